From an optimization exercise on the open Yosys and OpenROAD flow, aimed at small area, a short achievable clock period and few clock cycles per item; shortcuts taken in it are not production practice. Where RTL was checked, it was by simulation tests only, not by an equivalence proof against the original. Order is by start time. A run may have started before the one above it ended, and the first run may already hold edits. The series may have gaps, and a smaller design here may also do less where the tests do not look. No functional check of the RTL was part of runs 14, 19, 24 and 25.

### flow/config.mk
export PLATFORM = sky130hd
export DESIGN_NAME = mandel_iter_pipe
export DESIGN_NICKNAME = mandel_iter_pipe
export VERILOG_FILES = /design/flow/design.v
export SDC_FILE = /design/flow/constraint.sdc
export NUM_CORES = 4
export LEC_CHECK = 0
export CAP_MARGIN = 20
export CORE_MARGIN = 2
export CORE_UTILIZATION = 40
export SLEW_MARGIN = 20
### flow/constraint.sdc
create_clock -name core_clock -period 14.0 [get_ports {Clk}]
set_input_delay 2.8000 -clock core_clock [delete_from_list [all_inputs] [get_ports {Clk}]]
set_output_delay 2.8000 -clock core_clock [all_outputs]
set_load 0.01 [all_outputs]
### flow/design.v
module mandel_iter_pipe #(
    parameter int WIDTH  = 16,
    parameter int FRAC   = 13,
    parameter int ITER_W = 8,
    parameter int STAGES = 4
) (
    input  logic              Clk,
    input  logic              Reset,
    input  logic              in_valid,
    output logic              in_ready,
    input  logic [WIDTH-1:0]  in_x,
    input  logic [WIDTH-1:0]  in_y,
    input  logic [WIDTH-1:0]  in_c1,
    input  logic [WIDTH-1:0]  in_c2,
    input  logic [ITER_W-1:0] in_div,
    input  logic              in_done,
    input  logic [ITER_W-1:0] max_iter,
    output logic              out_valid,
    input  logic              out_ready,
    output logic [WIDTH-1:0]  out_x,
    output logic [WIDTH-1:0]  out_y,
    output logic [WIDTH-1:0]  out_c1,
    output logic [WIDTH-1:0]  out_c2,
    output logic [ITER_W-1:0] out_div,
    output logic              out_done
);
    localparam int XW = 2 * WIDTH + 2;
    localparam logic [2*WIDTH:0] ESC_LIM = (2 * WIDTH + 1)'(4) << (2 * FRAC);
    localparam int PW = 1 + 4 * WIDTH + ITER_W + 1;
    localparam int B_DONE  = 0;
    localparam int B_DIV   = 1;
    localparam int B_C2    = B_DIV + ITER_W;
    localparam int B_C1    = B_C2 + WIDTH;
    localparam int B_Y     = B_C1 + WIDTH;
    localparam int B_X     = B_Y + WIDTH;
    localparam int B_VALID = B_X + WIDTH;
    logic [PW-1:0] stage_q  [STAGES];
    logic [PW-1:0] stage_in [STAGES];
    logic [PW-1:0] stage_d  [STAGES];
    logic          en;
    function automatic logic [PW-1:0] step(input logic [PW-1:0] p, input logic [ITER_W-1:0] cap);
        logic signed [WIDTH-1:0]   px, py;
        logic        [WIDTH-1:0]   pc1, pc2;
        logic        [ITER_W-1:0]  pdiv;
        logic                      pdone;
        logic signed [2*WIDTH-1:0] xx, yy, xy;
        logic        [2*WIDTH:0]   mag;
        logic signed [XW-1:0]      xx_e, yy_e, xy_e, c1_e, c2_e, nx, ny;
        logic        [ITER_W:0]    div_inc;
        logic                      esc, ovf_x, ovf_y;
        logic        [PW-1:0]      r;
        px      = p[B_X +: WIDTH];
        py      = p[B_Y +: WIDTH];
        pc1     = p[B_C1 +: WIDTH];
        pc2     = p[B_C2 +: WIDTH];
        pdiv    = p[B_DIV +: ITER_W];
        pdone   = p[B_DONE];
        r       = p;
        xx      = px * px;
        yy      = py * py;
        xy      = px * py;
        mag     = {1'b0, xx} + {1'b0, yy};
        esc     = (mag >= ESC_LIM);
        xx_e    = {{2{xx[2*WIDTH-1]}}, xx};
        yy_e    = {{2{yy[2*WIDTH-1]}}, yy};
        xy_e    = {{2{xy[2*WIDTH-1]}}, xy};
        c1_e    = {{(XW-WIDTH){pc1[WIDTH-1]}}, pc1};
        c2_e    = {{(XW-WIDTH){pc2[WIDTH-1]}}, pc2};
        nx      = ((xx_e - yy_e) >>> FRAC) + c1_e;
        ny      = ((xy_e <<< 1) >>> FRAC) + c2_e;
        ovf_x   = !((&nx[XW-1:WIDTH-1]) || !(|nx[XW-1:WIDTH-1]));
        ovf_y   = !((&ny[XW-1:WIDTH-1]) || !(|ny[XW-1:WIDTH-1]));
        div_inc = {1'b0, pdiv} + 1'b1;
        if (pdone) begin
            r = p;
        end else if (esc || ovf_x || ovf_y) begin
            r[B_DONE] = 1'b1;
        end else if (&pdiv) begin
            r[B_DONE] = 1'b1;
        end else begin
            r[B_X +: WIDTH]    = nx[WIDTH-1:0];
            r[B_Y +: WIDTH]    = ny[WIDTH-1:0];
            r[B_DIV +: ITER_W] = div_inc[ITER_W-1:0];
            r[B_DONE]          = (div_inc >= {1'b0, cap});
        end
        step = r;
    endfunction
    assign en       = out_ready | ~out_valid;
    assign in_ready = en;
    assign stage_in[0] = {in_valid, in_x, in_y, in_c1, in_c2, in_div, in_done};
    genvar s;
    generate
        for (s = 0; s < STAGES; s++) begin : g_stage
            if (s > 0) begin : g_link
                assign stage_in[s] = stage_q[s-1];
            end
            assign stage_d[s] = step(stage_in[s], max_iter);
            always_ff @(posedge Clk or posedge Reset) begin
                if (Reset) begin
                    stage_q[s] <= '0;
                end else if (en) begin
                    stage_q[s] <= stage_d[s];
                end
            end
        end
    endgenerate
    assign out_valid = stage_q[STAGES-1][B_VALID];
    assign out_x     = stage_q[STAGES-1][B_X +: WIDTH];
    assign out_y     = stage_q[STAGES-1][B_Y +: WIDTH];
    assign out_c1    = stage_q[STAGES-1][B_C1 +: WIDTH];
    assign out_c2    = stage_q[STAGES-1][B_C2 +: WIDTH];
    assign out_div   = stage_q[STAGES-1][B_DIV +: ITER_W];
    assign out_done  = stage_q[STAGES-1][B_DONE];
endmodule
### flow/run.sh
#!/bin/bash
# synth_recipe.tcl (not shown) runs the flow's synth.tcl, then flattens the netlist and writes it again
# the make line also repeats each setting of config.mk as NAME=value (left out here)
make -C /OpenROAD-flow-scripts/flow DESIGN_CONFIG=/design/flow/config.mk WORK_HOME=/design/flow/orfs CLKGATE_MAP_FILE= SYNTH_SCRIPT=/design/flow/synth_recipe.tcl finish
==> results.json, run 1 <==
{
  "die_w_um": 591,
  "min_period_over_period_pct": 94.9,
  "wl_mm": 396,
  "cts-resized-gates": 0,
  "nFillCells": 34200,
  "pre_cts_ws_ns": 0.168,
  "synth_area_leaders": "fa_1 (43%), ha_1 (13%), inv_1 (11%), dfrtp_1 (5.4%), nand2_1 (5.2%)",
  "synth_top_area_share_pct": 43.0,
  "worstHoldStart": "stage_q[2][73]",
  "cts.sinks": 296,
  "drv_cap": 0,
  "cts_root_buf": "clkbuf_16",
  "required_ns": 14.52,
  "cts_buffer_depth": 3,
  "ff2ff_setup_slack_ns": 0.96,
  "holdPathStages": 2,
  "top_register": "stage_q",
  "clkTransAtPathRegs_ns": 0.06,
  "grt_overflow": 0,
  "tns_ns": 0,
  "io_buffers": 159,
  "hold_violations": 0,
  "drc_errors": 0,
  "numCtsBuffers": 44,
  "holdPathEnd": "stage_q[2][73]",
  "die_h_um": 591,
  "worstPathArrival_ns": 13.81,
  "io_pins": 160,
  "drive_gt1_share_pct": 3.15,
  "grt_max_degree": 90,
  "netlist_top_cells_count": "inv_1 (4022), fa_1 (2957), nand2_1 (1898)",
  "worst_pin_slew_ns": 1.16,
  "r2r_end": "stage_q[1][46]",
  "ctsHoldBuffers": 0,
  "rsz0062_at_grt": "no",
  "syn_nets": 20100,
  "wl_per_cell_um": 19.6,
  "hold_path_class": "flop to flop",
  "synth_cell_types": 96,
  "final_max_slew_viol_count": 0,
  "first_global_vias": 108000,
  "synth_edf_count": 0,
  "avgSynthCellArea_um2": 8.82,
  "antenna_found_initial": 10,
  "synth_warnings": 4,
  "syn_inst": 15600,
  "finalNetCount": 20100,
  "critPathMaxFanout": 23,
  "synth-seq-cells": 296,
  "cp_slowest_stage_delay_ns": 0.67,
  "postCtsSetupBuffers": 0,
  "cp-end-kind": "flop",
  "cts_max_level": 2,
  "start_kind": "input port",
  "initial_core_util_pct": 40.2,
  "firstDrtPassIters": 5,
  "finish.utilization_pct": 42.9,
  "fin_skew_ns": 0.0382,
  "cts_tree": "built",
  "yosys.area.top_type": "fa_1",
  "area_growth_pct": 6.70,
  "dr_total_vias": 101000,
  "critPathKind": "input port to flop",
  "synth_ff_type": "dfrtp_1",
  "rows": 215,
  "relSlewSlack_pct": 22.6,
  "synth.most_common_cell": "inv_1",
  "track_usage_pct": 23.3,
  "ant_nets": 0,
  "insertion_delay_ns": 0.69,
  "rr_worst_depth": 43,
  "r2r-start": "stage_q[0][44]",
  "status": "complete, no violations",
  "crit_path_frequent_cell": "o21ai_0",
  "fmax_ghz": 0.0752,
  "fin_ws_ns": 0.710,
  "worst_path_max_delay_cell": "clkdlybuf4s50_1",
  "async_reset_ff_share_pct": 100,
  "routabilityCongestion": 0.942,
  "ys_seq_area_share_pct": 5.38,
  "first_iter_violations": 6038,
  "place_hpwl_mm": 339,
  "post_drt_via_cell_ratio": 5.02,
  "die_area_um2": 349000,
  "largest_register_ff_count": 296,
  "finalSetupViolCount": 0,
  "core_um2": 343000,
  "reg.largest.list": "stage_q: 296 flops",
  "min_period_ns": 13.29,
  "grt_pass1_wl_mm": 626,
  "netlist_area_um2": 138000
}
worst max-delay path: cells and delay by family:
family	cells	cell delay (ns)
AO/OA/AOI/OAI	20	4.37
multiplexers	1	0.21
XOR/XNOR	2	0.53
AND/OR/NAND/NOR	5	0.73
buffers and inverters	10	1.74
adder cells (fa/ha/maj)	9	3.40
kinds of logic (layout without fill, tap and decap cells):
family / after synthesis / count (layout) / share of synthesized area (%)
adder cells (fa/ha/maj): 4416 / 4416 / 56.2
AO/OA/AOI/OAI: 1567 / 1567 / 7.48
multiplexers: 105 / 105 / 0.768
AND/OR/NAND/NOR: 3984 / 3984 / 13.3
flip-flops: 296 / 296 / 5.38
other: 0 / 3 / 0
XOR/XNOR: 664 / 664 / 4.25
buffers and inverters: 4594 / 4602 / 12.6
cells in the final DEF (no fill, tap or decap), types with 46 or more instances in the layout:
| cell type | Yosys | layout |
|---|---|---|
| xnor2_1 | 477 | 477 |
| a211oi_1 | 58 | 58 |
| and3_1 | 73 | 73 |
| o21ai_0 | 276 | 276 |
| mux2i_1 | 99 | 99 |
| a21o_1 | 174 | 174 |
| nand2b_1 | 170 | 170 |
| ha_1 | 1459 | 1459 |
| o21a_1 | 93 | 93 |
| nand3_1 | 135 | 135 |
| nand2_1 | 1898 | 1898 |
| inv_1 | 4022 | 4020 |
| or3_1 | 46 | 46 |
| xor2_1 | 184 | 184 |
| a21oi_1 | 441 | 441 |
| and2_1 | 644 | 644 |
| nor2b_1 | 89 | 88 |
| clkdlybuf4s50_1 | 0 | 158 |
| o21bai_1 | 74 | 74 |
| dfrtp_1 | 296 | 295 |
| fa_1 | 2957 | 2957 |
| nor3_1 | 114 | 114 |
| nor2_1 | 658 | 658 |
| buf_4 | 3 | 309 |
worst max-delay path by stage:
stage | from | to | slack [ns] | cells past startpoint
2_1_floorplan | in_y[3] | stage_q[0][0] | 1.63 | 46
3_3_place_gp | in_y[1] | stage_q[0][72] | 0.15 | 47
3_5_place_dp | in_y[1] | stage_q[0][57] | 0.17 | 47
4_1_cts | stage_q[2][44] | stage_q[3][56] | 0.53 | 42
5_1_grt | in_y[1] | stage_q[0][61] | 0.07 | 50
6_report | in_y[1] | stage_q[0][66] | 0.71 | 47
cell type report:
type	instances	area, µm²	share of cell area, %
flip-flops and latches	296	7410	5.04
clock inverters	28	362	0.246
clock buffers	52	1190	0.811
multi-input cells	10700	113000	76.9
repair buffers	476	4070	2.77
well taps	4557	5700	3.88
diodes	3	7.51	0.00511
inverters	4046	15200	10.3
layer usage:
metal / routed length (µm) / track usage, % / up-vias / share of wire (%)
li1: - / - / 46800 / -
met1: 166000 / 29.9 / 51600 / 42
met2: 189000 / 39.8 / 2400 / 48
met3: 19300 / 2.37 / 530 / 4.9
met4: 21100 / 10.2 / 4 / 5.3
met5: 25 / 0 / - / 0.0063
per-stage QoR:
stage,instances,cell area (µm²),hold slack [ns]
after floorplan,15600,138000,0.430
after global placement,20100,145000,0.440
after detailed placement,20100,145000,0.456
after CTS,20200,147000,0.470
after global routing,20200,147000,0.497
final,20200,147000,0.461
Testbench counts, summed over its fixed seeds: cycles 3,232, items 3,200.
Power of run 1 is left out: the tool's default activity adds up to more than one toggle a clock period on the data nets, which glitch-free logic cannot reach.
==> run 2: too many edits to list; what changed since run 1 <==
flow/design.v: 114 -> 1891 lines; modules unchanged: 0
  mandel_iter_pipe: edited, 114 -> 90 lines
  mandel_step: new, 1801 lines, shown in part
==> module mandel_iter_pipe as of run 2 <==
module mandel_iter_pipe #(
    parameter int WIDTH  = 16,
    parameter int FRAC   = 13,
    parameter int ITER_W = 8,
    parameter int STAGES = 4
) (
    input  logic              Clk,
    input  logic              Reset,
    input  logic              in_valid,
    output logic              in_ready,
    input  logic [WIDTH-1:0]  in_x,
    input  logic [WIDTH-1:0]  in_y,
    input  logic [WIDTH-1:0]  in_c1,
    input  logic [WIDTH-1:0]  in_c2,
    input  logic [ITER_W-1:0] in_div,
    input  logic              in_done,
    input  logic [ITER_W-1:0] max_iter,
    output logic              out_valid,
    input  logic              out_ready,
    output logic [WIDTH-1:0]  out_x,
    output logic [WIDTH-1:0]  out_y,
    output logic [WIDTH-1:0]  out_c1,
    output logic [WIDTH-1:0]  out_c2,
    output logic [ITER_W-1:0] out_div,
    output logic              out_done
);
    logic        v_q    [STAGES];
    logic [15:0] x_q    [STAGES];
    logic [15:0] y_q    [STAGES];
    logic [15:0] c1_q   [STAGES];
    logic [15:0] c2_q   [STAGES];
    logic [7:0]  div_q  [STAGES];
    logic        done_q [STAGES];
    logic        en;
    assign en       = out_ready | ~out_valid;
    assign in_ready = en;
    genvar s;
    generate
        for (s = 0; s < STAGES; s++) begin : g_stage
            logic [15:0] sx, sy, sc1, sc2, nx, ny;
            logic [7:0]  sdiv, ndiv;
            logic        sdone, ndone, sv;
            if (s == 0) begin : g_in
                assign sv = in_valid;
                assign sx = in_x;
                assign sy = in_y;
                assign sc1 = in_c1;
                assign sc2 = in_c2;
                assign sdiv = in_div;
                assign sdone = in_done;
            end else begin : g_link
                assign sv = v_q[s-1];
                assign sx = x_q[s-1];
                assign sy = y_q[s-1];
                assign sc1 = c1_q[s-1];
                assign sc2 = c2_q[s-1];
                assign sdiv = div_q[s-1];
                assign sdone = done_q[s-1];
            end
            mandel_step u_step (
                .px(sx), .py(sy), .pc1(sc1), .pc2(sc2), .pdiv(sdiv), .pdone(sdone),
                .cap(max_iter), .rx(nx), .ry(ny), .rdiv(ndiv), .rdone(ndone)
            );
            always_ff @(posedge Clk or posedge Reset) begin
                if (Reset) begin
                    v_q[s] <= 1'b0;
                end else if (en) begin
                    v_q[s] <= sv;
                end
            end
            always_ff @(posedge Clk) begin
                if (en) begin
                    x_q[s]    <= nx;
                    y_q[s]    <= ny;
                    c1_q[s]   <= sc1;
                    c2_q[s]   <= sc2;
                    div_q[s]  <= ndiv;
                    done_q[s] <= ndone;
                end
            end
        end
    endgenerate
    assign out_valid = v_q[STAGES-1];
    assign out_x     = x_q[STAGES-1];
    assign out_y     = y_q[STAGES-1];
    assign out_c1    = c1_q[STAGES-1];
    assign out_c2    = c2_q[STAGES-1];
    assign out_div   = div_q[STAGES-1];
    assign out_done  = done_q[STAGES-1];
endmodule
==> module mandel_step as of run 2, first 56 of 1801 lines <==
module mandel_step (
    input  logic [15:0] px,
    input  logic [15:0] py,
    input  logic [15:0] pc1,
    input  logic [15:0] pc2,
    input  logic [7:0]  pdiv,
    input  logic        pdone,
    input  logic [7:0]  cap,
    output logic [15:0] rx,
    output logic [15:0] ry,
    output logic [7:0]  rdiv,
    output logic        rdone
);
    wire big = (px[15] ^ px[14]) | (py[15] ^ py[14]);
    wire        sx = px[15];
    wire        sy = py[15];
    wire [13:0] ax = px[13:0] ^ {14{sx}};
    wire [13:0] ay = py[13:0] ^ {14{sy}};
    wire sqx_0 = ax[0];
    wire sqx_1 = sx;
    wire sqx_2 = (sx & ax[0]);
    wire sqx_3 = (ax[0] & ax[1]);
    wire sqx_4 = ax[1];
    wire sqx_5 = (sx & ax[1]);
    wire sqx_6 = (ax[0] & ax[2]);
    wire sqx_7 = (sx & ax[2]);
    wire sqx_8 = (ax[0] & ax[3]);
    wire sqx_9 = (ax[1] & ax[2]);
    wire sqx_10 = ax[2];
    wire sqx_11 = (sx & ax[3]);
    wire sqx_12 = (ax[0] & ax[4]);
    wire sqx_13 = (ax[1] & ax[3]);
    wire sqx_14 = (sx & ax[4]);
    wire sqx_15 = (ax[0] & ax[5]);
    wire sqx_16 = (ax[1] & ax[4]);
    wire sqx_17 = (ax[2] & ax[3]);
    wire sqx_18 = ax[3];
    wire sqx_19 = (sx & ax[5]);
    wire sqx_20 = (ax[0] & ax[6]);
    wire sqx_21 = (ax[1] & ax[5]);
    wire sqx_22 = (ax[2] & ax[4]);
    wire sqx_23 = (sx & ax[6]);
    wire sqx_24 = (ax[0] & ax[7]);
    wire sqx_25 = (ax[1] & ax[6]);
    wire sqx_26 = (ax[2] & ax[5]);
    wire sqx_27 = (ax[3] & ax[4]);
    wire sqx_28 = ax[4];
    wire sqx_29 = (sx & ax[7]);
    wire sqx_30 = (ax[0] & ax[8]);
    wire sqx_31 = (ax[1] & ax[7]);
    wire sqx_32 = (ax[2] & ax[6]);
    wire sqx_33 = (ax[3] & ax[5]);
    wire sqx_34 = (sx & ax[8]);
    wire sqx_35 = (ax[0] & ax[9]);
    wire sqx_36 = (ax[1] & ax[8]);
    wire sqx_37 = (ax[2] & ax[7]);
==> run 2 against run 1 <==
Compared with the run above: register-to-register slack improved by 2.5 ns; clock skew increased by 0.0099 ns; synthesized area down 42%; first-iteration DRC count decreased by 30%; flip-flop and latch count unchanged; wire length shrank 39%; synthesized cell count down 44%.
==> results.json, run 2 <==
{
  "synth_compound_area_share_pct": 5.65,
  "first_iter_violations": 4197,
  "netlist_top_cells_count": "inv_1 (2515), fa_1 (1680), nor2_1 (1019)",
  "grt_pass1_wl_mm": 374,
  "hold_violations": 0,
  "synth_xor_area_share_pct": 2.51,
  "synth_edf_count": 292,
  "synth_ff_type": "edfxtp_1",
  "critPathKind": "input port to flop",
  "io_buffers": 159,
  "synth_warnings": 9,
  "final_cell_mix": "inv_1 (2515), fa_1 (1680), nor2_1 (1018)",
  "finalSetupViolCount": 0,
  "rsz0062_at_grt": "no",
  "rows": 164,
  "first_global_vias": 62800,
  "insertion_delay_ns": 0.66,
  "netlist_area_um2": 80400,
  "synth-simple-area-share_pct": 12.8,
  "drv_cap": 0,
  "synth_adder_area_share_pct": 53.7,
  "cts-resized-gates": 0,
  "io_pins": 160,
  "syn_nets": 11300,
  "worstPathArrival_ns": 12.18,
  "cp-end-kind": "flop",
  "postCtsSetupBuffers": 0,
  "wl_per_cell_um": 21.1,
  "synth_comb_area_leader": "adder cells",
  "cts_tree": "built",
  "synth_cell_types": 97,
  "antenna_found_initial": 15,
  "fmax_ghz": 0.0847,
  "drc_errors": 0,
  "final_max_slew_viol_count": 0,
  "post_drt_via_cell_ratio": 5.05,
  "required_ns": 14.37,
  "wl_mm": 241,
  "track_usage_pct": 24.0,
  "synth_area_leaders": "fa_1 (42%), ha_1 (12%), inv_1 (12%), edfxtp_1 (11%), nor2_1 (4.8%)",
  "yosys.area.top_type": "fa_1",
  "finalNetCount": 11300,
  "numCtsBuffers": 41,
  "wl_met2_mm": 118,
  "fin_skew_ns": 0.0481,
  "core_um2": 200000,
  "top_layer": "met5",
  "worst_pin_slew_ns": 1.03,
  "critPathMaxFanout": 22,
  "syn_inst": 8781,
  "wl_met1_mm": 96.7,
  "synth_top_area_share_pct": 41.9,
  "start_kind": "input port",
  "firstDrtPassIters": 6,
  "die_area_um2": 204000,
  "area_growth_pct": 7.06,
  "async_reset_ff_share_pct": 1.35,
  "avgSynthCellArea_um2": 9.15,
  "relSlewSlack_pct": 31.3,
  "cts.sinks": 296,
  "routabilityCongestion": 0.939,
  "clkTransAtPathRegs_ns": 0.06,
  "synth-seq-cells": 296,
  "tns_ns": 0,
  "grt_overflow": 0,
  "min_period_ns": 11.80,
  "die_h_um": 452,
  "synth.most_common_cell": "inv_1",
  "cts_buffer_depth": 3,
  "ant_nets": 0,
  "dr_total_vias": 57800,
  "mostFrequentLayoutCell": "inv_1",
  "ys_seq_area_share_pct": 11.0,
  "status": "complete, no violations",
  "grt_max_degree": 130,
  "min_period_over_period_pct": 84.3,
  "ctsHoldBuffers": 0,
  "cts_max_level": 2,
  "wl_met3_mm": 13.9,
  "die_w_um": 452,
  "drive_gt1_share_pct": 5.36,
  "cts_root_buf": "clkbuf_16",
  "hold_path_class": "flop to flop",
  "initial_core_util_pct": 40.2,
  "muxShareOfSynthArea_pct": 1.04,
  "place_hpwl_mm": 203
}
==> run 2: changes by cell type after synthesis, moves of 341 or more <==
cell,delta
inv_1,-1507
nand2_1,-1442
fa_1,-1277
ha_1,-697
and2_1,-576
nor2_1,+361
xnor2_1,-341
==> run 2: area by class of cell <==
cell class / instances / area (µm²)
clock buffers: 45 / 1050
clock inverters: 29 / 327
well taps: 2656 / 3320
multi-input cells: 5671 / 60900
inverters: 2543 / 9550
fillers: 19600 / 114000
repair buffers: 214 / 2040
flip-flops and latches: 296 / 8870
diodes: 2 / 5.00
==> run 2: kinds of logic after synthesis <==
family / count (synthesis)
buf+inv: 2814
fa+ha+maj: 2442
simple gates: 2237
compound gates: 687
flops: 296
xor+xnor: 229
mux: 76
==> run 2: routing by layer <==
layer	GRT usage [%]	vias up
met3	3.18	473
met5	0	-
met1	30.0	29500
met4	10.5	20
li1	-	25900
met2	41.5	1909
==> run 2: through the flow <==
| step | hold WS (ns) | util, % | cell area [µm²] | std cells | setup WS [ns] |
|---|---|---|---|---|---|
| after global placement | 0.440 | 42.4 | 84600 | 11400 | 1.69 |
| after detailed placement | 0.434 | 42.4 | 84600 | 11400 | 1.57 |
| final | 0.448 | 43.1 | 86000 | 11500 | 2.20 |
| after floorplan | 0.426 | - | 80400 | 8781 | 1.26 |
| after CTS | 0.448 | 43.1 | 86000 | 11500 | 2.27 |
| after global routing | 0.466 | 43.1 | 86000 | 11500 | 1.93 |
==> run 2: final timing paths <==
| check | startpoint | to | slack (ns) | cells after the start |
|---|---|---|---|---|
| max | in_x[15] | y_q[0][11] | 2.20 | 25 |
| min | c2_q[2][1] | c2_q[3][1] | 0.45 | 0 |
| max reg2reg | x_q[1][12] | y_q[2][2] | 3.41 | 26 |
| min reg2reg | c2_q[2][1] | c2_q[3][1] | 0.45 | 0 |
| max in group asynchronous | Reset | v_q[2] | 11.52 | 2 |
| min in group asynchronous | Reset | v_q[0] | 2.33 | 2 |
==> run 2: worst max-delay path, stage by stage <==
cell	delay [ns]
clkdlybuf4s50_1	0.89
ha_1	0.78
or2_2	0.41
fa_1	0.54
inv_1	0.05
fa_1	0.42
fa_1	0.53
inv_1	0.06
fa_1	0.63
fa_1	0.53
fa_1	0.54
inv_1	0.05
ha_1	0.31
a21o_1	0.18
a21o_1	0.17
a21oi_1	0.16
o21ai_0	0.17
nor4b_1	0.46
o21a_1	0.19
a21oi_1	0.07
or3b_2	0.46
mux2_2	0.45
nor2_4	0.84
buf_4	0.33
mux2i_1	0.10
Testbench counts for the RTL of run 2, summed over its fixed seeds: cycles 3,232, items 3,200.
Power of run 2 is left out for the same reason.
## Run 3: large edit since run 2, in outline
flow/design.v: 1891 -> 1541 lines; modules unchanged: 0
  mandel_iter_pipe: edited, 90 -> 126 lines, not shown
  mandel_part_a: new, 859 lines, shown in part
  mandel_part_b: new, 556 lines, not shown
  removed: mandel_step
==> module mandel_part_a as of run 3, first 55 of 859 lines <==
module mandel_part_a (
    input  logic [15:0] px,
    input  logic [15:0] py,
    output logic        big,
    output logic [28:0] xx,
    output logic [28:0] yy,
    output logic [22:0] pl
);
    assign big = (px[15] ^ px[14]) | (py[15] ^ py[14]);
    wire xxt_0 = px[0];
    wire xxt_1 = (px[0] & px[1]);
    wire xxt_2 = px[1];
    wire xxt_3 = (px[0] & px[2]);
    wire xxt_4 = (px[0] & px[3]);
    wire xxt_5 = (px[1] & px[2]);
    wire xxt_6 = px[2];
    wire xxt_7 = (px[0] & px[4]);
    wire xxt_8 = (px[1] & px[3]);
    wire xxt_9 = (px[0] & px[5]);
    wire xxt_10 = (px[1] & px[4]);
    wire xxt_11 = (px[2] & px[3]);
    wire xxt_12 = px[3];
    wire xxt_13 = (px[0] & px[6]);
    wire xxt_14 = (px[1] & px[5]);
    wire xxt_15 = (px[2] & px[4]);
    wire xxt_16 = (px[0] & px[7]);
    wire xxt_17 = (px[1] & px[6]);
    wire xxt_18 = (px[2] & px[5]);
    wire xxt_19 = (px[3] & px[4]);
    wire xxt_20 = px[4];
    wire xxt_21 = (px[0] & px[8]);
    wire xxt_22 = (px[1] & px[7]);
    wire xxt_23 = (px[2] & px[6]);
    wire xxt_24 = (px[3] & px[5]);
    wire xxt_25 = (px[0] & px[9]);
    wire xxt_26 = (px[1] & px[8]);
    wire xxt_27 = (px[2] & px[7]);
    wire xxt_28 = (px[3] & px[6]);
    wire xxt_29 = (px[4] & px[5]);
    wire xxt_30 = px[5];
    wire xxt_31 = (px[0] & px[10]);
    wire xxt_32 = (px[1] & px[9]);
    wire xxt_33 = (px[2] & px[8]);
    wire xxt_34 = (px[3] & px[7]);
    wire xxt_35 = (px[4] & px[6]);
    wire xxt_36 = (px[0] & px[11]);
    wire xxt_37 = (px[1] & px[10]);
    wire xxt_38 = (px[2] & px[9]);
    wire xxt_39 = (px[3] & px[8]);
    wire xxt_40 = (px[4] & px[7]);
    wire xxt_41 = (px[5] & px[6]);
    wire xxt_42 = px[6];
    wire xxt_43 = (px[0] & px[12]);
    wire xxt_44 = (px[1] & px[11]);
    wire xxt_45 = (px[2] & px[10]);
==> run 3 against run 2 <==
Compared with the run above: synthesized cell count is 18% higher; non-clock buffer count is 53 higher; setup slack better by 4.7 ns; synthesized area is 29% higher; register-to-register slack better by 3.5 ns; wire length is 8.0% higher; final area is 32% higher; critical path depth is 3 lower; worst hold slack worse by 0.042 ns; cell count is 22% higher; die area is 29% higher; core utilization is 0.87 points higher.
==> results.json, run 3 <==
{
  "hold_violations": 0,
  "mostFrequentLayoutCell": "inv_1",
  "io_buffers": 159,
  "nFillCells": 24400,
  "post_drt_via_cell_ratio": 5.01,
  "netlist_top_cells_count": "inv_1 (2295), fa_1 (1204), edfxtp_1 (1010)",
  "io_pins": 160,
  "first_iter_violations": 3742,
  "cts_root_buf": "clkbuf_16",
  "synth-seq-cells": 1020,
  "critPathMaxFanout": 60,
  "finalSetupViolCount": 0,
  "cp_slowest_stage_delay_ns": 0.75,
  "synth.most_common_cell": "inv_1",
  "required_ns": 14.57,
  "synth_cell_types": 93,
  "avgSynthCellArea_um2": 10.0,
  "drive_gt1_share_pct": 4.62,
  "cts-resized-gates": 0,
  "start_kind": "flop",
  "cts.sinks": 1020,
  "wl_per_cell_um": 18.7,
  "tns_ns": 0,
  "netlist_area_um2": 104000,
  "syn_nets": 12600,
  "initial_core_util_pct": 40.2,
  "final_max_slew_viol_count": 0,
  "grt_overflow": 0,
  "first_global_vias": 74100,
  "synth_ff_type": "edfxtp_1",
  "cts_tree": "built",
  "path_buf_inv": 5,
  "largest_register_ff_count": 365,
  "rows": 187,
  "path_cells": "nand2_1 -> ha_1 -> inv_1 -> fa_1 -> fa_1 -> inv_1 -> fa_1 -> inv_1 -> fa_1 -> inv_1 -> ha_1 -> a21o_1 -> a21oi_1 -> a21bo_2 -> o21ai_0 -> a211oi_1 -> xor2_1 -> o211ai_1 -> nand2_1 -> nand2_2 -> buf_4 -> mux2_2",
  "cts_buffer_depth": 3,
  "drc_errors": 0,
  "async_reset_ff_share_pct": 0.980,
  "die_h_um": 514,
  "critPathTopFamily": "adder cells",
  "pre_cts_ws_ns": 6.94,
  "cts_max_level": 4,
  "status": "complete, no violations",
  "clkTransAtPathRegs_ns": 0.07,
  "ctsHoldBuffers": 0,
  "worst_pin_slew_ns": 1.11,
  "yosys.area.top_type": "edfxtp_1",
  "core_um2": 259000,
  "synth_area_leaders": "edfxtp_1 (29%), fa_1 (23%), ha_1 (12%), inv_1 (8.3%), and2_1 (5.5%)",
  "worstPathArrival_ns": 7.66,
  "track_usage_pct": 19.9,
  "rsz0062_at_grt": "no",
  "grt_pass1_wl_mm": 412,
  "min_period_ns": 7.10,
  "numCtsBuffers": 131,
  "ant_nets": 0,
  "drv_cap": 0,
  "die_area_um2": 264000,
  "synth_edf_count": 1010,
  "critPathKind": "flop to flop",
  "final_cell_mix": "inv_1 (2294), fa_1 (1204), edfxtp_1 (1010)",
  "fin_ws_ns": 6.90,
  "worst_path_max_delay_cell": "edfxtp_1",
  "relSlewSlack_pct": 26.2,
  "dr_total_vias": 69900,
  "insertion_delay_ns": 0.81,
  "synth_warnings": 18,
  "area_growth_pct": 9.46,
  "hold_path_class": "flop to flop",
  "finalNetCount": 12700,
  "fin_skew_ns": 0.0417,
  "firstDrtPassIters": 6,
  "top_register": "b_q",
  "syn_inst": 10400,
  "synth_top_area_share_pct": 29.2,
  "cp-end-kind": "flop",
  "place_hpwl_mm": 201,
  "grt_max_degree": 176,
  "fmax_ghz": 0.141,
  "final_area_um2": 114000,
  "reg.largest.list": "b_q: 365 flops, a_q: 292 flops",
  "min_period_over_period_pct": 50.7,
  "routabilityCongestion": 0.904,
  "postCtsSetupBuffers": 0,
  "antenna_found_initial": 8,
  "place_area_um2": 109000,
  "die_w_um": 514,
  "ys_seq_area_share_pct": 29.4,
  "wl_mm": 261
}
[run 3: cell count changes in the layout (fill, tap and decap cells not counted), moves of 176 or more]
cell	previous run	this run
fa_1	1680	1204
or2_2	279	17
nor2_1	1018	303
nand2_1	456	988
ha_1	762	964
and2_1	68	910
edfxtp_1	292	1010
xnor2_1	136	312
inv_1	2515	2294
[run 3: logic make-up after synthesis]
logic type	count (synthesis)	synth area share, %
buffers and inverters	2623	9.54
XOR/XNOR	467	3.95
multiplexers	153	1.65
flip-flops	1020	29.4
AND/OR/NAND/NOR	2752	13.3
AO/OA/AOI/OAI	1186	7.36
adder cells (fa/ha/maj)	2168	34.8
[run 3: path summary, 6_finish.rpt]
check	from	end	cells after the start	slack (ns)
max in group asynchronous	Reset	kv_q	2	11.44
min	b_q[1][37]	a_q[1][37]	0	0.41
max reg2reg	a_q[3][55]	b_q[4][69]	22	6.90
max	a_q[3][55]	b_q[4][69]	22	6.90
min reg2reg	b_q[1][37]	a_q[1][37]	0	0.41
min in group asynchronous	Reset	bv_q[0]	2	2.26
[run 3: through the flow]
| stage | hold WS, ns | instances | util [%] |
|---|---|---|---|
| floorplan | 0.400 | 10400 | - |
| global placement | 0.402 | 13700 | 42.2 |
| detailed placement | 0.405 | 13700 | 42.2 |
| CTS | 0.408 | 13900 | 44.0 |
| global route | 0.412 | 14000 | 44.0 |
| finish | 0.406 | 14000 | 44.0 |
[run 3: metal layers]
metal,vias up,wire (µm),GRT usage (%)
met5,-,0,0
met4,0,11600,8.28
met3,438,10200,2.47
met2,1473,132000,35.7
met1,35100,107000,24.1
li1,32900,-,-
[run 3: layout make-up]
cell class | count | area (µm²) | area share [%]
Clock inverter | 82 | 1030 | 0.902
Antenna cell | 3 | 7.51 | 0.00659
Timing Repair Buffer | 267 | 2430 | 2.13
Clock buffer | 157 | 3400 | 2.98
Multi-Input combinational cell | 6726 | 63500 | 55.8
Inverter | 2295 | 8620 | 7.57
Tap cell | 3402 | 4260 | 3.74
Sequential cell | 1020 | 30600 | 26.9
Testbench counts for the RTL of run 3, summed over its fixed seeds: cycles 3,272, items 3,200.
Power of run 3 is left out for the same reason.
## Run 4: large edit since run 3, in outline
flow/design.v: 1541 -> 1808 lines; modules unchanged: 0
  mandel_iter_pipe: edited, 126 -> 78 lines
  mandel_step: new, 1730 lines, shown in part
  removed: mandel_part_a, mandel_part_b
==> module mandel_iter_pipe as of run 4 <==
module mandel_iter_pipe #(
    parameter int WIDTH  = 16,
    parameter int FRAC   = 13,
    parameter int ITER_W = 8,
    parameter int STAGES = 4
) (
    input  logic              Clk,
    input  logic              Reset,
    input  logic              in_valid,
    output logic              in_ready,
    input  logic [WIDTH-1:0]  in_x,
    input  logic [WIDTH-1:0]  in_y,
    input  logic [WIDTH-1:0]  in_c1,
    input  logic [WIDTH-1:0]  in_c2,
    input  logic [ITER_W-1:0] in_div,
    input  logic              in_done,
    input  logic [ITER_W-1:0] max_iter,
    output logic              out_valid,
    input  logic              out_ready,
    output logic [WIDTH-1:0]  out_x,
    output logic [WIDTH-1:0]  out_y,
    output logic [WIDTH-1:0]  out_c1,
    output logic [WIDTH-1:0]  out_c2,
    output logic [ITER_W-1:0] out_div,
    output logic              out_done
);
    localparam int PW = 4 * WIDTH + ITER_W + 1;    
    logic          v_q [STAGES+1];
    logic [PW-1:0] b_q [STAGES+1];
    logic          en;
    assign en       = out_ready | ~out_valid;
    assign in_ready = en;
    always_ff @(posedge Clk or posedge Reset) begin
        if (Reset) begin
            v_q[0] <= 1'b0;
        end else if (en) begin
            v_q[0] <= in_valid;
        end
    end
    always_ff @(posedge Clk) begin
        if (en) begin
            b_q[0] <= {in_x, in_y, in_c1, in_c2, in_div, in_done};
        end
    end
    genvar s;
    generate
        for (s = 0; s < STAGES; s++) begin : g_iter
            logic [15:0] nx, ny;
            logic [7:0]  ndiv;
            logic        ndone;
            mandel_step u_step (
                .px(b_q[s][PW-1 -: 16]), .py(b_q[s][PW-17 -: 16]),
                .pc1(b_q[s][PW-33 -: 16]), .pc2(b_q[s][PW-49 -: 16]),
                .pdiv(b_q[s][8:1]), .pdone(b_q[s][0]), .cap(max_iter),
                .rx(nx), .ry(ny), .rdiv(ndiv), .rdone(ndone)
            );
            always_ff @(posedge Clk or posedge Reset) begin
                if (Reset) begin
                    v_q[s+1] <= 1'b0;
                end else if (en) begin
                    v_q[s+1] <= v_q[s];
                end
            end
            always_ff @(posedge Clk) begin
                if (en) begin
                    b_q[s+1] <= {nx, ny, b_q[s][PW-33 -: 32], ndiv, ndone};
                end
            end
        end
    endgenerate
    assign out_valid = v_q[STAGES];
    assign out_x     = b_q[STAGES][PW-1 -: 16];
    assign out_y     = b_q[STAGES][PW-17 -: 16];
    assign out_c1    = b_q[STAGES][PW-33 -: 16];
    assign out_c2    = b_q[STAGES][PW-49 -: 16];
    assign out_div   = b_q[STAGES][8:1];
    assign out_done  = b_q[STAGES][0];
endmodule
==> module mandel_step as of run 4, first 55 of 1730 lines <==
module mandel_step (
    input  logic [15:0] px,
    input  logic [15:0] py,
    input  logic [15:0] pc1,
    input  logic [15:0] pc2,
    input  logic [7:0]  pdiv,
    input  logic        pdone,
    input  logic [7:0]  cap,
    output logic [15:0] rx,
    output logic [15:0] ry,
    output logic [7:0]  rdiv,
    output logic        rdone
);
    wire big = (px[15] ^ px[14]) | (py[15] ^ py[14]);
    wire sqx_0 = px[0];
    wire sqx_1 = (px[0] & px[1]);
    wire sqx_2 = px[1];
    wire sqx_3 = (px[0] & px[2]);
    wire sqx_4 = (px[0] & px[3]);
    wire sqx_5 = (px[1] & px[2]);
    wire sqx_6 = px[2];
    wire sqx_7 = (px[0] & px[4]);
    wire sqx_8 = (px[1] & px[3]);
    wire sqx_9 = (px[0] & px[5]);
    wire sqx_10 = (px[1] & px[4]);
    wire sqx_11 = (px[2] & px[3]);
    wire sqx_12 = px[3];
    wire sqx_13 = (px[0] & px[6]);
    wire sqx_14 = (px[1] & px[5]);
    wire sqx_15 = (px[2] & px[4]);
    wire sqx_16 = (px[0] & px[7]);
    wire sqx_17 = (px[1] & px[6]);
    wire sqx_18 = (px[2] & px[5]);
    wire sqx_19 = (px[3] & px[4]);
    wire sqx_20 = px[4];
    wire sqx_21 = (px[0] & px[8]);
    wire sqx_22 = (px[1] & px[7]);
    wire sqx_23 = (px[2] & px[6]);
    wire sqx_24 = (px[3] & px[5]);
    wire sqx_25 = (px[0] & px[9]);
    wire sqx_26 = (px[1] & px[8]);
    wire sqx_27 = (px[2] & px[7]);
    wire sqx_28 = (px[3] & px[6]);
    wire sqx_29 = (px[4] & px[5]);
    wire sqx_30 = px[5];
    wire sqx_31 = (px[0] & px[10]);
    wire sqx_32 = (px[1] & px[9]);
    wire sqx_33 = (px[2] & px[8]);
    wire sqx_34 = (px[3] & px[7]);
    wire sqx_35 = (px[4] & px[6]);
    wire sqx_36 = (px[0] & px[11]);
    wire sqx_37 = (px[1] & px[10]);
    wire sqx_38 = (px[2] & px[9]);
    wire sqx_39 = (px[3] & px[8]);
    wire sqx_40 = (px[4] & px[7]);
==> run 4 against run 3 <==
Compared with the run above: worst hold slack improved by 0.034 ns; global-route usage is 3.3 points higher; sequential share of layout area decreased by 14 points; die area decreased by 22%; cell count fell by 19%.
==> results.json, run 4 <==
{
  "status": "complete, no violations",
  "track_usage_pct": 23.3,
  "insertion_delay_ns": 0.69,
  "netlist_area_um2": 80800,
  "critPathMaxFanout": 33,
  "ant_nets": 0,
  "dr_total_vias": 57400,
  "synth_cell_types": 92,
  "drive_gt1_share_pct": 3.72,
  "hold_violations": 0,
  "synth-seq-cells": 370,
  "synth_edf_count": 365,
  "clkTransAtPathRegs_ns": 0.06,
  "reg.largest.list": "b_q: 365 flops, v_q: 5 flops",
  "top_register": "b_q",
  "path_buf_inv": 5,
  "wl_per_cell_um": 20.8,
  "syn_inst": 8535,
  "cts-resized-gates": 0,
  "syn_nets": 10800,
  "path_cells": "buf_4 -> clkinv_1 -> nor2_1 -> fa_1 -> fa_1 -> fa_1 -> inv_1 -> fa_1 -> fa_1 -> fa_1 -> inv_1 -> fa_1 -> ha_1 -> nand2_1 -> o21ai_0 -> a32o_1 -> or4b_1 -> o311ai_0 -> a311oi_1 -> nor4bb_1 -> o31ai_2 -> buf_4 -> nor2_4 -> mux2_2",
  "fmax_ghz": 0.109,
  "cp-end-kind": "flop",
  "die_area_um2": 206000,
  "cts_max_level": 2,
  "start_kind": "flop",
  "grt_overflow": 0,
  "fin_cells": 11200,
  "min_period_ns": 9.20,
  "area_growth_pct": 7.93,
  "yosys.area.top_type": "fa_1",
  "rsz0062_at_grt": "no",
  "worst_path_max_delay_cell": "nor2_4",
  "netlist_top_cells_count": "inv_1 (2161), fa_1 (1644), and2_1 (896)",
  "finalSetupViolCount": 0,
  "fin_skew_ns": 0.0578,
  "wl_mm": 234,
  "synth_ff_type": "edfxtp_1",
  "die_h_um": 454,
  "postCtsSetupBuffers": 0,
  "cts_root_buf": "clkbuf_16",
  "critPathTopFamily": "adder cells",
  "finalNetCount": 10800,
  "synth_top_area_share_pct": 40.7,
  "avgSynthCellArea_um2": 9.47,
  "initial_core_util_pct": 40.1,
  "hold_path_class": "flop to flop",
  "ys_seq_area_share_pct": 13.7,
  "cts_tree": "built",
  "grt_max_degree": 136,
  "mostFrequentLayoutCell": "inv_1",
  "place_hpwl_mm": 178,
  "synth_warnings": 6,
  "drc_errors": 0,
  "antenna_found_initial": 6,
  "final_max_slew_viol_count": 0,
  "required_ns": 14.39,
  "core_um2": 201000,
  "grt_pass1_wl_mm": 367,
  "first_iter_violations": 3619,
  "post_drt_via_cell_ratio": 5.10,
  "rows": 165,
  "cts.sinks": 370,
  "cts_buffer_depth": 3,
  "async_reset_ff_share_pct": 1.35,
  "worstPathArrival_ns": 9.59,
  "die_w_um": 454,
  "tns_ns": 0,
  "cp_slowest_stage_delay_ns": 0.82,
  "routabilityCongestion": 0.952,
  "io_buffers": 159,
  "firstDrtPassIters": 6,
  "io_pins": 160,
  "drv_cap": 0,
  "relSlewSlack_pct": 29.8,
  "largest_register_ff_count": 365,
  "ctsHoldBuffers": 0,
  "critPathKind": "flop to flop",
  "dp_cells": 11200,
  "worst_pin_slew_ns": 1.05,
  "numCtsBuffers": 50,
  "synth_area_leaders": "fa_1 (41%), edfxtp_1 (14%), inv_1 (10%), ha_1 (9.0%), and2_1 (6.9%)",
  "final_cell_mix": "inv_1 (2161), fa_1 (1644), and2_1 (896)",
  "first_global_vias": 63100,
  "min_period_over_period_pct": 65.7,
  "synth.most_common_cell": "inv_1",
  "crit_path_frequent_cell": "fa_1"
}
-- run 4: cell families (layout without fill, tap and decap cells) --
family	after synthesis	after routing	share of synthesized area, %
buffers and inverters	2539	2575	11.8
multiplexers	109	109	1.46
XOR/XNOR	283	283	3.08
other	0	1	0
flip-flops	370	370	13.7
AO/OA/AOI/OAI	705	705	5.65
AND/OR/NAND/NOR	2305	2305	14.6
adder cells (fa/ha/maj)	2224	2224	49.7
-- run 4: layout make-up --
| class | count | area, µm² |
|---|---|---|
| well taps | 2672 | 3340 |
| flip-flops and latches | 370 | 11100 |
| diodes | 1 | 2.50 |
| clock buffers | 56 | 1280 |
| repair buffers | 294 | 2630 |
| inverters | 2189 | 8220 |
| multi-input cells | 5626 | 60200 |
| clock inverters | 36 | 492 |
| fillers | 19600 | 114000 |
-- run 4: routing by layer --
layer,global-route usage (%),share of wire [%],wire [µm]
met1,28.8,40,92900
met2,41.2,50,117000
met3,2.61,5.4,12700
met4,9.45,4.6,10900
met5,0,0.011,25
-- run 4: through the flow --
step | util (%) | instance area, µm² | hold WS (ns) | worst slack (ns)
final | 43.3 | 87200 | 0.440 | 4.80
after global routing | 43.3 | 87200 | 0.457 | 4.52
after CTS | 43.3 | 87200 | 0.441 | 4.97
after detailed placement | 42.4 | 85500 | 0.438 | 4.98
after global placement | 42.4 | 85500 | 0.438 | 5.07
after floorplan | - | 80800 | 0.426 | 3.67
-- run 4: final timing paths --
path,startpoint,depth (start not counted),end,slack (ns)
max,b_q[1][66],24,b_q[2][58],4.80
min,b_q[2][36],0,b_q[3][36],0.44
max reg2reg,b_q[1][66],24,b_q[2][58],4.80
min reg2reg,b_q[2][36],0,b_q[3][36],0.44
max in group asynchronous,Reset,2,v_q[3],11.49
min in group asynchronous,Reset,2,v_q[0],2.32
Testbench counts for the RTL of run 4, summed over its fixed seeds: cycles 3,240, items 3,200.
Power of run 4 is left out for the same reason.
==> run 5: changes to the inputs <==
==> flow/design.v: back to that of run 3 <==
==> flow/flow/run.sh (new file) <==
#!/bin/bash
set -euo pipefail
MARGIN=${MARGIN:-8.5}
bash standard.sh SETUP_SLACK_MARGIN=$MARGIN finish > standard_make.log 2>&1
==> flow/standard.sh (new file) <==
#!/bin/bash
# synth_recipe.tcl (not shown) runs the flow's synth.tcl, then flattens the netlist and writes it again
# the make line also repeats each setting of config.mk as NAME=value (left out here)
make -C /OpenROAD-flow-scripts/flow DESIGN_CONFIG=/design/flow/config.mk WORK_HOME=/design/flow/orfs CLKGATE_MAP_FILE= SYNTH_SCRIPT=/design/flow/synth_recipe.tcl "${@:-finish}"
removed: flow/run.sh
==> run 5 against run 4 <==
Compared with the run above: still clean; first-iteration DRC count up 12%; setup slack better by 3.2 ns; flip-flop and latch count up 650; sequential share of layout area up 12 points; wire length up 22%; via count up 28%; synthesized cell count up 21%; clock skew down 0.014 ns; cell count up 28%; synthesized area up 29%; die area up 28%; non-clock buffer count up 464; largest cell class unchanged.
==> results.json, run 5 <==
{
  "first_iter_violations": 4048,
  "top_register": "b_q",
  "numCtsBuffers": 131,
  "final_max_slew_viol_count": 0,
  "reg.largest.list": "b_q: 365 flops, a_q: 292 flops",
  "tns_ns": 0,
  "die_area_um2": 264000,
  "drc_errors": 0,
  "mostFrequentLayoutCell": "inv_1",
  "status": "complete, no violations",
  "core_um2": 259000,
  "io_buffers": 159,
  "drv_cap": 0,
  "io_pins": 160,
  "cts_buffer_depth": 3,
  "firstDrtPassIters": 6,
  "hold_violations": 0,
  "finalSetupViolCount": 0,
  "antenna_found_initial": 9,
  "synth_warnings": 18,
  "syn_nets": 12600,
  "min_period_over_period_pct": 42.6,
  "worstPathArrival_ns": 6.51,
  "netlist_area_um2": 104000,
  "required_ns": 14.55,
  "synth_top_area_share_pct": 29.2,
  "relSlewSlack_pct": 30.1,
  "cts_root_buf": "clkbuf_16",
  "start_kind": "flop",
  "cts.sinks": 1020,
  "worst_pin_slew_ns": 1.05,
  "synth_area_leaders": "edfxtp_1 (29%), fa_1 (23%), ha_1 (12%), inv_1 (8.3%), and2_1 (5.5%)",
  "grt_pass1_wl_mm": 438,
  "place_hpwl_mm": 201,
  "grt_overflow": 0,
  "fin_skew_ns": 0.0434,
  "critPathKind": "flop to flop",
  "initial_core_util_pct": 40.2,
  "largest_register_ff_count": 365,
  "die_h_um": 514,
  "synth_edf_count": 1010,
  "synth_ff_type": "edfxtp_1",
  "cts_tree": "built",
  "rows": 187,
  "track_usage_pct": 21.4,
  "ys_seq_area_share_pct": 29.4,
  "dr_total_vias": 73200,
  "wl_mm": 286,
  "final_cell_mix": "inv_1 (2252), fa_1 (1167), edfxtp_1 (1010)",
  "netlist_top_cells_count": "inv_1 (2295), fa_1 (1204), edfxtp_1 (1010)",
  "cp-end-kind": "flop",
  "async_reset_ff_share_pct": 0.980,
  "die_w_um": 514,
  "routabilityCongestion": 0.904,
  "synth-seq-cells": 1020,
  "ant_nets": 0,
  "grt_max_degree": 176,
  "finish.utilization_pct": 47.1,
  "insertion_delay_ns": 0.81,
  "first_global_vias": 76900,
  "min_period_ns": 5.96,
  "clkTransAtPathRegs_ns": 0.06,
  "drive_gt1_share_pct": 12.4,
  "yosys.area.top_type": "edfxtp_1",
  "syn_inst": 10400,
  "avgSynthCellArea_um2": 10.0,
  "cts_max_level": 4,
  "post_drt_via_cell_ratio": 5.07,
  "wl_per_cell_um": 19.8,
  "rsz0062_at_grt": "yes",
  "finalNetCount": 13200,
  "ctsHoldBuffers": 0,
  "critPathMaxFanout": 7,
  "fmax_ghz": 0.168,
  "area_growth_pct": 17.3,
  "synth_cell_types": 93,
  "hold_path_class": "flop to flop",
  "synth.most_common_cell": "inv_1"
}
run 5: cell count changes after synthesis, moves of 134 or more:
cell / delta
a21oi_1: +154
ha_1: +384
edfxtp_1: +645
inv_1: +134
nand2_1: +212
fa_1: -440
xnor2_1: +150
run 5: cell families after synthesis:
group / share of synthesized area, %
AO/OA/AOI/OAI: 7.36
XOR/XNOR: 3.95
adder cells (fa/ha/maj): 34.8
buffers and inverters: 9.54
flip-flops: 29.4
multiplexers: 1.65
AND/OR/NAND/NOR: 13.3
run 5: path summary, 6_finish.rpt:
check                                start         end  slack (ns)  cells after the start
max in group asynchronous            Reset        kv_q       11.44                      2
worst max register to register  a_q[1][58]  b_q[2][42]        8.04                     23
min in group asynchronous            Reset     bv_q[4]        2.26                      2
worst min-delay path            b_q[1][37]  a_q[1][37]        0.40                      0
worst min register to register  b_q[1][37]  a_q[1][37]        0.40                      0
worst max-delay path            a_q[1][58]  b_q[2][42]        8.04                     23
run 5: critical path: stages, from the launching register on:
cell,delay (ns)
edfxtp_1,0.51
and2_1,0.20
ha_1,0.28
inv_2,0.04
fa_1,0.47
inv_1,0.05
fa_1,0.50
inv_1,0.05
fa_1,0.51
inv_2,0.05
ha_4,0.21
and2_4,0.14
a221o_1,0.35
a221oi_4,0.37
o21a_1,0.23
o21ai_2,0.08
mux2i_1,0.18
o2111ai_2,0.20
xnor2_4,0.24
nor4b_4,0.26
buf_6,0.18
buf_12,0.14
buf_16,0.16
mux2_4,0.30
run 5: layer usage:
layer	vias to the layer above	wire length, µm	track usage (%)
met1	36800	112000	25.4
met4	2	17300	10.7
met3	600	12600	2.59
met5	-	13	0
met2	1829	144000	38.2
li1	33900	-	-
run 5: repair_timing:
action                                  CTS  global route
setup buffers                           315           130
hold endpoints to repair                  0             0
pin swaps                               171           147
endpoints found under the setup margin  368           291
cloned                                   34            13
resized for setup                       560           318
run 5: stage by stage:
| stage | instance area [µm²] | cells | setup WS, ns | hold WS (ns) |
|---|---|---|---|---|
| after CTS | 119000 | 14300 | 8.05 | 0.408 |
| after detailed placement | 109000 | 13700 | 6.94 | 0.405 |
| after global placement | 109000 | 13700 | 6.96 | 0.402 |
| final | 122000 | 14400 | 8.04 | 0.405 |
| after global routing | 122000 | 14400 | 7.83 | 0.410 |
| after floorplan | 104000 | 10400 | -1.25 | 0.400 |
run 5: final cells by class:
type                            count  area (µm²)
Multi-Input combinational cell   6726       65900
Timing Repair Buffer              758        8180
Antenna cell                        3        7.51
Sequential cell                  1020       30600
Clock inverter                     82        1030
Tap cell                         3402        4260
Clock buffer                      157        3400
Inverter                         2295        8630
Fill cell                       23600      137000
Timing Repair inverter              1        5.00
Testbench counts for the RTL of run 5, summed over its fixed seeds: cycles 3,272, items 3,200.
Power of run 5 is left out for the same reason.
==> run 6: changes to the inputs <==
==> flow/design.v: back to that of run 4 <==
==> flow/run.sh (new file) <==
#!/bin/bash
# synth_recipe.tcl (not shown) runs the flow's synth.tcl, then flattens the netlist and writes it again
# the make line also repeats each setting of config.mk as NAME=value (left out here)
make -C /OpenROAD-flow-scripts/flow DESIGN_CONFIG=/design/flow/config.mk WORK_HOME=/design/flow/orfs CLKGATE_MAP_FILE= SYNTH_SCRIPT=/design/flow/synth_recipe.tcl finish
--- a/flow/config.mk
+++ b/flow/config.mk
@@ -9,3 +9,4 @@
 export CORE_MARGIN = 2
 export CORE_UTILIZATION = 40
+export SETUP_SLACK_MARGIN = 5
 export SLEW_MARGIN = 20
removed: flow/flow/run.sh
removed: flow/standard.sh
==> run 6 against run 5 <==
Compared with the run above: via count is 21% lower; core utilization is 3.8 points lower; critical path depth stayed put; fmax is 32% lower; cell count is 22% lower; largest cell class unchanged; synthesized area is 22% lower; global-route usage is 1.8 points higher; non-clock buffer count is 449 lower; synthesized cell count is 18% lower.
==> results.json, run 6 <==
{
  "clkTransAtPathRegs_ns": 0.06,
  "io_pins": 160,
  "first_iter_violations": 3706,
  "io_buffers": 159,
  "track_usage_pct": 23.2,
  "hold_violations": 0,
  "holdPathStages": 0,
  "synth.most_common_cell": "inv_1",
  "r2r_end": "b_q[1][60]",
  "holdPathEnd": "b_q[1][11]",
  "finalNetCount": 10900,
  "nFillCells": 19500,
  "syn_inst": 8535,
  "critPathMaxFanout": 35,
  "core_um2": 201000,
  "fin_skew_ns": 0.0430,
  "cp_slowest_stage_delay_ns": 0.65,
  "netlist_area_um2": 80800,
  "hold_path_class": "flop to flop",
  "path_cells": "buf_4 -> clkinv_1 -> nor2_1 -> fa_1 -> fa_1 -> fa_1 -> inv_1 -> fa_1 -> fa_1 -> fa_1 -> inv_1 -> fa_1 -> ha_1 -> a21o_1 -> a21o_1 -> a21oi_2 -> a21oi_1 -> or4_1 -> o31ai_1 -> xnor2_1 -> xnor2_2 -> and3_4 -> mux2_2",
  "cts_max_level": 2,
  "required_ns": 14.39,
  "numCtsBuffers": 48,
  "min_period_ns": 8.71,
  "critPathTopFamily": "adder cells",
  "cp-startpoint": "b_q[0][62]",
  "dp_cells": 11200,
  "grt_max_degree": 72,
  "finalSetupViolCount": 0,
  "fmax_ghz": 0.115,
  "initial_core_util_pct": 40.1,
  "syn_nets": 10800,
  "worst_path_max_delay_cell": "and3_4",
  "avgSynthCellArea_um2": 9.47,
  "drv_cap": 0,
  "top_register": "b_q",
  "final_max_slew_viol_count": 0,
  "relSlewSlack_pct": 31.3,
  "rr_worst_depth": 23,
  "tns_ns": 0,
  "start_kind": "flop",
  "synth_warnings": 6,
  "area_growth_pct": 7.92,
  "cts_root_buf": "clkbuf_16",
  "synth_cell_types": 92,
  "worstPathArrival_ns": 9.09,
  "die_w_um": 454,
  "drive_gt1_share_pct": 3.86,
  "synth_edf_count": 365,
  "cp-end-kind": "flop",
  "largest_register_ff_count": 365,
  "routabilityCongestion": 0.919,
  "antenna_found_initial": 5,
  "path_buf_inv": 4,
  "critPathKind": "flop to flop",
  "dr_total_vias": 57400,
  "synth-seq-cells": 370,
  "cts_buffer_depth": 3,
  "ant_nets": 0,
  "fin_cells": 11300,
  "final_cell_mix": "inv_1 (2160), fa_1 (1644), and2_1 (896)",
  "cts_tree": "built",
  "wl_per_cell_um": 20.7,
  "insertion_delay_ns": 0.66,
  "synth_area_leaders": "fa_1 (41%), edfxtp_1 (14%), inv_1 (10%), ha_1 (9.0%), and2_1 (6.9%)",
  "worst_pin_slew_ns": 1.02,
  "synth_top_area_share_pct": 40.7,
  "async_reset_ff_share_pct": 1.35,
  "yosys.area.top_type": "fa_1",
  "min_period_over_period_pct": 62.2,
  "synth_ff_type": "edfxtp_1",
  "die_h_um": 454,
  "first_global_vias": 63500,
  "ctsHoldBuffers": 0,
  "netlist_top_cells_count": "inv_1 (2161), fa_1 (1644), and2_1 (896)",
  "drc_errors": 0,
  "wl_mm": 233,
  "grt_pass1_wl_mm": 368,
  "ys_seq_area_share_pct": 13.7,
  "place_hpwl_mm": 178,
  "status": "complete, no violations",
  "r2r-start": "b_q[0][62]",
  "die_area_um2": 206000,
  "worstHoldStart": "b_q[0][11]",
  "rsz0062_at_grt": "yes",
  "reg.largest.list": "b_q: 365 flops, v_q: 5 flops",
  "grt_overflow": 0,
  "rows": 165,
  "crit_path_frequent_cell": "fa_1",
  "firstDrtPassIters": 5,
  "mostFrequentLayoutCell": "inv_1",
  "post_drt_via_cell_ratio": 5.10,
  "cts.sinks": 370,
  "ff2ff_setup_slack_ns": 5.29
}
==> run 6: worst max path at each step <==
stage | endpoint | slack, ns | cells after the start
floorplan | in_ready | 5.67 | 2
global placement | b_q[3][44] | 5.10 | 23
detailed placement | b_q[2][44] | 4.92 | 24
CTS | b_q[1][45] | 5.04 | 23
global route | b_q[1][60] | 4.95 | 23
finish | b_q[1][60] | 5.29 | 23
==> run 6: timing repair <==
item | 4_1_cts | 5_1_grt
setup buffers | 0 | 13
setup endpoints to repair | 41 | 94
hold endpoints to repair | 0 | 0
pin swaps | 1 | 2
resized for setup | 2 | 7
gates cloned | 1 | 0
==> run 6: cell families (layout without fill, tap and decap cells) <==
logic type	count (synthesis)	after routing	share of synthesized area (%)
AO/OA/AOI/OAI	705	705	5.65
XOR/XNOR	283	283	3.08
adder cells (fa/ha/maj)	2224	2224	49.7
buffers and inverters	2539	2585	11.8
flip-flops	370	370	13.7
multiplexers	109	109	1.46
other	0	1	0
AND/OR/NAND/NOR	2305	2306	14.6
==> run 6: layer usage <==
metal,vias up,global-route usage [%],part of all wire (%)
li1,25500,-,-
met1,29900,28.7,40
met2,1677,41.5,51
met3,410,2.75,5.4
met4,2,8.73,4.3
met5,-,0,0.0064
==> run 6: worst register-to-register path: cells and delay by family (launching register included) <==
| family | cells | cell delay (ns) |
|---|---|---|
| AO/OA/AOI/OAI | 5 | 1.00 |
| flip-flops | 1 | 0.32 |
| XOR/XNOR | 2 | 0.55 |
| buffers and inverters | 4 | 0.96 |
| adder cells (fa/ha/maj) | 8 | 3.67 |
| multiplexers | 1 | 0.46 |
| AND/OR/NAND/NOR | 3 | 1.51 |
==> run 6: area by class of cell <==
class / instances / area [µm²] / share of cell area, %
multi-input combinational: 5627 / 60200 / 69.0
sequential: 370 / 11100 / 12.7
inverter: 2189 / 8230 / 9.43
tap: 2672 / 3340 / 3.83
timing repair buffer: 309 / 2750 / 3.15
clock buffer: 57 / 1280 / 1.46
clock inverter: 30 / 319 / 0.366
antenna: 1 / 2.50 / 0.00287
==> run 6: per-stage QoR <==
stage                     setup WS (ns)  hold WS, ns  cell area [µm²]  util (%)
after CTS                          5.04        0.450            87100      43.2
after global placement             5.10        0.436            85500      42.4
final                              5.29        0.450            87200      43.3
after detailed placement           4.92        0.436            85500      42.4
after global routing               4.95        0.462            87200      43.3
after floorplan                    5.67        0.426            80800         -
Testbench counts for the RTL of run 6, summed over its fixed seeds: cycles 3,240, items 3,200.
Power of run 6 is left out for the same reason.
==> run 7: changes to the inputs <==
==> flow/design.v: back to that of run 3 <==
==> flow/flow/run.sh (new file) <==
#!/bin/bash
set -euo pipefail
MARGIN=${MARGIN:-9.5}
bash standard.sh SETUP_SLACK_MARGIN=$MARGIN finish > standard_make.log 2>&1
==> flow/standard.sh (new file) <==
#!/bin/bash
# synth_recipe.tcl (not shown) runs the flow's synth.tcl, then flattens the netlist and writes it again
# the make line also repeats each setting of config.mk as NAME=value (left out here)
make -C /OpenROAD-flow-scripts/flow DESIGN_CONFIG=/design/flow/config.mk WORK_HOME=/design/flow/orfs CLKGATE_MAP_FILE= SYNTH_SCRIPT=/design/flow/synth_recipe.tcl "${@:-finish}"
--- a/flow/config.mk
+++ b/flow/config.mk
@@ -9,4 +9,3 @@
 export CORE_MARGIN = 2
 export CORE_UTILIZATION = 40
-export SETUP_SLACK_MARGIN = 5
 export SLEW_MARGIN = 20
removed: flow/run.sh
==> run 7 against run 6 <==
Compared with the run above: register-to-register slack better by 2.7 ns; still clean on timing, DRC and antenna; largest cell class unchanged; global-route usage up 0.37 points; non-clock buffer count up 951; critical path depth unchanged; critical endpoint is now b_q[2][2]; final area up 52%; die area up 28%; worst hold slack worse by 0.046 ns; via count up 34%; synthesized area up 29%; clock skew about the same; flip-flop and latch count up 650; highest routed layer unchanged.
==> results.json, run 7 <==
{
  "min_period_over_period_pct": 42.6,
  "status": "complete, no violations",
  "synth-simple-area-share_pct": 13.3,
  "numCtsBuffers": 131,
  "syn_inst": 10400,
  "core_um2": 259000,
  "area_growth_pct": 27.3,
  "min_period_ns": 5.96,
  "cp_slowest_stage_delay_ns": 0.52,
  "fin_skew_ns": 0.0430,
  "synth_area_leaders": "edfxtp_1 (29%), fa_1 (23%), ha_1 (12%), inv_1 (8.3%), and2_1 (5.5%)",
  "synth_cell_types": 93,
  "clkTransAtPathRegs_ns": 0.06,
  "firstDrtPassIters": 5,
  "finalNetCount": 13700,
  "finalSetupViolCount": 0,
  "fmax_ghz": 0.168,
  "rsz0062_at_grt": "yes",
  "grt_max_degree": 176,
  "relSlewSlack_pct": 27.1,
  "dr_total_vias": 76700,
  "insertion_delay_ns": 0.82,
  "start_kind": "flop",
  "post_drt_via_cell_ratio": 5.13,
  "ys_seq_area_share_pct": 29.4,
  "reg.largest.list": "b_q: 365 flops, a_q: 292 flops",
  "die_w_um": 514,
  "grt_overflow": 0,
  "cts.sinks": 1020,
  "synth_xor_area_share_pct": 3.95,
  "path_buf_inv": 7,
  "rows": 187,
  "synth_comb_area_leader": "adder cells",
  "hold_path_class": "flop to flop",
  "synth_compound_area_share_pct": 7.36,
  "cts_max_level": 4,
  "yosys.area.top_type": "edfxtp_1",
  "wl_per_cell_um": 21.3,
  "path_cells": "and2_1 -> ha_1 -> inv_2 -> fa_1 -> inv_1 -> fa_1 -> inv_1 -> fa_1 -> inv_2 -> ha_4 -> and2_4 -> a221o_1 -> a221oi_4 -> o21a_1 -> o21ai_2 -> mux2i_1 -> o2111ai_2 -> xnor2_4 -> nor4b_4 -> buf_6 -> buf_12 -> buf_16 -> mux2_4",
  "pre_cts_ws_ns": 6.94,
  "cts_buffer_depth": 3,
  "initial_core_util_pct": 40.2,
  "synth_ff_type": "edfxtp_1",
  "antenna_found_initial": 9,
  "synth.most_common_cell": "inv_1",
  "synth_top_area_share_pct": 29.2,
  "first_global_vias": 80700,
  "die_area_um2": 264000,
  "nFillCells": 22300,
  "drv_cap": 0,
  "mostFrequentLayoutCell": "inv_1",
  "syn_nets": 12600,
  "worst_path_max_delay_cell": "edfxtp_1",
  "fin_ws_ns": 8.04,
  "hold_violations": 0,
  "drive_gt1_share_pct": 22.5,
  "ant_nets": 0,
  "worstPathArrival_ns": 6.52,
  "final_cell_mix": "inv_1 (2149), fa_1 (1080), edfxtp_1 (1010)",
  "place_hpwl_mm": 201,
  "worst_pin_slew_ns": 1.09,
  "first_iter_violations": 4582,
  "ff2ff_setup_slack_ns": 8.04,
  "netlist_area_um2": 104000,
  "required_ns": 14.56,
  "synth_adder_area_share_pct": 34.8,
  "die_h_um": 514,
  "critPathTopFamily": "adder cells",
  "grt_pass1_wl_mm": 476,
  "cp-end-kind": "flop",
  "synth-seq-cells": 1020,
  "synth_warnings": 18,
  "wl_mm": 319,
  "track_usage_pct": 23.6,
  "routabilityCongestion": 0.904,
  "critPathKind": "flop to flop",
  "cts_tree": "built",
  "avgSynthCellArea_um2": 10.0,
  "cts_root_buf": "clkbuf_16",
  "synth_edf_count": 1010,
  "drc_errors": 0,
  "largest_register_ff_count": 365,
  "muxShareOfSynthArea_pct": 1.65,
  "io_buffers": 159,
  "final_max_slew_viol_count": 0,
  "crit_path_frequent_cell": "fa_1",
  "critPathMaxFanout": 8,
  "netlist_top_cells_count": "inv_1 (2295), fa_1 (1204), edfxtp_1 (1010)",
  "async_reset_ff_share_pct": 0.980,
  "io_pins": 160,
  "top_register": "b_q"
}
==> run 7: cell types whose count changed after synthesis, moves of 150 or more <==
cell / delta
edfxtp_1: +645
xnor2_1: +150
a21oi_1: +154
nand2_1: +212
ha_1: +384
fa_1: -440
==> run 7: final timing paths <==
path | from | endpoint | cells past startpoint
min reg2reg | b_q[1][37] | a_q[1][37] | 0
max | a_q[1][58] | b_q[2][2] | 23
min in group asynchronous | Reset | bv_q[4] | 2
max reg2reg | a_q[1][58] | b_q[2][2] | 23
max in group asynchronous | Reset | kv_q | 2
min | b_q[1][37] | a_q[1][37] | 0
==> run 7: repair_timing <==
item,CTS,global route
hold buffers,0,0
setup endpoints to repair,542,523
setup buffers,684,203
gates cloned,96,11
pin swaps,525,459
gates resized for setup,1732,651
==> run 7: area by class of cell <==
class / count / area (µm²) / share of cell area, %
Antenna cell: 4 / 10.0 / 0.00756
Clock inverter: 82 / 1030 / 0.776
Tap cell: 3402 / 4260 / 3.22
Sequential cell: 1020 / 30600 / 23.1
Multi-Input combinational cell: 6726 / 69500 / 52.5
Timing Repair inverter: 1 / 5.00 / 0.00378
Clock buffer: 157 / 3400 / 2.57
Timing Repair Buffer: 1260 / 14900 / 11.3
Inverter: 2295 / 8660 / 6.54
==> run 7: kinds of logic after synthesis <==
family,Yosys count
flops,1020
fa+ha+maj,2168
buf+inv,2623
xor+xnor,467
simple gates,2752
mux,153
compound gates,1186
==> run 7: through the flow <==
| stage | hold WS [ns] | TNS [ns] | instance area (µm²) | instances | util (%) |
|---|---|---|---|---|---|
| after detailed placement | 0.405 | 0 | 109000 | 13700 | 42.2 |
| after global placement | 0.402 | 0 | 109000 | 13700 | 42.2 |
| final | 0.404 | 0 | 132000 | 14900 | 51.1 |
| after CTS | 0.408 | 0 | 128000 | 14700 | 49.4 |
| after global routing | 0.412 | 0 | 132000 | 14900 | 51.1 |
| after floorplan | 0.400 | -1171.95 | 104000 | 10400 | - |
==> run 7: routing by layer <==
layer  GRT usage, %  wire, µm
met1           27.1    119000
met2           41.3    158000
met3           3.26     15700
met4           15.2     25200
met5              0        30
Testbench counts for the RTL of run 7, summed over its fixed seeds: cycles 3,272, items 3,200.
Power of run 7 is left out for the same reason.
==> run 8: changes to the inputs <==
==> flow/design.v: back to that of run 4 <==
==> flow/flow/run.sh (replaced) <==
#!/bin/bash
set -euo pipefail
MARGIN=${MARGIN:-7}
bash standard.sh SETUP_SLACK_MARGIN=$MARGIN finish > standard_make.log 2>&1
==> run 8 against run 7 <==
Compared with the run above: clock skew down 0.0030 ns; clock-buffer cell count fell by 98; wire length fell by 16%; synthesized area decreased by 22%; sequential share of layout area decreased by 12 points; setup slack got worse by 1.3 ns; worst hold slack gained 0.054 ns.
==> results.json, run 8 <==
{
  "rows": 165,
  "synth_warnings": 6,
  "async_reset_ff_share_pct": 1.35,
  "rsz0062_at_grt": "yes",
  "initial_core_util_pct": 40.1,
  "clkTransAtPathRegs_ns": 0.07,
  "cts_root_buf": "clkbuf_16",
  "synth.most_common_cell": "inv_1",
  "cts_buffer_depth": 3,
  "fmax_ghz": 0.137,
  "reg.largest.list": "b_q: 365 flops, v_q: 5 flops",
  "place_hpwl_mm": 176,
  "rr_worst_depth": 26,
  "wl_met3_mm": 19.0,
  "relSlewSlack_pct": 28.8,
  "insertion_delay_ns": 0.68,
  "tns_ns": 0,
  "syn_nets": 10800,
  "grt_max_degree": 142,
  "final_cell_mix": "inv_1 (2097), fa_1 (1524), and2_1 (874)",
  "dr_total_vias": 61200,
  "top_register": "b_q",
  "cts_max_level": 2,
  "synth_area_leaders": "fa_1 (41%), edfxtp_1 (14%), inv_1 (10%), ha_1 (9.0%), and2_1 (6.9%)",
  "netlist_top_cells_count": "inv_1 (2161), fa_1 (1644), and2_1 (896)",
  "worst_pin_slew_ns": 1.04,
  "finalSetupViolCount": 0,
  "die_h_um": 454,
  "drv_cap": 0,
  "ant_nets": 0,
  "synth_cell_types": 92,
  "worstPathArrival_ns": 7.78,
  "ys_seq_area_share_pct": 13.7,
  "post_drt_via_cell_ratio": 5.22,
  "mostFrequentLayoutCell": "inv_1",
  "drc_errors": 0,
  "critPathKind": "flop to flop",
  "wl_met1_mm": 99.9,
  "antenna_found_initial": 13,
  "routabilityCongestion": 0.918,
  "wl_per_cell_um": 22.8,
  "fin_skew_ns": 0.0400,
  "drive_gt1_share_pct": 14.0,
  "cp-end-kind": "flop",
  "min_period_over_period_pct": 52.0,
  "cp-startpoint": "b_q[3][57]",
  "cts.sinks": 370,
  "hold_violations": 0,
  "area_growth_pct": 20.2,
  "netlist_area_um2": 80800,
  "wl_mm": 268,
  "io_buffers": 159,
  "wl_met2_mm": 130,
  "synth_edf_count": 365,
  "status": "complete, no violations",
  "avgSynthCellArea_um2": 9.47,
  "synth_ff_type": "edfxtp_1",
  "r2r-start": "b_q[3][57]",
  "synth_top_area_share_pct": 40.7,
  "critPathMaxFanout": 8,
  "start_kind": "flop",
  "required_ns": 14.50,
  "worstHoldStart": "b_q[0][16]",
  "grt_overflow": 0,
  "first_iter_violations": 4356,
  "hold_path_class": "flop to flop",
  "holdPathStages": 0,
  "syn_inst": 8535,
  "largest_register_ff_count": 365,
  "firstDrtPassIters": 5,
  "io_pins": 160,
  "synth-seq-cells": 370,
  "yosys.area.top_type": "fa_1",
  "final_max_slew_viol_count": 0,
  "die_w_um": 454,
  "ctsHoldBuffers": 0,
  "numCtsBuffers": 49,
  "track_usage_pct": 26.0,
  "finalNetCount": 11300,
  "grt_pass1_wl_mm": 403,
  "first_global_vias": 66100,
  "top_layer": "met5",
  "die_area_um2": 206000,
  "core_um2": 201000,
  "min_period_ns": 7.28,
  "cts_tree": "built"
}
## run 8: final timing paths
kind	end	slack, ns
setup / recovery	b_q[4][66]	6.72
hold / removal	b_q[1][16]	0.46
min in group asynchronous	v_q[4]	2.33
hold reg to reg	b_q[1][16]	0.46
setup reg to reg	b_q[4][66]	6.72
max in group asynchronous	v_q[0]	11.50
## run 8: cell type report
cell class	instances	area (µm²)
clock buffer	59	1260
timing repair buffer	778	10100
tap	2672	3340
clock inverter	29	315
multi-input combinational	5626	62600
sequential	370	11100
inverter	2189	8420
fill	18500	104000
antenna	3	7.51
## run 8: logic make-up after synthesis
kind of cell,share of synthesized area [%]
buffers and inverters,11.8
and+or+nand+nor,14.6
adders and majority gates,49.7
AOI/OAI and AO/OA,5.65
DFF,13.7
xor gates and xnor gates,3.08
muxes,1.46
## run 8: per-layer routing
metal	track usage (%)	vias up
met3	3.85	711
met1	31.1	31600
met4	14.3	16
li1	-	26500
met2	45.0	2409
met5	0	-
## run 8: repair_timing
| action | 4_1_cts | 5_1_grt |
|---|---|---|
| gates resized for setup | 671 | 290 |
| setup buffers | 320 | 73 |
| pin swaps | 214 | 138 |
| endpoints found under the setup margin | 164 | 163 |
| gates cloned | 79 | 13 |
## run 8: critical path: stages, from the launching register on
cell and delay (ns):
edfxtp_1 0.45, buf_12 0.18, and2_4 0.14, fa_1 0.54, inv_2 0.05, fa_2 0.37, fa_1 0.50, inv_2 0.04
fa_2 0.49, fa_2 0.39, fa_1 0.55, inv_2 0.05, fa_1 0.56, ha_4 0.23, a21o_1 0.21, a21oi_4 0.20
o221ai_4 0.15, or3_1 0.35, o221a_4 0.28, xnor2_4 0.17, xnor2_2 0.13, o211ai_1 0.17, buf_4 0.18, buf_6 0.14
buf_12 0.15, clkbuf_16 0.19, o31ai_2 0.25
## run 8: per-stage QoR
step | instance area [µm²] | instances | hold slack, ns | util (%) | setup slack (ns)
final | 97100 | 11700 | 0.458 | 48.2 | 6.72
after global routing | 97100 | 11700 | 0.465 | 48.2 | 6.57
after CTS | 95100 | 11600 | 0.458 | 47.2 | 6.77
after detailed placement | 85800 | 11200 | 0.442 | 42.6 | 5.29
after global placement | 85800 | 11200 | 0.434 | 42.6 | 5.25
after floorplan | 81500 | 8535 | 0.426 | - | 6.93
Testbench counts for the RTL of run 8, summed over its fixed seeds: cycles 3,240, items 3,200.
Power of run 8 is left out for the same reason.
==> run 9: changes to the inputs <==
==> flow/design.v: back to that of run 3 <==
==> flow/flow/run.sh (replaced) <==
#!/bin/bash
set -euo pipefail
MARGIN=${MARGIN:-8.5}
R=orfs/results/sky130hd/mandel_iter_pipe/base
bash standard.sh SETUP_SLACK_MARGIN=$MARGIN synth > standard_synth.log 2>&1
python3 flow/fa_polarity.py $R/1_2_yosys.v $R/1_2_yosys_pol.v > fa_polarity.log 2>&1
mv $R/1_2_yosys_pol.v $R/1_2_yosys.v
rm -f $R/1_synth.odb $R/1_synth.sdc
bash standard.sh SETUP_SLACK_MARGIN=$MARGIN finish > standard_make.log 2>&1
==> flow/flow/fa_polarity.py (new file) <==
#!/usr/bin/env python3
"""Remove inverters around full-adder cells of a Yosys netlist by complementing full adders.

A full adder is self-dual: complementing its three inputs complements both outputs. This
pass picks, for every sky130 fa cell, whether to use it on complemented signals, so that as
few signals as possible need an inverter, then rebuilds the netlist with one inverter per
signal that some load needs complemented. Usage: fa_polarity.py IN.v OUT.v"""
import re
import sys
from collections import defaultdict

OUT_PINS = {"X", "Y", "Q", "Q_N", "SUM", "COUT", "HI", "LO", "GCLK"}
CELL_RE = re.compile(r"^  (sky130_fd_sc_hd__\w+) (\S+)\s+\($")
PIN_RE = re.compile(r"^    \.(\w+)\((.*)\),?$")


def main(src, dst):
    lines = open(src).read().split("\n")
    # module header / declarations up to the first cell, cells, trailer
    cells = []          # [type, name, [(pin, net)]]
    head, tail = [], []
    i = 0
    while i < len(lines):
        m = CELL_RE.match(lines[i])
        if m:
            pins = []
            i += 1
            while lines[i] != "  );":
                pm = PIN_RE.match(lines[i])
                assert pm, lines[i]
                pins.append([pm.group(1), pm.group(2).strip()])
                i += 1
            cells.append([m.group(1), m.group(2), pins])
        elif cells:
            tail.append(lines[i])
        else:
            head.append(lines[i])
        i += 1
    assert not any("assign" in l for l in tail + head), "assign statements not handled"
    assert not any("sky130_fd_sc_hd__" in l for l in tail), "unparsed cell"
    ports_out = set()
    for l in head:
        m = re.match(r"^  output (\[(\d+):(\d+)\] )?(\S+);$", l)
        if m:
            if m.group(1):
                for b in range(int(m.group(3)), int(m.group(2)) + 1):
                    ports_out.add(f"{m.group(4)}[{b}]")
            else:
                ports_out.add(m.group(4))

    def is_inv(c):
        return re.match(r"sky130_fd_sc_hd__(clk)?inv_\d+$", c[0]) is not None

    driver = {}
    for ci, c in enumerate(cells):
        for p, n in c[2]:
            if p in OUT_PINS:
                driver[n] = (ci, p)
    # inverters we may remove: not driving an output port
    inv_in = {}
    removable = set()
    for ci, c in enumerate(cells):
        if is_inv(c):
            d = dict(c[2])
            if d["Y"] not in ports_out:
                inv_in[d["Y"]] = d["A"]
                removable.add(ci)

    def base(n):
        f = 0
        while n in inv_in:
            n = inv_in[n]
            f ^= 1
        return n, f

    is_fa = [c[0].startswith("sky130_fd_sc_hd__fa_") for c in cells]
    # sinks: (cell index, pin index) with base net and required inversion
    sink_base, sink_inv, sink_cell = [], [], []
    net_sinks = defaultdict(list)
    for ci, c in enumerate(cells):
        if ci in removable:
            continue
        for pi, (p, n) in enumerate(c[2]):
            if p in OUT_PINS:
                continue
            b, f = base(n)
            s = len(sink_base)
            sink_base.append(b)
            sink_inv.append(f)
            sink_cell.append((ci, pi))
            net_sinks[b].append(s)
    flip = [0] * len(cells)
    need = defaultdict(int)      # base net -> number of sinks needing an inverter
    for s, b in enumerate(sink_base):
        need[b] += sink_inv[s]

    def cost(b):
        return 1 if need[b] > 0 else 0

    fa_in = defaultdict(list)    # fa cell -> its input sinks
    for s, (ci, pi) in enumerate(sink_cell):
        if is_fa[ci]:
            fa_in[ci].append(s)
    fa_out = {ci: [n for p, n in cells[ci][2] if p in ("SUM", "COUT")]
              for ci in range(len(cells)) if is_fa[ci]}
    before = sum(cost(b) for b in list(need))

    def apply(ci):
        for s in fa_in[ci]:
            need[sink_base[s]] += 1 - 2 * sink_inv[s]
            sink_inv[s] ^= 1
        for o in fa_out[ci]:
            for s in net_sinks[o]:
                need[o] += 1 - 2 * sink_inv[s]
                sink_inv[s] ^= 1
        flip[ci] ^= 1

    def delta(ci):
        nets = {sink_base[s] for s in fa_in[ci]} | set(fa_out[ci])
        c0 = sum(cost(b) for b in nets)
        apply(ci)
        c1 = sum(cost(b) for b in nets)
        apply(ci)
        return c1 - c0

    # a full adder driving an output port keeps its polarity
    fas = [ci for ci in range(len(cells)) if is_fa[ci] and not set(fa_out[ci]) & ports_out]
    for it in range(20):
        moved = 0
        for ci in fas:
            if delta(ci) < 0:
                apply(ci)
                moved += 1
        if not moved:
            break
    after = sum(cost(b) for b in list(need))
    # rebuild
    newinv = {}
    out_cells = []
    k = 0
    for b in sorted(need):
        if need[b] > 0:
            nn = f"_polinv_{k}_"
            newinv[b] = nn
            out_cells.append(["sky130_fd_sc_hd__inv_1", f"_polinv_cell_{k}_", [["A", b], ["Y", nn]]])
            k += 1
    for s in range(len(sink_base)):
        ci, pi = sink_cell[s]
        b = sink_base[s]
        cells[ci][2][pi][1] = newinv[b] if sink_inv[s] else b
    body = []
    for ci, c in enumerate(cells):
        if ci not in removable:
            out_cells.append(c)
    decl = [f"  wire {nn};" for nn in newinv.values()]
    for c in out_cells:
        body.append(f"  {c[0]} {c[1]} (" if not c[1].startswith("\\") else f"  {c[0]} {c[1]}  (")
        body.append(",\n".join(f"    .{p}({n} )" if n.startswith("\\") else f"    .{p}({n})"
                                for p, n in c[2]))
        body.append("  );")
    # the head ends just before the first cell: declarations go there
    out = head + decl + body + tail
    open(dst, "w").write("\n".join(out))
    sys.stderr.write(f"fa_polarity: {len(fas)} full adders, {sum(flip)} complemented; "
                     f"inverters {len(removable)} removable -> {k} (signals needing one: {before} -> {after})\n")


if __name__ == "__main__":
    main(sys.argv[1], sys.argv[2])
==> run 9 against run 8 <==
Compared with the run above: wire length about the same; core utilization down 1.5 points; clock skew decreased by 0.0052 ns; cell count rose by 8.2%; highest routed layer unchanged; critical path type unchanged.
==> results.json, run 9 <==
{
  "status": "complete, no violations",
  "dr_total_vias": 67100,
  "final_cell_mix": "fa_1 (1132), edfxtp_1 (1010), nand2_1 (925)",
  "syn_nets": 11200,
  "min_period_over_period_pct": 41.3,
  "cts_root_buf": "clkbuf_16",
  "met3_usage_pct": 2.55,
  "hold_path_class": "flop to flop",
  "core_um2": 245000,
  "first_iter_violations": 4083,
  "grt_util_met2_pct": 37.5,
  "syn_inst": 8937,
  "cts_buffer_depth": 3,
  "wl_mm": 268,
  "hold_slack_ns": 0.399,
  "initial_core_util_pct": 40.2,
  "relSlewSlack_pct": 34.8,
  "avgSynthCellArea_um2": 11.0,
  "worst_pin_slew_ns": 0.975,
  "firstDrtPassIters": 6,
  "drc_errors": 0,
  "io_pins": 160,
  "cts_tree": "built",
  "mostFrequentLayoutCell": "fa_1",
  "ctsHoldBuffers": 0,
  "reg.largest.list": "b_q: 365 flops, a_q: 292 flops",
  "track_usage_pct": 21.2,
  "routabilityCongestion": 0.876,
  "area_growth_pct": 16.2,
  "antenna_found_initial": 15,
  "critPathMaxFanout": 7,
  "cts.sinks": 1020,
  "critPathKind": "flop to flop",
  "top_register": "b_q",
  "die_w_um": 501,
  "ant_nets": 0,
  "start_kind": "flop",
  "required_ns": 14.53,
  "grt_overflow": 0,
  "die_h_um": 501,
  "netlist_area_um2": 98600,
  "tns_ns": 0,
  "min_period_ns": 5.78,
  "finalSetupViolCount": 0,
  "die_area_um2": 251000,
  "first_global_vias": 71300,
  "fin_skew_ns": 0.0348,
  "drive_gt1_share_pct": 12.8,
  "finalNetCount": 11600,
  "rows": 182,
  "largest_register_ff_count": 365,
  "drv_cap": 0,
  "worstPathArrival_ns": 6.31,
  "synth_warnings": 18,
  "cp-end-kind": "flop",
  "clkTransAtPathRegs_ns": 0.06,
  "grt_busiest_layer": "met2",
  "rsz0062_at_grt": "yes",
  "grt_pass1_wl_mm": 411,
  "post_drt_via_cell_ratio": 5.29,
  "place_hpwl_mm": 191,
  "numCtsBuffers": 130,
  "finish.utilization_pct": 46.7,
  "final_max_slew_viol_count": 0,
  "insertion_delay_ns": 0.80,
  "grt_max_degree": 162,
  "fmax_ghz": 0.173,
  "met1_usage_pct": 26.1,
  "cts_max_level": 4,
  "hold_violations": 0,
  "io_buffers": 159,
  "wl_per_cell_um": 21.1
}
[run 9: worst paths after layout]
check	to	cells after the start	slack (ns)	from
worst max-delay path	b_q[2][6]	22	8.22	a_q[1][58]
worst min-delay path	a_q[2][21]	0	0.40	b_q[2][21]
worst max register to register	b_q[2][6]	22	8.22	a_q[1][58]
worst min register to register	a_q[2][21]	0	0.40	b_q[2][21]
max in group asynchronous	kv_q	2	11.37	Reset
min in group asynchronous	bv_q[4]	2	2.31	Reset
[run 9: cell type report]
type / instances / area (µm²)
Antenna cell: 4 / 10.0
Clock buffer: 155 / 3430
Clock inverter: 74 / 836
Fill cell: 22100 / 131000
Inverter: 863 / 3240
Multi-Input combinational cell: 6726 / 65900
Sequential cell: 1020 / 30600
Tap cell: 3220 / 4030
Timing Repair Buffer: 630 / 6650
Timing Repair inverter: 1 / 5.00
[run 9: critical path, cell delays in order (launching register included)]
cell and delay (ns):
edfxtp_1 0.47, nand2_2 0.09, fa_2 0.55, inv_2 0.04, fa_2 0.33, fa_1 0.46, fa_1 0.54, ha_4 0.22
and2_4 0.14, a221o_1 0.35, a221oi_4 0.34, o21a_1 0.25, o21ai_4 0.07, mux2i_1 0.17, o2111ai_2 0.19, xnor2_4 0.23
nor4b_4 0.29, buf_6 0.15, buf_12 0.13, buf_16 0.14, buf_12 0.14, nand2_4 0.06, xnor2_2 0.14
[run 9: metal layers]
layer | up-vias | part of all wire [%]
li1 | 30800 | -
met4 | 4 | 4.8
met1 | 34300 | 41
met2 | 1617 | 50
met3 | 460 | 4.4
met5 | - | 0.011
[run 9: timing repair]
| item | 4_1_cts | 5_1_grt |
|---|---|---|
| setup buffers | 246 | 66 |
| resized for setup | 309 | 428 |
| setup endpoints to repair | 250 | 195 |
| cloned | 18 | 16 |
| pin swaps | 115 | 170 |
[run 9: through the flow]
step / cells / setup slack (ns) / instance area [µm²]
after floorplan: 8937 / -1.25 / 98700
after global placement: 12100 / 6.98 / 104000
after detailed placement: 12100 / 6.97 / 104000
after CTS: 12600 / 8.25 / 112000
after global routing: 12700 / 8.06 / 115000
final: 12700 / 8.22 / 115000
Testbench counts for the RTL of run 9, summed over its fixed seeds: cycles 3,272, items 3,200.
Power of run 9 is left out for the same reason.
==> run 10: changes to the inputs <==
==> flow/design.v: back to that of run 4 <==
--- a/flow/flow/run.sh
+++ b/flow/flow/run.sh
@@ -1,5 +1,5 @@
 #!/bin/bash
 set -euo pipefail
-MARGIN=${MARGIN:-8.5}
+MARGIN=${MARGIN:-7}
 R=orfs/results/sky130hd/mandel_iter_pipe/base
 bash standard.sh SETUP_SLACK_MARGIN=$MARGIN synth > standard_synth.log 2>&1
==> run 10 against run 9 <==
Compared with the run above: core utilization rose by 1.2 points; global-route usage rose by 4.2 points; non-clock buffer count rose by 86; critical endpoint is now b_q[3][60].
==> results.json, run 10 <==
{
  "grt_max_degree": 83,
  "insertion_delay_ns": 0.69,
  "area_growth_pct": 18.8,
  "netlist_area_um2": 76700,
  "cp-end-kind": "flop",
  "cts_tree": "built",
  "syn_inst": 7427,
  "hold_violations": 0,
  "io_buffers": 159,
  "path_buf_inv": 8,
  "fin_ws_ns": 6.71,
  "finalSetupViolCount": 0,
  "start_kind": "flop",
  "drv_cap": 0,
  "cts.sinks": 370,
  "wl_mm": 249,
  "critPathKind": "flop to flop",
  "largest_register_ff_count": 365,
  "rows": 160,
  "cts_buffer_depth": 3,
  "clkTransAtPathRegs_ns": 0.06,
  "first_global_vias": 61400,
  "ant_nets": 0,
  "grt_pass1_wl_mm": 377,
  "post_drt_via_cell_ratio": 5.42,
  "final_cell_mix": "fa_1 (1545), inv_1 (1021), and2_1 (889)",
  "wl_per_cell_um": 24.0,
  "cp_slowest_stage_delay_ns": 0.61,
  "fmax_ghz": 0.137,
  "drc_errors": 0,
  "worstPathArrival_ns": 7.72,
  "mostFrequentLayoutCell": "fa_1",
  "min_period_ns": 7.29,
  "cts_root_buf": "clkbuf_16",
  "drive_gt1_share_pct": 14.8,
  "finalNetCount": 10200,
  "critPathMaxFanout": 8,
  "rsz0062_at_grt": "yes",
  "critPathTopFamily": "adder cells",
  "track_usage_pct": 25.4,
  "synth_warnings": 6,
  "initial_core_util_pct": 40.3,
  "die_w_um": 442,
  "die_area_um2": 195000,
  "top_register": "b_q",
  "dp_cells": 9879,
  "syn_nets": 9736,
  "nFillCells": 17300,
  "hold_path_class": "flop to flop",
  "avgSynthCellArea_um2": 10.3,
  "fin_skew_ns": 0.0378,
  "worst_path_max_delay_cell": "fa_2",
  "first_iter_violations": 4017,
  "relSlewSlack_pct": 31.2,
  "worst_pin_slew_ns": 1.03,
  "antenna_found_initial": 11,
  "fin_cells": 10400,
  "reg.largest.list": "b_q: 365 flops, v_q: 5 flops",
  "die_h_um": 442,
  "status": "complete, no violations",
  "firstDrtPassIters": 5,
  "core_um2": 190000,
  "crit_path_frequent_cell": "fa_2",
  "cts_max_level": 2,
  "min_period_over_period_pct": 52.1,
  "numCtsBuffers": 49,
  "required_ns": 14.43,
  "pre_cts_ws_ns": 5.10,
  "io_pins": 160,
  "grt_overflow": 0,
  "dr_total_vias": 56400,
  "place_hpwl_mm": 170,
  "final_max_slew_viol_count": 0,
  "routabilityCongestion": 0.926,
  "tns_ns": 0
}
[run 10: metrics by stage]
stage | instance area [µm²] | hold WS, ns | utilization (%)
6_report | 91100 | 0.460 | 47.9
5_1_grt | 91100 | 0.478 | 47.9
4_1_cts | 88800 | 0.463 | 46.6
3_5_place_dp | 81200 | 0.447 | 42.7
3_3_place_gp | 81200 | 0.442 | 42.7
2_1_floorplan | 77000 | 0.426 | -
[run 10: what timing repair did]
action / in CTS / in global routing
setup buffers: 265 / 100
hold buffers: 0 / 0
resized for setup: 613 / 295
cloned: 43 / 18
endpoints found under the setup margin: 165 / 163
pin swaps: 179 / 177
[run 10: final cells by class]
class | instances | area [µm²] | area share (%)
antenna | 7 | 17.5 | 0.0192
clock buffer | 52 | 1260 | 1.38
clock inverter | 38 | 430 | 0.472
inverter | 1081 | 4220 | 4.63
multi-input combinational | 5627 | 62500 | 68.6
sequential | 370 | 11100 | 12.2
tap | 2511 | 3140 | 3.45
timing repair buffer | 716 | 8460 | 9.28
[run 10: path summary, 6_finish.rpt]
check | start | end | slack [ns] | depth (start not counted)
max reg2reg | b_q[2][62] | b_q[3][60] | 6.71 | 25
min | b_q[1][40] | b_q[2][40] | 0.46 | 0
min in group asynchronous | Reset | v_q[2] | 2.36 | 2
max | b_q[2][62] | b_q[3][60] | 6.71 | 25
max in group asynchronous | Reset | v_q[3] | 11.47 | 2
min reg2reg | b_q[1][40] | b_q[2][40] | 0.46 | 0
[run 10: metal layers]
| layer | GRT usage (%) | part of all wire, % | up-vias |
|---|---|---|---|
| li1 | - | - | 24100 |
| met1 | 31.5 | 39 | 29700 |
| met2 | 43.6 | 49 | 2063 |
| met3 | 3.63 | 6.3 | 578 |
| met4 | 12.1 | 5.6 | 6 |
| met5 | 0 | 0.016 | - |
Testbench counts for the RTL of run 10, summed over its fixed seeds: cycles 3,240, items 3,200.
Power of run 10 is left out for the same reason.
==> run 11: changes to the inputs <==
==> flow/design.v: back to that of run 3 <==
--- a/flow/flow/run.sh
+++ b/flow/flow/run.sh
@@ -1,5 +1,5 @@
 #!/bin/bash
 set -euo pipefail
-MARGIN=${MARGIN:-7}
+MARGIN=${MARGIN:-8}
 R=orfs/results/sky130hd/mandel_iter_pipe/base
 bash standard.sh SETUP_SLACK_MARGIN=$MARGIN synth > standard_synth.log 2>&1
==> run 11 against run 10 <==
Compared with the run above: still clean; sequential share of layout area is 16 points higher; synthesized cell count is 20% higher; wire length is 3.8% higher; critical path depth is 1 higher; clock skew is 0.0025 ns lower; setup slack better by 1.4 ns; highest routed layer is now met4.
==> results.json, run 11 <==
{
  "ant_nets": 0,
  "finalSetupViolCount": 0,
  "cts_root_buf": "clkbuf_16",
  "firstDrtPassIters": 5,
  "die_h_um": 501,
  "place_area_um2": 104000,
  "cts_tree": "built",
  "routabilityCongestion": 0.876,
  "fin_skew_ns": 0.0352,
  "syn_inst": 8937,
  "drv_cap": 0,
  "die_area_um2": 251000,
  "io_pins": 160,
  "drc_errors": 0,
  "avgSynthCellArea_um2": 11.0,
  "seqCellArea_um2": 30600,
  "endpoint": "b_q[4][6]",
  "r2r_end": "b_q[4][6]",
  "die_w_um": 501,
  "finalNetCount": 11400,
  "antenna_found_initial": 16,
  "holdPathStages": 0,
  "path_depth": 26,
  "io_buffers": 159,
  "clkTransAtPathRegs_ns": 0.06,
  "ctsHoldBuffers": 0,
  "rows": 182,
  "numCtsBuffers": 130,
  "start_kind": "flop",
  "worstPathArrival_ns": 6.39,
  "relSlewSlack_pct": 36.1,
  "multi_input_area_um2": 64100,
  "cts_buffer_depth": 3,
  "cts_max_level": 4,
  "insertion_delay_ns": 0.79,
  "hold_path_class": "flop to flop",
  "critPathKind": "flop to flop",
  "post_drt_via_cell_ratio": 5.28,
  "worst_pin_slew_ns": 0.959,
  "wl_mm": 259,
  "nFillCells": 22600,
  "path_buf_inv": 9,
  "hold_slack_ns": 0.399,
  "mostFrequentLayoutCell": "fa_1",
  "cp_slowest_stage_delay_ns": 0.60,
  "critPathTopFamily": "adder cells",
  "required_ns": 14.51,
  "grt_max_degree": 162,
  "grt_pass1_wl_mm": 399,
  "largest_register_ff_count": 365,
  "crit_path_frequent_cell": "buf_6",
  "r2r-start": "a_q[3][54]",
  "first_global_vias": 69700,
  "grt_overflow": 0,
  "worst_path_max_delay_cell": "fa_1",
  "min_period_ns": 5.88,
  "place_hpwl_mm": 191,
  "hold_violations": 0,
  "critPathMaxFanout": 3,
  "top_register": "b_q",
  "first_iter_violations": 4225,
  "rr_worst_depth": 26,
  "cp-startpoint": "a_q[3][54]",
  "dr_total_vias": 66000,
  "syn_nets": 11200,
  "core_um2": 245000,
  "synth_warnings": 18,
  "track_usage_pct": 20.5,
  "wl_per_cell_um": 20.7,
  "area_growth_pct": 12.0,
  "status": "complete, no violations",
  "initial_core_util_pct": 40.2,
  "reg.largest.list": "b_q: 365 flops, a_q: 292 flops",
  "netlist_area_um2": 98600,
  "cp-end-kind": "flop",
  "cts.sinks": 1020,
  "fmax_ghz": 0.170,
  "final_max_slew_viol_count": 0,
  "final_cell_mix": "fa_1 (1189), edfxtp_1 (1010), nand2_1 (986)",
  "drive_gt1_share_pct": 7.88,
  "ff2ff_setup_slack_ns": 8.12,
  "min_period_over_period_pct": 42.0,
  "final_area_um2": 110000,
  "rsz0062_at_grt": "yes"
}
==> run 11: worst reg2reg max path: stages (launching register included) <==
cell and delay, ns:
edfxtp_1 0.41, buf_6 0.15, buf_6 0.11, and2_4 0.13, ha_4 0.16, fa_2 0.36, fa_1 0.56, fa_1 0.45
fa_1 0.60, ha_4 0.22, a21o_1 0.19, a21oi_2 0.15, o21bai_1 0.10, a31o_2 0.28, a211oi_4 0.27, xor2_1 0.13
o211ai_1 0.26, nand2_2 0.13, buf_6 0.14, buf_4 0.13, buf_6 0.11, buf_6 0.10, buf_6 0.10, buf_6 0.10
buf_6 0.12, nand3_2 0.07, xnor2_1 0.07
==> run 11: worst min path at each step <==
stage / from / endpoint / slack [ns]
3_5_place_dp: b_q[0][28] / a_q[0][28] / 0.40
3_3_place_gp: b_q[1][19] / a_q[1][19] / 0.40
5_1_grt: b_q[2][21] / a_q[2][21] / 0.41
6_report: b_q[2][21] / a_q[2][21] / 0.40
2_1_floorplan: b_q[0][0] / a_q[0][0] / 0.40
4_1_cts: b_q[2][21] / a_q[2][21] / 0.40
==> run 11: final cells by class <==
type | count | share of cell area (%)
inverter | 863 | 2.94
tap | 3220 | 3.65
timing repair buffer | 452 | 3.87
clock inverter | 74 | 0.757
multi-input combinational | 6726 | 58.0
sequential | 1020 | 27.7
timing repair inverter | 1 | 0.00453
antenna | 2 | 0.00453
clock buffer | 155 | 3.11
==> run 11: metrics by stage <==
stage               instances  worst slack (ns)  setup TNS (ns)  utilization [%]
detailed placement      12100              6.97               0             42.4
global route            12500              7.94               0             45.0
floorplan                8937             -1.25        -1171.95                -
global placement        12100              6.98               0             42.3
finish                  12500              8.12               0             45.0
CTS                     12400              7.96               0             44.5
==> run 11: routing by layer <==
metal	part of all wire [%]	vias to the layer above	track usage (%)	wire length [µm]
met5	0	-	0	0
li1	-	30400	-	-
met2	50	1610	36.2	130000
met4	4.2	0	7.68	10800
met3	4.3	412	2.43	11200
met1	41	33600	25.6	107000
==> run 11: timing repair <==
item / CTS / global route
setup endpoints to repair: 212 / 133
pin swaps: 15 / 42
setup buffers: 87 / 68
gates resized for setup: 41 / 80
cloned: 2 / 11
Testbench counts for the RTL of run 11, summed over its fixed seeds: cycles 3,272, items 3,200.
Power of run 11 is left out for the same reason.
==> run 12: changes to the inputs <==
--- a/flow/flow/run.sh
+++ b/flow/flow/run.sh
@@ -1,5 +1,5 @@
 #!/bin/bash
 set -euo pipefail
-MARGIN=${MARGIN:-8}
+MARGIN=${MARGIN:-7.5}
 R=orfs/results/sky130hd/mandel_iter_pipe/base
 bash standard.sh SETUP_SLACK_MARGIN=$MARGIN synth > standard_synth.log 2>&1
==> run 12 against run 11 <==
Compared with the run above: still clean on timing, DRC and antenna; final area decreased by 1.6%; synthesized area did not move; first-iteration DRC count down 5.9%; clock skew hardly changed; non-clock buffer count decreased by 124; synthesized cell count unchanged; critical path depth fell by 7; clock-buffer cell count is the same; critical endpoint is now b_q[4][0].
==> results.json, run 12 <==
{
  "insertion_delay_ns": 0.79,
  "first_global_vias": 69200,
  "rows": 182,
  "track_usage_pct": 20.2,
  "drive_gt1_share_pct": 5.96,
  "wl_met2_mm": 126,
  "worstPathArrival_ns": 6.74,
  "syn_nets": 11200,
  "synth_warnings": 18,
  "reg.largest.list": "b_q: 365 flops, a_q: 292 flops",
  "cp-startpoint": "a_q[3][54]",
  "io_pins": 160,
  "cp-end-kind": "flop",
  "wl_mm": 251,
  "mostFrequentLayoutCell": "fa_1",
  "post_drt_via_cell_ratio": 5.25,
  "worstHoldStart": "b_q[2][21]",
  "clkTransAtPathRegs_ns": 0.06,
  "firstDrtPassIters": 6,
  "min_period_over_period_pct": 44.6,
  "hold_violations": 0,
  "dr_total_vias": 65000,
  "ctsHoldBuffers": 0,
  "wl_per_cell_um": 20.3,
  "cts_buffer_depth": 3,
  "critPathKind": "flop to flop",
  "grt_max_degree": 162,
  "first_iter_violations": 3974,
  "die_area_um2": 251000,
  "syn_inst": 8937,
  "cts.sinks": 1020,
  "io_buffers": 159,
  "relSlewSlack_pct": 25.7,
  "ff2ff_setup_slack_ns": 7.75,
  "avgSynthCellArea_um2": 11.0,
  "cts_root_buf": "clkbuf_16",
  "start_kind": "flop",
  "routabilityCongestion": 0.876,
  "rsz0062_at_grt": "no",
  "r2r_end": "b_q[4][0]",
  "status": "complete, no violations",
  "holdPathEnd": "a_q[2][21]",
  "numCtsBuffers": 130,
  "core_um2": 245000,
  "final_cell_mix": "fa_1 (1204), edfxtp_1 (1010), nand2_1 (988)",
  "drc_errors": 0,
  "cts_tree": "built",
  "die_w_um": 501,
  "fin_skew_ns": 0.0353,
  "wl_met3_mm": 10.1,
  "rr_worst_depth": 19,
  "ant_nets": 0,
  "drv_cap": 0,
  "required_ns": 14.50,
  "largest_register_ff_count": 365,
  "finalSetupViolCount": 0,
  "place_area_um2": 104000,
  "wl_met1_mm": 105,
  "top_layer": "met5",
  "cts_max_level": 4,
  "place_hpwl_mm": 191,
  "area_growth_pct": 10.2,
  "critPathMaxFanout": 67,
  "initial_core_util_pct": 40.2,
  "holdPathStages": 0,
  "r2r-start": "a_q[3][54]",
  "netlist_area_um2": 98600,
  "top_register": "b_q",
  "finalNetCount": 11300,
  "fmax_ghz": 0.160,
  "final_area_um2": 109000,
  "final_max_slew_viol_count": 0,
  "min_period_ns": 6.25,
  "grt_overflow": 0,
  "hold_path_class": "flop to flop",
  "die_h_um": 501,
  "antenna_found_initial": 16,
  "worst_pin_slew_ns": 1.11,
  "grt_pass1_wl_mm": 395
}
==> run 12: final cells by class <==
cell class | instances | area, µm²
Timing Repair Buffer | 328 | 2960
Antenna cell | 2 | 5.00
Multi-Input combinational cell | 6726 | 63600
Clock inverter | 74 | 836
Sequential cell | 1020 | 30600
Clock buffer | 155 | 3430
Inverter | 863 | 3240
Tap cell | 3220 | 4030
Fill cell | 22700 | 137000
==> run 12: worst max-delay path by stage <==
stage / slack (ns) / endpoint
global route: 7.51 / b_q[2][63]
finish: 7.75 / b_q[4][0]
detailed placement: 6.97 / b_q[4][0]
global placement: 6.98 / b_q[4][0]
floorplan: -1.25 / a_q[0][0]
CTS: 7.51 / b_q[4][0]
==> run 12: routing by layer <==
metal | up-vias | global-route usage [%]
met4 | 2 | 7.57
met2 | 1464 | 35.7
met3 | 379 | 2.51
met5 | - | 0
li1 | 30100 | -
met1 | 33000 | 25.3
==> run 12: critical path, cell delays in order (launching register included) <==
cell       delay [ns]
edfxtp_1         0.48
buf_4            0.23
and2_1           0.15
ha_1             0.32
fa_1             0.42
fa_1             0.52
fa_1             0.51
fa_1             0.60
ha_4             0.23
a21o_1           0.17
a21oi_2          0.17
o21bai_1         0.09
a31o_2           0.28
a2111oi_2        0.37
or2_2            0.17
o2111ai_1        0.15
nand2_1          0.20
nand2_2          0.08
buf_12           0.20
or4b_2           0.62
==> run 12: what timing repair did <==
action	4_1_cts	5_1_grt
gates resized for setup	5	13
hold endpoints to repair	0	0
setup buffers	6	37
setup endpoints to repair	72	120
pin swaps	0	1
==> run 12: through the flow <==
| stage | utilization [%] | setup TNS [ns] | instances | hold WS (ns) | worst slack, ns |
|---|---|---|---|---|---|
| 2_1_floorplan | - | -1171.95 | 8937 | 0.400 | -1.25 |
| 3_3_place_gp | 42.3 | 0 | 12100 | 0.402 | 6.98 |
| 3_5_place_dp | 42.4 | 0 | 12100 | 0.405 | 6.97 |
| 4_1_cts | 44.1 | 0 | 12300 | 0.399 | 7.51 |
| 5_1_grt | 44.3 | 0 | 12400 | 0.414 | 7.51 |
| 6_report | 44.3 | 0 | 12400 | 0.400 | 7.75 |
Power of run 12 is left out for the same reason.
==> run 13: changes to the inputs <==
==> flow/design.v: back to that of run 4 <==
--- a/flow/flow/run.sh
+++ b/flow/flow/run.sh
@@ -1,5 +1,5 @@
 #!/bin/bash
 set -euo pipefail
-MARGIN=${MARGIN:-7.5}
+MARGIN=${MARGIN:-6.5}
 R=orfs/results/sky130hd/mandel_iter_pipe/base
 bash standard.sh SETUP_SLACK_MARGIN=$MARGIN synth > standard_synth.log 2>&1
==> run 13 against run 12 <==
Compared with the run above: flip-flop and latch count decreased by 650; cell count fell by 18%; register-to-register slack worse by 1.1 ns; global-route usage up 3.8 points; still clean; setup slack got worse by 1.1 ns; worst hold slack better by 0.063 ns; via count down 16%.
==> results.json, run 13 <==
{
  "status": "complete, no violations",
  "core_um2": 190000,
  "top_register": "b_q",
  "drc_errors": 0,
  "cp_slowest_stage_delay_ns": 0.58,
  "cts_tree": "built",
  "die_w_um": 442,
  "relSlewSlack_pct": 28.7,
  "hold_path_class": "flop to flop",
  "grt_max_degree": 85,
  "area_growth_pct": 13.3,
  "io_buffers": 159,
  "syn_nets": 9736,
  "initial_core_util_pct": 40.3,
  "drv_cap": 0,
  "ff2ff_setup_slack_ns": 6.66,
  "reg.largest.list": "b_q: 365 flops, v_q: 5 flops",
  "tns_ns": 0,
  "cts.sinks": 370,
  "syn_inst": 7427,
  "worstPathArrival_ns": 7.74,
  "fmax_ghz": 0.136,
  "rr_worst_depth": 23,
  "mostFrequentLayoutCell": "fa_1",
  "ant_nets": 0,
  "critPathKind": "flop to flop",
  "firstDrtPassIters": 6,
  "numCtsBuffers": 46,
  "die_area_um2": 195000,
  "die_h_um": 442,
  "final_cell_mix": "fa_1 (1593), inv_1 (1040), and2_1 (896)",
  "wl_mm": 238,
  "synth_warnings": 6,
  "hold_violations": 0,
  "rows": 160,
  "netlist_area_um2": 76700,
  "worst_pin_slew_ns": 1.07,
  "min_period_over_period_pct": 52.4,
  "critPathMaxFanout": 33,
  "r2r-start": "b_q[0][67]",
  "drive_gt1_share_pct": 9.38,
  "cts_root_buf": "clkbuf_16",
  "wl_per_cell_um": 23.3,
  "rsz0062_at_grt": "no",
  "first_global_vias": 60300,
  "place_hpwl_mm": 170,
  "path_cells": "buf_8 -> and2_1 -> fa_1 -> inv_1 -> fa_2 -> fa_1 -> fa_2 -> fa_1 -> inv_1 -> fa_1 -> fa_1 -> ha_4 -> a21o_1 -> a21o_1 -> a21oi_2 -> a21oi_1 -> or4_4 -> o31ai_4 -> xnor2_2 -> xnor2_2 -> buf_4 -> and3_4 -> mux2_2",
  "cts_max_level": 2,
  "min_period_ns": 7.34,
  "dr_total_vias": 54800,
  "final_max_slew_viol_count": 0,
  "antenna_found_initial": 6,
  "worstHoldStart": "v_q[3]",
  "cts_buffer_depth": 3,
  "start_kind": "flop",
  "post_drt_via_cell_ratio": 5.37,
  "finalNetCount": 9967,
  "crit_path_frequent_cell": "fa_1",
  "clkTransAtPathRegs_ns": 0.08,
  "track_usage_pct": 24.0,
  "ctsHoldBuffers": 0,
  "first_iter_violations": 3866,
  "fin_skew_ns": 0.0356,
  "cp-end-kind": "flop",
  "required_ns": 14.40,
  "avgSynthCellArea_um2": 10.3,
  "holdPathEnd": "v_q[4]",
  "worst_path_max_delay_cell": "or4_4",
  "io_pins": 160,
  "largest_register_ff_count": 365,
  "holdPathStages": 1,
  "grt_overflow": 0,
  "routabilityCongestion": 0.917,
  "finalSetupViolCount": 0,
  "multi_input_area_um2": 61000,
  "r2r_end": "b_q[1][2]",
  "insertion_delay_ns": 0.67,
  "grt_pass1_wl_mm": 360,
  "seqCellArea_um2": 11100,
  "nFillCells": 17700
}
-- run 13: changes by cell type in the layout (fill, tap and decap cells not counted), sizes merged, moves of 71 or more --
cell | before | now
a21oi | 337 | 183
ha | 964 | 580
buf | 169 | 338
mux2 | 144 | 73
edfxtp | 1010 | 365
xnor2 | 313 | 164
nand2 | 989 | 777
inv | 869 | 1045
o21ai | 271 | 169
fa | 1204 | 1644
clkbuf | 155 | 79
-- run 13: how the worst max path moves through the flow --
stage | end | startpoint | cells after the start | slack (ns)
3_5_place_dp | b_q[2][58] | b_q[1][46] | 25 | 5.09
5_1_grt | b_q[2][54] | b_q[1][62] | 25 | 6.48
4_1_cts | b_q[4][0] | b_q[3][62] | 23 | 6.50
3_3_place_gp | b_q[2][58] | b_q[1][46] | 25 | 5.25
2_1_floorplan | b_q[3][63] | b_q[2][59] | 23 | 6.55
6_report | b_q[1][2] | b_q[0][67] | 23 | 6.66
-- run 13: final cells by class --
cell class | count | area share [%]
repair buffers | 531 | 6.83
inverters | 1081 | 4.85
multi-input cells | 5628 | 70.2
well taps | 2511 | 3.62
clock inverters | 33 | 0.359
flip-flops and latches | 370 | 12.8
diodes | 3 | 0.00864
clock buffers | 51 | 1.35
-- run 13: per-layer routing --
layer  share of wire (%)  vias to the layer above  track usage [%]
met5               0.019                        -                0
met4                 4.9                        6             9.94
met3                 6.5                      503             3.39
met2                  50                     1947             42.0
met1                  39                    28600             29.8
li1                    -                    23700                -
-- run 13: through the flow --
stage / instances / util [%] / cell area, µm² / hold WS [ns] / setup WS (ns)
after floorplan: 7427 / - / 76700 / 0.426 / 6.55
after global placement: 9879 / 42.6 / 81100 / 0.440 / 5.25
after detailed placement: 9879 / 42.6 / 81100 / 0.446 / 5.09
after CTS: 10100 / 44.3 / 84400 / 0.463 / 6.50
after global routing: 10200 / 45.6 / 86900 / 0.473 / 6.48
final: 10200 / 45.6 / 86900 / 0.463 / 6.66
-- run 13: repair_timing --
item | in CTS | in global routing
resized for setup | 181 | 261
setup buffers | 98 | 105
cloned | 12 | 27
endpoints found under the setup margin | 164 | 154
pin swaps | 28 | 71
-- run 13: critical path: cells and delay by family, from the launching register on --
kind	cells	cell delay, ns
muxes	1	0.36
AOI/OAI and AO/OA	5	0.91
DFF	1	0.39
buffers and inverters	4	0.53
and+or+nand+nor	3	1.09
adders and majority gates	8	3.41
xor gates and xnor gates	2	0.41
Testbench counts for the RTL of run 13, summed over its fixed seeds: cycles 3,240, items 3,200.
Power of run 13 is left out for the same reason.
==> run 14: too many edits to list; what changed since run 13 <==
flow/design.v: 1808 -> 1544 lines; modules unchanged: 0
  mandel_iter_pipe: edited, 78 -> 126 lines, not shown
  mandel_part_a: new, 988 lines, shown in part
  mandel_part_b: new, 430 lines, not shown
  removed: mandel_step
==> module mandel_part_a as of run 14, first 55 of 988 lines <==
module mandel_part_a (
    input  logic [15:0] px,
    input  logic [15:0] py,
    output logic        big,
    output logic [28:0] xx,
    output logic [28:0] yy,
    output logic [25:0] pl
);
    assign big = (px[15] ^ px[14]) | (py[15] ^ py[14]);
    wire xxt_0 = px[0];
    wire xxt_1 = (px[0] & px[1]);
    wire xxt_2 = px[1];
    wire xxt_3 = (px[0] & px[2]);
    wire xxt_4 = (px[0] & px[3]);
    wire xxt_5 = (px[1] & px[2]);
    wire xxt_6 = px[2];
    wire xxt_7 = (px[0] & px[4]);
    wire xxt_8 = (px[1] & px[3]);
    wire xxt_9 = (px[0] & px[5]);
    wire xxt_10 = (px[1] & px[4]);
    wire xxt_11 = (px[2] & px[3]);
    wire xxt_12 = px[3];
    wire xxt_13 = (px[0] & px[6]);
    wire xxt_14 = (px[1] & px[5]);
    wire xxt_15 = (px[2] & px[4]);
    wire xxt_16 = (px[0] & px[7]);
    wire xxt_17 = (px[1] & px[6]);
    wire xxt_18 = (px[2] & px[5]);
    wire xxt_19 = (px[3] & px[4]);
    wire xxt_20 = px[4];
    wire xxt_21 = (px[0] & px[8]);
    wire xxt_22 = (px[1] & px[7]);
    wire xxt_23 = (px[2] & px[6]);
    wire xxt_24 = (px[3] & px[5]);
    wire xxt_25 = (px[0] & px[9]);
    wire xxt_26 = (px[1] & px[8]);
    wire xxt_27 = (px[2] & px[7]);
    wire xxt_28 = (px[3] & px[6]);
    wire xxt_29 = (px[4] & px[5]);
    wire xxt_30 = px[5];
    wire xxt_31 = (px[0] & px[10]);
    wire xxt_32 = (px[1] & px[9]);
    wire xxt_33 = (px[2] & px[8]);
    wire xxt_34 = (px[3] & px[7]);
    wire xxt_35 = (px[4] & px[6]);
    wire xxt_36 = (px[0] & px[11]);
    wire xxt_37 = (px[1] & px[10]);
    wire xxt_38 = (px[2] & px[9]);
    wire xxt_39 = (px[3] & px[8]);
    wire xxt_40 = (px[4] & px[7]);
    wire xxt_41 = (px[5] & px[6]);
    wire xxt_42 = px[6];
    wire xxt_43 = (px[0] & px[12]);
    wire xxt_44 = (px[1] & px[11]);
    wire xxt_45 = (px[2] & px[10]);
--- a/flow/flow/run.sh
+++ b/flow/flow/run.sh
@@ -1,5 +1,5 @@
 #!/bin/bash
 set -euo pipefail
-MARGIN=${MARGIN:-6.5}
+MARGIN=${MARGIN:-8}
 R=orfs/results/sky130hd/mandel_iter_pipe/base
 bash standard.sh SETUP_SLACK_MARGIN=$MARGIN synth > standard_synth.log 2>&1
==> run 14 against run 13 <==
Compared with the run above: flip-flop and latch count grew 650; register-to-register slack better by 1.5 ns; clock skew up 0.013 ns; worst hold slack got worse by 0.053 ns; setup slack improved by 1.5 ns; critical path depth is 4 lower; clock-buffer cell count is 83 higher; via count up 21%; synthesized cell count grew 21%; largest cell class unchanged; final area grew 26%.
==> results.json, run 14 <==
{
  "min_period_ns": 5.84,
  "fin_cells": 12500,
  "crit_path_frequent_cell": "fa_1",
  "hold_path_class": "flop to flop",
  "status": "complete, no violations",
  "area_growth_pct": 10.4,
  "die_w_um": 502,
  "drv_cap": 0,
  "cp_slowest_stage_delay_ns": 0.56,
  "place_area_um2": 105000,
  "worstHoldStart": "b_q[2][4]",
  "first_global_vias": 70400,
  "worstPathArrival_ns": 6.39,
  "io_pins": 160,
  "rr_worst_depth": 19,
  "ff2ff_setup_slack_ns": 8.16,
  "grt_max_degree": 163,
  "wl_met2_mm": 129,
  "final_max_slew_viol_count": 0,
  "netlist_area_um2": 99400,
  "ctsHoldBuffers": 0,
  "drive_gt1_share_pct": 7.22,
  "worst_pin_slew_ns": 1.09,
  "clkTransAtPathRegs_ns": 0.07,
  "dr_total_vias": 66300,
  "fin_skew_ns": 0.0487,
  "firstDrtPassIters": 6,
  "core_um2": 246000,
  "io_buffers": 159,
  "drc_errors": 0,
  "cts_buffer_depth": 3,
  "final_area_um2": 110000,
  "holdPathStages": 0,
  "wl_per_cell_um": 21.0,
  "routabilityCongestion": 0.891,
  "syn_nets": 11200,
  "path_cells": "buf_4 -> inv_1 -> nor2_1 -> fa_1 -> fa_1 -> inv_1 -> fa_1 -> fa_1 -> fa_1 -> inv_1 -> ha_1 -> a21oi_1 -> nor2b_1 -> o21ai_0 -> o211ai_1 -> buf_4 -> a31o_2 -> a211oi_1 -> nor2_1",
  "wl_mm": 263,
  "r2r-start": "b_q[1][48]",
  "wl_met1_mm": 111,
  "die_area_um2": 252000,
  "first_iter_violations": 4641,
  "rows": 182,
  "critPathTopFamily": "adder cells",
  "reg.largest.list": "b_q: 365 flops, a_q: 292 flops",
  "required_ns": 14.55,
  "wl_met3_mm": 13.3,
  "critPathKind": "flop to flop",
  "r2r_end": "apl_q[1][22]",
  "dp_cells": 12200,
  "start_kind": "flop",
  "final_cell_mix": "fa_1 (1208), edfxtp_1 (1010), ha_1 (964)",
  "relSlewSlack_pct": 27.3,
  "insertion_delay_ns": 0.81,
  "grt_overflow": 0,
  "initial_core_util_pct": 40.3,
  "post_drt_via_cell_ratio": 5.29,
  "grt_pass1_wl_mm": 410,
  "cp-end-kind": "flop",
  "min_period_over_period_pct": 41.7,
  "mostFrequentLayoutCell": "fa_1",
  "tns_ns": 0,
  "track_usage_pct": 21.1,
  "cts_max_level": 3,
  "worst_path_max_delay_cell": "fa_1",
  "numCtsBuffers": 119,
  "path_buf_inv": 5,
  "rsz0062_at_grt": "no",
  "place_hpwl_mm": 198,
  "top_layer": "met5",
  "cts_root_buf": "clkbuf_16",
  "critPathMaxFanout": 32,
  "antenna_found_initial": 18,
  "finalNetCount": 11400,
  "syn_inst": 8970,
  "cts_tree": "built",
  "fmax_ghz": 0.171,
  "synth_warnings": 18,
  "hold_violations": 0,
  "die_h_um": 502,
  "finalSetupViolCount": 0,
  "avgSynthCellArea_um2": 11.1,
  "largest_register_ff_count": 365,
  "top_register": "b_q",
  "cts.sinks": 1020,
  "ant_nets": 0,
  "holdPathEnd": "a_q[2][4]"
}
## run 14: worst reg2reg max path, cell delays in order, from the launching register on
cell	delay, ns
edfxtp_1	0.33
buf_4	0.39
inv_1	0.30
nor2_1	0.27
fa_1	0.50
fa_1	0.56
inv_1	0.06
fa_1	0.44
fa_1	0.49
fa_1	0.42
inv_1	0.06
ha_1	0.26
a21oi_1	0.17
nor2b_1	0.06
o21ai_0	0.28
o211ai_1	0.23
buf_4	0.19
a31o_2	0.24
a211oi_1	0.26
nor2_1	0.08
## run 14: routing by layer
metal / global-route usage [%] / vias up
met1: 27.0 / 33700
met4: 7.06 / 2
met5: 0 / -
met2: 36.7 / 1790
met3: 2.68 / 446
li1: - / 30400
## run 14: worst max-delay path by stage
stage / from / slack [ns] / depth (start not counted) / end
after floorplan: kv_q / -1.25 / 3 / a_q[0][0]
after global placement: a_q[2][54] / 7.10 / 17 / b_q[3][45]
after detailed placement: b_q[0][59] / 7.30 / 16 / apl_q[0][23]
after CTS: b_q[0][48] / 8.02 / 18 / apl_q[0][23]
after global routing: b_q[2][49] / 8.00 / 19 / apl_q[2][25]
final: b_q[1][48] / 8.16 / 19 / apl_q[1][22]
## run 14: what timing repair did
item / CTS / global route
setup buffers: 27 / 44
hold endpoints to repair: 0 / 0
setup endpoints to repair: 189 / 138
resized for setup: 21 / 44
pin swaps: 3 / 5
gates cloned: 1 / 2
## run 14: layout make-up
cell class	instances	area, µm²
well taps	3312	4140
clock inverters	89	887
repair inverters	1	5.00
repair buffers	354	3340
multi-input cells	6740	64400
inverters	869	3270
fillers	22900	137000
clock buffers	134	3050
diodes	8	20.0
flip-flops and latches	1020	30600
## run 14: stage by stage
| step | util [%] | worst slack [ns] | hold slack, ns |
|---|---|---|---|
| CTS | 44.2 | 8.02 | 0.401 |
| finish | 44.5 | 8.16 | 0.409 |
| global route | 44.5 | 8.00 | 0.420 |
| detailed placement | 42.5 | 7.30 | 0.405 |
| global placement | 42.5 | 7.10 | 0.401 |
| floorplan | - | -1.25 | 0.400 |
Power of run 14 is left out for the same reason.
==> run 15: changes to the inputs <==
==> flow/design.v: back to that of run 4 <==
==> flow/flow/run.sh (replaced) <==
#!/bin/bash
set -euo pipefail
MARGIN=${MARGIN:-6.5}
R=orfs/results/sky130hd/mandel_iter_pipe/base
bash standard.sh SETUP_SLACK_MARGIN=$MARGIN synth > standard_synth.log 2>&1
python3 flow/polarity.py $R/1_2_yosys.v $R/1_2_yosys_pol.v "$FLOW_HOME/platforms/sky130hd/lib/sky130_fd_sc_hd__tt_025C_1v80.lib" > polarity.log 2>&1
mv $R/1_2_yosys_pol.v $R/1_2_yosys.v
rm -f $R/1_synth.odb $R/1_synth.sdc
bash standard.sh SETUP_SLACK_MARGIN=$MARGIN finish > standard_make.log 2>&1
==> flow/flow/polarity.py (new file) <==
#!/usr/bin/env python3
"""Remove inverters from a Yosys sky130 netlist without changing its logic or its registers.

Every inverter is taken out, and each signal is then given the polarity that needs the fewest
new inverters and the least area: a full adder (self-dual: complementing its three inputs
complements both outputs) may be used on complemented signals, and a single-output gate may
be swapped for the gate computing the complement of its output (and2 <-> nand2, a21o <->
a21oi, ...). One inverter is then added per signal that some load still needs complemented.
Flip-flops, ports and the nets driving ports keep their polarity. Usage: polarity.py IN.v OUT.v"""
import re
import sys
from collections import defaultdict

OUT_PINS = {"X", "Y", "Q", "Q_N", "SUM", "COUT", "HI", "LO", "GCLK"}
CELL_RE = re.compile(r"^  (sky130_fd_sc_hd__\w+) (\S+)\s+\($")
PIN_RE = re.compile(r"^    \.(\w+)\((.*)\),?$")
P = "sky130_fd_sc_hd__"
INV_AREA = 3.7536
# complementary single-output families: (positive, inverted); both keep the input pins
PAIRS = [("and2", "nand2"), ("or2", "nor2"), ("xor2", "xnor2"), ("and3", "nand3"),
         ("or3", "nor3"), ("and4", "nand4"), ("or4", "nor4"), ("a21o", "a21oi"),
         ("o21a", "o21ai"), ("a22o", "a22oi"), ("o22a", "o22ai"), ("a211o", "a211oi"),
         ("o211a", "o211ai"), ("a31o", "a31oi"), ("o31a", "o31ai"), ("a32o", "a32oi"),
         ("a41o", "a41oi"), ("a221o", "a221oi"), ("o221a", "o221ai"), ("a311o", "a311oi"),
         ("o311a", "o311ai"), ("a2111o", "a2111oi"), ("o2111a", "o2111ai"),
         ("and2b", "nand2b"), ("or2b", "nor2b"), ("and3b", "nand3b"), ("or3b", "nor3b"),
         ("and4b", "nand4b"), ("or4b", "nor4b"), ("a21bo", "a21boi"), ("o21ba", "o21bai"),
         ("a2bb2o", "a2bb2oi"), ("o2bb2a", "o2bb2ai"), ("buf", "inv"), ("mux2", "mux2i"),
         ("xor3", "xnor3")]


def lib_areas(lib):
    txt = open(lib).read()
    areas = {}
    for m in re.finditer(r'cell \("sky130_fd_sc_hd__(\w+)"\) \{(.*?)\n        area : ([\d.]+);', txt, re.S):
        areas[m.group(1)] = float(m.group(3))
    return areas


def main(src, dst, lib):
    areas = lib_areas(lib)
    fam_of = {}
    comp = {}
    for a, b in PAIRS:
        fam_of[a] = (a, b)
        fam_of[b] = (a, b)

    def smallest(fam):
        c = [(areas[n], n) for n in areas if re.fullmatch(fam + r"_\d+", n)]
        return min(c)[1] if c else None

    lines = open(src).read().split("\n")
    cells, head, tail = [], [], []
    i = 0
    while i < len(lines):
        m = CELL_RE.match(lines[i])
        if m:
            pins = []
            i += 1
            while lines[i] != "  );":
                pm = PIN_RE.match(lines[i])
                assert pm, lines[i]
                pins.append([pm.group(1), pm.group(2).strip()])
                i += 1
            cells.append([m.group(1), m.group(2), pins])
        elif cells:
            tail.append(lines[i])
        else:
            head.append(lines[i])
        i += 1
    assert not any("assign" in l for l in tail + head), "assign statements not handled"
    assert not any(P in l for l in tail), "unparsed cell"
    ports_out = set()
    for l in head:
        m = re.match(r"^  output (\[(\d+):(\d+)\] )?(\S+);$", l)
        if m:
            if m.group(1):
                for b in range(int(m.group(3)), int(m.group(2)) + 1):
                    ports_out.add(f"{m.group(4)}[{b}]")
            else:
                ports_out.add(m.group(4))

    def ctype(ci):
        return cells[ci][0][len(P):]

    def family(ci):
        return re.sub(r"_\d+$", "", ctype(ci))

    # removable inverters: all but those driving an output port
    inv_in = {}
    removable = set()
    for ci, c in enumerate(cells):
        if family(ci) in ("inv", "clkinv"):
            d = dict(c[2])
            if d["Y"] not in ports_out:
                inv_in[d["Y"]] = d["A"]
                removable.add(ci)

    def base(n):
        f = 0
        while n in inv_in:
            n = inv_in[n]
            f ^= 1
        return n, f

    driver = {}
    for ci, c in enumerate(cells):
        if ci in removable:
            continue
        for p, n in c[2]:
            if p in OUT_PINS:
                driver[n] = ci
    is_fa = [family(ci) == "fa" for ci in range(len(cells))]
    # swappable single-output drivers (not driving a port)
    swap = {}
    for ci in range(len(cells)):
        if ci in removable:
            continue
        fam = family(ci)
        if fam in fam_of:
            outs = [n for p, n in cells[ci][2] if p in OUT_PINS]
            if len(outs) == 1 and outs[0] not in ports_out:
                pos, neg = fam_of[fam]
                sp, sn = smallest(pos), smallest(neg)
                if sp and sn:
                    cur_neg = fam == neg
                    # area of the driver if its output is the cell's current function (0) or
                    # the complement (1)
                    a_cur = areas[ctype(ci)]
                    a_cmp = areas[sp if cur_neg else sn]
                    swap[outs[0]] = (ci, a_cur, a_cmp)

    sink_base, sink_e, sink_cell = [], [], []
    net_sinks = defaultdict(list)
    for ci, c in enumerate(cells):
        if ci in removable:
            continue
        for pi, (p, n) in enumerate(c[2]):
            if p in OUT_PINS:
                continue
            b, f = base(n)
            s = len(sink_base)
            sink_base.append(b)
            sink_e.append(f)
            sink_cell.append((ci, pi))
            net_sinks[b].append(s)
    # nets feeding output ports directly count as sinks that want the net itself
    port_sinks = defaultdict(int)
    for n in ports_out:
        b, f = base(n)
        if b != n:
            # the port is driven by a kept inverter chain; nothing to do
            pass
    flip = [0] * len(cells)
    n1 = defaultdict(int)
    ntot = defaultdict(int)
    for s, b in enumerate(sink_base):
        n1[b] += sink_e[s]
        ntot[b] += 1

    def ph_fixed(b):
        ci = driver.get(b)
        if ci is not None and is_fa[ci]:
            return flip[ci]
        return 0

    def cost(b):
        if b in swap:
            _, a0, a1 = swap[b]
            return min(a0 + (INV_AREA if n1[b] > 0 else 0.0),
                       a1 + (INV_AREA if n1[b] < ntot[b] else 0.0))
        ph = ph_fixed(b)
        bad = n1[b] > 0 if ph == 0 else n1[b] < ntot[b]
        return INV_AREA if bad else 0.0

    fa_in = defaultdict(list)
    for s, (ci, pi) in enumerate(sink_cell):
        if is_fa[ci]:
            fa_in[ci].append(s)
    fa_out = {ci: [n for p, n in cells[ci][2] if p in ("SUM", "COUT")]
              for ci in range(len(cells)) if is_fa[ci]}

    def apply(ci):
        for s in fa_in[ci]:
            n1[sink_base[s]] += 1 - 2 * sink_e[s]
            sink_e[s] ^= 1
        flip[ci] ^= 1

    def delta(ci):
        nets = {sink_base[s] for s in fa_in[ci]} | set(fa_out[ci])
        c0 = sum(cost(b) for b in nets)
        apply(ci)
        c1 = sum(cost(b) for b in nets)
        apply(ci)
        return c1 - c0

    allnets = set(n1) | set(swap)
    before = sum(cost(b) for b in allnets)
    fas = [ci for ci in range(len(cells)) if is_fa[ci] and not set(fa_out[ci]) & ports_out]
    for it in range(30):
        moved = 0
        for ci in fas:
            if delta(ci) < -1e-9:
                apply(ci)
                moved += 1
        if not moved:
            break
    after = sum(cost(b) for b in allnets)
    # physical polarity of every net
    ph = {}
    nswap = 0
    for b in allnets:
        if b in swap:
            _, a0, a1 = swap[b]
            c0 = a0 + (INV_AREA if n1[b] > 0 else 0.0)
            c1 = a1 + (INV_AREA if n1[b] < ntot[b] else 0.0)
            ph[b] = 1 if c1 < c0 - 1e-9 else 0
        else:
            ph[b] = ph_fixed(b)
    for b, p in ph.items():
        if p and b in swap:
            ci = swap[b][0]
            fam = family(ci)
            pos, neg = fam_of[fam]
            new = smallest(pos if fam == neg else neg)
            outpin = "Y" if fam == pos else "X"
            if fam in ("xor3", "xnor3"):
                outpin = "X"
            cells[ci][0] = P + new
            cells[ci][2] = [[outpin if pp in OUT_PINS else pp, nn] for pp, nn in cells[ci][2]]
            nswap += 1
    newinv = {}
    out_cells = []
    k = 0
    for s in range(len(sink_base)):
        b = sink_base[s]
        ci, pi = sink_cell[s]
        need = sink_e[s] ^ ph.get(b, 0)
        if need and b not in newinv:
            nn = f"_polinv_{k}_"
            newinv[b] = nn
            out_cells.append([P + "inv_1", f"_polinv_cell_{k}_", [["A", b], ["Y", nn]]])
            k += 1
        cells[ci][2][pi][1] = newinv[b] if need else b
    for ci, c in enumerate(cells):
        if ci not in removable:
            out_cells.append(c)
    decl = [f"  wire {nn};" for nn in newinv.values()]
    body = []
    for c in out_cells:
        body.append(f"  {c[0]} {c[1]} (" if not c[1].startswith("\\") else f"  {c[0]} {c[1]}  (")
        body.append(",\n".join(f"    .{p}({n} )" if n.startswith("\\") else f"    .{p}({n})"
                                for p, n in c[2]))
        body.append("  );")
    open(dst, "w").write("\n".join(head + decl + body + tail))
    sys.stderr.write(f"polarity: {len(fas)} full adders, {sum(flip)} complemented, {nswap} gates "
                     f"swapped; inverters {len(removable)} -> {k}; area of the choices "
                     f"{before:.0f} -> {after:.0f} um2\n")


if __name__ == "__main__":
    main(sys.argv[1], sys.argv[2], sys.argv[3])
removed: flow/flow/fa_polarity.py
==> run 15 against run 14 <==
Compared with the run above: still clean; worst hold slack improved by 0.040 ns; flip-flop and latch count fell by 650; global-route usage rose by 3.8 points; sequential share of layout area fell by 15 points; core utilization rose by 1.7 points; largest cell class unchanged; highest routed layer unchanged.
==> results.json, run 15 <==
{
  "finalNetCount": 9903,
  "antenna_found_initial": 11,
  "ctsHoldBuffers": 0,
  "firstDrtPassIters": 5,
  "drive_gt1_share_pct": 11.0,
  "cts_buffer_depth": 3,
  "relSlewSlack_pct": 21.2,
  "dr_total_vias": 55200,
  "core_um2": 188000,
  "fin_skew_ns": 0.0422,
  "cts_max_level": 2,
  "clkTransAtPathRegs_ns": 0.06,
  "die_w_um": 438,
  "syn_inst": 7330,
  "die_area_um2": 192000,
  "critPathMaxFanout": 5,
  "cts_tree": "built",
  "grt_pass1_wl_mm": 362,
  "mostFrequentLayoutCell": "fa_1",
  "dp_cells": 9770,
  "io_buffers": 159,
  "final_max_slew_viol_count": 0,
  "drv_cap": 0,
  "start_kind": "flop",
  "ff2ff_setup_slack_ns": 6.52,
  "initial_core_util_pct": 40.3,
  "reg.largest.list": "b_q: 365 flops, v_q: 5 flops",
  "largest_register_ff_count": 365,
  "wl_mm": 239,
  "area_growth_pct": 14.9,
  "rsz0062_at_grt": "yes",
  "routabilityCongestion": 0.916,
  "grt_overflow": 0,
  "synth_warnings": 6,
  "tns_ns": 0,
  "ant_nets": 0,
  "status": "complete, no violations",
  "cp-end-kind": "flop",
  "final_cell_mix": "fa_1 (1558), nand2_1 (1124), inv_1 (931)",
  "worstPathArrival_ns": 7.89,
  "numCtsBuffers": 47,
  "hold_path_class": "flop to flop",
  "die_h_um": 438,
  "drc_errors": 0,
  "top_register": "b_q",
  "track_usage_pct": 24.8,
  "fin_cells": 10100,
  "io_pins": 160,
  "cts.sinks": 370,
  "critPathKind": "flop to flop",
  "hold_violations": 0,
  "netlist_area_um2": 75500,
  "min_period_ns": 7.48,
  "rows": 159,
  "min_period_over_period_pct": 53.4,
  "fmax_ghz": 0.134,
  "place_hpwl_mm": 168,
  "worst_pin_slew_ns": 1.17,
  "finalSetupViolCount": 0,
  "first_iter_violations": 3939,
  "grt_max_degree": 155,
  "required_ns": 14.41,
  "first_global_vias": 60100,
  "avgSynthCellArea_um2": 10.3,
  "insertion_delay_ns": 0.67,
  "post_drt_via_cell_ratio": 5.45,
  "nFillCells": 17300,
  "wl_per_cell_um": 23.6,
  "syn_nets": 9639,
  "cts_root_buf": "clkbuf_16"
}
## run 15: per-stage QoR
| step | setup WS, ns | util (%) | area, µm² | hold WS [ns] |
|---|---|---|---|---|
| after floorplan | 6.50 | - | 75500 | 0.426 |
| after global placement | 4.67 | 42.6 | 79900 | 0.438 |
| after detailed placement | 4.45 | 42.6 | 79900 | 0.439 |
| after CTS | 6.48 | 45.2 | 84800 | 0.454 |
| after global routing | 6.38 | 46.2 | 86700 | 0.471 |
| final | 6.52 | 46.2 | 86700 | 0.450 |
## run 15: final cells by class
cell class | instances | area, µm² | share of cell area [%]
flip-flops and latches | 370 | 11100 | 12.8
multi-input cells | 5627 | 60700 | 69.9
repair inverters | 2 | 15.0 | 0.0173
clock buffers | 63 | 1250 | 1.44
repair buffers | 559 | 6470 | 7.46
inverters | 987 | 3870 | 4.47
well taps | 2495 | 3120 | 3.60
diodes | 1 | 2.50 | 0.00288
clock inverters | 24 | 263 | 0.303
## run 15: worst paths after layout
| check | from | end | depth (start not counted) |
|---|---|---|---|
| min in group asynchronous | Reset | v_q[4] | 2 |
| worst max-delay path | b_q[2][62] | b_q[3][53] | 26 |
| worst max register to register | b_q[2][62] | b_q[3][53] | 26 |
| max in group asynchronous | Reset | v_q[0] | 2 |
| worst min-delay path | b_q[0][10] | b_q[1][10] | 0 |
| worst min register to register | b_q[0][10] | b_q[1][10] | 0 |
## run 15: metal layers
layer	share of wire, %	GRT usage [%]	vias up
met1	38	30.1	28700
met5	0.032	0	-
met4	5.9	11.8	12
met3	7.0	3.84	625
li1	-	-	23600
met2	50	43.1	2245
## run 15: critical path, cell delays in order, from the launching register on
cell and delay, ns:
edfxtp_1 0.39, buf_12 0.14, clkinvlp_4 0.13, or2_4 0.26, fa_2 0.35, fa_2 0.35
fa_1 0.52, fa_2 0.48, fa_2 0.36, inv_2 0.06, fa_1 0.42, fa_1 0.60
ha_4 0.22, a21o_1 0.17, a21o_1 0.18, a21o_1 0.17, a311o_1 0.36, a211oi_4 0.33
xor2_2 0.18, buf_6 0.14, xor2_4 0.18, or3b_1 0.38, inv_2 0.09, buf_12 0.12
clkinvlp_4 0.13, clkinvlp_4 0.19, mux2_4 0.32
## run 15: what timing repair did
item / CTS / global route
endpoints found under the hold margin: 0 / 0
pin swaps: 74 / 126
cloned: 24 / 14
endpoints found under the setup margin: 164 / 143
setup buffers: 155 / 77
gates resized for setup: 342 / 272
Testbench counts for the RTL of run 15, summed over its fixed seeds: cycles 3,240, items 3,200.
Power of run 15 is left out for the same reason.
--- run 16: outline of the changes from run 15 ---
flow/design.v: 1808 -> 1511 lines; modules unchanged: 0
  mandel_iter_pipe: edited, 78 -> 126 lines, not shown
  mandel_part_a: new, 859 lines, shown in part
  mandel_part_b: new, 526 lines, not shown
  removed: mandel_step
==> module mandel_part_a as of run 16, first 55 of 859 lines <==
module mandel_part_a (
    input  logic [15:0] px,
    input  logic [15:0] py,
    output logic        big,
    output logic [28:0] xx,
    output logic [28:0] yy,
    output logic [22:0] pl
);
    assign big = (px[15] ^ px[14]) | (py[15] ^ py[14]);
    wire xxt_0 = px[0];
    wire xxt_1 = (px[0] & px[1]);
    wire xxt_2 = px[1];
    wire xxt_3 = (px[0] & px[2]);
    wire xxt_4 = (px[0] & px[3]);
    wire xxt_5 = (px[1] & px[2]);
    wire xxt_6 = px[2];
    wire xxt_7 = (px[0] & px[4]);
    wire xxt_8 = (px[1] & px[3]);
    wire xxt_9 = (px[0] & px[5]);
    wire xxt_10 = (px[1] & px[4]);
    wire xxt_11 = (px[2] & px[3]);
    wire xxt_12 = px[3];
    wire xxt_13 = (px[0] & px[6]);
    wire xxt_14 = (px[1] & px[5]);
    wire xxt_15 = (px[2] & px[4]);
    wire xxt_16 = (px[0] & px[7]);
    wire xxt_17 = (px[1] & px[6]);
    wire xxt_18 = (px[2] & px[5]);
    wire xxt_19 = (px[3] & px[4]);
    wire xxt_20 = px[4];
    wire xxt_21 = (px[0] & px[8]);
    wire xxt_22 = (px[1] & px[7]);
    wire xxt_23 = (px[2] & px[6]);
    wire xxt_24 = (px[3] & px[5]);
    wire xxt_25 = (px[0] & px[9]);
    wire xxt_26 = (px[1] & px[8]);
    wire xxt_27 = (px[2] & px[7]);
    wire xxt_28 = (px[3] & px[6]);
    wire xxt_29 = (px[4] & px[5]);
    wire xxt_30 = px[5];
    wire xxt_31 = (px[0] & px[10]);
    wire xxt_32 = (px[1] & px[9]);
    wire xxt_33 = (px[2] & px[8]);
    wire xxt_34 = (px[3] & px[7]);
    wire xxt_35 = (px[4] & px[6]);
    wire xxt_36 = (px[0] & px[11]);
    wire xxt_37 = (px[1] & px[10]);
    wire xxt_38 = (px[2] & px[9]);
    wire xxt_39 = (px[3] & px[8]);
    wire xxt_40 = (px[4] & px[7]);
    wire xxt_41 = (px[5] & px[6]);
    wire xxt_42 = px[6];
    wire xxt_43 = (px[0] & px[12]);
    wire xxt_44 = (px[1] & px[11]);
    wire xxt_45 = (px[2] & px[10]);
--- a/flow/flow/run.sh
+++ b/flow/flow/run.sh
@@ -1,5 +1,5 @@
 #!/bin/bash
 set -euo pipefail
-MARGIN=${MARGIN:-6.5}
+MARGIN=${MARGIN:-8}
 R=orfs/results/sky130hd/mandel_iter_pipe/base
 bash standard.sh SETUP_SLACK_MARGIN=$MARGIN synth > standard_synth.log 2>&1
==> run 16 against run 15 <==
Compared with the run above: via count is 15% higher; largest cell class unchanged; final area is 23% higher; global-route usage is 3.9 points lower; non-clock buffer count is 121 lower; highest routed layer unchanged; synthesized area is 26% higher; still clean.
==> results.json, run 16 <==
{
  "core_um2": 238000,
  "cp-end-kind": "flop",
  "finalNetCount": 10900,
  "largest_register_ff_count": 365,
  "ant_nets": 0,
  "firstDrtPassIters": 6,
  "fmax_ghz": 0.171,
  "die_area_um2": 243000,
  "grt_overflow": 0,
  "final_max_slew_viol_count": 0,
  "synth_warnings": 18,
  "initial_core_util_pct": 40.2,
  "routabilityCongestion": 0.894,
  "min_period_ns": 5.85,
  "min_period_over_period_pct": 41.8,
  "required_ns": 14.54,
  "drv_cap": 0,
  "die_w_um": 492,
  "worst_pin_slew_ns": 1.01,
  "grt_pass1_wl_mm": 394,
  "netlist_area_um2": 95400,
  "cts_max_level": 3,
  "top_register": "b_q",
  "cp_slowest_stage_delay_ns": 0.72,
  "clkTransAtPathRegs_ns": 0.06,
  "grt_max_degree": 80,
  "worst_path_max_delay_cell": "edfxtp_1",
  "wl_per_cell_um": 21.0,
  "cts_buffer_depth": 3,
  "cts.sinks": 1020,
  "numCtsBuffers": 118,
  "insertion_delay_ns": 0.81,
  "critPathMaxFanout": 34,
  "syn_inst": 8527,
  "avgSynthCellArea_um2": 11.2,
  "first_iter_violations": 3792,
  "path_cells": "nand2_1 -> fa_1 -> fa_1 -> fa_1 -> inv_1 -> fa_1 -> ha_1 -> a2111o_1 -> o21ai_1 -> o211a_1 -> o21bai_1 -> o211ai_1 -> buf_4 -> nand2_8 -> or4b_1",
  "relSlewSlack_pct": 32.7,
  "final_cell_mix": "fa_1 (1247), nand2_1 (1173), edfxtp_1 (1010)",
  "tns_ns": 0,
  "io_pins": 160,
  "antenna_found_initial": 11,
  "hold_path_class": "flop to flop",
  "drive_gt1_share_pct": 8.66,
  "wl_mm": 253,
  "track_usage_pct": 20.9,
  "die_h_um": 492,
  "reg.largest.list": "b_q: 365 flops, a_q: 292 flops",
  "cts_root_buf": "clkbuf_16",
  "area_growth_pct": 11.8,
  "crit_path_frequent_cell": "fa_1",
  "io_buffers": 159,
  "start_kind": "flop",
  "fin_skew_ns": 0.0826,
  "syn_nets": 10600,
  "finalSetupViolCount": 0,
  "hold_violations": 0,
  "drc_errors": 0,
  "mostFrequentLayoutCell": "fa_1",
  "place_hpwl_mm": 191,
  "critPathKind": "flop to flop",
  "first_global_vias": 67600,
  "dr_total_vias": 63600,
  "worstPathArrival_ns": 6.39,
  "post_drt_via_cell_ratio": 5.27,
  "rsz0062_at_grt": "yes",
  "status": "complete, no violations",
  "rows": 179,
  "cts_tree": "built",
  "ctsHoldBuffers": 0,
  "finish.utilization_pct": 44.9
}
## run 16: cell type report
cell class | instances | area (µm²)
fill | 21800 | 131000
multi-input combinational | 6313 | 60800
sequential | 1020 | 30600
tap | 3167 | 3960
timing repair buffer | 438 | 3850
inverter | 900 | 3400
clock buffer | 134 | 3010
clock inverter | 84 | 1090
timing repair inverter | 2 | 15.0
antenna | 2 | 5.00
## run 16: repair_timing
action                                  CTS  global route
resized for setup                        48            51
setup buffers                            97            55
endpoints found under the setup margin  212           228
pin swaps                                 4            12
endpoints found under the hold margin     0             0
gates cloned                              4             2
## run 16: per-stage QoR
stage               std cells  setup slack, ns  hold WS [ns]  cell area [µm²]
detailed placement      11700             6.86         0.405           101000
CTS                     12000             7.98         0.408           106000
global route            12100             7.84         0.410           107000
finish                  12100             8.15         0.403           107000
floorplan                8527            -1.25         0.400            95500
global placement        11700             6.99         0.401           101000
## run 16: critical path, delay by kind of cell, from the launching register on
family / cells / cell delay [ns]
adders and majority gates: 5 / 2.30
DFF: 1 / 0.72
and+or+nand+nor: 3 / 0.86
buffers and inverters: 2 / 0.22
AOI/OAI and AO/OA: 5 / 1.48
## run 16: final timing paths
kind	startpoint	end	slack, ns	depth (start not counted)
min in group asynchronous	Reset	bv_q[4]	2.29	2
worst min register to register	b_q[2][27]	a_q[2][27]	0.40	0
worst min-delay path	b_q[2][27]	a_q[2][27]	0.40	0
max in group asynchronous	Reset	kv_q	11.38	2
worst max-delay path	a_q[0][53]	b_q[1][0]	8.15	15
worst max register to register	a_q[0][53]	b_q[1][0]	8.15	15
## run 16: routing by layer
| layer | vias up | track usage (%) | part of all wire (%) |
|---|---|---|---|
| met3 | 443 | 2.81 | 4.9 |
| met4 | 6 | 7.50 | 3.9 |
| li1 | 28800 | - | - |
| met1 | 32600 | 27.0 | 42 |
| met2 | 1715 | 36.1 | 50 |
| met5 | - | 0 | 0.015 |
Testbench counts for the RTL of run 16, summed over its fixed seeds: cycles 3,272, items 3,200.
Power of run 16 is left out for the same reason.
==> run 17: changes to the inputs <==
--- a/flow/config.mk
+++ b/flow/config.mk
@@ -8,4 +8,5 @@
 export CAP_MARGIN = 20
 export CORE_MARGIN = 2
-export CORE_UTILIZATION = 40
+export CORE_UTILIZATION = 55
+export PLACE_DENSITY = 0.72
 export SLEW_MARGIN = 20
==> run 17 against run 16 <==
Compared with the run above: die area decreased by 27%; sequential share of layout area up 0.32 points; critical path depth increased by 4; global-route usage increased by 6.8 points; synthesized cell count is the same; via count is 1.3% higher; non-clock buffer count rose by 5; critical path type unchanged; critical endpoint is now b_q[2][64].
==> results.json, run 17 <==
{
  "dp_cells": 10800,
  "finalSetupViolCount": 0,
  "hold_violations": 0,
  "syn_inst": 8527,
  "synth_warnings": 18,
  "seqCellArea_um2": 30600,
  "fin_skew_ns": 0.0354,
  "multi_input_area_um2": 60800,
  "insertion_delay_ns": 0.77,
  "first_iter_violations": 5189,
  "wl_mm": 241,
  "first_global_vias": 67700,
  "grt_pass1_wl_mm": 377,
  "mostFrequentLayoutCell": "fa_1",
  "core_um2": 172000,
  "drive_gt1_share_pct": 8.77,
  "largest_register_ff_count": 365,
  "grt_max_degree": 187,
  "place_area_um2": 99700,
  "min_period_ns": 5.89,
  "worst_pin_slew_ns": 1.12,
  "grt_overflow": 0,
  "firstDrtPassIters": 6,
  "worstHoldStart": "b_q[1][33]",
  "nFillCells": 13700,
  "cts.sinks": 1020,
  "critPathMaxFanout": 5,
  "required_ns": 14.50,
  "worstPathArrival_ns": 6.40,
  "die_area_um2": 177000,
  "drv_cap": 0,
  "r2r-start": "a_q[1][54]",
  "rows": 152,
  "cts_tree": "built",
  "holdPathStages": 0,
  "finalNetCount": 10900,
  "final_cell_mix": "fa_1 (1251), nand2_1 (1173), edfxtp_1 (1010)",
  "drc_errors": 0,
  "place_hpwl_mm": 177,
  "holdPathEnd": "a_q[1][33]",
  "io_pins": 160,
  "rr_worst_depth": 19,
  "pre_cts_ws_ns": 6.92,
  "syn_nets": 10600,
  "hold_path_class": "flop to flop",
  "wl_per_cell_um": 21.5,
  "track_usage_pct": 27.7,
  "cts_root_buf": "clkbuf_16",
  "numCtsBuffers": 114,
  "clkTransAtPathRegs_ns": 0.07,
  "tns_ns": 0,
  "die_h_um": 421,
  "initial_core_util_pct": 55.5,
  "fin_cells": 11200,
  "routabilityCongestion": 0.910,
  "cp-startpoint": "a_q[1][54]",
  "r2r_end": "b_q[2][64]",
  "reg.largest.list": "b_q: 365 flops, a_q: 292 flops",
  "final_max_slew_viol_count": 0,
  "final_area_um2": 106000,
  "relSlewSlack_pct": 25.5,
  "status": "complete, no violations",
  "area_growth_pct": 10.6,
  "post_drt_via_cell_ratio": 5.75,
  "netlist_area_um2": 95400,
  "ant_nets": 0,
  "ff2ff_setup_slack_ns": 8.11,
  "dr_total_vias": 64400,
  "fin_ws_ns": 8.11,
  "antenna_found_initial": 4,
  "rsz0062_at_grt": "yes",
  "avgSynthCellArea_um2": 11.2,
  "start_kind": "flop",
  "ctsHoldBuffers": 0,
  "critPathKind": "flop to flop",
  "fmax_ghz": 0.170,
  "cts_buffer_depth": 3,
  "cp-end-kind": "flop",
  "cts_max_level": 3,
  "top_register": "b_q",
  "die_w_um": 421,
  "io_buffers": 159,
  "min_period_over_period_pct": 42.1
}
run 17: worst max path at each step:
stage	endpoint	depth (start not counted)
floorplan	a_q[0][0]	3
global placement	b_q[2][59]	19
detailed placement	b_q[2][64]	19
CTS	b_q[2][64]	20
global route	b_q[1][0]	16
finish	b_q[2][64]	19
run 17: final cells by class:
cell class | instances | share of cell area (%)
tap | 2310 | 2.74
timing repair buffer | 443 | 3.75
clock inverter | 90 | 0.928
clock buffer | 124 | 2.74
inverter | 900 | 3.22
multi-input combinational | 6309 | 57.6
sequential | 1020 | 29.0
antenna | 2 | 0.00474
timing repair inverter | 1 | 0.00711
run 17: routing by layer:
layer / wire length [µm] / vias up / global-route usage [%]
met3: 15200 / 582 / 3.57
li1: - / 28800 / -
met5: 27 / - / 0
met2: 119000 / 2389 / 47.7
met4: 12600 / 4 / 12.8
met1: 94400 / 32600 / 35.0
run 17: critical path, stage by stage, from the launching register on:
cell        delay [ns]
edfxtp_1          0.39
buf_4             0.18
and2_1            0.15
fa_2              0.46
fa_1              0.44
fa_1              0.47
fa_1              0.58
ha_4              0.23
a21o_1            0.15
a21o_1            0.19
a41oi_4           0.24
o2111ai_2         0.21
and2_4            0.20
o41ai_4           0.40
xnor2_2           0.11
or3_4             0.40
inv_6             0.10
clkinvlp_4        0.15
clkinvlp_4        0.23
mux2_4            0.33
run 17: through the flow:
stage	hold slack [ns]	utilization, %
floorplan	0.400	-
global placement	0.401	58.0
detailed placement	0.405	58.0
CTS	0.418	60.9
global route	0.423	61.4
finish	0.415	61.4
run 17: timing repair:
action / CTS / global route
cloned: 2 / 2
pin swaps: 3 / 24
resized for setup: 43 / 68
endpoints found under the setup margin: 189 / 157
setup buffers: 108 / 55
Power of run 17 is left out for the same reason.
--- run 18: outline of the changes from run 17 ---
flow/design.v: 1511 -> 1804 lines; modules unchanged: 0
  mandel_iter_pipe: edited, 126 -> 78 lines
  mandel_step: new, 1726 lines, shown in part
  removed: mandel_part_a, mandel_part_b
==> module mandel_iter_pipe as of run 18 <==
module mandel_iter_pipe #(
    parameter int WIDTH  = 16,
    parameter int FRAC   = 13,
    parameter int ITER_W = 8,
    parameter int STAGES = 4
) (
    input  logic              Clk,
    input  logic              Reset,
    input  logic              in_valid,
    output logic              in_ready,
    input  logic [WIDTH-1:0]  in_x,
    input  logic [WIDTH-1:0]  in_y,
    input  logic [WIDTH-1:0]  in_c1,
    input  logic [WIDTH-1:0]  in_c2,
    input  logic [ITER_W-1:0] in_div,
    input  logic              in_done,
    input  logic [ITER_W-1:0] max_iter,
    output logic              out_valid,
    input  logic              out_ready,
    output logic [WIDTH-1:0]  out_x,
    output logic [WIDTH-1:0]  out_y,
    output logic [WIDTH-1:0]  out_c1,
    output logic [WIDTH-1:0]  out_c2,
    output logic [ITER_W-1:0] out_div,
    output logic              out_done
);
    localparam int PW = 4 * WIDTH + ITER_W + 1;    
    logic          v_q [STAGES+1];
    logic [PW-1:0] b_q [STAGES+1];
    logic          en;
    assign en       = out_ready | ~out_valid;
    assign in_ready = en;
    always_ff @(posedge Clk or posedge Reset) begin
        if (Reset) begin
            v_q[0] <= 1'b0;
        end else if (en) begin
            v_q[0] <= in_valid;
        end
    end
    always_ff @(posedge Clk) begin
        if (en) begin
            b_q[0] <= {in_x, in_y, in_c1, in_c2, in_div, in_done};
        end
    end
    genvar s;
    generate
        for (s = 0; s < STAGES; s++) begin : g_iter
            logic [15:0] nx, ny;
            logic [7:0]  ndiv;
            logic        ndone;
            mandel_step u_step (
                .px(b_q[s][PW-1 -: 16]), .py(b_q[s][PW-17 -: 16]),
                .pc1(b_q[s][PW-33 -: 16]), .pc2(b_q[s][PW-49 -: 16]),
                .pdiv(b_q[s][8:1]), .pdone(b_q[s][0]), .cap(max_iter),
                .rx(nx), .ry(ny), .rdiv(ndiv), .rdone(ndone)
            );
            always_ff @(posedge Clk or posedge Reset) begin
                if (Reset) begin
                    v_q[s+1] <= 1'b0;
                end else if (en) begin
                    v_q[s+1] <= v_q[s];
                end
            end
            always_ff @(posedge Clk) begin
                if (en) begin
                    b_q[s+1] <= {nx, ny, b_q[s][PW-33 -: 32], ndiv, ndone};
                end
            end
        end
    endgenerate
    assign out_valid = v_q[STAGES];
    assign out_x     = b_q[STAGES][PW-1 -: 16];
    assign out_y     = b_q[STAGES][PW-17 -: 16];
    assign out_c1    = b_q[STAGES][PW-33 -: 16];
    assign out_c2    = b_q[STAGES][PW-49 -: 16];
    assign out_div   = b_q[STAGES][8:1];
    assign out_done  = b_q[STAGES][0];
endmodule
==> module mandel_step as of run 18, first 55 of 1726 lines <==
module mandel_step (
    input  logic [15:0] px,
    input  logic [15:0] py,
    input  logic [15:0] pc1,
    input  logic [15:0] pc2,
    input  logic [7:0]  pdiv,
    input  logic        pdone,
    input  logic [7:0]  cap,
    output logic [15:0] rx,
    output logic [15:0] ry,
    output logic [7:0]  rdiv,
    output logic        rdone
);
    wire big = (px[15] ^ px[14]) | (py[15] ^ py[14]);
    wire sqy_0 = py[0];
    wire sqy_1 = (py[0] & py[1]);
    wire sqy_2 = py[1];
    wire sqy_3 = (py[0] & py[2]);
    wire sqy_4 = (py[0] & py[3]);
    wire sqy_5 = (py[1] & py[2]);
    wire sqy_6 = py[2];
    wire sqy_7 = (py[0] & py[4]);
    wire sqy_8 = (py[1] & py[3]);
    wire sqy_9 = (py[0] & py[5]);
    wire sqy_10 = (py[1] & py[4]);
    wire sqy_11 = (py[2] & py[3]);
    wire sqy_12 = py[3];
    wire sqy_13 = (py[0] & py[6]);
    wire sqy_14 = (py[1] & py[5]);
    wire sqy_15 = (py[2] & py[4]);
    wire sqy_16 = (py[0] & py[7]);
    wire sqy_17 = (py[1] & py[6]);
    wire sqy_18 = (py[2] & py[5]);
    wire sqy_19 = (py[3] & py[4]);
    wire sqy_20 = py[4];
    wire sqy_21 = (py[0] & py[8]);
    wire sqy_22 = (py[1] & py[7]);
    wire sqy_23 = (py[2] & py[6]);
    wire sqy_24 = (py[3] & py[5]);
    wire sqy_25 = (py[0] & py[9]);
    wire sqy_26 = (py[1] & py[8]);
    wire sqy_27 = (py[2] & py[7]);
    wire sqy_28 = (py[3] & py[6]);
    wire sqy_29 = (py[4] & py[5]);
    wire sqy_30 = py[5];
    wire sqy_31 = (py[0] & py[10]);
    wire sqy_32 = (py[1] & py[9]);
    wire sqy_33 = (py[2] & py[8]);
    wire sqy_34 = (py[3] & py[7]);
    wire sqy_35 = (py[4] & py[6]);
    wire sqy_36 = (py[0] & py[11]);
    wire sqy_37 = (py[1] & py[10]);
    wire sqy_38 = (py[2] & py[9]);
    wire sqy_39 = (py[3] & py[8]);
    wire sqy_40 = (py[4] & py[7]);
--- a/flow/flow/run.sh
+++ b/flow/flow/run.sh
@@ -1,5 +1,5 @@
 #!/bin/bash
 set -euo pipefail
-MARGIN=${MARGIN:-8}
+MARGIN=${MARGIN:-7}
 R=orfs/results/sky130hd/mandel_iter_pipe/base
 bash standard.sh SETUP_SLACK_MARGIN=$MARGIN synth > standard_synth.log 2>&1
--- a/flow/config.mk
+++ b/flow/config.mk
@@ -8,5 +8,4 @@
 export CAP_MARGIN = 20
 export CORE_MARGIN = 2
-export CORE_UTILIZATION = 55
-export PLACE_DENSITY = 0.72
+export CORE_UTILIZATION = 40
 export SLEW_MARGIN = 20
==> run 18 against run 17 <==
Compared with the run above: worst hold slack gained 0.037 ns; die area grew 4.0%; still clean on timing, DRC and antenna; sequential share of layout area shrank 16 points; cell count shrank 15%; core utilization shrank 15 points; fmax shrank 22%.
==> results.json, run 18 <==
{
  "die_h_um": 429,
  "area_growth_pct": 16.0,
  "worstHoldStart": "b_q[1][23]",
  "synth_warnings": 6,
  "drc_errors": 0,
  "status": "complete, no violations",
  "tns_ns": 0,
  "finalNetCount": 9286,
  "rsz0062_at_grt": "yes",
  "finalSetupViolCount": 0,
  "post_drt_via_cell_ratio": 5.39,
  "worst_pin_slew_ns": 1.29,
  "reg.largest.list": "b_q: 365 flops, v_q: 5 flops",
  "die_area_um2": 184000,
  "start_kind": "flop",
  "place_hpwl_mm": 159,
  "final_cell_mix": "fa_1 (1658), nand2_1 (1174), inv_1 (864)",
  "avgSynthCellArea_um2": 10.6,
  "relSlewSlack_pct": 12.8,
  "cp-end-kind": "flop",
  "final_max_slew_viol_count": 0,
  "min_period_ns": 7.56,
  "cts.sinks": 370,
  "path_cells": "buf_12 -> nand2_4 -> fa_2 -> fa_2 -> fa_2 -> fa_2 -> fa_2 -> fa_2 -> fa_2 -> fa_2 -> fa_2 -> fa_2 -> inv_2 -> ha_4 -> nand3_4 -> nor4_4 -> inv_2 -> a211oi_4 -> and3b_2 -> a2111o_1 -> inv_2 -> mux2i_4 -> nor3_1 -> a21oi_1",
  "grt_pass1_wl_mm": 343,
  "dr_total_vias": 51100,
  "track_usage_pct": 24.6,
  "worstPathArrival_ns": 7.91,
  "clkTransAtPathRegs_ns": 0.07,
  "min_period_over_period_pct": 54.0,
  "worst_path_max_delay_cell": "nor3_1",
  "fin_skew_ns": 0.0738,
  "mostFrequentLayoutCell": "fa_1",
  "largest_register_ff_count": 365,
  "nFillCells": 16300,
  "cts_buffer_depth": 3,
  "ff2ff_setup_slack_ns": 6.44,
  "cp_slowest_stage_delay_ns": 0.84,
  "holdPathEnd": "b_q[2][23]",
  "hold_violations": 0,
  "grt_overflow": 0,
  "numCtsBuffers": 52,
  "r2r_end": "b_q[1][72]",
  "drv_cap": 0,
  "initial_core_util_pct": 40.3,
  "netlist_area_um2": 72200,
  "antenna_found_initial": 4,
  "core_um2": 179000,
  "io_buffers": 159,
  "syn_inst": 6834,
  "ant_nets": 0,
  "rows": 155,
  "critPathKind": "flop to flop",
  "critPathTopFamily": "adder cells",
  "wl_mm": 224,
  "rr_worst_depth": 24,
  "top_register": "b_q",
  "firstDrtPassIters": 5,
  "cts_max_level": 2,
  "crit_path_frequent_cell": "fa_2",
  "first_global_vias": 56600,
  "insertion_delay_ns": 0.73,
  "die_w_um": 429,
  "critPathMaxFanout": 14,
  "syn_nets": 9051,
  "wl_per_cell_um": 23.7,
  "routabilityCongestion": 0.891,
  "grt_max_degree": 164,
  "holdPathStages": 0,
  "first_iter_violations": 3657,
  "required_ns": 14.35,
  "cts_root_buf": "clkbuf_16",
  "hold_path_class": "flop to flop",
  "fmax_ghz": 0.132,
  "cts_tree": "built",
  "drive_gt1_share_pct": 11.5,
  "r2r-start": "b_q[0][59]",
  "io_pins": 160,
  "path_buf_inv": 4
}
==> run 18: through the flow <==
step	hold slack (ns)	instances	utilization, %	cell area, µm²	setup WS (ns)
CTS	0.448	9421	46.1	82500	6.53
detailed placement	0.434	9117	42.8	76600	5.26
floorplan	0.426	6834	-	72600	6.84
finish	0.452	9468	46.8	83800	6.44
global route	0.455	9467	46.8	83800	6.27
global placement	0.437	9117	42.8	76600	5.45
==> run 18: repair_timing <==
item                                    in CTS  in global routing
setup buffers                              160                 42
endpoints found under the hold margin        0                  0
pin swaps                                   52                 57
cloned                                      47                  4
resized for setup                          415                201
endpoints found under the setup margin     165                164
hold buffers                                 0                  0
==> run 18: area by class of cell <==
class	instances	area, µm²	share of cell area (%)
multi-input cells	5203	57900	69.2
flip-flops and latches	370	11100	13.2
repair buffers	532	6330	7.55
inverters	903	3560	4.25
well taps	2355	2950	3.52
clock buffers	53	1310	1.56
clock inverters	44	488	0.582
repair inverters	7	113	0.134
diodes	1	2.50	0.00299
==> run 18: layer usage <==
layer	wire length (µm)	up-vias	global-route usage, %
met2	109000	2162	41.7
met5	33	-	0
li1	-	21600	-
met4	13600	4	12.4
met3	15900	593	4.23
met1	85600	26700	30.2
==> run 18: how the worst max path moves through the flow <==
stage	startpoint	end	slack, ns	cells after the start
floorplan	b_q[2][59]	b_q[3][58]	6.84	24
global placement	b_q[0][43]	b_q[1][70]	5.45	30
detailed placement	b_q[0][43]	b_q[1][52]	5.26	30
CTS	b_q[0][43]	b_q[1][71]	6.53	29
global route	b_q[0][59]	b_q[1][2]	6.27	29
finish	b_q[0][59]	b_q[1][72]	6.44	24
Testbench counts for the RTL of run 18, summed over its fixed seeds: cycles 3,240, items 3,200.
Power of run 18 is left out for the same reason.
==> run 19: changes to the inputs <==
--- a/flow/design.v
+++ b/flow/design.v
@@ -255,10 +255,10 @@
     wire sqy_162 = sqy_54 ^ sqy_55 ^ sqy_56;
     wire sqy_163 = (sqy_54 & sqy_55) | (sqy_54 & sqy_56) | (sqy_55 & sqy_56);
-    wire sqy_164 = sqy_125 ^ sqy_126 ^ sqy_128;
-    wire sqy_165 = (sqy_125 & sqy_126) | (sqy_125 & sqy_128) | (sqy_126 & sqy_128);
-    wire sqy_166 = sqy_63 ^ sqy_64 ^ sqy_127;
-    wire sqy_167 = (sqy_63 & sqy_64) | (sqy_63 & sqy_127) | (sqy_64 & sqy_127);
-    wire sqy_168 = sqy_129 ^ sqy_130 ^ sqy_132;
-    wire sqy_169 = (sqy_129 & sqy_130) | (sqy_129 & sqy_132) | (sqy_130 & sqy_132);
+    wire sqy_164 = sqy_125 ^ sqy_128 ^ sqy_126;
+    wire sqy_165 = (sqy_125 & sqy_128) | (sqy_125 & sqy_126) | (sqy_128 & sqy_126);
+    wire sqy_166 = sqy_63 ^ sqy_64 ^ sqy_129;
+    wire sqy_167 = (sqy_63 & sqy_64) | (sqy_63 & sqy_129) | (sqy_64 & sqy_129);
+    wire sqy_168 = sqy_127 ^ sqy_130 ^ sqy_132;
+    wire sqy_169 = (sqy_127 & sqy_130) | (sqy_127 & sqy_132) | (sqy_130 & sqy_132);
     wire sqy_170 = sqy_71 ^ sqy_72 ^ sqy_131;
     wire sqy_171 = (sqy_71 & sqy_72) | (sqy_71 & sqy_131) | (sqy_72 & sqy_131);
@@ -293,26 +293,26 @@
     wire sqy_200 = sqy_23 ^ sqy_24 ^ sqy_143;
     wire sqy_201 = (sqy_23 & sqy_24) | (sqy_23 & sqy_143) | (sqy_24 & sqy_143);
-    wire sqy_202 = sqy_30 ^ sqy_145 ^ sqy_146;
-    wire sqy_203 = (sqy_30 & sqy_145) | (sqy_30 & sqy_146) | (sqy_145 & sqy_146);
-    wire sqy_204 = sqy_147 ^ sqy_149 ^ sqy_150;
-    wire sqy_205 = (sqy_147 & sqy_149) | (sqy_147 & sqy_150) | (sqy_149 & sqy_150);
-    wire sqy_206 = sqy_151 ^ sqy_153 ^ sqy_154;
-    wire sqy_207 = (sqy_151 & sqy_153) | (sqy_151 & sqy_154) | (sqy_153 & sqy_154);
-    wire sqy_208 = sqy_155 ^ sqy_157 ^ sqy_158;
-    wire sqy_209 = (sqy_155 & sqy_157) | (sqy_155 & sqy_158) | (sqy_157 & sqy_158);
-    wire sqy_210 = sqy_159 ^ sqy_161 ^ sqy_162;
-    wire sqy_211 = (sqy_159 & sqy_161) | (sqy_159 & sqy_162) | (sqy_161 & sqy_162);
-    wire sqy_212 = sqy_163 ^ sqy_165 ^ sqy_166;
-    wire sqy_213 = (sqy_163 & sqy_165) | (sqy_163 & sqy_166) | (sqy_165 & sqy_166);
+    wire sqy_202 = sqy_30 ^ sqy_145 ^ sqy_148;
+    wire sqy_203 = (sqy_30 & sqy_145) | (sqy_30 & sqy_148) | (sqy_145 & sqy_148);
+    wire sqy_204 = sqy_149 ^ sqy_152 ^ sqy_147;
+    wire sqy_205 = (sqy_149 & sqy_152) | (sqy_149 & sqy_147) | (sqy_152 & sqy_147);
+    wire sqy_206 = sqy_153 ^ sqy_151 ^ sqy_154;
+    wire sqy_207 = (sqy_153 & sqy_151) | (sqy_153 & sqy_154) | (sqy_151 & sqy_154);
+    wire sqy_208 = sqy_155 ^ sqy_158 ^ sqy_157;
+    wire sqy_209 = (sqy_155 & sqy_158) | (sqy_155 & sqy_157) | (sqy_158 & sqy_157);
+    wire sqy_210 = sqy_159 ^ sqy_162 ^ sqy_161;
+    wire sqy_211 = (sqy_159 & sqy_162) | (sqy_159 & sqy_161) | (sqy_162 & sqy_161);
+    wire sqy_212 = sqy_163 ^ sqy_166 ^ sqy_165;
+    wire sqy_213 = (sqy_163 & sqy_166) | (sqy_163 & sqy_165) | (sqy_166 & sqy_165);
     wire sqy_214 = sqy_167 ^ sqy_169 ^ sqy_170;
     wire sqy_215 = (sqy_167 & sqy_169) | (sqy_167 & sqy_170) | (sqy_169 & sqy_170);
-    wire sqy_216 = sqy_171 ^ sqy_173 ^ sqy_174;
-    wire sqy_217 = (sqy_171 & sqy_173) | (sqy_171 & sqy_174) | (sqy_173 & sqy_174);
-    wire sqy_218 = sqy_175 ^ sqy_177 ^ sqy_178;
-    wire sqy_219 = (sqy_175 & sqy_177) | (sqy_175 & sqy_178) | (sqy_177 & sqy_178);
-    wire sqy_220 = sqy_179 ^ sqy_181 ^ sqy_182;
-    wire sqy_221 = (sqy_179 & sqy_181) | (sqy_179 & sqy_182) | (sqy_181 & sqy_182);
-    wire sqy_222 = sqy_183 ^ sqy_185 ^ sqy_186;
-    wire sqy_223 = (sqy_183 & sqy_185) | (sqy_183 & sqy_186) | (sqy_185 & sqy_186);
+    wire sqy_216 = sqy_174 ^ sqy_171 ^ sqy_173;
+    wire sqy_217 = (sqy_174 & sqy_171) | (sqy_174 & sqy_173) | (sqy_171 & sqy_173);
+    wire sqy_218 = sqy_175 ^ sqy_178 ^ sqy_177;
+    wire sqy_219 = (sqy_175 & sqy_178) | (sqy_175 & sqy_177) | (sqy_178 & sqy_177);
+    wire sqy_220 = sqy_179 ^ sqy_182 ^ sqy_181;
+    wire sqy_221 = (sqy_179 & sqy_182) | (sqy_179 & sqy_181) | (sqy_182 & sqy_181);
+    wire sqy_222 = sqy_183 ^ sqy_186 ^ sqy_188;
+    wire sqy_223 = (sqy_183 & sqy_186) | (sqy_183 & sqy_188) | (sqy_186 & sqy_188);
     wire sqy_224 = sqy_100 ^ sqy_187 ^ sqy_189;
     wire sqy_225 = (sqy_100 & sqy_187) | (sqy_100 & sqy_189) | (sqy_187 & sqy_189);
@@ -331,12 +331,12 @@
     wire sqy_238 = sqy_15 ^ sqy_195 ^ sqy_196;
     wire sqy_239 = (sqy_15 & sqy_195) | (sqy_15 & sqy_196) | (sqy_195 & sqy_196);
-    wire sqy_240 = sqy_142 ^ sqy_197 ^ sqy_198;
-    wire sqy_241 = (sqy_142 & sqy_197) | (sqy_142 & sqy_198) | (sqy_197 & sqy_198);
+    wire sqy_240 = sqy_197 ^ sqy_142 ^ sqy_198;
+    wire sqy_241 = (sqy_197 & sqy_142) | (sqy_197 & sqy_198) | (sqy_142 & sqy_198);
     wire sqy_242 = sqy_144 ^ sqy_199 ^ sqy_200;
     wire sqy_243 = (sqy_144 & sqy_199) | (sqy_144 & sqy_200) | (sqy_199 & sqy_200);
-    wire sqy_244 = sqy_148 ^ sqy_201 ^ sqy_202;
-    wire sqy_245 = (sqy_148 & sqy_201) | (sqy_148 & sqy_202) | (sqy_201 & sqy_202);
-    wire sqy_246 = sqy_152 ^ sqy_203 ^ sqy_204;
-    wire sqy_247 = (sqy_152 & sqy_203) | (sqy_152 & sqy_204) | (sqy_203 & sqy_204);
+    wire sqy_244 = sqy_146 ^ sqy_201 ^ sqy_202;
+    wire sqy_245 = (sqy_146 & sqy_201) | (sqy_146 & sqy_202) | (sqy_201 & sqy_202);
+    wire sqy_246 = sqy_150 ^ sqy_203 ^ sqy_204;
+    wire sqy_247 = (sqy_150 & sqy_203) | (sqy_150 & sqy_204) | (sqy_203 & sqy_204);
     wire sqy_248 = sqy_156 ^ sqy_205 ^ sqy_206;
     wire sqy_249 = (sqy_156 & sqy_205) | (sqy_156 & sqy_206) | (sqy_205 & sqy_206);
@@ -355,12 +355,12 @@
     wire sqy_262 = sqy_184 ^ sqy_219 ^ sqy_220;
     wire sqy_263 = (sqy_184 & sqy_219) | (sqy_184 & sqy_220) | (sqy_219 & sqy_220);
-    wire sqy_264 = sqy_188 ^ sqy_221 ^ sqy_222;
-    wire sqy_265 = (sqy_188 & sqy_221) | (sqy_188 & sqy_222) | (sqy_221 & sqy_222);
+    wire sqy_264 = sqy_185 ^ sqy_222 ^ sqy_221;
+    wire sqy_265 = (sqy_185 & sqy_222) | (sqy_185 & sqy_221) | (sqy_222 & sqy_221);
     wire sqy_266 = sqy_190 ^ sqy_223 ^ sqy_224;
     wire sqy_267 = (sqy_190 & sqy_223) | (sqy_190 & sqy_224) | (sqy_223 & sqy_224);
     wire sqy_268 = sqy_192 ^ sqy_225 ^ sqy_226;
     wire sqy_269 = (sqy_192 & sqy_225) | (sqy_192 & sqy_226) | (sqy_225 & sqy_226);
-    wire sqy_270 = sqy_193 ^ sqy_227 ^ sqy_228;
-    wire sqy_271 = (sqy_193 & sqy_227) | (sqy_193 & sqy_228) | (sqy_227 & sqy_228);
+    wire sqy_270 = sqy_193 ^ sqy_228 ^ sqy_227;
+    wire sqy_271 = (sqy_193 & sqy_228) | (sqy_193 & sqy_227) | (sqy_228 & sqy_227);
     wire sqy_272 = sqy_112 ^ sqy_229 ^ sqy_230;
     wire sqy_273 = (sqy_112 & sqy_229) | (sqy_112 & sqy_230) | (sqy_229 & sqy_230);
@@ -533,10 +533,10 @@
     wire sqx_162 = sqx_54 ^ sqx_55 ^ sqx_56;
     wire sqx_163 = (sqx_54 & sqx_55) | (sqx_54 & sqx_56) | (sqx_55 & sqx_56);
-    wire sqx_164 = sqx_125 ^ sqx_126 ^ sqx_128;
-    wire sqx_165 = (sqx_125 & sqx_126) | (sqx_125 & sqx_128) | (sqx_126 & sqx_128);
-    wire sqx_166 = sqx_63 ^ sqx_64 ^ sqx_127;
-    wire sqx_167 = (sqx_63 & sqx_64) | (sqx_63 & sqx_127) | (sqx_64 & sqx_127);
-    wire sqx_168 = sqx_129 ^ sqx_130 ^ sqx_132;
-    wire sqx_169 = (sqx_129 & sqx_130) | (sqx_129 & sqx_132) | (sqx_130 & sqx_132);
+    wire sqx_164 = sqx_125 ^ sqx_128 ^ sqx_126;
+    wire sqx_165 = (sqx_125 & sqx_128) | (sqx_125 & sqx_126) | (sqx_128 & sqx_126);
+    wire sqx_166 = sqx_63 ^ sqx_64 ^ sqx_129;
+    wire sqx_167 = (sqx_63 & sqx_64) | (sqx_63 & sqx_129) | (sqx_64 & sqx_129);
+    wire sqx_168 = sqx_127 ^ sqx_130 ^ sqx_132;
+    wire sqx_169 = (sqx_127 & sqx_130) | (sqx_127 & sqx_132) | (sqx_130 & sqx_132);
     wire sqx_170 = sqx_71 ^ sqx_72 ^ sqx_131;
     wire sqx_171 = (sqx_71 & sqx_72) | (sqx_71 & sqx_131) | (sqx_72 & sqx_131);
@@ -571,26 +571,26 @@
     wire sqx_200 = sqx_23 ^ sqx_24 ^ sqx_143;
     wire sqx_201 = (sqx_23 & sqx_24) | (sqx_23 & sqx_143) | (sqx_24 & sqx_143);
-    wire sqx_202 = sqx_30 ^ sqx_145 ^ sqx_146;
-    wire sqx_203 = (sqx_30 & sqx_145) | (sqx_30 & sqx_146) | (sqx_145 & sqx_146);
-    wire sqx_204 = sqx_147 ^ sqx_149 ^ sqx_150;
-    wire sqx_205 = (sqx_147 & sqx_149) | (sqx_147 & sqx_150) | (sqx_149 & sqx_150);
-    wire sqx_206 = sqx_151 ^ sqx_153 ^ sqx_154;
-    wire sqx_207 = (sqx_151 & sqx_153) | (sqx_151 & sqx_154) | (sqx_153 & sqx_154);
-    wire sqx_208 = sqx_155 ^ sqx_157 ^ sqx_158;
-    wire sqx_209 = (sqx_155 & sqx_157) | (sqx_155 & sqx_158) | (sqx_157 & sqx_158);
-    wire sqx_210 = sqx_159 ^ sqx_161 ^ sqx_162;
-    wire sqx_211 = (sqx_159 & sqx_161) | (sqx_159 & sqx_162) | (sqx_161 & sqx_162);
-    wire sqx_212 = sqx_163 ^ sqx_165 ^ sqx_166;
-    wire sqx_213 = (sqx_163 & sqx_165) | (sqx_163 & sqx_166) | (sqx_165 & sqx_166);
+    wire sqx_202 = sqx_30 ^ sqx_145 ^ sqx_148;
+    wire sqx_203 = (sqx_30 & sqx_145) | (sqx_30 & sqx_148) | (sqx_145 & sqx_148);
+    wire sqx_204 = sqx_149 ^ sqx_152 ^ sqx_147;
+    wire sqx_205 = (sqx_149 & sqx_152) | (sqx_149 & sqx_147) | (sqx_152 & sqx_147);
+    wire sqx_206 = sqx_153 ^ sqx_151 ^ sqx_154;
+    wire sqx_207 = (sqx_153 & sqx_151) | (sqx_153 & sqx_154) | (sqx_151 & sqx_154);
+    wire sqx_208 = sqx_155 ^ sqx_158 ^ sqx_157;
+    wire sqx_209 = (sqx_155 & sqx_158) | (sqx_155 & sqx_157) | (sqx_158 & sqx_157);
+    wire sqx_210 = sqx_159 ^ sqx_162 ^ sqx_161;
+    wire sqx_211 = (sqx_159 & sqx_162) | (sqx_159 & sqx_161) | (sqx_162 & sqx_161);
+    wire sqx_212 = sqx_163 ^ sqx_166 ^ sqx_165;
+    wire sqx_213 = (sqx_163 & sqx_166) | (sqx_163 & sqx_165) | (sqx_166 & sqx_165);
     wire sqx_214 = sqx_167 ^ sqx_169 ^ sqx_170;
     wire sqx_215 = (sqx_167 & sqx_169) | (sqx_167 & sqx_170) | (sqx_169 & sqx_170);
-    wire sqx_216 = sqx_171 ^ sqx_173 ^ sqx_174;
-    wire sqx_217 = (sqx_171 & sqx_173) | (sqx_171 & sqx_174) | (sqx_173 & sqx_174);
-    wire sqx_218 = sqx_175 ^ sqx_177 ^ sqx_178;
-    wire sqx_219 = (sqx_175 & sqx_177) | (sqx_175 & sqx_178) | (sqx_177 & sqx_178);
-    wire sqx_220 = sqx_179 ^ sqx_181 ^ sqx_182;
-    wire sqx_221 = (sqx_179 & sqx_181) | (sqx_179 & sqx_182) | (sqx_181 & sqx_182);
-    wire sqx_222 = sqx_183 ^ sqx_185 ^ sqx_186;
-    wire sqx_223 = (sqx_183 & sqx_185) | (sqx_183 & sqx_186) | (sqx_185 & sqx_186);
+    wire sqx_216 = sqx_174 ^ sqx_171 ^ sqx_173;
+    wire sqx_217 = (sqx_174 & sqx_171) | (sqx_174 & sqx_173) | (sqx_171 & sqx_173);
+    wire sqx_218 = sqx_175 ^ sqx_178 ^ sqx_177;
+    wire sqx_219 = (sqx_175 & sqx_178) | (sqx_175 & sqx_177) | (sqx_178 & sqx_177);
+    wire sqx_220 = sqx_179 ^ sqx_182 ^ sqx_181;
+    wire sqx_221 = (sqx_179 & sqx_182) | (sqx_179 & sqx_181) | (sqx_182 & sqx_181);
+    wire sqx_222 = sqx_183 ^ sqx_186 ^ sqx_188;
+    wire sqx_223 = (sqx_183 & sqx_186) | (sqx_183 & sqx_188) | (sqx_186 & sqx_188);
     wire sqx_224 = sqx_100 ^ sqx_187 ^ sqx_189;
     wire sqx_225 = (sqx_100 & sqx_187) | (sqx_100 & sqx_189) | (sqx_187 & sqx_189);
@@ -609,12 +609,12 @@
     wire sqx_238 = sqx_15 ^ sqx_195 ^ sqx_196;
     wire sqx_239 = (sqx_15 & sqx_195) | (sqx_15 & sqx_196) | (sqx_195 & sqx_196);
-    wire sqx_240 = sqx_142 ^ sqx_197 ^ sqx_198;
-    wire sqx_241 = (sqx_142 & sqx_197) | (sqx_142 & sqx_198) | (sqx_197 & sqx_198);
+    wire sqx_240 = sqx_197 ^ sqx_142 ^ sqx_198;
+    wire sqx_241 = (sqx_197 & sqx_142) | (sqx_197 & sqx_198) | (sqx_142 & sqx_198);
     wire sqx_242 = sqx_144 ^ sqx_199 ^ sqx_200;
     wire sqx_243 = (sqx_144 & sqx_199) | (sqx_144 & sqx_200) | (sqx_199 & sqx_200);
-    wire sqx_244 = sqx_148 ^ sqx_201 ^ sqx_202;
-    wire sqx_245 = (sqx_148 & sqx_201) | (sqx_148 & sqx_202) | (sqx_201 & sqx_202);
-    wire sqx_246 = sqx_152 ^ sqx_203 ^ sqx_204;
-    wire sqx_247 = (sqx_152 & sqx_203) | (sqx_152 & sqx_204) | (sqx_203 & sqx_204);
+    wire sqx_244 = sqx_146 ^ sqx_201 ^ sqx_202;
+    wire sqx_245 = (sqx_146 & sqx_201) | (sqx_146 & sqx_202) | (sqx_201 & sqx_202);
+    wire sqx_246 = sqx_150 ^ sqx_203 ^ sqx_204;
+    wire sqx_247 = (sqx_150 & sqx_203) | (sqx_150 & sqx_204) | (sqx_203 & sqx_204);
     wire sqx_248 = sqx_156 ^ sqx_205 ^ sqx_206;
     wire sqx_249 = (sqx_156 & sqx_205) | (sqx_156 & sqx_206) | (sqx_205 & sqx_206);
@@ -633,12 +633,12 @@
     wire sqx_262 = sqx_184 ^ sqx_219 ^ sqx_220;
     wire sqx_263 = (sqx_184 & sqx_219) | (sqx_184 & sqx_220) | (sqx_219 & sqx_220);
-    wire sqx_264 = sqx_188 ^ sqx_221 ^ sqx_222;
-    wire sqx_265 = (sqx_188 & sqx_221) | (sqx_188 & sqx_222) | (sqx_221 & sqx_222);
+    wire sqx_264 = sqx_185 ^ sqx_222 ^ sqx_221;
+    wire sqx_265 = (sqx_185 & sqx_222) | (sqx_185 & sqx_221) | (sqx_222 & sqx_221);
     wire sqx_266 = sqx_190 ^ sqx_223 ^ sqx_224;
     wire sqx_267 = (sqx_190 & sqx_223) | (sqx_190 & sqx_224) | (sqx_223 & sqx_224);
     wire sqx_268 = sqx_192 ^ sqx_225 ^ sqx_226;
     wire sqx_269 = (sqx_192 & sqx_225) | (sqx_192 & sqx_226) | (sqx_225 & sqx_226);
-    wire sqx_270 = sqx_193 ^ sqx_227 ^ sqx_228;
-    wire sqx_271 = (sqx_193 & sqx_227) | (sqx_193 & sqx_228) | (sqx_227 & sqx_228);
+    wire sqx_270 = sqx_193 ^ sqx_228 ^ sqx_227;
+    wire sqx_271 = (sqx_193 & sqx_228) | (sqx_193 & sqx_227) | (sqx_228 & sqx_227);
     wire sqx_272 = sqx_112 ^ sqx_229 ^ sqx_230;
     wire sqx_273 = (sqx_112 & sqx_229) | (sqx_112 & sqx_230) | (sqx_229 & sqx_230);
@@ -735,8 +735,8 @@
     wire nxs_86 = ~(sqy_264);
     wire nxs_87 = pc1[7];
-    wire nxs_88 = sqx_265;
-    wire nxs_89 = sqx_266;
-    wire nxs_90 = ~(sqy_265);
-    wire nxs_91 = ~(sqy_266);
+    wire nxs_88 = sqx_266;
+    wire nxs_89 = sqx_265;
+    wire nxs_90 = ~(sqy_266);
+    wire nxs_91 = ~(sqy_265);
     wire nxs_92 = pc1[8];
     wire nxs_93 = sqx_267;
@@ -750,8 +750,8 @@
     wire nxs_101 = ~(sqy_270);
     wire nxs_102 = pc1[10];
-    wire nxs_103 = sqx_271;
-    wire nxs_104 = sqx_272;
-    wire nxs_105 = ~(sqy_271);
-    wire nxs_106 = ~(sqy_272);
+    wire nxs_103 = sqx_272;
+    wire nxs_104 = sqx_271;
+    wire nxs_105 = ~(sqy_272);
+    wire nxs_106 = ~(sqy_271);
     wire nxs_107 = pc1[11];
     wire nxs_108 = sqx_273;
@@ -760,8 +760,8 @@
     wire nxs_111 = ~(sqy_274);
     wire nxs_112 = pc1[12];
-    wire nxs_113 = sqx_275;
-    wire nxs_114 = sqx_276;
-    wire nxs_115 = ~(sqy_275);
-    wire nxs_116 = ~(sqy_276);
+    wire nxs_113 = sqx_276;
+    wire nxs_114 = sqx_275;
+    wire nxs_115 = ~(sqy_276);
+    wire nxs_116 = ~(sqy_275);
     wire nxs_117 = pc1[13];
     wire nxs_118 = sqx_118;
@@ -778,151 +778,153 @@
     wire nxs_129 = sqx_121;
     wire nxs_130 = ~(sqy_121);
-    wire nxs_131 = nxs_0 ^ nxs_1 ^ nxs_2;
-    wire nxs_132 = (nxs_0 & nxs_1) | (nxs_0 & nxs_2) | (nxs_1 & nxs_2);
-    wire nxs_133 = nxs_4 ^ nxs_5 ^ nxs_6;
-    wire nxs_134 = (nxs_4 & nxs_5) | (nxs_4 & nxs_6) | (nxs_5 & nxs_6);
-    wire nxs_135 = nxs_7 ^ nxs_8 ^ nxs_133;
-    wire nxs_136 = (nxs_7 & nxs_8) | (nxs_7 & nxs_133) | (nxs_8 & nxs_133);
-    wire nxs_137 = nxs_9 ^ nxs_10 ^ nxs_11;
-    wire nxs_138 = (nxs_9 & nxs_10) | (nxs_9 & nxs_11) | (nxs_10 & nxs_11);
-    wire nxs_139 = nxs_134 ^ nxs_137 ^ nxs_136;
-    wire nxs_140 = (nxs_134 & nxs_137) | (nxs_134 & nxs_136) | (nxs_137 & nxs_136);
-    wire nxs_141 = nxs_12 ^ nxs_13 ^ nxs_14;
-    wire nxs_142 = (nxs_12 & nxs_13) | (nxs_12 & nxs_14) | (nxs_13 & nxs_14);
-    wire nxs_143 = nxs_15 ^ nxs_138 ^ nxs_141;
-    wire nxs_144 = (nxs_15 & nxs_138) | (nxs_15 & nxs_141) | (nxs_138 & nxs_141);
-    wire nxs_145 = nxs_16 ^ nxs_17 ^ nxs_18;
-    wire nxs_146 = (nxs_16 & nxs_17) | (nxs_16 & nxs_18) | (nxs_17 & nxs_18);
-    wire nxs_147 = nxs_19 ^ nxs_142 ^ nxs_145;
-    wire nxs_148 = (nxs_19 & nxs_142) | (nxs_19 & nxs_145) | (nxs_142 & nxs_145);
-    wire nxs_149 = nxs_20 ^ nxs_21 ^ nxs_22;
-    wire nxs_150 = (nxs_20 & nxs_21) | (nxs_20 & nxs_22) | (nxs_21 & nxs_22);
-    wire nxs_151 = nxs_23 ^ nxs_146 ^ nxs_149;
-    wire nxs_152 = (nxs_23 & nxs_146) | (nxs_23 & nxs_149) | (nxs_146 & nxs_149);
-    wire nxs_153 = nxs_24 ^ nxs_25 ^ nxs_26;
-    wire nxs_154 = (nxs_24 & nxs_25) | (nxs_24 & nxs_26) | (nxs_25 & nxs_26);
-    wire nxs_155 = nxs_27 ^ nxs_150 ^ nxs_153;
-    wire nxs_156 = (nxs_27 & nxs_150) | (nxs_27 & nxs_153) | (nxs_150 & nxs_153);
-    wire nxs_157 = nxs_28 ^ nxs_29 ^ nxs_30;
-    wire nxs_158 = (nxs_28 & nxs_29) | (nxs_28 & nxs_30) | (nxs_29 & nxs_30);
-    wire nxs_159 = nxs_31 ^ nxs_154 ^ nxs_157;
-    wire nxs_160 = (nxs_31 & nxs_154) | (nxs_31 & nxs_157) | (nxs_154 & nxs_157);
-    wire nxs_161 = nxs_32 ^ nxs_33 ^ nxs_34;
-    wire nxs_162 = (nxs_32 & nxs_33) | (nxs_32 & nxs_34) | (nxs_33 & nxs_34);
-    wire nxs_163 = nxs_35 ^ nxs_158 ^ nxs_161;
-    wire nxs_164 = (nxs_35 & nxs_158) | (nxs_35 & nxs_161) | (nxs_158 & nxs_161);
-    wire nxs_165 = nxs_36 ^ nxs_37 ^ nxs_38;
-    wire nxs_166 = (nxs_36 & nxs_37) | (nxs_36 & nxs_38) | (nxs_37 & nxs_38);
-    wire nxs_167 = nxs_39 ^ nxs_162 ^ nxs_165;
-    wire nxs_168 = (nxs_39 & nxs_162) | (nxs_39 & nxs_165) | (nxs_162 & nxs_165);
-    wire nxs_169 = nxs_40 ^ nxs_41 ^ nxs_42;
-    wire nxs_170 = (nxs_40 & nxs_41) | (nxs_40 & nxs_42) | (nxs_41 & nxs_42);
-    wire nxs_171 = nxs_43 ^ nxs_166 ^ nxs_169;
-    wire nxs_172 = (nxs_43 & nxs_166) | (nxs_43 & nxs_169) | (nxs_166 & nxs_169);
-    wire nxs_173 = nxs_44 ^ nxs_45 ^ nxs_46;
-    wire nxs_174 = (nxs_44 & nxs_45) | (nxs_44 & nxs_46) | (nxs_45 & nxs_46);
-    wire nxs_175 = nxs_47 ^ nxs_170 ^ nxs_173;
-    wire nxs_176 = (nxs_47 & nxs_170) | (nxs_47 & nxs_173) | (nxs_170 & nxs_173);
-    wire nxs_177 = nxs_48 ^ nxs_49 ^ nxs_50;
-    wire nxs_178 = (nxs_48 & nxs_49) | (nxs_48 & nxs_50) | (nxs_49 & nxs_50);
-    wire nxs_179 = nxs_51 ^ nxs_52 ^ nxs_174;
-    wire nxs_180 = (nxs_51 & nxs_52) | (nxs_51 & nxs_174) | (nxs_52 & nxs_174);
-    wire nxs_181 = nxs_177 ^ nxs_176 ^ nxs_179;
-    wire nxs_182 = (nxs_177 & nxs_176) | (nxs_177 & nxs_179) | (nxs_176 & nxs_179);
-    wire nxs_183 = nxs_53 ^ nxs_54 ^ nxs_55;
-    wire nxs_184 = (nxs_53 & nxs_54) | (nxs_53 & nxs_55) | (nxs_54 & nxs_55);
-    wire nxs_185 = nxs_56 ^ nxs_57 ^ nxs_178;
-    wire nxs_186 = (nxs_56 & nxs_57) | (nxs_56 & nxs_178) | (nxs_57 & nxs_178);
-    wire nxs_187 = nxs_183 ^ nxs_180 ^ nxs_185;
-    wire nxs_188 = (nxs_183 & nxs_180) | (nxs_183 & nxs_185) | (nxs_180 & nxs_185);
-    wire nxs_189 = nxs_58 ^ nxs_59 ^ nxs_60;
-    wire nxs_190 = (nxs_58 & nxs_59) | (nxs_58 & nxs_60) | (nxs_59 & nxs_60);
-    wire nxs_191 = nxs_61 ^ nxs_62 ^ nxs_184;
-    wire nxs_192 = (nxs_61 & nxs_62) | (nxs_61 & nxs_184) | (nxs_62 & nxs_184);
-    wire nxs_193 = nxs_189 ^ nxs_186 ^ nxs_191;
-    wire nxs_194 = (nxs_189 & nxs_186) | (nxs_189 & nxs_191) | (nxs_186 & nxs_191);
-    wire nxs_195 = nxs_63 ^ nxs_64 ^ nxs_65;
-    wire nxs_196 = (nxs_63 & nxs_64) | (nxs_63 & nxs_65) | (nxs_64 & nxs_65);
-    wire nxs_197 = nxs_66 ^ nxs_67 ^ nxs_190;
-    wire nxs_198 = (nxs_66 & nxs_67) | (nxs_66 & nxs_190) | (nxs_67 & nxs_190);
-    wire nxs_199 = nxs_195 ^ nxs_192 ^ nxs_197;
-    wire nxs_200 = (nxs_195 & nxs_192) | (nxs_195 & nxs_197) | (nxs_192 & nxs_197);
-    wire nxs_201 = nxs_68 ^ nxs_69 ^ nxs_70;
-    wire nxs_202 = (nxs_68 & nxs_69) | (nxs_68 & nxs_70) | (nxs_69 & nxs_70);
-    wire nxs_203 = nxs_71 ^ nxs_72 ^ nxs_196;
-    wire nxs_204 = (nxs_71 & nxs_72) | (nxs_71 & nxs_196) | (nxs_72 & nxs_196);
-    wire nxs_205 = nxs_201 ^ nxs_198 ^ nxs_203;
-    wire nxs_206 = (nxs_201 & nxs_198) | (nxs_201 & nxs_203) | (nxs_198 & nxs_203);
-    wire nxs_207 = nxs_73 ^ nxs_74 ^ nxs_75;
-    wire nxs_208 = (nxs_73 & nxs_74) | (nxs_73 & nxs_75) | (nxs_74 & nxs_75);
-    wire nxs_209 = nxs_76 ^ nxs_77 ^ nxs_202;
-    wire nxs_210 = (nxs_76 & nxs_77) | (nxs_76 & nxs_202) | (nxs_77 & nxs_202);
-    wire nxs_211 = nxs_207 ^ nxs_204 ^ nxs_209;
-    wire nxs_212 = (nxs_207 & nxs_204) | (nxs_207 & nxs_209) | (nxs_204 & nxs_209);
-    wire nxs_213 = nxs_78 ^ nxs_79 ^ nxs_80;
-    wire nxs_214 = (nxs_78 & nxs_79) | (nxs_78 & nxs_80) | (nxs_79 & nxs_80);
-    wire nxs_215 = nxs_81 ^ nxs_82 ^ nxs_208;
-    wire nxs_216 = (nxs_81 & nxs_82) | (nxs_81 & nxs_208) | (nxs_82 & nxs_208);
-    wire nxs_217 = nxs_213 ^ nxs_210 ^ nxs_215;
-    wire nxs_218 = (nxs_213 & nxs_210) | (nxs_213 & nxs_215) | (nxs_210 & nxs_215);
-    wire nxs_219 = nxs_83 ^ nxs_84 ^ nxs_85;
-    wire nxs_220 = (nxs_83 & nxs_84) | (nxs_83 & nxs_85) | (nxs_84 & nxs_85);
-    wire nxs_221 = nxs_86 ^ nxs_87 ^ nxs_214;
-    wire nxs_222 = (nxs_86 & nxs_87) | (nxs_86 & nxs_214) | (nxs_87 & nxs_214);
-    wire nxs_223 = nxs_219 ^ nxs_216 ^ nxs_221;
-    wire nxs_224 = (nxs_219 & nxs_216) | (nxs_219 & nxs_221) | (nxs_216 & nxs_221);
-    wire nxs_225 = nxs_88 ^ nxs_89 ^ nxs_90;
-    wire nxs_226 = (nxs_88 & nxs_89) | (nxs_88 & nxs_90) | (nxs_89 & nxs_90);
-    wire nxs_227 = nxs_91 ^ nxs_92 ^ nxs_220;
-    wire nxs_228 = (nxs_91 & nxs_92) | (nxs_91 & nxs_220) | (nxs_92 & nxs_220);
-    wire nxs_229 = nxs_225 ^ nxs_222 ^ nxs_227;
-    wire nxs_230 = (nxs_225 & nxs_222) | (nxs_225 & nxs_227) | (nxs_222 & nxs_227);
-    wire nxs_231 = nxs_93 ^ nxs_94 ^ nxs_95;
-    wire nxs_232 = (nxs_93 & nxs_94) | (nxs_93 & nxs_95) | (nxs_94 & nxs_95);
-    wire nxs_233 = nxs_96 ^ nxs_97 ^ nxs_226;
-    wire nxs_234 = (nxs_96 & nxs_97) | (nxs_96 & nxs_226) | (nxs_97 & nxs_226);
-    wire nxs_235 = nxs_231 ^ nxs_228 ^ nxs_233;
-    wire nxs_236 = (nxs_231 & nxs_228) | (nxs_231 & nxs_233) | (nxs_228 & nxs_233);
-    wire nxs_237 = nxs_98 ^ nxs_99 ^ nxs_100;
-    wire nxs_238 = (nxs_98 & nxs_99) | (nxs_98 & nxs_100) | (nxs_99 & nxs_100);
-    wire nxs_239 = nxs_101 ^ nxs_102 ^ nxs_232;
-    wire nxs_240 = (nxs_101 & nxs_102) | (nxs_101 & nxs_232) | (nxs_102 & nxs_232);
-    wire nxs_241 = nxs_237 ^ nxs_234 ^ nxs_239;
-    wire nxs_242 = (nxs_237 & nxs_234) | (nxs_237 & nxs_239) | (nxs_234 & nxs_239);
-    wire nxs_243 = nxs_103 ^ nxs_104 ^ nxs_105;
-    wire nxs_244 = (nxs_103 & nxs_104) | (nxs_103 & nxs_105) | (nxs_104 & nxs_105);
-    wire nxs_245 = nxs_106 ^ nxs_107 ^ nxs_238;
-    wire nxs_246 = (nxs_106 & nxs_107) | (nxs_106 & nxs_238) | (nxs_107 & nxs_238);
-    wire nxs_247 = nxs_243 ^ nxs_240 ^ nxs_245;
-    wire nxs_248 = (nxs_243 & nxs_240) | (nxs_243 & nxs_245) | (nxs_240 & nxs_245);
-    wire nxs_249 = nxs_108 ^ nxs_109 ^ nxs_110;
-    wire nxs_250 = (nxs_108 & nxs_109) | (nxs_108 & nxs_110) | (nxs_109 & nxs_110);
-    wire nxs_251 = nxs_111 ^ nxs_112 ^ nxs_244;
-    wire nxs_252 = (nxs_111 & nxs_112) | (nxs_111 & nxs_244) | (nxs_112 & nxs_244);
-    wire nxs_253 = nxs_249 ^ nxs_246 ^ nxs_251;
-    wire nxs_254 = (nxs_249 & nxs_246) | (nxs_249 & nxs_251) | (nxs_246 & nxs_251);
-    wire nxs_255 = nxs_113 ^ nxs_114 ^ nxs_115;
-    wire nxs_256 = (nxs_113 & nxs_114) | (nxs_113 & nxs_115) | (nxs_114 & nxs_115);
-    wire nxs_257 = nxs_116 ^ nxs_117 ^ nxs_250;
-    wire nxs_258 = (nxs_116 & nxs_117) | (nxs_116 & nxs_250) | (nxs_117 & nxs_250);
-    wire nxs_259 = nxs_255 ^ nxs_252 ^ nxs_257;
-    wire nxs_260 = (nxs_255 & nxs_252) | (nxs_255 & nxs_257) | (nxs_252 & nxs_257);
-    wire nxs_261 = nxs_118 ^ nxs_119 ^ nxs_120;
-    wire nxs_262 = (nxs_118 & nxs_119) | (nxs_118 & nxs_120) | (nxs_119 & nxs_120);
-    wire nxs_263 = nxs_121 ^ nxs_122 ^ nxs_256;
-    wire nxs_264 = (nxs_121 & nxs_122) | (nxs_121 & nxs_256) | (nxs_122 & nxs_256);
-    wire nxs_265 = nxs_261 ^ nxs_258 ^ nxs_263;
-    wire nxs_266 = (nxs_261 & nxs_258) | (nxs_261 & nxs_263) | (nxs_258 & nxs_263);
-    wire nxs_267 = nxs_123 ^ nxs_124 ^ nxs_125;
-    wire nxs_268 = (nxs_123 & nxs_124) | (nxs_123 & nxs_125) | (nxs_124 & nxs_125);
-    wire nxs_269 = nxs_126 ^ nxs_127 ^ nxs_128;
-    wire nxs_270 = (nxs_126 & nxs_127) | (nxs_126 & nxs_128) | (nxs_127 & nxs_128);
-    wire nxs_271 = nxs_262 ^ nxs_267 ^ nxs_269;
-    wire nxs_272 = (nxs_262 & nxs_267) | (nxs_262 & nxs_269) | (nxs_267 & nxs_269);
-    wire nxs_273 = nxs_264 ^ nxs_271 ^ nxs_266;
-    wire nxs_274 = (nxs_264 & nxs_271) | (nxs_264 & nxs_266) | (nxs_271 & nxs_266);
-    wire nxs_275 = nxs_129 ^ nxs_130 ^ nxs_268;
-    wire nxs_276 = nxs_270 ^ nxs_272 ^ nxs_275;
-    wire [29:0] nsum = {nxs_276, nxs_273, nxs_260, nxs_254, nxs_248, nxs_242, nxs_236, nxs_230, nxs_224, nxs_218, nxs_212, nxs_206, nxs_200, nxs_194, nxs_188, nxs_182, nxs_181, nxs_172, nxs_168, nxs_164, nxs_160, nxs_156, nxs_152, nxs_148, nxs_144, nxs_143, nxs_139, nxs_135, nxs_3, nxs_131} + {nxs_274, 1'b0, nxs_265, nxs_259, nxs_253, nxs_247, nxs_241, nxs_235, nxs_229, nxs_223, nxs_217, nxs_211, nxs_205, nxs_199, nxs_193, nxs_187, 1'b0, nxs_175, nxs_171, nxs_167, nxs_163, nxs_159, nxs_155, nxs_151, nxs_147, nxs_140, 1'b0, 1'b0, nxs_132, 1'b0};
+    wire nxs_131 = nxs_4 ^ nxs_5;
+    wire nxs_132 = nxs_4 & nxs_5;
+    wire nxs_133 = nxs_52 ^ nxs_48;
+    wire nxs_134 = nxs_52 & nxs_48;
+    wire nxs_135 = nxs_57 ^ nxs_53 ^ nxs_55;
+    wire nxs_136 = (nxs_57 & nxs_53) | (nxs_57 & nxs_55) | (nxs_53 & nxs_55);
+    wire nxs_137 = nxs_62 ^ nxs_58 ^ nxs_60;
+    wire nxs_138 = (nxs_62 & nxs_58) | (nxs_62 & nxs_60) | (nxs_58 & nxs_60);
+    wire nxs_139 = nxs_67 ^ nxs_63 ^ nxs_65;
+    wire nxs_140 = (nxs_67 & nxs_63) | (nxs_67 & nxs_65) | (nxs_63 & nxs_65);
+    wire nxs_141 = nxs_72 ^ nxs_68 ^ nxs_70;
+    wire nxs_142 = (nxs_72 & nxs_68) | (nxs_72 & nxs_70) | (nxs_68 & nxs_70);
+    wire nxs_143 = nxs_77 ^ nxs_73 ^ nxs_75;
+    wire nxs_144 = (nxs_77 & nxs_73) | (nxs_77 & nxs_75) | (nxs_73 & nxs_75);
+    wire nxs_145 = nxs_82 ^ nxs_78 ^ nxs_80;
+    wire nxs_146 = (nxs_82 & nxs_78) | (nxs_82 & nxs_80) | (nxs_78 & nxs_80);
+    wire nxs_147 = nxs_87 ^ nxs_83 ^ nxs_84;
+    wire nxs_148 = (nxs_87 & nxs_83) | (nxs_87 & nxs_84) | (nxs_83 & nxs_84);
+    wire nxs_149 = nxs_92 ^ nxs_88 ^ nxs_90;
+    wire nxs_150 = (nxs_92 & nxs_88) | (nxs_92 & nxs_90) | (nxs_88 & nxs_90);
+    wire nxs_151 = nxs_97 ^ nxs_93 ^ nxs_95;
+    wire nxs_152 = (nxs_97 & nxs_93) | (nxs_97 & nxs_95) | (nxs_93 & nxs_95);
+    wire nxs_153 = nxs_102 ^ nxs_98 ^ nxs_99;
+    wire nxs_154 = (nxs_102 & nxs_98) | (nxs_102 & nxs_99) | (nxs_98 & nxs_99);
+    wire nxs_155 = nxs_107 ^ nxs_103 ^ nxs_105;
+    wire nxs_156 = (nxs_107 & nxs_103) | (nxs_107 & nxs_105) | (nxs_103 & nxs_105);
+    wire nxs_157 = nxs_112 ^ nxs_108 ^ nxs_109;
+    wire nxs_158 = (nxs_112 & nxs_108) | (nxs_112 & nxs_109) | (nxs_108 & nxs_109);
+    wire nxs_159 = nxs_117 ^ nxs_113 ^ nxs_115;
+    wire nxs_160 = (nxs_117 & nxs_113) | (nxs_117 & nxs_115) | (nxs_113 & nxs_115);
+    wire nxs_161 = nxs_118 ^ nxs_120 ^ nxs_122;
+    wire nxs_162 = (nxs_118 & nxs_120) | (nxs_118 & nxs_122) | (nxs_120 & nxs_122);
+    wire nxs_163 = nxs_123 ^ nxs_124 ^ nxs_125;
+    wire nxs_164 = (nxs_123 & nxs_124) | (nxs_123 & nxs_125) | (nxs_124 & nxs_125);
+    wire nxs_165 = nxs_126 ^ nxs_127;
+    wire nxs_166 = nxs_126 & nxs_127;
+    wire nxs_167 = nxs_6 ^ nxs_7;
+    wire nxs_168 = nxs_6 & nxs_7;
+    wire nxs_169 = nxs_9 ^ nxs_10 ^ nxs_11;
+    wire nxs_170 = (nxs_9 & nxs_10) | (nxs_9 & nxs_11) | (nxs_10 & nxs_11);
+    wire nxs_171 = nxs_12 ^ nxs_14 ^ nxs_13;
+    wire nxs_172 = (nxs_12 & nxs_14) | (nxs_12 & nxs_13) | (nxs_14 & nxs_13);
+    wire nxs_173 = nxs_16 ^ nxs_18 ^ nxs_17;
+    wire nxs_174 = (nxs_16 & nxs_18) | (nxs_16 & nxs_17) | (nxs_18 & nxs_17);
+    wire nxs_175 = nxs_20 ^ nxs_22 ^ nxs_21;
+    wire nxs_176 = (nxs_20 & nxs_22) | (nxs_20 & nxs_21) | (nxs_22 & nxs_21);
+    wire nxs_177 = nxs_24 ^ nxs_26 ^ nxs_25;
+    wire nxs_178 = (nxs_24 & nxs_26) | (nxs_24 & nxs_25) | (nxs_26 & nxs_25);
+    wire nxs_179 = nxs_28 ^ nxs_30 ^ nxs_29;
+    wire nxs_180 = (nxs_28 & nxs_30) | (nxs_28 & nxs_29) | (nxs_30 & nxs_29);
+    wire nxs_181 = nxs_32 ^ nxs_34 ^ nxs_33;
+    wire nxs_182 = (nxs_32 & nxs_34) | (nxs_32 & nxs_33) | (nxs_34 & nxs_33);
+    wire nxs_183 = nxs_36 ^ nxs_38 ^ nxs_37;
+    wire nxs_184 = (nxs_36 & nxs_38) | (nxs_36 & nxs_37) | (nxs_38 & nxs_37);
+    wire nxs_185 = nxs_40 ^ nxs_42 ^ nxs_41;
+    wire nxs_186 = (nxs_40 & nxs_42) | (nxs_40 & nxs_41) | (nxs_42 & nxs_41);
+    wire nxs_187 = nxs_44 ^ nxs_46 ^ nxs_45;
+    wire nxs_188 = (nxs_44 & nxs_46) | (nxs_44 & nxs_45) | (nxs_46 & nxs_45);
+    wire nxs_189 = nxs_50 ^ nxs_49 ^ nxs_51;
+    wire nxs_190 = (nxs_50 & nxs_49) | (nxs_50 & nxs_51) | (nxs_49 & nxs_51);
+    wire nxs_191 = nxs_134 ^ nxs_54 ^ nxs_56;
+    wire nxs_192 = (nxs_134 & nxs_54) | (nxs_134 & nxs_56) | (nxs_54 & nxs_56);
+    wire nxs_193 = nxs_59 ^ nxs_61 ^ nxs_136;
+    wire nxs_194 = (nxs_59 & nxs_61) | (nxs_59 & nxs_136) | (nxs_61 & nxs_136);
+    wire nxs_195 = nxs_64 ^ nxs_66 ^ nxs_138;
+    wire nxs_196 = (nxs_64 & nxs_66) | (nxs_64 & nxs_138) | (nxs_66 & nxs_138);
+    wire nxs_197 = nxs_69 ^ nxs_71 ^ nxs_140;
+    wire nxs_198 = (nxs_69 & nxs_71) | (nxs_69 & nxs_140) | (nxs_71 & nxs_140);
+    wire nxs_199 = nxs_74 ^ nxs_76 ^ nxs_142;
+    wire nxs_200 = (nxs_74 & nxs_76) | (nxs_74 & nxs_142) | (nxs_76 & nxs_142);
+    wire nxs_201 = nxs_79 ^ nxs_81 ^ nxs_144;
+    wire nxs_202 = (nxs_79 & nxs_81) | (nxs_79 & nxs_144) | (nxs_81 & nxs_144);
+    wire nxs_203 = nxs_85 ^ nxs_86 ^ nxs_146;
+    wire nxs_204 = (nxs_85 & nxs_86) | (nxs_85 & nxs_146) | (nxs_86 & nxs_146);
+    wire nxs_205 = nxs_89 ^ nxs_91 ^ nxs_149;
+    wire nxs_206 = (nxs_89 & nxs_91) | (nxs_89 & nxs_149) | (nxs_91 & nxs_149);
+    wire nxs_207 = nxs_94 ^ nxs_96 ^ nxs_150;
+    wire nxs_208 = (nxs_94 & nxs_96) | (nxs_94 & nxs_150) | (nxs_96 & nxs_150);
+    wire nxs_209 = nxs_100 ^ nxs_101 ^ nxs_152;
+    wire nxs_210 = (nxs_100 & nxs_101) | (nxs_100 & nxs_152) | (nxs_101 & nxs_152);
+    wire nxs_211 = nxs_104 ^ nxs_106 ^ nxs_155;
+    wire nxs_212 = (nxs_104 & nxs_106) | (nxs_104 & nxs_155) | (nxs_106 & nxs_155);
+    wire nxs_213 = nxs_110 ^ nxs_111 ^ nxs_156;
+    wire nxs_214 = (nxs_110 & nxs_111) | (nxs_110 & nxs_156) | (nxs_111 & nxs_156);
+    wire nxs_215 = nxs_114 ^ nxs_116 ^ nxs_159;
+    wire nxs_216 = (nxs_114 & nxs_116) | (nxs_114 & nxs_159) | (nxs_116 & nxs_159);
+    wire nxs_217 = nxs_119 ^ nxs_121 ^ nxs_161;
+    wire nxs_218 = (nxs_119 & nxs_121) | (nxs_119 & nxs_161) | (nxs_121 & nxs_161);
+    wire nxs_219 = nxs_128 ^ nxs_165 ^ nxs_162;
+    wire nxs_220 = (nxs_128 & nxs_165) | (nxs_128 & nxs_162) | (nxs_165 & nxs_162);
+    wire nxs_221 = nxs_129 ^ nxs_130 ^ nxs_166;
+    wire nxs_222 = nxs_0 ^ nxs_1;
+    wire nxs_223 = nxs_0 & nxs_1;
+    wire nxs_224 = nxs_8 ^ nxs_131;
+    wire nxs_225 = nxs_8 & nxs_131;
+    wire nxs_226 = nxs_132 ^ nxs_168 ^ nxs_169;
+    wire nxs_227 = (nxs_132 & nxs_168) | (nxs_132 & nxs_169) | (nxs_168 & nxs_169);
+    wire nxs_228 = nxs_15 ^ nxs_170 ^ nxs_171;
+    wire nxs_229 = (nxs_15 & nxs_170) | (nxs_15 & nxs_171) | (nxs_170 & nxs_171);
+    wire nxs_230 = nxs_19 ^ nxs_172 ^ nxs_173;
+    wire nxs_231 = (nxs_19 & nxs_172) | (nxs_19 & nxs_173) | (nxs_172 & nxs_173);
+    wire nxs_232 = nxs_174 ^ nxs_23 ^ nxs_175;
+    wire nxs_233 = (nxs_174 & nxs_23) | (nxs_174 & nxs_175) | (nxs_23 & nxs_175);
+    wire nxs_234 = nxs_27 ^ nxs_176 ^ nxs_177;
+    wire nxs_235 = (nxs_27 & nxs_176) | (nxs_27 & nxs_177) | (nxs_176 & nxs_177);
+    wire nxs_236 = nxs_31 ^ nxs_178 ^ nxs_179;
+    wire nxs_237 = (nxs_31 & nxs_178) | (nxs_31 & nxs_179) | (nxs_178 & nxs_179);
+    wire nxs_238 = nxs_35 ^ nxs_180 ^ nxs_181;
+    wire nxs_239 = (nxs_35 & nxs_180) | (nxs_35 & nxs_181) | (nxs_180 & nxs_181);
+    wire nxs_240 = nxs_39 ^ nxs_182 ^ nxs_183;
+    wire nxs_241 = (nxs_39 & nxs_182) | (nxs_39 & nxs_183) | (nxs_182 & nxs_183);
+    wire nxs_242 = nxs_43 ^ nxs_184 ^ nxs_185;
+    wire nxs_243 = (nxs_43 & nxs_184) | (nxs_43 & nxs_185) | (nxs_184 & nxs_185);
+    wire nxs_244 = nxs_47 ^ nxs_186 ^ nxs_187;
+    wire nxs_245 = (nxs_47 & nxs_186) | (nxs_47 & nxs_187) | (nxs_186 & nxs_187);
+    wire nxs_246 = nxs_133 ^ nxs_188 ^ nxs_189;
+    wire nxs_247 = (nxs_133 & nxs_188) | (nxs_133 & nxs_189) | (nxs_188 & nxs_189);
+    wire nxs_248 = nxs_135 ^ nxs_190 ^ nxs_191;
+    wire nxs_249 = (nxs_135 & nxs_190) | (nxs_135 & nxs_191) | (nxs_190 & nxs_191);
+    wire nxs_250 = nxs_137 ^ nxs_192 ^ nxs_193;
+    wire nxs_251 = (nxs_137 & nxs_192) | (nxs_137 & nxs_193) | (nxs_192 & nxs_193);
+    wire nxs_252 = nxs_139 ^ nxs_194 ^ nxs_195;
+    wire nxs_253 = (nxs_139 & nxs_194) | (nxs_139 & nxs_195) | (nxs_194 & nxs_195);
+    wire nxs_254 = nxs_141 ^ nxs_196 ^ nxs_197;
+    wire nxs_255 = (nxs_141 & nxs_196) | (nxs_141 & nxs_197) | (nxs_196 & nxs_197);
+    wire nxs_256 = nxs_143 ^ nxs_198 ^ nxs_199;
+    wire nxs_257 = (nxs_143 & nxs_198) | (nxs_143 & nxs_199) | (nxs_198 & nxs_199);
+    wire nxs_258 = nxs_145 ^ nxs_200 ^ nxs_201;
+    wire nxs_259 = (nxs_145 & nxs_200) | (nxs_145 & nxs_201) | (nxs_200 & nxs_201);
+    wire nxs_260 = nxs_147 ^ nxs_202 ^ nxs_203;
+    wire nxs_261 = (nxs_147 & nxs_202) | (nxs_147 & nxs_203) | (nxs_202 & nxs_203);
+    wire nxs_262 = nxs_148 ^ nxs_205 ^ nxs_204;
+    wire nxs_263 = (nxs_148 & nxs_205) | (nxs_148 & nxs_204) | (nxs_205 & nxs_204);
+    wire nxs_264 = nxs_151 ^ nxs_206 ^ nxs_207;
+    wire nxs_265 = (nxs_151 & nxs_206) | (nxs_151 & nxs_207) | (nxs_206 & nxs_207);
+    wire nxs_266 = nxs_153 ^ nxs_208 ^ nxs_209;
+    wire nxs_267 = (nxs_153 & nxs_208) | (nxs_153 & nxs_209) | (nxs_208 & nxs_209);
+    wire nxs_268 = nxs_154 ^ nxs_211 ^ nxs_210;
+    wire nxs_269 = (nxs_154 & nxs_211) | (nxs_154 & nxs_210) | (nxs_211 & nxs_210);
+    wire nxs_270 = nxs_157 ^ nxs_212 ^ nxs_213;
+    wire nxs_271 = (nxs_157 & nxs_212) | (nxs_157 & nxs_213) | (nxs_212 & nxs_213);
+    wire nxs_272 = nxs_158 ^ nxs_215 ^ nxs_214;
+    wire nxs_273 = (nxs_158 & nxs_215) | (nxs_158 & nxs_214) | (nxs_215 & nxs_214);
+    wire nxs_274 = nxs_160 ^ nxs_217 ^ nxs_216;
+    wire nxs_275 = (nxs_160 & nxs_217) | (nxs_160 & nxs_216) | (nxs_217 & nxs_216);
+    wire nxs_276 = nxs_163 ^ nxs_218 ^ nxs_219;
+    wire nxs_277 = (nxs_163 & nxs_218) | (nxs_163 & nxs_219) | (nxs_218 & nxs_219);
+    wire nxs_278 = nxs_164 ^ nxs_221 ^ nxs_220;
+    wire [29:0] nsum = {nxs_277, nxs_276, nxs_274, nxs_271, nxs_270, nxs_267, nxs_265, nxs_264, nxs_261, nxs_259, nxs_257, nxs_255, nxs_253, nxs_251, nxs_249, nxs_247, nxs_245, nxs_243, nxs_241, nxs_239, nxs_237, nxs_235, nxs_233, nxs_231, nxs_229, nxs_227, nxs_225, nxs_167, nxs_3, nxs_2} + {nxs_278, nxs_275, nxs_273, nxs_272, nxs_269, nxs_268, nxs_266, nxs_263, nxs_262, nxs_260, nxs_258, nxs_256, nxs_254, nxs_252, nxs_250, nxs_248, nxs_246, nxs_244, nxs_242, nxs_240, nxs_238, nxs_236, nxs_234, nxs_232, nxs_230, nxs_228, nxs_226, nxs_224, nxs_223, nxs_222};
     wire mag_0 = sqx_0;
     wire mag_1 = sqy_0;
@@ -1001,8 +1003,8 @@
     wire mag_74 = sqy_263;
     wire mag_75 = sqy_264;
-    wire mag_76 = sqx_265;
-    wire mag_77 = sqx_266;
-    wire mag_78 = sqy_265;
-    wire mag_79 = sqy_266;
+    wire mag_76 = sqx_266;
+    wire mag_77 = sqx_265;
+    wire mag_78 = sqy_266;
+    wire mag_79 = sqy_265;
     wire mag_80 = sqx_267;
     wire mag_81 = sqx_268;
@@ -1013,16 +1015,16 @@
     wire mag_86 = sqy_269;
     wire mag_87 = sqy_270;
-    wire mag_88 = sqx_271;
-    wire mag_89 = sqx_272;
-    wire mag_90 = sqy_271;
-    wire mag_91 = sqy_272;
+    wire mag_88 = sqx_272;
+    wire mag_89 = sqx_271;
+    wire mag_90 = sqy_272;
+    wire mag_91 = sqy_271;
     wire mag_92 = sqx_273;
     wire mag_93 = sqx_274;
     wire mag_94 = sqy_273;
     wire mag_95 = sqy_274;
-    wire mag_96 = sqx_275;
-    wire mag_97 = sqx_276;
-    wire mag_98 = sqy_275;
-    wire mag_99 = sqy_276;
+    wire mag_96 = sqx_276;
+    wire mag_97 = sqx_275;
+    wire mag_98 = sqy_276;
+    wire mag_99 = sqy_275;
     wire mag_100 = sqx_118;
     wire mag_101 = sqx_277;
@@ -1035,110 +1037,112 @@
     wire mag_108 = sqx_121;
     wire mag_109 = sqy_121;
-    wire mag_110 = mag_2 ^ mag_3 ^ mag_4;
-    wire mag_111 = (mag_2 & mag_3) | (mag_2 & mag_4) | (mag_3 & mag_4);
-    wire mag_112 = mag_6 ^ mag_7 ^ mag_111;
-    wire mag_113 = (mag_6 & mag_7) | (mag_6 & mag_111) | (mag_7 & mag_111);
-    wire mag_114 = mag_8 ^ mag_9 ^ mag_10;
-    wire mag_115 = (mag_8 & mag_9) | (mag_8 & mag_10) | (mag_9 & mag_10);
-    wire mag_116 = mag_11 ^ mag_114 ^ mag_113;
-    wire mag_117 = (mag_11 & mag_114) | (mag_11 & mag_113) | (mag_114 & mag_113);
-    wire mag_118 = mag_12 ^ mag_13 ^ mag_14;
-    wire mag_119 = (mag_12 & mag_13) | (mag_12 & mag_14) | (mag_13 & mag_14);
-    wire mag_120 = mag_15 ^ mag_115 ^ mag_118;
-    wire mag_121 = (mag_15 & mag_115) | (mag_15 & mag_118) | (mag_115 & mag_118);
-    wire mag_122 = mag_16 ^ mag_17 ^ mag_18;
-    wire mag_123 = (mag_16 & mag_17) | (mag_16 & mag_18) | (mag_17 & mag_18);
-    wire mag_124 = mag_19 ^ mag_119 ^ mag_122;
-    wire mag_125 = (mag_19 & mag_119) | (mag_19 & mag_122) | (mag_119 & mag_122);
-    wire mag_126 = mag_20 ^ mag_21 ^ mag_22;
-    wire mag_127 = (mag_20 & mag_21) | (mag_20 & mag_22) | (mag_21 & mag_22);
-    wire mag_128 = mag_23 ^ mag_123 ^ mag_126;
-    wire mag_129 = (mag_23 & mag_123) | (mag_23 & mag_126) | (mag_123 & mag_126);
-    wire mag_130 = mag_24 ^ mag_25 ^ mag_26;
-    wire mag_131 = (mag_24 & mag_25) | (mag_24 & mag_26) | (mag_25 & mag_26);
-    wire mag_132 = mag_27 ^ mag_127 ^ mag_130;
-    wire mag_133 = (mag_27 & mag_127) | (mag_27 & mag_130) | (mag_127 & mag_130);
-    wire mag_134 = mag_28 ^ mag_29 ^ mag_30;
-    wire mag_135 = (mag_28 & mag_29) | (mag_28 & mag_30) | (mag_29 & mag_30);
-    wire mag_136 = mag_31 ^ mag_131 ^ mag_134;
-    wire mag_137 = (mag_31 & mag_131) | (mag_31 & mag_134) | (mag_131 & mag_134);
-    wire mag_138 = mag_32 ^ mag_33 ^ mag_34;
-    wire mag_139 = (mag_32 & mag_33) | (mag_32 & mag_34) | (mag_33 & mag_34);
-    wire mag_140 = mag_35 ^ mag_135 ^ mag_138;
-    wire mag_141 = (mag_35 & mag_135) | (mag_35 & mag_138) | (mag_135 & mag_138);
-    wire mag_142 = mag_36 ^ mag_37 ^ mag_38;
-    wire mag_143 = (mag_36 & mag_37) | (mag_36 & mag_38) | (mag_37 & mag_38);
-    wire mag_144 = mag_39 ^ mag_139 ^ mag_142;
-    wire mag_145 = (mag_39 & mag_139) | (mag_39 & mag_142) | (mag_139 & mag_142);
-    wire mag_146 = mag_40 ^ mag_41 ^ mag_42;
-    wire mag_147 = (mag_40 & mag_41) | (mag_40 & mag_42) | (mag_41 & mag_42);
-    wire mag_148 = mag_43 ^ mag_143 ^ mag_146;
-    wire mag_149 = (mag_43 & mag_143) | (mag_43 & mag_146) | (mag_143 & mag_146);
-    wire mag_150 = mag_44 ^ mag_45 ^ mag_46;
-    wire mag_151 = (mag_44 & mag_45) | (mag_44 & mag_46) | (mag_45 & mag_46);
-    wire mag_152 = mag_47 ^ mag_147 ^ mag_150;
-    wire mag_153 = (mag_47 & mag_147) | (mag_47 & mag_150) | (mag_147 & mag_150);
-    wire mag_154 = mag_48 ^ mag_49 ^ mag_50;
-    wire mag_155 = (mag_48 & mag_49) | (mag_48 & mag_50) | (mag_49 & mag_50);
-    wire mag_156 = mag_51 ^ mag_151 ^ mag_154;
-    wire mag_157 = (mag_51 & mag_151) | (mag_51 & mag_154) | (mag_151 & mag_154);
-    wire mag_158 = mag_52 ^ mag_53 ^ mag_54;
-    wire mag_159 = (mag_52 & mag_53) | (mag_52 & mag_54) | (mag_53 & mag_54);
-    wire mag_160 = mag_55 ^ mag_155 ^ mag_158;
-    wire mag_161 = (mag_55 & mag_155) | (mag_55 & mag_158) | (mag_155 & mag_158);
-    wire mag_162 = mag_56 ^ mag_57 ^ mag_58;
-    wire mag_163 = (mag_56 & mag_57) | (mag_56 & mag_58) | (mag_57 & mag_58);
-    wire mag_164 = mag_59 ^ mag_159 ^ mag_162;
-    wire mag_165 = (mag_59 & mag_159) | (mag_59 & mag_162) | (mag_159 & mag_162);
-    wire mag_166 = mag_60 ^ mag_61 ^ mag_62;
-    wire mag_167 = (mag_60 & mag_61) | (mag_60 & mag_62) | (mag_61 & mag_62);
-    wire mag_168 = mag_63 ^ mag_163 ^ mag_166;
-    wire mag_169 = (mag_63 & mag_163) | (mag_63 & mag_166) | (mag_163 & mag_166);
-    wire mag_170 = mag_64 ^ mag_65 ^ mag_66;
-    wire mag_171 = (mag_64 & mag_65) | (mag_64 & mag_66) | (mag_65 & mag_66);
-    wire mag_172 = mag_67 ^ mag_167 ^ mag_170;
-    wire mag_173 = (mag_67 & mag_167) | (mag_67 & mag_170) | (mag_167 & mag_170);
-    wire mag_174 = mag_68 ^ mag_69 ^ mag_70;
-    wire mag_175 = (mag_68 & mag_69) | (mag_68 & mag_70) | (mag_69 & mag_70);
-    wire mag_176 = mag_71 ^ mag_171 ^ mag_174;
-    wire mag_177 = (mag_71 & mag_171) | (mag_71 & mag_174) | (mag_171 & mag_174);
-    wire mag_178 = mag_72 ^ mag_73 ^ mag_74;
-    wire mag_179 = (mag_72 & mag_73) | (mag_72 & mag_74) | (mag_73 & mag_74);
-    wire mag_180 = mag_75 ^ mag_175 ^ mag_178;
-    wire mag_181 = (mag_75 & mag_175) | (mag_75 & mag_178) | (mag_175 & mag_178);
-    wire mag_182 = mag_76 ^ mag_77 ^ mag_78;
-    wire mag_183 = (mag_76 & mag_77) | (mag_76 & mag_78) | (mag_77 & mag_78);
-    wire mag_184 = mag_79 ^ mag_179 ^ mag_182;
-    wire mag_185 = (mag_79 & mag_179) | (mag_79 & mag_182) | (mag_179 & mag_182);
-    wire mag_186 = mag_80 ^ mag_81 ^ mag_82;
-    wire mag_187 = (mag_80 & mag_81) | (mag_80 & mag_82) | (mag_81 & mag_82);
-    wire mag_188 = mag_83 ^ mag_183 ^ mag_186;
-    wire mag_189 = (mag_83 & mag_183) | (mag_83 & mag_186) | (mag_183 & mag_186);
-    wire mag_190 = mag_84 ^ mag_85 ^ mag_86;
-    wire mag_191 = (mag_84 & mag_85) | (mag_84 & mag_86) | (mag_85 & mag_86);
-    wire mag_192 = mag_87 ^ mag_187 ^ mag_190;
-    wire mag_193 = (mag_87 & mag_187) | (mag_87 & mag_190) | (mag_187 & mag_190);
-    wire mag_194 = mag_88 ^ mag_89 ^ mag_90;
-    wire mag_195 = (mag_88 & mag_89) | (mag_88 & mag_90) | (mag_89 & mag_90);
-    wire mag_196 = mag_91 ^ mag_191 ^ mag_194;
-    wire mag_197 = (mag_91 & mag_191) | (mag_91 & mag_194) | (mag_191 & mag_194);
-    wire mag_198 = mag_92 ^ mag_93 ^ mag_94;
-    wire mag_199 = (mag_92 & mag_93) | (mag_92 & mag_94) | (mag_93 & mag_94);
-    wire mag_200 = mag_95 ^ mag_195 ^ mag_198;
-    wire mag_201 = (mag_95 & mag_195) | (mag_95 & mag_198) | (mag_195 & mag_198);
-    wire mag_202 = mag_96 ^ mag_97 ^ mag_98;
-    wire mag_203 = (mag_96 & mag_97) | (mag_96 & mag_98) | (mag_97 & mag_98);
-    wire mag_204 = mag_99 ^ mag_199 ^ mag_202;
-    wire mag_205 = (mag_99 & mag_199) | (mag_99 & mag_202) | (mag_199 & mag_202);
-    wire mag_206 = mag_100 ^ mag_101 ^ mag_102;
-    wire mag_207 = (mag_100 & mag_101) | (mag_100 & mag_102) | (mag_101 & mag_102);
-    wire mag_208 = mag_103 ^ mag_203 ^ mag_206;
-    wire mag_209 = (mag_103 & mag_203) | (mag_103 & mag_206) | (mag_203 & mag_206);
-    wire mag_210 = mag_104 ^ mag_105 ^ mag_106;
-    wire mag_211 = (mag_104 & mag_105) | (mag_104 & mag_106) | (mag_105 & mag_106);
-    wire mag_212 = mag_107 ^ mag_207 ^ mag_210;
-    wire mag_213 = (mag_107 & mag_207) | (mag_107 & mag_210) | (mag_207 & mag_210);
-    wire mag_214 = mag_108 ^ mag_109 ^ mag_211;
-    wire [29:0] mag = {mag_213, mag_209, mag_205, mag_201, mag_197, mag_193, mag_189, mag_185, mag_181, mag_177, mag_173, mag_169, mag_165, mag_161, mag_157, mag_153, mag_149, mag_145, mag_141, mag_137, mag_133, mag_129, mag_125, mag_121, mag_120, mag_116, mag_112, mag_5, 1'b0, mag_0} + {mag_214, mag_212, mag_208, mag_204, mag_200, mag_196, mag_192, mag_188, mag_184, mag_180, mag_176, mag_172, mag_168, mag_164, mag_160, mag_156, mag_152, mag_148, mag_144, mag_140, mag_136, mag_132, mag_128, mag_124, mag_117, 1'b0, 1'b0, mag_110, 1'b0, mag_1};
+    wire mag_110 = mag_2 ^ mag_3;
+    wire mag_111 = mag_2 & mag_3;
+    wire mag_112 = mag_8 ^ mag_10;
+    wire mag_113 = mag_8 & mag_10;
+    wire mag_114 = mag_12 ^ mag_14 ^ mag_13;
+    wire mag_115 = (mag_12 & mag_14) | (mag_12 & mag_13) | (mag_14 & mag_13);
+    wire mag_116 = mag_16 ^ mag_18 ^ mag_17;
+    wire mag_117 = (mag_16 & mag_18) | (mag_16 & mag_17) | (mag_18 & mag_17);
+    wire mag_118 = mag_20 ^ mag_22 ^ mag_21;
+    wire mag_119 = (mag_20 & mag_22) | (mag_20 & mag_21) | (mag_22 & mag_21);
+    wire mag_120 = mag_24 ^ mag_26 ^ mag_25;
+    wire mag_121 = (mag_24 & mag_26) | (mag_24 & mag_25) | (mag_26 & mag_25);
+    wire mag_122 = mag_28 ^ mag_30 ^ mag_29;
+    wire mag_123 = (mag_28 & mag_30) | (mag_28 & mag_29) | (mag_30 & mag_29);
+    wire mag_124 = mag_32 ^ mag_34 ^ mag_33;
+    wire mag_125 = (mag_32 & mag_34) | (mag_32 & mag_33) | (mag_34 & mag_33);
+    wire mag_126 = mag_36 ^ mag_38 ^ mag_37;
+    wire mag_127 = (mag_36 & mag_38) | (mag_36 & mag_37) | (mag_38 & mag_37);
+    wire mag_128 = mag_40 ^ mag_42 ^ mag_41;
+    wire mag_129 = (mag_40 & mag_42) | (mag_40 & mag_41) | (mag_42 & mag_41);
+    wire mag_130 = mag_44 ^ mag_46 ^ mag_45;
+    wire mag_131 = (mag_44 & mag_46) | (mag_44 & mag_45) | (mag_46 & mag_45);
+    wire mag_132 = mag_48 ^ mag_50 ^ mag_49;
+    wire mag_133 = (mag_48 & mag_50) | (mag_48 & mag_49) | (mag_50 & mag_49);
+    wire mag_134 = mag_52 ^ mag_54 ^ mag_53;
+    wire mag_135 = (mag_52 & mag_54) | (mag_52 & mag_53) | (mag_54 & mag_53);
+    wire mag_136 = mag_56 ^ mag_58 ^ mag_57;
+    wire mag_137 = (mag_56 & mag_58) | (mag_56 & mag_57) | (mag_58 & mag_57);
+    wire mag_138 = mag_60 ^ mag_62 ^ mag_61;
+    wire mag_139 = (mag_60 & mag_62) | (mag_60 & mag_61) | (mag_62 & mag_61);
+    wire mag_140 = mag_64 ^ mag_66 ^ mag_65;
+    wire mag_141 = (mag_64 & mag_66) | (mag_64 & mag_65) | (mag_66 & mag_65);
+    wire mag_142 = mag_68 ^ mag_70 ^ mag_69;
+    wire mag_143 = (mag_68 & mag_70) | (mag_68 & mag_69) | (mag_70 & mag_69);
+    wire mag_144 = mag_72 ^ mag_73 ^ mag_74;
+    wire mag_145 = (mag_72 & mag_73) | (mag_72 & mag_74) | (mag_73 & mag_74);
+    wire mag_146 = mag_76 ^ mag_78 ^ mag_77;
+    wire mag_147 = (mag_76 & mag_78) | (mag_76 & mag_77) | (mag_78 & mag_77);
+    wire mag_148 = mag_80 ^ mag_82 ^ mag_81;
+    wire mag_149 = (mag_80 & mag_82) | (mag_80 & mag_81) | (mag_82 & mag_81);
+    wire mag_150 = mag_84 ^ mag_85 ^ mag_86;
+    wire mag_151 = (mag_84 & mag_85) | (mag_84 & mag_86) | (mag_85 & mag_86);
+    wire mag_152 = mag_88 ^ mag_90 ^ mag_89;
+    wire mag_153 = (mag_88 & mag_90) | (mag_88 & mag_89) | (mag_90 & mag_89);
+    wire mag_154 = mag_92 ^ mag_93 ^ mag_94;
+    wire mag_155 = (mag_92 & mag_93) | (mag_92 & mag_94) | (mag_93 & mag_94);
+    wire mag_156 = mag_96 ^ mag_98 ^ mag_97;
+    wire mag_157 = (mag_96 & mag_98) | (mag_96 & mag_97) | (mag_98 & mag_97);
+    wire mag_158 = mag_100 ^ mag_102 ^ mag_101;
+    wire mag_159 = (mag_100 & mag_102) | (mag_100 & mag_101) | (mag_102 & mag_101);
+    wire mag_160 = mag_104 ^ mag_105 ^ mag_106;
+    wire mag_161 = (mag_104 & mag_105) | (mag_104 & mag_106) | (mag_105 & mag_106);
+    wire mag_162 = mag_4 ^ mag_5;
+    wire mag_163 = mag_4 & mag_5;
+    wire mag_164 = mag_6 ^ mag_7 ^ mag_111;
+    wire mag_165 = (mag_6 & mag_7) | (mag_6 & mag_111) | (mag_7 & mag_111);
+    wire mag_166 = mag_9 ^ mag_11 ^ mag_112;
+    wire mag_167 = (mag_9 & mag_11) | (mag_9 & mag_112) | (mag_11 & mag_112);
+    wire mag_168 = mag_113 ^ mag_15 ^ mag_114;
+    wire mag_169 = (mag_113 & mag_15) | (mag_113 & mag_114) | (mag_15 & mag_114);
+    wire mag_170 = mag_115 ^ mag_19 ^ mag_116;
+    wire mag_171 = (mag_115 & mag_19) | (mag_115 & mag_116) | (mag_19 & mag_116);
+    wire mag_172 = mag_23 ^ mag_117 ^ mag_118;
+    wire mag_173 = (mag_23 & mag_117) | (mag_23 & mag_118) | (mag_117 & mag_118);
+    wire mag_174 = mag_27 ^ mag_119 ^ mag_120;
+    wire mag_175 = (mag_27 & mag_119) | (mag_27 & mag_120) | (mag_119 & mag_120);
+    wire mag_176 = mag_31 ^ mag_121 ^ mag_122;
+    wire mag_177 = (mag_31 & mag_121) | (mag_31 & mag_122) | (mag_121 & mag_122);
+    wire mag_178 = mag_35 ^ mag_123 ^ mag_124;
+    wire mag_179 = (mag_35 & mag_123) | (mag_35 & mag_124) | (mag_123 & mag_124);
+    wire mag_180 = mag_39 ^ mag_125 ^ mag_126;
+    wire mag_181 = (mag_39 & mag_125) | (mag_39 & mag_126) | (mag_125 & mag_126);
+    wire mag_182 = mag_43 ^ mag_127 ^ mag_128;
+    wire mag_183 = (mag_43 & mag_127) | (mag_43 & mag_128) | (mag_127 & mag_128);
+    wire mag_184 = mag_47 ^ mag_129 ^ mag_130;
+    wire mag_185 = (mag_47 & mag_129) | (mag_47 & mag_130) | (mag_129 & mag_130);
+    wire mag_186 = mag_51 ^ mag_131 ^ mag_132;
+    wire mag_187 = (mag_51 & mag_131) | (mag_51 & mag_132) | (mag_131 & mag_132);
+    wire mag_188 = mag_55 ^ mag_133 ^ mag_134;
+    wire mag_189 = (mag_55 & mag_133) | (mag_55 & mag_134) | (mag_133 & mag_134);
+    wire mag_190 = mag_59 ^ mag_135 ^ mag_136;
+    wire mag_191 = (mag_59 & mag_135) | (mag_59 & mag_136) | (mag_135 & mag_136);
+    wire mag_192 = mag_63 ^ mag_137 ^ mag_138;
+    wire mag_193 = (mag_63 & mag_137) | (mag_63 & mag_138) | (mag_137 & mag_138);
+    wire mag_194 = mag_67 ^ mag_139 ^ mag_140;
+    wire mag_195 = (mag_67 & mag_139) | (mag_67 & mag_140) | (mag_139 & mag_140);
+    wire mag_196 = mag_71 ^ mag_141 ^ mag_142;
+    wire mag_197 = (mag_71 & mag_141) | (mag_71 & mag_142) | (mag_141 & mag_142);
+    wire mag_198 = mag_75 ^ mag_143 ^ mag_144;
+    wire mag_199 = (mag_75 & mag_143) | (mag_75 & mag_144) | (mag_143 & mag_144);
+    wire mag_200 = mag_79 ^ mag_145 ^ mag_146;
+    wire mag_201 = (mag_79 & mag_145) | (mag_79 & mag_146) | (mag_145 & mag_146);
+    wire mag_202 = mag_83 ^ mag_148 ^ mag_147;
+    wire mag_203 = (mag_83 & mag_148) | (mag_83 & mag_147) | (mag_148 & mag_147);
+    wire mag_204 = mag_87 ^ mag_149 ^ mag_150;
+    wire mag_205 = (mag_87 & mag_149) | (mag_87 & mag_150) | (mag_149 & mag_150);
+    wire mag_206 = mag_91 ^ mag_151 ^ mag_152;
+    wire mag_207 = (mag_91 & mag_151) | (mag_91 & mag_152) | (mag_151 & mag_152);
+    wire mag_208 = mag_95 ^ mag_154 ^ mag_153;
+    wire mag_209 = (mag_95 & mag_154) | (mag_95 & mag_153) | (mag_154 & mag_153);
+    wire mag_210 = mag_99 ^ mag_155 ^ mag_156;
+    wire mag_211 = (mag_99 & mag_155) | (mag_99 & mag_156) | (mag_155 & mag_156);
+    wire mag_212 = mag_103 ^ mag_158 ^ mag_157;
+    wire mag_213 = (mag_103 & mag_158) | (mag_103 & mag_157) | (mag_158 & mag_157);
+    wire mag_214 = mag_107 ^ mag_160 ^ mag_159;
+    wire mag_215 = (mag_107 & mag_160) | (mag_107 & mag_159) | (mag_160 & mag_159);
+    wire mag_216 = mag_108 ^ mag_109 ^ mag_161;
+    wire [29:0] mag = {mag_216, mag_214, mag_211, mag_210, mag_208, mag_205, mag_204, mag_201, mag_199, mag_197, mag_195, mag_193, mag_191, mag_189, mag_187, mag_185, mag_183, mag_181, mag_179, mag_177, mag_175, mag_173, mag_171, mag_169, mag_167, mag_165, mag_163, mag_110, 1'b0, mag_0} + {mag_215, mag_213, mag_212, mag_209, mag_207, mag_206, mag_203, mag_202, mag_200, mag_198, mag_196, mag_194, mag_192, mag_190, mag_188, mag_186, mag_184, mag_182, mag_180, mag_178, mag_176, mag_174, mag_172, mag_170, mag_168, mag_166, mag_164, mag_162, 1'b0, mag_1};
     wire nys_0 = (px[0] & py[0]);
     wire nys_1 = (px[0] & py[1]);
--- a/flow/flow/run.sh
+++ b/flow/flow/run.sh
@@ -1,5 +1,5 @@
 #!/bin/bash
 set -euo pipefail
-MARGIN=${MARGIN:-7}
+MARGIN=${MARGIN:-6.5}
 R=orfs/results/sky130hd/mandel_iter_pipe/base
 bash standard.sh SETUP_SLACK_MARGIN=$MARGIN synth > standard_synth.log 2>&1
==> run 19 against run 18 <==
Compared with the run above: first-iteration DRC count rose by 8.9%; die area rose by 1.8%; synthesized cell count rose by 3.1%; setup slack got worse by 0.24 ns; register-to-register slack got worse by 0.24 ns; via count rose by 3.0%; critical path depth rose by 1; synthesized area rose by 1.8%; critical endpoint is now b_q[4][62].
==> results.json, run 19 <==
{
  "wl_mm": 226,
  "firstDrtPassIters": 5,
  "grt_pass1_wl_mm": 350,
  "endpoint": "b_q[4][62]",
  "die_w_um": 433,
  "relSlewSlack_pct": 36.7,
  "first_iter_violations": 3984,
  "critPathKind": "flop to flop",
  "min_period_over_period_pct": 55.7,
  "finalSetupViolCount": 0,
  "tns_ns": 0,
  "routabilityCongestion": 0.881,
  "syn_inst": 7045,
  "rsz0062_at_grt": "yes",
  "ff2ff_setup_slack_ns": 6.20,
  "reg.largest.list": "b_q: 365 flops, v_q: 5 flops",
  "largest_register_ff_count": 365,
  "die_h_um": 433,
  "critPathMaxFanout": 13,
  "numCtsBuffers": 49,
  "post_drt_via_cell_ratio": 5.38,
  "cp-startpoint": "b_q[3][55]",
  "initial_core_util_pct": 40.2,
  "die_area_um2": 187000,
  "netlist_area_um2": 73500,
  "hold_path_class": "flop to flop",
  "cts_tree": "built",
  "mostFrequentLayoutCell": "fa_1",
  "fmax_ghz": 0.128,
  "io_pins": 160,
  "path_depth": 25,
  "min_period_ns": 7.80,
  "drc_errors": 0,
  "worst_pin_slew_ns": 0.950,
  "track_usage_pct": 24.7,
  "start_kind": "flop",
  "cts_buffer_depth": 3,
  "drive_gt1_share_pct": 9.96,
  "cts.sinks": 370,
  "status": "complete, no violations",
  "synth_warnings": 6,
  "critPathTopFamily": "adder cells",
  "wl_per_cell_um": 23.1,
  "crit_path_frequent_cell": "fa_1",
  "grt_overflow": 0,
  "final_cell_mix": "fa_1 (1639), nand2_1 (1252), inv_1 (857)",
  "place_hpwl_mm": 159,
  "rows": 157,
  "r2r-start": "b_q[3][55]",
  "grt_max_degree": 146,
  "rr_worst_depth": 25,
  "fin_skew_ns": 0.0405,
  "drv_cap": 0,
  "area_growth_pct": 14.4,
  "first_global_vias": 58200,
  "finalNetCount": 9525,
  "ctsHoldBuffers": 0,
  "cp_slowest_stage_delay_ns": 0.57,
  "worst_path_max_delay_cell": "fa_1",
  "core_um2": 183000,
  "dr_total_vias": 52600,
  "ant_nets": 0,
  "antenna_found_initial": 5,
  "holdPathStages": 0,
  "avgSynthCellArea_um2": 10.4,
  "nFillCells": 16800,
  "top_register": "b_q",
  "syn_nets": 9298,
  "clkTransAtPathRegs_ns": 0.06,
  "cp-end-kind": "flop",
  "hold_violations": 0,
  "io_buffers": 159,
  "required_ns": 14.44,
  "insertion_delay_ns": 0.69,
  "cts_max_level": 2,
  "r2r_end": "b_q[4][62]",
  "cts_root_buf": "clkbuf_16",
  "path_buf_inv": 7,
  "final_max_slew_viol_count": 0,
  "worstPathArrival_ns": 8.24
}
-- run 19: worst reg2reg max path: cells and delay by family (launching register included) --
kind,cells,cell delay [ns]
adder cells (fa/ha/maj),8,3.67
buffers and inverters,7,1.19
AND/OR/NAND/NOR,4,0.93
multiplexers,1,0.32
flip-flops,1,0.39
AO/OA/AOI/OAI,5,1.09
-- run 19: layer usage --
layer,wire [µm],share of wire [%],track usage (%)
met1,84600,37,30.1
met2,111000,49,42.3
met3,15600,6.9,3.58
met4,14700,6.5,13.2
met5,27,0.012,0
-- run 19: how the worst min path moves through the flow --
stage,startpoint,end,slack [ns]
floorplan,b_q[0][10],b_q[1][10],0.43
detailed placement,b_q[1][40],b_q[2][40],0.43
global placement,b_q[2][39],b_q[3][39],0.44
finish,b_q[0][9],b_q[1][9],0.45
CTS,b_q[1][40],b_q[2][40],0.45
global route,b_q[2][40],b_q[3][40],0.46
-- run 19: what timing repair did --
action	4_1_cts	5_1_grt
gates resized for setup	254	196
pin swaps	56	58
setup buffers	154	68
setup endpoints to repair	164	161
cloned	30	4
-- run 19: through the flow --
stage / instances / hold WS [ns] / area (µm²) / util (%) / worst slack [ns]
5_1_grt: 9774 / 0.464 / 84100 / 46.0 / 6.05
3_3_place_gp: 9429 / 0.438 / 77900 / 42.6 / 4.97
3_5_place_dp: 9429 / 0.434 / 77900 / 42.6 / 4.91
6_report: 9779 / 0.451 / 84100 / 46.0 / 6.20
2_1_floorplan: 7045 / 0.426 / 73700 / - / 6.50
4_1_cts: 9701 / 0.450 / 82800 / 45.2 / 6.29
-- run 19: final cells by class --
cell class | instances | area [µm²] | area share (%)
multi-input combinational | 5409 | 58600 | 69.7
sequential | 370 | 11100 | 13.2
timing repair buffer | 543 | 6100 | 7.26
inverter | 898 | 3530 | 4.20
tap | 2464 | 3080 | 3.66
clock buffer | 59 | 1260 | 1.50
clock inverter | 29 | 399 | 0.474
antenna | 6 | 15.0 | 0.0178
timing repair inverter | 1 | 7.51 | 0.00892
Power of run 19 is left out for the same reason.
==> run 20: changes to the inputs <==
==> flow/design.v: back to that of run 18 <==
==> run 20 against run 19 <==
Compared with the run above: still clean; cell count fell by 3.7%; core utilization down 0.071 points; synthesized cell count decreased by 3.0%; first-iteration DRC count decreased by 4.1%; non-clock buffer count fell by 58; setup slack improved by 0.20 ns; clock skew increased by 0.029 ns; register-to-register slack better by 0.20 ns; global-route usage is 0.20 points lower; critical path type unchanged.
==> results.json, run 20 <==
{
  "grt_pass1_wl_mm": 341,
  "relSlewSlack_pct": 12.2,
  "cts_root_buf": "clkbuf_16",
  "hold_violations": 0,
  "die_area_um2": 184000,
  "routabilityCongestion": 0.904,
  "drc_errors": 0,
  "clkTransAtPathRegs_ns": 0.06,
  "firstDrtPassIters": 6,
  "reg.largest.list": "b_q: 365 flops, v_q: 5 flops",
  "insertion_delay_ns": 0.73,
  "cts_tree": "built",
  "netlist_area_um2": 72200,
  "grt_overflow": 0,
  "start_kind": "flop",
  "drv_cap": 0,
  "cts.sinks": 370,
  "initial_core_util_pct": 40.3,
  "pre_cts_ws_ns": 5.00,
  "cp-end-kind": "flop",
  "area_growth_pct": 13.8,
  "avgSynthCellArea_um2": 10.6,
  "io_pins": 160,
  "critPathKind": "flop to flop",
  "hold_path_class": "flop to flop",
  "finalSetupViolCount": 0,
  "dr_total_vias": 50800,
  "critPathMaxFanout": 16,
  "worstPathArrival_ns": 8.04,
  "finalNetCount": 9238,
  "grt_max_degree": 165,
  "post_drt_via_cell_ratio": 5.40,
  "core_um2": 179000,
  "fin_skew_ns": 0.0694,
  "io_buffers": 159,
  "top_register": "b_q",
  "numCtsBuffers": 52,
  "rows": 155,
  "min_period_over_period_pct": 54.3,
  "required_ns": 14.44,
  "status": "complete, no violations",
  "wl_mm": 223,
  "cts_buffer_depth": 3,
  "hold_slack_ns": 0.449,
  "syn_nets": 9051,
  "fin_ws_ns": 6.40,
  "synth_warnings": 6,
  "min_period_ns": 7.60,
  "track_usage_pct": 24.5,
  "first_global_vias": 56300,
  "cts_max_level": 2,
  "ctsHoldBuffers": 0,
  "nFillCells": 16700,
  "ant_nets": 0,
  "die_h_um": 429,
  "final_max_slew_viol_count": 0,
  "tns_ns": 0,
  "rsz0062_at_grt": "yes",
  "drive_gt1_share_pct": 9.72,
  "mostFrequentLayoutCell": "fa_1",
  "worst_pin_slew_ns": 1.31,
  "die_w_um": 429,
  "final_cell_mix": "fa_1 (1656), nand2_1 (1201), inv_1 (865)",
  "largest_register_ff_count": 365,
  "fmax_ghz": 0.132,
  "antenna_found_initial": 4,
  "first_iter_violations": 3821,
  "syn_inst": 6834,
  "wl_per_cell_um": 23.7,
  "place_hpwl_mm": 161
}
## run 20: final timing paths
kind / startpoint / end / slack, ns / cells after the start
min in group asynchronous: Reset / v_q[2] / 2.31 / 2
setup reg to reg: b_q[2][44] / b_q[3][2] / 6.40 / 24
hold reg to reg: b_q[1][12] / b_q[2][12] / 0.45 / 0
setup / recovery: b_q[2][44] / b_q[3][2] / 6.40 / 24
hold / removal: b_q[1][12] / b_q[2][12] / 0.45 / 0
max in group asynchronous: Reset / v_q[0] / 11.53 / 2
## run 20: layout make-up
cell class	count	area (µm²)	share of cell area, %
Timing Repair inverter	8	97.6	0.119
Tap cell	2355	2950	3.58
Multi-Input combinational cell	5201	57300	69.7
Sequential cell	370	11100	13.5
Timing Repair Buffer	485	5470	6.65
Clock buffer	55	1310	1.60
Antenna cell	1	2.50	0.00304
Inverter	903	3550	4.32
Clock inverter	38	469	0.571
## run 20: critical path: stages, from the launching register on
cell	delay, ns
edfxtp_1	0.40
buf_12	0.15
nand2_4	0.05
fa_2	0.37
fa_1	0.48
fa_2	0.41
fa_2	0.38
fa_2	0.40
fa_2	0.36
fa_2	0.37
fa_2	0.36
fa_2	0.34
fa_1	0.42
or4bb_1	0.47
or4_4	0.44
inv_4	0.08
a31oi_4	0.10
o31ai_2	0.26
o41a_1	0.32
mux2i_4	0.30
buf_12	0.15
and4_4	0.26
buf_12	0.13
inv_16	0.06
mux2_2	0.27
## run 20: metrics by stage
| stage | utilization [%] | area (µm²) | instances |
|---|---|---|---|
| after floorplan | - | 72400 | 6834 |
| after global placement | 42.7 | 76400 | 9115 |
| after detailed placement | 42.7 | 76400 | 9115 |
| after CTS | 45.3 | 81100 | 9365 |
| after global routing | 45.9 | 82200 | 9415 |
| final | 45.9 | 82200 | 9416 |
## run 20: what timing repair did
item	in CTS	in global routing
setup endpoints to repair	164	158
gates cloned	33	5
pin swaps	57	41
gates resized for setup	276	161
setup buffers	124	45
## run 20: layer usage
| layer | GRT usage [%] | routed length [µm] |
|---|---|---|
| met5 | 0 | 0 |
| met4 | 12.3 | 12400 |
| met3 | 3.65 | 15000 |
| met2 | 41.4 | 109000 |
| met1 | 30.7 | 87100 |
Testbench counts for the RTL of run 20, summed over its fixed seeds: cycles 3,240, items 3,200.
Power of run 20 is left out for the same reason.
==> run 21: changes to the inputs <==
--- a/flow/design.v
+++ b/flow/design.v
@@ -1141,643 +1141,440 @@
     wire mag_214 = mag_108 ^ mag_109 ^ mag_211;
     wire [29:0] mag = {mag_213, mag_209, mag_205, mag_201, mag_197, mag_193, mag_189, mag_185, mag_181, mag_177, mag_173, mag_169, mag_165, mag_161, mag_157, mag_153, mag_149, mag_145, mag_141, mag_137, mag_133, mag_129, mag_125, mag_121, mag_120, mag_116, mag_112, mag_5, 1'b0, mag_0} + {mag_214, mag_212, mag_208, mag_204, mag_200, mag_196, mag_192, mag_188, mag_184, mag_180, mag_176, mag_172, mag_168, mag_164, mag_160, mag_156, mag_152, mag_148, mag_144, mag_140, mag_136, mag_132, mag_128, mag_124, mag_117, 1'b0, 1'b0, mag_110, 1'b0, mag_1};
-    wire nys_0 = (px[0] & py[0]);
-    wire nys_1 = (px[0] & py[1]);
-    wire nys_2 = (px[1] & py[0]);
-    wire nys_3 = (px[0] & py[2]);
-    wire nys_4 = (px[1] & py[1]);
-    wire nys_5 = (px[2] & py[0]);
-    wire nys_6 = (px[0] & py[3]);
-    wire nys_7 = (px[1] & py[2]);
-    wire nys_8 = (px[2] & py[1]);
-    wire nys_9 = (px[3] & py[0]);
-    wire nys_10 = (px[0] & py[4]);
-    wire nys_11 = (px[1] & py[3]);
-    wire nys_12 = (px[2] & py[2]);
-    wire nys_13 = (px[3] & py[1]);
-    wire nys_14 = (px[4] & py[0]);
-    wire nys_15 = (px[0] & py[5]);
-    wire nys_16 = (px[1] & py[4]);
-    wire nys_17 = (px[2] & py[3]);
-    wire nys_18 = (px[3] & py[2]);
-    wire nys_19 = (px[4] & py[1]);
-    wire nys_20 = (px[5] & py[0]);
-    wire nys_21 = (px[0] & py[6]);
-    wire nys_22 = (px[1] & py[5]);
-    wire nys_23 = (px[2] & py[4]);
-    wire nys_24 = (px[3] & py[3]);
-    wire nys_25 = (px[4] & py[2]);
-    wire nys_26 = (px[5] & py[1]);
-    wire nys_27 = (px[6] & py[0]);
-    wire nys_28 = (px[0] & py[7]);
-    wire nys_29 = (px[1] & py[6]);
-    wire nys_30 = (px[2] & py[5]);
-    wire nys_31 = (px[3] & py[4]);
-    wire nys_32 = (px[4] & py[3]);
-    wire nys_33 = (px[5] & py[2]);
-    wire nys_34 = (px[6] & py[1]);
-    wire nys_35 = (px[7] & py[0]);
-    wire nys_36 = (px[0] & py[8]);
-    wire nys_37 = (px[1] & py[7]);
-    wire nys_38 = (px[2] & py[6]);
-    wire nys_39 = (px[3] & py[5]);
-    wire nys_40 = (px[4] & py[4]);
-    wire nys_41 = (px[5] & py[3]);
-    wire nys_42 = (px[6] & py[2]);
-    wire nys_43 = (px[7] & py[1]);
-    wire nys_44 = (px[8] & py[0]);
-    wire nys_45 = (px[0] & py[9]);
-    wire nys_46 = (px[1] & py[8]);
-    wire nys_47 = (px[2] & py[7]);
-    wire nys_48 = (px[3] & py[6]);
-    wire nys_49 = (px[4] & py[5]);
-    wire nys_50 = (px[5] & py[4]);
-    wire nys_51 = (px[6] & py[3]);
-    wire nys_52 = (px[7] & py[2]);
-    wire nys_53 = (px[8] & py[1]);
-    wire nys_54 = (px[9] & py[0]);
-    wire nys_55 = (px[0] & py[10]);
-    wire nys_56 = (px[1] & py[9]);
-    wire nys_57 = (px[2] & py[8]);
-    wire nys_58 = (px[3] & py[7]);
-    wire nys_59 = (px[4] & py[6]);
-    wire nys_60 = (px[5] & py[5]);
-    wire nys_61 = (px[6] & py[4]);
-    wire nys_62 = (px[7] & py[3]);
-    wire nys_63 = (px[8] & py[2]);
-    wire nys_64 = (px[9] & py[1]);
-    wire nys_65 = (px[10] & py[0]);
-    wire nys_66 = (px[0] & py[11]);
-    wire nys_67 = (px[1] & py[10]);
-    wire nys_68 = (px[2] & py[9]);
-    wire nys_69 = (px[3] & py[8]);
-    wire nys_70 = (px[4] & py[7]);
-    wire nys_71 = (px[5] & py[6]);
-    wire nys_72 = (px[6] & py[5]);
-    wire nys_73 = (px[7] & py[4]);
-    wire nys_74 = (px[8] & py[3]);
-    wire nys_75 = (px[9] & py[2]);
-    wire nys_76 = (px[10] & py[1]);
-    wire nys_77 = (px[11] & py[0]);
-    wire nys_78 = (px[0] & py[12]);
-    wire nys_79 = (px[1] & py[11]);
-    wire nys_80 = (px[2] & py[10]);
-    wire nys_81 = (px[3] & py[9]);
-    wire nys_82 = (px[4] & py[8]);
-    wire nys_83 = (px[5] & py[7]);
-    wire nys_84 = (px[6] & py[6]);
-    wire nys_85 = (px[7] & py[5]);
-    wire nys_86 = (px[8] & py[4]);
-    wire nys_87 = (px[9] & py[3]);
-    wire nys_88 = (px[10] & py[2]);
-    wire nys_89 = (px[11] & py[1]);
-    wire nys_90 = (px[12] & py[0]);
-    wire nys_91 = pc2[0];
-    wire nys_92 = (px[0] & py[13]);
-    wire nys_93 = (px[1] & py[12]);
-    wire nys_94 = (px[2] & py[11]);
-    wire nys_95 = (px[3] & py[10]);
-    wire nys_96 = (px[4] & py[9]);
-    wire nys_97 = (px[5] & py[8]);
-    wire nys_98 = (px[6] & py[7]);
-    wire nys_99 = (px[7] & py[6]);
-    wire nys_100 = (px[8] & py[5]);
-    wire nys_101 = (px[9] & py[4]);
-    wire nys_102 = (px[10] & py[3]);
-    wire nys_103 = (px[11] & py[2]);
-    wire nys_104 = (px[12] & py[1]);
-    wire nys_105 = (px[13] & py[0]);
-    wire nys_106 = pc2[1];
-    wire nys_107 = ~((px[0] & py[14]));
-    wire nys_108 = (px[1] & py[13]);
-    wire nys_109 = (px[2] & py[12]);
-    wire nys_110 = (px[3] & py[11]);
-    wire nys_111 = (px[4] & py[10]);
-    wire nys_112 = (px[5] & py[9]);
-    wire nys_113 = (px[6] & py[8]);
-    wire nys_114 = (px[7] & py[7]);
-    wire nys_115 = (px[8] & py[6]);
-    wire nys_116 = (px[9] & py[5]);
-    wire nys_117 = (px[10] & py[4]);
-    wire nys_118 = (px[11] & py[3]);
-    wire nys_119 = (px[12] & py[2]);
-    wire nys_120 = (px[13] & py[1]);
-    wire nys_121 = ~((px[14] & py[0]));
-    wire nys_122 = pc2[2];
-    wire nys_123 = ~((px[1] & py[14]));
-    wire nys_124 = (px[2] & py[13]);
-    wire nys_125 = (px[3] & py[12]);
-    wire nys_126 = (px[4] & py[11]);
-    wire nys_127 = (px[5] & py[10]);
-    wire nys_128 = (px[6] & py[9]);
-    wire nys_129 = (px[7] & py[8]);
-    wire nys_130 = (px[8] & py[7]);
-    wire nys_131 = (px[9] & py[6]);
-    wire nys_132 = (px[10] & py[5]);
-    wire nys_133 = (px[11] & py[4]);
-    wire nys_134 = (px[12] & py[3]);
-    wire nys_135 = (px[13] & py[2]);
-    wire nys_136 = ~((px[14] & py[1]));
-    wire nys_137 = pc2[3];
-    wire nys_138 = 1'b1;
-    wire nys_139 = ~((px[2] & py[14]));
-    wire nys_140 = (px[3] & py[13]);
-    wire nys_141 = (px[4] & py[12]);
-    wire nys_142 = (px[5] & py[11]);
-    wire nys_143 = (px[6] & py[10]);
-    wire nys_144 = (px[7] & py[9]);
-    wire nys_145 = (px[8] & py[8]);
-    wire nys_146 = (px[9] & py[7]);
-    wire nys_147 = (px[10] & py[6]);
-    wire nys_148 = (px[11] & py[5]);
-    wire nys_149 = (px[12] & py[4]);
-    wire nys_150 = (px[13] & py[3]);
-    wire nys_151 = ~((px[14] & py[2]));
-    wire nys_152 = pc2[4];
-    wire nys_153 = ~((px[3] & py[14]));
-    wire nys_154 = (px[4] & py[13]);
-    wire nys_155 = (px[5] & py[12]);
-    wire nys_156 = (px[6] & py[11]);
-    wire nys_157 = (px[7] & py[10]);
-    wire nys_158 = (px[8] & py[9]);
-    wire nys_159 = (px[9] & py[8]);
-    wire nys_160 = (px[10] & py[7]);
-    wire nys_161 = (px[11] & py[6]);
-    wire nys_162 = (px[12] & py[5]);
-    wire nys_163 = (px[13] & py[4]);
-    wire nys_164 = ~((px[14] & py[3]));
-    wire nys_165 = pc2[5];
-    wire nys_166 = ~((px[4] & py[14]));
-    wire nys_167 = (px[5] & py[13]);
-    wire nys_168 = (px[6] & py[12]);
-    wire nys_169 = (px[7] & py[11]);
-    wire nys_170 = (px[8] & py[10]);
-    wire nys_171 = (px[9] & py[9]);
-    wire nys_172 = (px[10] & py[8]);
-    wire nys_173 = (px[11] & py[7]);
-    wire nys_174 = (px[12] & py[6]);
-    wire nys_175 = (px[13] & py[5]);
-    wire nys_176 = ~((px[14] & py[4]));
-    wire nys_177 = pc2[6];
-    wire nys_178 = ~((px[5] & py[14]));
-    wire nys_179 = (px[6] & py[13]);
-    wire nys_180 = (px[7] & py[12]);
-    wire nys_181 = (px[8] & py[11]);
-    wire nys_182 = (px[9] & py[10]);
-    wire nys_183 = (px[10] & py[9]);
-    wire nys_184 = (px[11] & py[8]);
-    wire nys_185 = (px[12] & py[7]);
-    wire nys_186 = (px[13] & py[6]);
-    wire nys_187 = ~((px[14] & py[5]));
-    wire nys_188 = pc2[7];
-    wire nys_189 = ~((px[6] & py[14]));
-    wire nys_190 = (px[7] & py[13]);
-    wire nys_191 = (px[8] & py[12]);
-    wire nys_192 = (px[9] & py[11]);
-    wire nys_193 = (px[10] & py[10]);
-    wire nys_194 = (px[11] & py[9]);
-    wire nys_195 = (px[12] & py[8]);
-    wire nys_196 = (px[13] & py[7]);
-    wire nys_197 = ~((px[14] & py[6]));
-    wire nys_198 = pc2[8];
-    wire nys_199 = ~((px[7] & py[14]));
-    wire nys_200 = (px[8] & py[13]);
-    wire nys_201 = (px[9] & py[12]);
-    wire nys_202 = (px[10] & py[11]);
-    wire nys_203 = (px[11] & py[10]);
-    wire nys_204 = (px[12] & py[9]);
-    wire nys_205 = (px[13] & py[8]);
-    wire nys_206 = ~((px[14] & py[7]));
-    wire nys_207 = pc2[9];
-    wire nys_208 = ~((px[8] & py[14]));
-    wire nys_209 = (px[9] & py[13]);
-    wire nys_210 = (px[10] & py[12]);
-    wire nys_211 = (px[11] & py[11]);
-    wire nys_212 = (px[12] & py[10]);
-    wire nys_213 = (px[13] & py[9]);
-    wire nys_214 = ~((px[14] & py[8]));
-    wire nys_215 = pc2[10];
-    wire nys_216 = ~((px[9] & py[14]));
-    wire nys_217 = (px[10] & py[13]);
-    wire nys_218 = (px[11] & py[12]);
-    wire nys_219 = (px[12] & py[11]);
-    wire nys_220 = (px[13] & py[10]);
-    wire nys_221 = ~((px[14] & py[9]));
-    wire nys_222 = pc2[11];
-    wire nys_223 = ~((px[10] & py[14]));
-    wire nys_224 = (px[11] & py[13]);
-    wire nys_225 = (px[12] & py[12]);
-    wire nys_226 = (px[13] & py[11]);
-    wire nys_227 = ~((px[14] & py[10]));
-    wire nys_228 = pc2[12];
-    wire nys_229 = ~((px[11] & py[14]));
-    wire nys_230 = (px[12] & py[13]);
-    wire nys_231 = (px[13] & py[12]);
-    wire nys_232 = ~((px[14] & py[11]));
-    wire nys_233 = pc2[13];
-    wire nys_234 = ~((px[12] & py[14]));
-    wire nys_235 = (px[13] & py[13]);
-    wire nys_236 = ~((px[14] & py[12]));
-    wire nys_237 = pc2[14];
-    wire nys_238 = ~((px[13] & py[14]));
-    wire nys_239 = ~((px[14] & py[13]));
-    wire nys_240 = ~(pc2[15]);
-    wire nys_241 = 1'b1;
-    wire nys_242 = (px[14] & py[14]);
-    wire nys_243 = 1'b1;
-    wire nys_244 = nys_3 ^ nys_4 ^ nys_5;
-    wire nys_245 = (nys_3 & nys_4) | (nys_3 & nys_5) | (nys_4 & nys_5);
-    wire nys_246 = nys_6 ^ nys_7 ^ nys_8;
-    wire nys_247 = (nys_6 & nys_7) | (nys_6 & nys_8) | (nys_7 & nys_8);
-    wire nys_248 = nys_9 ^ nys_245 ^ nys_246;
-    wire nys_249 = (nys_9 & nys_245) | (nys_9 & nys_246) | (nys_245 & nys_246);
-    wire nys_250 = nys_10 ^ nys_11 ^ nys_12;
-    wire nys_251 = (nys_10 & nys_11) | (nys_10 & nys_12) | (nys_11 & nys_12);
-    wire nys_252 = nys_13 ^ nys_14 ^ nys_247;
-    wire nys_253 = (nys_13 & nys_14) | (nys_13 & nys_247) | (nys_14 & nys_247);
-    wire nys_254 = nys_250 ^ nys_249 ^ nys_252;
-    wire nys_255 = (nys_250 & nys_249) | (nys_250 & nys_252) | (nys_249 & nys_252);
-    wire nys_256 = nys_15 ^ nys_16 ^ nys_17;
-    wire nys_257 = (nys_15 & nys_16) | (nys_15 & nys_17) | (nys_16 & nys_17);
-    wire nys_258 = nys_18 ^ nys_19 ^ nys_20;
-    wire nys_259 = (nys_18 & nys_19) | (nys_18 & nys_20) | (nys_19 & nys_20);
-    wire nys_260 = nys_251 ^ nys_256 ^ nys_258;
-    wire nys_261 = (nys_251 & nys_256) | (nys_251 & nys_258) | (nys_256 & nys_258);
-    wire nys_262 = nys_253 ^ nys_260 ^ nys_255;
-    wire nys_263 = (nys_253 & nys_260) | (nys_253 & nys_255) | (nys_260 & nys_255);
-    wire nys_264 = nys_21 ^ nys_22 ^ nys_23;
-    wire nys_265 = (nys_21 & nys_22) | (nys_21 & nys_23) | (nys_22 & nys_23);
-    wire nys_266 = nys_24 ^ nys_25 ^ nys_26;
-    wire nys_267 = (nys_24 & nys_25) | (nys_24 & nys_26) | (nys_25 & nys_26);
-    wire nys_268 = nys_27 ^ nys_257 ^ nys_259;
-    wire nys_269 = (nys_27 & nys_257) | (nys_27 & nys_259) | (nys_257 & nys_259);
-    wire nys_270 = nys_264 ^ nys_266 ^ nys_261;
-    wire nys_271 = (nys_264 & nys_266) | (nys_264 & nys_261) | (nys_266 & nys_261);
-    wire nys_272 = nys_268 ^ nys_270 ^ nys_263;
-    wire nys_273 = (nys_268 & nys_270) | (nys_268 & nys_263) | (nys_270 & nys_263);
-    wire nys_274 = nys_28 ^ nys_29 ^ nys_30;
-    wire nys_275 = (nys_28 & nys_29) | (nys_28 & nys_30) | (nys_29 & nys_30);
-    wire nys_276 = nys_31 ^ nys_32 ^ nys_33;
-    wire nys_277 = (nys_31 & nys_32) | (nys_31 & nys_33) | (nys_32 & nys_33);
-    wire nys_278 = nys_34 ^ nys_35 ^ nys_265;
-    wire nys_279 = (nys_34 & nys_35) | (nys_34 & nys_265) | (nys_35 & nys_265);
-    wire nys_280 = nys_267 ^ nys_274 ^ nys_276;
-    wire nys_281 = (nys_267 & nys_274) | (nys_267 & nys_276) | (nys_274 & nys_276);
-    wire nys_282 = nys_269 ^ nys_278 ^ nys_280;
-    wire nys_283 = (nys_269 & nys_278) | (nys_269 & nys_280) | (nys_278 & nys_280);
-    wire nys_284 = nys_271 ^ nys_282 ^ nys_273;
-    wire nys_285 = (nys_271 & nys_282) | (nys_271 & nys_273) | (nys_282 & nys_273);
-    wire nys_286 = nys_36 ^ nys_37 ^ nys_38;
-    wire nys_287 = (nys_36 & nys_37) | (nys_36 & nys_38) | (nys_37 & nys_38);
-    wire nys_288 = nys_39 ^ nys_40 ^ nys_41;
-    wire nys_289 = (nys_39 & nys_40) | (nys_39 & nys_41) | (nys_40 & nys_41);
-    wire nys_290 = nys_42 ^ nys_43 ^ nys_44;
-    wire nys_291 = (nys_42 & nys_43) | (nys_42 & nys_44) | (nys_43 & nys_44);
-    wire nys_292 = nys_275 ^ nys_277 ^ nys_286;
-    wire nys_293 = (nys_275 & nys_277) | (nys_275 & nys_286) | (nys_277 & nys_286);
-    wire nys_294 = nys_288 ^ nys_290 ^ nys_279;
-    wire nys_295 = (nys_288 & nys_290) | (nys_288 & nys_279) | (nys_290 & nys_279);
-    wire nys_296 = nys_281 ^ nys_292 ^ nys_294;
-    wire nys_297 = (nys_281 & nys_292) | (nys_281 & nys_294) | (nys_292 & nys_294);
-    wire nys_298 = nys_283 ^ nys_296 ^ nys_285;
-    wire nys_299 = (nys_283 & nys_296) | (nys_283 & nys_285) | (nys_296 & nys_285);
-    wire nys_300 = nys_45 ^ nys_46 ^ nys_47;
-    wire nys_301 = (nys_45 & nys_46) | (nys_45 & nys_47) | (nys_46 & nys_47);
-    wire nys_302 = nys_48 ^ nys_49 ^ nys_50;
-    wire nys_303 = (nys_48 & nys_49) | (nys_48 & nys_50) | (nys_49 & nys_50);
-    wire nys_304 = nys_51 ^ nys_52 ^ nys_53;
-    wire nys_305 = (nys_51 & nys_52) | (nys_51 & nys_53) | (nys_52 & nys_53);
-    wire nys_306 = nys_54 ^ nys_287 ^ nys_289;
-    wire nys_307 = (nys_54 & nys_287) | (nys_54 & nys_289) | (nys_287 & nys_289);
-    wire nys_308 = nys_291 ^ nys_300 ^ nys_302;
-    wire nys_309 = (nys_291 & nys_300) | (nys_291 & nys_302) | (nys_300 & nys_302);
-    wire nys_310 = nys_304 ^ nys_293 ^ nys_306;
-    wire nys_311 = (nys_304 & nys_293) | (nys_304 & nys_306) | (nys_293 & nys_306);
-    wire nys_312 = nys_308 ^ nys_295 ^ nys_310;
-    wire nys_313 = (nys_308 & nys_295) | (nys_308 & nys_310) | (nys_295 & nys_310);
-    wire nys_314 = nys_297 ^ nys_312 ^ nys_299;
-    wire nys_315 = (nys_297 & nys_312) | (nys_297 & nys_299) | (nys_312 & nys_299);
-    wire nys_316 = nys_55 ^ nys_56 ^ nys_57;
-    wire nys_317 = (nys_55 & nys_56) | (nys_55 & nys_57) | (nys_56 & nys_57);
-    wire nys_318 = nys_58 ^ nys_59 ^ nys_60;
-    wire nys_319 = (nys_58 & nys_59) | (nys_58 & nys_60) | (nys_59 & nys_60);
-    wire nys_320 = nys_61 ^ nys_62 ^ nys_63;
-    wire nys_321 = (nys_61 & nys_62) | (nys_61 & nys_63) | (nys_62 & nys_63);
-    wire nys_322 = nys_64 ^ nys_65 ^ nys_301;
-    wire nys_323 = (nys_64 & nys_65) | (nys_64 & nys_301) | (nys_65 & nys_301);
-    wire nys_324 = nys_303 ^ nys_305 ^ nys_316;
-    wire nys_325 = (nys_303 & nys_305) | (nys_303 & nys_316) | (nys_305 & nys_316);
-    wire nys_326 = nys_318 ^ nys_320 ^ nys_307;
-    wire nys_327 = (nys_318 & nys_320) | (nys_318 & nys_307) | (nys_320 & nys_307);
-    wire nys_328 = nys_309 ^ nys_322 ^ nys_324;
-    wire nys_329 = (nys_309 & nys_322) | (nys_309 & nys_324) | (nys_322 & nys_324);
-    wire nys_330 = nys_311 ^ nys_326 ^ nys_328;
-    wire nys_331 = (nys_311 & nys_326) | (nys_311 & nys_328) | (nys_326 & nys_328);
-    wire nys_332 = nys_313 ^ nys_330 ^ nys_315;
-    wire nys_333 = (nys_313 & nys_330) | (nys_313 & nys_315) | (nys_330 & nys_315);
-    wire nys_334 = nys_66 ^ nys_67 ^ nys_68;
-    wire nys_335 = (nys_66 & nys_67) | (nys_66 & nys_68) | (nys_67 & nys_68);
-    wire nys_336 = nys_69 ^ nys_70 ^ nys_71;
-    wire nys_337 = (nys_69 & nys_70) | (nys_69 & nys_71) | (nys_70 & nys_71);
-    wire nys_338 = nys_72 ^ nys_73 ^ nys_74;
-    wire nys_339 = (nys_72 & nys_73) | (nys_72 & nys_74) | (nys_73 & nys_74);
-    wire nys_340 = nys_75 ^ nys_76 ^ nys_77;
-    wire nys_341 = (nys_75 & nys_76) | (nys_75 & nys_77) | (nys_76 & nys_77);
-    wire nys_342 = nys_317 ^ nys_319 ^ nys_321;
-    wire nys_343 = (nys_317 & nys_319) | (nys_317 & nys_321) | (nys_319 & nys_321);
-    wire nys_344 = nys_334 ^ nys_336 ^ nys_338;
-    wire nys_345 = (nys_334 & nys_336) | (nys_334 & nys_338) | (nys_336 & nys_338);
-    wire nys_346 = nys_340 ^ nys_323 ^ nys_325;
-    wire nys_347 = (nys_340 & nys_323) | (nys_340 & nys_325) | (nys_323 & nys_325);
-    wire nys_348 = nys_342 ^ nys_344 ^ nys_327;
-    wire nys_349 = (nys_342 & nys_344) | (nys_342 & nys_327) | (nys_344 & nys_327);
-    wire nys_350 = nys_329 ^ nys_346 ^ nys_348;
-    wire nys_351 = (nys_329 & nys_346) | (nys_329 & nys_348) | (nys_346 & nys_348);
-    wire nys_352 = nys_331 ^ nys_350 ^ nys_333;
-    wire nys_353 = (nys_331 & nys_350) | (nys_331 & nys_333) | (nys_350 & nys_333);
-    wire nys_354 = nys_78 ^ nys_79 ^ nys_80;
-    wire nys_355 = (nys_78 & nys_79) | (nys_78 & nys_80) | (nys_79 & nys_80);
-    wire nys_356 = nys_81 ^ nys_82 ^ nys_83;
-    wire nys_357 = (nys_81 & nys_82) | (nys_81 & nys_83) | (nys_82 & nys_83);
-    wire nys_358 = nys_84 ^ nys_85 ^ nys_86;
-    wire nys_359 = (nys_84 & nys_85) | (nys_84 & nys_86) | (nys_85 & nys_86);
-    wire nys_360 = nys_87 ^ nys_88 ^ nys_89;
-    wire nys_361 = (nys_87 & nys_88) | (nys_87 & nys_89) | (nys_88 & nys_89);
-    wire nys_362 = nys_90 ^ nys_91 ^ nys_335;
-    wire nys_363 = (nys_90 & nys_91) | (nys_90 & nys_335) | (nys_91 & nys_335);
-    wire nys_364 = nys_337 ^ nys_339 ^ nys_341;
-    wire nys_365 = (nys_337 & nys_339) | (nys_337 & nys_341) | (nys_339 & nys_341);
-    wire nys_366 = nys_354 ^ nys_356 ^ nys_358;
-    wire nys_367 = (nys_354 & nys_356) | (nys_354 & nys_358) | (nys_356 & nys_358);
-    wire nys_368 = nys_360 ^ nys_343 ^ nys_345;
-    wire nys_369 = (nys_360 & nys_343) | (nys_360 & nys_345) | (nys_343 & nys_345);
-    wire nys_370 = nys_362 ^ nys_364 ^ nys_366;
-    wire nys_371 = (nys_362 & nys_364) | (nys_362 & nys_366) | (nys_364 & nys_366);
-    wire nys_372 = nys_347 ^ nys_368 ^ nys_370;
-    wire nys_373 = (nys_347 & nys_368) | (nys_347 & nys_370) | (nys_368 & nys_370);
-    wire nys_374 = nys_349 ^ nys_372 ^ nys_351;
-    wire nys_375 = (nys_349 & nys_372) | (nys_349 & nys_351) | (nys_372 & nys_351);
-    wire nys_376 = nys_92 ^ nys_93 ^ nys_94;
-    wire nys_377 = (nys_92 & nys_93) | (nys_92 & nys_94) | (nys_93 & nys_94);
-    wire nys_378 = nys_95 ^ nys_96 ^ nys_97;
-    wire nys_379 = (nys_95 & nys_96) | (nys_95 & nys_97) | (nys_96 & nys_97);
-    wire nys_380 = nys_98 ^ nys_99 ^ nys_100;
-    wire nys_381 = (nys_98 & nys_99) | (nys_98 & nys_100) | (nys_99 & nys_100);
-    wire nys_382 = nys_101 ^ nys_102 ^ nys_103;
-    wire nys_383 = (nys_101 & nys_102) | (nys_101 & nys_103) | (nys_102 & nys_103);
-    wire nys_384 = nys_104 ^ nys_105 ^ nys_106;
-    wire nys_385 = (nys_104 & nys_105) | (nys_104 & nys_106) | (nys_105 & nys_106);
-    wire nys_386 = nys_355 ^ nys_357 ^ nys_359;
-    wire nys_387 = (nys_355 & nys_357) | (nys_355 & nys_359) | (nys_357 & nys_359);
-    wire nys_388 = nys_361 ^ nys_376 ^ nys_378;
-    wire nys_389 = (nys_361 & nys_376) | (nys_361 & nys_378) | (nys_376 & nys_378);
-    wire nys_390 = nys_380 ^ nys_382 ^ nys_384;
-    wire nys_391 = (nys_380 & nys_382) | (nys_380 & nys_384) | (nys_382 & nys_384);
-    wire nys_392 = nys_363 ^ nys_365 ^ nys_367;
-    wire nys_393 = (nys_363 & nys_365) | (nys_363 & nys_367) | (nys_365 & nys_367);
-    wire nys_394 = nys_386 ^ nys_388 ^ nys_390;
-    wire nys_395 = (nys_386 & nys_388) | (nys_386 & nys_390) | (nys_388 & nys_390);
-    wire nys_396 = nys_369 ^ nys_371 ^ nys_392;
-    wire nys_397 = (nys_369 & nys_371) | (nys_369 & nys_392) | (nys_371 & nys_392);
-    wire nys_398 = nys_394 ^ nys_373 ^ nys_396;
-    wire nys_399 = (nys_394 & nys_373) | (nys_394 & nys_396) | (nys_373 & nys_396);
-    wire nys_400 = nys_107 ^ nys_108 ^ nys_109;
-    wire nys_401 = (nys_107 & nys_108) | (nys_107 & nys_109) | (nys_108 & nys_109);
-    wire nys_402 = nys_110 ^ nys_111 ^ nys_112;
-    wire nys_403 = (nys_110 & nys_111) | (nys_110 & nys_112) | (nys_111 & nys_112);
-    wire nys_404 = nys_113 ^ nys_114 ^ nys_115;
-    wire nys_405 = (nys_113 & nys_114) | (nys_113 & nys_115) | (nys_114 & nys_115);
-    wire nys_406 = nys_116 ^ nys_117 ^ nys_118;
-    wire nys_407 = (nys_116 & nys_117) | (nys_116 & nys_118) | (nys_117 & nys_118);
-    wire nys_408 = nys_119 ^ nys_120 ^ nys_121;
-    wire nys_409 = (nys_119 & nys_120) | (nys_119 & nys_121) | (nys_120 & nys_121);
-    wire nys_410 = nys_122 ^ nys_377 ^ nys_379;
-    wire nys_411 = (nys_122 & nys_377) | (nys_122 & nys_379) | (nys_377 & nys_379);
-    wire nys_412 = nys_381 ^ nys_383 ^ nys_385;
-    wire nys_413 = (nys_381 & nys_383) | (nys_381 & nys_385) | (nys_383 & nys_385);
-    wire nys_414 = nys_400 ^ nys_402 ^ nys_404;
-    wire nys_415 = (nys_400 & nys_402) | (nys_400 & nys_404) | (nys_402 & nys_404);
-    wire nys_416 = nys_406 ^ nys_408 ^ nys_387;
-    wire nys_417 = (nys_406 & nys_408) | (nys_406 & nys_387) | (nys_408 & nys_387);
-    wire nys_418 = nys_389 ^ nys_391 ^ nys_410;
-    wire nys_419 = (nys_389 & nys_391) | (nys_389 & nys_410) | (nys_391 & nys_410);
-    wire nys_420 = nys_412 ^ nys_414 ^ nys_393;
-    wire nys_421 = (nys_412 & nys_414) | (nys_412 & nys_393) | (nys_414 & nys_393);
-    wire nys_422 = nys_416 ^ nys_395 ^ nys_418;
-    wire nys_423 = (nys_416 & nys_395) | (nys_416 & nys_418) | (nys_395 & nys_418);
-    wire nys_424 = nys_397 ^ nys_420 ^ nys_422;
-    wire nys_425 = (nys_397 & nys_420) | (nys_397 & nys_422) | (nys_420 & nys_422);
-    wire nys_426 = nys_123 ^ nys_124 ^ nys_125;
-    wire nys_427 = (nys_123 & nys_124) | (nys_123 & nys_125) | (nys_124 & nys_125);
-    wire nys_428 = nys_126 ^ nys_127 ^ nys_128;
-    wire nys_429 = (nys_126 & nys_127) | (nys_126 & nys_128) | (nys_127 & nys_128);
-    wire nys_430 = nys_129 ^ nys_130 ^ nys_131;
-    wire nys_431 = (nys_129 & nys_130) | (nys_129 & nys_131) | (nys_130 & nys_131);
-    wire nys_432 = nys_132 ^ nys_133 ^ nys_134;
-    wire nys_433 = (nys_132 & nys_133) | (nys_132 & nys_134) | (nys_133 & nys_134);
-    wire nys_434 = nys_135 ^ nys_136 ^ nys_137;
-    wire nys_435 = (nys_135 & nys_136) | (nys_135 & nys_137) | (nys_136 & nys_137);
-    wire nys_436 = nys_138 ^ nys_401 ^ nys_403;
-    wire nys_437 = (nys_138 & nys_401) | (nys_138 & nys_403) | (nys_401 & nys_403);
-    wire nys_438 = nys_405 ^ nys_407 ^ nys_409;
-    wire nys_439 = (nys_405 & nys_407) | (nys_405 & nys_409) | (nys_407 & nys_409);
-    wire nys_440 = nys_426 ^ nys_428 ^ nys_430;
-    wire nys_441 = (nys_426 & nys_428) | (nys_426 & nys_430) | (nys_428 & nys_430);
-    wire nys_442 = nys_432 ^ nys_434 ^ nys_411;
-    wire nys_443 = (nys_432 & nys_434) | (nys_432 & nys_411) | (nys_434 & nys_411);
-    wire nys_444 = nys_413 ^ nys_415 ^ nys_436;
-    wire nys_445 = (nys_413 & nys_415) | (nys_413 & nys_436) | (nys_415 & nys_436);
-    wire nys_446 = nys_438 ^ nys_440 ^ nys_417;
-    wire nys_447 = (nys_438 & nys_440) | (nys_438 & nys_417) | (nys_440 & nys_417);
-    wire nys_448 = nys_419 ^ nys_442 ^ nys_444;
-    wire nys_449 = (nys_419 & nys_442) | (nys_419 & nys_444) | (nys_442 & nys_444);
-    wire nys_450 = nys_421 ^ nys_446 ^ nys_423;
-    wire nys_451 = (nys_421 & nys_446) | (nys_421 & nys_423) | (nys_446 & nys_423);
-    wire nys_452 = nys_448 ^ nys_425 ^ nys_450;
-    wire nys_453 = (nys_448 & nys_425) | (nys_448 & nys_450) | (nys_425 & nys_450);
-    wire nys_454 = nys_139 ^ nys_140 ^ nys_141;
-    wire nys_455 = (nys_139 & nys_140) | (nys_139 & nys_141) | (nys_140 & nys_141);
-    wire nys_456 = nys_142 ^ nys_143 ^ nys_144;
-    wire nys_457 = (nys_142 & nys_143) | (nys_142 & nys_144) | (nys_143 & nys_144);
-    wire nys_458 = nys_145 ^ nys_146 ^ nys_147;
-    wire nys_459 = (nys_145 & nys_146) | (nys_145 & nys_147) | (nys_146 & nys_147);
-    wire nys_460 = nys_148 ^ nys_149 ^ nys_150;
-    wire nys_461 = (nys_148 & nys_149) | (nys_148 & nys_150) | (nys_149 & nys_150);
-    wire nys_462 = nys_151 ^ nys_152 ^ nys_427;
-    wire nys_463 = (nys_151 & nys_152) | (nys_151 & nys_427) | (nys_152 & nys_427);
-    wire nys_464 = nys_429 ^ nys_431 ^ nys_433;
-    wire nys_465 = (nys_429 & nys_431) | (nys_429 & nys_433) | (nys_431 & nys_433);
-    wire nys_466 = nys_435 ^ nys_454 ^ nys_456;
-    wire nys_467 = (nys_435 & nys_454) | (nys_435 & nys_456) | (nys_454 & nys_456);
-    wire nys_468 = nys_458 ^ nys_460 ^ nys_437;
-    wire nys_469 = (nys_458 & nys_460) | (nys_458 & nys_437) | (nys_460 & nys_437);
-    wire nys_470 = nys_439 ^ nys_441 ^ nys_462;
-    wire nys_471 = (nys_439 & nys_441) | (nys_439 & nys_462) | (nys_441 & nys_462);
-    wire nys_472 = nys_464 ^ nys_466 ^ nys_443;
-    wire nys_473 = (nys_464 & nys_466) | (nys_464 & nys_443) | (nys_466 & nys_443);
-    wire nys_474 = nys_445 ^ nys_468 ^ nys_470;
-    wire nys_475 = (nys_445 & nys_468) | (nys_445 & nys_470) | (nys_468 & nys_470);
-    wire nys_476 = nys_447 ^ nys_472 ^ nys_449;
-    wire nys_477 = (nys_447 & nys_472) | (nys_447 & nys_449) | (nys_472 & nys_449);
-    wire nys_478 = nys_474 ^ nys_451 ^ nys_476;
-    wire nys_479 = (nys_474 & nys_451) | (nys_474 & nys_476) | (nys_451 & nys_476);
-    wire nys_480 = nys_153 ^ nys_154 ^ nys_155;
-    wire nys_481 = (nys_153 & nys_154) | (nys_153 & nys_155) | (nys_154 & nys_155);
-    wire nys_482 = nys_156 ^ nys_157 ^ nys_158;
-    wire nys_483 = (nys_156 & nys_157) | (nys_156 & nys_158) | (nys_157 & nys_158);
-    wire nys_484 = nys_159 ^ nys_160 ^ nys_161;
-    wire nys_485 = (nys_159 & nys_160) | (nys_159 & nys_161) | (nys_160 & nys_161);
-    wire nys_486 = nys_162 ^ nys_163 ^ nys_164;
-    wire nys_487 = (nys_162 & nys_163) | (nys_162 & nys_164) | (nys_163 & nys_164);
-    wire nys_488 = nys_165 ^ nys_455 ^ nys_457;
-    wire nys_489 = (nys_165 & nys_455) | (nys_165 & nys_457) | (nys_455 & nys_457);
-    wire nys_490 = nys_459 ^ nys_461 ^ nys_480;
-    wire nys_491 = (nys_459 & nys_461) | (nys_459 & nys_480) | (nys_461 & nys_480);
-    wire nys_492 = nys_482 ^ nys_484 ^ nys_486;
-    wire nys_493 = (nys_482 & nys_484) | (nys_482 & nys_486) | (nys_484 & nys_486);
-    wire nys_494 = nys_463 ^ nys_465 ^ nys_467;
-    wire nys_495 = (nys_463 & nys_465) | (nys_463 & nys_467) | (nys_465 & nys_467);
-    wire nys_496 = nys_488 ^ nys_490 ^ nys_492;
-    wire nys_497 = (nys_488 & nys_490) | (nys_488 & nys_492) | (nys_490 & nys_492);
-    wire nys_498 = nys_469 ^ nys_471 ^ nys_494;
-    wire nys_499 = (nys_469 & nys_471) | (nys_469 & nys_494) | (nys_471 & nys_494);
-    wire nys_500 = nys_496 ^ nys_473 ^ nys_475;
-    wire nys_501 = (nys_496 & nys_473) | (nys_496 & nys_475) | (nys_473 & nys_475);
-    wire nys_502 = nys_498 ^ nys_477 ^ nys_500;
-    wire nys_503 = (nys_498 & nys_477) | (nys_498 & nys_500) | (nys_477 & nys_500);
-    wire nys_504 = nys_166 ^ nys_167 ^ nys_168;
-    wire nys_505 = (nys_166 & nys_167) | (nys_166 & nys_168) | (nys_167 & nys_168);
-    wire nys_506 = nys_169 ^ nys_170 ^ nys_171;
-    wire nys_507 = (nys_169 & nys_170) | (nys_169 & nys_171) | (nys_170 & nys_171);
-    wire nys_508 = nys_172 ^ nys_173 ^ nys_174;
-    wire nys_509 = (nys_172 & nys_173) | (nys_172 & nys_174) | (nys_173 & nys_174);
-    wire nys_510 = nys_175 ^ nys_176 ^ nys_177;
-    wire nys_511 = (nys_175 & nys_176) | (nys_175 & nys_177) | (nys_176 & nys_177);
-    wire nys_512 = nys_481 ^ nys_483 ^ nys_485;
-    wire nys_513 = (nys_481 & nys_483) | (nys_481 & nys_485) | (nys_483 & nys_485);
-    wire nys_514 = nys_487 ^ nys_504 ^ nys_506;
-    wire nys_515 = (nys_487 & nys_504) | (nys_487 & nys_506) | (nys_504 & nys_506);
-    wire nys_516 = nys_508 ^ nys_510 ^ nys_489;
-    wire nys_517 = (nys_508 & nys_510) | (nys_508 & nys_489) | (nys_510 & nys_489);
-    wire nys_518 = nys_491 ^ nys_493 ^ nys_512;
-    wire nys_519 = (nys_491 & nys_493) | (nys_491 & nys_512) | (nys_493 & nys_512);
-    wire nys_520 = nys_514 ^ nys_495 ^ nys_516;
-    wire nys_521 = (nys_514 & nys_495) | (nys_514 & nys_516) | (nys_495 & nys_516);
-    wire nys_522 = nys_497 ^ nys_518 ^ nys_499;
-    wire nys_523 = (nys_497 & nys_518) | (nys_497 & nys_499) | (nys_518 & nys_499);
-    wire nys_524 = nys_520 ^ nys_501 ^ nys_522;
-    wire nys_525 = (nys_520 & nys_501) | (nys_520 & nys_522) | (nys_501 & nys_522);
-    wire nys_526 = nys_178 ^ nys_179 ^ nys_180;
-    wire nys_527 = (nys_178 & nys_179) | (nys_178 & nys_180) | (nys_179 & nys_180);
-    wire nys_528 = nys_181 ^ nys_182 ^ nys_183;
-    wire nys_529 = (nys_181 & nys_182) | (nys_181 & nys_183) | (nys_182 & nys_183);
-    wire nys_530 = nys_184 ^ nys_185 ^ nys_186;
-    wire nys_531 = (nys_184 & nys_185) | (nys_184 & nys_186) | (nys_185 & nys_186);
-    wire nys_532 = nys_187 ^ nys_188 ^ nys_505;
-    wire nys_533 = (nys_187 & nys_188) | (nys_187 & nys_505) | (nys_188 & nys_505);
-    wire nys_534 = nys_507 ^ nys_509 ^ nys_511;
-    wire nys_535 = (nys_507 & nys_509) | (nys_507 & nys_511) | (nys_509 & nys_511);
-    wire nys_536 = nys_526 ^ nys_528 ^ nys_530;
-    wire nys_537 = (nys_526 & nys_528) | (nys_526 & nys_530) | (nys_528 & nys_530);
-    wire nys_538 = nys_513 ^ nys_515 ^ nys_532;
-    wire nys_539 = (nys_513 & nys_515) | (nys_513 & nys_532) | (nys_515 & nys_532);
-    wire nys_540 = nys_534 ^ nys_536 ^ nys_517;
-    wire nys_541 = (nys_534 & nys_536) | (nys_534 & nys_517) | (nys_536 & nys_517);
-    wire nys_542 = nys_519 ^ nys_538 ^ nys_521;
-    wire nys_543 = (nys_519 & nys_538) | (nys_519 & nys_521) | (nys_538 & nys_521);
-    wire nys_544 = nys_540 ^ nys_523 ^ nys_542;
-    wire nys_545 = (nys_540 & nys_523) | (nys_540 & nys_542) | (nys_523 & nys_542);
-    wire nys_546 = nys_189 ^ nys_190 ^ nys_191;
-    wire nys_547 = (nys_189 & nys_190) | (nys_189 & nys_191) | (nys_190 & nys_191);
-    wire nys_548 = nys_192 ^ nys_193 ^ nys_194;
-    wire nys_549 = (nys_192 & nys_193) | (nys_192 & nys_194) | (nys_193 & nys_194);
-    wire nys_550 = nys_195 ^ nys_196 ^ nys_197;
-    wire nys_551 = (nys_195 & nys_196) | (nys_195 & nys_197) | (nys_196 & nys_197);
-    wire nys_552 = nys_198 ^ nys_527 ^ nys_529;
-    wire nys_553 = (nys_198 & nys_527) | (nys_198 & nys_529) | (nys_527 & nys_529);
-    wire nys_554 = nys_531 ^ nys_546 ^ nys_548;
-    wire nys_555 = (nys_531 & nys_546) | (nys_531 & nys_548) | (nys_546 & nys_548);
-    wire nys_556 = nys_550 ^ nys_533 ^ nys_535;
-    wire nys_557 = (nys_550 & nys_533) | (nys_550 & nys_535) | (nys_533 & nys_535);
-    wire nys_558 = nys_537 ^ nys_552 ^ nys_554;
-    wire nys_559 = (nys_537 & nys_552) | (nys_537 & nys_554) | (nys_552 & nys_554);
-    wire nys_560 = nys_539 ^ nys_556 ^ nys_558;
-    wire nys_561 = (nys_539 & nys_556) | (nys_539 & nys_558) | (nys_556 & nys_558);
-    wire nys_562 = nys_541 ^ nys_560 ^ nys_543;
-    wire nys_563 = (nys_541 & nys_560) | (nys_541 & nys_543) | (nys_560 & nys_543);
-    wire nys_564 = nys_199 ^ nys_200 ^ nys_201;
-    wire nys_565 = (nys_199 & nys_200) | (nys_199 & nys_201) | (nys_200 & nys_201);
-    wire nys_566 = nys_202 ^ nys_203 ^ nys_204;
-    wire nys_567 = (nys_202 & nys_203) | (nys_202 & nys_204) | (nys_203 & nys_204);
-    wire nys_568 = nys_205 ^ nys_206 ^ nys_207;
-    wire nys_569 = (nys_205 & nys_206) | (nys_205 & nys_207) | (nys_206 & nys_207);
-    wire nys_570 = nys_547 ^ nys_549 ^ nys_551;
-    wire nys_571 = (nys_547 & nys_549) | (nys_547 & nys_551) | (nys_549 & nys_551);
-    wire nys_572 = nys_564 ^ nys_566 ^ nys_568;
-    wire nys_573 = (nys_564 & nys_566) | (nys_564 & nys_568) | (nys_566 & nys_568);
-    wire nys_574 = nys_553 ^ nys_555 ^ nys_570;
-    wire nys_575 = (nys_553 & nys_555) | (nys_553 & nys_570) | (nys_555 & nys_570);
-    wire nys_576 = nys_572 ^ nys_557 ^ nys_559;
-    wire nys_577 = (nys_572 & nys_557) | (nys_572 & nys_559) | (nys_557 & nys_559);
-    wire nys_578 = nys_574 ^ nys_561 ^ nys_576;
-    wire nys_579 = (nys_574 & nys_561) | (nys_574 & nys_576) | (nys_561 & nys_576);
-    wire nys_580 = nys_208 ^ nys_209 ^ nys_210;
-    wire nys_581 = (nys_208 & nys_209) | (nys_208 & nys_210) | (nys_209 & nys_210);
-    wire nys_582 = nys_211 ^ nys_212 ^ nys_213;
-    wire nys_583 = (nys_211 & nys_212) | (nys_211 & nys_213) | (nys_212 & nys_213);
-    wire nys_584 = nys_214 ^ nys_215 ^ nys_565;
-    wire nys_585 = (nys_214 & nys_215) | (nys_214 & nys_565) | (nys_215 & nys_565);
-    wire nys_586 = nys_567 ^ nys_569 ^ nys_580;
-    wire nys_587 = (nys_567 & nys_569) | (nys_567 & nys_580) | (nys_569 & nys_580);
-    wire nys_588 = nys_582 ^ nys_571 ^ nys_573;
-    wire nys_589 = (nys_582 & nys_571) | (nys_582 & nys_573) | (nys_571 & nys_573);
-    wire nys_590 = nys_584 ^ nys_586 ^ nys_575;
-    wire nys_591 = (nys_584 & nys_586) | (nys_584 & nys_575) | (nys_586 & nys_575);
-    wire nys_592 = nys_588 ^ nys_577 ^ nys_590;
-    wire nys_593 = (nys_588 & nys_577) | (nys_588 & nys_590) | (nys_577 & nys_590);
-    wire nys_594 = nys_216 ^ nys_217 ^ nys_218;
-    wire nys_595 = (nys_216 & nys_217) | (nys_216 & nys_218) | (nys_217 & nys_218);
-    wire nys_596 = nys_219 ^ nys_220 ^ nys_221;
-    wire nys_597 = (nys_219 & nys_220) | (nys_219 & nys_221) | (nys_220 & nys_221);
-    wire nys_598 = nys_222 ^ nys_581 ^ nys_583;
-    wire nys_599 = (nys_222 & nys_581) | (nys_222 & nys_583) | (nys_581 & nys_583);
-    wire nys_600 = nys_594 ^ nys_596 ^ nys_585;
-    wire nys_601 = (nys_594 & nys_596) | (nys_594 & nys_585) | (nys_596 & nys_585);
-    wire nys_602 = nys_587 ^ nys_598 ^ nys_589;
-    wire nys_603 = (nys_587 & nys_598) | (nys_587 & nys_589) | (nys_598 & nys_589);
-    wire nys_604 = nys_600 ^ nys_591 ^ nys_602;
-    wire nys_605 = (nys_600 & nys_591) | (nys_600 & nys_602) | (nys_591 & nys_602);
-    wire nys_606 = nys_223 ^ nys_224 ^ nys_225;
-    wire nys_607 = (nys_223 & nys_224) | (nys_223 & nys_225) | (nys_224 & nys_225);
-    wire nys_608 = nys_226 ^ nys_227 ^ nys_228;
-    wire nys_609 = (nys_226 & nys_227) | (nys_226 & nys_228) | (nys_227 & nys_228);
-    wire nys_610 = nys_595 ^ nys_597 ^ nys_606;
-    wire nys_611 = (nys_595 & nys_597) | (nys_595 & nys_606) | (nys_597 & nys_606);
-    wire nys_612 = nys_608 ^ nys_599 ^ nys_610;
-    wire nys_613 = (nys_608 & nys_599) | (nys_608 & nys_610) | (nys_599 & nys_610);
-    wire nys_614 = nys_601 ^ nys_612 ^ nys_603;
-    wire nys_615 = (nys_601 & nys_612) | (nys_601 & nys_603) | (nys_612 & nys_603);
-    wire nys_616 = nys_229 ^ nys_230 ^ nys_231;
-    wire nys_617 = (nys_229 & nys_230) | (nys_229 & nys_231) | (nys_230 & nys_231);
-    wire nys_618 = nys_232 ^ nys_233 ^ nys_607;
-    wire nys_619 = (nys_232 & nys_233) | (nys_232 & nys_607) | (nys_233 & nys_607);
-    wire nys_620 = nys_609 ^ nys_616 ^ nys_611;
-    wire nys_621 = (nys_609 & nys_616) | (nys_609 & nys_611) | (nys_616 & nys_611);
-    wire nys_622 = nys_618 ^ nys_613 ^ nys_620;
-    wire nys_623 = (nys_618 & nys_613) | (nys_618 & nys_620) | (nys_613 & nys_620);
-    wire nys_624 = nys_234 ^ nys_235 ^ nys_236;
-    wire nys_625 = (nys_234 & nys_235) | (nys_234 & nys_236) | (nys_235 & nys_236);
-    wire nys_626 = nys_237 ^ nys_617 ^ nys_624;
-    wire nys_627 = (nys_237 & nys_617) | (nys_237 & nys_624) | (nys_617 & nys_624);
-    wire nys_628 = nys_619 ^ nys_626 ^ nys_621;
-    wire nys_629 = (nys_619 & nys_626) | (nys_619 & nys_621) | (nys_626 & nys_621);
-    wire nys_630 = nys_238 ^ nys_239 ^ nys_240;
-    wire nys_631 = (nys_238 & nys_239) | (nys_238 & nys_240) | (nys_239 & nys_240);
-    wire nys_632 = nys_241 ^ nys_625 ^ nys_630;
-    wire nys_633 = (nys_241 & nys_625) | (nys_241 & nys_630) | (nys_625 & nys_630);
-    wire nys_634 = nys_627 ^ nys_632 ^ nys_629;
-    wire nys_635 = (nys_627 & nys_632) | (nys_627 & nys_629) | (nys_632 & nys_629);
-    wire nys_636 = nys_242 ^ nys_243 ^ nys_631;
-    wire nys_637 = nys_633 ^ nys_636 ^ nys_635;
-    wire [28:0] ssum = {nys_637, nys_634, nys_623, nys_622, nys_605, nys_593, nys_579, nys_578, nys_545, nys_525, nys_503, nys_479, nys_453, nys_452, nys_399, nys_398, nys_374, nys_352, nys_332, nys_314, nys_298, nys_284, nys_272, nys_262, nys_254, nys_248, nys_244, nys_1, nys_0} + {1'b0, 1'b0, nys_628, nys_615, nys_614, nys_604, nys_592, nys_563, nys_562, nys_544, nys_524, nys_502, nys_478, 1'b0, nys_424, nys_375, nys_353, 1'b0, 1'b0, 1'b0, 1'b0, 1'b0, 1'b0, 1'b0, 1'b0, 1'b0, 1'b0, nys_2, 1'b0};
+    wire bth0_one = py[0] ^ 1'b0;
+    wire bth0_two = (py[1] & ~py[0] & ~1'b0) | (~py[1] & py[0] & 1'b0);
+    wire bth0_neg = py[1];
+    wire bth1_one = py[2] ^ py[1];
+    wire bth1_two = (py[3] & ~py[2] & ~py[1]) | (~py[3] & py[2] & py[1]);
+    wire bth1_neg = py[3];
+    wire bth2_one = py[4] ^ py[3];
+    wire bth2_two = (py[5] & ~py[4] & ~py[3]) | (~py[5] & py[4] & py[3]);
+    wire bth2_neg = py[5];
+    wire bth3_one = py[6] ^ py[5];
+    wire bth3_two = (py[7] & ~py[6] & ~py[5]) | (~py[7] & py[6] & py[5]);
+    wire bth3_neg = py[7];
+    wire bth4_one = py[8] ^ py[7];
+    wire bth4_two = (py[9] & ~py[8] & ~py[7]) | (~py[9] & py[8] & py[7]);
+    wire bth4_neg = py[9];
+    wire bth5_one = py[10] ^ py[9];
+    wire bth5_two = (py[11] & ~py[10] & ~py[9]) | (~py[11] & py[10] & py[9]);
+    wire bth5_neg = py[11];
+    wire bth6_one = py[12] ^ py[11];
+    wire bth6_two = (py[13] & ~py[12] & ~py[11]) | (~py[13] & py[12] & py[11]);
+    wire bth6_neg = py[13];
+    wire bth7_one = py[14] ^ py[13];
+    wire bth7_two = (py[14] & ~py[14] & ~py[13]) | (~py[14] & py[14] & py[13]);
+    wire bth7_neg = py[14];
+    wire nys_0 = (((bth0_one & px[0]) | (bth0_two & 1'b0)) ^ bth0_neg);
+    wire nys_1 = bth0_neg;
+    wire nys_2 = (((bth0_one & px[1]) | (bth0_two & px[0])) ^ bth0_neg);
+    wire nys_3 = (((bth0_one & px[2]) | (bth0_two & px[1])) ^ bth0_neg);
+    wire nys_4 = (((bth1_one & px[0]) | (bth1_two & 1'b0)) ^ bth1_neg);
+    wire nys_5 = bth1_neg;
+    wire nys_6 = (((bth0_one & px[3]) | (bth0_two & px[2])) ^ bth0_neg);
+    wire nys_7 = (((bth1_one & px[1]) | (bth1_two & px[0])) ^ bth1_neg);
+    wire nys_8 = (((bth0_one & px[4]) | (bth0_two & px[3])) ^ bth0_neg);
+    wire nys_9 = (((bth1_one & px[2]) | (bth1_two & px[1])) ^ bth1_neg);
+    wire nys_10 = (((bth2_one & px[0]) | (bth2_two & 1'b0)) ^ bth2_neg);
+    wire nys_11 = bth2_neg;
+    wire nys_12 = (((bth0_one & px[5]) | (bth0_two & px[4])) ^ bth0_neg);
+    wire nys_13 = (((bth1_one & px[3]) | (bth1_two & px[2])) ^ bth1_neg);
+    wire nys_14 = (((bth2_one & px[1]) | (bth2_two & px[0])) ^ bth2_neg);
+    wire nys_15 = (((bth0_one & px[6]) | (bth0_two & px[5])) ^ bth0_neg);
+    wire nys_16 = (((bth1_one & px[4]) | (bth1_two & px[3])) ^ bth1_neg);
+    wire nys_17 = (((bth2_one & px[2]) | (bth2_two & px[1])) ^ bth2_neg);
+    wire nys_18 = (((bth3_one & px[0]) | (bth3_two & 1'b0)) ^ bth3_neg);
+    wire nys_19 = bth3_neg;
+    wire nys_20 = (((bth0_one & px[7]) | (bth0_two & px[6])) ^ bth0_neg);
+    wire nys_21 = (((bth1_one & px[5]) | (bth1_two & px[4])) ^ bth1_neg);
+    wire nys_22 = (((bth2_one & px[3]) | (bth2_two & px[2])) ^ bth2_neg);
+    wire nys_23 = (((bth3_one & px[1]) | (bth3_two & px[0])) ^ bth3_neg);
+    wire nys_24 = (((bth0_one & px[8]) | (bth0_two & px[7])) ^ bth0_neg);
+    wire nys_25 = (((bth1_one & px[6]) | (bth1_two & px[5])) ^ bth1_neg);
+    wire nys_26 = (((bth2_one & px[4]) | (bth2_two & px[3])) ^ bth2_neg);
+    wire nys_27 = (((bth3_one & px[2]) | (bth3_two & px[1])) ^ bth3_neg);
+    wire nys_28 = (((bth4_one & px[0]) | (bth4_two & 1'b0)) ^ bth4_neg);
+    wire nys_29 = bth4_neg;
+    wire nys_30 = (((bth0_one & px[9]) | (bth0_two & px[8])) ^ bth0_neg);
+    wire nys_31 = (((bth1_one & px[7]) | (bth1_two & px[6])) ^ bth1_neg);
+    wire nys_32 = (((bth2_one & px[5]) | (bth2_two & px[4])) ^ bth2_neg);
+    wire nys_33 = (((bth3_one & px[3]) | (bth3_two & px[2])) ^ bth3_neg);
+    wire nys_34 = (((bth4_one & px[1]) | (bth4_two & px[0])) ^ bth4_neg);
+    wire nys_35 = (((bth0_one & px[10]) | (bth0_two & px[9])) ^ bth0_neg);
+    wire nys_36 = (((bth1_one & px[8]) | (bth1_two & px[7])) ^ bth1_neg);
+    wire nys_37 = (((bth2_one & px[6]) | (bth2_two & px[5])) ^ bth2_neg);
+    wire nys_38 = (((bth3_one & px[4]) | (bth3_two & px[3])) ^ bth3_neg);
+    wire nys_39 = (((bth4_one & px[2]) | (bth4_two & px[1])) ^ bth4_neg);
+    wire nys_40 = (((bth5_one & px[0]) | (bth5_two & 1'b0)) ^ bth5_neg);
+    wire nys_41 = bth5_neg;
+    wire nys_42 = (((bth0_one & px[11]) | (bth0_two & px[10])) ^ bth0_neg);
+    wire nys_43 = (((bth1_one & px[9]) | (bth1_two & px[8])) ^ bth1_neg);
+    wire nys_44 = (((bth2_one & px[7]) | (bth2_two & px[6])) ^ bth2_neg);
+    wire nys_45 = (((bth3_one & px[5]) | (bth3_two & px[4])) ^ bth3_neg);
+    wire nys_46 = (((bth4_one & px[3]) | (bth4_two & px[2])) ^ bth4_neg);
+    wire nys_47 = (((bth5_one & px[1]) | (bth5_two & px[0])) ^ bth5_neg);
+    wire nys_48 = (((bth0_one & px[12]) | (bth0_two & px[11])) ^ bth0_neg);
+    wire nys_49 = (((bth1_one & px[10]) | (bth1_two & px[9])) ^ bth1_neg);
+    wire nys_50 = (((bth2_one & px[8]) | (bth2_two & px[7])) ^ bth2_neg);
+    wire nys_51 = (((bth3_one & px[6]) | (bth3_two & px[5])) ^ bth3_neg);
+    wire nys_52 = (((bth4_one & px[4]) | (bth4_two & px[3])) ^ bth4_neg);
+    wire nys_53 = (((bth5_one & px[2]) | (bth5_two & px[1])) ^ bth5_neg);
+    wire nys_54 = (((bth6_one & px[0]) | (bth6_two & 1'b0)) ^ bth6_neg);
+    wire nys_55 = bth6_neg;
+    wire nys_56 = pc2[0];
+    wire nys_57 = (((bth0_one & px[13]) | (bth0_two & px[12])) ^ bth0_neg);
+    wire nys_58 = (((bth1_one & px[11]) | (bth1_two & px[10])) ^ bth1_neg);
+    wire nys_59 = (((bth2_one & px[9]) | (bth2_two & px[8])) ^ bth2_neg);
+    wire nys_60 = (((bth3_one & px[7]) | (bth3_two & px[6])) ^ bth3_neg);
+    wire nys_61 = (((bth4_one & px[5]) | (bth4_two & px[4])) ^ bth4_neg);
+    wire nys_62 = (((bth5_one & px[3]) | (bth5_two & px[2])) ^ bth5_neg);
+    wire nys_63 = (((bth6_one & px[1]) | (bth6_two & px[0])) ^ bth6_neg);
+    wire nys_64 = pc2[1];
+    wire nys_65 = (((bth0_one & px[14]) | (bth0_two & px[13])) ^ bth0_neg);
+    wire nys_66 = (((bth1_one & px[12]) | (bth1_two & px[11])) ^ bth1_neg);
+    wire nys_67 = (((bth2_one & px[10]) | (bth2_two & px[9])) ^ bth2_neg);
+    wire nys_68 = (((bth3_one & px[8]) | (bth3_two & px[7])) ^ bth3_neg);
+    wire nys_69 = (((bth4_one & px[6]) | (bth4_two & px[5])) ^ bth4_neg);
+    wire nys_70 = (((bth5_one & px[4]) | (bth5_two & px[3])) ^ bth5_neg);
+    wire nys_71 = (((bth6_one & px[2]) | (bth6_two & px[1])) ^ bth6_neg);
+    wire nys_72 = (((bth7_one & px[0]) | (bth7_two & 1'b0)) ^ bth7_neg);
+    wire nys_73 = bth7_neg;
+    wire nys_74 = pc2[2];
+    wire nys_75 = (((bth0_one & px[14]) | (bth0_two & px[14])) ^ bth0_neg);
+    wire nys_76 = (((bth1_one & px[13]) | (bth1_two & px[12])) ^ bth1_neg);
+    wire nys_77 = (((bth2_one & px[11]) | (bth2_two & px[10])) ^ bth2_neg);
+    wire nys_78 = (((bth3_one & px[9]) | (bth3_two & px[8])) ^ bth3_neg);
+    wire nys_79 = (((bth4_one & px[7]) | (bth4_two & px[6])) ^ bth4_neg);
+    wire nys_80 = (((bth5_one & px[5]) | (bth5_two & px[4])) ^ bth5_neg);
+    wire nys_81 = (((bth6_one & px[3]) | (bth6_two & px[2])) ^ bth6_neg);
+    wire nys_82 = (((bth7_one & px[1]) | (bth7_two & px[0])) ^ bth7_neg);
+    wire nys_83 = pc2[3];
+    wire nys_84 = ~((((bth0_one & px[14]) | (bth0_two & px[14])) ^ bth0_neg));
+    wire nys_85 = (((bth1_one & px[14]) | (bth1_two & px[13])) ^ bth1_neg);
+    wire nys_86 = (((bth2_one & px[12]) | (bth2_two & px[11])) ^ bth2_neg);
+    wire nys_87 = (((bth3_one & px[10]) | (bth3_two & px[9])) ^ bth3_neg);
+    wire nys_88 = (((bth4_one & px[8]) | (bth4_two & px[7])) ^ bth4_neg);
+    wire nys_89 = (((bth5_one & px[6]) | (bth5_two & px[5])) ^ bth5_neg);
+    wire nys_90 = (((bth6_one & px[4]) | (bth6_two & px[3])) ^ bth6_neg);
+    wire nys_91 = (((bth7_one & px[2]) | (bth7_two & px[1])) ^ bth7_neg);
+    wire nys_92 = pc2[4];
+    wire nys_93 = 1'b1;
+    wire nys_94 = (((bth1_one & px[14]) | (bth1_two & px[14])) ^ bth1_neg);
+    wire nys_95 = (((bth2_one & px[13]) | (bth2_two & px[12])) ^ bth2_neg);
+    wire nys_96 = (((bth3_one & px[11]) | (bth3_two & px[10])) ^ bth3_neg);
+    wire nys_97 = (((bth4_one & px[9]) | (bth4_two & px[8])) ^ bth4_neg);
+    wire nys_98 = (((bth5_one & px[7]) | (bth5_two & px[6])) ^ bth5_neg);
+    wire nys_99 = (((bth6_one & px[5]) | (bth6_two & px[4])) ^ bth6_neg);
+    wire nys_100 = (((bth7_one & px[3]) | (bth7_two & px[2])) ^ bth7_neg);
+    wire nys_101 = pc2[5];
+    wire nys_102 = 1'b1;
+    wire nys_103 = ~((((bth1_one & px[14]) | (bth1_two & px[14])) ^ bth1_neg));
+    wire nys_104 = (((bth2_one & px[14]) | (bth2_two & px[13])) ^ bth2_neg);
+    wire nys_105 = (((bth3_one & px[12]) | (bth3_two & px[11])) ^ bth3_neg);
+    wire nys_106 = (((bth4_one & px[10]) | (bth4_two & px[9])) ^ bth4_neg);
+    wire nys_107 = (((bth5_one & px[8]) | (bth5_two & px[7])) ^ bth5_neg);
+    wire nys_108 = (((bth6_one & px[6]) | (bth6_two & px[5])) ^ bth6_neg);
+    wire nys_109 = (((bth7_one & px[4]) | (bth7_two & px[3])) ^ bth7_neg);
+    wire nys_110 = pc2[6];
+    wire nys_111 = (((bth2_one & px[14]) | (bth2_two & px[14])) ^ bth2_neg);
+    wire nys_112 = (((bth3_one & px[13]) | (bth3_two & px[12])) ^ bth3_neg);
+    wire nys_113 = (((bth4_one & px[11]) | (bth4_two & px[10])) ^ bth4_neg);
+    wire nys_114 = (((bth5_one & px[9]) | (bth5_two & px[8])) ^ bth5_neg);
+    wire nys_115 = (((bth6_one & px[7]) | (bth6_two & px[6])) ^ bth6_neg);
+    wire nys_116 = (((bth7_one & px[5]) | (bth7_two & px[4])) ^ bth7_neg);
+    wire nys_117 = pc2[7];
+    wire nys_118 = 1'b1;
+    wire nys_119 = ~((((bth2_one & px[14]) | (bth2_two & px[14])) ^ bth2_neg));
+    wire nys_120 = (((bth3_one & px[14]) | (bth3_two & px[13])) ^ bth3_neg);
+    wire nys_121 = (((bth4_one & px[12]) | (bth4_two & px[11])) ^ bth4_neg);
+    wire nys_122 = (((bth5_one & px[10]) | (bth5_two & px[9])) ^ bth5_neg);
+    wire nys_123 = (((bth6_one & px[8]) | (bth6_two & px[7])) ^ bth6_neg);
+    wire nys_124 = (((bth7_one & px[6]) | (bth7_two & px[5])) ^ bth7_neg);
+    wire nys_125 = pc2[8];
+    wire nys_126 = (((bth3_one & px[14]) | (bth3_two & px[14])) ^ bth3_neg);
+    wire nys_127 = (((bth4_one & px[13]) | (bth4_two & px[12])) ^ bth4_neg);
+    wire nys_128 = (((bth5_one & px[11]) | (bth5_two & px[10])) ^ bth5_neg);
+    wire nys_129 = (((bth6_one & px[9]) | (bth6_two & px[8])) ^ bth6_neg);
+    wire nys_130 = (((bth7_one & px[7]) | (bth7_two & px[6])) ^ bth7_neg);
+    wire nys_131 = pc2[9];
+    wire nys_132 = 1'b1;
+    wire nys_133 = ~((((bth3_one & px[14]) | (bth3_two & px[14])) ^ bth3_neg));
+    wire nys_134 = (((bth4_one & px[14]) | (bth4_two & px[13])) ^ bth4_neg);
+    wire nys_135 = (((bth5_one & px[12]) | (bth5_two & px[11])) ^ bth5_neg);
+    wire nys_136 = (((bth6_one & px[10]) | (bth6_two & px[9])) ^ bth6_neg);
+    wire nys_137 = (((bth7_one & px[8]) | (bth7_two & px[7])) ^ bth7_neg);
+    wire nys_138 = pc2[10];
+    wire nys_139 = (((bth4_one & px[14]) | (bth4_two & px[14])) ^ bth4_neg);
+    wire nys_140 = (((bth5_one & px[13]) | (bth5_two & px[12])) ^ bth5_neg);
+    wire nys_141 = (((bth6_one & px[11]) | (bth6_two & px[10])) ^ bth6_neg);
+    wire nys_142 = (((bth7_one & px[9]) | (bth7_two & px[8])) ^ bth7_neg);
+    wire nys_143 = pc2[11];
+    wire nys_144 = 1'b1;
+    wire nys_145 = ~((((bth4_one & px[14]) | (bth4_two & px[14])) ^ bth4_neg));
+    wire nys_146 = (((bth5_one & px[14]) | (bth5_two & px[13])) ^ bth5_neg);
+    wire nys_147 = (((bth6_one & px[12]) | (bth6_two & px[11])) ^ bth6_neg);
+    wire nys_148 = (((bth7_one & px[10]) | (bth7_two & px[9])) ^ bth7_neg);
+    wire nys_149 = pc2[12];
+    wire nys_150 = (((bth5_one & px[14]) | (bth5_two & px[14])) ^ bth5_neg);
+    wire nys_151 = (((bth6_one & px[13]) | (bth6_two & px[12])) ^ bth6_neg);
+    wire nys_152 = (((bth7_one & px[11]) | (bth7_two & px[10])) ^ bth7_neg);
+    wire nys_153 = pc2[13];
+    wire nys_154 = 1'b1;
+    wire nys_155 = ~((((bth5_one & px[14]) | (bth5_two & px[14])) ^ bth5_neg));
+    wire nys_156 = (((bth6_one & px[14]) | (bth6_two & px[13])) ^ bth6_neg);
+    wire nys_157 = (((bth7_one & px[12]) | (bth7_two & px[11])) ^ bth7_neg);
+    wire nys_158 = pc2[14];
+    wire nys_159 = (((bth6_one & px[14]) | (bth6_two & px[14])) ^ bth6_neg);
+    wire nys_160 = (((bth7_one & px[13]) | (bth7_two & px[12])) ^ bth7_neg);
+    wire nys_161 = ~(pc2[15]);
+    wire nys_162 = ~((((bth6_one & px[14]) | (bth6_two & px[14])) ^ bth6_neg));
+    wire nys_163 = (((bth7_one & px[14]) | (bth7_two & px[13])) ^ bth7_neg);
+    wire nys_164 = nys_65 ^ nys_66;
+    wire nys_165 = nys_65 & nys_66;
+    wire nys_166 = nys_75 ^ nys_76;
+    wire nys_167 = nys_75 & nys_76;
+    wire nys_168 = nys_84 ^ nys_85 ^ nys_86;
+    wire nys_169 = (nys_84 & nys_85) | (nys_84 & nys_86) | (nys_85 & nys_86);
+    wire nys_170 = nys_94 ^ nys_95;
+    wire nys_171 = nys_94 & nys_95;
+    wire nys_172 = nys_35 ^ nys_36;
+    wire nys_173 = nys_35 & nys_36;
+    wire nys_174 = nys_42 ^ nys_43;
+    wire nys_175 = nys_42 & nys_43;
+    wire nys_176 = nys_48 ^ nys_49 ^ nys_50;
+    wire nys_177 = (nys_48 & nys_49) | (nys_48 & nys_50) | (nys_49 & nys_50);
+    wire nys_178 = nys_51 ^ nys_52 ^ nys_53;
+    wire nys_179 = (nys_51 & nys_52) | (nys_51 & nys_53) | (nys_52 & nys_53);
+    wire nys_180 = nys_57 ^ nys_58 ^ nys_59;
+    wire nys_181 = (nys_57 & nys_58) | (nys_57 & nys_59) | (nys_58 & nys_59);
+    wire nys_182 = nys_60 ^ nys_61 ^ nys_62;
+    wire nys_183 = (nys_60 & nys_61) | (nys_60 & nys_62) | (nys_61 & nys_62);
+    wire nys_184 = nys_67 ^ nys_68 ^ nys_69;
+    wire nys_185 = (nys_67 & nys_68) | (nys_67 & nys_69) | (nys_68 & nys_69);
+    wire nys_186 = nys_70 ^ nys_71 ^ nys_72;
+    wire nys_187 = (nys_70 & nys_71) | (nys_70 & nys_72) | (nys_71 & nys_72);
+    wire nys_188 = nys_73 ^ nys_74;
+    wire nys_189 = nys_73 & nys_74;
+    wire nys_190 = nys_77 ^ nys_78 ^ nys_79;
+    wire nys_191 = (nys_77 & nys_78) | (nys_77 & nys_79) | (nys_78 & nys_79);
+    wire nys_192 = nys_80 ^ nys_81 ^ nys_82;
+    wire nys_193 = (nys_80 & nys_81) | (nys_80 & nys_82) | (nys_81 & nys_82);
+    wire nys_194 = nys_83 ^ nys_165 ^ nys_166;
+    wire nys_195 = (nys_83 & nys_165) | (nys_83 & nys_166) | (nys_165 & nys_166);
+    wire nys_196 = nys_87 ^ nys_88 ^ nys_89;
+    wire nys_197 = (nys_87 & nys_88) | (nys_87 & nys_89) | (nys_88 & nys_89);
+    wire nys_198 = nys_90 ^ nys_91 ^ nys_92;
+    wire nys_199 = (nys_90 & nys_91) | (nys_90 & nys_92) | (nys_91 & nys_92);
+    wire nys_200 = nys_93 ^ nys_167 ^ nys_168;
+    wire nys_201 = (nys_93 & nys_167) | (nys_93 & nys_168) | (nys_167 & nys_168);
+    wire nys_202 = nys_96 ^ nys_97 ^ nys_98;
+    wire nys_203 = (nys_96 & nys_97) | (nys_96 & nys_98) | (nys_97 & nys_98);
+    wire nys_204 = nys_99 ^ nys_100 ^ nys_101;
+    wire nys_205 = (nys_99 & nys_100) | (nys_99 & nys_101) | (nys_100 & nys_101);
+    wire nys_206 = nys_102 ^ nys_170 ^ nys_169;
+    wire nys_207 = (nys_102 & nys_170) | (nys_102 & nys_169) | (nys_170 & nys_169);
+    wire nys_208 = nys_103 ^ nys_104 ^ nys_105;
+    wire nys_209 = (nys_103 & nys_104) | (nys_103 & nys_105) | (nys_104 & nys_105);
+    wire nys_210 = nys_106 ^ nys_107 ^ nys_108;
+    wire nys_211 = (nys_106 & nys_107) | (nys_106 & nys_108) | (nys_107 & nys_108);
+    wire nys_212 = nys_109 ^ nys_110 ^ nys_171;
+    wire nys_213 = (nys_109 & nys_110) | (nys_109 & nys_171) | (nys_110 & nys_171);
+    wire nys_214 = nys_111 ^ nys_112 ^ nys_113;
+    wire nys_215 = (nys_111 & nys_112) | (nys_111 & nys_113) | (nys_112 & nys_113);
+    wire nys_216 = nys_114 ^ nys_115 ^ nys_116;
+    wire nys_217 = (nys_114 & nys_115) | (nys_114 & nys_116) | (nys_115 & nys_116);
+    wire nys_218 = nys_117 ^ nys_118;
+    wire nys_219 = nys_117 & nys_118;
+    wire nys_220 = nys_119 ^ nys_120 ^ nys_121;
+    wire nys_221 = (nys_119 & nys_120) | (nys_119 & nys_121) | (nys_120 & nys_121);
+    wire nys_222 = nys_122 ^ nys_123 ^ nys_124;
+    wire nys_223 = (nys_122 & nys_123) | (nys_122 & nys_124) | (nys_123 & nys_124);
+    wire nys_224 = nys_126 ^ nys_127 ^ nys_128;
+    wire nys_225 = (nys_126 & nys_127) | (nys_126 & nys_128) | (nys_127 & nys_128);
+    wire nys_226 = nys_129 ^ nys_130;
+    wire nys_227 = nys_129 & nys_130;
+    wire nys_228 = nys_133 ^ nys_134 ^ nys_135;
+    wire nys_229 = (nys_133 & nys_134) | (nys_133 & nys_135) | (nys_134 & nys_135);
+    wire nys_230 = nys_139 ^ nys_140;
+    wire nys_231 = nys_139 & nys_140;
+    wire nys_232 = nys_15 ^ nys_16;
+    wire nys_233 = nys_15 & nys_16;
+    wire nys_234 = nys_20 ^ nys_21;
+    wire nys_235 = nys_20 & nys_21;
+    wire nys_236 = nys_24 ^ nys_25 ^ nys_26;
+    wire nys_237 = (nys_24 & nys_25) | (nys_24 & nys_26) | (nys_25 & nys_26);
+    wire nys_238 = nys_27 ^ nys_28;
+    wire nys_239 = nys_27 & nys_28;
+    wire nys_240 = nys_30 ^ nys_31 ^ nys_32;
+    wire nys_241 = (nys_30 & nys_31) | (nys_30 & nys_32) | (nys_31 & nys_32);
+    wire nys_242 = nys_33 ^ nys_34;
+    wire nys_243 = nys_33 & nys_34;
+    wire nys_244 = nys_37 ^ nys_38 ^ nys_39;
+    wire nys_245 = (nys_37 & nys_38) | (nys_37 & nys_39) | (nys_38 & nys_39);
+    wire nys_246 = nys_40 ^ nys_41 ^ nys_172;
+    wire nys_247 = (nys_40 & nys_41) | (nys_40 & nys_172) | (nys_41 & nys_172);
+    wire nys_248 = nys_44 ^ nys_45 ^ nys_46;
+    wire nys_249 = (nys_44 & nys_45) | (nys_44 & nys_46) | (nys_45 & nys_46);
+    wire nys_250 = nys_47 ^ nys_173 ^ nys_174;
+    wire nys_251 = (nys_47 & nys_173) | (nys_47 & nys_174) | (nys_173 & nys_174);
+    wire nys_252 = nys_54 ^ nys_55 ^ nys_56;
+    wire nys_253 = (nys_54 & nys_55) | (nys_54 & nys_56) | (nys_55 & nys_56);
+    wire nys_254 = nys_175 ^ nys_176 ^ nys_178;
+    wire nys_255 = (nys_175 & nys_176) | (nys_175 & nys_178) | (nys_176 & nys_178);
+    wire nys_256 = nys_63 ^ nys_64 ^ nys_177;
+    wire nys_257 = (nys_63 & nys_64) | (nys_63 & nys_177) | (nys_64 & nys_177);
+    wire nys_258 = nys_179 ^ nys_180 ^ nys_182;
+    wire nys_259 = (nys_179 & nys_180) | (nys_179 & nys_182) | (nys_180 & nys_182);
+    wire nys_260 = nys_164 ^ nys_188 ^ nys_181;
+    wire nys_261 = (nys_164 & nys_188) | (nys_164 & nys_181) | (nys_188 & nys_181);
+    wire nys_262 = nys_183 ^ nys_184 ^ nys_186;
+    wire nys_263 = (nys_183 & nys_184) | (nys_183 & nys_186) | (nys_184 & nys_186);
+    wire nys_264 = nys_189 ^ nys_185 ^ nys_187;
+    wire nys_265 = (nys_189 & nys_185) | (nys_189 & nys_187) | (nys_185 & nys_187);
+    wire nys_266 = nys_190 ^ nys_192 ^ nys_194;
+    wire nys_267 = (nys_190 & nys_192) | (nys_190 & nys_194) | (nys_192 & nys_194);
+    wire nys_268 = nys_191 ^ nys_193 ^ nys_196;
+    wire nys_269 = (nys_191 & nys_193) | (nys_191 & nys_196) | (nys_193 & nys_196);
+    wire nys_270 = nys_198 ^ nys_195 ^ nys_200;
+    wire nys_271 = (nys_198 & nys_195) | (nys_198 & nys_200) | (nys_195 & nys_200);
+    wire nys_272 = nys_197 ^ nys_199 ^ nys_202;
+    wire nys_273 = (nys_197 & nys_199) | (nys_197 & nys_202) | (nys_199 & nys_202);
+    wire nys_274 = nys_204 ^ nys_201 ^ nys_206;
+    wire nys_275 = (nys_204 & nys_201) | (nys_204 & nys_206) | (nys_201 & nys_206);
+    wire nys_276 = nys_203 ^ nys_205 ^ nys_208;
+    wire nys_277 = (nys_203 & nys_205) | (nys_203 & nys_208) | (nys_205 & nys_208);
+    wire nys_278 = nys_210 ^ nys_212 ^ nys_207;
+    wire nys_279 = (nys_210 & nys_212) | (nys_210 & nys_207) | (nys_212 & nys_207);
+    wire nys_280 = nys_218 ^ nys_209 ^ nys_211;
+    wire nys_281 = (nys_218 & nys_209) | (nys_218 & nys_211) | (nys_209 & nys_211);
+    wire nys_282 = nys_214 ^ nys_216 ^ nys_213;
+    wire nys_283 = (nys_214 & nys_216) | (nys_214 & nys_213) | (nys_216 & nys_213);
+    wire nys_284 = nys_125 ^ nys_219 ^ nys_215;
+    wire nys_285 = (nys_125 & nys_219) | (nys_125 & nys_215) | (nys_219 & nys_215);
+    wire nys_286 = nys_217 ^ nys_220 ^ nys_222;
+    wire nys_287 = (nys_217 & nys_220) | (nys_217 & nys_222) | (nys_220 & nys_222);
+    wire nys_288 = nys_131 ^ nys_132 ^ nys_226;
+    wire nys_289 = (nys_131 & nys_132) | (nys_131 & nys_226) | (nys_132 & nys_226);
+    wire nys_290 = nys_221 ^ nys_223 ^ nys_224;
+    wire nys_291 = (nys_221 & nys_223) | (nys_221 & nys_224) | (nys_223 & nys_224);
+    wire nys_292 = nys_136 ^ nys_137 ^ nys_138;
+    wire nys_293 = (nys_136 & nys_137) | (nys_136 & nys_138) | (nys_137 & nys_138);
+    wire nys_294 = nys_227 ^ nys_225 ^ nys_228;
+    wire nys_295 = (nys_227 & nys_225) | (nys_227 & nys_228) | (nys_225 & nys_228);
+    wire nys_296 = nys_141 ^ nys_142 ^ nys_143;
+    wire nys_297 = (nys_141 & nys_142) | (nys_141 & nys_143) | (nys_142 & nys_143);
+    wire nys_298 = nys_144 ^ nys_230 ^ nys_229;
+    wire nys_299 = (nys_144 & nys_230) | (nys_144 & nys_229) | (nys_230 & nys_229);
+    wire nys_300 = nys_145 ^ nys_146 ^ nys_147;
+    wire nys_301 = (nys_145 & nys_146) | (nys_145 & nys_147) | (nys_146 & nys_147);
+    wire nys_302 = nys_148 ^ nys_149 ^ nys_231;
+    wire nys_303 = (nys_148 & nys_149) | (nys_148 & nys_231) | (nys_149 & nys_231);
+    wire nys_304 = nys_150 ^ nys_151 ^ nys_152;
+    wire nys_305 = (nys_150 & nys_151) | (nys_150 & nys_152) | (nys_151 & nys_152);
+    wire nys_306 = nys_153 ^ nys_154;
+    wire nys_307 = nys_153 & nys_154;
+    wire nys_308 = nys_155 ^ nys_156 ^ nys_157;
+    wire nys_309 = (nys_155 & nys_156) | (nys_155 & nys_157) | (nys_156 & nys_157);
+    wire nys_310 = nys_8 ^ nys_9;
+    wire nys_311 = nys_8 & nys_9;
+    wire nys_312 = nys_12 ^ nys_13;
+    wire nys_313 = nys_12 & nys_13;
+    wire nys_314 = nys_17 ^ nys_18 ^ nys_19;
+    wire nys_315 = (nys_17 & nys_18) | (nys_17 & nys_19) | (nys_18 & nys_19);
+    wire nys_316 = nys_22 ^ nys_23 ^ nys_233;
+    wire nys_317 = (nys_22 & nys_23) | (nys_22 & nys_233) | (nys_23 & nys_233);
+    wire nys_318 = nys_29 ^ nys_235 ^ nys_238;
+    wire nys_319 = (nys_29 & nys_235) | (nys_29 & nys_238) | (nys_235 & nys_238);
+    wire nys_320 = nys_239 ^ nys_242 ^ nys_237;
+    wire nys_321 = (nys_239 & nys_242) | (nys_239 & nys_237) | (nys_242 & nys_237);
+    wire nys_322 = nys_243 ^ nys_241 ^ nys_244;
+    wire nys_323 = (nys_243 & nys_241) | (nys_243 & nys_244) | (nys_241 & nys_244);
+    wire nys_324 = nys_245 ^ nys_248 ^ nys_247;
+    wire nys_325 = (nys_245 & nys_248) | (nys_245 & nys_247) | (nys_248 & nys_247);
+    wire nys_326 = nys_249 ^ nys_252 ^ nys_251;
+    wire nys_327 = (nys_249 & nys_252) | (nys_249 & nys_251) | (nys_252 & nys_251);
+    wire nys_328 = nys_253 ^ nys_255 ^ nys_256;
+    wire nys_329 = (nys_253 & nys_255) | (nys_253 & nys_256) | (nys_255 & nys_256);
+    wire nys_330 = nys_257 ^ nys_259 ^ nys_260;
+    wire nys_331 = (nys_257 & nys_259) | (nys_257 & nys_260) | (nys_259 & nys_260);
+    wire nys_332 = nys_261 ^ nys_263 ^ nys_264;
+    wire nys_333 = (nys_261 & nys_263) | (nys_261 & nys_264) | (nys_263 & nys_264);
+    wire nys_334 = nys_265 ^ nys_268 ^ nys_267;
+    wire nys_335 = (nys_265 & nys_268) | (nys_265 & nys_267) | (nys_268 & nys_267);
+    wire nys_336 = nys_269 ^ nys_272 ^ nys_271;
+    wire nys_337 = (nys_269 & nys_272) | (nys_269 & nys_271) | (nys_272 & nys_271);
+    wire nys_338 = nys_273 ^ nys_276 ^ nys_275;
+    wire nys_339 = (nys_273 & nys_276) | (nys_273 & nys_275) | (nys_276 & nys_275);
+    wire nys_340 = nys_277 ^ nys_280 ^ nys_282;
+    wire nys_341 = (nys_277 & nys_280) | (nys_277 & nys_282) | (nys_280 & nys_282);
+    wire nys_342 = nys_281 ^ nys_284 ^ nys_286;
+    wire nys_343 = (nys_281 & nys_284) | (nys_281 & nys_286) | (nys_284 & nys_286);
+    wire nys_344 = nys_288 ^ nys_285 ^ nys_287;
+    wire nys_345 = (nys_288 & nys_285) | (nys_288 & nys_287) | (nys_285 & nys_287);
+    wire nys_346 = nys_292 ^ nys_289 ^ nys_291;
+    wire nys_347 = (nys_292 & nys_289) | (nys_292 & nys_291) | (nys_289 & nys_291);
+    wire nys_348 = nys_293 ^ nys_296 ^ nys_295;
+    wire nys_349 = (nys_293 & nys_296) | (nys_293 & nys_295) | (nys_296 & nys_295);
+    wire nys_350 = nys_297 ^ nys_300 ^ nys_302;
+    wire nys_351 = (nys_297 & nys_300) | (nys_297 & nys_302) | (nys_300 & nys_302);
+    wire nys_352 = nys_306 ^ nys_301 ^ nys_304;
+    wire nys_353 = (nys_306 & nys_301) | (nys_306 & nys_304) | (nys_301 & nys_304);
+    wire nys_354 = nys_158 ^ nys_307 ^ nys_305;
+    wire nys_355 = (nys_158 & nys_307) | (nys_158 & nys_305) | (nys_307 & nys_305);
+    wire nys_356 = nys_159 ^ nys_160 ^ nys_161;
+    wire nys_357 = (nys_159 & nys_160) | (nys_159 & nys_161) | (nys_160 & nys_161);
+    wire nys_358 = nys_3 ^ nys_4;
+    wire nys_359 = nys_3 & nys_4;
+    wire nys_360 = nys_6 ^ nys_7;
+    wire nys_361 = nys_6 & nys_7;
+    wire nys_362 = nys_10 ^ nys_11 ^ nys_310;
+    wire nys_363 = (nys_10 & nys_11) | (nys_10 & nys_310) | (nys_11 & nys_310);
+    wire nys_364 = nys_14 ^ nys_311 ^ nys_312;
+    wire nys_365 = (nys_14 & nys_311) | (nys_14 & nys_312) | (nys_311 & nys_312);
+    wire nys_366 = nys_313 ^ nys_232 ^ nys_314;
+    wire nys_367 = (nys_313 & nys_232) | (nys_313 & nys_314) | (nys_232 & nys_314);
+    wire nys_368 = nys_234 ^ nys_315 ^ nys_316;
+    wire nys_369 = (nys_234 & nys_315) | (nys_234 & nys_316) | (nys_315 & nys_316);
+    wire nys_370 = nys_236 ^ nys_317 ^ nys_318;
+    wire nys_371 = (nys_236 & nys_317) | (nys_236 & nys_318) | (nys_317 & nys_318);
+    wire nys_372 = nys_240 ^ nys_319 ^ nys_320;
+    wire nys_373 = (nys_240 & nys_319) | (nys_240 & nys_320) | (nys_319 & nys_320);
+    wire nys_374 = nys_246 ^ nys_321 ^ nys_322;
+    wire nys_375 = (nys_246 & nys_321) | (nys_246 & nys_322) | (nys_321 & nys_322);
+    wire nys_376 = nys_250 ^ nys_323 ^ nys_324;
+    wire nys_377 = (nys_250 & nys_323) | (nys_250 & nys_324) | (nys_323 & nys_324);
+    wire nys_378 = nys_254 ^ nys_325 ^ nys_326;
+    wire nys_379 = (nys_254 & nys_325) | (nys_254 & nys_326) | (nys_325 & nys_326);
+    wire nys_380 = nys_258 ^ nys_327 ^ nys_328;
+    wire nys_381 = (nys_258 & nys_327) | (nys_258 & nys_328) | (nys_327 & nys_328);
+    wire nys_382 = nys_262 ^ nys_329 ^ nys_330;
+    wire nys_383 = (nys_262 & nys_329) | (nys_262 & nys_330) | (nys_329 & nys_330);
+    wire nys_384 = nys_266 ^ nys_331 ^ nys_332;
+    wire nys_385 = (nys_266 & nys_331) | (nys_266 & nys_332) | (nys_331 & nys_332);
+    wire nys_386 = nys_333 ^ nys_270 ^ nys_334;
+    wire nys_387 = (nys_333 & nys_270) | (nys_333 & nys_334) | (nys_270 & nys_334);
+    wire nys_388 = nys_274 ^ nys_335 ^ nys_336;
+    wire nys_389 = (nys_274 & nys_335) | (nys_274 & nys_336) | (nys_335 & nys_336);
+    wire nys_390 = nys_278 ^ nys_337 ^ nys_338;
+    wire nys_391 = (nys_278 & nys_337) | (nys_278 & nys_338) | (nys_337 & nys_338);
+    wire nys_392 = nys_279 ^ nys_340 ^ nys_339;
+    wire nys_393 = (nys_279 & nys_340) | (nys_279 & nys_339) | (nys_340 & nys_339);
+    wire nys_394 = nys_283 ^ nys_342 ^ nys_341;
+    wire nys_395 = (nys_283 & nys_342) | (nys_283 & nys_341) | (nys_342 & nys_341);
+    wire nys_396 = nys_290 ^ nys_343 ^ nys_344;
+    wire nys_397 = (nys_290 & nys_343) | (nys_290 & nys_344) | (nys_343 & nys_344);
+    wire nys_398 = nys_294 ^ nys_345 ^ nys_346;
+    wire nys_399 = (nys_294 & nys_345) | (nys_294 & nys_346) | (nys_345 & nys_346);
+    wire nys_400 = nys_298 ^ nys_347 ^ nys_348;
+    wire nys_401 = (nys_298 & nys_347) | (nys_298 & nys_348) | (nys_347 & nys_348);
+    wire nys_402 = nys_299 ^ nys_350 ^ nys_349;
+    wire nys_403 = (nys_299 & nys_350) | (nys_299 & nys_349) | (nys_350 & nys_349);
+    wire nys_404 = nys_303 ^ nys_352 ^ nys_351;
+    wire nys_405 = (nys_303 & nys_352) | (nys_303 & nys_351) | (nys_352 & nys_351);
+    wire nys_406 = nys_308 ^ nys_353 ^ nys_354;
+    wire nys_407 = (nys_308 & nys_353) | (nys_308 & nys_354) | (nys_353 & nys_354);
+    wire nys_408 = nys_309 ^ nys_356 ^ nys_355;
+    wire nys_409 = (nys_309 & nys_356) | (nys_309 & nys_355) | (nys_356 & nys_355);
+    wire nys_410 = nys_162 ^ nys_163 ^ nys_357;
+    wire [28:0] ssum = {nys_410, nys_407, nys_406, nys_404, nys_401, nys_399, nys_397, nys_396, nys_394, nys_391, nys_389, nys_387, nys_385, nys_383, nys_381, nys_379, nys_377, nys_375, nys_373, nys_371, nys_369, nys_367, nys_365, nys_363, nys_361, nys_359, nys_5, nys_2, nys_0} + {nys_409, nys_408, nys_405, nys_403, nys_402, nys_400, nys_398, nys_395, nys_393, nys_392, nys_390, nys_388, nys_386, nys_384, nys_382, nys_380, nys_378, nys_376, nys_374, nys_372, nys_370, nys_368, nys_366, nys_364, nys_362, nys_360, nys_358, 1'b0, nys_1};
     wire        esc = big | mag[29] | mag[28];
     wire [16:0] nx = nsum[29:13];
--- a/flow/flow/run.sh
+++ b/flow/flow/run.sh
@@ -1,5 +1,5 @@
 #!/bin/bash
 set -euo pipefail
-MARGIN=${MARGIN:-6.5}
+MARGIN=${MARGIN:-7}
 R=orfs/results/sky130hd/mandel_iter_pipe/base
 bash standard.sh SETUP_SLACK_MARGIN=$MARGIN synth > standard_synth.log 2>&1
==> run 21 against run 20 <==
Compared with the run above: worst hold slack improved by 0.00078 ns; clock-buffer cell count grew 1; via count up 5.1%; register-to-register slack improved by 0.25 ns; clock skew fell by 0.034 ns; synthesized area fell by 0.97%; first-iteration DRC count is 6.9% higher; flip-flop and latch count unchanged; core utilization increased by 1.8 points; critical path depth grew 3; fmax grew 3.4%; cell count increased by 2.1%; critical path type unchanged; largest cell class unchanged; highest routed layer is now met5.
==> results.json, run 21 <==
{
  "die_area_um2": 182000,
  "cts_root_buf": "clkbuf_16",
  "numCtsBuffers": 50,
  "first_iter_violations": 4084,
  "cts_max_level": 2,
  "drive_gt1_share_pct": 15.3,
  "finalSetupViolCount": 0,
  "r2r-start": "b_q[3][62]",
  "synth_warnings": 6,
  "cts.sinks": 370,
  "tns_ns": 0,
  "relSlewSlack_pct": 38.0,
  "syn_inst": 6894,
  "post_drt_via_cell_ratio": 5.56,
  "ctsHoldBuffers": 0,
  "holdPathEnd": "b_q[2][40]",
  "core_um2": 178000,
  "min_period_over_period_pct": 52.5,
  "die_h_um": 427,
  "crit_path_frequent_cell": "fa_2",
  "initial_core_util_pct": 40.2,
  "critPathMaxFanout": 6,
  "wl_per_cell_um": 24.0,
  "worstPathArrival_ns": 7.77,
  "cts_tree": "built",
  "start_kind": "flop",
  "routabilityCongestion": 0.906,
  "holdPathStages": 0,
  "grt_pass1_wl_mm": 345,
  "reg.largest.list": "b_q: 365 flops, v_q: 5 flops",
  "io_pins": 160,
  "ant_nets": 0,
  "hold_path_class": "flop to flop",
  "rsz0062_at_grt": "yes",
  "mostFrequentLayoutCell": "fa_1",
  "min_period_ns": 7.35,
  "ff2ff_setup_slack_ns": 6.65,
  "clkTransAtPathRegs_ns": 0.06,
  "area_growth_pct": 18.8,
  "syn_nets": 8879,
  "final_max_slew_viol_count": 0,
  "hold_violations": 0,
  "grt_overflow": 0,
  "worstHoldStart": "b_q[1][40]",
  "cp_slowest_stage_delay_ns": 0.57,
  "nFillCells": 16200,
  "critPathTopFamily": "adder cells",
  "fmax_ghz": 0.136,
  "insertion_delay_ns": 0.68,
  "dr_total_vias": 53400,
  "r2r_end": "b_q[4][70]",
  "place_hpwl_mm": 158,
  "drc_errors": 0,
  "final_cell_mix": "fa_1 (1214), inv_1 (787), nand2_1 (647)",
  "top_register": "b_q",
  "critPathKind": "flop to flop",
  "wl_mm": 230,
  "netlist_area_um2": 71500,
  "cts_buffer_depth": 3,
  "rows": 155,
  "finish.utilization_pct": 47.7,
  "drv_cap": 0,
  "required_ns": 14.42,
  "avgSynthCellArea_um2": 10.4,
  "rr_worst_depth": 27,
  "antenna_found_initial": 7,
  "worst_pin_slew_ns": 0.930,
  "cp-end-kind": "flop",
  "worst_path_max_delay_cell": "fa_1",
  "grt_max_degree": 124,
  "status": "complete, no violations",
  "path_buf_inv": 10,
  "firstDrtPassIters": 6,
  "io_buffers": 159,
  "track_usage_pct": 24.9,
  "first_global_vias": 57000,
  "die_w_um": 427,
  "finalNetCount": 9200,
  "largest_register_ff_count": 365,
  "fin_skew_ns": 0.0353
}
==> run 21: changes by cell type in the layout (fill, tap and decap cells not counted), sizes merged, moves of 84 or more <==
cell / delta
ha: +156
a22oi: +295
o21ai: +84
fa: -388
xnor2: +237
and2: -165
nand2: -568
xor2: +176
buf: +163
==> run 21: layout make-up <==
type	count	area, µm²	share of cell area, %
timing repair inverter	8	194	0.228
antenna	1	2.50	0.00294
clock buffer	56	1270	1.50
sequential	370	11100	13.0
inverter	846	3350	3.95
tap	2355	2950	3.47
multi-input combinational	5270	57900	68.1
timing repair buffer	669	7750	9.12
clock inverter	35	500	0.589
==> run 21: metal layers <==
metal	vias to the layer above	part of all wire, %	global-route usage (%)
met3	521	7.2	3.77
met4	10	6.4	13.2
met5	-	0.020	0
li1	23100	-	-
met1	27700	38	30.7
met2	2103	48	42.0
==> run 21: how the worst max path moves through the flow <==
stage	from	to	slack, ns	depth (start not counted)
after detailed placement	b_q[1][48]	b_q[2][70]	4.79	24
final	b_q[3][62]	b_q[4][70]	6.65	27
after CTS	b_q[1][62]	b_q[2][59]	6.73	26
after global routing	b_q[3][62]	b_q[4][70]	6.47	27
after floorplan	b_q[0][71]	b_q[1][41]	7.00	22
after global placement	b_q[1][48]	b_q[2][68]	5.04	24
==> run 21: timing repair <==
item	in CTS	in global routing
setup endpoints to repair	165	164
setup buffers	225	110
cloned	39	18
resized for setup	516	350
pin swaps	129	169
==> run 21: metrics by stage <==
step | instances | hold WS (ns) | setup slack [ns] | instance area [µm²]
finish | 9610 | 0.449 | 6.65 | 85000
CTS | 9481 | 0.452 | 6.73 | 82300
global route | 9609 | 0.476 | 6.47 | 85000
detailed placement | 9126 | 0.440 | 4.79 | 75500
global placement | 9126 | 0.438 | 5.04 | 75500
floorplan | 6894 | 0.426 | 7.00 | 71700
==> run 21: worst register-to-register path, delay by kind of cell, from the launching register on <==
family	cells	cell delay, ns
simple gates	3	0.59
mux	1	0.23
flops	1	0.39
fa+ha+maj	8	3.44
buf+inv	10	1.14
compound gates	5	1.32
Testbench counts for the RTL of run 21, summed over its fixed seeds: cycles 3,240, items 3,200.
Power of run 21 is left out for the same reason.
==> run 22: changes to the inputs <==
--- a/flow/flow/run.sh
+++ b/flow/flow/run.sh
@@ -1,5 +1,5 @@
 #!/bin/bash
 set -euo pipefail
-MARGIN=${MARGIN:-7}
+MARGIN=${MARGIN:-6.5}
 R=orfs/results/sky130hd/mandel_iter_pipe/base
 bash standard.sh SETUP_SLACK_MARGIN=$MARGIN synth > standard_synth.log 2>&1
==> run 22 against run 21 <==
Compared with the run above: synthesized cell count did not move; via count fell by 2.4%; critical path depth fell by 2; global-route usage fell by 0.96 points; critical path type unchanged.
==> results.json, run 22 <==
{
  "status": "complete, no violations",
  "track_usage_pct": 23.9,
  "holdPathStages": 1,
  "ant_nets": 0,
  "dr_total_vias": 52100,
  "mostFrequentLayoutCell": "fa_1",
  "rows": 155,
  "required_ns": 14.43,
  "worstPathArrival_ns": 7.88,
  "post_drt_via_cell_ratio": 5.53,
  "worstHoldStart": "v_q[3]",
  "core_um2": 178000,
  "min_period_ns": 7.45,
  "rr_worst_depth": 25,
  "hold_violations": 0,
  "syn_nets": 8879,
  "finalNetCount": 9017,
  "fmax_ghz": 0.134,
  "critPathMaxFanout": 32,
  "numCtsBuffers": 50,
  "wl_per_cell_um": 23.3,
  "start_kind": "flop",
  "grt_pass1_wl_mm": 334,
  "ff2ff_setup_slack_ns": 6.55,
  "rsz0062_at_grt": "yes",
  "firstDrtPassIters": 6,
  "area_growth_pct": 13.2,
  "finalSetupViolCount": 0,
  "cts_max_level": 2,
  "worst_path_max_delay_cell": "fa_1",
  "cts_root_buf": "clkbuf_16",
  "ctsHoldBuffers": 0,
  "io_pins": 160,
  "die_h_um": 427,
  "die_w_um": 427,
  "cp_slowest_stage_delay_ns": 0.60,
  "cts.sinks": 370,
  "avgSynthCellArea_um2": 10.4,
  "insertion_delay_ns": 0.69,
  "holdPathEnd": "v_q[4]",
  "min_period_over_period_pct": 53.2,
  "syn_inst": 6894,
  "grt_max_degree": 145,
  "relSlewSlack_pct": 37.0,
  "cts_tree": "built",
  "fin_skew_ns": 0.0312,
  "synth_warnings": 6,
  "worst_pin_slew_ns": 0.945,
  "drv_cap": 0,
  "die_area_um2": 182000,
  "critPathKind": "flop to flop",
  "place_hpwl_mm": 158,
  "grt_overflow": 0,
  "reg.largest.list": "b_q: 365 flops, v_q: 5 flops",
  "crit_path_frequent_cell": "fa_1",
  "antenna_found_initial": 8,
  "routabilityCongestion": 0.918,
  "io_buffers": 159,
  "final_cell_mix": "fa_1 (1273), inv_1 (803), nand2_1 (659)",
  "r2r_end": "b_q[2][60]",
  "initial_core_util_pct": 40.2,
  "final_max_slew_viol_count": 0,
  "cp-end-kind": "flop",
  "first_global_vias": 55900,
  "top_register": "b_q",
  "wl_mm": 219,
  "clkTransAtPathRegs_ns": 0.07,
  "r2r-start": "b_q[1][68]",
  "netlist_area_um2": 71500,
  "drc_errors": 0,
  "cts_buffer_depth": 3,
  "hold_path_class": "flop to flop",
  "tns_ns": 0,
  "first_iter_violations": 3796,
  "drive_gt1_share_pct": 9.79,
  "largest_register_ff_count": 365
}
==> run 22: repair_timing <==
item / in CTS / in global routing
pin swaps: 22 / 62
gates resized for setup: 204 / 194
setup buffers: 96 / 72
cloned: 13 / 15
endpoints found under the setup margin: 164 / 133
==> run 22: per-stage QoR <==
step	cells	instance area [µm²]	hold WS (ns)	setup WS, ns	util (%)
floorplan	6894	71500	0.426	6.59	-
global placement	9139	75600	0.438	4.87	42.5
detailed placement	9139	75600	0.445	4.74	42.5
CTS	9339	79200	0.467	6.52	44.5
global route	9426	81000	0.481	6.36	45.5
finish	9427	81000	0.456	6.55	45.5
==> run 22: area by class of cell <==
cell class              instances  area [µm²]
clock inverters                37         398
clock buffers                  54        1270
inverters                     846        3320
repair buffers                493        5450
flip-flops and latches        370       11100
fillers                     16600       97100
repair inverters                2        16.3
multi-input cells            5269       56500
well taps                    2355        2950
diodes                          1        2.50
==> run 22: how the worst max path moves through the flow <==
stage / startpoint / end
after floorplan: b_q[3][59] / b_q[4][54]
after global placement: b_q[2][62] / b_q[3][63]
after detailed placement: b_q[2][62] / b_q[3][63]
after CTS: b_q[2][62] / b_q[3][0]
after global routing: b_q[1][62] / b_q[2][55]
final: b_q[1][68] / b_q[2][60]
==> run 22: worst max-delay path, delay by kind of cell, from the launching register on <==
kind                     cells  cell delay, ns
AO/OA/AOI/OAI                3            0.72
adder cells (fa/ha/maj)      7            3.39
buffers and inverters        7            0.77
flip-flops                   1            0.35
multiplexers                 3            0.89
AND/OR/NAND/NOR              5            1.05
==> run 22: per-layer routing <==
layer  routed length, µm  global-route usage, %
met4               12400                   11.5
met2              108000                   41.1
met1               84100                   29.4
met5                  71                      0
met3               14400                   3.42
Power of run 22 is left out for the same reason.
==> run 23: changes to the inputs <==
--- a/flow/flow/run.sh
+++ b/flow/flow/run.sh
@@ -1,5 +1,5 @@
 #!/bin/bash
 set -euo pipefail
-MARGIN=${MARGIN:-6.5}
+MARGIN=${MARGIN:-6.25}
 R=orfs/results/sky130hd/mandel_iter_pipe/base
 bash standard.sh SETUP_SLACK_MARGIN=$MARGIN synth > standard_synth.log 2>&1
==> run 23 against run 22 <==
Compared with the run above: global-route usage fell by 0.32 points; via count shrank 1.3%; flip-flop and latch count unchanged; sequential share of layout area grew 0.23 points; critical path depth is the same; die area stayed put; cell count down 0.67%; synthesized cell count did not move; synthesized area did not move; fmax down 1.5%; final area is 1.7% lower.
==> results.json, run 23 <==
{
  "status": "complete, no violations",
  "finalSetupViolCount": 0,
  "io_pins": 160,
  "tns_ns": 0,
  "holdPathStages": 1,
  "min_period_over_period_pct": 54.0,
  "worstPathArrival_ns": 7.99,
  "grt_max_degree": 145,
  "start_kind": "flop",
  "cts_max_level": 2,
  "initial_core_util_pct": 40.2,
  "r2r_end": "b_q[2][57]",
  "syn_inst": 6894,
  "worstHoldStart": "v_q[3]",
  "grt_overflow": 0,
  "firstDrtPassIters": 6,
  "wl_mm": 215,
  "cp-end-kind": "flop",
  "hold_violations": 0,
  "holdPathEnd": "v_q[4]",
  "antenna_found_initial": 7,
  "top_register": "b_q",
  "final_max_slew_viol_count": 0,
  "track_usage_pct": 23.6,
  "min_period_ns": 7.57,
  "synth_warnings": 6,
  "relSlewSlack_pct": 32.9,
  "ant_nets": 0,
  "drive_gt1_share_pct": 7.93,
  "rows": 155,
  "fmax_ghz": 0.132,
  "avgSynthCellArea_um2": 10.4,
  "largest_register_ff_count": 365,
  "core_um2": 178000,
  "netlist_area_um2": 71500,
  "final_area_um2": 79600,
  "area_growth_pct": 11.3,
  "wl_per_cell_um": 23.0,
  "place_hpwl_mm": 158,
  "clkTransAtPathRegs_ns": 0.07,
  "final_cell_mix": "fa_1 (1299), inv_1 (811), nand2_1 (659)",
  "io_buffers": 159,
  "reg.largest.list": "b_q: 365 flops, v_q: 5 flops",
  "grt_pass1_wl_mm": 330,
  "r2r-start": "b_q[1][67]",
  "first_global_vias": 55600,
  "syn_nets": 8879,
  "hold_path_class": "flop to flop",
  "critPathMaxFanout": 34,
  "numCtsBuffers": 50,
  "drc_errors": 0,
  "die_w_um": 427,
  "required_ns": 14.42,
  "ff2ff_setup_slack_ns": 6.43,
  "rr_worst_depth": 25,
  "place_area_um2": 75600,
  "critPathKind": "flop to flop",
  "cts_root_buf": "clkbuf_16",
  "drv_cap": 0,
  "cts_tree": "built",
  "worst_pin_slew_ns": 1.01,
  "finalNetCount": 8953,
  "routabilityCongestion": 0.918,
  "fin_skew_ns": 0.0340,
  "dr_total_vias": 51400,
  "insertion_delay_ns": 0.68,
  "first_iter_violations": 3798,
  "cts.sinks": 370,
  "cts_buffer_depth": 3,
  "ctsHoldBuffers": 0,
  "rsz0062_at_grt": "yes",
  "mostFrequentLayoutCell": "fa_1",
  "die_area_um2": 182000,
  "post_drt_via_cell_ratio": 5.49,
  "die_h_um": 427
}
run 23: cell type report:
class / count / area [µm²]
diodes: 2 / 5.00
clock buffers: 54 / 1270
clock inverters: 37 / 398
fillers: 16700 / 98400
inverters: 846 / 3310
multi-input cells: 5268 / 56100
flip-flops and latches: 370 / 11100
well taps: 2355 / 2950
repair buffers: 429 / 4480
repair inverters: 3 / 21.3
run 23: through the flow:
step                      utilization, %  setup slack (ns)  std cells  hold WS [ns]
after CTS                           44.1              6.25       9297         0.467
after floorplan                        -              6.59       6894         0.426
after global placement              42.5              4.87       9139         0.438
final                               44.7              6.43       9364         0.456
after global routing                44.7              6.20       9362         0.481
after detailed placement            42.5              4.74       9139         0.445
run 23: what timing repair did:
item,in CTS,in global routing
gates cloned,7,11
pin swaps,8,26
gates resized for setup,122,140
endpoints found under the setup margin,162,133
setup buffers,60,54
hold endpoints to repair,0,0
run 23: worst max-delay path by stage:
stage	from	cells after the start	slack [ns]	to
6_report	b_q[1][67]	25	6.43	b_q[2][57]
5_1_grt	b_q[3][46]	30	6.20	b_q[4][42]
4_1_cts	b_q[3][46]	28	6.25	b_q[4][63]
3_5_place_dp	b_q[2][62]	21	4.74	b_q[3][63]
3_3_place_gp	b_q[2][62]	21	4.87	b_q[3][63]
2_1_floorplan	b_q[3][59]	26	6.59	b_q[4][54]
run 23: worst max-delay path, stage by stage (launching register included):
cell and delay (ns):
edfxtp_1 0.35, buf_6 0.33, nand2_1 0.12, fa_1 0.49
fa_1 0.46, fa_1 0.50, fa_2 0.63, fa_2 0.49
fa_1 0.52, inv_1 0.04, ha_1 0.29, nand4_1 0.13
nor3_2 0.22, o2111ai_1 0.13, o211ai_1 0.53, mux2_2 0.26
o21ai_0 0.10, or3_1 0.41, mux2_2 0.30, inv_4 0.07
and2_0 0.13, inv_2 0.10, inv_1 0.11, clkinvlp_4 0.10
buf_12 0.15, mux2_1 0.32
run 23: layer usage:
metal / global-route usage [%] / part of all wire (%) / routed length, µm / vias to the layer above
li1: - / - / - / 22600
met1: 29.1 / 39 / 83800 / 26700
met2: 40.9 / 50 / 107000 / 1760
met3: 3.14 / 6.1 / 13100 / 426
met4: 10.8 / 5.2 / 11100 / 10
met5: 0 / 0.026 / 57 / -
Power of run 23 is left out for the same reason.
==> run 24: changes to the inputs <==
--- a/flow/design.v
+++ b/flow/design.v
@@ -25,8 +25,18 @@
     output logic              out_done
 );
-    localparam int PW = 4 * WIDTH + ITER_W + 1;    
-    logic          v_q [STAGES+1];
-    logic [PW-1:0] b_q [STAGES+1];
-    logic          en;
+    logic        v_q   [STAGES+1];
+    logic [15:0] ox_q  [STAGES+1];    
+    logic [15:0] oy_q  [STAGES+1];
+    logic [7:0]  od_q  [STAGES+1];
+    logic [15:0] nx_q  [STAGES+1];    
+    logic [15:0] ny_q  [STAGES+1];
+    logic        up_q  [STAGES+1];    
+    logic [15:0] c1_q  [STAGES+1];
+    logic [15:0] c2_q  [STAGES+1];
+    logic        dn_q  [STAGES+1];
+    logic [15:0] x_e   [STAGES+1];    
+    logic [15:0] y_e   [STAGES+1];
+    logic [7:0]  d_e   [STAGES+1];
+    logic        en;
     assign en       = out_ready | ~out_valid;
     assign in_ready = en;
@@ -40,18 +50,24 @@
     always_ff @(posedge Clk) begin
         if (en) begin
-            b_q[0] <= {in_x, in_y, in_c1, in_c2, in_div, in_done};
+            ox_q[0] <= in_x;
+            oy_q[0] <= in_y;
+            od_q[0] <= in_div;
+            c1_q[0] <= in_c1;
+            c2_q[0] <= in_c2;
+            dn_q[0] <= in_done;
         end
     end
+    assign x_e[0] = ox_q[0];
+    assign y_e[0] = oy_q[0];
+    assign d_e[0] = od_q[0];
     genvar s;
     generate
         for (s = 0; s < STAGES; s++) begin : g_iter
             logic [15:0] nx, ny;
-            logic [7:0]  ndiv;
-            logic        ndone;
+            logic        upd, ndone;
             mandel_step u_step (
-                .px(b_q[s][PW-1 -: 16]), .py(b_q[s][PW-17 -: 16]),
-                .pc1(b_q[s][PW-33 -: 16]), .pc2(b_q[s][PW-49 -: 16]),
-                .pdiv(b_q[s][8:1]), .pdone(b_q[s][0]), .cap(max_iter),
-                .rx(nx), .ry(ny), .rdiv(ndiv), .rdone(ndone)
+                .px(x_e[s]), .py(y_e[s]), .pc1(c1_q[s]), .pc2(c2_q[s]),
+                .pdiv(d_e[s]), .pdone(dn_q[s]), .cap(max_iter),
+                .nxo(nx), .nyo(ny), .upd(upd), .rdone(ndone)
             );
             always_ff @(posedge Clk or posedge Reset) begin
@@ -64,16 +80,27 @@
             always_ff @(posedge Clk) begin
                 if (en) begin
-                    b_q[s+1] <= {nx, ny, b_q[s][PW-33 -: 32], ndiv, ndone};
+                    ox_q[s+1] <= x_e[s];
+                    oy_q[s+1] <= y_e[s];
+                    od_q[s+1] <= d_e[s];
+                    nx_q[s+1] <= nx;
+                    ny_q[s+1] <= ny;
+                    up_q[s+1] <= upd;
+                    c1_q[s+1] <= c1_q[s];
+                    c2_q[s+1] <= c2_q[s];
+                    dn_q[s+1] <= ndone;
                 end
             end
+            assign x_e[s+1] = up_q[s+1] ? nx_q[s+1] : ox_q[s+1];
+            assign y_e[s+1] = up_q[s+1] ? ny_q[s+1] : oy_q[s+1];
+            assign d_e[s+1] = od_q[s+1] + {7'd0, up_q[s+1]};
         end
     endgenerate
     assign out_valid = v_q[STAGES];
-    assign out_x     = b_q[STAGES][PW-1 -: 16];
-    assign out_y     = b_q[STAGES][PW-17 -: 16];
-    assign out_c1    = b_q[STAGES][PW-33 -: 16];
-    assign out_c2    = b_q[STAGES][PW-49 -: 16];
-    assign out_div   = b_q[STAGES][8:1];
-    assign out_done  = b_q[STAGES][0];
+    assign out_x     = x_e[STAGES];
+    assign out_y     = y_e[STAGES];
+    assign out_c1    = c1_q[STAGES];
+    assign out_c2    = c2_q[STAGES];
+    assign out_div   = d_e[STAGES];
+    assign out_done  = dn_q[STAGES];
 endmodule
 module mandel_step (
@@ -85,7 +112,7 @@
     input  logic        pdone,
     input  logic [7:0]  cap,
-    output logic [15:0] rx,
-    output logic [15:0] ry,
-    output logic [7:0]  rdiv,
+    output logic [15:0] nxo,
+    output logic [15:0] nyo,
+    output logic        upd,
     output logic        rdone
 );
@@ -1583,19 +1610,7 @@
     wire [8:0]  div_inc = {1'b0, pdiv} + 9'd1;
     wire        sat = &pdiv;
-    always_comb begin
-        rx    = px;
-        ry    = py;
-        rdiv  = pdiv;
-        rdone = pdone;
-        if (!pdone) begin
-            if (esc || ovf || sat) begin
-                rdone = 1'b1;
-            end else begin
-                rx    = nx[15:0];
-                ry    = ny[15:0];
-                rdiv  = div_inc[7:0];
-                rdone = (div_inc >= {1'b0, cap});
-            end
-        end
-    end
+    assign nxo   = nx[15:0];
+    assign nyo   = ny[15:0];
+    assign upd   = !pdone && !esc && !ovf && !sat;
+    assign rdone = pdone || esc || ovf || sat || (div_inc >= {1'b0, cap});
 endmodule
--- a/flow/flow/run.sh
+++ b/flow/flow/run.sh
@@ -1,5 +1,5 @@
 #!/bin/bash
 set -euo pipefail
-MARGIN=${MARGIN:-6.25}
+MARGIN=${MARGIN:-7}
 R=orfs/results/sky130hd/mandel_iter_pipe/base
 bash standard.sh SETUP_SLACK_MARGIN=$MARGIN synth > standard_synth.log 2>&1
==> run 24 against run 23 <==
Compared with the run above: fmax is 1.6% higher; synthesized area is 5.2% higher; still clean on timing, DRC and antenna; non-clock buffer count is 390 higher; setup slack better by 0.12 ns; wire length is 20% higher; final area is 14% higher; synthesized cell count is 4.3% higher; sequential share of layout area is 2.6 points higher; critical endpoint is now dn_q[2]; die area is 5.1% higher; clock skew is 0.0082 ns higher.
==> results.json, run 24 <==
{
  "worstPathArrival_ns": 7.86,
  "io_pins": 160,
  "avgSynthCellArea_um2": 10.5,
  "required_ns": 14.41,
  "drive_gt1_share_pct": 17.7,
  "drc_errors": 0,
  "critPathMaxFanout": 16,
  "cp-startpoint": "up_q[1]",
  "tns_ns": 0,
  "nFillCells": 16900,
  "first_iter_violations": 5981,
  "die_h_um": 438,
  "cts_max_level": 3,
  "start_kind": "flop",
  "ff2ff_setup_slack_ns": 6.55,
  "finalSetupViolCount": 0,
  "cts.sinks": 502,
  "final_area_um2": 90900,
  "drv_cap": 0,
  "clkTransAtPathRegs_ns": 0.05,
  "insertion_delay_ns": 0.70,
  "grt_overflow": 0,
  "status": "complete, no violations",
  "firstDrtPassIters": 9,
  "final_max_slew_viol_count": 0,
  "r2r_end": "dn_q[2]",
  "syn_inst": 7187,
  "numCtsBuffers": 71,
  "endpoint": "dn_q[2]",
  "die_area_um2": 192000,
  "synth_warnings": 27,
  "mostFrequentLayoutCell": "fa_1",
  "worst_pin_slew_ns": 1.14,
  "hold_violations": 0,
  "area_growth_pct": 20.8,
  "r2r-start": "up_q[1]",
  "min_period_over_period_pct": 53.2,
  "rsz0062_at_grt": "yes",
  "routabilityCongestion": 0.942,
  "rows": 159,
  "cts_buffer_depth": 3,
  "pre_cts_ws_ns": 4.79,
  "seqCellArea_um2": 15000,
  "fmax_ghz": 0.134,
  "grt_max_degree": 149,
  "crit_path_frequent_cell": "fa_2",
  "die_w_um": 438,
  "place_hpwl_mm": 188,
  "initial_core_util_pct": 40.1,
  "io_buffers": 159,
  "cp-end-kind": "flop",
  "worst_path_max_delay_cell": "fa_2",
  "relSlewSlack_pct": 23.5,
  "fin_skew_ns": 0.0422,
  "cts_tree": "built",
  "dr_total_vias": 57600,
  "critPathKind": "flop to flop",
  "cts_root_buf": "clkbuf_16",
  "first_global_vias": 60500,
  "finish.utilization_pct": 48.5,
  "cp_slowest_stage_delay_ns": 0.62,
  "hold_path_class": "flop to flop",
  "ant_nets": 0,
  "post_drt_via_cell_ratio": 5.61,
  "multi_input_area_um2": 58000,
  "fin_ws_ns": 6.55,
  "grt_pass1_wl_mm": 385,
  "wl_mm": 259,
  "rr_worst_depth": 30,
  "finalNetCount": 9726,
  "antenna_found_initial": 9,
  "min_period_ns": 7.45,
  "place_area_um2": 80600,
  "final_cell_mix": "fa_1 (1187), inv_1 (833), nor2_1 (538)",
  "wl_per_cell_um": 25.2,
  "netlist_area_um2": 75200,
  "syn_nets": 9179,
  "track_usage_pct": 26.9,
  "core_um2": 187000
}
## run 24: cell types whose count changed in the layout (fill, tap and decap cells not counted), moves of 56 or more
cell | before | now
o22ai_1 | 6 | 104
buf_4 | 189 | 473
fa_1 | 1299 | 1187
and2_1 | 258 | 75
a22oi_1 | 298 | 238
nor2_1 | 135 | 538
nor2b_1 | 93 | 37
mux2i_1 | 83 | 16
fa_2 | 17 | 129
nand2_1 | 659 | 490
a21oi_1 | 174 | 238
edfxtp_1 | 365 | 497
## run 24: critical path: cells and delay by family (launching register included)
| kind | cells | cell delay (ns) |
|---|---|---|
| DFF | 1 | 0.49 |
| xor gates and xnor gates | 1 | 0.14 |
| AOI/OAI and AO/OA | 5 | 1.14 |
| muxes | 1 | 0.19 |
| buffers and inverters | 12 | 1.36 |
| and+or+nand+nor | 4 | 0.76 |
| adders and majority gates | 7 | 3.08 |
## run 24: per-layer routing
metal | share of wire, % | GRT usage (%) | wire, µm | vias to the layer above
li1 | - | - | - | 24700
met1 | 37 | 33.8 | 97100 | 29300
met2 | 47 | 44.5 | 122000 | 2982
met3 | 8.9 | 4.76 | 23000 | 722
met4 | 6.4 | 13.5 | 16500 | 2
met5 | 0.0050 | 0 | 13 | -
## run 24: per-stage QoR
stage | std cells | hold slack (ns)
4_1_cts | 10100 | 0.464
3_5_place_dp | 9632 | 0.450
2_1_floorplan | 7187 | 0.424
6_report | 10300 | 0.459
5_1_grt | 10300 | 0.489
3_3_place_gp | 9631 | 0.444
## run 24: repair_timing
item,4_1_cts,5_1_grt
endpoints found under the hold margin,0,0
resized for setup,450,342
hold buffers,0,0
pin swaps,109,187
endpoints found under the setup margin,111,64
cloned,21,10
setup buffers,355,138
## run 24: worst min-delay path by stage
stage | startpoint | to | slack, ns | depth (start not counted)
floorplan | ox_q[0][10] | ox_q[1][10] | 0.42 | 0
global placement | c2_q[3][9] | c2_q[4][9] | 0.44 | 0
detailed placement | c2_q[0][14] | c2_q[1][14] | 0.45 | 0
CTS | c2_q[0][14] | c2_q[1][14] | 0.46 | 0
global route | c2_q[0][14] | c2_q[1][14] | 0.49 | 0
finish | c2_q[0][14] | c2_q[1][14] | 0.46 | 0
## run 24: layout make-up
class | instances | share of cell area (%)
Multi-Input combinational cell | 5386 | 63.8
Sequential cell | 502 | 16.6
Tap cell | 2495 | 3.44
Inverter | 950 | 4.42
Clock inverter | 44 | 0.635
Timing Repair inverter | 4 | 0.0248
Timing Repair Buffer | 819 | 9.11
Antenna cell | 4 | 0.0110
Clock buffer | 80 | 1.99
Power of run 24 is left out for the same reason.
==> run 25: changes to the inputs <==
--- a/flow/flow/run.sh
+++ b/flow/flow/run.sh
@@ -1,5 +1,5 @@
 #!/bin/bash
 set -euo pipefail
-MARGIN=${MARGIN:-7}
+MARGIN=${MARGIN:-6.5}
 R=orfs/results/sky130hd/mandel_iter_pipe/base
 bash standard.sh SETUP_SLACK_MARGIN=$MARGIN synth > standard_synth.log 2>&1
==> run 25 against run 24 <==
Compared with the run above: critical path depth fell by 2; fmax fell by 0.33%; final area fell by 3.7%; wire length fell by 2.2%; synthesized cell count did not move; setup slack got worse by 0.025 ns; highest routed layer unchanged.
==> results.json, run 25 <==
{
  "status": "complete, no violations",
  "post_drt_via_cell_ratio": 5.56,
  "fin_ws_ns": 6.53,
  "r2r_end": "dn_q[2]",
  "wl_mm": 253,
  "avgSynthCellArea_um2": 10.5,
  "io_pins": 160,
  "cts_tree": "built",
  "core_um2": 187000,
  "hold_violations": 0,
  "cts_max_level": 3,
  "final_cell_mix": "fa_1 (1250), inv_1 (868), nor2_1 (561)",
  "critPathMaxFanout": 7,
  "ant_nets": 0,
  "place_hpwl_mm": 186,
  "wl_met2_mm": 120,
  "finalSetupViolCount": 0,
  "wl_per_cell_um": 25.0,
  "drive_gt1_share_pct": 13.2,
  "ctsHoldBuffers": 0,
  "first_iter_violations": 5327,
  "wl_met1_mm": 95.8,
  "mostFrequentLayoutCell": "fa_1",
  "initial_core_util_pct": 40.1,
  "tns_ns": 0,
  "routabilityCongestion": 0.947,
  "rr_worst_depth": 28,
  "cts.sinks": 502,
  "cp_slowest_stage_delay_ns": 0.59,
  "critPathKind": "flop to flop",
  "cp-end-kind": "flop",
  "grt_max_degree": 140,
  "grt_overflow": 0,
  "first_global_vias": 59400,
  "final_max_slew_viol_count": 0,
  "dr_total_vias": 56400,
  "wl_met3_mm": 20.8,
  "seqCellArea_um2": 15000,
  "pre_cts_ws_ns": 4.36,
  "syn_inst": 7187,
  "grt_pass1_wl_mm": 377,
  "worstPathArrival_ns": 7.88,
  "cts_buffer_depth": 3,
  "synth_warnings": 27,
  "die_area_um2": 192000,
  "clkTransAtPathRegs_ns": 0.06,
  "firstDrtPassIters": 8,
  "cts_root_buf": "clkbuf_16",
  "fin_skew_ns": 0.0491,
  "antenna_found_initial": 11,
  "multi_input_area_um2": 56600,
  "endpoint": "dn_q[2]",
  "drc_errors": 0,
  "hold_path_class": "flop to flop",
  "relSlewSlack_pct": 23.5,
  "drv_cap": 0,
  "cp-startpoint": "up_q[1]",
  "hold_slack_ns": 0.454,
  "required_ns": 14.40,
  "area_growth_pct": 16.4,
  "start_kind": "flop",
  "insertion_delay_ns": 0.70,
  "finalNetCount": 9593,
  "finish.utilization_pct": 46.7,
  "ff2ff_setup_slack_ns": 6.53,
  "syn_nets": 9179,
  "die_h_um": 438,
  "crit_path_frequent_cell": "fa_1",
  "die_w_um": 438,
  "nFillCells": 17300,
  "fmax_ghz": 0.134,
  "numCtsBuffers": 70,
  "rows": 159,
  "track_usage_pct": 26.3,
  "io_buffers": 159,
  "rsz0062_at_grt": "yes",
  "netlist_area_um2": 75200,
  "min_period_ns": 7.47,
  "worst_path_max_delay_cell": "fa_1",
  "r2r-start": "up_q[1]",
  "min_period_over_period_pct": 53.4,
  "worst_pin_slew_ns": 1.13,
  "top_layer": "met5"
}
[run 25: cell types whose count changed in the layout (fill, tap and decap cells not counted), moves of 18 or more]
cell / previous run / this run
nor2_1: 538 / 561
fa_1: 1187 / 1250
buf_12: 71 / 42
ha_4: 46 / 24
fa_2: 129 / 66
ha_1: 529 / 557
buf_6: 76 / 50
nor2_2: 22 / 4
inv_1: 833 / 868
buf_4: 473 / 415
mux2i_4: 53 / 24
[run 25: stage by stage]
step	std cells	area, µm²
final	10200	87600
after floorplan	7187	75400
after detailed placement	9657	80100
after global placement	9657	80100
after global routing	10200	87600
after CTS	9991	85200
[run 25: worst min path at each step]
stage                              to        start  cells after the start  slack [ns]
after global routing       c2_q[1][9]   c2_q[0][9]                      0        0.46
after floorplan           ox_q[1][10]  ox_q[0][10]                      0        0.42
after CTS                  c2_q[4][5]   c2_q[3][5]                      0        0.46
final                      c2_q[1][9]   c2_q[0][9]                      0        0.45
after global placement         v_q[4]       v_q[3]                      1        0.45
after detailed placement   c2_q[4][5]   c2_q[3][5]                      0        0.44
[run 25: layout make-up]
type | count | share of cell area [%]
Multi-Input combinational cell | 5383 | 64.7
Sequential cell | 502 | 17.2
Timing Repair Buffer | 687 | 7.43
Inverter | 950 | 4.42
Tap cell | 2495 | 3.57
Clock buffer | 85 | 2.14
Clock inverter | 42 | 0.523
Timing Repair inverter | 7 | 0.0486
Antenna cell | 4 | 0.0114
[run 25: per-layer routing]
metal	up-vias	GRT usage, %
li1	24400	-
met1	28700	32.9
met2	2694	43.4
met3	653	4.57
met4	6	14.4
met5	-	0
[run 25: critical path, delay by kind of cell, from the launching register on]
kind	cells	cell delay, ns
adders and majority gates	8	3.47
buffers and inverters	10	1.18
AOI/OAI and AO/OA	4	0.95
and+or+nand+nor	4	0.84
DFF	1	0.41
muxes	1	0.19
xor gates and xnor gates	1	0.14
[run 25: repair_timing]
action / CTS / global route
setup buffers: 199 / 150
gates cloned: 8 / 10
resized for setup: 247 / 254
endpoints found under the setup margin: 97 / 40
pin swaps: 23 / 101
Power of run 25 is left out for the same reason.
==> run 26: changes to the inputs <==
==> flow/design.v: back to that of run 21 <==
--- a/flow/config.mk
+++ b/flow/config.mk
@@ -6,6 +6,6 @@
 export NUM_CORES = 4
 export LEC_CHECK = 0
-export CAP_MARGIN = 20
+export CAP_MARGIN = 10
 export CORE_MARGIN = 2
 export CORE_UTILIZATION = 40
-export SLEW_MARGIN = 20
+export SLEW_MARGIN = 10
==> run 26 against run 25 <==
Compared with the run above: via count shrank 7.7%; clock-buffer cell count shrank 31; die area shrank 4.9%; global-route usage shrank 2.4 points; clock skew shrank 0.018 ns; critical endpoint is now b_q[2][60]; still clean on timing, DRC and antenna; flip-flop and latch count shrank 132.
==> results.json, run 26 <==
{
  "status": "complete, no violations",
  "critPathTopFamily": "adder cells",
  "largest_register_ff_count": 365,
  "grt_pass1_wl_mm": 334,
  "grt_max_degree": 145,
  "grt_busiest_layer": "met2",
  "insertion_delay_ns": 0.69,
  "cp-end-kind": "flop",
  "io_buffers": 159,
  "die_w_um": 427,
  "finalNetCount": 9017,
  "syn_inst": 6894,
  "finalSetupViolCount": 0,
  "rsz0062_at_grt": "yes",
  "final_cell_mix": "fa_1 (1273), inv_1 (803), nand2_1 (659)",
  "worstHoldStart": "v_q[3]",
  "r2r-start": "b_q[1][68]",
  "tns_ns": 0,
  "cts_tree": "built",
  "worstPathArrival_ns": 7.88,
  "numCtsBuffers": 50,
  "first_iter_violations": 3796,
  "die_area_um2": 182000,
  "met1_usage_pct": 29.4,
  "start_kind": "flop",
  "final_max_slew_viol_count": 0,
  "mostFrequentLayoutCell": "fa_1",
  "area_growth_pct": 13.2,
  "fin_skew_ns": 0.0312,
  "wl_per_cell_um": 23.3,
  "grt_util_met2_pct": 41.1,
  "top_register": "b_q",
  "critPathMaxFanout": 32,
  "clkTransAtPathRegs_ns": 0.07,
  "required_ns": 14.43,
  "relSlewSlack_pct": 37.0,
  "io_pins": 160,
  "cp-startpoint": "b_q[1][68]",
  "fmax_ghz": 0.134,
  "syn_nets": 8879,
  "grt_overflow": 0,
  "min_period_ns": 7.45,
  "ctsHoldBuffers": 0,
  "cts_root_buf": "clkbuf_16",
  "dr_total_vias": 52100,
  "place_hpwl_mm": 158,
  "met3_usage_pct": 3.42,
  "core_um2": 178000,
  "post_drt_via_cell_ratio": 5.53,
  "cts_buffer_depth": 3,
  "antenna_found_initial": 8,
  "drive_gt1_share_pct": 9.79,
  "path_buf_inv": 7,
  "avgSynthCellArea_um2": 10.4,
  "crit_path_frequent_cell": "fa_1",
  "cts_max_level": 2,
  "wl_mm": 219,
  "netlist_area_um2": 71500,
  "ant_nets": 0,
  "routabilityCongestion": 0.918,
  "critPathKind": "flop to flop",
  "drc_errors": 0,
  "rows": 155,
  "track_usage_pct": 23.9,
  "drv_cap": 0,
  "cts.sinks": 370,
  "min_period_over_period_pct": 53.2,
  "first_global_vias": 55900,
  "worst_path_max_delay_cell": "fa_1",
  "hold_violations": 0,
  "hold_path_class": "flop to flop",
  "synth_warnings": 6,
  "firstDrtPassIters": 6,
  "initial_core_util_pct": 40.2,
  "reg.largest.list": "b_q: 365 flops, v_q: 5 flops",
  "cp_slowest_stage_delay_ns": 0.60,
  "die_h_um": 427,
  "worst_pin_slew_ns": 0.945
}
-- run 26: metal layers --
metal / wire (µm) / vias to the layer above / part of all wire (%)
li1: - / 22700 / -
met1: 84100 / 26900 / 38
met2: 108000 / 1980 / 49
met3: 14400 / 473 / 6.6
met4: 12400 / 12 / 5.6
met5: 71 / - / 0.032
-- run 26: worst reg2reg max path, stage by stage, from the launching register on --
cell        delay, ns
edfxtp_1         0.35
buf_6            0.32
nand2_1          0.15
fa_1             0.53
fa_1             0.46
fa_1             0.50
fa_1             0.60
fa_2             0.49
fa_1             0.52
inv_1            0.04
ha_1             0.29
nand4_1          0.13
nor3_2           0.23
o2111ai_1        0.12
o211ai_1         0.53
mux2_2           0.29
o21ai_2          0.07
or3_1            0.41
mux2_4           0.29
inv_4            0.06
and2_4           0.15
inv_6            0.05
inv_2            0.07
clkinvlp_4       0.09
buf_12           0.15
mux2_1           0.32
-- run 26: area by class of cell --
cell class              instances  area [µm²]
well taps                    2355        2950
multi-input cells            5269       56500
inverters                     846        3320
repair buffers                493        5450
diodes                          1        2.50
repair inverters                2        16.3
clock inverters                37         398
flip-flops and latches        370       11100
clock buffers                  54        1270
fillers                     16600       97100
-- run 26: stage by stage --
stage	utilization (%)	instance area, µm²	setup WS [ns]	instances	hold slack [ns]
after floorplan	-	71500	6.59	6894	0.426
after global placement	42.5	75600	4.87	9139	0.438
after detailed placement	42.5	75600	4.74	9139	0.445
after CTS	44.5	79200	6.52	9339	0.467
after global routing	45.5	81000	6.36	9426	0.481
final	45.5	81000	6.55	9427	0.456
-- run 26: repair_timing --
action / in CTS / in global routing
endpoints found under the setup margin: 164 / 133
gates cloned: 13 / 15
resized for setup: 204 / 194
setup buffers: 96 / 72
pin swaps: 22 / 62
-- run 26: path summary, 6_finish.rpt --
kind / to / slack (ns) / cells after the start
min: v_q[4] / 0.46 / 1
max in group asynchronous: v_q[1] / 11.52 / 2
max reg2reg: b_q[2][60] / 6.55 / 25
min reg2reg: v_q[4] / 0.46 / 1
max: b_q[2][60] / 6.55 / 25
min in group asynchronous: v_q[4] / 2.31 / 2
Testbench counts for the RTL of run 26, summed over its fixed seeds: cycles 3,240, items 3,200.
Power of run 26 is left out for the same reason.
==> run 27: changes to the inputs <==
--- a/flow/flow/run.sh
+++ b/flow/flow/run.sh
@@ -1,5 +1,5 @@
 #!/bin/bash
 set -euo pipefail
-MARGIN=${MARGIN:-6.5}
+MARGIN=${MARGIN:-7.5}
 R=orfs/results/sky130hd/mandel_iter_pipe/base
 bash standard.sh SETUP_SLACK_MARGIN=$MARGIN synth > standard_synth.log 2>&1
--- a/flow/config.mk
+++ b/flow/config.mk
@@ -6,6 +6,7 @@
 export NUM_CORES = 4
 export LEC_CHECK = 0
-export CAP_MARGIN = 10
+export ABC_AREA = 1
+export CAP_MARGIN = 20
 export CORE_MARGIN = 2
 export CORE_UTILIZATION = 40
-export SLEW_MARGIN = 10
+export SLEW_MARGIN = 20
==> run 27 against run 26 <==
Compared with the run above: cell count increased by 24%; still clean on timing, DRC and antenna; core utilization increased by 2.4 points; register-to-register slack improved by 0.44 ns; highest routed layer unchanged; sequential share of layout area decreased by 1.5 points; final area increased by 12%; critical endpoint is now b_q[3][70]; critical path type unchanged.
==> results.json, run 27 <==
{
  "min_period_over_period_pct": 50.1,
  "syn_inst": 8757,
  "antenna_found_initial": 9,
  "cts_tree": "built",
  "r2r-start": "b_q[2][42]",
  "top_register": "b_q",
  "required_ns": 14.43,
  "mostFrequentLayoutCell": "nand2_1",
  "critPathTopFamily": "adder cells",
  "cts_buffer_depth": 3,
  "start_kind": "flop",
  "grt_pass1_wl_mm": 422,
  "dr_total_vias": 65100,
  "first_iter_violations": 5846,
  "area_growth_pct": 18.9,
  "rr_worst_depth": 37,
  "fmax_ghz": 0.143,
  "largest_register_ff_count": 365,
  "finalSetupViolCount": 0,
  "relSlewSlack_pct": 23.1,
  "cts_max_level": 2,
  "initial_core_util_pct": 40.3,
  "critPathMaxFanout": 23,
  "worstHoldStart": "b_q[1][18]",
  "cp_slowest_stage_delay_ns": 0.60,
  "die_h_um": 442,
  "critPathKind": "flop to flop",
  "track_usage_pct": 29.0,
  "final_cell_mix": "nand2_1 (1590), fa_1 (1163), inv_1 (1111)",
  "min_period_ns": 7.01,
  "grt_max_degree": 157,
  "fin_skew_ns": 0.0747,
  "ff2ff_setup_slack_ns": 6.99,
  "drv_cap": 0,
  "rows": 160,
  "worstPathArrival_ns": 7.45,
  "io_buffers": 159,
  "drive_gt1_share_pct": 16.1,
  "ctsHoldBuffers": 0,
  "post_drt_via_cell_ratio": 5.56,
  "cts_root_buf": "clkbuf_16",
  "io_pins": 160,
  "worst_pin_slew_ns": 1.15,
  "status": "complete, no violations",
  "syn_nets": 10700,
  "rsz0062_at_grt": "yes",
  "r2r_end": "b_q[3][70]",
  "path_buf_inv": 14,
  "place_hpwl_mm": 214,
  "routabilityCongestion": 0.987,
  "die_w_um": 442,
  "grt_overflow": 0,
  "crit_path_frequent_cell": "nand2_2",
  "holdPathStages": 0,
  "cp-end-kind": "flop",
  "wl_mm": 285,
  "hold_path_class": "flop to flop",
  "wl_per_cell_um": 24.3,
  "holdPathEnd": "b_q[2][18]",
  "numCtsBuffers": 49,
  "clkTransAtPathRegs_ns": 0.07,
  "ant_nets": 0,
  "reg.largest.list": "b_q: 365 flops, v_q: 5 flops",
  "drc_errors": 0,
  "final_max_slew_viol_count": 0,
  "core_um2": 190000,
  "tns_ns": 0,
  "worst_path_max_delay_cell": "fa_1",
  "firstDrtPassIters": 8,
  "cts.sinks": 370,
  "finalNetCount": 11100,
  "avgSynthCellArea_um2": 8.74,
  "nFillCells": 18200,
  "netlist_area_um2": 76600,
  "first_global_vias": 67100,
  "synth_warnings": 6,
  "die_area_um2": 195000,
  "insertion_delay_ns": 0.72,
  "hold_violations": 0
}
==> run 27: cell types whose count changed in the layout (fill, tap and decap cells not counted), moves of 144 or more <==
cell / delta
inv_1: +308
nand2_2: +147
nand2_1: +931
and2_1: -249
nor2_1: +204
and2_0: +255
buf_4: +216
a21oi_1: +144
a22oi_1: -298
o22ai_1: +370
==> run 27: metal layers <==
layer  track usage [%]  vias to the layer above  share of wire [%]
met5                 0                        -             0.0091
met4              15.0                        4                6.3
met3              4.67                      667                7.7
met2              47.4                     2984                 47
met1              36.9                    32600                 39
li1                  -                    28800                  -
==> run 27: layout make-up <==
type                       instances  area [µm²]  area share [%]
antenna                            5        12.5          0.0137
clock buffer                      58        1280            1.41
clock inverter                    33         388           0.426
inverter                        1246        5090            5.60
multi-input combinational       6744       62400            68.6
sequential                       370       11100            12.2
tap                             2511        3140            3.45
timing repair buffer             737        7550            8.29
timing repair inverter             9        68.8          0.0756
==> run 27: how the worst max path moves through the flow <==
stage / from / cells after the start / endpoint / slack [ns]
finish: b_q[2][42] / 37 / b_q[3][70] / 6.99
global route: b_q[2][44] / 34 / b_q[3][70] / 6.78
CTS: b_q[3][71] / 31 / b_q[4][0] / 7.09
detailed placement: b_q[3][42] / 33 / b_q[4][58] / 4.95
global placement: b_q[3][42] / 33 / b_q[4][58] / 5.03
floorplan: out_ready / 2 / in_ready / 6.88
==> run 27: metrics by stage <==
| stage | setup slack, ns | util, % | hold WS, ns | instance area (µm²) | instances |
|---|---|---|---|---|---|
| floorplan | 6.88 | - | 0.420 | 76800 | 8757 |
| global placement | 5.03 | 42.4 | 0.431 | 80600 | 11100 |
| detailed placement | 4.95 | 42.4 | 0.438 | 80600 | 11100 |
| CTS | 7.09 | 46.3 | 0.453 | 88100 | 11600 |
| global route | 6.78 | 47.9 | 0.459 | 91000 | 11700 |
| finish | 6.99 | 47.9 | 0.450 | 91000 | 11700 |
==> run 27: repair_timing <==
action                     CTS  global route
resized for setup          698           499
setup buffers              335           121
setup endpoints to repair  165           165
gates cloned                33             7
pin swaps                  203           257
==> run 27: worst register-to-register path: cells and delay by family (launching register included) <==
kind	cells	cell delay, ns
compound gates	3	0.41
fa+ha+maj	8	3.15
buf+inv	14	1.50
simple gates	12	1.17
flops	1	0.51
Power of run 27 is left out for the same reason.
==> run 28: changes to the inputs <==
==> flow/design.v: back to that of run 16 <==
--- a/flow/flow/run.sh
+++ b/flow/flow/run.sh
@@ -1,5 +1,5 @@
 #!/bin/bash
 set -euo pipefail
-MARGIN=${MARGIN:-7.5}
+MARGIN=${MARGIN:-8.5}
 R=orfs/results/sky130hd/mandel_iter_pipe/base
 bash standard.sh SETUP_SLACK_MARGIN=$MARGIN synth > standard_synth.log 2>&1
==> run 28 against run 27 <==
Compared with the run above: cell count increased by 15%; via count increased by 8.1%; final area rose by 23%; sequential share of layout area is 15 points higher; critical endpoint is now b_q[2][44]; wire length down 0.44%.
==> results.json, run 28 <==
{
  "area_growth_pct": 14.3,
  "multi_input_area_um2": 62000,
  "r2r-start": "a_q[1][53]",
  "cts_buffer_depth": 3,
  "status": "complete, no violations",
  "min_period_over_period_pct": 39.2,
  "cp_slowest_stage_delay_ns": 0.58,
  "first_global_vias": 73400,
  "worst_pin_slew_ns": 1.06,
  "final_cell_mix": "nand2_1 (2243), inv_1 (1231), fa_1 (1183)",
  "die_h_um": 499,
  "insertion_delay_ns": 0.82,
  "first_iter_violations": 4331,
  "die_area_um2": 249000,
  "nFillCells": 22600,
  "worstPathArrival_ns": 6.02,
  "core_um2": 243000,
  "path_cells": "buf_12 -> and2_4 -> fa_2 -> fa_1 -> fa_1 -> fa_1 -> ha_4 -> inv_4 -> o21ba_4 -> o211ai_1 -> nand2_1 -> nand3_2 -> nand2_2 -> xor2_2 -> xnor2_1 -> inv_2 -> nand3_4 -> inv_2 -> clkinvlp_4 -> buf_6 -> clkinvlp_4 -> clkinvlp_4 -> nand2_1 -> o21ai_1",
  "antenna_found_initial": 9,
  "required_ns": 14.54,
  "worst_path_max_delay_cell": "fa_1",
  "min_period_ns": 5.48,
  "place_area_um2": 103000,
  "fin_skew_ns": 0.0839,
  "drv_cap": 0,
  "cp-end-kind": "flop",
  "fmax_ghz": 0.182,
  "critPathMaxFanout": 8,
  "post_drt_via_cell_ratio": 5.20,
  "netlist_area_um2": 97800,
  "wl_met3_mm": 14.2,
  "numCtsBuffers": 121,
  "cts.sinks": 1020,
  "top_layer": "met5",
  "holdPathEnd": "b_q[4][19]",
  "rsz0062_at_grt": "yes",
  "critPathTopFamily": "adder cells",
  "grt_pass1_wl_mm": 433,
  "final_area_um2": 112000,
  "track_usage_pct": 22.6,
  "finalNetCount": 12300,
  "die_w_um": 499,
  "finish.utilization_pct": 46.0,
  "hold_path_class": "flop to flop",
  "cts_max_level": 3,
  "io_pins": 160,
  "top_register": "b_q",
  "critPathKind": "flop to flop",
  "firstDrtPassIters": 6,
  "ff2ff_setup_slack_ns": 8.52,
  "wl_met2_mm": 143,
  "cts_root_buf": "clkbuf_16",
  "wl_per_cell_um": 21.0,
  "rows": 181,
  "wl_mm": 284,
  "path_buf_inv": 8,
  "holdPathStages": 0,
  "place_hpwl_mm": 215,
  "wl_met1_mm": 111,
  "drc_errors": 0,
  "grt_max_degree": 160,
  "mostFrequentLayoutCell": "nand2_1",
  "relSlewSlack_pct": 29.3,
  "cts_tree": "built",
  "largest_register_ff_count": 365,
  "routabilityCongestion": 0.930,
  "io_buffers": 159,
  "synth_warnings": 18,
  "syn_inst": 9874,
  "ctsHoldBuffers": 0,
  "rr_worst_depth": 24,
  "ant_nets": 0,
  "initial_core_util_pct": 40.2,
  "tns_ns": 0,
  "finalSetupViolCount": 0,
  "avgSynthCellArea_um2": 9.91,
  "seqCellArea_um2": 30600,
  "r2r_end": "b_q[2][44]",
  "syn_nets": 12000,
  "grt_overflow": 0,
  "hold_violations": 0,
  "final_max_slew_viol_count": 0,
  "dr_total_vias": 70400,
  "worstHoldStart": "a_q[3][19]",
  "reg.largest.list": "b_q: 365 flops, a_q: 292 flops",
  "start_kind": "flop",
  "drive_gt1_share_pct": 9.46,
  "clkTransAtPathRegs_ns": 0.06
}
==> run 28: cell types whose count changed in the layout (fill, tap and decap cells not counted), sizes merged, moves of 60 or more <==
cell	delta
nor2	-121
clkbuf	+80
ha	+172
xnor2	-191
edfxtp	+645
buf	-106
fa	-60
inv	+84
and2	+309
o22ai	-384
a21oi	+105
nand2	+464
==> run 28: per-stage QoR <==
stage | std cells | hold slack (ns) | setup slack [ns]
floorplan | 9874 | 0.400 | 8.04
global placement | 12900 | 0.400 | 6.89
detailed placement | 12900 | 0.405 | 6.76
CTS | 13400 | 0.386 | 8.48
global route | 13500 | 0.411 | 8.38
finish | 13500 | 0.391 | 8.52
==> run 28: metal layers <==
metal | vias to the layer above | GRT usage [%]
met1 | 35300 | 27.2
met4 | 6 | 10.0
met5 | - | 0
met3 | 533 | 2.94
li1 | 32400 | -
met2 | 2143 | 40.2
==> run 28: how the worst max path moves through the flow <==
stage | startpoint | end | slack, ns | cells after the start
detailed placement | a_q[3][49] | b_q[4][63] | 6.76 | 20
global route | a_q[1][60] | b_q[2][42] | 8.38 | 26
finish | a_q[1][53] | b_q[2][44] | 8.52 | 24
global placement | a_q[3][50] | b_q[4][60] | 6.89 | 21
CTS | a_q[1][55] | b_q[2][3] | 8.48 | 24
floorplan | kv_q | out_x[10] | 8.04 | 4
==> run 28: timing repair <==
action | in CTS | in global routing
setup buffers | 219 | 118
cloned | 14 | 10
endpoints found under the setup margin | 265 | 208
pin swaps | 26 | 120
gates resized for setup | 105 | 341
==> run 28: layout make-up <==
cell class | instances | area share, %
Sequential cell | 1020 | 27.3
Clock buffer | 139 | 2.77
Clock inverter | 86 | 0.889
Antenna cell | 4 | 0.00895
Inverter | 1257 | 4.28
Tap cell | 3202 | 3.58
Timing Repair inverter | 8 | 0.0582
Multi-Input combinational cell | 7179 | 55.4
Timing Repair Buffer | 628 | 5.69
Testbench counts for the RTL of run 28, summed over its fixed seeds: cycles 3,272, items 3,200.
Power of run 28 is left out for the same reason.
==> run 29: changes to the inputs <==
==> flow/design.v: back to that of run 21 <==
--- a/flow/flow/run.sh
+++ b/flow/flow/run.sh
@@ -1,5 +1,5 @@
 #!/bin/bash
 set -euo pipefail
-MARGIN=${MARGIN:-8.5}
+MARGIN=${MARGIN:-7}
 R=orfs/results/sky130hd/mandel_iter_pipe/base
 bash standard.sh SETUP_SLACK_MARGIN=$MARGIN synth > standard_synth.log 2>&1
==> run 29 against run 28 <==
Compared with the run above: first-iteration DRC count increased by 43%; critical endpoint is now b_q[3][71]; critical path depth grew 13; wire length is 2.5% lower; critical path type unchanged; non-clock buffer count increased by 30.
==> results.json, run 29 <==
{
  "die_area_um2": 195000,
  "antenna_found_initial": 13,
  "min_period_ns": 7.07,
  "routabilityCongestion": 0.964,
  "critPathTopFamily": "adder cells",
  "drive_gt1_share_pct": 13.6,
  "relSlewSlack_pct": 20.5,
  "numCtsBuffers": 51,
  "dr_total_vias": 64700,
  "ant_nets": 0,
  "clkTransAtPathRegs_ns": 0.07,
  "netlist_area_um2": 76600,
  "grt_max_degree": 68,
  "critPathKind": "flop to flop",
  "cts_max_level": 2,
  "crit_path_frequent_cell": "nand2_2",
  "final_cell_mix": "nand2_1 (1625), fa_1 (1211), inv_1 (1125)",
  "cts.sinks": 370,
  "worstPathArrival_ns": 7.50,
  "place_hpwl_mm": 210,
  "finalNetCount": 11100,
  "initial_core_util_pct": 40.3,
  "seqCellArea_um2": 11100,
  "firstDrtPassIters": 6,
  "syn_inst": 8757,
  "io_buffers": 159,
  "cts_root_buf": "clkbuf_16",
  "wl_mm": 277,
  "core_um2": 190000,
  "die_w_um": 442,
  "rows": 160,
  "largest_register_ff_count": 365,
  "finalSetupViolCount": 0,
  "wl_per_cell_um": 23.8,
  "drc_errors": 0,
  "io_pins": 160,
  "ctsHoldBuffers": 0,
  "drv_cap": 0,
  "area_growth_pct": 16.0,
  "avgSynthCellArea_um2": 8.74,
  "cp_slowest_stage_delay_ns": 0.60,
  "critPathMaxFanout": 5,
  "hold_violations": 0,
  "cts_buffer_depth": 3,
  "first_iter_violations": 6194,
  "start_kind": "flop",
  "synth_warnings": 6,
  "top_register": "b_q",
  "hold_slack_ns": 0.448,
  "required_ns": 14.43,
  "rsz0062_at_grt": "yes",
  "nFillCells": 18300,
  "reg.largest.list": "b_q: 365 flops, v_q: 5 flops",
  "mostFrequentLayoutCell": "nand2_1",
  "pre_cts_ws_ns": 4.61,
  "grt_pass1_wl_mm": 414,
  "first_global_vias": 66400,
  "worst_path_max_delay_cell": "fa_1",
  "die_h_um": 442,
  "cts_tree": "built",
  "post_drt_via_cell_ratio": 5.56,
  "path_buf_inv": 14,
  "insertion_delay_ns": 0.70,
  "worst_pin_slew_ns": 1.18,
  "fmax_ghz": 0.141,
  "grt_overflow": 0,
  "tns_ns": 0,
  "hold_path_class": "flop to flop",
  "multi_input_area_um2": 61500,
  "syn_nets": 10700,
  "track_usage_pct": 28.1,
  "final_max_slew_viol_count": 0,
  "status": "complete, no violations",
  "fin_skew_ns": 0.0271,
  "cp-end-kind": "flop",
  "min_period_over_period_pct": 50.5,
  "fin_ws_ns": 6.93
}
==> run 29: cell count changes in the layout (fill, tap and decap cells not counted), sizes merged, moves of 123 or more <==
| cell | before | now |
|---|---|---|
| nor2 | 253 | 376 |
| nand2 | 2274 | 1810 |
| ha | 756 | 584 |
| edfxtp | 1010 | 365 |
| xnor2 | 122 | 313 |
| and2 | 638 | 329 |
| o22ai | 0 | 384 |
==> run 29: final timing paths <==
check                           startpoint          to  slack (ns)  cells after the start
worst max-delay path            b_q[2][58]  b_q[3][71]        6.93                     37
worst min-delay path                v_q[3]      v_q[4]        0.45                      2
worst max register to register  b_q[2][58]  b_q[3][71]        6.93                     37
worst min register to register      v_q[3]      v_q[4]        0.45                      2
max in group asynchronous            Reset      v_q[3]       11.49                      2
min in group asynchronous            Reset      v_q[0]        2.33                      2
==> run 29: worst register-to-register path, delay by kind of cell (launching register included) <==
family / cells / cell delay [ns]
DFF: 1 / 0.42
and+or+nand+nor: 14 / 1.30
adders and majority gates: 8 / 3.54
buffers and inverters: 14 / 1.42
AOI/OAI and AO/OA: 1 / 0.13
==> run 29: cell type report <==
class                           instances  area share [%]
Sequential cell                       370            12.5
Timing Repair inverter                 12          0.0986
Inverter                             1246            5.67
Timing Repair Buffer                  658            7.01
Antenna cell                            4          0.0113
Tap cell                             2511            3.54
Clock buffer                           58            1.51
Clock inverter                         36           0.444
Multi-Input combinational cell       6746            69.2
==> run 29: metal layers <==
metal	vias to the layer above	track usage [%]	part of all wire, %
met4	12	14.8	6.5
met5	-	0	0.031
met1	32400	35.6	39
li1	28700	-	-
met2	2966	45.7	46
met3	654	5.30	8.4
==> run 29: metrics by stage <==
step | util, % | instance area [µm²] | instances
after global placement | 42.3 | 80500 | 11100
after global routing | 46.7 | 88800 | 11600
after CTS | 45.3 | 86200 | 11500
final | 46.7 | 88800 | 11600
after floorplan | - | 76600 | 8757
after detailed placement | 42.3 | 80500 | 11100
==> run 29: what timing repair did <==
action	4_1_cts	5_1_grt
cloned	16	13
setup buffers	270	126
resized for setup	389	478
pin swaps	140	206
setup endpoints to repair	165	160
Testbench counts for the RTL of run 29, summed over its fixed seeds: cycles 3,240, items 3,200.
Power of run 29 is left out for the same reason.
==> run 30: changes to the inputs <==
==> flow/design.v: back to that of run 16 <==
--- a/flow/flow/run.sh
+++ b/flow/flow/run.sh
@@ -1,5 +1,5 @@
 #!/bin/bash
 set -euo pipefail
-MARGIN=${MARGIN:-7}
+MARGIN=${MARGIN:-9}
 R=orfs/results/sky130hd/mandel_iter_pipe/base
 bash standard.sh SETUP_SLACK_MARGIN=$MARGIN synth > standard_synth.log 2>&1
==> run 30 against run 29 <==
Compared with the run above: flip-flop and latch count rose by 650; fmax increased by 32%; critical path depth down 14; sequential share of layout area increased by 13 points; worst hold slack worse by 0.044 ns; non-clock buffer count increased by 311; cell count is 19% higher; via count is 12% higher; critical path type unchanged; first-iteration DRC count shrank 12%; highest routed layer unchanged; clock skew increased by 0.026 ns; global-route usage down 4.7 points; wire length rose by 7.6%; still clean.
==> results.json, run 30 <==
{
  "status": "complete, no violations",
  "largest_register_ff_count": 365,
  "drive_gt1_share_pct": 17.7,
  "avgSynthCellArea_um2": 9.91,
  "firstDrtPassIters": 6,
  "worst_path_max_delay_cell": "fa_2",
  "grt_pass1_wl_mm": 449,
  "io_buffers": 159,
  "routabilityCongestion": 0.923,
  "seqCellArea_um2": 30600,
  "path_cells": "buf_6 -> buf_16 -> and2_4 -> fa_2 -> fa_2 -> fa_2 -> fa_1 -> inv_2 -> ha_4 -> nand2_4 -> nor4_4 -> nand3b_1 -> nand4_1 -> nand4_1 -> xnor2_2 -> buf_6 -> nand3_4 -> inv_4 -> clkinvlp_4 -> buf_12 -> buf_16 -> nand2_1 -> o21ai_1",
  "ant_nets": 0,
  "cts.sinks": 1020,
  "hold_path_class": "flop to flop",
  "wl_mm": 298,
  "finish.utilization_pct": 48.7,
  "tns_ns": 0,
  "cp-end-kind": "flop",
  "wl_per_cell_um": 21.5,
  "drv_cap": 0,
  "place_hpwl_mm": 209,
  "finalSetupViolCount": 0,
  "syn_inst": 9874,
  "final_max_slew_viol_count": 0,
  "area_growth_pct": 21.0,
  "io_pins": 160,
  "pre_cts_ws_ns": 7.52,
  "clkTransAtPathRegs_ns": 0.07,
  "nFillCells": 21800,
  "dr_total_vias": 72700,
  "numCtsBuffers": 117,
  "crit_path_frequent_cell": "fa_2",
  "multi_input_area_um2": 64200,
  "reg.largest.list": "b_q: 365 flops, a_q: 292 flops",
  "rows": 181,
  "syn_nets": 12000,
  "cts_tree": "built",
  "post_drt_via_cell_ratio": 5.25,
  "grt_overflow": 0,
  "critPathKind": "flop to flop",
  "worst_pin_slew_ns": 1.06,
  "required_ns": 14.53,
  "min_period_ns": 5.35,
  "synth_warnings": 18,
  "min_period_over_period_pct": 38.2,
  "insertion_delay_ns": 0.81,
  "grt_max_degree": 152,
  "netlist_area_um2": 97800,
  "die_w_um": 499,
  "first_global_vias": 76200,
  "fin_skew_ns": 0.0532,
  "mostFrequentLayoutCell": "nand2_1",
  "worstPathArrival_ns": 5.89,
  "finalNetCount": 12600,
  "first_iter_violations": 5457,
  "relSlewSlack_pct": 29.1,
  "initial_core_util_pct": 40.2,
  "cts_max_level": 3,
  "cp_slowest_stage_delay_ns": 0.56,
  "hold_violations": 0,
  "final_cell_mix": "nand2_1 (2057), inv_1 (1209), fa_1 (1058)",
  "drc_errors": 0,
  "antenna_found_initial": 17,
  "track_usage_pct": 23.4,
  "cts_buffer_depth": 3,
  "top_register": "b_q",
  "rsz0062_at_grt": "yes",
  "die_h_um": 499,
  "start_kind": "flop",
  "die_area_um2": 249000,
  "critPathMaxFanout": 7,
  "cts_root_buf": "clkbuf_16",
  "fmax_ghz": 0.187,
  "core_um2": 243000,
  "ctsHoldBuffers": 0,
  "fin_ws_ns": 8.65
}
==> run 30: what timing repair did <==
action / 4_1_cts / 5_1_grt
setup buffers: 478 / 153
pin swaps: 244 / 260
gates resized for setup: 939 / 600
endpoints found under the hold margin: 0 / 0
gates cloned: 55 / 14
endpoints found under the setup margin: 318 / 272
==> run 30: worst max-delay path: cells and delay by family, from the launching register on <==
kind                       cells  cell delay (ns)
AOI/OAI and AO/OA              1             0.06
and+or+nand+nor                8             1.04
adders and majority gates      5             2.19
DFF                            1             0.44
xor gates and xnor gates       1             0.24
buffers and inverters          8             1.11
==> run 30: worst paths after layout <==
kind                                 start    endpoint  slack (ns)  depth (start not counted)
worst max-delay path            a_q[3][55]  b_q[4][70]        8.65                         23
worst min-delay path            b_q[2][16]  a_q[2][16]        0.40                          0
worst max register to register  a_q[3][55]  b_q[4][70]        8.65                         23
worst min register to register  b_q[2][16]  a_q[2][16]        0.40                          0
max in group asynchronous            Reset        kv_q       11.34                          2
min in group asynchronous            Reset     bv_q[2]        2.33                          2
==> run 30: area by class of cell <==
class	instances	area share (%)
diodes	8	0.0169
multi-input cells	7180	54.2
well taps	3202	3.38
repair inverters	5	0.0507
repair buffers	969	9.08
clock buffers	132	2.54
clock inverters	88	0.794
inverters	1257	4.08
flip-flops and latches	1020	25.8
==> run 30: metal layers <==
metal,vias to the layer above,GRT usage (%),wire length (µm)
li1,33000,-,-
met1,36600,29.6,120000
met2,2446,40.3,144000
met3,669,3.14,17000
met4,6,9.84,15900
met5,-,0,44
==> run 30: per-stage QoR <==
stage | cell area [µm²] | hold WS [ns] | std cells
after floorplan | 98000 | 0.400 | 9874
after global placement | 103000 | 0.401 | 12900
final | 118000 | 0.404 | 13900
after CTS | 115000 | 0.402 | 13700
after global routing | 118000 | 0.408 | 13900
after detailed placement | 103000 | 0.405 | 12900
Testbench counts for the RTL of run 30, summed over its fixed seeds: cycles 3,272, items 3,200.
Power of run 30 is left out for the same reason.
==> run 31: changes to the inputs <==
==> flow/design.v: back to that of run 21 <==
--- a/flow/flow/run.sh
+++ b/flow/flow/run.sh
@@ -1,5 +1,5 @@
 #!/bin/bash
 set -euo pipefail
-MARGIN=${MARGIN:-9}
+MARGIN=${MARGIN:-6.5}
 R=orfs/results/sky130hd/mandel_iter_pipe/base
 bash standard.sh SETUP_SLACK_MARGIN=$MARGIN synth > standard_synth.log 2>&1
--- a/flow/config.mk
+++ b/flow/config.mk
@@ -6,7 +6,7 @@
 export NUM_CORES = 4
 export LEC_CHECK = 0
-export ABC_AREA = 1
 export CAP_MARGIN = 20
 export CORE_MARGIN = 2
 export CORE_UTILIZATION = 40
 export SLEW_MARGIN = 20
+export TNS_END_PERCENT = 10
==> run 31 against run 30 <==
Compared with the run above: final area down 32%; global-route usage grew 0.43 points; cell count fell by 32%; wire length decreased by 27%; clock-buffer cell count fell by 78; critical path type unchanged; setup slack worse by 2.0 ns; synthesized cell count is 30% lower; critical path depth decreased by 1.
==> results.json, run 31 <==
{
  "syn_nets": 8879,
  "routabilityCongestion": 0.918,
  "cts_root_buf": "clkbuf_16",
  "cp-end-kind": "flop",
  "cts.sinks": 370,
  "wl_mm": 219,
  "reg.largest.list": "b_q: 365 flops, v_q: 5 flops",
  "hold_path_class": "flop to flop",
  "cts_buffer_depth": 3,
  "ff2ff_setup_slack_ns": 6.63,
  "final_max_slew_viol_count": 0,
  "clkTransAtPathRegs_ns": 0.06,
  "final_area_um2": 80700,
  "grt_overflow": 0,
  "drc_errors": 0,
  "min_period_over_period_pct": 52.7,
  "rr_worst_depth": 22,
  "worst_pin_slew_ns": 0.912,
  "r2r_end": "b_q[3][0]",
  "final_cell_mix": "fa_1 (1276), inv_1 (804), nand2_1 (659)",
  "min_period_ns": 7.37,
  "antenna_found_initial": 5,
  "first_iter_violations": 3899,
  "cts_max_level": 2,
  "netlist_area_um2": 71500,
  "finalSetupViolCount": 0,
  "post_drt_via_cell_ratio": 5.51,
  "rsz0062_at_grt": "yes",
  "r2r-start": "b_q[2][48]",
  "worstPathArrival_ns": 7.78,
  "hold_violations": 0,
  "ant_nets": 0,
  "synth_warnings": 6,
  "first_global_vias": 55900,
  "die_area_um2": 182000,
  "critPathKind": "flop to flop",
  "io_pins": 160,
  "holdPathStages": 1,
  "start_kind": "flop",
  "die_h_um": 427,
  "largest_register_ff_count": 365,
  "cts_tree": "built",
  "numCtsBuffers": 50,
  "fin_skew_ns": 0.0291,
  "relSlewSlack_pct": 39.2,
  "grt_pass1_wl_mm": 334,
  "area_growth_pct": 12.8,
  "drive_gt1_share_pct": 9.48,
  "place_hpwl_mm": 158,
  "mostFrequentLayoutCell": "fa_1",
  "top_register": "b_q",
  "status": "complete, no violations",
  "nFillCells": 16700,
  "hold_slack_ns": 0.458,
  "rows": 155,
  "drv_cap": 0,
  "fmax_ghz": 0.136,
  "core_um2": 178000,
  "wl_per_cell_um": 23.2,
  "firstDrtPassIters": 6,
  "die_w_um": 427,
  "syn_inst": 6894,
  "grt_max_degree": 145,
  "initial_core_util_pct": 40.2,
  "insertion_delay_ns": 0.69,
  "finalNetCount": 9004,
  "track_usage_pct": 23.9,
  "required_ns": 14.41,
  "place_area_um2": 75600,
  "dr_total_vias": 51900,
  "endpoint": "b_q[3][0]",
  "cp-startpoint": "b_q[2][48]",
  "io_buffers": 159,
  "finish.utilization_pct": 45.3,
  "tns_ns": 0,
  "avgSynthCellArea_um2": 10.4,
  "critPathMaxFanout": 31
}
## run 31: cell type report
class,count,area (µm²),share of cell area [%]
flip-flops and latches,370,11100,13.7
repair buffers,480,5230,6.48
clock inverters,37,398,0.493
multi-input cells,5269,56400,69.9
diodes,2,5.00,0.00621
inverters,846,3320,4.11
clock buffers,54,1270,1.57
repair inverters,2,16.3,0.0202
well taps,2355,2950,3.65
## run 31: layer usage
metal  share of wire (%)  global-route usage [%]
met5               0.022                       0
met4                 5.4                    11.2
met3                 6.2                    3.33
met2                  49                    41.2
met1                  39                    29.4
## run 31: worst max-delay path, stage by stage (launching register included)
cell and delay (ns):
edfxtp_1 0.44, buf_12 0.20, clkinvlp_4 0.15, ha_2 0.49, clkinvlp_4 0.25, a22oi_1 0.26, xor2_1 0.23, fa_1 0.47
fa_1 0.46, fa_1 0.49, fa_1 0.55, ha_2 0.31, a21oi_2 0.17, a21oi_1 0.11, or4_1 0.50, o22ai_2 0.18
o21ai_1 0.11, buf_4 0.17, a31o_2 0.28, a211oi_4 0.29, o21ai_4 0.14, bufbuf_16 0.33, or4b_1 0.49
## run 31: stage by stage
stage	cells	setup WS, ns
after floorplan	6894	6.59
after global placement	9139	4.87
after detailed placement	9139	4.74
after CTS	9329	6.43
after global routing	9413	6.42
final	9415	6.63
## run 31: worst min path at each step
| stage | from | end |
|---|---|---|
| after global routing | v_q[3] | v_q[4] |
| final | v_q[3] | v_q[4] |
| after CTS | b_q[2][13] | b_q[3][13] |
| after floorplan | b_q[0][18] | b_q[1][18] |
| after detailed placement | b_q[0][18] | b_q[1][18] |
| after global placement | b_q[2][13] | b_q[3][13] |
## run 31: what timing repair did
action / 4_1_cts / 5_1_grt
pin swaps: 20 / 56
hold buffers: 0 / 0
cloned: 12 / 14
resized for setup: 188 / 186
endpoints found under the setup margin: 164 / 144
setup buffers: 87 / 70
Testbench counts for the RTL of run 31, summed over its fixed seeds: cycles 3,240, items 3,200.
Power of run 31 is left out for the same reason.
==> run 32: changes to the inputs <==
--- a/flow/config.mk
+++ b/flow/config.mk
@@ -10,3 +10,3 @@
 export CORE_UTILIZATION = 40
 export SLEW_MARGIN = 20
-export TNS_END_PERCENT = 10
+export TNS_END_PERCENT = 30
==> run 32 against run 31 <==
Compared with the run above: first-iteration DRC count is 1.7% lower; fmax is 0.11% higher; setup slack better by 0.0079 ns; critical endpoint unchanged; critical path depth stayed put; clock skew is 0.0026 ns higher; via count is 0.35% higher; cell count hardly changed; synthesized cell count stayed put; wire length is 0.37% higher.
==> results.json, run 32 <==
{
  "avgSynthCellArea_um2": 10.4,
  "final_max_slew_viol_count": 0,
  "min_period_over_period_pct": 52.6,
  "ant_nets": 0,
  "routabilityCongestion": 0.918,
  "grt_pass1_wl_mm": 334,
  "drc_errors": 0,
  "hold_slack_ns": 0.455,
  "ctsHoldBuffers": 0,
  "wl_met2_mm": 109,
  "io_pins": 160,
  "die_h_um": 427,
  "reg.largest.list": "b_q: 365 flops, v_q: 5 flops",
  "seqCellArea_um2": 11100,
  "synth_warnings": 6,
  "cp-startpoint": "b_q[2][48]",
  "nFillCells": 16600,
  "grt_overflow": 0,
  "worstHoldStart": "v_q[3]",
  "hold_violations": 0,
  "cts_buffer_depth": 3,
  "die_w_um": 427,
  "start_kind": "flop",
  "cp-end-kind": "flop",
  "hold_path_class": "flop to flop",
  "final_cell_mix": "fa_1 (1273), inv_1 (803), nand2_1 (659)",
  "wl_met3_mm": 13.9,
  "area_growth_pct": 13.1,
  "rsz0062_at_grt": "yes",
  "top_layer": "met5",
  "ff2ff_setup_slack_ns": 6.64,
  "cts_tree": "built",
  "io_buffers": 159,
  "numCtsBuffers": 50,
  "syn_inst": 6894,
  "wl_met1_mm": 84.8,
  "critPathMaxFanout": 31,
  "wl_per_cell_um": 23.3,
  "cts_root_buf": "clkbuf_16",
  "antenna_found_initial": 5,
  "required_ns": 14.41,
  "worstPathArrival_ns": 7.78,
  "largest_register_ff_count": 365,
  "initial_core_util_pct": 40.2,
  "firstDrtPassIters": 6,
  "r2r-start": "b_q[2][48]",
  "track_usage_pct": 23.9,
  "grt_max_degree": 145,
  "rows": 155,
  "clkTransAtPathRegs_ns": 0.07,
  "core_um2": 178000,
  "cts.sinks": 370,
  "top_register": "b_q",
  "status": "complete, no violations",
  "syn_nets": 8879,
  "fmax_ghz": 0.136,
  "relSlewSlack_pct": 36.8,
  "first_iter_violations": 3831,
  "die_area_um2": 182000,
  "dr_total_vias": 52100,
  "drv_cap": 0,
  "critPathKind": "flop to flop",
  "finalSetupViolCount": 0,
  "place_hpwl_mm": 158,
  "multi_input_area_um2": 56500,
  "drive_gt1_share_pct": 9.72,
  "wl_mm": 219,
  "netlist_area_um2": 71500,
  "min_period_ns": 7.36,
  "cts_max_level": 2,
  "finalNetCount": 9012,
  "worst_pin_slew_ns": 0.949,
  "post_drt_via_cell_ratio": 5.53,
  "tns_ns": 0,
  "insertion_delay_ns": 0.69,
  "first_global_vias": 55900,
  "mostFrequentLayoutCell": "fa_1",
  "fin_skew_ns": 0.0318
}
[run 32: critical path, cell delays in order (launching register included)]
cell        delay [ns]
edfxtp_1          0.44
buf_12            0.20
clkinvlp_4        0.15
ha_2              0.49
clkinvlp_4        0.24
a22oi_1           0.25
xor2_1            0.23
fa_1              0.47
fa_1              0.46
fa_1              0.49
fa_1              0.55
ha_2              0.31
a21oi_2           0.17
a21oi_1           0.11
or4_1             0.50
o22ai_2           0.18
o21ai_1           0.11
buf_4             0.17
a31o_2            0.28
a211oi_4          0.29
o21ai_4           0.14
bufbuf_16         0.33
or4b_1            0.49
[run 32: metal layers]
metal  up-vias  global-route usage [%]
met5         -                       0
met4         8                    11.1
met3       469                    3.37
met2      1978                    41.3
met1     26900                    29.4
li1      22700                       -
[run 32: worst paths after layout]
check                             to  cells past startpoint
max reg2reg                b_q[3][0]                     22
min reg2reg                   v_q[4]                      1
min                           v_q[4]                      1
max in group asynchronous     v_q[1]                      2
min in group asynchronous     v_q[4]                      2
max                        b_q[3][0]                     22
[run 32: final cells by class]
cell class / count / share of cell area [%]
Clock inverter: 37 / 0.492
Clock buffer: 54 / 1.57
Inverter: 846 / 4.10
Timing Repair inverter: 2 / 0.0201
Antenna cell: 2 / 0.00619
Tap cell: 2355 / 3.64
Timing Repair Buffer: 488 / 6.65
Sequential cell: 370 / 13.7
Multi-Input combinational cell: 5269 / 69.8
[run 32: timing repair]
item | CTS | global route
gates cloned | 12 | 16
setup buffers | 91 | 72
pin swaps | 20 | 60
endpoints found under the setup margin | 164 | 144
resized for setup | 196 | 192
[run 32: per-stage QoR]
stage	setup WS [ns]	instances	utilization [%]	area, µm²
global placement	4.87	9139	42.5	75600
global route	6.42	9421	45.4	80900
floorplan	6.59	6894	-	71500
CTS	6.43	9333	44.4	79100
finish	6.64	9423	45.4	80900
detailed placement	4.74	9139	42.5	75600
Power of run 32 is left out for the same reason.
==> run 33: changes to the inputs <==
--- a/flow/config.mk
+++ b/flow/config.mk
@@ -9,4 +9,4 @@
 export CORE_MARGIN = 2
 export CORE_UTILIZATION = 40
+export CTS_BUF_LIST = sky130_fd_sc_hd__clkbuf_4 sky130_fd_sc_hd__clkbuf_8
 export SLEW_MARGIN = 20
-export TNS_END_PERCENT = 30
==> run 33 against run 32 <==
Compared with the run above: still clean; first-iteration DRC count increased by 0.21%; register-to-register slack improved by 0.03 ns; worst hold slack improved by 0.0085 ns; non-clock buffer count increased by 7; synthesized area unchanged; highest routed layer unchanged.
==> results.json, run 33 <==
{
  "seqCellArea_um2": 11100,
  "grt_overflow": 0,
  "first_global_vias": 56100,
  "avgSynthCellArea_um2": 10.4,
  "die_area_um2": 182000,
  "grt_util_met2_pct": 41.3,
  "min_period_over_period_pct": 52.9,
  "drc_errors": 0,
  "place_hpwl_mm": 158,
  "first_iter_violations": 3839,
  "reg.largest.list": "b_q: 365 flops, v_q: 5 flops",
  "worst_path_max_delay_cell": "clkdlybuf4s50_1",
  "numCtsBuffers": 76,
  "finalSetupViolCount": 0,
  "insertion_delay_ns": 0.78,
  "final_max_slew_viol_count": 0,
  "cts_tree": "built",
  "required_ns": 11.20,
  "nFillCells": 16700,
  "top_register": "b_q",
  "io_buffers": 159,
  "core_um2": 178000,
  "syn_inst": 6894,
  "ctsHoldBuffers": 0,
  "antenna_found_initial": 7,
  "drv_cap": 0,
  "dr_total_vias": 52000,
  "path_cells": "clkdlybuf4s50_1 -> nand2b_4 -> clkdlybuf4s50_1",
  "mostFrequentLayoutCell": "fa_1",
  "fmax_ghz": 0.135,
  "syn_nets": 8879,
  "fin_skew_ns": 0.0489,
  "relSlewSlack_pct": 32.9,
  "crit_path_frequent_cell": "clkdlybuf4s50_1",
  "tns_ns": 0,
  "netlist_area_um2": 71500,
  "die_w_um": 427,
  "routabilityCongestion": 0.918,
  "cts.sinks": 370,
  "grt_pass1_wl_mm": 335,
  "critPathKind": "input port to output pin",
  "hold_violations": 0,
  "worst_pin_slew_ns": 1.01,
  "multi_input_area_um2": 56500,
  "initial_core_util_pct": 40.2,
  "cts_max_level": 3,
  "ant_nets": 0,
  "critPathMaxFanout": 30,
  "area_growth_pct": 13.0,
  "finalNetCount": 9045,
  "min_period_ns": 7.41,
  "track_usage_pct": 24.0,
  "hold_path_class": "flop to flop",
  "wl_per_cell_um": 23.3,
  "rsz0062_at_grt": "yes",
  "wl_mm": 220,
  "met3_usage_pct": 3.56,
  "met1_usage_pct": 29.7,
  "grt_max_degree": 145,
  "cp_slowest_stage_delay_ns": 0.65,
  "io_pins": 160,
  "post_drt_via_cell_ratio": 5.49,
  "cp-end-kind": "output pin",
  "largest_register_ff_count": 365,
  "drive_gt1_share_pct": 10.3,
  "firstDrtPassIters": 6,
  "status": "complete, no violations",
  "clkTransAtPathRegs_ns": 0.06,
  "cts_root_buf": "clkbuf_8",
  "worstPathArrival_ns": 4.61,
  "rows": 155,
  "final_cell_mix": "fa_1 (1270), inv_1 (805), nand2_1 (659)",
  "start_kind": "input port",
  "synth_warnings": 6,
  "grt_busiest_layer": "met2",
  "die_h_um": 427,
  "cts_buffer_depth": 3,
  "hold_slack_ns": 0.463
}
[run 33: path summary, 6_finish.rpt]
check | startpoint | endpoint | slack, ns | cells after the start
min in group asynchronous | Reset | v_q[4] | 2.25 | 2
worst max-delay path | out_ready | in_ready | 6.59 | 3
worst min-delay path | v_q[3] | v_q[4] | 0.46 | 1
max in group asynchronous | Reset | v_q[1] | 11.58 | 2
worst min register to register | v_q[3] | v_q[4] | 0.46 | 1
worst max register to register | b_q[2][50] | b_q[3][0] | 6.67 | 24
[run 33: critical path, delay by kind of cell]
kind / cells / cell delay [ns]
buf+inv: 2 / 1.22
simple gates: 1 / 0.56
[run 33: cell type report]
type | count | area share, %
antenna | 5 | 0.0155
inverter | 846 | 4.10
clock buffer | 90 | 1.43
tap | 2355 | 3.64
timing repair buffer | 495 | 6.69
clock inverter | 46 | 0.523
sequential | 370 | 13.7
timing repair inverter | 2 | 0.0201
multi-input combinational | 5269 | 69.9
[run 33: repair_timing]
action / 4_1_cts / 5_1_grt
gates cloned: 13 / 17
pin swaps: 24 / 58
gates resized for setup: 207 / 184
setup buffers: 98 / 70
endpoints found under the setup margin: 164 / 136
[run 33: metal layers]
metal  up-vias  routed length [µm]
li1      22800                   -
met1     26900               85100
met2      1894              109000
met3       475               14500
met4         8               12100
met5         -                  45
[run 33: per-stage QoR]
stage | utilization, % | instance area [µm²] | worst slack (ns) | instances
2_1_floorplan | - | 71500 | 6.59 | 6894
3_3_place_gp | 42.5 | 75600 | 4.87 | 9139
3_5_place_dp | 42.5 | 75600 | 4.74 | 9139
4_1_cts | 44.5 | 79100 | 6.49 | 9386
5_1_grt | 45.4 | 80900 | 6.44 | 9478
6_report | 45.4 | 80900 | 6.59 | 9478
Power of run 33 is left out for the same reason.

[separate check: timing with driven ports]
No port has a modelled driver above. Below, the same layouts with a new extraction and two added sets of constraints.
Step 1: set_driving_cell puts a clkbuf_16 on Clk and a buf_2 on each other input, an assumption about the parent block.
Step 2 times the ports against the registers' clock, not the clock port: input delays grow and output delays shrink by t, the midpoint of the rising clock arrivals with the driver on.
a / b / c = ideal / step 1 / step 2; a / b = the first two.
run	t, ns	setup slack, ns	worst hold slack (ns)	cell pins on the clock port's net
run 1	0.760	0.710 / 0.767 / 0.007	0.461 / 0.461 / 0.461	1
run 2	0.713	2.195 / 2.168 / 1.456	0.448 / 0.448 / 0.448	1
run 3	0.885	6.904 / 6.904 / 6.904	0.406 / 0.406 / 0.406	1
run 4	0.747	4.800 / 4.800 / 4.800	0.440 / 0.440 / 0.440	1
run 5	0.896	8.037 / 8.037 / 8.037	0.405 / 0.405 / 0.405	1
run 6	0.714	5.294 / 5.294 / 5.294	0.450 / 0.450 / 0.450	1
run 7	0.897	8.039 / 8.039 / 8.039	0.404 / 0.404 / 0.404	1
run 8	0.747	6.716 / 6.716 / 6.716	0.458 / 0.458 / 0.458	1
run 9	0.865	8.221 / 8.221 / 8.221	0.399 / 0.399 / 0.399	1
run 10	0.756	6.709 / 6.709 / 6.709	0.460 / 0.460 / 0.460	1
run 11	0.859	8.121 / 8.121 / 8.121	0.399 / 0.399 / 0.399	1
run 12	0.857	7.753 / 7.753 / 7.753	0.400 / 0.400 / 0.400	1
run 13	0.730	6.657 / 6.657 / 6.657	0.463 / 0.463 / 0.463	1
run 14	0.883	8.162 / 8.162 / 8.162	0.409 / 0.409 / 0.409	1
run 15	0.724	6.518 / 6.518 / 6.518	0.450 / 0.450 / 0.450	1
run 16	0.857	8.151 / 8.151 / 8.151	0.403 / 0.403 / 0.403	1
run 17	0.841	8.107 / 8.107 / 8.107	0.415 / 0.415 / 0.415	1
run 18	0.774	6.438 / 6.438 / 6.438	0.452 / 0.452 / 0.452	1
run 19	0.758	6.201 / 6.201 / 6.201	0.451 / 0.451 / 0.451	1
run 20	0.772	6.399 / 6.399 / 6.399	0.449 / 0.449 / 0.449	1
run 21	0.747	6.649 / 6.649 / 6.649	0.449 / 0.449 / 0.449	1
run 22	0.750	6.550 / 6.550 / 6.550	0.456 / 0.456 / 0.456	1
run 23	0.743	6.433 / 6.428 / 6.428	0.456 / 0.456 / 0.456	1
run 24	0.762	6.554 / 6.554 / 6.554	0.459 / 0.459 / 0.459	1
run 25	0.756	6.529 / 6.529 / 6.529	0.454 / 0.454 / 0.454	1
run 26	0.750	6.550 / 6.550 / 6.550	0.456 / 0.456 / 0.456	1
run 27	0.776	6.987 / 6.987 / 6.987	0.450 / 0.450 / 0.450	1
run 28	0.868	8.516 / 8.516 / 8.381	0.391 / 0.391 / 0.391	1
run 29	0.768	6.927 / 6.927 / 6.927	0.448 / 0.448 / 0.448	1
run 30	0.879	8.648 / 8.648 / 8.420	0.404 / 0.404 / 0.404	1
run 31	0.750	6.627 / 6.620 / 6.620	0.458 / 0.458 / 0.458	1
run 32	0.751	6.635 / 6.622 / 6.622	0.455 / 0.455 / 0.455	1
run 33	0.843	6.594 / 6.570 / 6.570	0.463 / 0.463 / 0.463	1
After both steps setup and hold are still met in every run listed. For run 2, which loses most, drivers alone change the setup slack by -0.027 ns; drivers and shift together by -0.739 ns.
